What follows belongs to an exercise in optimizing a design on an open flow for small area, a short achievable clock period and few clock cycles per item; a production flow would make more cautious choices.
RTL that was checked went through simulation tests only; none was proved equivalent to the original.
The runs stand in the order in which they began. Some may have run side by side, so a run need not build on the results above it, and the first need not be the original design.
The series may have gaps, and a smaller design here may also do less where the tests do not look.
For runs 2, 3, 5 to 8, 10, 12 to 14, 16, 18, 19, 22, 23 and 25, only the layout was checked, not whether the RTL still works.

==> design.v <==
package tconv_pkg;
  localparam int OMAP_W       = 14;
  localparam int OMAP_SEL_MSB = 13;
  localparam int OMAP_SEL_LSB = 10;
  localparam int OMAP_ADDR_W  = 9;
  localparam int OMAP_SEL_W   = OMAP_SEL_MSB - OMAP_SEL_LSB + 1;
  localparam int TGT_W = OMAP_SEL_W + OMAP_ADDR_W;
  localparam int ACC_PIPE_DEPTH = 6;
  typedef enum logic [1:0] {
    ST_IDLE  = 2'd0,
    ST_ISSUE = 2'd1,
    ST_DRAIN = 2'd2
  } sched_state_e;
  typedef struct packed {
    logic             valid;
    logic [TGT_W-1:0] tgt;
  } hist_entry_t;
endpackage
import tconv_pkg::*;
module hazard_window
#(
  parameter int DEPTH = ACC_PIPE_DEPTH
) (
  input  logic             clk,
  input  logic             rst_n,
  input  logic             push_valid,
  input  logic [TGT_W-1:0] push_tgt,
  input  logic [TGT_W-1:0] probe_tgt,
  output logic             hit
);
  localparam int SLOTS = DEPTH - 1;
  logic [SLOTS-1:0]            hist_v_q, hist_v_d;
  logic [SLOTS-1:0][TGT_W-1:0] hist_t_q, hist_t_d;
  always_comb begin
    hist_v_d[0] = push_valid;
    hist_t_d[0] = push_valid ? push_tgt : '0;
    for (int i = 1; i < SLOTS; i++) begin
      hist_v_d[i] = hist_v_q[i-1];
      hist_t_d[i] = hist_t_q[i-1];
    end
  end
  always_ff @(posedge clk or negedge rst_n) begin
    if (!rst_n) begin
      hist_v_q <= '0;
      hist_t_q <= '0;
    end else begin
      hist_v_q <= hist_v_d;
      hist_t_q <= hist_t_d;
    end
  end
  always_comb begin
    hit = 1'b0;
    for (int i = 0; i < SLOTS; i++) begin
      if (hist_v_q[i] && (hist_t_q[i] == probe_tgt)) begin
        hit = 1'b1;
      end
    end
  end
endmodule
import tconv_pkg::*;
module accum_drain_scheduler
#(
  parameter int DW        = 16,
  parameter int NUM_COLS  = 16,
  parameter int HAZ_DEPTH = ACC_PIPE_DEPTH
) (
  input  logic                       clk,
  input  logic                       rst_n,
  input  logic                       vec_valid,
  output logic                       vec_ready,
  input  logic [NUM_COLS*DW-1:0]     vec_flat,
  input  logic [NUM_COLS-1:0]        cmap,
  input  logic [NUM_COLS*OMAP_W-1:0] omap_flat,
  output logic [DW-1:0]              partial_out,
  output logic [3:0]                 col_id,
  output logic                       partial_valid,
  output logic [NUM_COLS-1:0]        cmap_out,
  output logic [NUM_COLS*OMAP_W-1:0] omap_out,
  output logic                       busy,
  output logic                       done,
  output logic [15:0]                stall_cnt
);
  localparam int CNT_W = $clog2(HAZ_DEPTH + 1);
  logic [1:0]                state_q, state_d;   
  logic [NUM_COLS-1:0]       pending_q, pending_d;
  logic [CNT_W-1:0]          drain_q, drain_d;
  logic [NUM_COLS*DW-1:0]    vec_q, vec_d;
  logic [NUM_COLS-1:0]       cmap_q, cmap_d;
  logic [NUM_COLS*OMAP_W-1:0] omap_q, omap_d;
  logic [DW-1:0]             out_q, out_d;
  logic [3:0]                col_q, col_d;
  logic                      pv_q, pv_d;
  logic                      done_q, done_d;
  logic [15:0]               stall_q, stall_d;
  logic [3:0]       col_sel;
  logic [TGT_W-1:0] probe_tgt;
  logic             hit;
  logic             issue_fire;
  logic             stall_bump;
  always_comb begin
    col_sel = '0;
    for (int i = NUM_COLS - 1; i >= 0; i--) begin
      if (pending_q[i]) col_sel = 4'(i);
    end
  end
  assign probe_tgt  = {omap_q[int'(col_sel)*OMAP_W + OMAP_SEL_LSB +: OMAP_SEL_W],
                       omap_q[int'(col_sel)*OMAP_W +: OMAP_ADDR_W]};
  assign issue_fire = (state_q == ST_ISSUE) && !hit;
  assign stall_bump = (state_q == ST_ISSUE) && hit;
  hazard_window #(
    .DEPTH (HAZ_DEPTH)
  ) u_hazard_window (
    .clk        (clk),
    .rst_n      (rst_n),
    .push_valid (issue_fire),
    .push_tgt   (probe_tgt),
    .probe_tgt  (probe_tgt),
    .hit        (hit)
  );
  always_ff @(posedge clk or negedge rst_n) begin
    if (!rst_n) begin
      state_q   <= ST_IDLE;
      pending_q <= '0;
      drain_q   <= '0;
      vec_q     <= '0;
      cmap_q    <= '0;
      omap_q    <= '0;
      out_q     <= '0;
      col_q     <= '0;
      pv_q      <= 1'b0;
      done_q    <= 1'b0;
      stall_q   <= '0;
    end else begin
      state_q   <= state_d;
      pending_q <= pending_d;
      drain_q   <= drain_d;
      vec_q     <= vec_d;
      cmap_q    <= cmap_d;
      omap_q    <= omap_d;
      out_q     <= out_d;
      col_q     <= col_d;
      pv_q      <= pv_d;
      done_q    <= done_d;
      stall_q   <= stall_d;
    end
  end
  always_comb begin
    state_d   = state_q;
    pending_d = pending_q;
    drain_d   = drain_q;
    vec_d     = vec_q;
    cmap_d    = cmap_q;
    omap_d    = omap_q;
    case (state_q)
      ST_IDLE: begin
        if (vec_valid) begin
          vec_d     = vec_flat;
          cmap_d    = cmap;
          omap_d    = omap_flat;
          pending_d = cmap;
          if (cmap != '0) begin
            state_d = ST_ISSUE;
          end else begin
            state_d = ST_DRAIN;
            drain_d = '0;
          end
        end
      end
      ST_ISSUE: begin
        if (!hit) begin
          pending_d[col_sel] = 1'b0;
          if (pending_d == '0) begin
            state_d = ST_DRAIN;
            drain_d = CNT_W'(HAZ_DEPTH);
          end
        end
      end
      ST_DRAIN: begin
        if (drain_q == '0) begin
          state_d = ST_IDLE;
        end else begin
          drain_d = drain_q - 1'b1;
        end
      end
      default: state_d = ST_IDLE;
    endcase
  end
  always_comb begin
    out_d   = '0;
    col_d   = '0;
    pv_d    = 1'b0;
    done_d  = 1'b0;
    stall_d = stall_q;
    if (issue_fire) begin
      pv_d  = 1'b1;
      col_d = col_sel;
      out_d = vec_q[int'(col_sel)*DW +: DW];
    end
    if (stall_bump && (stall_q != 16'hFFFF)) begin
      stall_d = stall_q + 16'd1;
    end
    if ((state_q == ST_DRAIN) && (drain_q == '0)) begin
      done_d = 1'b1;
    end
  end
  assign vec_ready     = (state_q == ST_IDLE);
  assign busy          = (state_q != ST_IDLE);
  assign partial_out   = out_q;
  assign col_id        = col_q;
  assign partial_valid = pv_q;
  assign done          = done_q;
  assign stall_cnt     = stall_q;
  assign cmap_out      = cmap_q;
  assign omap_out      = omap_q;
endmodule
==> run.sh <==
#!/bin/bash
# synth_recipe.tcl (not shown) runs the flow's synth.tcl, then flattens the netlist and writes it again
# the make line also repeats each setting of config.mk as NAME=value (left out here)
make -C /OpenROAD-flow-scripts/flow DESIGN_CONFIG=/design/flow/config.mk WORK_HOME=/design/flow/orfs CLKGATE_MAP_FILE= SYNTH_SCRIPT=/design/flow/synth_recipe.tcl finish
==> config.mk <==
export PLATFORM = sky130hd
export DESIGN_NAME = accum_drain_scheduler
export DESIGN_NICKNAME = accum_drain_scheduler
export VERILOG_FILES = /design/flow/design.v
export SDC_FILE = /design/flow/constraint.sdc
export NUM_CORES = 4
export LEC_CHECK = 0
export CAP_MARGIN = 20
export CORE_MARGIN = 2
export CORE_UTILIZATION = 40
export SLEW_MARGIN = 20
==> constraint.sdc <==
create_clock -name core_clock -period 6.0 [get_ports {clk}]
set_input_delay 1.2000 -clock core_clock [delete_from_list [all_inputs] [get_ports {clk}]]
set_output_delay 1.2000 -clock core_clock [all_outputs]
set_load 0.01 [all_outputs]
==> results of run 1 <==
repair_timing:
item | in CTS | in global routing
gates resized for setup | 0 | 1
endpoints found under the hold margin | 0 | 0
setup buffers | 0 | 0
setup endpoints to repair | 0 | 1
cell families after synthesis:
| kind of cell | synth area share |
|---|---|
| and+or+nand+nor | 0.300 |
| buffers and inverters | 0.0366 |
| muxes | 0.0313 |
| DFF | 0.522 |
| xor gates and xnor gates | 0.0188 |
| AOI/OAI and AO/OA | 0.0863 |
| adders and majority gates | 0.00460 |
sequential cells by signal, indices dropped and copies added (netlist names), 3 cells and up:
name                      flops
pending_q                    16
vec_q                       256
cmap_q                       16
stall_q                      16
omap_q                      224
out_q                        16
u_hazard_window.hist_t_q     65
drain_q                       3
u_hazard_window.hist_v_q      5
col_q                         4
through the flow:
stage	area [um2]	setup WS, ps	hold slack (ps)
after CTS	41100	420	387
after detailed placement	38600	441	366
final	41200	368	381
after global routing	41200	15.8	394
after global placement	38600	479	360
after floorplan	29900	1090	352
how the worst max path moves through the flow:
stage                                     to  slack (ps)  depth (start not counted)
global route        pending_q[6]$_DFFE_PN0P_          20                         15
floorplan             drain_q[1]$_DFFE_PN0P_        1090                         22
finish              pending_q[6]$_DFFE_PN0P_         370                         15
CTS                 pending_q[6]$_DFFE_PN0P_         420                         15
detailed placement  pending_q[6]$_DFFE_PN0P_         440                         15
global placement    pending_q[8]$_DFFE_PN0P_         480                         15
cell type report:
cell class | instances | area, um2
multi-input cells | 2683 | 13200
inverters | 39 | 154
diodes | 12 | 30.0
fillers | 6865 | 33000
flip-flops and latches | 624 | 15600
clock inverters | 28 | 369
well taps | 969 | 1210
repair buffers | 839 | 8430
clock buffers | 100 | 2140
routing by layer:
layer	vias up	share of wire	global-route usage	routed length, um
met5	-	0.00043	0	57
met4	8	0.024	0.0805	3120
met3	168	0.072	0.0719	9570
met2	1093	0.47	0.542	62500
met1	14300	0.43	0.467	57100
li1	13200	-	-	-
synth_stat cells (22+ instances only):
library cell | instances | area (um2)
sky130_fd_sc_hd__nor3_1 | 54 | 270
sky130_fd_sc_hd__inv_1 | 36 | 135
sky130_fd_sc_hd__a211oi_1 | 22 | 165
sky130_fd_sc_hd__nand2_1 | 1783 | 6690
sky130_fd_sc_hd__xor2_1 | 33 | 289
sky130_fd_sc_hd__a311oi_1 | 56 | 490
sky130_fd_sc_hd__nor2_1 | 77 | 289
sky130_fd_sc_hd__and3_1 | 41 | 257
sky130_fd_sc_hd__o21ai_0 | 55 | 275
sky130_fd_sc_hd__nand3_1 | 108 | 541
sky130_fd_sc_hd__dfrtp_1 | 624 | 15600
sky130_fd_sc_hd__xnor2_1 | 31 | 272
sky130_fd_sc_hd__a21oi_1 | 44 | 220
sky130_fd_sc_hd__mux2i_1 | 78 | 781
sky130_fd_sc_hd__clkbuf_1 | 165 | 619
==> run notes, run 1 <==
Setup path
Of all nets on the critical path, the largest fanout is 29. The worst register-to-register path has a setup slack of 370 ps. For this run, the slowest stage of the critical path takes 750 ps.

The critical path is of the reg -> reg type. The number of cells on the worst reg-to-reg path is 15. The worst setup path startpoint is pending_q[11]$_DFFE_PN0P_. At the worst endpoint, the arrival time is 6120 ps. The required arrival time at the worst endpoint is 6490 ps. In this run the critical register-to-register path is launched from pending_q[11]$_DFFE_PN0P_.

The largest delay contributor family on the critical path is compound AO/OA/AOI/OAI gates. STA classifies the critical path endpoint as a register. The capturing point of the worst reg2reg path is pending_q[6]$_DFFE_PN0P_. The library cell contributing the largest single delay on the critical path is sky130_fd_sc_hd__or4_1.

Traced cell by cell, the critical path runs through or4_1, o21ai_2, and2_2, buf_4, nand2_1, a211oi_1, nor2_1, o21ai_0, nor3_1, nand4_1, or4_1, o2111ai_2, o21ai_2, o211ai_1, a221o_1. The critical path launch point type is a register. Together, buffers and inverters on the worst path number 1.

Detailed routing
The detail-routed net length per standard cell is 25.0 um. The overall via count from detail_route is 28700. The average via count per standard cell is 5.42. The final routed DRC violation total is 0.

The first-pass iteration count of the detailed router is 6. The sum of routed wire length over all layers is 132000 um. The first-iteration detailed-routing DRC count is 2560. The final antenna-violating net count is 0.

Clocking
The post-cts hold buffer count is 0. Clock-pin slew was measured on the worst setup and hold paths at 60 ps. For this design, the sink count on the clock tree is 624. The TritonCTS clock tree is done.

The library cell used as clock root buffer is sky130_fd_sc_hd__clkbuf_16. The maximum clock insertion buffer count is 3. At the later pin of the worst-skew pair, clock insertion delay measures 630 ps. The H-tree was split into 3 levels.

Clock tree synthesis inserted a total of 73 buffers.

Die
The horizontal die dimension is 277 um. The die covers 76900 um2. From bottom edge to top edge, the die measures 277 um. The initial standard-cell utilization of the core is 0.403. 779 I/O pins were placed. The number of placement rows is 100. The region available for standard cell placement spans 74200 um2.

Synthesis
When the netlist entered floorplanning its net count stood at 4077. The synthesized instance count is 3567. Counting flops with an async set or reset pin after synthesis yields a share of 1.00. The total number of yosys warnings is 2. The post-synthesis cell area is 29900 um2. For this run, the register share of the synthesized area comes to 0.522. Yosys mapped a number of flops with a built-in enable equal to 0. Yosys mapped the design onto 95 distinct sky130hd cell types.

The number of synthesized register bits is 624. The most used flip-flop cell after synthesis is sky130_fd_sc_hd__dfrtp_1. Dividing the synthesized area by the synthesized cell count gives 8.38 um2.

Placed design
The total instance count after detailed placement is 5154. The detailed placer's ending HPWL is 99400 um. Port buffering added 778 buffers. The weighted congestion reported at the end of routability-driven placement is 0.961.

Timing
The final count of negative-setup-slack endpoints is 0. The portion of the clock cycle consumed by the worst path in the final layout is 0.939. Subtracting the final worst setup slack from the clock period gives 5630 ps. The worst max-slew margin expressed relative to the limit is 0.241. The aggregate negative setup slack is 0 ps. The number of pins with negative max-slew slack in the final report is 0. Setup repair after global routing left no endpoint under its margin. Across the routed clock network, the largest skew measured is 28.7 ps.

The highest attainable clock frequency is 178 MHz. The number of failing hold endpoints at the final stage is 0. For the pin with the worst max-slew slack, the measured transition is 1140 ps.

Min path
The path with the worst hold slack has its endpoint at u_hazard_window.hist_t_q[47]$_DFF_PN0_. The worst hold path belongs to the class reg -> reg. The number of cells on the worst hold path is 0. In this run the most critical hold path is launched from u_hazard_window.hist_t_q[34]$_DFF_PN0_.

Layout
Of the cells placed in the final design, the portion with a size suffix greater than 1 is 0.0554. The final standard cell count with taps included and fillers excluded is 5294. The number of nets in the finished design is 4770. The top cell types in the final layout, fill and taps aside, are sky130_fd_sc_hd__nand2_1 (1781), sky130_fd_sc_hd__clkdlybuf4s50_1 (777), sky130_fd_sc_hd__dfrtp_1 (624). From synthesis to final layout, the design area changed by 37.8%. At the end of the flow the core is filled with cells to 0.555.

The most common cell after layout, fill and taps aside is sky130_fd_sc_hd__nand2_1.

Global routing
Summed over all layers, the global routing overflow is 0. The largest net degree at the start of global routing is 190. The number of antenna violations at the first check in global routing is 17.

The number of global-route vias before repair is 27900. The first-pass GRT wire length is 193000 um. The overall routing resource usage is 0.337.

Job
Across the run, the number of max-cap violations was 0.

Outcome
The flow ran to the end and the layout has no timing, DRC or antenna violations.
Testbench counts, summed over its fixed seeds: cycles 104,098, items 3,200.
Power of run 1 is not shown: the default activity estimate is doubtful for this run.
==> inputs of run 2 (changes only) <==
==> design.v (replaced) <==
package tconv_pkg;
  localparam int OMAP_W       = 14;
  localparam int OMAP_SEL_MSB = 13;
  localparam int OMAP_SEL_LSB = 10;
  localparam int OMAP_ADDR_W  = 9;
  localparam int OMAP_SEL_W   = OMAP_SEL_MSB - OMAP_SEL_LSB + 1;
  localparam int TGT_W = OMAP_SEL_W + OMAP_ADDR_W;
  localparam int ACC_PIPE_DEPTH = 6;
  typedef enum logic [1:0] {
    ST_IDLE  = 2'd0,
    ST_ISSUE = 2'd1,
    ST_DRAIN = 2'd2
  } sched_state_e;
  typedef struct packed {
    logic             valid;
    logic [TGT_W-1:0] tgt;
  } hist_entry_t;
endpackage
import tconv_pkg::*;
module hazard_window
#(
  parameter int DEPTH = ACC_PIPE_DEPTH
) (
  input  logic             clk,
  input  logic             rst_n,
  input  logic             push_valid,
  input  logic [TGT_W-1:0] push_tgt,
  input  logic [TGT_W-1:0] probe_tgt,
  output logic             hit
);
  localparam int SLOTS = DEPTH - 1;
  logic [SLOTS-1:0]            hist_v_q;
  logic [SLOTS-1:0][TGT_W-1:0] hist_t_q;
  always_ff @(posedge clk or negedge rst_n) begin
    if (!rst_n) hist_v_q <= '0;
    else        hist_v_q <= {hist_v_q[SLOTS-2:0], push_valid};
  end
  always_ff @(posedge clk) begin
    hist_t_q <= {hist_t_q[SLOTS-2:0], push_tgt};
  end
  always_comb begin
    hit = 1'b0;
    for (int i = 0; i < SLOTS; i++) begin
      if (hist_v_q[i] && (hist_t_q[i] == probe_tgt)) hit = 1'b1;
    end
  end
endmodule
import tconv_pkg::*;
module accum_drain_scheduler
#(
  parameter int DW        = 16,
  parameter int NUM_COLS  = 16,
  parameter int HAZ_DEPTH = ACC_PIPE_DEPTH
) (
  input  logic                       clk,
  input  logic                       rst_n,
  input  logic                       vec_valid,
  output logic                       vec_ready,
  input  logic [NUM_COLS*DW-1:0]     vec_flat,
  input  logic [NUM_COLS-1:0]        cmap,
  input  logic [NUM_COLS*OMAP_W-1:0] omap_flat,
  output logic [DW-1:0]              partial_out,
  output logic [3:0]                 col_id,
  output logic                       partial_valid,
  output logic [NUM_COLS-1:0]        cmap_out,
  output logic [NUM_COLS*OMAP_W-1:0] omap_out,
  output logic                       busy,
  output logic                       done,
  output logic [15:0]                stall_cnt
);
  localparam int NC = NUM_COLS;
  function automatic logic [TGT_W-1:0] tgt_of(input logic [OMAP_W-1:0] e);
    tgt_of = {e[OMAP_SEL_MSB:OMAP_SEL_LSB], e[OMAP_ADDR_W-1:0]};
  endfunction
  function automatic logic [NC-1:0] lowest(input logic [NC-1:0] m);
    logic [NC-1:0] r;
    logic          seen;
    r = '0;
    seen = 1'b0;
    for (int i = 0; i < NC; i++) begin
      r[i] = m[i] & ~seen;
      seen = seen | m[i];
    end
    lowest = r;
  endfunction
  function automatic logic [3:0] enc(input logic [NC-1:0] oh);
    logic [3:0] r;
    r = '0;
    for (int i = 0; i < NC; i++) if (oh[i]) r = r | 4'(i);
    enc = r;
  endfunction
  logic [NC*DW-1:0]     vec_q;
  logic [NC-1:0]        cmap_q;
  logic [NC*OMAP_W-1:0] omap_q;
  logic [NC-1:0]        pend_q, pend_d;
  logic                 c_v_q, c_v_d;
  logic                 c_old_q, c_old_d;
  logic [3:0]           c_col_q, c_col_d;
  logic [TGT_W-1:0]     c_tgt_q, c_tgt_d;
  logic [DW-1:0]        c_dat_q, c_dat_d;
  logic                 ready_q, ready_d;
  logic                 busy_q, busy_d;
  logic                 zpend_q, zpend_d;
  logic [6:0]           tok_q, tok_d;
  logic                 done_q;
  logic [DW-1:0]        out_q;
  logic [3:0]           col_q;
  logic                 pv_q;
  logic [15:0]          stall_q;
  logic hit, fire, accept;
  hazard_window #(
    .DEPTH (HAZ_DEPTH)
  ) u_hazard_window (
    .clk        (clk),
    .rst_n      (rst_n),
    .push_valid (fire),
    .push_tgt   (c_tgt_q),
    .probe_tgt  (c_tgt_q),
    .hit        (hit)
  );
  assign fire   = c_v_q & ~hit;
  assign accept = ready_q & vec_valid;
  logic [NC-1:0]    in_oh;
  logic [TGT_W-1:0] in_tgt;
  logic [DW-1:0]    in_dat;
  logic             in_zero, in_le1;
  always_comb begin
    in_oh  = lowest(cmap);
    in_tgt = '0;
    in_dat = '0;
    for (int i = 0; i < NC; i++) begin
      in_tgt = in_tgt | ({TGT_W{in_oh[i]}} & tgt_of(omap_flat[i*OMAP_W +: OMAP_W]));
      in_dat = in_dat | ({DW{in_oh[i]}} & vec_flat[i*DW +: DW]);
    end
    in_zero = (cmap == '0);
    in_le1  = ((cmap & ~in_oh) == '0);
  end
  logic [NC-1:0]    above, nx_oh, c_oh;
  logic [TGT_W-1:0] nx_tgt;
  logic [DW-1:0]    nx_dat;
  logic             p_any, p_one;
  always_comb begin
    for (int i = 0; i < NC; i++) begin
      above[i] = (4'(i) > c_col_q);
      c_oh[i]  = (4'(i) == c_col_q);
    end
    nx_oh = ((pend_q & above) != '0) ? lowest(pend_q & above) : lowest(pend_q);
    nx_tgt = '0;
    nx_dat = '0;
    for (int i = 0; i < NC; i++) begin
      nx_tgt = nx_tgt | ({TGT_W{nx_oh[i]}} & tgt_of(omap_q[i*OMAP_W +: OMAP_W]));
      nx_dat = nx_dat | ({DW{nx_oh[i]}} & vec_q[i*DW +: DW]);
    end
    p_any = (pend_q != '0);
    p_one = p_any & ((pend_q & ~lowest(pend_q)) == '0);
  end
  logic c_free, last_fire, zins;
  always_comb begin
    c_free    = ~c_v_q | fire;
    last_fire = fire & (c_old_q | ~p_any);
    c_v_d   = c_v_q;
    c_old_d = c_old_q;
    c_col_d = c_col_q;
    c_tgt_d = c_tgt_q;
    c_dat_d = c_dat_q;
    pend_d  = pend_q;
    if (accept) begin
      if (!c_free) begin
        c_old_d = 1'b1;
        pend_d  = cmap;
      end else begin
        c_v_d   = ~in_zero;
        c_old_d = 1'b0;
        c_col_d = enc(in_oh);
        c_tgt_d = in_tgt;
        c_dat_d = in_dat;
        pend_d  = cmap & ~in_oh;
      end
    end else if (p_any && (fire || (c_v_q && !c_old_q))) begin
      c_v_d   = 1'b1;
      c_old_d = 1'b0;
      c_col_d = enc(nx_oh);
      c_tgt_d = nx_tgt;
      c_dat_d = nx_dat;
      pend_d  = (pend_q & ~nx_oh) | (fire ? '0 : c_oh);
    end else if (fire) begin
      c_v_d   = 1'b0;
      c_old_d = 1'b0;
    end
    zins    = (accept & in_zero & ~c_v_q) | (zpend_q & ~c_v_q);
    zpend_d = zpend_q ? c_v_q : (accept & in_zero & c_v_q);
    tok_d   = {tok_q[5:0], last_fire | zins};
    busy_d  = c_v_d | zpend_d | (tok_d != '0);
    ready_d = ~zpend_d & (accept ? (c_free ? in_le1 : in_zero)
                                 : (~p_any | (p_one & fire)));
  end
  always_ff @(posedge clk or negedge rst_n) begin
    if (!rst_n) begin
      cmap_q  <= '0;
      omap_q  <= '0;
    end else if (accept) begin
      cmap_q  <= cmap;
      omap_q  <= omap_flat;
    end
  end
  always_ff @(posedge clk) begin
    if (accept) vec_q <= vec_flat;
  end
  always_ff @(posedge clk or negedge rst_n) begin
    if (!rst_n) begin
      pend_q  <= '0;
      c_v_q   <= 1'b0;
      c_old_q <= 1'b0;
      ready_q <= 1'b1;
      busy_q  <= 1'b0;
      zpend_q <= 1'b0;
      tok_q   <= '0;
      done_q  <= 1'b0;
      pv_q    <= 1'b0;
      stall_q <= '0;
    end else begin
      pend_q  <= pend_d;
      c_v_q   <= c_v_d;
      c_old_q <= c_old_d;
      ready_q <= ready_d;
      busy_q  <= busy_d;
      zpend_q <= zpend_d;
      tok_q   <= tok_d;
      done_q  <= tok_q[6];
      pv_q    <= fire;
      if (c_v_q && hit && (stall_q != 16'hFFFF)) stall_q <= stall_q + 16'd1;
    end
  end
  always_ff @(posedge clk) begin
    c_col_q <= c_col_d;
    c_tgt_q <= c_tgt_d;
    c_dat_q <= c_dat_d;
    out_q   <= c_dat_q;
    col_q   <= c_col_q;
  end
  assign vec_ready     = ready_q;
  assign busy          = busy_q;
  assign partial_out   = out_q;
  assign col_id        = col_q;
  assign partial_valid = pv_q;
  assign done          = done_q;
  assign stall_cnt     = stall_q;
  assign cmap_out      = cmap_q;
  assign omap_out      = omap_q;
endmodule
==> run 2 against run 1 <==
Clock-buffer cell count increased by 10. Sequential share of layout area increased by 5.2 points. Clock skew shrank 6.5 ps. Final area shrank 0.67%. Synthesized cell count decreased by 22%. Critical path depth down 6. Hold slack lost 40 ps. Synthesized area down 1.2%. Via count grew 2.2%. Non-clock buffer count grew 5. Critical path type unchanged.
==> run notes, run 2 <==
Setup path
The largest fanout on the critical path is 27 (was 29). The critical path class is reg -> reg (unchanged). The register-to-register setup slack is 1330 ps (was 370 ps). The type of element capturing the critical path is a register (unchanged). The number of cells on the worst reg-to-reg path was 9 (was 15). The arrival time of data at the critical path endpoint is 5160 ps (was 6120 ps). The worst setup path startpoint is c_col_q[2]$_DFFE_PP_ (was pending_q[11]$_DFFE_PN0P_). The capturing point of the worst reg2reg path was c_tgt_q[11]$_DFFE_PP_ (was pending_q[6]$_DFFE_PN0P_).

The required arrival time at the worst endpoint is 6490 ps (about the same). The reg-to-reg critical path startpoint is c_col_q[2]$_DFFE_PP_ (was pending_q[11]$_DFFE_PN0P_). The critical path launch point type is a register (unchanged). The end point of the critical path is c_tgt_q[11]$_DFFE_PP_ (was pending_q[6]$_DFFE_PN0P_).

Synthesis
The library cell occupying the most area in the post-synthesis netlist is sky130_fd_sc_hd__edfxtp_1 (was sky130_fd_sc_hd__dfrtp_1). Cell types with the largest area share after synthesis: sky130_fd_sc_hd__edfxtp_1 (29%), sky130_fd_sc_hd__dfrtp_1 (24%), sky130_fd_sc_hd__nand2_1 (12%), sky130_fd_sc_hd__dfxtp_1 (5.8%), sky130_fd_sc_hd__a222oi_1 (3.9%) (was sky130_fd_sc_hd__dfrtp_1 (52%), sky130_fd_sc_hd__nand2_1 (22%), sky130_fd_sc_hd__mux2i_1 (2.6%), sky130_fd_sc_hd__clkbuf_1 (2.1%), sky130_fd_sc_hd__nand3_1 (1.8%)). The number of synthesized register bits is 664 (was 624). The share of synthesized area occupied by flip-flops and latches was 0.597 (was 0.522). The synthesized instance count was 2787 (was 3567). The total number of yosys warnings is 2 (unchanged). The number of synthesized flops with an enable pin is 289 (was 0). The share of flip-flops with an asynchronous set or reset is 0.437 (was 1.00). The net count after synthesis is 3287 (was 4077). The post-synthesis cell area is 29500 um2 (was 29900 um2). The unique cell type count in the Yosys netlist is 78 (was 95). The average cell area after synthesis is 10.6 um2 (was 8.38 um2). The most used flip-flop cell after synthesis is sky130_fd_sc_hd__edfxtp_1 (was sky130_fd_sc_hd__dfrtp_1). The share of the synthesized area in the top cell type is 0.294 (was 0.522). The most common cell in the synthesized netlist is sky130_fd_sc_hd__nand2_1 (unchanged). Synth cell count leaders: sky130_fd_sc_hd__nand2_1 (909), sky130_fd_sc_hd__dfrtp_1 (289), sky130_fd_sc_hd__edfxtp_1 (289) (was sky130_fd_sc_hd__nand2_1 (1783), sky130_fd_sc_hd__dfrtp_1 (624), sky130_fd_sc_hd__clkbuf_1 (165)).

Timing
The final count of negative-setup-slack endpoints is 0 (unchanged). The actual transition at the worst max-transition pin came to 1270 ps (was 1140 ps). RSZ-0062 raised after global routing: false (unchanged). The highest attainable clock frequency is 214 MHz (was 178 MHz). The aggregate negative setup slack is 0 ps (unchanged). The number of pins with negative max-slew slack in the final report is 0 (unchanged).

The worst setup margin is 1330 ps (was 368 ps). The worst clock skew on the final layout is 22.3 ps (was 28.7 ps). The time the worst path needs with I/O delays and setup is 4670 ps (was 5630 ps). The worst max-slew margin expressed relative to the limit came to 0.154 (was 0.241). The number of failing hold endpoints at the final stage is 0 (unchanged). The portion of the clock cycle consumed by the worst path in the final layout is 0.779 (was 0.939).

Layout
The flip-flop count of the largest register, all copies and words added is 256 (unchanged). Commonest cells after routing, fill and taps aside: sky130_fd_sc_hd__nand2_1 (908), sky130_fd_sc_hd__clkdlybuf4s50_1 (776), sky130_fd_sc_hd__dfrtp_1 (289), sky130_fd_sc_hd__edfxtp_1 (289), sky130_fd_sc_hd__a221oi_1 (127) (was sky130_fd_sc_hd__nand2_1 (1781), sky130_fd_sc_hd__clkdlybuf4s50_1 (777), sky130_fd_sc_hd__dfrtp_1 (624)). The growth of design area from synthesis to finish is 38.4% (was 37.8%). The fraction of final layout cells with drive strength greater than 1 was 0.0663 (was 0.0554). The number of nets in the finished design is 3994 (was 4770). The largest register by flop count is vec_q (unchanged). The utilization after layout was 0.560 (was 0.555). The most common cell after layout, fill and taps aside is sky130_fd_sc_hd__nand2_1 (unchanged).

Regs by FF count: vec_q: 256 flops, omap_q: 224 flops, u_hazard_window.hist_t_q: 65 flops (unchanged).

Clocking
The clock input transition at the sequential cells of the worst setup and hold paths is 60 ps (about the same). The level count of the clock H-tree is 3 (unchanged). The post-cts hold buffer count is 0 (unchanged).

The number of gates resized after CTS came to 0 (unchanged). The number of buffers added for setup after CTS is 0 (unchanged). The TritonCTS sink count is 664 (was 624). The TritonCTS clock tree was done (unchanged).

The maximum clock insertion buffer count came to 3 (unchanged). The number of CTS-inserted buffers is 75 (was 73). The insertion delay of the later-clocked pin in the worst-skew pair was 630 ps (about the same). The library cell used as clock root buffer is sky130_fd_sc_hd__clkbuf_16 (unchanged).

Die
The number of placement rows was 99 (was 100). The I/O pin count is 779 (unchanged). The die area is 76100 um2 (was 76900 um2).

The horizontal die dimension is 276 um (was 277 um). The vertical die dimension is 276 um (was 277 um). The initial standard-cell utilization of the core is 0.404 (was 0.403). The standard cell core area is 73100 um2 (was 74200 um2).

Placed design
The number of buffers added on ports came to 778 (unchanged). The weighted congestion reported at the end of routability-driven placement is 1.04 (was 0.961). The detailed placer's ending HPWL is 116000 um (was 99400 um). The pre-CTS worst setup slack is 1370 ps (was 441 ps).

Detailed routing
The first-iteration detailed-routing DRC count is 4794 (was 2560). The final routed DRC violation total is 0 (unchanged). The final antenna-violating net count is 0 (unchanged).

The sum of routed wire length over all layers was 160000 um (was 132000 um). The detail-routed net length per standard cell is 35.0 um (was 25.0 um). The average via count per standard cell is 6.44 (was 5.42). The first-pass iteration count of the detailed router is 25 (was 6). The overall via count from detail_route is 29400 (was 28700).

Global routing
The number of antenna violations at the first check in global routing is 49 (was 17). The overall routing resource usage is 0.407 (was 0.337). The first-pass GRT wire length came to 217000 um (was 193000 um). The largest net degree at the start of global routing is 122 (was 190).

The number of global-route vias before repair was 28400 (was 27900). The total congestion overflow after global routing is 0 (unchanged).

Job
The count of maximum capacitance violations is 0 (unchanged).

Outcome
Outcome: complete, no violations (unchanged).

Min path
The path category of the worst min-delay check was reg -> reg (unchanged).
==> run 2: final cells by class <==
| class | instances | area (um2) |
|---|---|---|
| Clock buffer | 110 | 2170 |
| Tap cell | 959 | 1200 |
| Multi-Input combinational cell | 1896 | 11100 |
| Clock inverter | 30 | 253 |
| Fill cell | 6371 | 32200 |
| Inverter | 13 | 56.3 |
| Timing Repair Buffer | 844 | 8360 |
| Sequential cell | 664 | 17600 |
| Antenna cell | 41 | 103 |
==> run 2: layer usage <==
layer / vias up / track usage / share of wire
li1: 11900 / - / -
met1: 14500 / 0.519 / 0.36
met2: 2383 / 0.623 / 0.45
met3: 547 / 0.118 / 0.12
met4: 14 / 0.227 / 0.063
met5: - / 0 / 0.00056
==> run 2: critical path, stage by stage, from the launching register on <==
cell and delay (ps):
sky130_fd_sc_hd__edfxtp_1 830, sky130_fd_sc_hd__a21boi_0 280, sky130_fd_sc_hd__o21ai_0 500, sky130_fd_sc_hd__nand3_1 170
sky130_fd_sc_hd__buf_4 240, sky130_fd_sc_hd__nor3_2 590, sky130_fd_sc_hd__a41o_2 990, sky130_fd_sc_hd__a22oi_1 530
sky130_fd_sc_hd__nand3_1 230, sky130_fd_sc_hd__o21a_1 140
==> run 2: worst min-delay path by stage <==
stage	from	endpoint	slack, ps	cells past startpoint
finish	c_dat_q[4]$_DFFE_PP_	out_q[4]$_DFF_P_	340	0
global route	c_dat_q[4]$_DFFE_PP_	out_q[4]$_DFF_P_	350	0
CTS	c_dat_q[4]$_DFFE_PP_	out_q[4]$_DFF_P_	340	0
detailed placement	c_dat_q[8]$_DFFE_PP_	out_q[8]$_DFF_P_	330	0
global placement	c_dat_q[4]$_DFFE_PP_	out_q[4]$_DFF_P_	330	0
floorplan	c_dat_q[0]$_DFFE_PP_	out_q[0]$_DFF_P_	320	0
==> run 2: through the flow <==
stage	std cells	instance area, um2	hold WS, ps
2_1_floorplan	2787	29500	323
3_3_place_gp	4376	38400	331
3_5_place_dp	4376	38400	332
4_1_cts	4516	40800	344
5_1_grt	4547	40900	355
6_report	4557	40900	341
==> run 2: kinds of logic after synthesis <==
| group | after synthesis | share of synthesized area |
|---|---|---|
| compound gates | 558 | 0.160 |
| fa+ha+maj | 5 | 0.00178 |
| buf+inv | 227 | 0.0315 |
| mux | 2 | 0.000762 |
| flops | 664 | 0.597 |
| xor+xnor | 79 | 0.0234 |
| simple gates | 1252 | 0.185 |
Power of run 2 is not shown: the default activity estimate is doubtful for this run.
==> inputs of run 3 (changes only) <==
--- a/config.mk
+++ b/config.mk
@@ -7,2 +7,3 @@
 export LEC_CHECK = 0
+export ABC_CLOCK_PERIOD_IN_PS = 2000
 export CAP_MARGIN = 20
@@ -10,2 +11,3 @@
 export CORE_UTILIZATION = 40
+export SETUP_SLACK_MARGIN = 3.7
 export SLEW_MARGIN = 20
==> run 3 against run 2 <==
Maximum frequency up 45%. Via count up 13%. Clock skew up 5.6 ps. Wire length up 17%. Clock-buffer cell count up 7. Flip-flop and latch count unchanged. Hold slack worse by 5.8 ps. Synthesized cell count unchanged. Still clean. Critical path depth up 2. Setup slack better by 1500 ps.
==> run notes, run 3 <==
Die
The die area is 76100 um2 (unchanged). The initial standard-cell utilization of the core was 0.404 (unchanged). The standard cell core area is 73100 um2 (unchanged).

The vertical die dimension is 276 um (unchanged). The I/O pin count was 779 (unchanged). The number of placement rows is 99 (unchanged). The horizontal die dimension was 276 um (unchanged).

Timing
The number of pins with negative max-slew slack in the final report came to 0 (unchanged). RSZ-0062 raised after global routing: true (was false). The highest attainable clock frequency came to 310 MHz (was 214 MHz).

The worst max-slew margin expressed relative to the limit is 0.251 (was 0.154). The time the worst path needs with I/O delays and setup is 3220 ps (was 4670 ps). The portion of the clock cycle consumed by the worst path in the final layout was 0.537 (was 0.779). The actual transition at the worst max-transition pin is 1120 ps (was 1270 ps). The aggregate negative setup slack was 0 ps (unchanged). The worst clock skew on the final layout is 27.9 ps (was 22.3 ps). The number of failing hold endpoints at the final stage is 0 (unchanged).

The final count of negative-setup-slack endpoints came to 0 (unchanged).

Clocking
The maximum clock insertion buffer count was 3 (unchanged). The level count of the clock H-tree came to 3 (unchanged). The insertion delay of the later-clocked pin in the worst-skew pair is 640 ps (was 630 ps). The number of CTS-inserted buffers is 76 (was 75).

The TritonCTS clock tree is done (unchanged). The clock input transition at the sequential cells of the worst setup and hold paths was 70 ps (was 60 ps). The post-cts hold buffer count came to 0 (unchanged).

The TritonCTS sink count is 664 (unchanged). The library cell used as clock root buffer is sky130_fd_sc_hd__clkbuf_16 (unchanged).

Outcome
Outcome: complete, no violations (unchanged).

Global routing
The number of antenna violations at the first check in global routing is 51 (was 49). The busiest layer in global routing was met2 (unchanged). The fraction of met3 tracks used by global routing came to 0.173 (was 0.118). The total congestion overflow after global routing is 0 (unchanged). The first-pass GRT wire length is 250000 um (was 217000 um). The met1 usage came to 0.585 (was 0.519). The global-route met2 utilization came to 0.697 (was 0.623). The largest net degree at the start of global routing was 120 (was 122). The overall routing resource usage came to 0.473 (was 0.407).

The number of global-route vias before repair is 31800 (was 28400).

Synthesis
The share of synthesized cell area in and, or, nand and nor gates is 0.185 (unchanged). The unique cell type count in the Yosys netlist was 78 (unchanged). The post-synthesis cell area is 29500 um2 (unchanged). The most used flip-flop cell after synthesis is sky130_fd_sc_hd__edfxtp_1 (unchanged). The net count after synthesis was 3287 (unchanged). The share of cell area taken by muxes after synthesis is 0.000762 (unchanged). The share of the synthesized area in compound gates (AO/OA/AOI/OAI) is 0.160 (unchanged). Synth cell count leaders: sky130_fd_sc_hd__nand2_1 (909), sky130_fd_sc_hd__dfrtp_1 (289), sky130_fd_sc_hd__edfxtp_1 (289) (unchanged). The number of synthesized register bits came to 664 (unchanged).

The total number of yosys warnings was 2 (unchanged). The dominant combinational cell family by area after synthesis is simple AND/OR/NAND/NOR gates (unchanged). The synthesized instance count came to 2787 (unchanged). The parity-gate share of the synthesized area counting xor and xnor cells is 0.0234 (unchanged). The library cell occupying the most area in the post-synthesis netlist is sky130_fd_sc_hd__edfxtp_1 (unchanged). The most common cell in the synthesized netlist is sky130_fd_sc_hd__nand2_1 (unchanged). Cell types with the largest area share after synthesis: sky130_fd_sc_hd__edfxtp_1 (29%), sky130_fd_sc_hd__dfrtp_1 (24%), sky130_fd_sc_hd__nand2_1 (12%), sky130_fd_sc_hd__dfxtp_1 (5.8%), sky130_fd_sc_hd__a222oi_1 (3.9%) (unchanged). The adder and majority cell fraction of the synthesized area is 0.00178 (unchanged). The share of flip-flops with an asynchronous set or reset is 0.437 (unchanged). The share of the synthesized area in the top cell type is 0.294 (unchanged). The number of synthesized flops with an enable pin came to 289 (unchanged). The average cell area after synthesis is 10.6 um2 (unchanged). The share of synthesized area occupied by flip-flops and latches is 0.597 (unchanged).

Detailed routing
The first-iteration detailed-routing DRC count is 6434 (was 4794). The final routed DRC violation total is 0 (unchanged). The average via count per standard cell is 6.49 (was 6.44). The first-pass iteration count of the detailed router was 27 (was 25). The final antenna-violating net count is 0 (unchanged).

The detail-routed net length per standard cell is 36.5 um (was 35.0 um). The sum of routed wire length over all layers is 187000 um (was 160000 um). The overall via count from detail_route is 33200 (was 29400).

Placed design
The weighted congestion reported at the end of routability-driven placement came to 0.990 (was 1.04). The number of buffers added on ports came to 778 (unchanged). The detailed placer's ending HPWL is 119000 um (was 116000 um).

Job
The count of maximum capacitance violations is 0 (unchanged).

Layout
Regs by FF count: vec_q: 256 flops, omap_q: 224 flops, u_hazard_window.hist_t_q: 65 flops (unchanged). The flip-flop count of the largest register, all copies and words added is 256 (unchanged). The area of all sequential standard cells is 17700 um2 (was 17600 um2). The footprint of the multi-input gates is 12900 um2 (was 11100 um2). Commonest cells after routing, fill and taps aside: sky130_fd_sc_hd__nand2_1 (885), sky130_fd_sc_hd__clkdlybuf4s50_1 (481), sky130_fd_sc_hd__buf_4 (458) (was sky130_fd_sc_hd__nand2_1 (908), sky130_fd_sc_hd__clkdlybuf4s50_1 (776), sky130_fd_sc_hd__dfrtp_1 (289), sky130_fd_sc_hd__edfxtp_1 (289), sky130_fd_sc_hd__a221oi_1 (127)). The growth of design area from synthesis to finish is 62.0% (was 38.4%). The fraction of final layout cells with drive strength greater than 1 was 0.327 (was 0.0663). The number of nets in the finished design came to 4544 (was 3994). The largest register by flop count is vec_q (unchanged).

The count of filler cells inserted in the layout came to 5726 (was 6371). The most common cell after layout, fill and taps aside was sky130_fd_sc_hd__nand2_1 (unchanged).

Setup path
The worst setup path startpoint is c_col_q[2]$_DFFE_PP_ (unchanged). The required arrival time at the worst endpoint came to 6380 ps (was 6490 ps). The critical path class is reg -> reg (unchanged). The largest fanout on the critical path came to 21 (was 27). The type of element capturing the critical path is a register (unchanged). The arrival time of data at the critical path endpoint was 3600 ps (was 5160 ps). The critical path launch point type is a register (unchanged). The reg-to-reg critical path startpoint is c_col_q[2]$_DFFE_PP_ (unchanged).

Min path
The beginning of the worst hold path is c_dat_q[7]$_DFFE_PP_ (was c_dat_q[4]$_DFFE_PP_). The path category of the worst min-delay check is reg -> reg (unchanged).
[run 3: cell families (layout without fill, tap and decap cells)]
kind of cell               after synthesis  in the layout
other                                    0             47
buffers and inverters                  227           1534
muxes                                    2              2
AOI/OAI and AO/OA                      558            561
xor gates and xnor gates                79             79
DFF                                    664            664
and+or+nand+nor                       1252           1263
adders and majority gates                5              5
[run 3: through the flow]
step,worst slack (ps),cells,util,instance area (um2),hold WS (ps)
2_1_floorplan,2950,2787,-,30100,323
6_report,2780,5114,0.655,47900,335
4_1_cts,2860,4999,0.637,46600,335
3_3_place_gp,1400,4374,0.527,38500,328
5_1_grt,2740,5105,0.655,47900,347
3_5_place_dp,1360,4376,0.528,38600,327
[run 3: area by class of cell]
class,instances,share of cell area
Clock inverter,25,0.00457
Clock buffer,117,0.0474
Multi-Input combinational cell,1910,0.269
Antenna cell,47,0.00246
Sequential cell,664,0.370
Inverter,13,0.00172
Timing Repair inverter,3,0.000549
Tap cell,959,0.0251
Timing Repair Buffer,1376,0.278
[run 3: worst max-delay path, cell delays in order (launching register included)]
cell                       delay, ps
sky130_fd_sc_hd__edfxtp_1        450
sky130_fd_sc_hd__buf_12          200
sky130_fd_sc_hd__and4b_1         200
sky130_fd_sc_hd__or3_4           400
sky130_fd_sc_hd__nand3_4         130
sky130_fd_sc_hd__buf_12          140
sky130_fd_sc_hd__nor4_4           50
sky130_fd_sc_hd__buf_6           130
sky130_fd_sc_hd__or2_4           330
sky130_fd_sc_hd__a222oi_1        470
sky130_fd_sc_hd__nand3_1         210
sky130_fd_sc_hd__o21a_1          230
[run 3: final timing paths]
check | to | slack [ps] | cells past startpoint
hold reg to reg | out_q[7]$_DFF_P_ | 340 | 0
setup reg to reg | c_tgt_q[5]$_DFFE_PP_ | 2780 | 11
min in group asynchronous | stall_q[11]$_DFFE_PN0P_ | 580 | 1
setup / recovery | c_tgt_q[5]$_DFFE_PP_ | 2780 | 11
hold / removal | out_q[7]$_DFF_P_ | 340 | 0
max in group asynchronous | omap_q[159]$_DFFE_PN0P_ | 3970 | 2
[run 3: repair_timing]
| item | CTS | global route |
|---|---|---|
| endpoints found under the setup margin | 877 | 517 |
| gates resized for setup | 1827 | 115 |
| pin swaps | 125 | 75 |
| setup buffers | 454 | 65 |
| gates cloned | 27 | 3 |
[run 3: metal layers]
layer  share of wire  vias up
met2            0.43     3158
li1                -    13000
met4           0.080       18
met3            0.15      794
met5         0.00063        -
met1            0.34    16200
Power of run 3 is not shown: the default activity estimate is doubtful for this run.
==> inputs of run 4 (changes only) <==
--- a/design.v
+++ b/design.v
@@ -28,3 +28,4 @@
   input  logic [TGT_W-1:0] probe_tgt,
-  output logic             hit
+  output logic             hit,
+  output logic             hit_young    
 );
@@ -33,2 +34,3 @@
   logic [SLOTS-1:0][TGT_W-1:0] hist_t_q;
+  logic [SLOTS-1:0]            match;
   always_ff @(posedge clk or negedge rst_n) begin
@@ -41,6 +43,5 @@
   always_comb begin
-    hit = 1'b0;
-    for (int i = 0; i < SLOTS; i++) begin
-      if (hist_v_q[i] && (hist_t_q[i] == probe_tgt)) hit = 1'b1;
-    end
+    for (int i = 0; i < SLOTS; i++) match[i] = hist_v_q[i] && (hist_t_q[i] == probe_tgt);
+    hit       = |match;
+    hit_young = |match[SLOTS-2:0];
   end
@@ -85,2 +86,19 @@
   endfunction
+  function automatic logic [NC-1:0] rr_next(input logic [NC-1:0] p, input logic [NC-1:0] s);
+    logic [NC-1:0]   above;
+    logic [2*NC-1:0] l;
+    logic            seen;
+    seen = 1'b0;
+    for (int i = 0; i < NC; i++) begin
+      above[i] = seen;
+      seen = seen | p[i];
+    end
+    l = '0;
+    seen = 1'b0;
+    for (int i = 0; i < 2*NC; i++) begin
+      l[i] = ((i < NC) ? (s[i] & above[i]) : s[i-NC]) & ~seen;
+      seen = seen | l[i];
+    end
+    rr_next = l[NC-1:0] | l[2*NC-1:NC];
+  endfunction
   function automatic logic [3:0] enc(input logic [NC-1:0] oh);
@@ -94,8 +112,8 @@
   logic [NC*OMAP_W-1:0] omap_q;
-  logic [NC-1:0]        pend_q, pend_d;
+  logic [NC-1:0]        pend_q, pend_d;    
+  logic [NC-1:0]        nx_q, nx_d;        
   logic                 c_v_q, c_v_d;
-  logic                 c_old_q, c_old_d;
+  logic                 c_old_q, c_old_d;  
   logic [3:0]           c_col_q, c_col_d;
   logic [TGT_W-1:0]     c_tgt_q, c_tgt_d;
-  logic [DW-1:0]        c_dat_q, c_dat_d;
   logic                 ready_q, ready_d;
@@ -109,3 +127,3 @@
   logic [15:0]          stall_q;
-  logic hit, fire, accept;
+  logic hit, hit_young, fire, accept;
   hazard_window #(
@@ -118,3 +136,4 @@
     .probe_tgt  (c_tgt_q),
-    .hit        (hit)
+    .hit        (hit),
+    .hit_young  (hit_young)
   );
@@ -122,5 +141,4 @@
   assign accept = ready_q & vec_valid;
-  logic [NC-1:0]    in_oh;
+  logic [NC-1:0]    in_oh, in_oh2;
   logic [TGT_W-1:0] in_tgt;
-  logic [DW-1:0]    in_dat;
   logic             in_zero, in_le1;
@@ -128,33 +146,30 @@
     in_oh  = lowest(cmap);
+    in_oh2 = lowest(cmap & ~in_oh);
     in_tgt = '0;
-    in_dat = '0;
     for (int i = 0; i < NC; i++) begin
       in_tgt = in_tgt | ({TGT_W{in_oh[i]}} & tgt_of(omap_flat[i*OMAP_W +: OMAP_W]));
-      in_dat = in_dat | ({DW{in_oh[i]}} & vec_flat[i*DW +: DW]);
     end
     in_zero = (cmap == '0);
-    in_le1  = ((cmap & ~in_oh) == '0);
-  end
-  logic [NC-1:0]    above, nx_oh, c_oh;
+    in_le1  = (in_oh2 == '0);
+  end
+  logic [NC-1:0]    c_oh, n2;
   logic [TGT_W-1:0] nx_tgt;
-  logic [DW-1:0]    nx_dat;
-  logic             p_any, p_one;
-  always_comb begin
-    for (int i = 0; i < NC; i++) begin
-      above[i] = (4'(i) > c_col_q);
-      c_oh[i]  = (4'(i) == c_col_q);
-    end
-    nx_oh = ((pend_q & above) != '0) ? lowest(pend_q & above) : lowest(pend_q);
+  logic [DW-1:0]    c_dat;
+  logic             p_any, n2_any;
+  always_comb begin
+    for (int i = 0; i < NC; i++) c_oh[i] = (c_col_q == 4'(i));
     nx_tgt = '0;
-    nx_dat = '0;
-    for (int i = 0; i < NC; i++) begin
-      nx_tgt = nx_tgt | ({TGT_W{nx_oh[i]}} & tgt_of(omap_q[i*OMAP_W +: OMAP_W]));
-      nx_dat = nx_dat | ({DW{nx_oh[i]}} & vec_q[i*DW +: DW]);
-    end
-    p_any = (pend_q != '0);
-    p_one = p_any & ((pend_q & ~lowest(pend_q)) == '0);
-  end
-  logic c_free, last_fire, zins;
+    c_dat  = '0;
+    for (int i = 0; i < NC; i++) begin
+      nx_tgt = nx_tgt | ({TGT_W{nx_q[i]}} & tgt_of(omap_q[i*OMAP_W +: OMAP_W]));
+      c_dat  = c_dat  | ({DW{c_oh[i]}} & vec_q[i*DW +: DW]);
+    end
+    p_any  = (nx_q != '0);
+    n2_any = ((pend_q & ~nx_q) != '0);
+    n2     = rr_next(nx_q, pend_q & ~nx_q);
+  end
+  logic c_free, take, last_fire, zins;
   always_comb begin
     c_free    = ~c_v_q | fire;
+    take      = p_any & (fire | (c_v_q & ~c_old_q & hit_young));
     last_fire = fire & (c_old_q | ~p_any);
@@ -164,4 +179,4 @@
     c_tgt_d = c_tgt_q;
-    c_dat_d = c_dat_q;
     pend_d  = pend_q;
+    nx_d    = nx_q;
     if (accept) begin
@@ -170,2 +185,3 @@
         pend_d  = cmap;
+        nx_d    = in_oh;
       end else begin
@@ -175,12 +191,17 @@
         c_tgt_d = in_tgt;
-        c_dat_d = in_dat;
         pend_d  = cmap & ~in_oh;
+        nx_d    = in_oh2;
       end
-    end else if (p_any && (fire || (c_v_q && !c_old_q))) begin
+    end else if (take) begin
       c_v_d   = 1'b1;
       c_old_d = 1'b0;
-      c_col_d = enc(nx_oh);
+      c_col_d = enc(nx_q);
       c_tgt_d = nx_tgt;
-      c_dat_d = nx_dat;
-      pend_d  = (pend_q & ~nx_oh) | (fire ? '0 : c_oh);
+      if (fire) begin
+        pend_d = pend_q & ~nx_q;
+        nx_d   = n2;
+      end else begin
+        pend_d = (pend_q & ~nx_q) | c_oh;
+        nx_d   = n2_any ? n2 : c_oh;
+      end
     end else if (fire) begin
@@ -194,3 +215,3 @@
     ready_d = ~zpend_d & (accept ? (c_free ? in_le1 : in_zero)
-                                 : (~p_any | (p_one & fire)));
+                                 : (~p_any | (fire & ~n2_any)));
   end
@@ -211,2 +232,3 @@
       pend_q  <= '0;
+      nx_q    <= '0;
       c_v_q   <= 1'b0;
@@ -222,2 +244,3 @@
       pend_q  <= pend_d;
+      nx_q    <= nx_d;
       c_v_q   <= c_v_d;
@@ -236,5 +259,4 @@
     c_tgt_q <= c_tgt_d;
-    c_dat_q <= c_dat_d;
-    out_q   <= c_dat_q;
     col_q   <= c_col_q;
+    if (!c_old_q) out_q <= c_dat;
   end
--- a/config.mk
+++ b/config.mk
@@ -7,3 +7,3 @@
 export LEC_CHECK = 0
-export ABC_CLOCK_PERIOD_IN_PS = 2000
+export ABC_CLOCK_PERIOD_IN_PS = 2500
 export CAP_MARGIN = 20
@@ -11,3 +11,3 @@
 export CORE_UTILIZATION = 40
-export SETUP_SLACK_MARGIN = 3.7
+export SETUP_SLACK_MARGIN = 3.5
 export SLEW_MARGIN = 20
==> run 4 against run 3 <==
Still clean. Die area fell by 5.0%. Core utilization fell by 4.2 points. Global-route usage fell by 7.1 points. Synthesized cell count fell by 8.3%. Setup slack improved by 310 ps. Register-to-register slack improved by 310 ps. Final cell count fell by 11%. Via count fell by 17%. Critical path depth did not move. Wire length fell by 20%. Highest routed layer unchanged.
==> run notes, run 4 <==
Outcome
Outcome: complete, no violations (unchanged).

Global routing
The number of global-route vias before repair is 27100 (was 31800). The overall routing resource usage came to 0.402 (was 0.473). The number of antenna violations at the first check in global routing is 35 (was 51).

The total congestion overflow after global routing came to 0 (unchanged). The first-pass GRT wire length came to 203000 um (was 250000 um). The largest net degree at the start of global routing was 127 (was 120).

Setup path
The number of cells on the worst reg-to-reg path came to 11 (unchanged). The largest fanout on the critical path is 5 (was 21). The register-to-register setup slack is 3090 ps (was 2780 ps).

The critical path launch point type is a register (unchanged). The critical path class is reg -> reg (unchanged). The capturing point of the worst reg2reg path is nx_q[15]$_DFFE_PN0P_ (was c_tgt_q[5]$_DFFE_PP_).

The type of element capturing the critical path was a register (unchanged). The arrival time of data at the critical path endpoint is 3420 ps (was 3600 ps). The required arrival time at the worst endpoint is 6510 ps (was 6380 ps). The reg-to-reg critical path startpoint is c_tgt_q[3]$_DFFE_PP_ (was c_col_q[2]$_DFFE_PP_).

Synthesis
The number of synthesized register bits came to 664 (unchanged). The share of synthesized area occupied by flip-flops and latches was 0.632 (was 0.597). The share of the synthesized area in the top cell type is 0.310 (was 0.294). The synthesized instance count is 2555 (was 2787). The unique cell type count in the Yosys netlist is 83 (was 78). Synth cell count leaders: sky130_fd_sc_hd__nand2_1 (810), sky130_fd_sc_hd__dfrtp_1 (305), sky130_fd_sc_hd__edfxtp_1 (289) (was sky130_fd_sc_hd__nand2_1 (909), sky130_fd_sc_hd__dfrtp_1 (289), sky130_fd_sc_hd__edfxtp_1 (289)).

The most common cell in the synthesized netlist is sky130_fd_sc_hd__nand2_1 (unchanged). Cell types with the largest area share after synthesis: sky130_fd_sc_hd__edfxtp_1 (31%), sky130_fd_sc_hd__dfrtp_1 (27%), sky130_fd_sc_hd__nand2_1 (11%), sky130_fd_sc_hd__dfxtp_1 (4.9%), sky130_fd_sc_hd__a221oi_1 (3.1%) (was sky130_fd_sc_hd__edfxtp_1 (29%), sky130_fd_sc_hd__dfrtp_1 (24%), sky130_fd_sc_hd__nand2_1 (12%), sky130_fd_sc_hd__dfxtp_1 (5.8%), sky130_fd_sc_hd__a222oi_1 (3.9%)). The average cell area after synthesis is 11.0 um2 (was 10.6 um2).

The total number of yosys warnings is 2 (unchanged). The net count after synthesis is 3055 (was 3287). The library cell occupying the most area in the post-synthesis netlist is sky130_fd_sc_hd__edfxtp_1 (unchanged). The share of flip-flops with an asynchronous set or reset is 0.461 (was 0.437).

The most used flip-flop cell after synthesis is sky130_fd_sc_hd__dfrtp_1 (was sky130_fd_sc_hd__edfxtp_1). The number of synthesized flops with an enable pin was 289 (unchanged). The post-synthesis cell area was 28000 um2 (was 29500 um2).

Placed design
The weighted congestion reported at the end of routability-driven placement came to 1.06 (was 0.990). The area after detailed placement is 37000 um2 (was 38600 um2). The detailed placer's ending HPWL was 107000 um (was 119000 um). The number of buffers added on ports is 778 (unchanged).

The pre-CTS worst setup slack came to 787 ps (was 1360 ps).

Timing
The final count of negative-setup-slack endpoints is 0 (unchanged). The number of pins with negative max-slew slack in the final report was 0 (unchanged). The worst clock skew on the final layout is 19.0 ps (was 27.9 ps).

The highest attainable clock frequency is 343 MHz (was 310 MHz). The final-layout worst hold slack is 355 ps (was 335 ps). The number of failing hold endpoints at the final stage is 0 (unchanged).

The time the worst path needs with I/O delays and setup is 2910 ps (was 3220 ps). The aggregate negative setup slack is 0 ps (unchanged). The worst setup margin is 3090 ps (was 2780 ps). The worst max-slew margin expressed relative to the limit is 0.211 (was 0.251). RSZ-0062 raised after global routing: true (unchanged).

The actual transition at the worst max-transition pin is 1180 ps (was 1120 ps). The portion of the clock cycle consumed by the worst path in the final layout is 0.486 (was 0.537).

Clocking
The level count of the clock H-tree is 3 (unchanged). The clock input transition at the sequential cells of the worst setup and hold paths was 60 ps (was 70 ps). The insertion delay of the later-clocked pin in the worst-skew pair is 630 ps (was 640 ps).

The library cell used as clock root buffer is sky130_fd_sc_hd__clkbuf_16 (unchanged). The number of CTS-inserted buffers is 74 (was 76). The TritonCTS sink count was 664 (unchanged).

The TritonCTS clock tree was done (unchanged). The maximum clock insertion buffer count is 3 (unchanged).

Detailed routing
The sum of routed wire length over all layers is 150000 um (was 187000 um). The average via count per standard cell is 6.05 (was 6.49). The final routed DRC violation total came to 0 (unchanged). The first-iteration detailed-routing DRC count is 4035 (was 6434). The detail-routed net length per standard cell was 32.7 um (was 36.5 um).

The overall via count from detail_route is 27700 (was 33200). The final antenna-violating net count was 0 (unchanged). The first-pass iteration count of the detailed router is 11 (was 27).

Layout
The fraction of final layout cells with drive strength greater than 1 is 0.253 (was 0.327). The final standard cell area without fillers came to 42700 um2 (was 47900 um2). The flip-flop count of the largest register, all copies and words added is 256 (unchanged). Commonest cells after routing, fill and taps aside: sky130_fd_sc_hd__nand2_1 (789), sky130_fd_sc_hd__clkdlybuf4s50_1 (484), sky130_fd_sc_hd__edfxtp_1 (289) (was sky130_fd_sc_hd__nand2_1 (885), sky130_fd_sc_hd__clkdlybuf4s50_1 (481), sky130_fd_sc_hd__buf_4 (458)).

Regs by FF count: vec_q: 256 flops, omap_q: 224 flops, u_hazard_window.hist_t_q: 65 flops (unchanged). The number of nets in the finished design is 4052 (was 4544). The count of filler cells inserted in the layout was 5695 (was 5726).

The most common cell after layout, fill and taps aside is sky130_fd_sc_hd__nand2_1 (unchanged). The largest register by flop count was vec_q (unchanged). The growth of design area from synthesis to finish was 52.3% (was 62.0%).

Die
The vertical die dimension came to 269 um (was 276 um). The initial standard-cell utilization of the core is 0.402 (was 0.404). The standard cell core area is 69700 um2 (was 73100 um2). The horizontal die dimension was 269 um (was 276 um). The I/O pin count is 779 (unchanged). The die area came to 72200 um2 (was 76100 um2). The number of placement rows is 97 (was 99).

Min path
The number of cells on the worst hold path is 0 (unchanged). The beginning of the worst hold path is tok_q[6]$_DFF_PN0_ (was c_dat_q[7]$_DFFE_PP_). The worst hold endpoint was done_q$_DFF_PN0_ (was out_q[7]$_DFF_P_). The path category of the worst min-delay check is reg -> reg (unchanged).

Job
The count of maximum capacitance violations was 0 (unchanged).
-- run 4: cell types whose count changed after synthesis, sizes merged, moves of 27 or more --
cell    previous run  this run
a221oi           127       100
a22o              43        77
a222oi           114        39
nand2            909       810
a221o             39         0
a21oi             16        43
nand3             77        46
-- run 4: cells by family after synthesis --
| family | Yosys count | share of synthesized area |
|---|---|---|
| compound gates | 507 | 0.142 |
| xor+xnor | 84 | 0.0262 |
| fa+ha+maj | 3 | 0.00116 |
| buf+inv | 195 | 0.0278 |
| flops | 664 | 0.632 |
| mux | 11 | 0.00411 |
| simple gates | 1091 | 0.167 |
-- run 4: metal layers --
layer | routed length (um) | up-vias | track usage
met3 | 17300 | 586 | 0.134
li1 | - | 11400 | -
met2 | 67600 | 2042 | 0.635
met5 | 178 | - | 0
met4 | 12600 | 28 | 0.277
met1 | 51800 | 13700 | 0.463
-- run 4: how the worst max path moves through the flow --
stage	startpoint	endpoint	slack (ps)	depth (start not counted)
6_report	c_tgt_q[3]$_DFFE_PP_	nx_q[15]$_DFFE_PN0P_	3090	11
5_1_grt	c_tgt_q[10]$_DFFE_PP_	nx_q[15]$_DFFE_PN0P_	3000	12
4_1_cts	cmap[11]	c_col_q[0]$_DFFE_PP_	3110	7
3_5_place_dp	cmap[6]	nx_q[15]$_DFFE_PN0P_	790	9
3_3_place_gp	cmap[4]	nx_q[15]$_DFFE_PN0P_	890	9
2_1_floorplan	cmap[3]	busy_q$_DFF_PN0_	2620	10
-- run 4: what timing repair did --
item	CTS	global route
cloned	15	5
setup buffers	222	28
endpoints found under the setup margin	873	292
gates resized for setup	1164	136
hold buffers	0	0
pin swaps	64	57
-- run 4: layout make-up --
class	instances	area (um2)	share of cell area
diodes	23	57.6	0.00135
clock buffers	95	2070	0.0484
clock inverters	41	480	0.0113
inverters	13	67.6	0.00158
multi-input cells	1705	10900	0.254
flip-flops and latches	664	17800	0.417
well taps	940	1180	0.0275
repair buffers	1093	10200	0.238
repair inverters	1	8.76	0.000205
-- run 4: critical path: stages (launching register included) --
cell and delay [ps]:
sky130_fd_sc_hd__edfxtp_1 530, sky130_fd_sc_hd__buf_6 190, sky130_fd_sc_hd__xnor2_2 110, sky130_fd_sc_hd__nand4_1 90
sky130_fd_sc_hd__or4_4 610, sky130_fd_sc_hd__a21boi_4 310, sky130_fd_sc_hd__buf_6 150, sky130_fd_sc_hd__buf_8 130
sky130_fd_sc_hd__buf_8 130, sky130_fd_sc_hd__mux2_4 300, sky130_fd_sc_hd__a31oi_1 150, sky130_fd_sc_hd__o21ai_1 90
-- run 4: stage by stage --
stage / util / std cells
finish: 0.613 / 4575
global route: 0.613 / 4565
CTS: 0.601 / 4519
detailed placement: 0.530 / 4146
global placement: 0.530 / 4145
floorplan: - / 2555
Testbench counts for the RTL of run 4, summed over its fixed seeds: cycles 76,115, items 3,200.
Power of run 4 is not shown: the default activity estimate is doubtful for this run.
==> inputs of run 5 (changes only) <==
--- a/design.v
+++ b/design.v
@@ -21,16 +21,17 @@
 #(
-  parameter int DEPTH = ACC_PIPE_DEPTH
+  parameter int DEPTH  = ACC_PIPE_DEPTH,
+  parameter int NPROBE = 1
 ) (
-  input  logic             clk,
-  input  logic             rst_n,
-  input  logic             push_valid,
-  input  logic [TGT_W-1:0] push_tgt,
-  input  logic [TGT_W-1:0] probe_tgt,
-  output logic             hit,
-  output logic             hit_young    
+  input  logic                          clk,
+  input  logic                          rst_n,
+  input  logic                          push_valid,
+  input  logic [TGT_W-1:0]              push_tgt,
+  input  logic [NPROBE-1:0][TGT_W-1:0]  probe_tgt,
+  output logic [NPROBE-1:0]             hit_next,     
+  output logic [NPROBE-1:0]             young_next    
 );
-  localparam int SLOTS = DEPTH - 1;
+  localparam int SLOTS = DEPTH - 2;
   logic [SLOTS-1:0]            hist_v_q;
   logic [SLOTS-1:0][TGT_W-1:0] hist_t_q;
-  logic [SLOTS-1:0]            match;
+  logic [NPROBE-1:0][SLOTS:0]  m;
   always_ff @(posedge clk or negedge rst_n) begin
@@ -43,5 +44,8 @@
   always_comb begin
-    for (int i = 0; i < SLOTS; i++) match[i] = hist_v_q[i] && (hist_t_q[i] == probe_tgt);
-    hit       = |match;
-    hit_young = |match[SLOTS-2:0];
+    for (int p = 0; p < NPROBE; p++) begin
+      m[p][0] = push_valid && (push_tgt == probe_tgt[p]);
+      for (int i = 0; i < SLOTS; i++) m[p][i+1] = hist_v_q[i] && (hist_t_q[i] == probe_tgt[p]);
+      hit_next[p]   = |m[p];
+      young_next[p] = |m[p][SLOTS-1:0];
+    end
   end
@@ -118,2 +122,8 @@
   logic [TGT_W-1:0]     c_tgt_q, c_tgt_d;
+  logic                 hit_q, hit_d;      
+  logic                 young_q, young_d;  
+  logic [3:0]           in_col_q;
+  logic [TGT_W-1:0]     in_tgt_q;
+  logic [NC-1:0]        in_nx_q;
+  logic                 in_zero_q, in_le1_q;
   logic                 ready_q, ready_d;
@@ -127,5 +137,45 @@
   logic [15:0]          stall_q;
-  logic hit, hit_young, fire, accept;
+  logic fire, accept;
+  assign fire   = c_v_q & ~hit_q;
+  assign accept = ready_q & vec_valid;
+  logic [NC-1:0]    in_oh;
+  logic [TGT_W-1:0] in_tgt;
+  always_comb begin
+    in_oh  = lowest(cmap);
+    in_tgt = '0;
+    for (int i = 0; i < NC; i++) begin
+      in_tgt = in_tgt | ({TGT_W{in_oh[i]}} & tgt_of(omap_flat[i*OMAP_W +: OMAP_W]));
+    end
+  end
+  always_ff @(posedge clk) begin
+    in_col_q  <= enc(in_oh);
+    in_tgt_q  <= in_tgt;
+    in_nx_q   <= lowest(cmap & ~in_oh);
+    in_zero_q <= (cmap == '0);
+    in_le1_q  <= ((cmap & ~in_oh) == '0);
+  end
+  logic [NC-1:0]    c_oh, in_oh_q, n2;
+  logic [TGT_W-1:0] nx_tgt;
+  logic [DW-1:0]    c_dat;
+  logic             p_any, n2_any;
+  always_comb begin
+    for (int i = 0; i < NC; i++) begin
+      c_oh[i]    = (c_col_q == 4'(i));
+      in_oh_q[i] = (in_col_q == 4'(i)) & ~in_zero_q;
+    end
+    nx_tgt = '0;
+    c_dat  = '0;
+    for (int i = 0; i < NC; i++) begin
+      nx_tgt = nx_tgt | ({TGT_W{nx_q[i]}} & tgt_of(omap_q[i*OMAP_W +: OMAP_W]));
+      c_dat  = c_dat  | ({DW{c_oh[i]}} & vec_q[i*DW +: DW]);
+    end
+    p_any  = (nx_q != '0);
+    n2_any = ((pend_q & ~nx_q) != '0);
+    n2     = rr_next(nx_q, pend_q & ~nx_q);
+  end
+  localparam int PR_C = 0, PR_NX = 1, PR_IN = 2;
+  logic [2:0] hitn, youngn;
   hazard_window #(
-    .DEPTH (HAZ_DEPTH)
+    .DEPTH  (HAZ_DEPTH),
+    .NPROBE (3)
   ) u_hazard_window (
@@ -135,37 +185,6 @@
     .push_tgt   (c_tgt_q),
-    .probe_tgt  (c_tgt_q),
-    .hit        (hit),
-    .hit_young  (hit_young)
+    .probe_tgt  ({in_tgt_q, nx_tgt, c_tgt_q}),
+    .hit_next   (hitn),
+    .young_next (youngn)
   );
-  assign fire   = c_v_q & ~hit;
-  assign accept = ready_q & vec_valid;
-  logic [NC-1:0]    in_oh, in_oh2;
-  logic [TGT_W-1:0] in_tgt;
-  logic             in_zero, in_le1;
-  always_comb begin
-    in_oh  = lowest(cmap);
-    in_oh2 = lowest(cmap & ~in_oh);
-    in_tgt = '0;
-    for (int i = 0; i < NC; i++) begin
-      in_tgt = in_tgt | ({TGT_W{in_oh[i]}} & tgt_of(omap_flat[i*OMAP_W +: OMAP_W]));
-    end
-    in_zero = (cmap == '0);
-    in_le1  = (in_oh2 == '0);
-  end
-  logic [NC-1:0]    c_oh, n2;
-  logic [TGT_W-1:0] nx_tgt;
-  logic [DW-1:0]    c_dat;
-  logic             p_any, n2_any;
-  always_comb begin
-    for (int i = 0; i < NC; i++) c_oh[i] = (c_col_q == 4'(i));
-    nx_tgt = '0;
-    c_dat  = '0;
-    for (int i = 0; i < NC; i++) begin
-      nx_tgt = nx_tgt | ({TGT_W{nx_q[i]}} & tgt_of(omap_q[i*OMAP_W +: OMAP_W]));
-      c_dat  = c_dat  | ({DW{c_oh[i]}} & vec_q[i*DW +: DW]);
-    end
-    p_any  = (nx_q != '0);
-    n2_any = ((pend_q & ~nx_q) != '0);
-    n2     = rr_next(nx_q, pend_q & ~nx_q);
-  end
   logic c_free, take, last_fire, zins;
@@ -173,3 +192,3 @@
     c_free    = ~c_v_q | fire;
-    take      = p_any & (fire | (c_v_q & ~c_old_q & hit_young));
+    take      = p_any & (fire | (c_v_q & ~c_old_q & young_q));
     last_fire = fire & (c_old_q | ~p_any);
@@ -179,2 +198,4 @@
     c_tgt_d = c_tgt_q;
+    hit_d   = hitn[PR_C];
+    young_d = youngn[PR_C];
     pend_d  = pend_q;
@@ -185,10 +206,12 @@
         pend_d  = cmap;
-        nx_d    = in_oh;
+        nx_d    = in_oh_q;
       end else begin
-        c_v_d   = ~in_zero;
+        c_v_d   = ~in_zero_q;
         c_old_d = 1'b0;
-        c_col_d = enc(in_oh);
-        c_tgt_d = in_tgt;
-        pend_d  = cmap & ~in_oh;
-        nx_d    = in_oh2;
+        c_col_d = in_col_q;
+        c_tgt_d = in_tgt_q;
+        hit_d   = hitn[PR_IN];
+        young_d = youngn[PR_IN];
+        pend_d  = cmap & ~in_oh_q;
+        nx_d    = in_nx_q;
       end
@@ -199,2 +222,4 @@
       c_tgt_d = nx_tgt;
+      hit_d   = hitn[PR_NX];
+      young_d = youngn[PR_NX];
       if (fire) begin
@@ -210,8 +235,7 @@
     end
-    zins    = (accept & in_zero & ~c_v_q) | (zpend_q & ~c_v_q);
-    zpend_d = zpend_q ? c_v_q : (accept & in_zero & c_v_q);
+    zins    = (accept & in_zero_q & ~c_v_q) | (zpend_q & ~c_v_q);
+    zpend_d = zpend_q ? c_v_q : (accept & in_zero_q & c_v_q);
     tok_d   = {tok_q[5:0], last_fire | zins};
     busy_d  = c_v_d | zpend_d | (tok_d != '0);
-    ready_d = ~zpend_d & (accept ? (c_free ? in_le1 : in_zero)
-                                 : (~p_any | (fire & ~n2_any)));
+    ready_d = vec_valid & ~accept & ~zpend_d & (~p_any | (fire & ~n2_any));
   end
@@ -235,3 +259,5 @@
       c_old_q <= 1'b0;
-      ready_q <= 1'b1;
+      hit_q   <= 1'b0;
+      young_q <= 1'b0;
+      ready_q <= 1'b0;
       busy_q  <= 1'b0;
@@ -247,2 +273,4 @@
       c_old_q <= c_old_d;
+      hit_q   <= hit_d;
+      young_q <= young_d;
       ready_q <= ready_d;
@@ -253,3 +281,3 @@
       pv_q    <= fire;
-      if (c_v_q && hit && (stall_q != 16'hFFFF)) stall_q <= stall_q + 16'd1;
+      if (c_v_q && hit_q && (stall_q != 16'hFFFF)) stall_q <= stall_q + 16'd1;
     end
==> flow/run.sh (new file) <==
#!/bin/bash
# Standard layout, but the port buffers are the platform's smallest buffer instead of the
# delay buffer buffer_ports picks by default; repair still resizes any that need it.
set -euo pipefail
cd "$(dirname "$0")/.."
bash standard.sh BUFFER_PORTS_ARGS="-buffer_cell sky130_fd_sc_hd__buf_1" finish > run_standard.log 2>&1
==> standard.sh (new file) <==
#!/bin/bash
# synth_recipe.tcl (not shown) runs the flow's synth.tcl, then flattens the netlist and writes it again
# the make line also repeats each setting of config.mk as NAME=value (left out here)
make -C /OpenROAD-flow-scripts/flow DESIGN_CONFIG=/design/flow/config.mk WORK_HOME=/design/flow/orfs CLKGATE_MAP_FILE= SYNTH_SCRIPT=/design/flow/synth_recipe.tcl "${@:-finish}"
--- a/config.mk
+++ b/config.mk
@@ -7,3 +7,3 @@
 export LEC_CHECK = 0
-export ABC_CLOCK_PERIOD_IN_PS = 2500
+export ABC_CLOCK_PERIOD_IN_PS = 2000
 export CAP_MARGIN = 20
@@ -11,3 +11,3 @@
 export CORE_UTILIZATION = 40
-export SETUP_SLACK_MARGIN = 3.5
+export SETUP_SLACK_MARGIN = 3.8
 export SLEW_MARGIN = 20
removed: run.sh
==> run 5 against run 4 <==
Die area rose by 6.6%. Setup slack got worse by 280 ps. Still clean on timing, DRC and antenna. Clock-buffer cell count rose by 12. First-iteration DRC count fell by 8.0%. Hold slack got worse by 9.2 ps. Wire length rose by 1.8%.
==> run notes, run 5 <==
Setup path
The most frequent cell on the critical path is sky130_fd_sc_hd__or3_4. The number of buffers and inverters on the critical path came to 3 (was 4). The library cell contributing the largest single delay on the critical path was sky130_fd_sc_hd__or4_4 (unchanged).

The largest delay contributor family on the critical path is simple AND/OR/NAND/NOR gates (unchanged). The critical path class is in -> reg (was reg -> reg). The critical path launch point type was an input pin (was register). The reg-to-reg critical path startpoint is nx_q[5]$_DFFE_PN0P_ (was c_tgt_q[3]$_DFFE_PP_). Worst-path cell chain: buf_6, buf_6, or3_4, or4_4, or3_4, or3_4, nor3_4, buf_12, and4b_4, a2111oi_4, nand2_1 (was buf_6, xnor2_2, nand4_1, or4_4, a21boi_4, buf_6, buf_8, buf_8, mux2_4, a31oi_1, o21ai_1). The register-to-register setup slack is 3050 ps (was 3090 ps). The capturing point of the worst reg2reg path was hit_q$_DFF_PN0_ (was nx_q[15]$_DFFE_PN0P_). The arrival time of data at the critical path endpoint is 3780 ps (was 3420 ps). The worst setup path startpoint is cmap[2] (was c_tgt_q[3]$_DFFE_PP_). The required arrival time at the worst endpoint is 6580 ps (was 6510 ps). The largest fanout on the critical path is 7 (was 5). The type of element capturing the critical path is a register (unchanged). The number of cells on the worst reg-to-reg path is 11 (unchanged). The critical path depth in cells is 11 (unchanged). The longest individual stage delay on the worst path is 430 ps (was 610 ps).

Layout
The largest register by flop count is vec_q (unchanged). The flip-flop count of the largest register, all copies and words added is 256 (unchanged). Commonest cells after routing, fill and taps aside: sky130_fd_sc_hd__nand2_1 (803), sky130_fd_sc_hd__buf_1 (495), sky130_fd_sc_hd__edfxtp_1 (289) (was sky130_fd_sc_hd__nand2_1 (789), sky130_fd_sc_hd__clkdlybuf4s50_1 (484), sky130_fd_sc_hd__edfxtp_1 (289)). The fraction of final layout cells with drive strength greater than 1 is 0.270 (was 0.253). The count of filler cells inserted in the layout came to 6404 (was 5695). The number of nets in the finished design was 4286 (was 4052). Regs by FF count: vec_q: 256 flops, omap_q: 224 flops, u_hazard_window.hist_t_q: 52 flops (was vec_q: 256 flops, omap_q: 224 flops, u_hazard_window.hist_t_q: 65 flops). The growth of design area from synthesis to finish was 41.0% (was 52.3%).

The most common cell after layout, fill and taps aside is sky130_fd_sc_hd__nand2_1 (unchanged).

Placed design
The number of buffers added on ports is 778 (unchanged). The detailed placer's ending HPWL is 110000 um (was 107000 um). The weighted congestion reported at the end of routability-driven placement is 1.02 (was 1.06).

Clocking
The maximum clock insertion buffer count is 3 (unchanged). The TritonCTS sink count came to 685 (was 664). The insertion delay of the later-clocked pin in the worst-skew pair was 650 ps (was 630 ps). The clock input transition at the sequential cells of the worst setup and hold paths is 60 ps (about the same). The library cell used as clock root buffer is sky130_fd_sc_hd__clkbuf_16 (unchanged). The post-cts hold buffer count is 0 (unchanged).

The TritonCTS clock tree is done (unchanged). The level count of the clock H-tree is 3 (unchanged). The number of CTS-inserted buffers is 77 (was 74).

Detailed routing
The final routed DRC violation total came to 0 (unchanged). The sum of routed wire length over all layers is 152000 um (was 150000 um). The first-iteration detailed-routing DRC count is 3712 (was 4035). The first-pass iteration count of the detailed router is 8 (was 11). The overall via count from detail_route is 29000 (was 27700). The average via count per standard cell is 6.00 (was 6.05). The final antenna-violating net count is 0 (unchanged). The detail-routed net length per standard cell is 31.5 um (was 32.7 um).

Global routing
The number of global-route vias before repair is 27700 (was 27100). The first-pass GRT wire length is 209000 um (was 203000 um). The overall routing resource usage is 0.381 (was 0.402). The largest net degree at the start of global routing is 101 (was 127). The total congestion overflow after global routing was 0 (unchanged). The number of antenna violations at the first check in global routing is 33 (was 35).

Min path
The number of cells on the worst hold path is 0 (unchanged). The path category of the worst min-delay check is reg -> reg (unchanged). The worst hold endpoint is done_q$_DFF_PN0_ (unchanged). The beginning of the worst hold path is tok_q[6]$_DFF_PN0_ (unchanged).

Timing
The number of failing hold endpoints at the final stage is 0 (unchanged). The worst clock skew on the final layout is 45.9 ps (was 19.0 ps). The highest attainable clock frequency is 313 MHz (was 343 MHz). RSZ-0062 raised after global routing: true (unchanged). The portion of the clock cycle consumed by the worst path in the final layout came to 0.533 (was 0.486).

The time the worst path needs with I/O delays and setup is 3200 ps (was 2910 ps). The number of pins with negative max-slew slack in the final report is 0 (unchanged). The worst max-slew margin expressed relative to the limit is 0.417 (was 0.211). The actual transition at the worst max-transition pin is 874 ps (was 1180 ps). The aggregate negative setup slack is 0 ps (unchanged). The final count of negative-setup-slack endpoints is 0 (unchanged).

Outcome
Outcome: complete, no violations (unchanged).

Synthesis
The parity-gate share of the synthesized area counting xor and xnor cells is 0.0586 (was 0.0262). The number of synthesized flops with an enable pin came to 289 (unchanged). The dominant combinational cell family by area after synthesis is simple AND/OR/NAND/NOR gates (unchanged). The total number of yosys warnings is 2 (unchanged).

The share of flip-flops with an asynchronous set or reset is 0.448 (was 0.461). The average cell area after synthesis is 10.6 um2 (was 11.0 um2). The most common cell in the synthesized netlist is sky130_fd_sc_hd__nand2_1 (unchanged). The post-synthesis cell area was 29900 um2 (was 28000 um2). The share of synthesized cell area in and, or, nand and nor gates is 0.168 (was 0.167). Synth cell count leaders: sky130_fd_sc_hd__nand2_1 (830), sky130_fd_sc_hd__dfrtp_1 (307), sky130_fd_sc_hd__edfxtp_1 (289) (was sky130_fd_sc_hd__nand2_1 (810), sky130_fd_sc_hd__dfrtp_1 (305), sky130_fd_sc_hd__edfxtp_1 (289)). The share of the synthesized area in the top cell type is 0.290 (was 0.310). The share of synthesized area occupied by flip-flops and latches came to 0.606 (was 0.632).

The number of synthesized register bits is 685 (was 664). Cell types with the largest area share after synthesis: sky130_fd_sc_hd__edfxtp_1 (29%), sky130_fd_sc_hd__dfrtp_1 (26%), sky130_fd_sc_hd__nand2_1 (10%), sky130_fd_sc_hd__dfxtp_1 (6.0%), sky130_fd_sc_hd__a221oi_1 (4.6%) (was sky130_fd_sc_hd__edfxtp_1 (31%), sky130_fd_sc_hd__dfrtp_1 (27%), sky130_fd_sc_hd__nand2_1 (11%), sky130_fd_sc_hd__dfxtp_1 (4.9%), sky130_fd_sc_hd__a221oi_1 (3.1%)). The share of cell area taken by muxes after synthesis was 0.000376 (was 0.00411). The unique cell type count in the Yosys netlist is 69 (was 83). The library cell occupying the most area in the post-synthesis netlist is sky130_fd_sc_hd__edfxtp_1 (unchanged).

The adder and majority cell fraction of the synthesized area is 0.000418 (was 0.00116). The most used flip-flop cell after synthesis is sky130_fd_sc_hd__dfrtp_1 (unchanged). The synthesized instance count is 2819 (was 2555). The share of the synthesized area in compound gates (AO/OA/AOI/OAI) came to 0.137 (was 0.142). The net count after synthesis is 3319 (was 3055).

Die
The vertical die dimension is 277 um (was 269 um). The die area is 77000 um2 (was 72200 um2). The initial standard-cell utilization of the core is 0.403 (was 0.402).

The horizontal die dimension is 277 um (was 269 um). The standard cell core area came to 74200 um2 (was 69700 um2). The number of placement rows is 100 (was 97). The I/O pin count is 779 (unchanged).

Job
The count of maximum capacitance violations came to 0 (unchanged).
-- run 5: kinds of logic after synthesis --
group,Yosys count
AO/OA/AOI/OAI,540
XOR/XNOR,200
adder cells (fa/ha/maj),1
buffers and inverters,221
flip-flops,685
multiplexers,1
AND/OR/NAND/NOR,1171
-- run 5: per-layer routing --
metal	global-route usage	up-vias	routed length, um
li1	-	12200	-
met1	0.459	14200	54000
met2	0.599	2046	68900
met3	0.101	574	16600
met4	0.258	22	12600
met5	0	-	138
-- run 5: worst max path at each step --
stage and end:
2_1_floorplan in_tgt_q[10]$_DFF_P_, 3_3_place_gp in_nx_q[12]$_DFF_P_, 3_5_place_dp in_nx_q[13]$_DFF_P_, 4_1_cts in_tgt_q[9]$_DFF_P_, 5_1_grt in_tgt_q[5]$_DFF_P_, 6_report in_col_q[0]$_SDFF_PP1_
-- run 5: what timing repair did --
action                                  CTS  global route
pin swaps                                60            70
setup buffers                           169            73
resized for setup                       757           206
endpoints found under the setup margin  894           578
gates cloned                             11             4
-- run 5: area by class of cell --
class	count	area, um2	share of cell area
flip-flops and latches	685	18300	0.433
multi-input cells	1918	12500	0.295
repair buffers	1088	7360	0.174
clock buffers	107	2260	0.0536
well taps	969	1210	0.0287
clock inverters	36	514	0.0122
inverters	15	72.6	0.00172
diodes	21	52.6	0.00125
repair inverters	1	8.76	0.000208
-- run 5: through the flow --
step,hold WS (ps),utilization,area [um2],std cells,worst slack [ps]
after global placement,338,0.459,34100,4419,1420
after detailed placement,336,0.459,34100,4419,1380
after global routing,350,0.568,42200,4835,2760
final,345,0.569,42200,4840,2800
after floorplan,331,-,30500,2819,2200
after CTS,344,0.549,40700,4742,2580
Power of run 5 is not shown: the default activity estimate is doubtful for this run.
==> inputs of run 6 (changes only) <==
--- a/config.mk
+++ b/config.mk
@@ -7,3 +7,3 @@
 export LEC_CHECK = 0
-export ABC_CLOCK_PERIOD_IN_PS = 2000
+export ABC_CLOCK_PERIOD_IN_PS = 2500
 export CAP_MARGIN = 20
@@ -11,3 +11,3 @@
 export CORE_UTILIZATION = 40
-export SETUP_SLACK_MARGIN = 3.8
+export SETUP_SLACK_MARGIN = 3.6
 export SLEW_MARGIN = 20
==> run 6 against run 5 <==
Still clean. Register-to-register slack better by 70 ps. Setup slack got worse by 39 ps. Clock skew rose by 14 ps. Wire length decreased by 0.38%. Clock-buffer cell count is 1 lower. Non-clock buffer count increased by 39. Core utilization decreased by 0.15 points. Final cell count increased by 0.97%. Via count about the same. Hold slack better by 16 ps. Final area decreased by 0.27%. Critical path type unchanged. Highest routed layer unchanged.
==> run notes, run 6 <==
Global routing
The number of global-route vias before repair was 27900 (was 27700). The largest net degree at the start of global routing is 131 (was 101). The overall routing resource usage is 0.379 (was 0.381). The total congestion overflow after global routing is 0 (unchanged). The number of antenna violations at the first check in global routing came to 30 (was 33).

The first-pass GRT wire length came to 208000 um (was 209000 um).

Synthesis
The unique cell type count in the Yosys netlist is 69 (unchanged). The share of the synthesized area in the top cell type is 0.290 (unchanged). Cell types with the largest area share after synthesis: sky130_fd_sc_hd__edfxtp_1 (29%), sky130_fd_sc_hd__dfrtp_1 (26%), sky130_fd_sc_hd__nand2_1 (10%), sky130_fd_sc_hd__dfxtp_1 (6.0%), sky130_fd_sc_hd__a221oi_1 (4.6%) (unchanged). The share of synthesized area occupied by flip-flops and latches is 0.606 (unchanged).

The net count after synthesis is 3319 (unchanged). Synth cell count leaders: sky130_fd_sc_hd__nand2_1 (830), sky130_fd_sc_hd__dfrtp_1 (307), sky130_fd_sc_hd__edfxtp_1 (289) (unchanged). The number of synthesized register bits is 685 (unchanged). The average cell area after synthesis is 10.6 um2 (unchanged). The total number of yosys warnings is 2 (unchanged). The library cell occupying the most area in the post-synthesis netlist is sky130_fd_sc_hd__edfxtp_1 (unchanged). The synthesized instance count came to 2819 (unchanged). The number of synthesized flops with an enable pin was 289 (unchanged). The share of flip-flops with an asynchronous set or reset is 0.448 (unchanged). The most used flip-flop cell after synthesis is sky130_fd_sc_hd__dfrtp_1 (unchanged). The most common cell in the synthesized netlist was sky130_fd_sc_hd__nand2_1 (unchanged). The post-synthesis cell area is 29900 um2 (unchanged).

Timing
RSZ-0062 raised after global routing: true (unchanged). The worst clock skew on the final layout was 60.1 ps (was 45.9 ps). The time the worst path needs with I/O delays and setup is 3240 ps (was 3200 ps). The final-layout worst hold slack was 361 ps (was 345 ps).

The number of pins with negative max-slew slack in the final report is 0 (unchanged). The aggregate negative setup slack is 0 ps (unchanged). The number of failing hold endpoints at the final stage came to 0 (unchanged). The portion of the clock cycle consumed by the worst path in the final layout is 0.539 (was 0.533).

The final count of negative-setup-slack endpoints is 0 (unchanged). The highest attainable clock frequency is 309 MHz (was 313 MHz). The worst max-slew margin expressed relative to the limit is 0.155 (was 0.417). The actual transition at the worst max-transition pin is 1250 ps (was 874 ps).

Placed design
The total instance count after detailed placement was 4422 (was 4419). The weighted congestion reported at the end of routability-driven placement is 1.03 (was 1.02). The detailed placer's ending HPWL came to 109000 um (was 110000 um). The area after detailed placement was 34000 um2 (was 34100 um2). The number of buffers added on ports is 778 (unchanged).

Die
The number of placement rows is 100 (unchanged). The initial standard-cell utilization of the core is 0.403 (unchanged). The standard cell core area is 74200 um2 (unchanged). The die area is 77000 um2 (unchanged). The I/O pin count came to 779 (unchanged). The vertical die dimension came to 277 um (unchanged). The horizontal die dimension came to 277 um (unchanged).

Layout
Regs by FF count: vec_q: 256 flops, omap_q: 224 flops, u_hazard_window.hist_t_q: 52 flops (unchanged). The count of filler cells inserted in the layout is 6371 (was 6404). The fraction of final layout cells with drive strength greater than 1 is 0.264 (was 0.270). The most common cell after layout, fill and taps aside is sky130_fd_sc_hd__nand2_1 (unchanged). The largest register by flop count is vec_q (unchanged). The number of nets in the finished design is 4325 (was 4286).

The final standard cell area without fillers is 42100 um2 (was 42200 um2). The growth of design area from synthesis to finish came to 40.7% (was 41.0%). Commonest cells after routing, fill and taps aside: sky130_fd_sc_hd__nand2_1 (807), sky130_fd_sc_hd__buf_1 (524), sky130_fd_sc_hd__edfxtp_1 (289) (was sky130_fd_sc_hd__nand2_1 (803), sky130_fd_sc_hd__buf_1 (495), sky130_fd_sc_hd__edfxtp_1 (289)). The final standard cell count with taps included and fillers excluded was 4887 (was 4840). The flip-flop count of the largest register, all copies and words added is 256 (unchanged).

Clocking
The library cell used as clock root buffer is sky130_fd_sc_hd__clkbuf_16 (unchanged). The TritonCTS sink count came to 685 (unchanged). The level count of the clock H-tree is 3 (unchanged). The post-cts hold buffer count is 0 (unchanged). The clock input transition at the sequential cells of the worst setup and hold paths came to 60 ps (about the same). The TritonCTS clock tree is done (unchanged). The maximum clock insertion buffer count was 3 (unchanged).

The number of CTS-inserted buffers is 77 (unchanged). The insertion delay of the later-clocked pin in the worst-skew pair came to 670 ps (was 650 ps).

Job
The count of maximum capacitance violations is 0 (unchanged).

Detailed routing
The average via count per standard cell is 5.94 (was 6.00). The wire length on met3 is 16400 um (was 16600 um). The first-pass iteration count of the detailed router was 7 (was 8).

The uppermost layer routed is met5 (unchanged). The overall via count from detail_route came to 29000 (about the same). The first-iteration detailed-routing DRC count is 3803 (was 3712). The final routed DRC violation total came to 0 (unchanged). The detail-routed net length per standard cell was 31.0 um (was 31.5 um). The sum of routed wire length over all layers is 152000 um (about the same). The length of routed met2 wiring is 68300 um (was 68900 um).

The routed metal-1 wire length is 53800 um (was 54000 um). The final antenna-violating net count is 0 (unchanged).

Setup path
Worst-path cell chain: buf_1, buf_6, or3_4, or4_4, or3_4, or3_4, nor3_4, buf_6, and4b_4, nand2_2, nand3_2 (was buf_6, buf_6, or3_4, or4_4, or3_4, or3_4, nor3_4, buf_12, and4b_4, a2111oi_4, nand2_1). The type of element capturing the critical path is a register (unchanged). The largest fanout on the critical path is 7 (unchanged). The arrival time of data at the critical path endpoint is 3820 ps (was 3780 ps). The number of cells on the worst reg-to-reg path is 10 (was 11).

The critical path class is in -> reg (unchanged). The library cell contributing the largest single delay on the critical path is sky130_fd_sc_hd__or4_4 (unchanged). The capturing point of the worst reg2reg path is hit_q$_DFF_PN0_ (unchanged). The critical path launch point type is an input pin (unchanged). The longest individual stage delay on the worst path is 430 ps (about the same).

The reg-to-reg critical path startpoint is nx_q[6]$_DFFE_PN0P_ (was nx_q[5]$_DFFE_PN0P_). The required arrival time at the worst endpoint came to 6580 ps (about the same). The most frequent cell on the critical path is sky130_fd_sc_hd__or3_4 (unchanged). The register-to-register setup slack is 3120 ps (was 3050 ps).

Min path
The worst hold endpoint is done_q$_DFF_PN0_ (unchanged). The number of cells on the worst hold path is 0 (unchanged). The beginning of the worst hold path is tok_q[6]$_DFF_PN0_ (unchanged). The path category of the worst min-delay check is reg -> reg (unchanged).

Outcome
Outcome: complete, no violations (unchanged).
==> run 6: cell type report <==
cell class	count	area, um2	share of cell area
Antenna cell	29	72.6	0.00172
Clock buffer	106	2160	0.0512
Clock inverter	37	442	0.0105
Inverter	15	72.6	0.00172
Multi-Input combinational cell	1917	12500	0.296
Sequential cell	685	18200	0.434
Tap cell	969	1210	0.0288
Timing Repair Buffer	1127	7410	0.176
Timing Repair inverter	2	17.5	0.000416
==> run 6: critical path, delay by kind of cell <==
kind | cells | cell delay, ps
buffers and inverters | 3 | 370
AND/OR/NAND/NOR | 8 | 2240
==> run 6: per-stage QoR <==
| step | utilization | setup WS [ps] |
|---|---|---|
| 2_1_floorplan | - | 2200 |
| 3_3_place_gp | 0.459 | 1470 |
| 3_5_place_dp | 0.459 | 1440 |
| 4_1_cts | 0.549 | 2570 |
| 5_1_grt | 0.567 | 2760 |
| 6_report | 0.567 | 2760 |
==> run 6: routing by layer <==
metal	global-route usage	vias up
li1	-	12200
met1	0.461	14100
met2	0.591	2154
met3	0.0959	602
met4	0.262	6
met5	0	-
==> run 6: cells by family after synthesis <==
logic type,after synthesis,synth area share
AND/OR/NAND/NOR,1171,0.168
flip-flops,685,0.606
AO/OA/AOI/OAI,540,0.137
buffers and inverters,221,0.0285
XOR/XNOR,200,0.0586
multiplexers,1,0.000376
adder cells (fa/ha/maj),1,0.000418
==> run 6: how the worst max path moves through the flow <==
stage                        from  slack, ps              endpoint  cells past startpoint
after floorplan           cmap[2]       2200  in_tgt_q[10]$_DFF_P_                     12
after global placement    cmap[2]       1470   in_nx_q[12]$_DFF_P_                     10
after detailed placement  cmap[2]       1440   in_nx_q[14]$_DFF_P_                     10
after CTS                 cmap[2]       2570   in_nx_q[14]$_DFF_P_                     12
after global routing      cmap[2]       2760  in_tgt_q[12]$_DFF_P_                     11
final                     cmap[2]       2760   in_tgt_q[0]$_DFF_P_                     11
==> run 6: repair_timing <==
action	CTS	global route
gates resized for setup	694	214
gates cloned	10	2
endpoints found under the setup margin	844	419
pin swaps	68	71
setup buffers	221	60
Power of run 6 is not shown: the default activity estimate is doubtful for this run.
==> inputs of run 7 (changes only) <==
--- a/design.v
+++ b/design.v
@@ -127,3 +127,3 @@
   logic [NC-1:0]        in_nx_q;
-  logic                 in_zero_q, in_le1_q;
+  logic                 in_zero_q;
   logic                 ready_q, ready_d;
@@ -140,9 +140,9 @@
   assign accept = ready_q & vec_valid;
-  logic [NC-1:0]    in_oh;
+  logic [NC-1:0]    in_oh_q;
   logic [TGT_W-1:0] in_tgt;
+  logic             seen_q;
   always_comb begin
-    in_oh  = lowest(cmap);
     in_tgt = '0;
     for (int i = 0; i < NC; i++) begin
-      in_tgt = in_tgt | ({TGT_W{in_oh[i]}} & tgt_of(omap_flat[i*OMAP_W +: OMAP_W]));
+      in_tgt = in_tgt | ({TGT_W{in_oh_q[i]}} & tgt_of(omap_flat[i*OMAP_W +: OMAP_W]));
     end
@@ -150,9 +150,9 @@
   always_ff @(posedge clk) begin
-    in_col_q  <= enc(in_oh);
+    in_oh_q   <= lowest(cmap);
+    in_col_q  <= enc(lowest(cmap));
     in_tgt_q  <= in_tgt;
-    in_nx_q   <= lowest(cmap & ~in_oh);
+    in_nx_q   <= lowest(cmap & ~lowest(cmap));
     in_zero_q <= (cmap == '0);
-    in_le1_q  <= ((cmap & ~in_oh) == '0);
   end
-  logic [NC-1:0]    c_oh, in_oh_q, n2;
+  logic [NC-1:0]    c_oh, n2;
   logic [TGT_W-1:0] nx_tgt;
@@ -163,3 +163,2 @@
       c_oh[i]    = (c_col_q == 4'(i));
-      in_oh_q[i] = (in_col_q == 4'(i)) & ~in_zero_q;
     end
@@ -239,3 +238,3 @@
     busy_d  = c_v_d | zpend_d | (tok_d != '0);
-    ready_d = vec_valid & ~accept & ~zpend_d & (~p_any | (fire & ~n2_any));
+    ready_d = vec_valid & ~accept & seen_q & ~zpend_d & (~p_any | (fire & ~n2_any));
   end
@@ -262,2 +261,3 @@
       ready_q <= 1'b0;
+      seen_q  <= 1'b0;
       busy_q  <= 1'b0;
@@ -276,2 +276,3 @@
       ready_q <= ready_d;
+      seen_q  <= vec_valid & ~accept;
       busy_q  <= busy_d;
--- a/config.mk
+++ b/config.mk
@@ -11,3 +11,3 @@
 export CORE_UTILIZATION = 40
-export SETUP_SLACK_MARGIN = 3.6
+export SETUP_SLACK_MARGIN = 3.2
 export SLEW_MARGIN = 20
==> run 7 against run 6 <==
Still clean on timing, DRC and antenna. Non-clock buffer count shrank 216. Die area grew 1.1%. Sequential share of layout area grew 5.2 points. Final area shrank 9.4%.
==> run notes, run 7 <==
Clocking
The library cell used as clock root buffer was sky130_fd_sc_hd__clkbuf_16 (unchanged). The clock input transition at the sequential cells of the worst setup and hold paths is 60 ps (about the same). The TritonCTS clock tree is done (unchanged). The insertion delay of the later-clocked pin in the worst-skew pair is 660 ps (was 670 ps).

The number of CTS-inserted buffers is 78 (was 77). The level count of the clock H-tree is 3 (unchanged). The maximum clock insertion buffer count is 3 (unchanged). The TritonCTS sink count came to 702 (was 685).

Global routing
The first-pass GRT wire length came to 193000 um (was 208000 um). The overall routing resource usage is 0.349 (was 0.379). The number of antenna violations at the first check in global routing is 35 (was 30). The total congestion overflow after global routing is 0 (unchanged). The number of global-route vias before repair is 26200 (was 27900). The largest net degree at the start of global routing is 178 (was 131).

Synthesis
The unique cell type count in the Yosys netlist is 70 (was 69). The number of synthesized register bits was 702 (was 685). The share of flip-flops with an asynchronous set or reset is 0.439 (was 0.448). The most common cell in the synthesized netlist is sky130_fd_sc_hd__nand2_1 (unchanged). The most used flip-flop cell after synthesis is sky130_fd_sc_hd__dfrtp_1 (unchanged).

Cell types with the largest area share after synthesis: sky130_fd_sc_hd__edfxtp_1 (29%), sky130_fd_sc_hd__dfrtp_1 (25%), sky130_fd_sc_hd__nand2_1 (9.9%), sky130_fd_sc_hd__dfxtp_1 (6.9%), sky130_fd_sc_hd__a221oi_1 (5.2%) (was sky130_fd_sc_hd__edfxtp_1 (29%), sky130_fd_sc_hd__dfrtp_1 (26%), sky130_fd_sc_hd__nand2_1 (10%), sky130_fd_sc_hd__dfxtp_1 (6.0%), sky130_fd_sc_hd__a221oi_1 (4.6%)). The adder and majority cell fraction of the synthesized area is 0.00108 (was 0.000418). The net count after synthesis is 3285 (was 3319). The share of synthesized cell area in and, or, nand and nor gates was 0.164 (was 0.168). The synthesized instance count is 2785 (was 2819). The library cell occupying the most area in the post-synthesis netlist is sky130_fd_sc_hd__edfxtp_1 (unchanged). The share of synthesized area occupied by flip-flops and latches is 0.611 (was 0.606). The share of the synthesized area in the top cell type was 0.287 (was 0.290). The post-synthesis cell area was 30300 um2 (was 29900 um2).

The number of synthesized flops with an enable pin is 289 (unchanged). The dominant combinational cell family by area after synthesis was simple AND/OR/NAND/NOR gates (unchanged). The average cell area after synthesis is 10.9 um2 (was 10.6 um2). The share of the synthesized area in compound gates (AO/OA/AOI/OAI) is 0.137 (about the same). Synth cell count leaders: sky130_fd_sc_hd__nand2_1 (801), sky130_fd_sc_hd__dfrtp_1 (308), sky130_fd_sc_hd__edfxtp_1 (289) (was sky130_fd_sc_hd__nand2_1 (830), sky130_fd_sc_hd__dfrtp_1 (307), sky130_fd_sc_hd__edfxtp_1 (289)). The share of cell area taken by muxes after synthesis was 0.00170 (was 0.000376). The total number of yosys warnings is 2 (unchanged). The parity-gate share of the synthesized area counting xor and xnor cells is 0.0579 (was 0.0586).

Timing
The final count of negative-setup-slack endpoints is 0 (unchanged). The time the worst path needs with I/O delays and setup came to 2980 ps (was 3240 ps). The number of pins with negative max-slew slack in the final report is 0 (unchanged). The number of failing hold endpoints at the final stage came to 0 (unchanged). The worst max-slew margin expressed relative to the limit is 0.254 (was 0.155). The highest attainable clock frequency is 335 MHz (was 309 MHz). The worst clock skew on the final layout was 50.8 ps (was 60.1 ps). The actual transition at the worst max-transition pin is 1120 ps (was 1250 ps). The aggregate negative setup slack is 0 ps (unchanged). The final-layout worst hold slack is 352 ps (was 361 ps). RSZ-0062 raised after global routing: true (unchanged). The portion of the clock cycle consumed by the worst path in the final layout came to 0.497 (was 0.539).

Setup path
The arrival time of data at the critical path endpoint is 3440 ps (was 3820 ps). The number of cells on the worst reg-to-reg path is 12 (was 10). The worst setup path startpoint is nx_q[2]$_DFFE_PN0P_ (was cmap[2]).

The reg-to-reg critical path startpoint is nx_q[2]$_DFFE_PN0P_ (was nx_q[6]$_DFFE_PN0P_). The largest fanout on the critical path was 6 (was 7). The register-to-register setup slack was 3020 ps (was 3120 ps). The critical path class is reg -> reg (was in -> reg). The required arrival time at the worst endpoint was 6460 ps (was 6580 ps). The type of element capturing the critical path is a register (unchanged).

The end point of the critical path was hit_q$_DFF_PN0_ (was in_tgt_q[0]$_DFF_P_). The capturing point of the worst reg2reg path is hit_q$_DFF_PN0_ (unchanged). The critical path launch point type was a register (was input pin).

Layout
The flip-flop count of the largest register, all copies and words added is 256 (unchanged). The most common cell after layout, fill and taps aside is sky130_fd_sc_hd__nand2_1 (unchanged). The number of nets in the finished design was 4081 (was 4325).

The utilization after layout is 0.511 (was 0.567). Commonest cells after routing, fill and taps aside: sky130_fd_sc_hd__nand2_1 (796), sky130_fd_sc_hd__buf_1 (773), sky130_fd_sc_hd__dfrtp_1 (297) (was sky130_fd_sc_hd__nand2_1 (807), sky130_fd_sc_hd__buf_1 (524), sky130_fd_sc_hd__edfxtp_1 (289)). The growth of design area from synthesis to finish came to 26.0% (was 40.7%). Regs by FF count: vec_q: 256 flops, omap_q: 224 flops, u_hazard_window.hist_t_q: 52 flops (unchanged). The largest register by flop count is vec_q (unchanged). The fraction of final layout cells with drive strength greater than 1 is 0.102 (was 0.264).

Placed design
The detailed placer's ending HPWL was 102000 um (was 109000 um). The number of buffers added on ports is 778 (unchanged). The weighted congestion reported at the end of routability-driven placement is 1.01 (was 1.03).

Job
The count of maximum capacitance violations was 0 (unchanged).

Detailed routing
The sum of routed wire length over all layers was 140000 um (was 152000 um). The first-pass iteration count of the detailed router came to 6 (was 7). The first-iteration detailed-routing DRC count is 3713 (was 3803). The overall via count from detail_route is 27500 (was 29000).

The average via count per standard cell came to 5.93 (was 5.94). The detail-routed net length per standard cell was 30.2 um (was 31.0 um). The final routed DRC violation total is 0 (unchanged). The final antenna-violating net count was 0 (unchanged).

Die
The die area was 77900 um2 (was 77000 um2). The number of placement rows is 100 (unchanged). The standard cell core area is 74700 um2 (was 74200 um2). The horizontal die dimension is 279 um (was 277 um). The vertical die dimension is 279 um (was 277 um). The I/O pin count came to 779 (unchanged). The initial standard-cell utilization of the core is 0.405 (was 0.403).

Min path
The path category of the worst min-delay check is reg -> reg (unchanged).

Outcome
Outcome: complete, no violations (unchanged).
-- run 7: cell count changes after synthesis, sizes merged, moves of 12 or more --
cell / previous run / this run
a22o: 119 / 168
o21ai: 80 / 32
a22oi: 32 / 1
nand2: 830 / 801
a221oi: 158 / 181
nand3: 46 / 28
dfxtp: 89 / 105
nor3: 23 / 38
xnor2: 104 / 89
xor2: 96 / 111
a221o: 14 / 1
a222oi: 13 / 0
a21oi: 70 / 58
-- run 7: metrics by stage --
| step | cell area (um2) | std cells | setup WS, ps |
|---|---|---|---|
| after floorplan | 30400 | 2785 | 2910 |
| after global placement | 34300 | 4397 | 2360 |
| after detailed placement | 34300 | 4397 | 2320 |
| after CTS | 37600 | 4585 | 3030 |
| after global routing | 38100 | 4632 | 2900 |
| final | 38100 | 4639 | 3020 |
-- run 7: area by class of cell --
cell class | instances | area (um2)
Antenna cell | 25 | 62.6
Clock buffer | 111 | 2210
Clock inverter | 33 | 422
Fill cell | 6879 | 36600
Inverter | 15 | 82.6
Multi-Input combinational cell | 1872 | 11400
Sequential cell | 702 | 18500
Tap cell | 969 | 1210
Timing Repair Buffer | 911 | 4170
Timing Repair inverter | 1 | 16.3
-- run 7: kinds of logic (layout without fill, tap and decap cells) --
logic type / count (synthesis) / after routing
xor+xnor: 200 / 200
other cells: 0 / 25
buf+inv: 211 / 1071
fa+ha+maj: 3 / 3
mux: 5 / 5
simple gates: 1142 / 1142
flops: 702 / 702
compound gates: 522 / 522
-- run 7: worst min-delay path by stage --
stage | start | slack, ps | endpoint | depth (start not counted)
finish | tok_q[6]$_DFF_PN0_ | 350 | done_q$_DFF_PN0_ | 0
global route | tok_q[6]$_DFF_PN0_ | 370 | done_q$_DFF_PN0_ | 0
CTS | tok_q[6]$_DFF_PN0_ | 360 | done_q$_DFF_PN0_ | 0
detailed placement | tok_q[6]$_DFF_PN0_ | 350 | done_q$_DFF_PN0_ | 0
global placement | tok_q[6]$_DFF_PN0_ | 340 | done_q$_DFF_PN0_ | 0
floorplan | tok_q[6]$_DFF_PN0_ | 330 | done_q$_DFF_PN0_ | 0
-- run 7: what timing repair did --
action | in CTS | in global routing
resized for setup | 93 | 54
pin swaps | 23 | 43
setup buffers | 43 | 28
endpoints found under the hold margin | 0 | 0
setup endpoints to repair | 222 | 180
cloned | 1 | 1
hold buffers | 0 | 0
-- run 7: critical path, cell delays in order, from the launching register on --
cell                        delay, ps
sky130_fd_sc_hd__dfrtp_2          430
sky130_fd_sc_hd__buf_12           130
sky130_fd_sc_hd__buf_4            140
sky130_fd_sc_hd__buf_12           140
sky130_fd_sc_hd__a22o_1           240
sky130_fd_sc_hd__a221oi_2         210
sky130_fd_sc_hd__and4_4           340
sky130_fd_sc_hd__xor2_2           100
sky130_fd_sc_hd__nand4_1          200
sky130_fd_sc_hd__nor4_2            80
sky130_fd_sc_hd__or3_1            370
sky130_fd_sc_hd__o31ai_1          220
sky130_fd_sc_hd__o2111ai_1        160
-- run 7: layer usage --
metal	vias up	wire length, um	global-route usage
li1	11700	-	-
met1	13500	52800	0.443
met5	-	149	0
met4	22	7680	0.167
met2	1834	65000	0.554
met3	434	14700	0.0935
Power of run 7 is not shown: the default activity estimate is doubtful for this run.
==> inputs of run 8 (changes only) <==
--- a/config.mk
+++ b/config.mk
@@ -11,3 +11,3 @@
 export CORE_UTILIZATION = 40
-export SETUP_SLACK_MARGIN = 3.2
+export SETUP_SLACK_MARGIN = 3.5
 export SLEW_MARGIN = 20
==> run 8 against run 7 <==
Still clean. Setup slack gained 35 ps. Maximum frequency grew 1.2%. Core utilization grew 1.4 points. Hold slack gained 5.6 ps. Global-route usage grew 0.19 points. Wire length grew 0.90%. Clock-buffer cell count shrank 5. Highest routed layer unchanged.
==> run notes, run 8 <==
Outcome
Outcome: complete, no violations (unchanged).

Min path
The path category of the worst min-delay check is reg -> reg (unchanged). The beginning of the worst hold path is tok_q[6]$_DFF_PN0_ (unchanged). The worst hold endpoint is done_q$_DFF_PN0_ (unchanged). The number of cells on the worst hold path was 0 (unchanged).

Clocking
The level count of the clock H-tree came to 3 (unchanged). The insertion delay of the later-clocked pin in the worst-skew pair is 670 ps (was 660 ps). The TritonCTS sink count is 702 (unchanged). The post-cts hold buffer count came to 0 (unchanged). The TritonCTS clock tree is done (unchanged). The maximum clock insertion buffer count is 3 (unchanged). The clock input transition at the sequential cells of the worst setup and hold paths was 60 ps (about the same). The library cell used as clock root buffer is sky130_fd_sc_hd__clkbuf_16 (unchanged).

The number of CTS-inserted buffers is 78 (unchanged).

Synthesis
The most used flip-flop cell after synthesis is sky130_fd_sc_hd__dfrtp_1 (unchanged). The average cell area after synthesis is 10.9 um2 (unchanged). The number of synthesized flops with an enable pin is 289 (unchanged).

Synth cell count leaders: sky130_fd_sc_hd__nand2_1 (801), sky130_fd_sc_hd__dfrtp_1 (308), sky130_fd_sc_hd__edfxtp_1 (289) (unchanged). The total number of yosys warnings is 2 (unchanged). The unique cell type count in the Yosys netlist is 70 (unchanged). The net count after synthesis came to 3285 (unchanged). The number of synthesized register bits is 702 (unchanged). The library cell occupying the most area in the post-synthesis netlist was sky130_fd_sc_hd__edfxtp_1 (unchanged). The share of synthesized area occupied by flip-flops and latches is 0.611 (unchanged). Cell types with the largest area share after synthesis: sky130_fd_sc_hd__edfxtp_1 (29%), sky130_fd_sc_hd__dfrtp_1 (25%), sky130_fd_sc_hd__nand2_1 (9.9%), sky130_fd_sc_hd__dfxtp_1 (6.9%), sky130_fd_sc_hd__a221oi_1 (5.2%) (unchanged). The synthesized instance count is 2785 (unchanged). The share of flip-flops with an asynchronous set or reset was 0.439 (unchanged).

The share of the synthesized area in the top cell type is 0.287 (unchanged). The post-synthesis cell area came to 30300 um2 (unchanged). The most common cell in the synthesized netlist was sky130_fd_sc_hd__nand2_1 (unchanged).

Layout
Commonest cells after routing, fill and taps aside: sky130_fd_sc_hd__nand2_1 (796), sky130_fd_sc_hd__buf_1 (718), sky130_fd_sc_hd__edfxtp_1 (289) (was sky130_fd_sc_hd__nand2_1 (796), sky130_fd_sc_hd__buf_1 (773), sky130_fd_sc_hd__dfrtp_1 (297)). The growth of design area from synthesis to finish came to 29.6% (was 26.0%). The final standard cell area without fillers is 39200 um2 (was 38100 um2). Regs by FF count: vec_q: 256 flops, omap_q: 224 flops, u_hazard_window.hist_t_q: 52 flops (unchanged). The most common cell after layout, fill and taps aside is sky130_fd_sc_hd__nand2_1 (unchanged). The fraction of final layout cells with drive strength greater than 1 is 0.144 (was 0.102). The largest register by flop count is vec_q (unchanged). The flip-flop count of the largest register, all copies and words added is 256 (unchanged). The final standard cell count with taps included and fillers excluded was 4694 (was 4639).

The number of nets in the finished design is 4142 (was 4081).

Detailed routing
The average via count per standard cell is 5.94 (was 5.93). The final routed DRC violation total is 0 (unchanged). The final antenna-violating net count is 0 (unchanged). The overall via count from detail_route is 27900 (was 27500). The first-iteration detailed-routing DRC count came to 3609 (was 3713).

The detail-routed net length per standard cell was 30.2 um (about the same). The first-pass iteration count of the detailed router came to 9 (was 6). The sum of routed wire length over all layers was 142000 um (was 140000 um).

Global routing
The first-pass GRT wire length is 195000 um (was 193000 um). The largest net degree at the start of global routing came to 149 (was 178). The total congestion overflow after global routing came to 0 (unchanged). The number of global-route vias before repair is 26700 (was 26200). The number of antenna violations at the first check in global routing is 28 (was 35). The overall routing resource usage is 0.351 (was 0.349).

Setup path
The type of element capturing the critical path is a register (unchanged). The number of cells on the worst reg-to-reg path was 13 (was 12). The reg-to-reg critical path startpoint is nx_q[0]$_DFFE_PN0P_ (was nx_q[2]$_DFFE_PN0P_).

The most frequent cell on the critical path was sky130_fd_sc_hd__buf_6 (was sky130_fd_sc_hd__buf_12). Worst-path cell chain: buf_4, buf_6, buf_8, a22o_1, a221oi_2, and4_4, buf_6, xor2_2, nand2_1, nor4_2, or3_4, o31ai_4, o2111ai_1 (was buf_12, buf_4, buf_12, a22o_1, a221oi_2, and4_4, xor2_2, nand4_1, nor4_2, or3_1, o31ai_1, o2111ai_1). The capturing point of the worst reg2reg path was hit_q$_DFF_PN0_ (unchanged). The largest fanout on the critical path is 8 (was 6).

The required arrival time at the worst endpoint is 6490 ps (was 6460 ps). The critical path launch point type is a register (unchanged). The critical path class is reg -> reg (unchanged). The longest individual stage delay on the worst path came to 500 ps (was 430 ps). The arrival time of data at the critical path endpoint is 3440 ps (about the same). The register-to-register setup slack is 3050 ps (was 3020 ps). The library cell contributing the largest single delay on the critical path is sky130_fd_sc_hd__dfrtp_4 (was sky130_fd_sc_hd__dfrtp_2).

Timing
The aggregate negative setup slack is 0 ps (unchanged). The worst clock skew on the final layout is 64.6 ps (was 50.8 ps). The worst max-slew margin expressed relative to the limit is 0.164 (was 0.254). The time the worst path needs with I/O delays and setup came to 2950 ps (was 2980 ps). The final count of negative-setup-slack endpoints is 0 (unchanged). The number of failing hold endpoints at the final stage is 0 (unchanged). RSZ-0062 raised after global routing: true (unchanged). The number of pins with negative max-slew slack in the final report came to 0 (unchanged). The portion of the clock cycle consumed by the worst path in the final layout is 0.491 (was 0.497). The highest attainable clock frequency is 339 MHz (was 335 MHz). The actual transition at the worst max-transition pin is 1250 ps (was 1120 ps). The worst setup margin is 3050 ps (was 3020 ps).

Die
The horizontal die dimension is 279 um (unchanged). The standard cell core area was 74700 um2 (unchanged). The vertical die dimension was 279 um (unchanged). The number of placement rows is 100 (unchanged). The I/O pin count is 779 (unchanged).

The die area is 77900 um2 (unchanged). The initial standard-cell utilization of the core was 0.405 (unchanged).

Placed design
The area after detailed placement came to 34300 um2 (about the same). The pre-CTS worst setup slack came to 2120 ps (was 2320 ps). The weighted congestion reported at the end of routability-driven placement was 1.02 (was 1.01).

The detailed placer's ending HPWL is 98800 um (was 102000 um). The total instance count after detailed placement came to 4391 (was 4397). The number of buffers added on ports came to 778 (unchanged).

Job
The count of maximum capacitance violations is 0 (unchanged).
[run 8: worst max-delay path by stage]
stage	cells past startpoint	slack [ps]	to	start
after CTS	10	3080	nx_q[13]$_DFFE_PN0P_	nx_q[6]$_DFFE_PN0P_
after floorplan	11	2910	in_nx_q[15]$_DFF_P_	cmap[2]
after detailed placement	6	2120	c_col_q[2]$_DFFE_PP_	vec_valid
after global routing	13	2980	hit_q$_DFF_PN0_	nx_q[0]$_DFFE_PN0P_
final	13	3050	hit_q$_DFF_PN0_	nx_q[0]$_DFFE_PN0P_
after global placement	6	2170	c_col_q[2]$_DFFE_PP_	vec_valid
[run 8: stage by stage]
step                      hold WS (ps)  utilization
after global placement             344        0.459
after global routing               360        0.525
final                              358        0.525
after CTS                          349        0.514
after floorplan                    331            -
after detailed placement           348        0.459
[run 8: worst max-delay path, delay by kind of cell (launching register included)]
kind | cells | cell delay [ps]
buf+inv | 4 | 560
compound gates | 4 | 760
xor+xnor | 1 | 60
simple gates | 4 | 900
flops | 1 | 500
[run 8: what timing repair did]
action                     in CTS  in global routing
setup buffers                  78                 53
setup endpoints to repair     562                175
pin swaps                      42                 38
resized for setup             239                 78
cloned                          7                  2
[run 8: cells by family after synthesis]
family | count (synthesis) | share of synthesized area
AND/OR/NAND/NOR | 1142 | 0.164
flip-flops | 702 | 0.611
AO/OA/AOI/OAI | 522 | 0.137
buffers and inverters | 211 | 0.0268
XOR/XNOR | 200 | 0.0579
multiplexers | 5 | 0.00170
adder cells (fa/ha/maj) | 3 | 0.00108
[run 8: per-layer routing]
layer,GRT usage,up-vias,part of all wire
met2,0.555,1869,0.46
li1,-,11800,-
met5,0,-,0.00077
met1,0.445,13700,0.38
met3,0.0931,457,0.11
met4,0.176,16,0.054
[run 8: final cells by class]
class	instances	area, um2
repair inverters	1	16.3
clock buffers	106	2170
clock inverters	37	394
multi-input cells	1875	11800
well taps	969	1210
flip-flops and latches	702	18600
repair buffers	969	4980
diodes	20	50.0
fillers	6762	35500
inverters	15	82.6
Power of run 8 is not shown: the default activity estimate is doubtful for this run.
==> inputs of run 9 (changes only) <==
==> design.v: back to that of run 4 <==
==> run 9 against run 8 <==
Sequential share of layout area grew 0.21 points. Flip-flop and latch count shrank 38. Core utilization is 1.2 points higher. Critical endpoint is now c_tgt_q[6]$_DFFE_PP_. Critical path type unchanged.
==> run notes, run 9 <==
Synthesis
The share of the synthesized area in the top cell type is 0.310 (was 0.287). The share of flip-flops with an asynchronous set or reset was 0.461 (was 0.439). The most common cell in the synthesized netlist was sky130_fd_sc_hd__nand2_1 (unchanged).

The average cell area after synthesis is 11.0 um2 (was 10.9 um2). The total number of yosys warnings was 2 (unchanged). The library cell occupying the most area in the post-synthesis netlist is sky130_fd_sc_hd__edfxtp_1 (unchanged). The post-synthesis cell area is 28000 um2 (was 30300 um2). The number of synthesized flops with an enable pin came to 289 (unchanged). The net count after synthesis is 3055 (was 3285). The share of synthesized area occupied by flip-flops and latches was 0.632 (was 0.611). The number of synthesized register bits was 664 (was 702). The unique cell type count in the Yosys netlist is 83 (was 70). The synthesized instance count is 2555 (was 2785). Synth cell count leaders: sky130_fd_sc_hd__nand2_1 (810), sky130_fd_sc_hd__dfrtp_1 (305), sky130_fd_sc_hd__edfxtp_1 (289) (was sky130_fd_sc_hd__nand2_1 (801), sky130_fd_sc_hd__dfrtp_1 (308), sky130_fd_sc_hd__edfxtp_1 (289)). Cell types with the largest area share after synthesis: sky130_fd_sc_hd__edfxtp_1 (31%), sky130_fd_sc_hd__dfrtp_1 (27%), sky130_fd_sc_hd__nand2_1 (11%), sky130_fd_sc_hd__dfxtp_1 (4.9%), sky130_fd_sc_hd__a221oi_1 (3.1%) (was sky130_fd_sc_hd__edfxtp_1 (29%), sky130_fd_sc_hd__dfrtp_1 (25%), sky130_fd_sc_hd__nand2_1 (9.9%), sky130_fd_sc_hd__dfxtp_1 (6.9%), sky130_fd_sc_hd__a221oi_1 (5.2%)). The most used flip-flop cell after synthesis is sky130_fd_sc_hd__dfrtp_1 (unchanged).

Die
The initial standard-cell utilization of the core came to 0.402 (was 0.405). The I/O pin count is 779 (unchanged). The standard cell core area is 69700 um2 (was 74700 um2).

The number of placement rows is 97 (was 100). The horizontal die dimension is 269 um (was 279 um). The die area was 72200 um2 (was 77900 um2). The vertical die dimension came to 269 um (was 279 um).

Global routing
The largest net degree at the start of global routing is 112 (was 149). The first-pass GRT wire length is 194000 um (was 195000 um). The total congestion overflow after global routing is 0 (unchanged).

The number of antenna violations at the first check in global routing is 29 (was 28). The overall routing resource usage is 0.382 (was 0.351). The number of global-route vias before repair is 25800 (was 26700).

Setup path
The required arrival time at the worst endpoint is 6360 ps (was 6490 ps). The critical path launch point type is a register (unchanged). The critical path class is reg -> reg (unchanged). The number of cells on the worst reg-to-reg path came to 7 (was 13). The worst setup path startpoint was nx_q[0]$_DFFE_PN0P_ (unchanged). The type of element capturing the critical path was a register (unchanged). The end point of the critical path was c_tgt_q[6]$_DFFE_PP_ (was hit_q$_DFF_PN0_). The reg-to-reg critical path startpoint is nx_q[0]$_DFFE_PN0P_ (unchanged). The largest fanout on the critical path came to 10 (was 8). The arrival time of data at the critical path endpoint is 3350 ps (was 3440 ps). The capturing point of the worst reg2reg path is c_tgt_q[6]$_DFFE_PP_ (was hit_q$_DFF_PN0_).

The register-to-register setup slack came to 3010 ps (was 3050 ps).

Timing
The highest attainable clock frequency is 335 MHz (was 339 MHz). The worst clock skew on the final layout is 30.4 ps (was 64.6 ps). The final-layout worst hold slack was 343 ps (was 358 ps).

The number of failing hold endpoints at the final stage came to 0 (unchanged). The worst max-slew margin expressed relative to the limit came to 0.231 (was 0.164). The aggregate negative setup slack is 0 ps (unchanged). RSZ-0062 raised after global routing: true (unchanged).

The final count of negative-setup-slack endpoints is 0 (unchanged). The time the worst path needs with I/O delays and setup is 2990 ps (was 2950 ps). The number of pins with negative max-slew slack in the final report came to 0 (unchanged). The portion of the clock cycle consumed by the worst path in the final layout is 0.498 (was 0.491). The actual transition at the worst max-transition pin is 1150 ps (was 1250 ps).

Clocking
The insertion delay of the later-clocked pin in the worst-skew pair came to 630 ps (was 670 ps). The maximum clock insertion buffer count is 3 (unchanged). The TritonCTS sink count is 664 (was 702). The post-cts hold buffer count came to 0 (unchanged). The TritonCTS clock tree is done (unchanged).

The clock input transition at the sequential cells of the worst setup and hold paths is 70 ps (was 60 ps). The number of CTS-inserted buffers is 75 (was 78). The library cell used as clock root buffer was sky130_fd_sc_hd__clkbuf_16 (unchanged).

The level count of the clock H-tree is 3 (unchanged).

Detailed routing
The average via count per standard cell is 6.08 (was 5.94). The sum of routed wire length over all layers is 144000 um (was 142000 um). The overall via count from detail_route is 27000 (was 27900). The final antenna-violating net count is 0 (unchanged). The first-iteration detailed-routing DRC count was 4094 (was 3609). The detail-routed net length per standard cell was 32.4 um (was 30.2 um). The final routed DRC violation total was 0 (unchanged). The first-pass iteration count of the detailed router was 9 (unchanged).

Placed design
The weighted congestion reported at the end of routability-driven placement is 1.08 (was 1.02). The area after detailed placement is 32100 um2 (was 34300 um2). The number of buffers added on ports is 778 (unchanged). The detailed placer's ending HPWL is 103000 um (was 98800 um). The total instance count after detailed placement was 4148 (was 4391).

Layout
The final standard cell area without fillers is 37400 um2 (was 39200 um2). The final standard cell count with taps included and fillers excluded is 4448 (was 4694). The most common cell after layout, fill and taps aside is sky130_fd_sc_hd__nand2_1 (unchanged). The number of nets in the finished design was 3922 (was 4142). The flip-flop count of the largest register, all copies and words added is 256 (unchanged). Commonest cells after routing, fill and taps aside: sky130_fd_sc_hd__nand2_1 (800), sky130_fd_sc_hd__buf_1 (702), sky130_fd_sc_hd__edfxtp_1 (289) (was sky130_fd_sc_hd__nand2_1 (796), sky130_fd_sc_hd__buf_1 (718), sky130_fd_sc_hd__edfxtp_1 (289)).

The largest register by flop count is vec_q (unchanged). The fraction of final layout cells with drive strength greater than 1 is 0.178 (was 0.144). Regs by FF count: vec_q: 256 flops, omap_q: 224 flops, u_hazard_window.hist_t_q: 65 flops (was vec_q: 256 flops, omap_q: 224 flops, u_hazard_window.hist_t_q: 52 flops). The growth of design area from synthesis to finish is 33.4% (was 29.6%).

Job
The count of maximum capacitance violations came to 0 (unchanged).

Min path
The path category of the worst min-delay check is reg -> reg (unchanged).

Outcome
Outcome: complete, no violations (unchanged).
run 9: cell count changes after synthesis, sizes merged, moves of 18 or more:
cell     delta
o21ai      +22
clkbuf     -35
xor2      -103
nand4      -21
buf        +21
a22o       -91
a2111oi    +18
a221oi     -81
nand3      +18
a222oi     +39
a22oi      +83
nor2       -28
dfxtp      -36
run 9: layer usage:
layer,share of wire,track usage,up-vias
met1,0.34,0.450,13300
met3,0.12,0.112,537
met2,0.46,0.610,2108
li1,-,-,11100
met4,0.080,0.252,18
met5,0.00085,0,-
run 9: how the worst min path moves through the flow:
stage / slack [ps] / startpoint / to / depth (start not counted)
CTS: 350 / tok_q[6]$_DFF_PN0_ / done_q$_DFF_PN0_ / 0
global route: 350 / tok_q[6]$_DFF_PN0_ / done_q$_DFF_PN0_ / 0
floorplan: 330 / tok_q[6]$_DFF_PN0_ / done_q$_DFF_PN0_ / 0
global placement: 350 / tok_q[6]$_DFF_PN0_ / done_q$_DFF_PN0_ / 0
finish: 340 / tok_q[6]$_DFF_PN0_ / done_q$_DFF_PN0_ / 0
detailed placement: 340 / tok_q[6]$_DFF_PN0_ / done_q$_DFF_PN0_ / 0
run 9: cell families (layout without fill, tap and decap cells):
family | after synthesis | in the layout | synth area share
DFF | 664 | 664 | 0.632
buffers and inverters | 195 | 1112 | 0.0278
and+or+nand+nor | 1091 | 1093 | 0.167
other | 0 | 28 | 0
muxes | 11 | 16 | 0.00411
xor gates and xnor gates | 84 | 84 | 0.0262
AOI/OAI and AO/OA | 507 | 508 | 0.142
adders and majority gates | 3 | 3 | 0.00116
run 9: critical path: stages (launching register included):
cell	delay, ps
sky130_fd_sc_hd__dfrtp_2	420
sky130_fd_sc_hd__buf_12	130
sky130_fd_sc_hd__buf_4	160
sky130_fd_sc_hd__buf_4	220
sky130_fd_sc_hd__a221oi_1	990
sky130_fd_sc_hd__nand3_1	150
sky130_fd_sc_hd__a2111oi_0	530
sky130_fd_sc_hd__a31oi_1	90
run 9: area by class of cell:
cell class	instances	area, um2
tap	940	1180
fill	6219	32300
timing repair buffer	961	4960
timing repair inverter	3	26.3
clock inverter	32	332
sequential	664	17800
clock buffer	103	2170
antenna	28	70.1
inverter	13	65.1
multi-input combinational	1704	10800
run 9: through the flow:
step                setup WS, ps  utilization
global placement            1320        0.461
finish                      3010        0.537
floorplan                   2620            -
detailed placement          1190        0.461
CTS                         3010        0.522
global route                3010        0.537
run 9: repair_timing:
item	CTS	global route
resized for setup	285	124
gates cloned	12	6
endpoints found under the setup margin	537	330
setup buffers	84	35
pin swaps	72	65
Testbench counts for the RTL of run 9, summed over its fixed seeds: cycles 76,115, items 3,200.
Power of run 9 is not shown: the default activity estimate is doubtful for this run.
==> inputs of run 10 (changes only) <==
--- a/design.v
+++ b/design.v
@@ -109,2 +109,7 @@
   endfunction
+  function automatic logic [NC-1:0] dec(input logic [3:0] c);
+    logic [NC-1:0] r;
+    for (int i = 0; i < NC; i++) r[i] = (c == 4'(i));
+    dec = r;
+  endfunction
   logic [NC*DW-1:0]     vec_q;
@@ -118,2 +123,9 @@
   logic [TGT_W-1:0]     c_tgt_q, c_tgt_d;
+  logic                 n_v_q, n_v_d;
+  logic [3:0]           n_col_q, n_col_d;
+  logic [TGT_W-1:0]     n_tgt_q, n_tgt_d;
+  logic [3:0]           in_c1_q, in_c2_q, in_c3_q;
+  logic                 in_v1_q, in_v2_q, in_v3_q;
+  logic [NC-1:0]        in_rest_q;
+  logic                 seen_q;
   logic                 ready_q, ready_d;
@@ -141,14 +153,26 @@
   assign accept = ready_q & vec_valid;
-  logic [NC-1:0]    in_oh, in_oh2;
-  logic [TGT_W-1:0] in_tgt;
-  logic             in_zero, in_le1;
+  logic [NC-1:0]    in_oh1, in_oh2, in_oh3, in_d1, in_d2, in_d3;
+  logic [TGT_W-1:0] in_tgt1, in_tgt2;
   always_comb begin
-    in_oh  = lowest(cmap);
-    in_oh2 = lowest(cmap & ~in_oh);
-    in_tgt = '0;
+    in_oh1 = lowest(cmap);
+    in_oh2 = lowest(in_rest_q);
+    in_oh3 = lowest(in_rest_q & ~in_oh2);
+    in_d1  = dec(in_c1_q) & {NC{in_v1_q}};
+    in_d2  = dec(in_c2_q) & {NC{in_v2_q}};
+    in_d3  = dec(in_c3_q) & {NC{in_v3_q}};
+    in_tgt1 = '0;
+    in_tgt2 = '0;
     for (int i = 0; i < NC; i++) begin
-      in_tgt = in_tgt | ({TGT_W{in_oh[i]}} & tgt_of(omap_flat[i*OMAP_W +: OMAP_W]));
-    end
-    in_zero = (cmap == '0);
-    in_le1  = (in_oh2 == '0);
+      in_tgt1 = in_tgt1 | ({TGT_W{in_d1[i]}} & tgt_of(omap_flat[i*OMAP_W +: OMAP_W]));
+      in_tgt2 = in_tgt2 | ({TGT_W{in_d2[i]}} & tgt_of(omap_flat[i*OMAP_W +: OMAP_W]));
+    end
+  end
+  always_ff @(posedge clk) begin
+    in_c1_q   <= enc(in_oh1);
+    in_v1_q   <= (cmap != '0);
+    in_rest_q <= cmap & ~in_oh1;
+    in_c2_q   <= enc(in_oh2);
+    in_v2_q   <= (in_oh2 != '0);
+    in_c3_q   <= enc(in_oh3);
+    in_v3_q   <= (in_oh3 != '0);
   end
@@ -159,3 +183,3 @@
   always_comb begin
-    for (int i = 0; i < NC; i++) c_oh[i] = (c_col_q == 4'(i));
+    c_oh   = dec(c_col_q);
     nx_tgt = '0;
@@ -170,7 +194,7 @@
   end
-  logic c_free, take, last_fire, zins;
+  logic c_free, swap, last_fire, zins;
   always_comb begin
     c_free    = ~c_v_q | fire;
-    take      = p_any & (fire | (c_v_q & ~c_old_q & hit_young));
-    last_fire = fire & (c_old_q | ~p_any);
+    swap      = c_v_q & ~c_old_q & hit_young & n_v_q;
+    last_fire = fire & (c_old_q | ~n_v_q);
     c_v_d   = c_v_q;
@@ -179,2 +203,5 @@
     c_tgt_d = c_tgt_q;
+    n_v_d   = n_v_q;
+    n_col_d = n_col_q;
+    n_tgt_d = n_tgt_q;
     pend_d  = pend_q;
@@ -184,34 +211,46 @@
         c_old_d = 1'b1;
-        pend_d  = cmap;
-        nx_d    = in_oh;
+        n_v_d   = in_v1_q;
+        n_col_d = in_c1_q;
+        n_tgt_d = in_tgt1;
+        pend_d  = cmap & ~in_d1;
+        nx_d    = in_d2;
       end else begin
-        c_v_d   = ~in_zero;
+        c_v_d   = in_v1_q;
         c_old_d = 1'b0;
-        c_col_d = enc(in_oh);
-        c_tgt_d = in_tgt;
-        pend_d  = cmap & ~in_oh;
-        nx_d    = in_oh2;
+        c_col_d = in_c1_q;
+        c_tgt_d = in_tgt1;
+        n_v_d   = in_v2_q;
+        n_col_d = in_c2_q;
+        n_tgt_d = in_tgt2;
+        pend_d  = cmap & ~in_d1 & ~in_d2;
+        nx_d    = in_d3;
       end
-    end else if (take) begin
-      c_v_d   = 1'b1;
+    end else if (fire || swap) begin
+      c_v_d   = n_v_q;
       c_old_d = 1'b0;
-      c_col_d = enc(nx_q);
-      c_tgt_d = nx_tgt;
-      if (fire) begin
-        pend_d = pend_q & ~nx_q;
-        nx_d   = n2;
+      c_col_d = n_col_q;
+      c_tgt_d = n_tgt_q;
+      if (p_any) begin
+        n_v_d   = 1'b1;
+        n_col_d = enc(nx_q);
+        n_tgt_d = nx_tgt;
+        if (fire) begin
+          pend_d = pend_q & ~nx_q;
+          nx_d   = n2;
+        end else begin
+          pend_d = (pend_q & ~nx_q) | c_oh;
+          nx_d   = n2_any ? n2 : c_oh;
+        end
+      end else if (fire) begin
+        n_v_d   = 1'b0;
       end else begin
-        pend_d = (pend_q & ~nx_q) | c_oh;
-        nx_d   = n2_any ? n2 : c_oh;
+        n_col_d = c_col_q;
+        n_tgt_d = c_tgt_q;
       end
-    end else if (fire) begin
-      c_v_d   = 1'b0;
-      c_old_d = 1'b0;
-    end
-    zins    = (accept & in_zero & ~c_v_q) | (zpend_q & ~c_v_q);
-    zpend_d = zpend_q ? c_v_q : (accept & in_zero & c_v_q);
+    end
+    zins    = (accept & ~in_v1_q & ~c_v_q) | (zpend_q & ~c_v_q);
+    zpend_d = zpend_q ? c_v_q : (accept & ~in_v1_q & c_v_q);
     tok_d   = {tok_q[5:0], last_fire | zins};
     busy_d  = c_v_d | zpend_d | (tok_d != '0);
-    ready_d = ~zpend_d & (accept ? (c_free ? in_le1 : in_zero)
-                                 : (~p_any | (fire & ~n2_any)));
+    ready_d = vec_valid & ~accept & seen_q & ~zpend_d & (~n_v_q | (fire & ~p_any));
   end
@@ -235,3 +274,5 @@
       c_old_q <= 1'b0;
-      ready_q <= 1'b1;
+      n_v_q   <= 1'b0;
+      seen_q  <= 1'b0;
+      ready_q <= 1'b0;
       busy_q  <= 1'b0;
@@ -247,2 +288,4 @@
       c_old_q <= c_old_d;
+      n_v_q   <= n_v_d;
+      seen_q  <= vec_valid & ~accept;
       ready_q <= ready_d;
@@ -259,2 +302,4 @@
     c_tgt_q <= c_tgt_d;
+    n_col_q <= n_col_d;
+    n_tgt_q <= n_tgt_d;
     col_q   <= c_col_q;
==> run 10 against run 9 <==
Still clean. Wire length is 9.8% higher. First-iteration DRC count rose by 12%. Global-route usage shrank 1.3 points. Synthesized area rose by 14%. Largest cell class unchanged.
==> run notes, run 10 <==
Timing
The number of failing hold endpoints at the final stage is 0 (unchanged). The worst clock skew on the final layout is 66.0 ps (was 30.4 ps). The actual transition at the worst max-transition pin was 902 ps (was 1150 ps). The worst max-slew margin expressed relative to the limit was 0.399 (was 0.231).

The time the worst path needs with I/O delays and setup is 3040 ps (was 2990 ps). The highest attainable clock frequency is 329 MHz (was 335 MHz). RSZ-0062 raised after global routing: true (unchanged). The number of pins with negative max-slew slack in the final report is 0 (unchanged). The final count of negative-setup-slack endpoints came to 0 (unchanged). The worst setup margin is 2960 ps (was 3010 ps). The portion of the clock cycle consumed by the worst path in the final layout was 0.506 (was 0.498).

The aggregate negative setup slack is 0 ps (unchanged).

Synthesis
The number of synthesized flops with an enable pin is 306 (was 289). The share of the synthesized area in the top cell type is 0.288 (was 0.310). The share of synthesized area occupied by flip-flops and latches is 0.592 (was 0.632).

Synth cell count leaders: sky130_fd_sc_hd__nand2_1 (902), sky130_fd_sc_hd__dfrtp_1 (308), sky130_fd_sc_hd__edfxtp_1 (306) (was sky130_fd_sc_hd__nand2_1 (810), sky130_fd_sc_hd__dfrtp_1 (305), sky130_fd_sc_hd__edfxtp_1 (289)). The average cell area after synthesis is 10.4 um2 (was 11.0 um2). The most used flip-flop cell after synthesis is sky130_fd_sc_hd__dfrtp_1 (unchanged).

The net count after synthesis was 3575 (was 3055). The number of synthesized register bits was 713 (was 664). The library cell occupying the most area in the post-synthesis netlist is sky130_fd_sc_hd__edfxtp_1 (unchanged).

The synthesized instance count was 3075 (was 2555). The post-synthesis cell area is 31900 um2 (was 28000 um2). The most common cell in the synthesized netlist is sky130_fd_sc_hd__nand2_1 (unchanged). The total number of yosys warnings is 2 (unchanged). Cell types with the largest area share after synthesis: sky130_fd_sc_hd__edfxtp_1 (29%), sky130_fd_sc_hd__dfrtp_1 (24%), sky130_fd_sc_hd__nand2_1 (11%), sky130_fd_sc_hd__dfxtp_1 (6.2%), sky130_fd_sc_hd__a22oi_1 (5.8%) (was sky130_fd_sc_hd__edfxtp_1 (31%), sky130_fd_sc_hd__dfrtp_1 (27%), sky130_fd_sc_hd__nand2_1 (11%), sky130_fd_sc_hd__dfxtp_1 (4.9%), sky130_fd_sc_hd__a221oi_1 (3.1%)). The unique cell type count in the Yosys netlist is 81 (was 83). The share of flip-flops with an asynchronous set or reset is 0.432 (was 0.461).

Setup path
The largest fanout on the critical path is 5 (was 10). The required arrival time at the worst endpoint was 6560 ps (was 6360 ps). The register-to-register setup slack is 2960 ps (was 3010 ps). The type of element capturing the critical path is a register (unchanged). The critical path launch point type was a register (unchanged). The reg-to-reg critical path startpoint is nx_q[1]$_DFFE_PN0P_ (was nx_q[0]$_DFFE_PN0P_). The arrival time of data at the critical path endpoint is 3600 ps (was 3350 ps).

The critical path class is reg -> reg (unchanged). The worst setup path startpoint is nx_q[1]$_DFFE_PN0P_ (was nx_q[0]$_DFFE_PN0P_).

Global routing
The first-pass GRT wire length is 217000 um (was 194000 um). The overall routing resource usage was 0.369 (was 0.382). The number of global-route vias before repair came to 30000 (was 25800). The number of antenna violations at the first check in global routing came to 34 (was 29). The total congestion overflow after global routing was 0 (unchanged). The largest net degree at the start of global routing is 151 (was 112).

Die
The initial standard-cell utilization of the core is 0.404 (was 0.402). The die area is 82000 um2 (was 72200 um2). The standard cell core area is 79000 um2 (was 69700 um2). The number of placement rows is 103 (was 97).

The horizontal die dimension is 286 um (was 269 um). The I/O pin count is 779 (unchanged). The vertical die dimension is 286 um (was 269 um).

Detailed routing
The sum of routed wire length over all layers was 158000 um (was 144000 um). The average via count per standard cell is 6.19 (was 6.08). The first-pass iteration count of the detailed router is 10 (was 9). The detail-routed net length per standard cell is 30.8 um (was 32.4 um). The final antenna-violating net count was 0 (unchanged).

The final routed DRC violation total came to 0 (unchanged). The overall via count from detail_route was 31800 (was 27000). The first-iteration detailed-routing DRC count came to 4598 (was 4094).

Clocking
The post-cts hold buffer count is 0 (unchanged). The level count of the clock H-tree was 3 (unchanged). The clock input transition at the sequential cells of the worst setup and hold paths is 70 ps (about the same). The TritonCTS sink count came to 713 (was 664). The insertion delay of the later-clocked pin in the worst-skew pair was 680 ps (was 630 ps). The TritonCTS clock tree is done (unchanged). The number of CTS-inserted buffers was 81 (was 75). The library cell used as clock root buffer is sky130_fd_sc_hd__clkbuf_16 (unchanged). The maximum clock insertion buffer count was 3 (unchanged).

Placed design
The pre-CTS worst setup slack is 2220 ps (was 1190 ps). The area after detailed placement is 36500 um2 (was 32100 um2). The detailed placer's ending HPWL came to 109000 um (was 103000 um). The number of buffers added on ports is 778 (unchanged). The weighted congestion reported at the end of routability-driven placement was 0.971 (was 1.08).

Layout
Commonest cells after routing, fill and taps aside: sky130_fd_sc_hd__nand2_1 (894), sky130_fd_sc_hd__buf_1 (700), sky130_fd_sc_hd__edfxtp_1 (306) (was sky130_fd_sc_hd__nand2_1 (800), sky130_fd_sc_hd__buf_1 (702), sky130_fd_sc_hd__edfxtp_1 (289)). The largest register by flop count is vec_q (unchanged). Regs by FF count: vec_q: 256 flops, omap_q: 224 flops, u_hazard_window.hist_t_q: 65 flops (unchanged). The growth of design area from synthesis to finish was 34.4% (was 33.4%). The fraction of final layout cells with drive strength greater than 1 is 0.181 (was 0.178). The flip-flop count of the largest register, all copies and words added is 256 (unchanged). The number of nets in the finished design is 4492 (was 3922). The most common cell after layout, fill and taps aside is sky130_fd_sc_hd__nand2_1 (unchanged). The final standard cell area without fillers is 42900 um2 (was 37400 um2).

Job
The count of maximum capacitance violations is 0 (unchanged).

Min path
The beginning of the worst hold path is u_hazard_window.hist_t_q[43]$_DFF_P_ (was tok_q[6]$_DFF_PN0_). The path category of the worst min-delay check is reg -> reg (unchanged).

Outcome
Outcome: complete, no violations (unchanged).
-- run 10: cell types whose count changed after synthesis, moves of 23 or more --
cell,change
sky130_fd_sc_hd__nor2_1,+41
sky130_fd_sc_hd__a22oi_1,+164
sky130_fd_sc_hd__nor3_1,+30
sky130_fd_sc_hd__clkbuf_1,+36
sky130_fd_sc_hd__a222oi_1,-26
sky130_fd_sc_hd__dfxtp_1,+30
sky130_fd_sc_hd__buf_2,-23
sky130_fd_sc_hd__nand4_1,+39
sky130_fd_sc_hd__nand2_1,+92
-- run 10: worst paths after layout --
kind / endpoint / cells past startpoint
max in group asynchronous: omap_q[0]$_DFFE_PN0P_ / 2
min: u_hazard_window.hist_t_q[56]$_DFF_P_ / 0
max: nx_q[10]$_DFFE_PN0P_ / 9
min reg2reg: u_hazard_window.hist_t_q[56]$_DFF_P_ / 0
max reg2reg: nx_q[10]$_DFFE_PN0P_ / 9
min in group asynchronous: stall_q[2]$_DFFE_PN0P_ / 1
-- run 10: stage by stage --
stage / utilization / hold slack [ps] / cells
floorplan: - / 331 / 3075
global placement: 0.461 / 337 / 4777
detailed placement: 0.461 / 345 / 4777
CTS: 0.531 / 340 / 5078
global route: 0.543 / 356 / 5136
finish: 0.543 / 336 / 5138
-- run 10: repair_timing --
item / CTS / global route
cloned: 13 / 2
setup buffers: 137 / 29
endpoints found under the setup margin: 431 / 228
pin swaps: 80 / 64
resized for setup: 318 / 115
-- run 10: layout make-up --
class | count | area [um2]
multi-input cells | 2140 | 13900
repair inverters | 1 | 16.3
well taps | 1050 | 1310
flip-flops and latches | 713 | 18900
clock buffers | 107 | 2230
fillers | 7081 | 36100
diodes | 28 | 70.1
inverters | 21 | 111
repair buffers | 1034 | 5800
clock inverters | 44 | 495
-- run 10: critical path, cell delays in order (launching register included) --
cell and delay, ps:
sky130_fd_sc_hd__dfrtp_2 420, sky130_fd_sc_hd__buf_12 130, sky130_fd_sc_hd__or4_4 580, sky130_fd_sc_hd__a211o_1 310, sky130_fd_sc_hd__a2111oi_4 430, sky130_fd_sc_hd__buf_4 210
sky130_fd_sc_hd__o211ai_1 120, sky130_fd_sc_hd__a2111oi_2 360, sky130_fd_sc_hd__nor3_1 110, sky130_fd_sc_hd__o31ai_1 260
-- run 10: kinds of logic (layout without fill, tap and decap cells) --
family,Yosys count,in the layout,synth area share
AO/OA/AOI/OAI,685,685,0.165
XOR/XNOR,82,82,0.0225
adder cells (fa/ha/maj),7,7,0.00228
buffers and inverters,225,1207,0.0272
flip-flops,713,713,0.592
multiplexers,32,32,0.0108
other,0,28,0
AND/OR/NAND/NOR,1331,1334,0.181
-- run 10: metal layers --
metal	global-route usage	up-vias	wire length, um
li1	-	13300	-
met1	0.458	15500	57400
met5	0	-	57
met3	0.107	702	18100
met2	0.561	2389	70100
met4	0.247	8	12400
Power of run 10 is not shown: the default activity estimate is doubtful for this run.
==> inputs of run 11 (changes only) <==
==> design.v: back to that of run 4 <==
--- a/config.mk
+++ b/config.mk
@@ -11,2 +11,4 @@
 export CORE_UTILIZATION = 40
+export CTS_CLUSTER_DIAMETER = 80
+export CTS_CLUSTER_SIZE = 20
 export SETUP_SLACK_MARGIN = 3.5
==> run 11 against run 10 <==
Via count is 15% lower. Die area is 12% lower. Global-route usage is 1.6 points higher. First-iteration DRC count is 9.8% lower. Critical path type is now in -> reg. Still clean on timing, DRC and antenna. Clock-buffer cell count is 42 lower.
==> run notes, run 11 <==
Detailed routing
The detail-routed net length per standard cell came to 33.0 um (was 30.8 um). The average via count per standard cell is 6.16 (was 6.19). The final antenna-violating net count came to 0 (unchanged). The first-pass iteration count of the detailed router is 13 (was 10). The overall via count from detail_route is 27100 (was 31800). The first-iteration detailed-routing DRC count is 4147 (was 4598). The sum of routed wire length over all layers is 146000 um (was 158000 um).

The final routed DRC violation total is 0 (unchanged).

Die
The standard cell core area was 69700 um2 (was 79000 um2). The vertical die dimension came to 269 um (was 286 um). The I/O pin count was 779 (unchanged). The horizontal die dimension is 269 um (was 286 um). The die area is 72200 um2 (was 82000 um2). The number of placement rows is 97 (was 103).

The initial standard-cell utilization of the core was 0.402 (was 0.404).

Timing
The number of failing hold endpoints at the final stage is 0 (unchanged). RSZ-0062 raised after global routing: true (unchanged). The worst max-slew margin expressed relative to the limit came to 0.265 (was 0.399). The aggregate negative setup slack was 0 ps (unchanged). The number of pins with negative max-slew slack in the final report is 0 (unchanged).

The final count of negative-setup-slack endpoints is 0 (unchanged). The highest attainable clock frequency was 330 MHz (was 329 MHz). The final-layout worst hold slack is 341 ps (was 336 ps).

The worst clock skew on the final layout is 38.1 ps (was 66.0 ps). The actual transition at the worst max-transition pin was 1100 ps (was 902 ps). The time the worst path needs with I/O delays and setup came to 3030 ps (was 3040 ps). The portion of the clock cycle consumed by the worst path in the final layout is 0.505 (was 0.506).

Clocking
The number of CTS-inserted buffers is 44 (was 81). The clock input transition at the sequential cells of the worst setup and hold paths is 90 ps (was 70 ps). The library cell used as clock root buffer is sky130_fd_sc_hd__clkbuf_16 (unchanged). The TritonCTS clock tree is done (unchanged).

The level count of the clock H-tree is 2 (was 3). The TritonCTS sink count is 664 (was 713). The post-cts hold buffer count is 0 (unchanged). The insertion delay of the later-clocked pin in the worst-skew pair is 640 ps (was 680 ps). The maximum clock insertion buffer count is 3 (unchanged).

Layout
The most common cell after layout, fill and taps aside is sky130_fd_sc_hd__nand2_1 (unchanged). Regs by FF count: vec_q: 256 flops, omap_q: 224 flops, u_hazard_window.hist_t_q: 65 flops (unchanged). The flip-flop count of the largest register, all copies and words added is 256 (unchanged).

The footprint of the multi-input gates is 11100 um2 (was 13900 um2). Commonest cells after routing, fill and taps aside: sky130_fd_sc_hd__nand2_1 (795), sky130_fd_sc_hd__buf_1 (699), sky130_fd_sc_hd__edfxtp_1 (289) (was sky130_fd_sc_hd__nand2_1 (894), sky130_fd_sc_hd__buf_1 (700), sky130_fd_sc_hd__edfxtp_1 (306)). The count of filler cells inserted in the layout is 6262 (was 7081).

The number of nets in the finished design is 3914 (was 4492). The growth of design area from synthesis to finish is 31.3% (was 34.4%). The fraction of final layout cells with drive strength greater than 1 is 0.182 (was 0.181). The largest register by flop count is vec_q (unchanged). The area of all sequential standard cells is 17800 um2 (was 18900 um2).

Global routing
The number of antenna violations at the first check in global routing is 32 (was 34). The overall routing resource usage came to 0.386 (was 0.369). The first-pass GRT wire length came to 196000 um (was 217000 um). The number of global-route vias before repair is 25800 (was 30000).

The total congestion overflow after global routing is 0 (unchanged). The largest net degree at the start of global routing is 112 (was 151).

Synthesis
The share of the synthesized area in the top cell type is 0.310 (was 0.288). Synth cell count leaders: sky130_fd_sc_hd__nand2_1 (810), sky130_fd_sc_hd__dfrtp_1 (305), sky130_fd_sc_hd__edfxtp_1 (289) (was sky130_fd_sc_hd__nand2_1 (902), sky130_fd_sc_hd__dfrtp_1 (308), sky130_fd_sc_hd__edfxtp_1 (306)). The most common cell in the synthesized netlist was sky130_fd_sc_hd__nand2_1 (unchanged). The net count after synthesis is 3055 (was 3575). The total number of yosys warnings is 2 (unchanged). The share of flip-flops with an asynchronous set or reset was 0.461 (was 0.432). The share of synthesized area occupied by flip-flops and latches is 0.632 (was 0.592).

Cell types with the largest area share after synthesis: sky130_fd_sc_hd__edfxtp_1 (31%), sky130_fd_sc_hd__dfrtp_1 (27%), sky130_fd_sc_hd__nand2_1 (11%), sky130_fd_sc_hd__dfxtp_1 (4.9%), sky130_fd_sc_hd__a221oi_1 (3.1%) (was sky130_fd_sc_hd__edfxtp_1 (29%), sky130_fd_sc_hd__dfrtp_1 (24%), sky130_fd_sc_hd__nand2_1 (11%), sky130_fd_sc_hd__dfxtp_1 (6.2%), sky130_fd_sc_hd__a22oi_1 (5.8%)). The post-synthesis cell area came to 28000 um2 (was 31900 um2). The unique cell type count in the Yosys netlist is 83 (was 81).

The library cell occupying the most area in the post-synthesis netlist is sky130_fd_sc_hd__edfxtp_1 (unchanged). The number of synthesized flops with an enable pin is 289 (was 306). The average cell area after synthesis is 11.0 um2 (was 10.4 um2). The number of synthesized register bits is 664 (was 713). The synthesized instance count is 2555 (was 3075). The most used flip-flop cell after synthesis is sky130_fd_sc_hd__dfrtp_1 (unchanged).

Min path
The path category of the worst min-delay check was reg -> reg (unchanged). The worst hold endpoint is done_q$_DFF_PN0_ (was u_hazard_window.hist_t_q[56]$_DFF_P_). The number of cells on the worst hold path is 0 (unchanged). The beginning of the worst hold path is tok_q[6]$_DFF_PN0_ (was u_hazard_window.hist_t_q[43]$_DFF_P_).

Setup path
The arrival time of data at the critical path endpoint is 3370 ps (was 3600 ps). The register-to-register setup slack was 3030 ps (was 2960 ps). The critical path class is in -> reg (was reg -> reg). The type of element capturing the critical path was a register (unchanged).

The critical path launch point type is an input pin (was register). The largest fanout on the critical path came to 15 (was 5). The required arrival time at the worst endpoint is 6340 ps (was 6560 ps).

The number of cells on the worst reg-to-reg path is 5 (was 9). The reg-to-reg critical path startpoint is nx_q[5]$_DFFE_PN0P_ (was nx_q[1]$_DFFE_PN0P_). The capturing point of the worst reg2reg path is c_tgt_q[5]$_DFFE_PP_ (was nx_q[10]$_DFFE_PN0P_).

Outcome
Outcome: complete, no violations (unchanged).

Placed design
The detailed placer's ending HPWL was 103000 um (was 109000 um). The weighted congestion reported at the end of routability-driven placement was 1.08 (was 0.971). The number of buffers added on ports came to 778 (unchanged).

Job
The count of maximum capacitance violations is 0 (unchanged).
-- run 11: worst max-delay path, cell delays in order --
cell,delay (ps)
sky130_fd_sc_hd__buf_2,150
sky130_fd_sc_hd__buf_12,160
sky130_fd_sc_hd__nor2_4,60
sky130_fd_sc_hd__buf_4,160
sky130_fd_sc_hd__nand2_2,200
sky130_fd_sc_hd__nor3b_2,80
sky130_fd_sc_hd__buf_4,250
sky130_fd_sc_hd__a221oi_1,380
sky130_fd_sc_hd__nand2_1,120
sky130_fd_sc_hd__a21oi_2,240
sky130_fd_sc_hd__and4_1,270
sky130_fd_sc_hd__a31oi_1,100
-- run 11: routing by layer --
metal	global-route usage	vias to the layer above	routed length, um
met5	0	-	141
met4	0.251	22	11600
met3	0.106	569	16800
met2	0.616	2177	66900
met1	0.459	13300	50000
li1	-	11100	-
-- run 11: timing repair --
item,4_1_cts,5_1_grt
cloned,20,2
gates resized for setup,312,171
pin swaps,75,58
setup buffers,98,40
endpoints found under the setup margin,544,171
-- run 11: through the flow --
stage / worst slack [ps] / utilization / std cells / area [um2]
2_1_floorplan: 2620 / - / 2555 / 28300
3_3_place_gp: 1320 / 0.461 / 4147 / 32100
3_5_place_dp: 1190 / 0.461 / 4148 / 32100
4_1_cts: 2960 / 0.513 / 4345 / 35700
5_1_grt: 2990 / 0.528 / 4400 / 36800
6_report: 2970 / 0.529 / 4409 / 36800
-- run 11: layout make-up --
cell class / instances / area share
inverter: 13 / 0.00183
sequential: 664 / 0.483
clock inverter: 14 / 0.00489
timing repair buffer: 983 / 0.143
multi-input combinational: 1705 / 0.300
antenna: 22 / 0.00149
clock buffer: 65 / 0.0327
timing repair inverter: 3 / 0.000951
tap: 940 / 0.0319
-- run 11: cell families (layout without fill, tap and decap cells) --
kind of cell	Yosys count	count (layout)	synth area share
muxes	11	17	0.00411
buffers and inverters	195	1078	0.0278
xor gates and xnor gates	84	84	0.0262
other	0	22	0
adders and majority gates	3	3	0.00116
AOI/OAI and AO/OA	507	508	0.142
DFF	664	664	0.632
and+or+nand+nor	1091	1093	0.167
-- run 11: worst max-delay path by stage --
stage | from | end | slack [ps] | cells past startpoint
3_5_place_dp | cmap[4] | c_col_q[1]$_DFFE_PP_ | 1190 | 8
3_3_place_gp | cmap[4] | nx_q[15]$_DFFE_PN0P_ | 1320 | 9
6_report | cmap[1] | c_tgt_q[7]$_DFFE_PP_ | 2970 | 12
2_1_floorplan | cmap[3] | busy_q$_DFF_PN0_ | 2620 | 10
5_1_grt | cmap[1] | c_tgt_q[5]$_DFFE_PP_ | 2990 | 12
4_1_cts | cmap[1] | c_tgt_q[0]$_DFFE_PP_ | 2960 | 12
Testbench counts for the RTL of run 11, summed over its fixed seeds: cycles 76,115, items 3,200.
Power of run 11 is not shown: the default activity estimate is doubtful for this run.
==> inputs of run 12 (changes only) <==
--- a/design.v
+++ b/design.v
@@ -114,2 +114,3 @@
   logic [NC-1:0]        nx_q, nx_d;        
+  logic                 p_any, p_any_d;    
   logic                 c_v_q, c_v_d;
@@ -141,14 +142,16 @@
   assign accept = ready_q & vec_valid;
-  logic [NC-1:0]    in_oh, in_oh2;
+  logic [NC-1:0]    in_oh_q, in_nx;
   logic [TGT_W-1:0] in_tgt;
-  logic             in_zero, in_le1;
-  always_comb begin
-    in_oh  = lowest(cmap);
-    in_oh2 = lowest(cmap & ~in_oh);
+  logic             in_zero, in_rest;
+  always_comb begin
     in_tgt = '0;
     for (int i = 0; i < NC; i++) begin
-      in_tgt = in_tgt | ({TGT_W{in_oh[i]}} & tgt_of(omap_flat[i*OMAP_W +: OMAP_W]));
-    end
-    in_zero = (cmap == '0);
-    in_le1  = (in_oh2 == '0);
+      in_tgt = in_tgt | ({TGT_W{in_oh_q[i]}} & tgt_of(omap_flat[i*OMAP_W +: OMAP_W]));
+    end
+    in_zero = (in_oh_q == '0);
+    in_nx   = lowest(cmap & ~in_oh_q);
+    in_rest = ((cmap & ~in_oh_q) != '0);
+  end
+  always_ff @(posedge clk) begin
+    in_oh_q <= lowest(cmap);
   end
@@ -157,3 +160,3 @@
   logic [DW-1:0]    c_dat;
-  logic             p_any, n2_any;
+  logic             n2_any;
   always_comb begin
@@ -166,3 +169,2 @@
     end
-    p_any  = (nx_q != '0);
     n2_any = ((pend_q & ~nx_q) != '0);
@@ -181,2 +183,3 @@
     nx_d    = nx_q;
+    p_any_d = p_any;
     if (accept) begin
@@ -185,3 +188,4 @@
         pend_d  = cmap;
-        nx_d    = in_oh;
+        nx_d    = in_oh_q;
+        p_any_d = ~in_zero;
       end else begin
@@ -189,6 +193,7 @@
         c_old_d = 1'b0;
-        c_col_d = enc(in_oh);
+        c_col_d = enc(in_oh_q);
         c_tgt_d = in_tgt;
-        pend_d  = cmap & ~in_oh;
-        nx_d    = in_oh2;
+        pend_d  = cmap & ~in_oh_q;
+        nx_d    = in_nx;
+        p_any_d = in_rest;
       end
@@ -200,4 +205,5 @@
       if (fire) begin
-        pend_d = pend_q & ~nx_q;
-        nx_d   = n2;
+        pend_d  = pend_q & ~nx_q;
+        nx_d    = n2;
+        p_any_d = n2_any;
       end else begin
@@ -214,4 +220,3 @@
     busy_d  = c_v_d | zpend_d | (tok_d != '0);
-    ready_d = ~zpend_d & (accept ? (c_free ? in_le1 : in_zero)
-                                 : (~p_any | (fire & ~n2_any)));
+    ready_d = vec_valid & ~accept & ~zpend_d & (~p_any | (fire & ~n2_any));
   end
@@ -233,5 +238,6 @@
       nx_q    <= '0;
+      p_any   <= 1'b0;
       c_v_q   <= 1'b0;
       c_old_q <= 1'b0;
-      ready_q <= 1'b1;
+      ready_q <= 1'b0;
       busy_q  <= 1'b0;
@@ -245,2 +251,3 @@
       nx_q    <= nx_d;
+      p_any   <= p_any_d;
       c_v_q   <= c_v_d;
--- a/config.mk
+++ b/config.mk
@@ -11,4 +11,2 @@
 export CORE_UTILIZATION = 40
-export CTS_CLUSTER_DIAMETER = 80
-export CTS_CLUSTER_SIZE = 20
 export SETUP_SLACK_MARGIN = 3.5
==> run 12 against run 11 <==
Synthesized area rose by 0.46%. Still clean on timing, DRC and antenna. Clock-buffer cell count is 41 higher. Wire length shrank 1.4%. Critical path type is now reg -> reg. Setup slack worse by 170 ps.
==> run notes, run 12 <==
Layout
The largest register by flop count is vec_q (unchanged). The most common cell after layout, fill and taps aside is sky130_fd_sc_hd__nand2_1 (unchanged). Regs by FF count: vec_q: 256 flops, omap_q: 224 flops, u_hazard_window.hist_t_q: 65 flops (unchanged). The count of filler cells inserted in the layout was 6210 (was 6262).

The growth of design area from synthesis to finish is 34.5% (was 31.3%). The fraction of final layout cells with drive strength greater than 1 came to 0.177 (was 0.182). The flip-flop count of the largest register, all copies and words added came to 256 (unchanged). Commonest cells after routing, fill and taps aside: sky130_fd_sc_hd__nand2_1 (751), sky130_fd_sc_hd__buf_1 (705), sky130_fd_sc_hd__edfxtp_1 (289) (was sky130_fd_sc_hd__nand2_1 (795), sky130_fd_sc_hd__buf_1 (699), sky130_fd_sc_hd__edfxtp_1 (289)). The final standard cell count with taps included and fillers excluded is 4430 (was 4409). The number of nets in the finished design is 3913 (was 3914).

Die
The vertical die dimension came to 269 um (about the same). The initial standard-cell utilization of the core was 0.403 (was 0.402). The horizontal die dimension is 269 um (about the same).

The I/O pin count is 779 (unchanged). The number of placement rows was 97 (unchanged). The standard cell core area is 69900 um2 (was 69700 um2). The die area is 72600 um2 (was 72200 um2).

Placed design
The weighted congestion reported at the end of routability-driven placement was 1.05 (was 1.08). The detailed placer's ending HPWL came to 101000 um (was 103000 um). The total instance count after detailed placement is 4151 (was 4148). The number of buffers added on ports is 778 (unchanged).

Synthesis
Synth cell count leaders: sky130_fd_sc_hd__nand2_1 (772), sky130_fd_sc_hd__dfrtp_1 (307), sky130_fd_sc_hd__edfxtp_1 (289) (was sky130_fd_sc_hd__nand2_1 (810), sky130_fd_sc_hd__dfrtp_1 (305), sky130_fd_sc_hd__edfxtp_1 (289)). The most used flip-flop cell after synthesis is sky130_fd_sc_hd__dfrtp_1 (unchanged). The number of synthesized register bits is 681 (was 664). The unique cell type count in the Yosys netlist is 67 (was 83). The share of synthesized area occupied by flip-flops and latches is 0.641 (was 0.632). The average cell area after synthesis was 11.1 um2 (was 11.0 um2). The number of synthesized flops with an enable pin is 289 (unchanged).

The most common cell in the synthesized netlist is sky130_fd_sc_hd__nand2_1 (unchanged). The share of flip-flops with an asynchronous set or reset was 0.451 (was 0.461). The share of the synthesized area in the top cell type is 0.308 (was 0.310). Cell types with the largest area share after synthesis: sky130_fd_sc_hd__edfxtp_1 (31%), sky130_fd_sc_hd__dfrtp_1 (27%), sky130_fd_sc_hd__nand2_1 (10%), sky130_fd_sc_hd__dfxtp_1 (6.0%), sky130_fd_sc_hd__a22oi_1 (3.4%) (was sky130_fd_sc_hd__edfxtp_1 (31%), sky130_fd_sc_hd__dfrtp_1 (27%), sky130_fd_sc_hd__nand2_1 (11%), sky130_fd_sc_hd__dfxtp_1 (4.9%), sky130_fd_sc_hd__a221oi_1 (3.1%)).

The net count after synthesis is 3049 (was 3055). The post-synthesis cell area was 28200 um2 (was 28000 um2). The library cell occupying the most area in the post-synthesis netlist is sky130_fd_sc_hd__edfxtp_1 (unchanged). The synthesized instance count is 2549 (was 2555). The total number of yosys warnings is 2 (unchanged).

Timing
The worst clock skew on the final layout was 26.8 ps (was 38.1 ps). The final-layout worst hold slack came to 362 ps (was 341 ps). The portion of the clock cycle consumed by the worst path in the final layout is 0.533 (was 0.505). The worst max-slew margin expressed relative to the limit is 0.135 (was 0.265). The actual transition at the worst max-transition pin came to 1300 ps (was 1100 ps). The final count of negative-setup-slack endpoints is 0 (unchanged). The aggregate negative setup slack was 0 ps (unchanged). RSZ-0062 raised after global routing: true (unchanged). The time the worst path needs with I/O delays and setup is 3200 ps (was 3030 ps). The number of failing hold endpoints at the final stage came to 0 (unchanged). The highest attainable clock frequency is 313 MHz (was 330 MHz). The number of pins with negative max-slew slack in the final report was 0 (unchanged).

Setup path
The reg-to-reg critical path startpoint is nx_q[4]$_DFFE_PN0N_ (was nx_q[5]$_DFFE_PN0P_). The register-to-register setup slack is 2800 ps (was 3030 ps). The arrival time of data at the critical path endpoint is 3770 ps (was 3370 ps). The largest fanout on the critical path came to 21 (was 15). The critical path launch point type was a register (was input pin). The critical path class is reg -> reg (was in -> reg). The number of cells on the worst reg-to-reg path is 9 (was 5).

The capturing point of the worst reg2reg path was nx_q[1]$_DFFE_PN0N_ (was c_tgt_q[5]$_DFFE_PP_). The type of element capturing the critical path is a register (unchanged). The required arrival time at the worst endpoint was 6570 ps (was 6340 ps).

Clocking
The post-cts hold buffer count came to 0 (unchanged). The TritonCTS sink count is 681 (was 664). The clock input transition at the sequential cells of the worst setup and hold paths is 70 ps (was 90 ps).

The number of CTS-inserted buffers was 77 (was 44). The library cell used as clock root buffer is sky130_fd_sc_hd__clkbuf_16 (unchanged). The maximum clock insertion buffer count is 3 (unchanged). The level count of the clock H-tree was 3 (was 2).

The insertion delay of the later-clocked pin in the worst-skew pair is 650 ps (was 640 ps). The TritonCTS clock tree is done (unchanged).

Global routing
The overall routing resource usage came to 0.379 (was 0.386). The number of global-route vias before repair came to 26800 (was 25800). The first-pass GRT wire length is 197000 um (was 196000 um). The number of antenna violations at the first check in global routing is 25 (was 32). The largest net degree at the start of global routing was 157 (was 112). The total congestion overflow after global routing was 0 (unchanged).

Detailed routing
The first-pass iteration count of the detailed router is 8 (was 13). The average via count per standard cell is 6.06 (was 6.16). The detail-routed net length per standard cell is 32.4 um (was 33.0 um). The final routed DRC violation total is 0 (unchanged).

The sum of routed wire length over all layers is 143000 um (was 146000 um). The overall via count from detail_route is 26800 (was 27100). The final antenna-violating net count is 0 (unchanged). The first-iteration detailed-routing DRC count came to 3314 (was 4147).

Outcome
Outcome: complete, no violations (unchanged).

Min path
The beginning of the worst hold path is u_hazard_window.hist_t_q[20]$_DFF_P_ (was tok_q[6]$_DFF_PN0_). The number of cells on the worst hold path came to 0 (unchanged). The worst hold endpoint is u_hazard_window.hist_t_q[33]$_DFF_P_ (was done_q$_DFF_PN0_).

The path category of the worst min-delay check is reg -> reg (unchanged).

Job
The count of maximum capacitance violations is 0 (unchanged).
## run 12: changes by cell type after synthesis, moves of 16 or more
cell,delta
sky130_fd_sc_hd__dfxtp_1,+16
sky130_fd_sc_hd__nand4_1,+23
sky130_fd_sc_hd__o21ai_0,-37
sky130_fd_sc_hd__nand3_1,+23
sky130_fd_sc_hd__buf_2,-21
sky130_fd_sc_hd__nand2_1,-38
sky130_fd_sc_hd__a22oi_1,+43
## run 12: worst max path at each step
| stage | startpoint | cells after the start | endpoint |
|---|---|---|---|
| global route | nx_q[4]$_DFFE_PN0N_ | 10 | nx_q[7]$_DFFE_PN0N_ |
| CTS | nx_q[3]$_DFFE_PN0N_ | 9 | nx_q[1]$_DFFE_PN0N_ |
| finish | nx_q[4]$_DFFE_PN0N_ | 9 | nx_q[1]$_DFFE_PN0N_ |
| detailed placement | vec_valid | 6 | c_tgt_q[2]$_DFFE_PP_ |
| floorplan | nx_q[2]$_DFFE_PN0N_ | 9 | nx_q[13]$_DFFE_PN0N_ |
| global placement | vec_valid | 6 | c_tgt_q[2]$_DFFE_PP_ |
## run 12: metal layers
| metal | track usage | part of all wire |
|---|---|---|
| met4 | 0.273 | 0.089 |
| met2 | 0.616 | 0.47 |
| met5 | 0 | 0.00091 |
| met1 | 0.433 | 0.34 |
| met3 | 0.102 | 0.11 |
## run 12: critical path, stage by stage (launching register included)
cell and delay, ps:
sky130_fd_sc_hd__dfrtp_1 360, sky130_fd_sc_hd__buf_4 280, sky130_fd_sc_hd__or4_4 520, sky130_fd_sc_hd__or4_4 450, sky130_fd_sc_hd__a221o_2 430, sky130_fd_sc_hd__nor4b_4 300, sky130_fd_sc_hd__a21oi_2 100, sky130_fd_sc_hd__or3b_1 420
sky130_fd_sc_hd__a21oi_1 160, sky130_fd_sc_hd__a211o_1 100
## run 12: what timing repair did
action | CTS | global route
pin swaps | 58 | 65
setup buffers | 80 | 30
cloned | 10 | 3
resized for setup | 255 | 194
setup endpoints to repair | 474 | 106
## run 12: logic make-up after synthesis
family	after synthesis	share of synthesized area
muxes	2	0.000799
xor gates and xnor gates	79	0.0246
DFF	681	0.641
AOI/OAI and AO/OA	478	0.134
adders and majority gates	1	0.000444
and+or+nand+nor	1113	0.172
buffers and inverters	195	0.0267
## run 12: final cells by class
cell class                 instances  area (um2)  share of cell area
sequential                       681       18100               0.478
multi-input combinational       1675       11000               0.290
timing repair buffer             958        5000               0.132
clock buffer                     106        2130              0.0561
tap                              940        1180              0.0310
clock inverter                    34         349             0.00921
inverter                          19         105             0.00277
antenna                           16        40.0             0.00106
timing repair inverter             1        11.3            0.000297
## run 12: per-stage QoR
step	area (um2)	utilization	worst slack, ps
floorplan	28500	-	2980
global placement	32300	0.462	2400
detailed placement	32300	0.462	2320
CTS	36700	0.524	2800
global route	37900	0.542	2750
finish	37900	0.542	2800
Power of run 12 is not shown: the default activity estimate is doubtful for this run.
==> inputs of run 13 (changes only) <==
--- a/config.mk
+++ b/config.mk
@@ -10,3 +10,4 @@
 export CORE_MARGIN = 2
-export CORE_UTILIZATION = 40
+export CORE_UTILIZATION = 55
+export PLACE_DENSITY = 0.7
 export SETUP_SLACK_MARGIN = 3.5
==> run 13 against run 12 <==
Still clean. Register-to-register slack hardly changed. Highest routed layer unchanged. Clock skew is 9.7 ps lower. Die area is 27% lower. Critical endpoint is now nx_q[2]$_DFFE_PN0N_. Final area is 3.0% lower.
==> run notes, run 13 <==
Outcome
Outcome: complete, no violations (unchanged).

Detailed routing
The detail-routed net length per standard cell came to 33.5 um (was 32.4 um). The overall via count from detail_route is 28200 (was 26800). The first-iteration detailed-routing DRC count came to 4738 (was 3314).

The first-pass iteration count of the detailed router is 10 (was 8). The final antenna-violating net count is 0 (unchanged). The average via count per standard cell is 6.78 (was 6.06). The final routed DRC violation total is 0 (unchanged). The sum of routed wire length over all layers came to 139000 um (was 143000 um).

Layout
The fraction of final layout cells with drive strength greater than 1 was 0.155 (was 0.177). The growth of design area from synthesis to finish is 30.5% (was 34.5%). The count of filler cells inserted in the layout is 3486 (was 6210). The flip-flop count of the largest register, all copies and words added came to 256 (unchanged).

The utilization after layout is 0.729 (was 0.542). The largest register by flop count is vec_q (unchanged). Commonest cells after routing, fill and taps aside: sky130_fd_sc_hd__nand2_1 (751), sky130_fd_sc_hd__buf_1 (728), sky130_fd_sc_hd__edfxtp_1 (289) (was sky130_fd_sc_hd__nand2_1 (751), sky130_fd_sc_hd__buf_1 (705), sky130_fd_sc_hd__edfxtp_1 (289)). The most common cell after layout, fill and taps aside is sky130_fd_sc_hd__nand2_1 (unchanged). The number of nets in the finished design is 3907 (was 3913). Regs by FF count: vec_q: 256 flops, omap_q: 224 flops, u_hazard_window.hist_t_q: 65 flops (unchanged).

Timing
The time the worst path needs with I/O delays and setup came to 3190 ps (was 3200 ps). The number of failing hold endpoints at the final stage is 0 (unchanged). RSZ-0062 raised after global routing: true (unchanged). The aggregate negative setup slack is 0 ps (unchanged).

The highest attainable clock frequency is 314 MHz (was 313 MHz). The portion of the clock cycle consumed by the worst path in the final layout came to 0.531 (was 0.533). The worst clock skew on the final layout is 17.1 ps (was 26.8 ps). The worst max-slew margin expressed relative to the limit is 0.348 (was 0.135). The actual transition at the worst max-transition pin is 972 ps (was 1300 ps). The final count of negative-setup-slack endpoints is 0 (unchanged).

The number of pins with negative max-slew slack in the final report is 0 (unchanged).

Clocking
The insertion delay of the later-clocked pin in the worst-skew pair is 630 ps (was 650 ps). The maximum clock insertion buffer count came to 3 (unchanged). The post-cts hold buffer count is 0 (unchanged).

The clock input transition at the sequential cells of the worst setup and hold paths is 60 ps (was 70 ps). The level count of the clock H-tree came to 3 (unchanged). The library cell used as clock root buffer is sky130_fd_sc_hd__clkbuf_16 (unchanged). The number of CTS-inserted buffers came to 72 (was 77). The TritonCTS sink count came to 681 (unchanged). The TritonCTS clock tree is done (unchanged).

Synthesis
The share of synthesized area occupied by flip-flops and latches is 0.641 (unchanged). The share of flip-flops with an asynchronous set or reset is 0.451 (unchanged). Synth cell count leaders: sky130_fd_sc_hd__nand2_1 (772), sky130_fd_sc_hd__dfrtp_1 (307), sky130_fd_sc_hd__edfxtp_1 (289) (unchanged). The total number of yosys warnings was 2 (unchanged).

Cell types with the largest area share after synthesis: sky130_fd_sc_hd__edfxtp_1 (31%), sky130_fd_sc_hd__dfrtp_1 (27%), sky130_fd_sc_hd__nand2_1 (10%), sky130_fd_sc_hd__dfxtp_1 (6.0%), sky130_fd_sc_hd__a22oi_1 (3.4%) (unchanged). The net count after synthesis is 3049 (unchanged). The synthesized instance count is 2549 (unchanged). The library cell occupying the most area in the post-synthesis netlist is sky130_fd_sc_hd__edfxtp_1 (unchanged). The most common cell in the synthesized netlist is sky130_fd_sc_hd__nand2_1 (unchanged). The number of synthesized register bits was 681 (unchanged). The post-synthesis cell area was 28200 um2 (unchanged). The average cell area after synthesis is 11.1 um2 (unchanged). The number of synthesized flops with an enable pin is 289 (unchanged).

The most used flip-flop cell after synthesis is sky130_fd_sc_hd__dfrtp_1 (unchanged). The share of the synthesized area in the top cell type is 0.308 (unchanged). The unique cell type count in the Yosys netlist is 67 (unchanged).

Die
The standard cell core area is 50400 um2 (was 69900 um2). The initial standard-cell utilization of the core is 0.559 (was 0.403). The I/O pin count is 779 (unchanged). The number of placement rows is 82 (was 97). The vertical die dimension is 230 um (was 269 um).

The horizontal die dimension is 230 um (was 269 um). The die area is 53000 um2 (was 72600 um2).

Setup path
The arrival time of data at the critical path endpoint is 3740 ps (was 3770 ps). The required arrival time at the worst endpoint was 6550 ps (was 6570 ps). The critical path launch point type is a register (unchanged).

The type of element capturing the critical path is a register (unchanged). The largest fanout on the critical path is 5 (was 21). The critical path class is reg -> reg (unchanged).

The number of cells on the worst reg-to-reg path is 9 (unchanged).

Min path
The number of cells on the worst hold path is 0 (unchanged). The path category of the worst min-delay check is reg -> reg (unchanged).

Global routing
The largest net degree at the start of global routing came to 158 (was 157). The first-pass GRT wire length is 189000 um (was 197000 um). The number of global-route vias before repair is 27200 (was 26800).

The number of antenna violations at the first check in global routing is 11 (was 25). The total congestion overflow after global routing is 0 (unchanged). The overall routing resource usage was 0.503 (was 0.379).

Job
The count of maximum capacitance violations is 0 (unchanged).

Placed design
The number of buffers added on ports is 778 (unchanged). The detailed placer's ending HPWL is 94800 um (was 101000 um). The weighted congestion reported at the end of routability-driven placement came to 1.07 (was 1.05).
## run 13: path summary, 6_finish.rpt
check / end / from / slack, ps
worst max-delay path: nx_q[2]$_DFFE_PN0N_ / nx_q[2]$_DFFE_PN0N_ / 2810
min in group asynchronous: cmap_q[2]$_DFFE_PN0P_ / rst_n / 730
worst min-delay path: done_q$_DFF_PN0_ / tok_q[6]$_DFF_PN0_ / 360
worst max register to register: nx_q[2]$_DFFE_PN0N_ / nx_q[2]$_DFFE_PN0N_ / 2810
max in group asynchronous: omap_q[39]$_DFFE_PN0P_ / rst_n / 3910
worst min register to register: done_q$_DFF_PN0_ / tok_q[6]$_DFF_PN0_ / 360
## run 13: area by class of cell
| class | count | area, um2 | area share |
|---|---|---|---|
| clock inverters | 36 | 350 | 0.00953 |
| inverters | 19 | 92.6 | 0.00252 |
| multi-input cells | 1676 | 10600 | 0.288 |
| repair buffers | 955 | 4770 | 0.130 |
| repair inverters | 2 | 17.5 | 0.000477 |
| flip-flops and latches | 681 | 18100 | 0.493 |
| diodes | 18 | 45.0 | 0.00123 |
| well taps | 672 | 841 | 0.0229 |
| clock buffers | 97 | 1970 | 0.0535 |
## run 13: cells by family after synthesis
kind of cell    Yosys count  synth area share
mux                       2          0.000799
compound gates          478             0.134
xor+xnor                 79            0.0246
simple gates           1113             0.172
fa+ha+maj                 1          0.000444
buf+inv                 195            0.0267
flops                   681             0.641
## run 13: per-stage QoR
step / cell area, um2 / std cells / hold slack, ps / setup slack [ps]
global placement: 32000 / 3884 / 350 / 1870
detailed placement: 32000 / 3884 / 338 / 1810
finish: 36700 / 4156 / 357 / 2810
global route: 36700 / 4145 / 372 / 2800
floorplan: 28500 / 2549 / 331 / 2980
CTS: 36000 / 4110 / 360 / 2990
## run 13: worst max-delay path: stages (launching register included)
cell,delay (ps)
sky130_fd_sc_hd__dfrtp_2,480
sky130_fd_sc_hd__or4_4,580
sky130_fd_sc_hd__or4_4,480
sky130_fd_sc_hd__a221o_2,440
sky130_fd_sc_hd__nor4b_4,320
sky130_fd_sc_hd__a21oi_2,120
sky130_fd_sc_hd__buf_4,180
sky130_fd_sc_hd__o21bai_4,240
sky130_fd_sc_hd__a22oi_2,100
sky130_fd_sc_hd__o21ai_1,160
## run 13: what timing repair did
action | CTS | global route
gates resized for setup | 232 | 102
setup endpoints to repair | 504 | 90
pin swaps | 65 | 47
setup buffers | 84 | 27
gates cloned | 9 | 1
## run 13: per-layer routing
layer,global-route usage,vias to the layer above,share of wire,wire length [um]
met1,0.592,13400,0.32,44000
li1,-,11100,-,-
met5,0,-,0.00017,24
met3,0.174,871,0.14,19800
met2,0.753,2800,0.44,61100
met4,0.400,4,0.10,14100
Power of run 13 is not shown: the default activity estimate is doubtful for this run.
==> inputs of run 14 (changes only) <==
--- a/config.mk
+++ b/config.mk
@@ -7,7 +7,6 @@
 export LEC_CHECK = 0
-export ABC_CLOCK_PERIOD_IN_PS = 2500
+export ABC_AREA = 1
 export CAP_MARGIN = 20
 export CORE_MARGIN = 2
-export CORE_UTILIZATION = 55
-export PLACE_DENSITY = 0.7
+export CORE_UTILIZATION = 40
 export SETUP_SLACK_MARGIN = 3.5
==> run 14 against run 13 <==
Clock-buffer cell count rose by 18. First-iteration DRC count fell by 26%. Global-route usage fell by 15 points. Wire length rose by 1.5%. Critical path depth rose by 12. Maximum frequency rose by 3.8%. Register-to-register slack improved by 120 ps. Synthesized area rose by 5.6%. Sequential share of layout area fell by 4.6 points. Final cell count rose by 24%. Still clean on timing, DRC and antenna. Via count rose by 3.8%.
==> run notes, run 14 <==
Outcome
Outcome: complete, no violations (unchanged).

Timing
The final count of negative-setup-slack endpoints came to 0 (unchanged). The number of failing hold endpoints at the final stage is 0 (unchanged). RSZ-0062 raised after global routing: true (unchanged).

The actual transition at the worst max-transition pin is 1060 ps (was 972 ps). The worst max-slew margin expressed relative to the limit was 0.295 (was 0.348). The portion of the clock cycle consumed by the worst path in the final layout came to 0.511 (was 0.531). The aggregate negative setup slack came to 0 ps (unchanged). The worst clock skew on the final layout is 29.9 ps (was 17.1 ps).

The highest attainable clock frequency came to 326 MHz (was 314 MHz). The time the worst path needs with I/O delays and setup is 3070 ps (was 3190 ps). The number of pins with negative max-slew slack in the final report came to 0 (unchanged).

Setup path
The largest fanout on the critical path came to 10 (was 5). The arrival time of data at the critical path endpoint was 3640 ps (was 3740 ps). The number of cells on the worst reg-to-reg path is 21 (was 9). The critical path launch point type is a register (unchanged). The reg-to-reg critical path startpoint was nx_q[0]$_DFFE_PN0N_ (was nx_q[2]$_DFFE_PN0N_). The type of element capturing the critical path is a register (unchanged). The register-to-register setup slack was 2930 ps (was 2810 ps). The critical path class was reg -> reg (unchanged). The required arrival time at the worst endpoint was 6570 ps (was 6550 ps). The capturing point of the worst reg2reg path is nx_q[12]$_DFFE_PN0N_ (was nx_q[2]$_DFFE_PN0N_).

Die
The die area is 76600 um2 (was 53000 um2). The number of placement rows is 99 (was 82). The horizontal die dimension was 277 um (was 230 um). The standard cell core area is 73300 um2 (was 50400 um2). The I/O pin count is 779 (unchanged). The vertical die dimension is 277 um (was 230 um). The initial standard-cell utilization of the core was 0.406 (was 0.559).

Clocking
The clock input transition at the sequential cells of the worst setup and hold paths came to 60 ps (about the same). The TritonCTS clock tree is done (unchanged). The TritonCTS sink count is 681 (unchanged). The number of CTS-inserted buffers was 76 (was 72). The maximum clock insertion buffer count was 3 (unchanged). The level count of the clock H-tree is 3 (unchanged). The library cell used as clock root buffer was sky130_fd_sc_hd__clkbuf_16 (unchanged).

The insertion delay of the later-clocked pin in the worst-skew pair came to 630 ps (about the same).

Synthesis
The number of synthesized flops with an enable pin came to 289 (unchanged). Cell types with the largest area share after synthesis: sky130_fd_sc_hd__edfxtp_1 (29%), sky130_fd_sc_hd__dfrtp_1 (26%), sky130_fd_sc_hd__nand2_1 (13%), sky130_fd_sc_hd__dfxtp_1 (5.7%), sky130_fd_sc_hd__inv_1 (3.5%) (was sky130_fd_sc_hd__edfxtp_1 (31%), sky130_fd_sc_hd__dfrtp_1 (27%), sky130_fd_sc_hd__nand2_1 (10%), sky130_fd_sc_hd__dfxtp_1 (6.0%), sky130_fd_sc_hd__a22oi_1 (3.4%)). The share of the synthesized area in the top cell type is 0.292 (was 0.308). The library cell occupying the most area in the post-synthesis netlist is sky130_fd_sc_hd__edfxtp_1 (unchanged). The synthesized instance count is 3167 (was 2549).

The unique cell type count in the Yosys netlist is 59 (was 67). The total number of yosys warnings is 2 (unchanged). Synth cell count leaders: sky130_fd_sc_hd__nand2_1 (1060), sky130_fd_sc_hd__dfrtp_1 (307), sky130_fd_sc_hd__edfxtp_1 (289) (was sky130_fd_sc_hd__nand2_1 (772), sky130_fd_sc_hd__dfrtp_1 (307), sky130_fd_sc_hd__edfxtp_1 (289)).

The post-synthesis cell area was 29700 um2 (was 28200 um2). The most used flip-flop cell after synthesis is sky130_fd_sc_hd__dfrtp_1 (unchanged). The net count after synthesis is 3667 (was 3049). The number of synthesized register bits came to 681 (unchanged). The share of flip-flops with an asynchronous set or reset was 0.451 (unchanged). The most common cell in the synthesized netlist is sky130_fd_sc_hd__nand2_1 (unchanged). The average cell area after synthesis came to 9.39 um2 (was 11.1 um2). The share of synthesized area occupied by flip-flops and latches is 0.607 (was 0.641).

Placed design
The area after detailed placement is 33900 um2 (was 32000 um2). The number of buffers added on ports is 778 (unchanged). The weighted congestion reported at the end of routability-driven placement is 1.02 (was 1.07).

The detailed placer's ending HPWL is 103000 um (was 94800 um).

Global routing
The overall routing resource usage is 0.355 (was 0.503). The largest net degree at the start of global routing is 109 (was 158). The number of global-route vias before repair came to 27900 (was 27200).

The first-pass GRT wire length was 198000 um (was 189000 um). The number of antenna violations at the first check in global routing was 26 (was 11). The total congestion overflow after global routing is 0 (unchanged).

Layout
The count of filler cells inserted in the layout is 6749 (was 3486). The largest register by flop count is vec_q (unchanged). Commonest cells after routing, fill and taps aside: sky130_fd_sc_hd__nand2_1 (994), sky130_fd_sc_hd__buf_1 (705), sky130_fd_sc_hd__edfxtp_1 (289) (was sky130_fd_sc_hd__nand2_1 (751), sky130_fd_sc_hd__buf_1 (728), sky130_fd_sc_hd__edfxtp_1 (289)). The most common cell after layout, fill and taps aside is sky130_fd_sc_hd__nand2_1 (unchanged). The fraction of final layout cells with drive strength greater than 1 is 0.203 (was 0.155). The flip-flop count of the largest register, all copies and words added is 256 (unchanged). The number of nets in the finished design is 4624 (was 3907). Regs by FF count: vec_q: 256 flops, omap_q: 224 flops, u_hazard_window.hist_t_q: 65 flops (unchanged). The final standard cell area without fillers is 40600 um2 (was 36700 um2).

The growth of design area from synthesis to finish is 36.4% (was 30.5%).

Min path
The worst hold endpoint was done_q$_DFF_PN0_ (unchanged). The path category of the worst min-delay check is reg -> reg (unchanged). The number of cells on the worst hold path is 0 (unchanged). The beginning of the worst hold path is tok_q[6]$_DFF_PN0_ (unchanged).

Detailed routing
The final antenna-violating net count was 0 (unchanged). The final routed DRC violation total is 0 (unchanged). The detail-routed net length per standard cell is 27.3 um (was 33.5 um).

The average via count per standard cell came to 5.66 (was 6.78). The sum of routed wire length over all layers was 141000 um (was 139000 um). The first-pass iteration count of the detailed router is 7 (was 10). The overall via count from detail_route came to 29300 (was 28200). The first-iteration detailed-routing DRC count came to 3507 (was 4738).

Job
The count of maximum capacitance violations was 0 (unchanged).
==> run 14: changes by cell type in the layout (fill, tap and decap cells not counted), moves of 43 or more <==
cell / previous run / this run
sky130_fd_sc_hd__nand4_1: 62 / 107
sky130_fd_sc_hd__o21ai_0: 6 / 118
sky130_fd_sc_hd__inv_1: 16 / 245
sky130_fd_sc_hd__xnor2_1: 53 / 7
sky130_fd_sc_hd__a22o_1: 83 / 22
sky130_fd_sc_hd__buf_4: 117 / 160
sky130_fd_sc_hd__a221oi_1: 80 / 31
sky130_fd_sc_hd__nor2_1: 49 / 130
sky130_fd_sc_hd__nand2_1: 751 / 994
sky130_fd_sc_hd__a22oi_1: 126 / 0
==> run 14: worst max-delay path, cell delays in order, from the launching register on <==
cell,delay [ps]
sky130_fd_sc_hd__dfrtp_1,410
sky130_fd_sc_hd__buf_12,170
sky130_fd_sc_hd__nor2_8,150
sky130_fd_sc_hd__nand2_2,80
sky130_fd_sc_hd__nand2_2,80
sky130_fd_sc_hd__nand3_4,80
sky130_fd_sc_hd__nor2_4,130
sky130_fd_sc_hd__nand4_4,120
sky130_fd_sc_hd__nor2_4,190
sky130_fd_sc_hd__nand4_4,150
sky130_fd_sc_hd__nor2_4,150
sky130_fd_sc_hd__nand4_4,130
sky130_fd_sc_hd__nor2_4,130
sky130_fd_sc_hd__nand4_4,110
sky130_fd_sc_hd__nor2_4,150
sky130_fd_sc_hd__nand4_4,130
sky130_fd_sc_hd__nor2_4,170
sky130_fd_sc_hd__buf_4,140
sky130_fd_sc_hd__nand3_2,60
sky130_fd_sc_hd__nand3_2,80
sky130_fd_sc_hd__nand2_2,60
sky130_fd_sc_hd__a21oi_2,120
==> run 14: routing by layer <==
layer | vias to the layer above | track usage | part of all wire
met5 | - | 0 | 0.00035
met4 | 8 | 0.188 | 0.068
met3 | 436 | 0.0920 | 0.11
met2 | 1970 | 0.564 | 0.45
met1 | 14100 | 0.446 | 0.37
li1 | 12800 | - | -
==> run 14: final cells by class <==
type | count | area [um2] | area share
repair buffers | 1010 | 5570 | 0.137
clock inverters | 24 | 248 | 0.00611
clock buffers | 115 | 2180 | 0.0538
multi-input cells | 2052 | 11900 | 0.294
well taps | 959 | 1200 | 0.0296
inverters | 299 | 1220 | 0.0301
diodes | 22 | 55.1 | 0.00136
repair inverters | 4 | 32.5 | 0.000802
flip-flops and latches | 681 | 18100 | 0.447
==> run 14: logic make-up (layout without fill, tap and decap cells) <==
logic type	count (synthesis)	after routing	synth area share
other cells	0	22	0
fa+ha+maj	1	1	0.000421
simple gates	1548	1550	0.222
compound gates	471	471	0.105
xor+xnor	29	29	0.00854
buf+inv	436	1452	0.0565
mux	1	1	0.000379
flops	681	681	0.607
==> run 14: what timing repair did <==
action / in CTS / in global routing
setup endpoints to repair: 474 / 127
cloned: 15 / 2
setup buffers: 131 / 42
pin swaps: 100 / 132
hold buffers: 0 / 0
gates resized for setup: 429 / 233
==> run 14: worst max path at each step <==
stage,start,to,cells past startpoint,slack (ps)
4_1_cts,nx_q[2]$_DFFE_PN0N_,nx_q[11]$_DFFE_PN0N_,22,3070
3_5_place_dp,omap_flat[26],c_tgt_q[11]$_DFFE_PP_,11,1970
3_3_place_gp,omap_flat[16],c_tgt_q[2]$_DFFE_PP_,11,2050
6_report,nx_q[0]$_DFFE_PN0N_,nx_q[12]$_DFFE_PN0N_,21,2930
2_1_floorplan,cmap[1],nx_q[15]$_DFFE_PN0N_,17,3090
5_1_grt,nx_q[3]$_DFFE_PN0N_,nx_q[15]$_DFFE_PN0N_,21,2830
==> run 14: stage by stage <==
step,hold slack (ps),setup WS [ps],utilization,std cells
6_report,351,2930,0.553,5166
5_1_grt,357,2830,0.553,5160
4_1_cts,353,3070,0.535,5099
3_5_place_dp,339,1970,0.462,4814
3_3_place_gp,342,2050,0.462,4813
2_1_floorplan,331,3090,-,3167
Power of run 14 is not shown: the default activity estimate is doubtful for this run.
==> inputs of run 15 (changes only) <==
--- a/design.v
+++ b/design.v
@@ -86,18 +86,11 @@
   endfunction
-  function automatic logic [NC-1:0] rr_next(input logic [NC-1:0] p, input logic [NC-1:0] s);
-    logic [NC-1:0]   above;
-    logic [2*NC-1:0] l;
-    logic            seen;
+  function automatic logic [NC-1:0] pre(input logic [NC-1:0] m);
+    logic [NC-1:0] r;
+    logic          seen;
     seen = 1'b0;
     for (int i = 0; i < NC; i++) begin
-      above[i] = seen;
-      seen = seen | p[i];
-    end
-    l = '0;
-    seen = 1'b0;
-    for (int i = 0; i < 2*NC; i++) begin
-      l[i] = ((i < NC) ? (s[i] & above[i]) : s[i-NC]) & ~seen;
-      seen = seen | l[i];
-    end
-    rr_next = l[NC-1:0] | l[2*NC-1:NC];
+      r[i] = seen;
+      seen = seen | m[i];
+    end
+    pre = r;
   endfunction
@@ -114,2 +107,3 @@
   logic [NC-1:0]        nx_q, nx_d;        
+  logic [NC-1:0]        nx_ab_q, nx_ab_d;  
   logic                 p_any, p_any_d;    
@@ -157,3 +151,3 @@
   end
-  logic [NC-1:0]    c_oh, n2;
+  logic [NC-1:0]    c_oh, n2, n2_ab, c_ab, p_rest, p_hi;
   logic [TGT_W-1:0] nx_tgt;
@@ -170,3 +164,12 @@
     n2_any = ((pend_q & ~nx_q) != '0);
-    n2     = rr_next(nx_q, pend_q & ~nx_q);
+    p_rest = pend_q & ~nx_q;
+    p_hi   = p_rest & nx_ab_q;
+    if (p_hi != '0) begin
+      n2    = lowest(p_hi);
+      n2_ab = pre(p_hi);
+    end else begin
+      n2    = lowest(p_rest);
+      n2_ab = pre(p_rest);
+    end
+    for (int i = 0; i < NC; i++) c_ab[i] = (4'(i) > c_col_q);
   end
@@ -183,2 +186,3 @@
     nx_d    = nx_q;
+    nx_ab_d = nx_ab_q;
     p_any_d = p_any;
@@ -189,2 +193,3 @@
         nx_d    = in_oh_q;
+        nx_ab_d = pre(in_oh_q);
         p_any_d = ~in_zero;
@@ -197,2 +202,3 @@
         nx_d    = in_nx;
+        nx_ab_d = pre(cmap & ~in_oh_q);
         p_any_d = in_rest;
@@ -207,2 +213,3 @@
         nx_d    = n2;
+        nx_ab_d = n2_ab;
         p_any_d = n2_any;
@@ -210,3 +217,4 @@
         pend_d = (pend_q & ~nx_q) | c_oh;
-        nx_d   = n2_any ? n2 : c_oh;
+        nx_d    = n2_any ? n2 : c_oh;
+        nx_ab_d = n2_any ? n2_ab : c_ab;
       end
@@ -238,2 +246,3 @@
       nx_q    <= '0;
+      nx_ab_q <= '0;
       p_any   <= 1'b0;
@@ -251,2 +260,3 @@
       nx_q    <= nx_d;
+      nx_ab_q <= nx_ab_d;
       p_any   <= p_any_d;
--- a/config.mk
+++ b/config.mk
@@ -7,3 +7,3 @@
 export LEC_CHECK = 0
-export ABC_AREA = 1
+export ABC_CLOCK_PERIOD_IN_PS = 2500
 export CAP_MARGIN = 20
==> run 15 against run 14 <==
Clock-buffer cell count decreased by 9. Synthesized area shrank 0.95%. Final area shrank 4.0%. First-iteration DRC count grew 8.7%. Critical endpoint is now nx_q[15]$_DFFE_PN0N_. Hold slack worse by 4.1 ps. Final cell count decreased by 11%. Critical path depth is 9 lower. Via count fell by 3.6%. Still clean on timing, DRC and antenna. Wire length grew 2.7%.
==> run notes, run 15 <==
Clocking
The maximum clock insertion buffer count is 3 (unchanged). The library cell used as clock root buffer is sky130_fd_sc_hd__clkbuf_16 (unchanged). The TritonCTS clock tree is done (unchanged).

The post-cts hold buffer count is 0 (unchanged). The insertion delay of the later-clocked pin in the worst-skew pair is 680 ps (was 630 ps). The clock input transition at the sequential cells of the worst setup and hold paths was 60 ps (about the same). The TritonCTS sink count came to 696 (was 681).

The level count of the clock H-tree is 3 (unchanged). The number of CTS-inserted buffers is 78 (was 76).

Die
The initial standard-cell utilization of the core came to 0.404 (was 0.406). The die area is 75800 um2 (was 76600 um2). The I/O pin count is 779 (unchanged).

The vertical die dimension is 275 um (was 277 um). The number of placement rows is 99 (unchanged). The horizontal die dimension is 275 um (was 277 um). The standard cell core area is 73000 um2 (was 73300 um2).

Setup path
The longest individual stage delay on the worst path is 390 ps (was 410 ps). The critical path class is reg -> reg (unchanged). The capturing point of the worst reg2reg path is nx_q[15]$_DFFE_PN0N_ (was nx_q[12]$_DFFE_PN0N_). The reg-to-reg critical path startpoint is c_tgt_q[12]$_DFFE_PP_ (was nx_q[0]$_DFFE_PN0N_). The register-to-register setup slack is 3230 ps (was 2930 ps). The library cell contributing the largest single delay on the critical path is sky130_fd_sc_hd__edfxtp_1 (was sky130_fd_sc_hd__dfrtp_1). The largest delay contributor family on the critical path is simple AND/OR/NAND/NOR gates (unchanged). The required arrival time at the worst endpoint is 6510 ps (was 6570 ps). The number of buffers and inverters on the critical path is 4 (was 2). The most frequent cell on the critical path is sky130_fd_sc_hd__buf_6 (was sky130_fd_sc_hd__nor2_4). The number of cells on the worst reg-to-reg path is 12 (was 21). The type of element capturing the critical path is a register (unchanged). Worst-path cell chain: buf_6, xnor2_1, nand4_1, nor4_4, nor4_4, buf_6, mux2i_2, buf_6, buf_4, a31oi_4, a21oi_2, a211o_1 (was buf_12, nor2_8, nand2_2, nand2_2, nand3_4, nor2_4, nand4_4, nor2_4, nand4_4, nor2_4, nand4_4, nor2_4, nand4_4, nor2_4, nand4_4, nor2_4, buf_4, nand3_2, nand3_2, nand2_2, a21oi_2). The arrival time of data at the critical path endpoint is 3280 ps (was 3640 ps). The critical path depth in cells is 12 (was 21). The largest fanout on the critical path is 6 (was 10). The critical path launch point type is a register (unchanged).

Synthesis
Cell types with the largest area share after synthesis: sky130_fd_sc_hd__edfxtp_1 (29%), sky130_fd_sc_hd__dfrtp_1 (27%), sky130_fd_sc_hd__nand2_1 (10%), sky130_fd_sc_hd__dfxtp_1 (5.8%), sky130_fd_sc_hd__a22oi_1 (3.3%) (was sky130_fd_sc_hd__edfxtp_1 (29%), sky130_fd_sc_hd__dfrtp_1 (26%), sky130_fd_sc_hd__nand2_1 (13%), sky130_fd_sc_hd__dfxtp_1 (5.7%), sky130_fd_sc_hd__inv_1 (3.5%)). The unique cell type count in the Yosys netlist was 80 (was 59). The dominant combinational cell family by area after synthesis is simple AND/OR/NAND/NOR gates (unchanged). Synth cell count leaders: sky130_fd_sc_hd__nand2_1 (799), sky130_fd_sc_hd__dfrtp_1 (322), sky130_fd_sc_hd__edfxtp_1 (289) (was sky130_fd_sc_hd__nand2_1 (1060), sky130_fd_sc_hd__dfrtp_1 (307), sky130_fd_sc_hd__edfxtp_1 (289)). The share of cell area taken by muxes after synthesis was 0.00374 (was 0.000379).

The share of the synthesized area in compound gates (AO/OA/AOI/OAI) was 0.143 (was 0.105). The total number of yosys warnings was 2 (unchanged). The number of synthesized register bits is 696 (was 681). The parity-gate share of the synthesized area counting xor and xnor cells was 0.0240 (was 0.00854). The share of flip-flops with an asynchronous set or reset was 0.463 (was 0.451).

The share of synthesized area occupied by flip-flops and latches was 0.626 (was 0.607). The library cell occupying the most area in the post-synthesis netlist is sky130_fd_sc_hd__edfxtp_1 (unchanged). The average cell area after synthesis came to 10.9 um2 (was 9.39 um2). The share of the synthesized area in the top cell type is 0.295 (was 0.292). The most used flip-flop cell after synthesis was sky130_fd_sc_hd__dfrtp_1 (unchanged). The number of synthesized flops with an enable pin came to 289 (unchanged).

The share of synthesized cell area in and, or, nand and nor gates came to 0.172 (was 0.222). The net count after synthesis is 3195 (was 3667). The adder and majority cell fraction of the synthesized area is 0.000425 (was 0.000421). The most common cell in the synthesized netlist was sky130_fd_sc_hd__nand2_1 (unchanged).

The synthesized instance count is 2695 (was 3167). The post-synthesis cell area is 29500 um2 (was 29700 um2).

Layout
The fraction of final layout cells with drive strength greater than 1 is 0.173 (was 0.203). The count of filler cells inserted in the layout is 6607 (was 6749). The number of nets in the finished design is 4061 (was 4624).

Commonest cells after routing, fill and taps aside: sky130_fd_sc_hd__nand2_1 (780), sky130_fd_sc_hd__buf_1 (696), sky130_fd_sc_hd__dfrtp_1 (291) (was sky130_fd_sc_hd__nand2_1 (994), sky130_fd_sc_hd__buf_1 (705), sky130_fd_sc_hd__edfxtp_1 (289)). The most common cell after layout, fill and taps aside is sky130_fd_sc_hd__nand2_1 (unchanged). The flip-flop count of the largest register, all copies and words added came to 256 (unchanged). The final standard cell count with taps included and fillers excluded is 4617 (was 5166). The largest register by flop count was vec_q (unchanged). Regs by FF count: vec_q: 256 flops, omap_q: 224 flops, u_hazard_window.hist_t_q: 65 flops (unchanged). The growth of design area from synthesis to finish came to 32.1% (was 36.4%). The final standard cell area without fillers is 38900 um2 (was 40600 um2).

Timing
The number of failing hold endpoints at the final stage was 0 (unchanged). The worst max-slew margin expressed relative to the limit came to 0.327 (was 0.295). RSZ-0062 raised after global routing: true (unchanged). The worst clock skew on the final layout was 48.8 ps (was 29.9 ps). The time the worst path needs with I/O delays and setup is 2770 ps (was 3070 ps).

The portion of the clock cycle consumed by the worst path in the final layout came to 0.461 (was 0.511). The final count of negative-setup-slack endpoints is 0 (unchanged). The actual transition at the worst max-transition pin is 1010 ps (was 1060 ps). The aggregate negative setup slack is 0 ps (unchanged). The highest attainable clock frequency came to 362 MHz (was 326 MHz).

The number of pins with negative max-slew slack in the final report was 0 (unchanged).

Placed design
The total instance count after detailed placement is 4303 (was 4814). The number of buffers added on ports came to 778 (unchanged). The detailed placer's ending HPWL is 98100 um (was 103000 um). The area after detailed placement came to 33400 um2 (was 33900 um2). The weighted congestion reported at the end of routability-driven placement is 0.987 (was 1.02).

Detailed routing
The overall via count from detail_route was 28200 (was 29300). The sum of routed wire length over all layers is 145000 um (was 141000 um). The first-iteration detailed-routing DRC count came to 3811 (was 3507).

The average via count per standard cell is 6.11 (was 5.66). The final routed DRC violation total was 0 (unchanged). The detail-routed net length per standard cell came to 31.4 um (was 27.3 um).

The first-pass iteration count of the detailed router is 8 (was 7). The final antenna-violating net count came to 0 (unchanged).

Min path
The path category of the worst min-delay check is reg -> reg (unchanged). The worst hold endpoint was done_q$_DFF_PN0_ (unchanged). The number of cells on the worst hold path came to 0 (unchanged). The beginning of the worst hold path is tok_q[6]$_DFF_PN0_ (unchanged).

Global routing
The number of global-route vias before repair is 26900 (was 27900). The overall routing resource usage was 0.368 (was 0.355). The total congestion overflow after global routing is 0 (unchanged). The number of antenna violations at the first check in global routing is 35 (was 26).

The first-pass GRT wire length was 197000 um (was 198000 um). The largest net degree at the start of global routing is 175 (was 109).

Outcome
Outcome: complete, no violations (unchanged).

Job
The count of maximum capacitance violations was 0 (unchanged).
## run 15: cell types whose count changed after synthesis, moves of 63 or more
cell	delta
sky130_fd_sc_hd__a22oi_1	+128
sky130_fd_sc_hd__inv_1	-261
sky130_fd_sc_hd__nand2_1	-261
sky130_fd_sc_hd__nor2_1	-97
sky130_fd_sc_hd__o21ai_0	-110
sky130_fd_sc_hd__xnor2_1	+63
## run 15: per-stage QoR
step	setup WS (ps)	utilization	hold WS, ps
6_report	3230	0.534	347
5_1_grt	3160	0.533	358
4_1_cts	3320	0.518	349
3_5_place_dp	1850	0.458	336
3_3_place_gp	1940	0.458	337
2_1_floorplan	3140	-	331
## run 15: worst max-delay path by stage
stage                          start                     to  slack, ps
6_report       c_tgt_q[12]$_DFFE_PP_   nx_q[15]$_DFFE_PN0N_       3230
3_3_place_gp               vec_valid       busy_q$_DFF_PN0_       1940
5_1_grt         c_tgt_q[4]$_DFFE_PP_  pend_q[8]$_DFFE_PN0N_       3160
2_1_floorplan                cmap[3]    in_oh_q[15]$_DFF_P_       3140
4_1_cts        c_tgt_q[11]$_DFFE_PP_   c_tgt_q[6]$_DFFE_PP_       3320
3_5_place_dp               vec_valid       busy_q$_DFF_PN0_       1850
## run 15: cell type report
type / count / area (um2) / share of cell area
antenna: 31 / 77.6 / 0.00199
clock buffer: 106 / 2190 / 0.0564
clock inverter: 40 / 395 / 0.0102
inverter: 19 / 87.6 / 0.00225
multi-input combinational: 1798 / 11500 / 0.295
sequential: 696 / 18500 / 0.475
tap: 959 / 1200 / 0.0308
timing repair buffer: 966 / 4970 / 0.128
timing repair inverter: 2 / 17.5 / 0.000450
## run 15: layer usage
| layer | GRT usage | up-vias | wire length (um) |
|---|---|---|---|
| met2 | 0.570 | 2106 | 65700 |
| met4 | 0.252 | 18 | 11500 |
| li1 | - | 11700 | - |
| met1 | 0.436 | 13800 | 50200 |
| met5 | 0 | - | 123 |
| met3 | 0.121 | 617 | 17400 |
## run 15: worst register-to-register path, stage by stage (launching register included)
cell                       delay (ps)
sky130_fd_sc_hd__edfxtp_1         390
sky130_fd_sc_hd__buf_6            170
sky130_fd_sc_hd__xnor2_1          230
sky130_fd_sc_hd__nand4_1          220
sky130_fd_sc_hd__nor4_4           380
sky130_fd_sc_hd__nor4_4           130
sky130_fd_sc_hd__buf_6            170
sky130_fd_sc_hd__mux2i_2          170
sky130_fd_sc_hd__buf_6            170
sky130_fd_sc_hd__buf_4            140
sky130_fd_sc_hd__a31oi_4          130
sky130_fd_sc_hd__a21oi_2           80
sky130_fd_sc_hd__a211o_1          230
## run 15: timing repair
action                     CTS  global route
setup buffers               86            37
cloned                      13             1
gates resized for setup    245           185
setup endpoints to repair  604           234
pin swaps                   43            43
## run 15: kinds of logic after synthesis
logic type	count (synthesis)
simple gates	1153
flops	696
compound gates	547
buf+inv	209
xor+xnor	79
mux	10
fa+ha+maj	1
Testbench counts for the RTL of run 15, summed over its fixed seeds: cycles 76,207, items 3,200.
Power of run 15 is not shown: the default activity estimate is doubtful for this run.
==> inputs of run 16 (changes only) <==
--- a/design.v
+++ b/design.v
@@ -188,11 +188,13 @@
     p_any_d = p_any;
-    if (accept) begin
+    if (ready_q) begin
       if (!c_free) begin
-        c_old_d = 1'b1;
-        pend_d  = cmap;
-        nx_d    = in_oh_q;
-        nx_ab_d = pre(in_oh_q);
-        p_any_d = ~in_zero;
+        c_old_d = accept | c_old_q;
+        if (accept) begin
+          pend_d  = cmap;
+          nx_d    = in_oh_q;
+          nx_ab_d = pre(in_oh_q);
+          p_any_d = ~in_zero;
+        end
       end else begin
-        c_v_d   = ~in_zero;
+        c_v_d   = accept & ~in_zero;
         c_old_d = 1'b0;
@@ -200,6 +202,8 @@
         c_tgt_d = in_tgt;
-        pend_d  = cmap & ~in_oh_q;
-        nx_d    = in_nx;
-        nx_ab_d = pre(cmap & ~in_oh_q);
-        p_any_d = in_rest;
+        if (accept) begin
+          pend_d  = cmap & ~in_oh_q;
+          nx_d    = in_nx;
+          nx_ab_d = pre(cmap & ~in_oh_q);
+          p_any_d = in_rest;
+        end
       end
@@ -240,3 +244,3 @@
   always_ff @(posedge clk) begin
-    if (accept) vec_q <= vec_flat;
+    if (ready_q) vec_q <= vec_flat;
   end
==> run 16 against run 15 <==
Synthesized cell count rose by 0.15%. Non-clock buffer count is 22 higher. Core utilization grew 0.79 points.
==> run notes, run 16 <==
Synthesis
The net count after synthesis is 3199 (was 3195). The share of cell area taken by muxes after synthesis is 0.00247 (was 0.00374). The adder and majority cell fraction of the synthesized area is 0.000426 (was 0.000425). The parity-gate share of the synthesized area counting xor and xnor cells is 0.0236 (was 0.0240).

The dominant combinational cell family by area after synthesis is simple AND/OR/NAND/NOR gates (unchanged). The share of the synthesized area in compound gates (AO/OA/AOI/OAI) is 0.141 (was 0.143). The library cell occupying the most area in the post-synthesis netlist was sky130_fd_sc_hd__edfxtp_1 (unchanged). The number of synthesized register bits is 696 (unchanged).

The share of synthesized cell area in and, or, nand and nor gates is 0.176 (was 0.172). The share of flip-flops with an asynchronous set or reset is 0.463 (unchanged). Synth cell count leaders: sky130_fd_sc_hd__nand2_1 (809), sky130_fd_sc_hd__dfrtp_1 (322), sky130_fd_sc_hd__edfxtp_1 (289) (was sky130_fd_sc_hd__nand2_1 (799), sky130_fd_sc_hd__dfrtp_1 (322), sky130_fd_sc_hd__edfxtp_1 (289)). The post-synthesis cell area is 29300 um2 (was 29500 um2). The share of the synthesized area in the top cell type was 0.296 (was 0.295).

Cell types with the largest area share after synthesis: sky130_fd_sc_hd__edfxtp_1 (30%), sky130_fd_sc_hd__dfrtp_1 (27%), sky130_fd_sc_hd__nand2_1 (10%), sky130_fd_sc_hd__dfxtp_1 (5.8%), sky130_fd_sc_hd__a22oi_1 (3.1%) (was sky130_fd_sc_hd__edfxtp_1 (29%), sky130_fd_sc_hd__dfrtp_1 (27%), sky130_fd_sc_hd__nand2_1 (10%), sky130_fd_sc_hd__dfxtp_1 (5.8%), sky130_fd_sc_hd__a22oi_1 (3.3%)). The most common cell in the synthesized netlist is sky130_fd_sc_hd__nand2_1 (unchanged). The most used flip-flop cell after synthesis is sky130_fd_sc_hd__dfrtp_1 (unchanged). The number of synthesized flops with an enable pin is 289 (unchanged). The total number of yosys warnings is 2 (unchanged). The average cell area after synthesis is 10.9 um2 (about the same).

The synthesized instance count came to 2699 (was 2695). The share of synthesized area occupied by flip-flops and latches is 0.628 (was 0.626). The unique cell type count in the Yosys netlist came to 70 (was 80).

Placed design
The detailed placer's ending HPWL came to 91100 um (was 98100 um). The area after detailed placement is 33400 um2 (about the same). The number of buffers added on ports is 778 (unchanged). The weighted congestion reported at the end of routability-driven placement is 0.962 (was 0.987).

Timing
The time the worst path needs with I/O delays and setup is 2880 ps (was 2770 ps). The portion of the clock cycle consumed by the worst path in the final layout is 0.479 (was 0.461). The worst clock skew on the final layout was 59.4 ps (was 48.8 ps). RSZ-0062 raised after global routing: true (unchanged).

The actual transition at the worst max-transition pin is 1100 ps (was 1010 ps). The number of pins with negative max-slew slack in the final report is 0 (unchanged). The number of failing hold endpoints at the final stage is 0 (unchanged). The highest attainable clock frequency is 348 MHz (was 362 MHz). The aggregate negative setup slack is 0 ps (unchanged). The final count of negative-setup-slack endpoints is 0 (unchanged). The worst max-slew margin expressed relative to the limit is 0.264 (was 0.327).

Detailed routing
The sum of routed wire length over all layers is 137000 um (was 145000 um). The first-iteration detailed-routing DRC count is 3584 (was 3811). The overall via count from detail_route is 27800 (was 28200). The first-pass iteration count of the detailed router is 11 (was 8). The final routed DRC violation total is 0 (unchanged). The final antenna-violating net count is 0 (unchanged). The detail-routed net length per standard cell was 29.4 um (was 31.4 um).

The average via count per standard cell is 5.98 (was 6.11).

Clocking
The level count of the clock H-tree is 3 (unchanged). The clock input transition at the sequential cells of the worst setup and hold paths is 70 ps (was 60 ps). The TritonCTS sink count was 696 (unchanged). The number of CTS-inserted buffers is 78 (unchanged). The insertion delay of the later-clocked pin in the worst-skew pair is 650 ps (was 680 ps). The maximum clock insertion buffer count came to 3 (unchanged). The library cell used as clock root buffer is sky130_fd_sc_hd__clkbuf_16 (unchanged). The TritonCTS clock tree was done (unchanged).

Setup path
The critical path class is reg -> reg (unchanged). The type of element capturing the critical path was a register (unchanged). The largest fanout on the critical path is 13 (was 6). The required arrival time at the worst endpoint is 6590 ps (was 6510 ps). The arrival time of data at the critical path endpoint is 3470 ps (was 3280 ps). The critical path launch point type is a register (unchanged).

Layout
The number of nets in the finished design is 4089 (was 4061). The footprint of the multi-input gates is 11500 um2 (about the same). The growth of design area from synthesis to finish is 34.4% (was 32.1%).

Regs by FF count: vec_q: 256 flops, omap_q: 224 flops, u_hazard_window.hist_t_q: 65 flops (unchanged). Commonest cells after routing, fill and taps aside: sky130_fd_sc_hd__nand2_1 (800), sky130_fd_sc_hd__buf_1 (729), sky130_fd_sc_hd__dfrtp_1 (301) (was sky130_fd_sc_hd__nand2_1 (780), sky130_fd_sc_hd__buf_1 (696), sky130_fd_sc_hd__dfrtp_1 (291)). The largest register by flop count is vec_q (unchanged). The utilization after layout is 0.542 (was 0.534).

The area of all sequential standard cells came to 18500 um2 (about the same). The fraction of final layout cells with drive strength greater than 1 was 0.167 (was 0.173). The most common cell after layout, fill and taps aside is sky130_fd_sc_hd__nand2_1 (unchanged). The flip-flop count of the largest register, all copies and words added is 256 (unchanged). The final standard cell area without fillers is 39400 um2 (was 38900 um2).

The count of filler cells inserted in the layout is 6428 (was 6607).

Die
The standard cell core area came to 72800 um2 (was 73000 um2). The I/O pin count is 779 (unchanged). The die area is 75600 um2 (was 75800 um2). The vertical die dimension came to 275 um (about the same). The horizontal die dimension is 275 um (about the same). The initial standard-cell utilization of the core is 0.403 (was 0.404).

The number of placement rows is 99 (unchanged).

Global routing
The overall routing resource usage came to 0.343 (was 0.368). The number of global-route vias before repair was 26300 (was 26900). The number of antenna violations at the first check in global routing is 26 (was 35).

The largest net degree at the start of global routing is 193 (was 175). The total congestion overflow after global routing is 0 (unchanged). The first-pass GRT wire length came to 186000 um (was 197000 um).

Min path
The path category of the worst min-delay check is reg -> reg (unchanged).

Job
The count of maximum capacitance violations is 0 (unchanged).

Outcome
Outcome: complete, no violations (unchanged).
[run 16: metal layers]
metal / GRT usage / vias up / part of all wire
met5: 0 / - / 0.00059
met4: 0.191 / 12 / 0.069
met3: 0.0923 / 560 / 0.11
met2: 0.531 / 2112 / 0.45
met1: 0.438 / 13400 / 0.37
li1: - / 11700 / -
[run 16: final timing paths]
| path | from | end | slack [ps] | cells past startpoint |
|---|---|---|---|---|
| setup / recovery | c_tgt_q[2]$_DFFE_PP_ | nx_q[1]$_DFFE_PN0P_ | 3120 | 12 |
| hold / removal | u_hazard_window.hist_t_q[25]$_DFF_P_ | u_hazard_window.hist_t_q[38]$_DFF_P_ | 340 | 0 |
| setup reg to reg | c_tgt_q[2]$_DFFE_PP_ | nx_q[1]$_DFFE_PN0P_ | 3120 | 12 |
| hold reg to reg | u_hazard_window.hist_t_q[25]$_DFF_P_ | u_hazard_window.hist_t_q[38]$_DFF_P_ | 340 | 0 |
| max in group asynchronous | rst_n | omap_q[17]$_DFFE_PN0P_ | 3970 | 2 |
| min in group asynchronous | rst_n | omap_q[205]$_DFFE_PN0P_ | 670 | 1 |
[run 16: area by class of cell]
type | instances | share of cell area
timing repair buffer | 988 | 0.135
sequential | 696 | 0.469
clock inverter | 53 | 0.0195
inverter | 23 | 0.00238
multi-input combinational | 1802 | 0.291
antenna | 23 | 0.00146
tap | 959 | 0.0304
clock buffer | 93 | 0.0519
[run 16: logic make-up (layout without fill, tap and decap cells)]
family,count (synthesis),after routing
compound gates,525,526
xor+xnor,79,79
fa+ha+maj,1,1
buf+inv,210,1157
flops,696,696
mux,7,7
other cells,0,23
simple gates,1181,1189
[run 16: repair_timing]
item                                   CTS  global route
gates cloned                            13             6
setup endpoints to repair              512           249
endpoints found under the hold margin    0             0
setup buffers                           97            39
hold buffers                             0             0
resized for setup                      278           141
pin swaps                               51            46
[run 16: worst max-delay path, stage by stage, from the launching register on]
cell and delay (ps):
sky130_fd_sc_hd__edfxtp_1 410, sky130_fd_sc_hd__buf_4 150, sky130_fd_sc_hd__buf_4 140, sky130_fd_sc_hd__xnor2_4 140, sky130_fd_sc_hd__nand4_1 120, sky130_fd_sc_hd__nor4_2 60
sky130_fd_sc_hd__nor4_4 420, sky130_fd_sc_hd__buf_4 200, sky130_fd_sc_hd__a21boi_4 60, sky130_fd_sc_hd__buf_12 150, sky130_fd_sc_hd__buf_4 150, sky130_fd_sc_hd__o311ai_1 600
sky130_fd_sc_hd__a22o_1 220
[run 16: metrics by stage]
stage	setup slack (ps)	cells	hold slack (ps)
finish	3120	4637	344
global placement	2230	4313	336
detailed placement	2210	4313	341
global route	3060	4633	361
CTS	3200	4569	352
floorplan	2430	2699	331
Power of run 16 is not shown: the default activity estimate is doubtful for this run.
==> inputs of run 17 (changes only) <==
--- a/design.v
+++ b/design.v
@@ -188,13 +188,11 @@
     p_any_d = p_any;
-    if (ready_q) begin
+    if (accept) begin
       if (!c_free) begin
-        c_old_d = accept | c_old_q;
-        if (accept) begin
-          pend_d  = cmap;
-          nx_d    = in_oh_q;
-          nx_ab_d = pre(in_oh_q);
-          p_any_d = ~in_zero;
-        end
+        c_old_d = 1'b1;
+        pend_d  = cmap;
+        nx_d    = in_oh_q;
+        nx_ab_d = pre(in_oh_q);
+        p_any_d = ~in_zero;
       end else begin
-        c_v_d   = accept & ~in_zero;
+        c_v_d   = ~in_zero;
         c_old_d = 1'b0;
@@ -202,8 +200,6 @@
         c_tgt_d = in_tgt;
-        if (accept) begin
-          pend_d  = cmap & ~in_oh_q;
-          nx_d    = in_nx;
-          nx_ab_d = pre(cmap & ~in_oh_q);
-          p_any_d = in_rest;
-        end
+        pend_d  = cmap & ~in_oh_q;
+        nx_d    = in_nx;
+        nx_ab_d = pre(cmap & ~in_oh_q);
+        p_any_d = in_rest;
       end
@@ -244,3 +240,3 @@
   always_ff @(posedge clk) begin
-    if (ready_q) vec_q <= vec_flat;
+    if (accept) vec_q <= vec_flat;
   end
--- a/config.mk
+++ b/config.mk
@@ -7,3 +7,2 @@
 export LEC_CHECK = 0
-export ABC_CLOCK_PERIOD_IN_PS = 2500
 export CAP_MARGIN = 20
@@ -11,3 +10,4 @@
 export CORE_UTILIZATION = 40
-export SETUP_SLACK_MARGIN = 3.5
+export SETUP_SLACK_MARGIN = 3.3
 export SLEW_MARGIN = 20
+export TNS_END_PERCENT = 5
==> run 17 against run 16 <==
Via count shrank 1.7%. Register-to-register slack improved by 60 ps. First-iteration DRC count grew 0.36%. Critical endpoint is now nx_ab_q[15]$_DFFE_PN0N_. Largest cell class unchanged.
==> run notes, run 17 <==
Layout
The fraction of final layout cells with drive strength greater than 1 is 0.103 (was 0.167). The largest register by flop count was vec_q (unchanged). Regs by FF count: vec_q: 256 flops, omap_q: 224 flops, u_hazard_window.hist_t_q: 65 flops (unchanged). The number of nets in the finished design is 3979 (was 4089). The flip-flop count of the largest register, all copies and words added is 256 (unchanged). The most common cell after layout, fill and taps aside is sky130_fd_sc_hd__nand2_1 (unchanged). The growth of design area from synthesis to finish came to 27.1% (was 34.4%). Commonest cells after routing, fill and taps aside: sky130_fd_sc_hd__nand2_1 (794), sky130_fd_sc_hd__buf_1 (775), sky130_fd_sc_hd__dfrtp_1 (321) (was sky130_fd_sc_hd__nand2_1 (800), sky130_fd_sc_hd__buf_1 (729), sky130_fd_sc_hd__dfrtp_1 (301)).

Detailed routing
The first-iteration detailed-routing DRC count is 3597 (was 3584). The final routed DRC violation total is 0 (unchanged). The sum of routed wire length over all layers is 139000 um (was 137000 um). The detail-routed net length per standard cell is 30.6 um (was 29.4 um). The overall via count from detail_route came to 27300 (was 27800). The final antenna-violating net count is 0 (unchanged).

The first-pass iteration count of the detailed router is 7 (was 11). The average via count per standard cell came to 6.02 (was 5.98).

Timing
The number of failing hold endpoints at the final stage is 0 (unchanged). The number of pins with negative max-slew slack in the final report is 0 (unchanged). The portion of the clock cycle consumed by the worst path in the final layout is 0.469 (was 0.479). The actual transition at the worst max-transition pin is 1160 ps (was 1100 ps).

The highest attainable clock frequency is 355 MHz (was 348 MHz). The aggregate negative setup slack was 0 ps (unchanged). The final count of negative-setup-slack endpoints was 0 (unchanged).

RSZ-0062 raised after global routing: true (unchanged). The worst max-slew margin expressed relative to the limit is 0.224 (was 0.264). The worst clock skew on the final layout is 53.8 ps (was 59.4 ps). The time the worst path needs with I/O delays and setup was 2820 ps (was 2880 ps).

Die
The vertical die dimension was 275 um (about the same). The I/O pin count is 779 (unchanged). The number of placement rows is 99 (unchanged).

The die area is 75800 um2 (was 75600 um2). The horizontal die dimension is 275 um (about the same). The initial standard-cell utilization of the core is 0.404 (was 0.403). The standard cell core area was 73000 um2 (was 72800 um2).

Synthesis
The synthesized instance count is 2695 (was 2699). The unique cell type count in the Yosys netlist is 80 (was 70). The average cell area after synthesis was 10.9 um2 (about the same). The most used flip-flop cell after synthesis is sky130_fd_sc_hd__dfrtp_1 (unchanged). The total number of yosys warnings is 2 (unchanged). The library cell occupying the most area in the post-synthesis netlist is sky130_fd_sc_hd__edfxtp_1 (unchanged). The share of synthesized area occupied by flip-flops and latches came to 0.626 (was 0.628). The share of flip-flops with an asynchronous set or reset is 0.463 (unchanged). The share of the synthesized area in the top cell type came to 0.295 (was 0.296). The number of synthesized flops with an enable pin was 289 (unchanged). The most common cell in the synthesized netlist is sky130_fd_sc_hd__nand2_1 (unchanged). The net count after synthesis came to 3195 (was 3199). The post-synthesis cell area was 29500 um2 (was 29300 um2). Cell types with the largest area share after synthesis: sky130_fd_sc_hd__edfxtp_1 (29%), sky130_fd_sc_hd__dfrtp_1 (27%), sky130_fd_sc_hd__nand2_1 (10%), sky130_fd_sc_hd__dfxtp_1 (5.8%), sky130_fd_sc_hd__a22oi_1 (3.3%) (was sky130_fd_sc_hd__edfxtp_1 (30%), sky130_fd_sc_hd__dfrtp_1 (27%), sky130_fd_sc_hd__nand2_1 (10%), sky130_fd_sc_hd__dfxtp_1 (5.8%), sky130_fd_sc_hd__a22oi_1 (3.1%)).

The number of synthesized register bits is 696 (unchanged). Synth cell count leaders: sky130_fd_sc_hd__nand2_1 (799), sky130_fd_sc_hd__dfrtp_1 (322), sky130_fd_sc_hd__edfxtp_1 (289) (was sky130_fd_sc_hd__nand2_1 (809), sky130_fd_sc_hd__dfrtp_1 (322), sky130_fd_sc_hd__edfxtp_1 (289)).

Clocking
The maximum clock insertion buffer count is 3 (unchanged). The TritonCTS clock tree is done (unchanged). The number of CTS-inserted buffers is 78 (unchanged). The clock input transition at the sequential cells of the worst setup and hold paths was 60 ps (was 70 ps). The insertion delay of the later-clocked pin in the worst-skew pair was 660 ps (was 650 ps).

The library cell used as clock root buffer is sky130_fd_sc_hd__clkbuf_16 (unchanged). The TritonCTS sink count is 696 (unchanged). The level count of the clock H-tree is 3 (unchanged). The post-cts hold buffer count is 0 (unchanged).

Setup path
The required arrival time at the worst endpoint is 6520 ps (was 6590 ps). The longest individual stage delay on the worst path came to 380 ps (was 600 ps). The library cell contributing the largest single delay on the critical path is sky130_fd_sc_hd__buf_4 (was sky130_fd_sc_hd__o311ai_1). The number of buffers and inverters on the critical path is 1 (was 5). The critical path class is reg -> reg (unchanged). The critical path launch point type is a register (unchanged). The largest delay contributor family on the critical path was compound AO/OA/AOI/OAI gates (unchanged). The arrival time of data at the critical path endpoint is 3330 ps (was 3470 ps). The type of element capturing the critical path is a register (unchanged). The register-to-register setup slack is 3180 ps (was 3120 ps). Worst-path cell chain: buf_4, nand2b_1, o2111ai_1, nand4b_1, a21oi_2, nand4_1, o31ai_1, a211oi_1, a22o_1 (was buf_4, buf_4, xnor2_4, nand4_1, nor4_2, nor4_4, buf_4, a21boi_4, buf_12, buf_4, o311ai_1, a22o_1). The largest fanout on the critical path was 19 (was 13).

Global routing
The overall routing resource usage came to 0.351 (was 0.343). The total congestion overflow after global routing is 0 (unchanged). The number of global-route vias before repair is 25800 (was 26300). The first-pass GRT wire length was 188000 um (was 186000 um). The largest net degree at the start of global routing came to 192 (was 193). The number of antenna violations at the first check in global routing is 40 (was 26).

Outcome
Outcome: complete, no violations (unchanged).

Placed design
The weighted congestion reported at the end of routability-driven placement was 0.994 (was 0.962). The detailed placer's ending HPWL is 97500 um (was 91100 um). The number of buffers added on ports is 778 (unchanged).

Min path
The path category of the worst min-delay check is reg -> reg (unchanged).

Job
The count of maximum capacitance violations is 0 (unchanged).
==> run 17: cell type report <==
class                   count  area (um2)
repair buffers            884        3890
well taps                 959        1200
flip-flops and latches    696       18400
diodes                     27        67.6
repair inverters            2        17.5
clock buffers             102        2180
inverters                  19        87.6
multi-input cells        1798       11000
clock inverters            41         577
fillers                  6805       35500
==> run 17: cell families after synthesis <==
family / Yosys count / synth area share
compound gates: 547 / 0.143
mux: 10 / 0.00374
simple gates: 1153 / 0.172
buf+inv: 209 / 0.0305
flops: 696 / 0.626
xor+xnor: 79 / 0.0240
fa+ha+maj: 1 / 0.000425
==> run 17: final timing paths <==
kind	from	endpoint	depth (start not counted)
max in group asynchronous	rst_n	nx_q[0]$_DFFE_PN0N_	2
max reg2reg	in_oh_q[3]$_DFF_P_	nx_ab_q[15]$_DFFE_PN0N_	9
min reg2reg	tok_q[6]$_DFF_PN0_	done_q$_DFF_PN0_	0
max	in_oh_q[3]$_DFF_P_	nx_ab_q[15]$_DFFE_PN0N_	9
min in group asynchronous	rst_n	stall_q[2]$_DFFE_PN0P_	1
min	tok_q[6]$_DFF_PN0_	done_q$_DFF_PN0_	0
==> run 17: stage by stage <==
stage	instance area (um2)	setup WS (ps)	hold WS [ps]	utilization	std cells
after detailed placement	33400	1970	346	0.457	4301
final	37400	3180	347	0.513	4528
after floorplan	29500	3140	331	-	2695
after CTS	36900	3210	344	0.506	4489
after global placement	33400	2050	337	0.457	4301
after global routing	37400	3140	356	0.513	4524
==> run 17: worst reg2reg max path: stages, from the launching register on <==
cell and delay [ps]:
sky130_fd_sc_hd__dfxtp_1 300, sky130_fd_sc_hd__buf_4 380, sky130_fd_sc_hd__nand2b_1 220, sky130_fd_sc_hd__o2111ai_1 270
sky130_fd_sc_hd__nand4b_1 380, sky130_fd_sc_hd__a21oi_2 240, sky130_fd_sc_hd__nand4_1 280, sky130_fd_sc_hd__o31ai_1 360
sky130_fd_sc_hd__a211oi_1 90, sky130_fd_sc_hd__a22o_1 190
==> run 17: repair_timing <==
item / CTS / global route
hold endpoints to repair: 0 / 0
setup buffers: 39 / 8
pin swaps: 13 / 29
cloned: 6 / 4
setup endpoints to repair: 378 / 107
resized for setup: 70 / 58
==> run 17: metal layers <==
metal  vias to the layer above  GRT usage  part of all wire
met4                        28      0.207             0.069
met3                       542      0.102              0.11
li1                      11500          -                 -
met5                         -          0            0.0013
met1                     13300      0.426              0.36
met2                      1949      0.555              0.46
Testbench counts for the RTL of run 17, summed over its fixed seeds: cycles 76,207, items 3,200.
Power of run 17 is not shown: the default activity estimate is doubtful for this run.
==> inputs of run 18 (changes only) <==
--- a/design.v
+++ b/design.v
@@ -188,11 +188,13 @@
     p_any_d = p_any;
-    if (accept) begin
+    if (ready_q) begin
       if (!c_free) begin
-        c_old_d = 1'b1;
-        pend_d  = cmap;
-        nx_d    = in_oh_q;
-        nx_ab_d = pre(in_oh_q);
-        p_any_d = ~in_zero;
+        c_old_d = accept | c_old_q;
+        if (accept) begin
+          pend_d  = cmap;
+          nx_d    = in_oh_q;
+          nx_ab_d = pre(in_oh_q);
+          p_any_d = ~in_zero;
+        end
       end else begin
-        c_v_d   = ~in_zero;
+        c_v_d   = accept & ~in_zero;
         c_old_d = 1'b0;
@@ -200,6 +202,8 @@
         c_tgt_d = in_tgt;
-        pend_d  = cmap & ~in_oh_q;
-        nx_d    = in_nx;
-        nx_ab_d = pre(cmap & ~in_oh_q);
-        p_any_d = in_rest;
+        if (accept) begin
+          pend_d  = cmap & ~in_oh_q;
+          nx_d    = in_nx;
+          nx_ab_d = pre(cmap & ~in_oh_q);
+          p_any_d = in_rest;
+        end
       end
@@ -240,3 +244,3 @@
   always_ff @(posedge clk) begin
-    if (accept) vec_q <= vec_flat;
+    if (ready_q) vec_q <= vec_flat;
   end
--- a/config.mk
+++ b/config.mk
@@ -9,3 +9,6 @@
 export CORE_MARGIN = 2
-export CORE_UTILIZATION = 40
+export CORE_UTILIZATION = 55
+export CTS_CLUSTER_DIAMETER = 80
+export CTS_CLUSTER_SIZE = 20
+export PLACE_DENSITY = 0.7
 export SETUP_SLACK_MARGIN = 3.3
==> run 18 against run 17 <==
Still clean. Setup slack worse by 180 ps. Final area down 4.8%. Clock-buffer cell count down 31. Via count up 1.7%. Hold slack better by 13 ps. Final cell count down 7.2%. Die area down 27%. Maximum frequency down 6.1%. Core utilization up 16 points.
==> run notes, run 18 <==
Setup path
The required arrival time at the worst endpoint is 6230 ps (was 6520 ps). The register-to-register setup slack is 3000 ps (was 3180 ps). The critical path launch point type is a register (unchanged).

The arrival time of data at the critical path endpoint is 3230 ps (was 3330 ps). The type of element capturing the critical path is a register (unchanged). The critical path class is reg -> reg (unchanged).

The number of cells on the worst reg-to-reg path is 2 (was 9). The largest fanout on the critical path is 200 (was 19).

Synthesis
The most common cell in the synthesized netlist was sky130_fd_sc_hd__nand2_1 (unchanged). The share of the synthesized area in the top cell type is 0.296 (was 0.295). The library cell occupying the most area in the post-synthesis netlist is sky130_fd_sc_hd__edfxtp_1 (unchanged). Cell types with the largest area share after synthesis: sky130_fd_sc_hd__edfxtp_1 (30%), sky130_fd_sc_hd__dfrtp_1 (27%), sky130_fd_sc_hd__nand2_1 (10%), sky130_fd_sc_hd__dfxtp_1 (5.8%), sky130_fd_sc_hd__a22oi_1 (3.1%) (was sky130_fd_sc_hd__edfxtp_1 (29%), sky130_fd_sc_hd__dfrtp_1 (27%), sky130_fd_sc_hd__nand2_1 (10%), sky130_fd_sc_hd__dfxtp_1 (5.8%), sky130_fd_sc_hd__a22oi_1 (3.3%)). The unique cell type count in the Yosys netlist is 70 (was 80). The share of flip-flops with an asynchronous set or reset came to 0.463 (unchanged).

The most used flip-flop cell after synthesis is sky130_fd_sc_hd__dfrtp_1 (unchanged). The number of synthesized flops with an enable pin is 289 (unchanged). Synth cell count leaders: sky130_fd_sc_hd__nand2_1 (809), sky130_fd_sc_hd__dfrtp_1 (322), sky130_fd_sc_hd__edfxtp_1 (289) (was sky130_fd_sc_hd__nand2_1 (799), sky130_fd_sc_hd__dfrtp_1 (322), sky130_fd_sc_hd__edfxtp_1 (289)). The net count after synthesis is 3199 (was 3195).

The synthesized instance count was 2699 (was 2695). The number of synthesized register bits is 696 (unchanged). The post-synthesis cell area came to 29300 um2 (was 29500 um2). The total number of yosys warnings is 2 (unchanged). The share of synthesized area occupied by flip-flops and latches is 0.628 (was 0.626). The average cell area after synthesis came to 10.9 um2 (about the same).

Detailed routing
The overall via count from detail_route is 27700 (was 27300). The average via count per standard cell is 6.60 (was 6.02). The final antenna-violating net count came to 0 (unchanged). The first-pass iteration count of the detailed router is 9 (was 7). The final routed DRC violation total is 0 (unchanged). The first-iteration detailed-routing DRC count is 4178 (was 3597). The detail-routed net length per standard cell is 30.8 um (was 30.6 um). The sum of routed wire length over all layers came to 129000 um (was 139000 um).

Clocking
The level count of the clock H-tree came to 2 (was 3). The clock input transition at the sequential cells of the worst setup and hold paths is 80 ps (was 60 ps). The maximum clock insertion buffer count came to 3 (unchanged).

The number of CTS-inserted buffers was 42 (was 78). The TritonCTS sink count is 696 (unchanged). The TritonCTS clock tree is done (unchanged).

The library cell used as clock root buffer is sky130_fd_sc_hd__clkbuf_16 (unchanged). The insertion delay of the later-clocked pin in the worst-skew pair is 620 ps (was 660 ps).

Timing
The actual transition at the worst max-transition pin is 1300 ps (was 1160 ps). The highest attainable clock frequency is 334 MHz (was 355 MHz). The time the worst path needs with I/O delays and setup is 3000 ps (was 2820 ps). The number of pins with negative max-slew slack in the final report is 0 (unchanged).

The final count of negative-setup-slack endpoints is 0 (unchanged). The number of failing hold endpoints at the final stage is 0 (unchanged). The aggregate negative setup slack came to 0 ps (unchanged). The portion of the clock cycle consumed by the worst path in the final layout is 0.500 (was 0.469). The worst clock skew on the final layout was 24.1 ps (was 53.8 ps). RSZ-0062 raised after global routing: true (unchanged).

The worst max-slew margin expressed relative to the limit was 0.134 (was 0.224).

Layout
The largest register by flop count is vec_q (unchanged). Commonest cells after routing, fill and taps aside: sky130_fd_sc_hd__nand2_1 (806), sky130_fd_sc_hd__buf_1 (777), sky130_fd_sc_hd__dfrtp_1 (321) (was sky130_fd_sc_hd__nand2_1 (794), sky130_fd_sc_hd__buf_1 (775), sky130_fd_sc_hd__dfrtp_1 (321)). The fraction of final layout cells with drive strength greater than 1 is 0.0863 (was 0.103).

The number of nets in the finished design is 3956 (was 3979). The growth of design area from synthesis to finish was 21.5% (was 27.1%). The flip-flop count of the largest register, all copies and words added was 256 (unchanged). The most common cell after layout, fill and taps aside is sky130_fd_sc_hd__nand2_1 (unchanged). Regs by FF count: vec_q: 256 flops, omap_q: 224 flops, u_hazard_window.hist_t_q: 65 flops (unchanged).

Job
The count of maximum capacitance violations is 0 (unchanged).

Global routing
The largest net degree at the start of global routing is 209 (was 192). The overall routing resource usage is 0.452 (was 0.351). The number of global-route vias before repair is 26800 (was 25800). The first-pass GRT wire length is 181000 um (was 188000 um). The total congestion overflow after global routing is 0 (unchanged). The number of antenna violations at the first check in global routing is 30 (was 40).

Min path
The number of cells on the worst hold path is 0 (unchanged). The path category of the worst min-delay check was reg -> reg (unchanged).

Placed design
The detailed placer's ending HPWL is 89500 um (was 97500 um). The weighted congestion reported at the end of routability-driven placement is 1.03 (was 0.994). The number of buffers added on ports was 778 (unchanged).

Outcome
Outcome: complete, no violations (unchanged).

Die
The number of placement rows is 84 (was 99). The initial standard-cell utilization of the core was 0.557 (was 0.404). The standard cell core area came to 52700 um2 (was 73000 um2). The die area is 55200 um2 (was 75800 um2). The horizontal die dimension is 235 um (was 275 um). The vertical die dimension is 235 um (was 275 um). The I/O pin count is 779 (unchanged).
run 18: changes by cell type after synthesis, moves of 10 or more:
cell	previous run	this run
sky130_fd_sc_hd__nand2b_1	12	35
sky130_fd_sc_hd__o22ai_1	15	2
sky130_fd_sc_hd__a2111oi_0	26	16
sky130_fd_sc_hd__buf_4	12	0
sky130_fd_sc_hd__nand3b_1	5	15
sky130_fd_sc_hd__nand3_1	71	60
sky130_fd_sc_hd__nand2_1	799	809
sky130_fd_sc_hd__clkbuf_1	141	156
sky130_fd_sc_hd__a221o_1	1	13
run 18: kinds of logic after synthesis:
kind of cell	share of synthesized area
mux	0.00247
flops	0.628
xor+xnor	0.0236
compound gates	0.141
fa+ha+maj	0.000426
simple gates	0.176
buf+inv	0.0281
run 18: metal layers:
metal	up-vias	GRT usage	part of all wire
li1	11400	-	-
met1	13400	0.557	0.34
met2	2307	0.688	0.44
met3	622	0.130	0.13
met4	12	0.316	0.089
met5	-	0	0.00075
run 18: layout make-up:
type	count	area (um2)
clock buffer	71	1210
clock inverter	6	56.3
multi-input combinational	1798	10900
timing repair buffer	895	4070
tap	688	861
inverter	23	90.1
fill	4211	17000
antenna	23	57.6
sequential	696	18400
run 18: stage by stage:
stage	hold slack, ps	area (um2)	utilization	worst slack [ps]	instances
finish	360	35700	0.677	3000	4200
global route	372	35600	0.677	3010	4195
CTS	362	35200	0.668	3120	4160
detailed placement	343	33000	0.627	2380	4037
global placement	339	33000	0.627	2520	4037
floorplan	331	29400	-	2430	2699
run 18: critical path, stage by stage, from the launching register on:
cell,delay (ps)
sky130_fd_sc_hd__dfrtp_4,780
sky130_fd_sc_hd__buf_12,620
sky130_fd_sc_hd__buf_6,790
run 18: final timing paths:
path	from	to
hold / removal	tok_q[6]$_DFF_PN0_	done_q$_DFF_PN0_
max in group asynchronous	rst_n	omap_q[100]$_DFFE_PN0P_
setup / recovery	ready_q$_DFF_PN0_	vec_q[224]$_DFFE_PP_
hold reg to reg	tok_q[6]$_DFF_PN0_	done_q$_DFF_PN0_
setup reg to reg	ready_q$_DFF_PN0_	vec_q[224]$_DFFE_PP_
min in group asynchronous	rst_n	p_any$_DFFE_PN0P_
run 18: repair_timing:
item | CTS | global route
setup buffers | 41 | 14
setup endpoints to repair | 396 | 294
hold buffers | 0 | 0
gates cloned | 5 | 2
resized for setup | 93 | 61
pin swaps | 20 | 17
Power of run 18 is not shown: the default activity estimate is doubtful for this run.
==> inputs of run 19 (changes only) <==
==> flow/run.sh (replaced) <==
#!/bin/bash
# Standard layout, except:
#  - the port buffers are the platform's smallest buffer instead of the delay buffer
#    buffer_ports picks by default; repair still resizes any that need it;
#  - clock tree synthesis adds no dummy loads.
set -euo pipefail
cd "$(dirname "$0")/.."
bash standard.sh \
  BUFFER_PORTS_ARGS="-buffer_cell sky130_fd_sc_hd__buf_1" \
  CTS_ARGS="-sink_clustering_enable -repair_clock_nets -dont_use_dummy_load -sink_clustering_size 20 -sink_clustering_max_diameter 80" \
  finish > run_standard.log 2>&1
--- a/config.mk
+++ b/config.mk
@@ -10,4 +10,2 @@
 export CORE_UTILIZATION = 55
-export CTS_CLUSTER_DIAMETER = 80
-export CTS_CLUSTER_SIZE = 20
 export PLACE_DENSITY = 0.7
==> run 19 against run 18 <==
Wire length grew 0.23%. First-iteration DRC count grew 1.2%. Clock skew grew 13 ps. Synthesized area is the same. Setup slack gained 45 ps. Final cell count shrank 0.67%. Maximum frequency grew 1.5%. Via count is essentially flat. Clock-buffer cell count shrank 29.
==> run notes, run 19 <==
Outcome
Outcome: complete, no violations (unchanged).

Die
The horizontal die dimension was 235 um (unchanged). The number of placement rows is 84 (unchanged). The vertical die dimension is 235 um (unchanged). The initial standard-cell utilization of the core came to 0.557 (unchanged). The standard cell core area is 52700 um2 (unchanged). The die area is 55200 um2 (unchanged). The I/O pin count came to 779 (unchanged).

Clocking
The library cell used as clock root buffer is sky130_fd_sc_hd__clkbuf_16 (unchanged). The number of CTS-inserted buffers is 42 (unchanged). The level count of the clock H-tree came to 2 (unchanged). The TritonCTS sink count is 696 (unchanged). The maximum clock insertion buffer count is 3 (unchanged). The post-cts hold buffer count is 0 (unchanged).

The insertion delay of the later-clocked pin in the worst-skew pair is 600 ps (was 620 ps). The TritonCTS clock tree is done (unchanged). The clock input transition at the sequential cells of the worst setup and hold paths is 80 ps (about the same).

Layout
The footprint of the multi-input gates is 11000 um2 (was 10900 um2). The largest register by flop count is vec_q (unchanged). The most common cell after layout, fill and taps aside was sky130_fd_sc_hd__nand2_1 (unchanged).

The flip-flop count of the largest register, all copies and words added was 256 (unchanged). Regs by FF count: vec_q: 256 flops, omap_q: 224 flops, u_hazard_window.hist_t_q: 65 flops (unchanged). The final standard cell area without fillers came to 35700 um2 (about the same). The growth of design area from synthesis to finish is 21.6% (was 21.5%).

The number of nets in the finished design is 3963 (was 3956). The fraction of final layout cells with drive strength greater than 1 is 0.0881 (was 0.0863). The count of filler cells inserted in the layout is 4164 (was 4211). The area of all sequential standard cells came to 18400 um2 (unchanged). Commonest cells after routing, fill and taps aside: sky130_fd_sc_hd__nand2_1 (806), sky130_fd_sc_hd__buf_1 (777), sky130_fd_sc_hd__dfrtp_1 (321) (unchanged).

Detailed routing
The final antenna-violating net count came to 0 (unchanged). The detail-routed net length per standard cell is 31.0 um (was 30.8 um). The average via count per standard cell was 6.64 (was 6.60).

The first-iteration detailed-routing DRC count is 4228 (was 4178). The overall via count from detail_route was 27700 (about the same). The first-pass iteration count of the detailed router is 9 (unchanged). The sum of routed wire length over all layers is 129000 um (about the same). The final routed DRC violation total is 0 (unchanged).

Timing
The number of failing hold endpoints at the final stage is 0 (unchanged). The portion of the clock cycle consumed by the worst path in the final layout is 0.492 (was 0.500). The worst max-slew margin expressed relative to the limit came to 0.216 (was 0.134). RSZ-0062 raised after global routing: true (unchanged).

The worst clock skew on the final layout came to 37.2 ps (was 24.1 ps). The actual transition at the worst max-transition pin is 1170 ps (was 1300 ps). The aggregate negative setup slack is 0 ps (unchanged).

The final count of negative-setup-slack endpoints is 0 (unchanged). The number of pins with negative max-slew slack in the final report came to 0 (unchanged). The highest attainable clock frequency is 339 MHz (was 334 MHz). The time the worst path needs with I/O delays and setup was 2950 ps (was 3000 ps).

Job
The count of maximum capacitance violations is 0 (unchanged).

Setup path
The type of element capturing the critical path is a register (unchanged). The critical path launch point type is a register (unchanged). The largest fanout on the critical path is 16 (was 200).

The arrival time of data at the critical path endpoint came to 3400 ps (was 3230 ps). The required arrival time at the worst endpoint is 6450 ps (was 6230 ps). The critical path class is reg -> reg (unchanged).

Min path
The path category of the worst min-delay check was reg -> reg (unchanged).

Synthesis
The number of synthesized register bits is 696 (unchanged). The share of synthesized area occupied by flip-flops and latches came to 0.628 (unchanged). The net count after synthesis is 3199 (unchanged). The most common cell in the synthesized netlist was sky130_fd_sc_hd__nand2_1 (unchanged). The post-synthesis cell area is 29300 um2 (unchanged). Synth cell count leaders: sky130_fd_sc_hd__nand2_1 (809), sky130_fd_sc_hd__dfrtp_1 (322), sky130_fd_sc_hd__edfxtp_1 (289) (unchanged). The most used flip-flop cell after synthesis was sky130_fd_sc_hd__dfrtp_1 (unchanged). The synthesized instance count is 2699 (unchanged). The average cell area after synthesis is 10.9 um2 (unchanged).

The library cell occupying the most area in the post-synthesis netlist is sky130_fd_sc_hd__edfxtp_1 (unchanged). The share of flip-flops with an asynchronous set or reset came to 0.463 (unchanged). The unique cell type count in the Yosys netlist was 70 (unchanged). The number of synthesized flops with an enable pin is 289 (unchanged). The total number of yosys warnings is 2 (unchanged).

The share of the synthesized area in the top cell type is 0.296 (unchanged). Cell types with the largest area share after synthesis: sky130_fd_sc_hd__edfxtp_1 (30%), sky130_fd_sc_hd__dfrtp_1 (27%), sky130_fd_sc_hd__nand2_1 (10%), sky130_fd_sc_hd__dfxtp_1 (5.8%), sky130_fd_sc_hd__a22oi_1 (3.1%) (unchanged).

Placed design
The number of buffers added on ports is 778 (unchanged). The detailed placer's ending HPWL came to 89500 um (unchanged). The area after detailed placement is 33000 um2 (unchanged). The weighted congestion reported at the end of routability-driven placement is 1.03 (unchanged).

Global routing
The first-pass GRT wire length is 182000 um (was 181000 um). The number of global-route vias before repair is 26800 (about the same). The number of antenna violations at the first check in global routing was 32 (was 30). The overall routing resource usage is 0.453 (was 0.452). The largest net degree at the start of global routing is 209 (unchanged). The total congestion overflow after global routing is 0 (unchanged).
run 19: cell count changes in the layout (fill, tap and decap cells not counted), moves of 5 or more:
| cell | delta |
|---|---|
| sky130_fd_sc_hd__clkbuf_1 | -26 |
| sky130_fd_sc_hd__xnor2_1 | -14 |
| sky130_fd_sc_hd__xnor2_2 | +10 |
| sky130_fd_sc_hd__buf_6 | +7 |
| sky130_fd_sc_hd__buf_4 | -5 |
run 19: what timing repair did:
action	4_1_cts	5_1_grt
resized for setup	96	72
gates cloned	6	4
setup endpoints to repair	396	282
setup buffers	43	16
endpoints found under the hold margin	0	0
pin swaps	17	34
run 19: stage by stage:
stage | std cells | hold WS (ps) | setup slack, ps | utilization
finish | 4172 | 361 | 3050 | 0.678
global route | 4168 | 376 | 3000 | 0.678
CTS | 4128 | 362 | 3120 | 0.666
floorplan | 2699 | 331 | 2430 | -
global placement | 4037 | 339 | 2520 | 0.627
detailed placement | 4037 | 343 | 2380 | 0.627
run 19: worst paths after layout:
check                      depth (start not counted)           startpoint                      end  slack [ps]
hold / removal                                     0   tok_q[6]$_DFF_PN0_         done_q$_DFF_PN0_         360
hold reg to reg                                    0   tok_q[6]$_DFF_PN0_         done_q$_DFF_PN0_         360
setup / recovery                                   9  nx_q[4]$_DFFE_PN0P_  nx_ab_q[12]$_DFFE_PN0P_        3050
setup reg to reg                                   9  nx_q[4]$_DFFE_PN0P_  nx_ab_q[12]$_DFFE_PN0P_        3050
max in group asynchronous                          2                rst_n  omap_q[216]$_DFFE_PN0P_        4000
min in group asynchronous                          1                rst_n    cmap_q[0]$_DFFE_PN0P_         710
run 19: cells by family (layout without fill, tap and decap cells):
family | Yosys count | in the layout | synth area share
simple gates | 1181 | 1185 | 0.176
flops | 696 | 696 | 0.628
compound gates | 525 | 526 | 0.141
buf+inv | 210 | 967 | 0.0281
xor+xnor | 79 | 79 | 0.0236
mux | 7 | 7 | 0.00247
fa+ha+maj | 1 | 1 | 0.000426
other cells | 0 | 23 | 0
run 19: metal layers:
| metal | wire (um) | part of all wire | track usage |
|---|---|---|---|
| met2 | 57000 | 0.44 | 0.691 |
| met5 | 82 | 0.00063 | 0 |
| met1 | 44300 | 0.34 | 0.562 |
| met3 | 16200 | 0.13 | 0.125 |
| met4 | 11800 | 0.091 | 0.317 |
run 19: final cells by class:
type,instances,share of cell area
sequential,696,0.517
multi-input combinational,1798,0.307
timing repair buffer,902,0.118
clock buffer,42,0.0294
tap,688,0.0241
inverter,23,0.00252
antenna,23,0.00161
run 19: worst max-delay path: stages (launching register included):
cell and delay, ps:
sky130_fd_sc_hd__dfrtp_1 390, sky130_fd_sc_hd__buf_8 250, sky130_fd_sc_hd__nand3b_1 190, sky130_fd_sc_hd__nand4_1 250, sky130_fd_sc_hd__nor3_1 760, sky130_fd_sc_hd__and3_1 340
sky130_fd_sc_hd__nand3_1 140, sky130_fd_sc_hd__a221oi_1 240, sky130_fd_sc_hd__nor2_1 60, sky130_fd_sc_hd__a22o_1 210
Power of run 19 is not shown: the default activity estimate is doubtful for this run.
==> inputs of run 20 (changes only) <==
--- a/design.v
+++ b/design.v
@@ -188,13 +188,11 @@
     p_any_d = p_any;
-    if (ready_q) begin
+    if (accept) begin
       if (!c_free) begin
-        c_old_d = accept | c_old_q;
-        if (accept) begin
-          pend_d  = cmap;
-          nx_d    = in_oh_q;
-          nx_ab_d = pre(in_oh_q);
-          p_any_d = ~in_zero;
-        end
+        c_old_d = 1'b1;
+        pend_d  = cmap;
+        nx_d    = in_oh_q;
+        nx_ab_d = pre(in_oh_q);
+        p_any_d = ~in_zero;
       end else begin
-        c_v_d   = accept & ~in_zero;
+        c_v_d   = ~in_zero;
         c_old_d = 1'b0;
@@ -202,8 +200,6 @@
         c_tgt_d = in_tgt;
-        if (accept) begin
-          pend_d  = cmap & ~in_oh_q;
-          nx_d    = in_nx;
-          nx_ab_d = pre(cmap & ~in_oh_q);
-          p_any_d = in_rest;
-        end
+        pend_d  = cmap & ~in_oh_q;
+        nx_d    = in_nx;
+        nx_ab_d = pre(cmap & ~in_oh_q);
+        p_any_d = in_rest;
       end
@@ -244,3 +240,3 @@
   always_ff @(posedge clk) begin
-    if (ready_q) vec_q <= vec_flat;
+    if (accept) vec_q <= vec_flat;
   end
==> run 20 against run 19 <==
Still clean on timing, DRC and antenna. Via count is 1.3% lower. Synthesized area is 0.38% higher. Clock-buffer cell count stayed put. Clock skew is 1.2 ps higher. Setup slack better by 32 ps. Largest cell class unchanged. Highest routed layer unchanged.
==> run notes, run 20 <==
Layout
The growth of design area from synthesis to finish was 18.7% (was 21.6%). The fraction of final layout cells with drive strength greater than 1 came to 0.0719 (was 0.0881). Regs by FF count: vec_q: 256 flops, omap_q: 224 flops, u_hazard_window.hist_t_q: 65 flops (unchanged). The number of nets in the finished design is 3935 (was 3963). Commonest cells after routing, fill and taps aside: sky130_fd_sc_hd__nand2_1 (796), sky130_fd_sc_hd__buf_1 (776), sky130_fd_sc_hd__dfrtp_1 (322) (was sky130_fd_sc_hd__nand2_1 (806), sky130_fd_sc_hd__buf_1 (777), sky130_fd_sc_hd__dfrtp_1 (321)).

The most common cell after layout, fill and taps aside is sky130_fd_sc_hd__nand2_1 (unchanged). The largest register by flop count is vec_q (unchanged). The flip-flop count of the largest register, all copies and words added is 256 (unchanged). The count of filler cells inserted in the layout is 4204 (was 4164).

Placed design
The detailed placer's ending HPWL is 94100 um (was 89500 um). The number of buffers added on ports is 778 (unchanged). The weighted congestion reported at the end of routability-driven placement is 1.03 (about the same).

Global routing
The largest net degree at the start of global routing is 239 (was 209). The number of antenna violations at the first check in global routing is 24 (was 32). The fraction of met3 tracks used by global routing came to 0.134 (was 0.125). The global-route met2 utilization is 0.713 (was 0.691).

The busiest layer in global routing is met2 (unchanged). The first-pass GRT wire length is 184000 um (was 182000 um). The met1 usage came to 0.567 (was 0.562). The total congestion overflow after global routing is 0 (unchanged). The number of global-route vias before repair was 26600 (was 26800). The overall routing resource usage came to 0.461 (was 0.453).

Outcome
Outcome: complete, no violations (unchanged).

Setup path
The capturing point of the worst reg2reg path is out_q[11]$_DFFE_PN_ (was nx_ab_q[12]$_DFFE_PN0P_). The end point of the critical path was out_q[11]$_DFFE_PN_ (was nx_ab_q[12]$_DFFE_PN0P_). The library cell contributing the largest single delay on the critical path is sky130_fd_sc_hd__edfxtp_1 (was sky130_fd_sc_hd__nor3_1). The critical path class is reg -> reg (unchanged). The reg-to-reg critical path startpoint was c_col_q[0]$_DFFE_PP_ (was nx_q[4]$_DFFE_PN0P_). The type of element capturing the critical path is a register (unchanged). The register-to-register setup slack is 3080 ps (was 3050 ps). The longest individual stage delay on the worst path came to 880 ps (was 760 ps). The arrival time of data at the critical path endpoint is 3350 ps (was 3400 ps).

The critical path launch point type was a register (unchanged). The number of cells on the worst reg-to-reg path came to 6 (was 9). The required arrival time at the worst endpoint is 6430 ps (was 6450 ps).

Worst-path cell chain: nand2_1, nor2_2, buf_4, a22o_1, a221oi_1, nand4_1 (was buf_8, nand3b_1, nand4_1, nor3_1, and3_1, nand3_1, a221oi_1, nor2_1, a22o_1). The worst setup path startpoint is c_col_q[0]$_DFFE_PP_ (was nx_q[4]$_DFFE_PN0P_). The largest fanout on the critical path is 14 (was 16).

Die
The number of placement rows came to 84 (unchanged). The vertical die dimension came to 235 um (about the same). The die area was 55400 um2 (was 55200 um2). The initial standard-cell utilization of the core came to 0.558 (was 0.557).

The standard cell core area is 52800 um2 (was 52700 um2). The horizontal die dimension is 235 um (about the same). The I/O pin count is 779 (unchanged).

Detailed routing
The detail-routed net length per standard cell was 31.5 um (was 31.0 um). The sum of routed wire length over all layers is 130000 um (was 129000 um). The final antenna-violating net count is 0 (unchanged). The overall via count from detail_route came to 27400 (was 27700). The final routed DRC violation total is 0 (unchanged). The first-iteration detailed-routing DRC count is 4141 (was 4228). The first-pass iteration count of the detailed router is 6 (was 9). The average via count per standard cell is 6.61 (was 6.64).

Timing
The number of failing hold endpoints at the final stage is 0 (unchanged). The worst max-slew margin expressed relative to the limit is 0.259 (was 0.216). The highest attainable clock frequency was 342 MHz (was 339 MHz). The time the worst path needs with I/O delays and setup is 2920 ps (was 2950 ps).

The number of pins with negative max-slew slack in the final report was 0 (unchanged). The actual transition at the worst max-transition pin is 1110 ps (was 1170 ps). The worst clock skew on the final layout was 38.5 ps (was 37.2 ps). The portion of the clock cycle consumed by the worst path in the final layout is 0.487 (was 0.492).

RSZ-0062 raised after global routing: true (unchanged). The aggregate negative setup slack was 0 ps (unchanged). The final count of negative-setup-slack endpoints is 0 (unchanged).

Clocking
The maximum clock insertion buffer count is 3 (unchanged). The post-cts hold buffer count is 0 (unchanged). The TritonCTS sink count is 696 (unchanged).

The number of CTS-inserted buffers came to 42 (unchanged). The TritonCTS clock tree is done (unchanged). The clock input transition at the sequential cells of the worst setup and hold paths came to 80 ps (about the same). The insertion delay of the later-clocked pin in the worst-skew pair was 600 ps (about the same). The library cell used as clock root buffer is sky130_fd_sc_hd__clkbuf_16 (unchanged). The level count of the clock H-tree came to 2 (unchanged).

Synthesis
The library cell occupying the most area in the post-synthesis netlist is sky130_fd_sc_hd__edfxtp_1 (unchanged). The share of synthesized area occupied by flip-flops and latches is 0.626 (was 0.628). The share of the synthesized area in the top cell type is 0.295 (was 0.296). Cell types with the largest area share after synthesis: sky130_fd_sc_hd__edfxtp_1 (29%), sky130_fd_sc_hd__dfrtp_1 (27%), sky130_fd_sc_hd__nand2_1 (10%), sky130_fd_sc_hd__dfxtp_1 (5.8%), sky130_fd_sc_hd__a22oi_1 (3.3%) (was sky130_fd_sc_hd__edfxtp_1 (30%), sky130_fd_sc_hd__dfrtp_1 (27%), sky130_fd_sc_hd__nand2_1 (10%), sky130_fd_sc_hd__dfxtp_1 (5.8%), sky130_fd_sc_hd__a22oi_1 (3.1%)).

The total number of yosys warnings is 2 (unchanged). The share of synthesized cell area in and, or, nand and nor gates is 0.172 (was 0.176). Synth cell count leaders: sky130_fd_sc_hd__nand2_1 (799), sky130_fd_sc_hd__dfrtp_1 (322), sky130_fd_sc_hd__edfxtp_1 (289) (was sky130_fd_sc_hd__nand2_1 (809), sky130_fd_sc_hd__dfrtp_1 (322), sky130_fd_sc_hd__edfxtp_1 (289)). The most used flip-flop cell after synthesis is sky130_fd_sc_hd__dfrtp_1 (unchanged). The most common cell in the synthesized netlist is sky130_fd_sc_hd__nand2_1 (unchanged).

The share of cell area taken by muxes after synthesis is 0.00374 (was 0.00247). The number of synthesized register bits is 696 (unchanged). The net count after synthesis is 3195 (was 3199). The unique cell type count in the Yosys netlist is 80 (was 70). The average cell area after synthesis is 10.9 um2 (about the same). The adder and majority cell fraction of the synthesized area is 0.000425 (was 0.000426).

The share of the synthesized area in compound gates (AO/OA/AOI/OAI) was 0.143 (was 0.141). The number of synthesized flops with an enable pin is 289 (unchanged). The parity-gate share of the synthesized area counting xor and xnor cells is 0.0240 (was 0.0236). The share of flip-flops with an asynchronous set or reset is 0.463 (unchanged).

The dominant combinational cell family by area after synthesis is simple AND/OR/NAND/NOR gates (unchanged). The post-synthesis cell area is 29500 um2 (was 29300 um2). The synthesized instance count is 2695 (was 2699).

Job
The count of maximum capacitance violations came to 0 (unchanged).

Min path
The path category of the worst min-delay check is reg -> reg (unchanged).
==> run 20: cell types whose count changed after synthesis, sizes merged, moves of 11 or more <==
cell    before  now
buf         31   48
clkbuf     156  142
o22ai        2   15
nand2b      35   12
o21ai       35   46
a221o       13    1
nand3       60   71
==> run 20: critical path, delay by kind of cell, from the launching register on <==
family | cells | cell delay [ps]
AO/OA/AOI/OAI | 2 | 250
AND/OR/NAND/NOR | 3 | 1240
flip-flops | 1 | 880
buffers and inverters | 1 | 380
==> run 20: through the flow <==
| step | instance area (um2) | setup slack, ps | cells | util | hold slack [ps] |
|---|---|---|---|---|---|
| 6_report | 35000 | 3080 | 4137 | 0.663 | 358 |
| 5_1_grt | 35000 | 3090 | 4134 | 0.663 | 372 |
| 4_1_cts | 34700 | 3210 | 4115 | 0.659 | 361 |
| 3_5_place_dp | 33000 | 1940 | 4028 | 0.626 | 338 |
| 3_3_place_gp | 33000 | 2050 | 4028 | 0.626 | 338 |
| 2_1_floorplan | 29500 | 3140 | 2695 | - | 331 |
==> run 20: layer usage <==
metal | share of wire | wire length (um)
met5 | 0.00080 | 104
met3 | 0.13 | 16500
met1 | 0.34 | 44300
met4 | 0.081 | 10600
met2 | 0.45 | 58900
==> run 20: how the worst min path moves through the flow <==
stage	start	to	slack [ps]	cells after the start
2_1_floorplan	tok_q[6]$_DFF_PN0_	done_q$_DFF_PN0_	330	0
3_3_place_gp	tok_q[6]$_DFF_PN0_	done_q$_DFF_PN0_	340	0
3_5_place_dp	tok_q[6]$_DFF_PN0_	done_q$_DFF_PN0_	340	0
4_1_cts	tok_q[6]$_DFF_PN0_	done_q$_DFF_PN0_	360	0
5_1_grt	u_hazard_window.hist_t_q[5]$_DFF_P_	u_hazard_window.hist_t_q[18]$_DFF_P_	370	0
6_report	tok_q[6]$_DFF_PN0_	done_q$_DFF_PN0_	360	0
==> run 20: cell type report <==
cell class              instances  area (um2)  area share
clock buffers                  42        1050      0.0301
inverters                      19        87.6     0.00250
repair inverters                2        17.5    0.000501
well taps                     688         861      0.0246
diodes                         16        40.0     0.00115
flip-flops and latches        696       18400       0.527
repair buffers                878        3810       0.109
multi-input cells            1796       10700       0.305
==> run 20: what timing repair did <==
action / 4_1_cts / 5_1_grt
hold endpoints to repair: 0 / 0
setup buffers: 37 / 6
gates cloned: 8 / 0
endpoints found under the setup margin: 530 / 104
gates resized for setup: 57 / 22
pin swaps: 12 / 9
==> run 20: kinds of logic after synthesis <==
kind of cell               Yosys count
buffers and inverters              209
DFF                                696
muxes                               10
adders and majority gates            1
xor gates and xnor gates            79
and+or+nand+nor                   1153
AOI/OAI and AO/OA                  547
Testbench counts for the RTL of run 20, summed over its fixed seeds: cycles 76,207, items 3,200.
Power of run 20 is not shown: the default activity estimate is doubtful for this run.
==> inputs of run 21 (changes only) <==
--- a/config.mk
+++ b/config.mk
@@ -11,3 +11,3 @@
 export PLACE_DENSITY = 0.7
-export SETUP_SLACK_MARGIN = 3.3
+export SETUP_SLACK_MARGIN = 3.5
 export SLEW_MARGIN = 20
==> run 21 against run 20 <==
Critical path depth decreased by 1. Sequential share of layout area decreased by 1.8 points. Clock skew decreased by 4.8 ps. Non-clock buffer count increased by 38. Hold slack got worse by 2.0 ps. Core utilization increased by 2.4 points. Largest cell class unchanged.
==> run notes, run 21 <==
Outcome
Outcome: complete, no violations (unchanged).

Synthesis
The share of the synthesized area in the top cell type is 0.295 (unchanged). The library cell occupying the most area in the post-synthesis netlist is sky130_fd_sc_hd__edfxtp_1 (unchanged). The total number of yosys warnings is 2 (unchanged). The net count after synthesis is 3195 (unchanged). The synthesized instance count came to 2695 (unchanged). The most common cell in the synthesized netlist is sky130_fd_sc_hd__nand2_1 (unchanged). The adder and majority cell fraction of the synthesized area is 0.000425 (unchanged). The parity-gate share of the synthesized area counting xor and xnor cells is 0.0240 (unchanged).

The number of synthesized register bits is 696 (unchanged). The share of synthesized cell area in and, or, nand and nor gates is 0.172 (unchanged). Synth cell count leaders: sky130_fd_sc_hd__nand2_1 (799), sky130_fd_sc_hd__dfrtp_1 (322), sky130_fd_sc_hd__edfxtp_1 (289) (unchanged). The average cell area after synthesis came to 10.9 um2 (unchanged).

The number of synthesized flops with an enable pin is 289 (unchanged). The share of flip-flops with an asynchronous set or reset was 0.463 (unchanged). The share of cell area taken by muxes after synthesis is 0.00374 (unchanged).

The post-synthesis cell area is 29500 um2 (unchanged). The share of the synthesized area in compound gates (AO/OA/AOI/OAI) is 0.143 (unchanged). Cell types with the largest area share after synthesis: sky130_fd_sc_hd__edfxtp_1 (29%), sky130_fd_sc_hd__dfrtp_1 (27%), sky130_fd_sc_hd__nand2_1 (10%), sky130_fd_sc_hd__dfxtp_1 (5.8%), sky130_fd_sc_hd__a22oi_1 (3.3%) (unchanged). The share of synthesized area occupied by flip-flops and latches is 0.626 (unchanged). The unique cell type count in the Yosys netlist came to 80 (unchanged). The most used flip-flop cell after synthesis is sky130_fd_sc_hd__dfrtp_1 (unchanged). The dominant combinational cell family by area after synthesis was simple AND/OR/NAND/NOR gates (unchanged).

Layout
The count of filler cells inserted in the layout is 4019 (was 4204). The growth of design area from synthesis to finish came to 23.0% (was 18.7%). The footprint of the multi-input gates is 11400 um2 (was 10700 um2). The flip-flop count of the largest register, all copies and words added came to 256 (unchanged).

The most common cell after layout, fill and taps aside is sky130_fd_sc_hd__nand2_1 (unchanged). Commonest cells after routing, fill and taps aside: sky130_fd_sc_hd__nand2_1 (793), sky130_fd_sc_hd__buf_1 (773), sky130_fd_sc_hd__dfrtp_1 (320) (was sky130_fd_sc_hd__nand2_1 (796), sky130_fd_sc_hd__buf_1 (776), sky130_fd_sc_hd__dfrtp_1 (322)). The fraction of final layout cells with drive strength greater than 1 was 0.104 (was 0.0719). The number of nets in the finished design is 3978 (was 3935).

The final standard cell area without fillers is 36200 um2 (was 35000 um2). The area of all sequential standard cells came to 18400 um2 (about the same). Regs by FF count: vec_q: 256 flops, omap_q: 224 flops, u_hazard_window.hist_t_q: 65 flops (unchanged). The largest register by flop count is vec_q (unchanged).

Placed design
The detailed placer's ending HPWL is 94100 um (unchanged). The weighted congestion reported at the end of routability-driven placement is 1.03 (unchanged). The area after detailed placement is 33000 um2 (unchanged). The number of buffers added on ports is 778 (unchanged).

Setup path
The number of cells on the worst reg-to-reg path was 5 (was 6). The critical path launch point type is a register (unchanged). The critical path class is reg -> reg (unchanged). The required arrival time at the worst endpoint was 6290 ps (was 6430 ps). The arrival time of data at the critical path endpoint is 3100 ps (was 3350 ps). The largest fanout on the critical path is 14 (unchanged). The type of element capturing the critical path is a register (unchanged).

Global routing
The met1 usage is 0.574 (was 0.567). The global-route met2 utilization is 0.722 (was 0.713). The largest net degree at the start of global routing came to 192 (was 239). The number of global-route vias before repair is 27200 (was 26600).

The first-pass GRT wire length came to 188000 um (was 184000 um). The number of antenna violations at the first check in global routing is 26 (was 24). The total congestion overflow after global routing was 0 (unchanged). The fraction of met3 tracks used by global routing came to 0.144 (was 0.134). The busiest layer in global routing was met2 (unchanged).

The overall routing resource usage is 0.470 (was 0.461).

Timing
The number of pins with negative max-slew slack in the final report is 0 (unchanged). The aggregate negative setup slack is 0 ps (unchanged). The actual transition at the worst max-transition pin is 1060 ps (was 1110 ps). The time the worst path needs with I/O delays and setup is 2820 ps (was 2920 ps).

The highest attainable clock frequency came to 355 MHz (was 342 MHz). The worst max-slew margin expressed relative to the limit is 0.292 (was 0.259). The portion of the clock cycle consumed by the worst path in the final layout is 0.469 (was 0.487). The number of failing hold endpoints at the final stage is 0 (unchanged). RSZ-0062 raised after global routing: true (unchanged).

The final count of negative-setup-slack endpoints is 0 (unchanged). The worst clock skew on the final layout is 33.6 ps (was 38.5 ps).

Clocking
The number of CTS-inserted buffers is 42 (unchanged). The post-cts hold buffer count is 0 (unchanged). The level count of the clock H-tree is 2 (unchanged). The clock input transition at the sequential cells of the worst setup and hold paths is 90 ps (was 80 ps). The library cell used as clock root buffer is sky130_fd_sc_hd__clkbuf_16 (unchanged). The maximum clock insertion buffer count was 3 (unchanged).

The TritonCTS sink count is 696 (unchanged). The TritonCTS clock tree was done (unchanged). The insertion delay of the later-clocked pin in the worst-skew pair was 600 ps (about the same).

Detailed routing
The sum of routed wire length over all layers is 134000 um (was 130000 um). The first-pass iteration count of the detailed router is 9 (was 6). The overall via count from detail_route came to 27900 (was 27400). The first-iteration detailed-routing DRC count is 4501 (was 4141). The final routed DRC violation total was 0 (unchanged). The final antenna-violating net count is 0 (unchanged).

The average via count per standard cell is 6.68 (was 6.61). The detail-routed net length per standard cell was 32.0 um (was 31.5 um).

Min path
The number of cells on the worst hold path is 0 (unchanged). The path category of the worst min-delay check is reg -> reg (unchanged).

Die
The horizontal die dimension came to 235 um (unchanged). The I/O pin count is 779 (unchanged). The standard cell core area was 52800 um2 (unchanged). The die area is 55400 um2 (unchanged).

The initial standard-cell utilization of the core is 0.558 (unchanged). The vertical die dimension is 235 um (unchanged). The number of placement rows is 84 (unchanged).

Job
The count of maximum capacitance violations is 0 (unchanged).
## run 21: cell counts after synthesis
Identical to the previous run, type by type.
## run 21: routing by layer
layer  up-vias  wire length [um]
met5         -               117
met1     13500             45300
met3       651             17600
met4        18             11100
met2      2368             59900
li1      11400                 -
## run 21: timing repair
| item | in CTS | in global routing |
|---|---|---|
| pin swaps | 34 | 36 |
| endpoints found under the setup margin | 567 | 215 |
| setup buffers | 55 | 20 |
| gates cloned | 16 | 3 |
| gates resized for setup | 134 | 92 |
| endpoints found under the hold margin | 0 | 0 |
## run 21: final timing paths
kind                       slack, ps                     to                  from
max in group asynchronous       4040      ready_q$_DFF_PN0_                 rst_n
min reg2reg                      360       done_q$_DFF_PN0_    tok_q[6]$_DFF_PN0_
min in group asynchronous        710  pend_q[3]$_DFFE_PN0N_                 rst_n
max                             3180    out_q[11]$_DFFE_PN_  c_col_q[2]$_DFFE_PP_
max reg2reg                     3180    out_q[11]$_DFFE_PN_  c_col_q[2]$_DFFE_PP_
min                              360       done_q$_DFF_PN0_    tok_q[6]$_DFF_PN0_
## run 21: layout make-up
| type | count | area share |
|---|---|---|
| Timing Repair inverter | 2 | 0.000483 |
| Multi-Input combinational cell | 1801 | 0.315 |
| Antenna cell | 17 | 0.00117 |
| Clock buffer | 42 | 0.0290 |
| Timing Repair Buffer | 916 | 0.120 |
| Inverter | 19 | 0.00242 |
| Tap cell | 688 | 0.0238 |
| Sequential cell | 696 | 0.509 |
## run 21: critical path, stage by stage (launching register included)
cell,delay (ps)
sky130_fd_sc_hd__edfxtp_1,690
sky130_fd_sc_hd__nand2b_1,540
sky130_fd_sc_hd__nor2_2,200
sky130_fd_sc_hd__buf_4,270
sky130_fd_sc_hd__a221oi_1,540
sky130_fd_sc_hd__nand4_1,240
## run 21: per-stage QoR
stage	utilization	hold WS, ps	cells	worst slack [ps]
after CTS	0.673	361	4141	3280
final	0.687	356	4181	3180
after floorplan	-	331	2695	3140
after detailed placement	0.626	338	4028	1940
after global routing	0.687	376	4180	3180
after global placement	0.626	338	4028	2050
## run 21: kinds of logic (layout without fill, tap and decap cells)
logic type / Yosys count / after routing
AOI/OAI and AO/OA: 547 / 549
xor gates and xnor gates: 79 / 79
adders and majority gates: 1 / 1
buffers and inverters: 209 / 979
DFF: 696 / 696
muxes: 10 / 14
other: 0 / 17
and+or+nand+nor: 1153 / 1158
Power of run 21 is not shown: the default activity estimate is doubtful for this run.
==> inputs of run 22 (changes only) <==
--- a/design.v
+++ b/design.v
@@ -111,3 +111,3 @@
   logic                 c_old_q, c_old_d;  
-  logic [3:0]           c_col_q, c_col_d;
+  logic [NC-1:0]        c_oh_q, c_oh_d;    
   logic [TGT_W-1:0]     c_tgt_q, c_tgt_d;
@@ -156,3 +156,3 @@
   always_comb begin
-    for (int i = 0; i < NC; i++) c_oh[i] = (c_col_q == 4'(i));
+    c_oh = c_oh_q;
     nx_tgt = '0;
@@ -173,3 +173,3 @@
     end
-    for (int i = 0; i < NC; i++) c_ab[i] = (4'(i) > c_col_q);
+    c_ab = pre(c_oh_q);
   end
@@ -182,3 +182,3 @@
     c_old_d = c_old_q;
-    c_col_d = c_col_q;
+    c_oh_d  = c_oh_q;
     c_tgt_d = c_tgt_q;
@@ -198,3 +198,3 @@
         c_old_d = 1'b0;
-        c_col_d = enc(in_oh_q);
+        c_oh_d  = in_oh_q;
         c_tgt_d = in_tgt;
@@ -208,3 +208,3 @@
       c_old_d = 1'b0;
-      c_col_d = enc(nx_q);
+      c_oh_d  = nx_q;
       c_tgt_d = nx_tgt;
@@ -274,5 +274,5 @@
   always_ff @(posedge clk) begin
-    c_col_q <= c_col_d;
+    c_oh_q  <= c_oh_d;
     c_tgt_q <= c_tgt_d;
-    col_q   <= c_col_q;
+    col_q   <= enc(c_oh_q);
     if (!c_old_q) out_q <= c_dat;
--- a/config.mk
+++ b/config.mk
@@ -11,3 +11,3 @@
 export PLACE_DENSITY = 0.7
-export SETUP_SLACK_MARGIN = 3.5
+export SETUP_SLACK_MARGIN = 3.3
 export SLEW_MARGIN = 20
==> run 22 against run 21 <==
Global-route usage up 0.33 points. Final area decreased by 1.6%. Final cell count is essentially flat. Synthesized area rose by 1.4%. Flip-flop and latch count up 11. Highest routed layer unchanged. Via count grew 0.24%. Die area is 1.4% higher. Clock-buffer cell count rose by 2. Hold slack barely moved.
==> run notes, run 22 <==
Outcome
Outcome: complete, no violations (unchanged).

Detailed routing
The final antenna-violating net count is 0 (unchanged). The final routed DRC violation total is 0 (unchanged). The average via count per standard cell is 6.69 (was 6.68). The first-pass iteration count of the detailed router is 9 (unchanged).

The overall via count from detail_route was 28000 (was 27900). The first-iteration detailed-routing DRC count was 4425 (was 4501). The sum of routed wire length over all layers was 137000 um (was 134000 um). The detail-routed net length per standard cell is 32.8 um (was 32.0 um).

Global routing
The busiest layer in global routing is met2 (unchanged). The number of antenna violations at the first check in global routing is 27 (was 26). The fraction of met3 tracks used by global routing is 0.157 (was 0.144). The global-route met2 utilization is 0.706 (was 0.722). The number of global-route vias before repair is 26500 (was 27200).

The first-pass GRT wire length is 189000 um (was 188000 um). The met1 usage is 0.589 (was 0.574). The total congestion overflow after global routing is 0 (unchanged). The largest net degree at the start of global routing is 161 (was 192).

The overall routing resource usage is 0.474 (was 0.470).

Synthesis
The number of synthesized flops with an enable pin is 301 (was 289). The share of cell area taken by muxes after synthesis is 0.00834 (was 0.00374). The share of the synthesized area in the top cell type came to 0.303 (was 0.295). The most common cell in the synthesized netlist was sky130_fd_sc_hd__nand2_1 (unchanged). The average cell area after synthesis is 11.0 um2 (was 10.9 um2). The total number of yosys warnings is 2 (unchanged). The library cell occupying the most area in the post-synthesis netlist was sky130_fd_sc_hd__edfxtp_1 (unchanged).

The dominant combinational cell family by area after synthesis is simple AND/OR/NAND/NOR gates (unchanged). The net count after synthesis is 3203 (was 3195). The share of the synthesized area in compound gates (AO/OA/AOI/OAI) is 0.141 (was 0.143). The post-synthesis cell area is 29900 um2 (was 29500 um2).

Cell types with the largest area share after synthesis: sky130_fd_sc_hd__edfxtp_1 (30%), sky130_fd_sc_hd__dfrtp_1 (27%), sky130_fd_sc_hd__nand2_1 (10%), sky130_fd_sc_hd__dfxtp_1 (5.7%), sky130_fd_sc_hd__a22oi_1 (3.2%) (was sky130_fd_sc_hd__edfxtp_1 (29%), sky130_fd_sc_hd__dfrtp_1 (27%), sky130_fd_sc_hd__nand2_1 (10%), sky130_fd_sc_hd__dfxtp_1 (5.8%), sky130_fd_sc_hd__a22oi_1 (3.3%)). Synth cell count leaders: sky130_fd_sc_hd__nand2_1 (829), sky130_fd_sc_hd__dfrtp_1 (321), sky130_fd_sc_hd__edfxtp_1 (301) (was sky130_fd_sc_hd__nand2_1 (799), sky130_fd_sc_hd__dfrtp_1 (322), sky130_fd_sc_hd__edfxtp_1 (289)). The number of synthesized register bits is 707 (was 696). The most used flip-flop cell after synthesis is sky130_fd_sc_hd__dfrtp_1 (unchanged). The adder and majority cell fraction of the synthesized area is 0.000419 (was 0.000425).

The share of synthesized cell area in and, or, nand and nor gates is 0.167 (was 0.172). The unique cell type count in the Yosys netlist came to 83 (was 80). The parity-gate share of the synthesized area counting xor and xnor cells is 0.0232 (was 0.0240).

The share of flip-flops with an asynchronous set or reset is 0.454 (was 0.463). The share of synthesized area occupied by flip-flops and latches is 0.629 (was 0.626). The synthesized instance count is 2703 (was 2695).

Min path
The path category of the worst min-delay check is reg -> reg (unchanged).

Setup path
The largest fanout on the critical path was 20 (was 14). Worst-path cell chain: buf_4, nor2_1, nand4b_1, or3_1, nor4_1, o211ai_1, o311ai_1, a2bb2oi_1 (was nand2b_1, nor2_2, buf_4, a221oi_1, nand4_1). The library cell contributing the largest single delay on the critical path is sky130_fd_sc_hd__or3_1 (was sky130_fd_sc_hd__edfxtp_1).

The required arrival time at the worst endpoint is 6480 ps (was 6290 ps). The critical path class was reg -> reg (unchanged). The type of element capturing the critical path was a register (unchanged).

The longest individual stage delay on the worst path is 510 ps (was 690 ps). The critical path launch point type is a register (unchanged). The arrival time of data at the critical path endpoint is 3370 ps (was 3100 ps).

Die
The initial standard-cell utilization of the core was 0.556 (was 0.558). The vertical die dimension is 237 um (was 235 um). The standard cell core area is 53700 um2 (was 52800 um2).

The horizontal die dimension is 237 um (was 235 um). The I/O pin count is 779 (unchanged). The number of placement rows is 85 (was 84). The die area came to 56200 um2 (was 55400 um2).

Clocking
The TritonCTS sink count came to 707 (was 696). The maximum clock insertion buffer count is 3 (unchanged). The clock input transition at the sequential cells of the worst setup and hold paths is 80 ps (was 90 ps). The level count of the clock H-tree is 2 (unchanged).

The insertion delay of the later-clocked pin in the worst-skew pair is 630 ps (was 600 ps). The library cell used as clock root buffer is sky130_fd_sc_hd__clkbuf_16 (unchanged). The TritonCTS clock tree is done (unchanged). The number of CTS-inserted buffers was 44 (was 42).

Timing
The worst clock skew on the final layout is 43.6 ps (was 33.6 ps). The time the worst path needs with I/O delays and setup is 2890 ps (was 2820 ps). The actual transition at the worst max-transition pin is 1250 ps (was 1060 ps). The final count of negative-setup-slack endpoints is 0 (unchanged).

The number of failing hold endpoints at the final stage is 0 (unchanged). RSZ-0062 raised after global routing: true (unchanged). The aggregate negative setup slack was 0 ps (unchanged).

The worst max-slew margin expressed relative to the limit is 0.164 (was 0.292). The number of pins with negative max-slew slack in the final report is 0 (unchanged). The portion of the clock cycle consumed by the worst path in the final layout was 0.482 (was 0.469).

The highest attainable clock frequency was 346 MHz (was 355 MHz).

Placed design
The total instance count after detailed placement is 4043 (was 4028). The number of buffers added on ports is 778 (unchanged). The detailed placer's ending HPWL is 97100 um (was 94100 um). The weighted congestion reported at the end of routability-driven placement is 1.10 (was 1.03).

Layout
The largest register by flop count is vec_q (unchanged). The final standard cell count with taps included and fillers excluded was 4179 (was 4181). The number of nets in the finished design is 3957 (was 3978). The growth of design area from synthesis to finish was 19.4% (was 23.0%). The most common cell after layout, fill and taps aside is sky130_fd_sc_hd__nand2_1 (unchanged). The fraction of final layout cells with drive strength greater than 1 is 0.0721 (was 0.104).

Regs by FF count: vec_q: 256 flops, omap_q: 224 flops, u_hazard_window.hist_t_q: 65 flops (unchanged). The flip-flop count of the largest register, all copies and words added is 256 (unchanged). Commonest cells after routing, fill and taps aside: sky130_fd_sc_hd__nand2_1 (825), sky130_fd_sc_hd__buf_1 (776), sky130_fd_sc_hd__dfrtp_1 (319) (was sky130_fd_sc_hd__nand2_1 (793), sky130_fd_sc_hd__buf_1 (773), sky130_fd_sc_hd__dfrtp_1 (320)).

Job
The count of maximum capacitance violations is 0 (unchanged).
## run 22: cell count changes after synthesis, sizes merged, moves of 7 or more
cell / previous run / this run
o31ai: 13 / 5
a211o: 6 / 18
mux2i: 5 / 20
nor2: 74 / 53
nor2b: 27 / 18
nor4: 25 / 15
clkbuf: 142 / 151
edfxtp: 289 / 301
nor3: 24 / 31
a31oi: 24 / 5
o21ai: 46 / 24
nand2: 799 / 829
nand2b: 12 / 25
## run 22: area by class of cell
cell class	count	area, um2
inverters	14	72.6
diodes	28	70.1
multi-input cells	1787	10600
fillers	4260	18000
well taps	696	871
repair buffers	903	4220
flip-flops and latches	707	18800
clock buffers	44	1100
## run 22: path summary, 6_finish.rpt
check	startpoint	end	slack, ps	cells past startpoint
max reg2reg	c_oh_q[9]$_DFFE_PP_	nx_ab_q[15]$_DFFE_PN0N_	3110	8
min	tok_q[6]$_DFF_PN0_	done_q$_DFF_PN0_	360	0
min in group asynchronous	rst_n	omap_q[100]$_DFFE_PN0P_	700	1
max in group asynchronous	rst_n	nx_q[4]$_DFFE_PN0N_	3730	2
max	c_oh_q[9]$_DFFE_PP_	nx_ab_q[15]$_DFFE_PN0N_	3110	8
min reg2reg	tok_q[6]$_DFF_PN0_	done_q$_DFF_PN0_	360	0
## run 22: stage by stage
step / setup WS (ps) / hold slack [ps] / util / area [um2]
after floorplan: 2780 / 331 / - / 29900
after global placement: 2020 / 338 / 0.622 / 33400
after detailed placement: 1940 / 338 / 0.622 / 33400
after CTS: 3200 / 356 / 0.655 / 35200
after global routing: 3070 / 358 / 0.664 / 35600
final: 3110 / 355 / 0.664 / 35700
## run 22: logic make-up after synthesis
| kind of cell | count (synthesis) |
|---|---|
| and+or+nand+nor | 1149 |
| DFF | 707 |
| AOI/OAI and AO/OA | 528 |
| buffers and inverters | 215 |
| xor gates and xnor gates | 79 |
| muxes | 24 |
| adders and majority gates | 1 |
## run 22: routing by layer
layer	wire, um	vias up
met5	48	-
met4	12000	8
met3	19800	680
met2	59400	2525
met1	45800	13400
li1	-	11300
## run 22: worst max-delay path: cells and delay by family (launching register included)
family,cells,cell delay (ps)
buf+inv,1,280
flops,1,370
compound gates,3,420
simple gates,4,1660
## run 22: what timing repair did
item	CTS	global route
cloned	7	5
pin swaps	16	14
setup buffers	35	17
hold buffers	0	0
setup endpoints to repair	113	237
resized for setup	50	40
Power of run 22 is not shown: the default activity estimate is doubtful for this run.
==> inputs of run 23 (changes only) <==
--- a/design.v
+++ b/design.v
@@ -151,3 +151,3 @@
   end
-  logic [NC-1:0]    c_oh, n2, n2_ab, c_ab, p_rest, p_hi;
+  logic [NC-1:0]    c_oh, n2, n2_ab, p_rest, p_hi;
   logic [TGT_W-1:0] nx_tgt;
@@ -173,3 +173,2 @@
     end
-    c_ab = pre(c_oh_q);
   end
@@ -188,11 +187,7 @@
     p_any_d = p_any;
-    if (accept) begin
+    if (ready_q) begin
       if (!c_free) begin
-        c_old_d = 1'b1;
-        pend_d  = cmap;
-        nx_d    = in_oh_q;
-        nx_ab_d = pre(in_oh_q);
-        p_any_d = ~in_zero;
+        c_old_d = accept | c_old_q;
       end else begin
-        c_v_d   = ~in_zero;
+        c_v_d   = accept & ~in_zero;
         c_old_d = 1'b0;
@@ -200,6 +195,15 @@
         c_tgt_d = in_tgt;
-        pend_d  = cmap & ~in_oh_q;
-        nx_d    = in_nx;
-        nx_ab_d = pre(cmap & ~in_oh_q);
-        p_any_d = in_rest;
+      end
+      if (accept) begin
+        if (!c_free) begin
+          pend_d  = cmap;
+          nx_d    = in_oh_q;
+          nx_ab_d = pre(in_oh_q);
+          p_any_d = ~in_zero;
+        end else begin
+          pend_d  = cmap & ~in_oh_q;
+          nx_d    = in_nx;
+          nx_ab_d = pre(cmap & ~in_oh_q);
+          p_any_d = in_rest;
+        end
       end
@@ -216,5 +220,5 @@
       end else begin
-        pend_d = (pend_q & ~nx_q) | c_oh;
+        pend_d  = (pend_q & ~nx_q) | c_oh;
         nx_d    = n2_any ? n2 : c_oh;
-        nx_ab_d = n2_any ? n2_ab : c_ab;
+        nx_ab_d = n2_ab;
       end
==> run 23 against run 22 <==
Sequential share of layout area down 0.19 points. Synthesized area up 0.54%. Core utilization up 0.051 points. First-iteration DRC count up 6.8%. Highest routed layer unchanged.
==> run notes, run 23 <==
Detailed routing
The first-iteration detailed-routing DRC count is 4724 (was 4425). The sum of routed wire length over all layers is 143000 um (was 137000 um). The final routed DRC violation total is 0 (unchanged). The first-pass iteration count of the detailed router is 9 (unchanged).

The detail-routed net length per standard cell is 34.0 um (was 32.8 um). The overall via count from detail_route was 28800 (was 28000). The average via count per standard cell is 6.87 (was 6.69). The final antenna-violating net count came to 0 (unchanged).

Timing
The highest attainable clock frequency came to 335 MHz (was 346 MHz). The number of pins with negative max-slew slack in the final report is 0 (unchanged). The worst max-slew margin expressed relative to the limit is 0.162 (was 0.164).

The final-layout worst hold slack is 363 ps (was 355 ps). The worst clock skew on the final layout came to 59.1 ps (was 43.6 ps). The actual transition at the worst max-transition pin is 1260 ps (was 1250 ps). The number of failing hold endpoints at the final stage is 0 (unchanged).

RSZ-0062 raised after global routing: true (unchanged). The aggregate negative setup slack is 0 ps (unchanged). The portion of the clock cycle consumed by the worst path in the final layout came to 0.498 (was 0.482). The time the worst path needs with I/O delays and setup is 2990 ps (was 2890 ps). The worst setup margin is 3010 ps (was 3110 ps). The final count of negative-setup-slack endpoints is 0 (unchanged).

Layout
The number of nets in the finished design is 3975 (was 3957). The most common cell after layout, fill and taps aside is sky130_fd_sc_hd__nand2_1 (unchanged). Regs by FF count: vec_q: 256 flops, omap_q: 224 flops, u_hazard_window.hist_t_q: 65 flops (unchanged).

The final standard cell area without fillers is 35800 um2 (was 35700 um2). The largest register by flop count was vec_q (unchanged). The flip-flop count of the largest register, all copies and words added is 256 (unchanged). The count of filler cells inserted in the layout was 4356 (was 4260). The fraction of final layout cells with drive strength greater than 1 is 0.0786 (was 0.0721). The growth of design area from synthesis to finish came to 19.4% (about the same). Commonest cells after routing, fill and taps aside: sky130_fd_sc_hd__nand2_1 (807), sky130_fd_sc_hd__buf_1 (774), sky130_fd_sc_hd__dfrtp_1 (318) (was sky130_fd_sc_hd__nand2_1 (825), sky130_fd_sc_hd__buf_1 (776), sky130_fd_sc_hd__dfrtp_1 (319)).

Synthesis
The post-synthesis cell area is 30000 um2 (was 29900 um2). The share of synthesized area occupied by flip-flops and latches came to 0.626 (was 0.629). Synth cell count leaders: sky130_fd_sc_hd__nand2_1 (811), sky130_fd_sc_hd__dfrtp_1 (322), sky130_fd_sc_hd__edfxtp_1 (301) (was sky130_fd_sc_hd__nand2_1 (829), sky130_fd_sc_hd__dfrtp_1 (321), sky130_fd_sc_hd__edfxtp_1 (301)).

The share of the synthesized area in compound gates (AO/OA/AOI/OAI) came to 0.146 (was 0.141). Cell types with the largest area share after synthesis: sky130_fd_sc_hd__edfxtp_1 (30%), sky130_fd_sc_hd__dfrtp_1 (27%), sky130_fd_sc_hd__nand2_1 (10%), sky130_fd_sc_hd__dfxtp_1 (5.7%), sky130_fd_sc_hd__a22oi_1 (3.0%) (was sky130_fd_sc_hd__edfxtp_1 (30%), sky130_fd_sc_hd__dfrtp_1 (27%), sky130_fd_sc_hd__nand2_1 (10%), sky130_fd_sc_hd__dfxtp_1 (5.7%), sky130_fd_sc_hd__a22oi_1 (3.2%)). The average cell area after synthesis was 11.0 um2 (about the same).

The library cell occupying the most area in the post-synthesis netlist is sky130_fd_sc_hd__edfxtp_1 (unchanged). The parity-gate share of the synthesized area counting xor and xnor cells was 0.0230 (was 0.0232). The dominant combinational cell family by area after synthesis is simple AND/OR/NAND/NOR gates (unchanged). The share of cell area taken by muxes after synthesis is 0.00908 (was 0.00834). The unique cell type count in the Yosys netlist is 83 (unchanged).

The number of synthesized flops with an enable pin came to 301 (unchanged). The net count after synthesis is 3228 (was 3203). The adder and majority cell fraction of the synthesized area came to 0.000417 (was 0.000419). The most common cell in the synthesized netlist is sky130_fd_sc_hd__nand2_1 (unchanged). The share of the synthesized area in the top cell type is 0.301 (was 0.303). The synthesized instance count is 2728 (was 2703). The most used flip-flop cell after synthesis is sky130_fd_sc_hd__dfrtp_1 (unchanged). The share of flip-flops with an asynchronous set or reset is 0.455 (was 0.454). The number of synthesized register bits is 708 (was 707). The share of synthesized cell area in and, or, nand and nor gates is 0.166 (was 0.167). The total number of yosys warnings is 2 (unchanged).

Global routing
The overall routing resource usage is 0.492 (was 0.474). The total congestion overflow after global routing came to 0 (unchanged). The number of antenna violations at the first check in global routing is 32 (was 27). The number of global-route vias before repair is 26700 (was 26500). The first-pass GRT wire length came to 195000 um (was 189000 um). The largest net degree at the start of global routing is 157 (was 161).

Placed design
The detailed placer's ending HPWL is 101000 um (was 97100 um). The weighted congestion reported at the end of routability-driven placement is 1.08 (was 1.10). The number of buffers added on ports was 778 (unchanged). The area after detailed placement is 33600 um2 (was 33400 um2). The pre-CTS worst setup slack was 2240 ps (was 1940 ps).

Setup path
The largest fanout on the critical path was 5 (was 20). The critical path launch point type is a register (unchanged). The critical path class is reg -> reg (unchanged).

The arrival time of data at the critical path endpoint is 3410 ps (was 3370 ps). The required arrival time at the worst endpoint is 6420 ps (was 6480 ps). The type of element capturing the critical path is a register (unchanged).

Clocking
The library cell used as clock root buffer is sky130_fd_sc_hd__clkbuf_16 (unchanged). The TritonCTS sink count is 708 (was 707). The TritonCTS clock tree was done (unchanged). The maximum clock insertion buffer count came to 3 (unchanged). The level count of the clock H-tree came to 2 (unchanged). The number of CTS-inserted buffers was 42 (was 44). The clock input transition at the sequential cells of the worst setup and hold paths was 90 ps (was 80 ps). The insertion delay of the later-clocked pin in the worst-skew pair came to 620 ps (was 630 ps).

Die
The standard cell core area is 53900 um2 (was 53700 um2). The initial standard-cell utilization of the core was 0.557 (was 0.556). The number of placement rows came to 85 (unchanged). The die area was 56500 um2 (was 56200 um2). The horizontal die dimension is 238 um (was 237 um).

The vertical die dimension is 238 um (was 237 um). The I/O pin count is 779 (unchanged).

Outcome
Outcome: complete, no violations (unchanged).

Job
The count of maximum capacitance violations is 0 (unchanged).

Min path
The path category of the worst min-delay check is reg -> reg (unchanged).
==> run 23: cell count changes after synthesis, sizes merged, moves of 12 or more <==
cell	delta
a31oi	+39
o21ai	+24
a21oi	-23
nand2	-17
a211o	-15
mux2	+14
mux2i	-13
nor2	+13
o31ai	+12
==> run 23: worst paths after layout <==
kind | startpoint | end | slack, ps | depth (start not counted)
min in group asynchronous | rst_n | cmap_q[8]$_DFFE_PN0P_ | 740 | 1
min | u_hazard_window.hist_t_q[27]$_DFF_P_ | u_hazard_window.hist_t_q[40]$_DFF_P_ | 360 | 0
max in group asynchronous | rst_n | omap_q[53]$_DFFE_PN0P_ | 3790 | 2
min reg2reg | u_hazard_window.hist_t_q[27]$_DFF_P_ | u_hazard_window.hist_t_q[40]$_DFF_P_ | 360 | 0
max reg2reg | c_tgt_q[5]$_DFFE_PP_ | nx_q[10]$_DFFE_PN0P_ | 3010 | 10
max | c_tgt_q[5]$_DFFE_PP_ | nx_q[10]$_DFFE_PN0P_ | 3010 | 10
==> run 23: area by class of cell <==
cell class                 instances  area [um2]  share of cell area
antenna                           27        67.6             0.00189
multi-input combinational       1807       10900               0.303
inverter                          16        86.3             0.00241
tap                              696         871              0.0243
timing repair buffer             900        4090               0.114
clock buffer                      42        1050              0.0293
sequential                       708       18800               0.525
==> run 23: per-stage QoR <==
step / utilization / instances
2_1_floorplan: - / 2728
3_5_place_dp: 0.623 / 4067
6_report: 0.665 / 4196
5_1_grt: 0.664 / 4181
4_1_cts: 0.656 / 4152
3_3_place_gp: 0.623 / 4066
==> run 23: critical path, cell delays in order, from the launching register on <==
cell,delay [ps]
sky130_fd_sc_hd__edfxtp_1,520
sky130_fd_sc_hd__buf_6,180
sky130_fd_sc_hd__buf_4,130
sky130_fd_sc_hd__xnor2_2,190
sky130_fd_sc_hd__and4_1,280
sky130_fd_sc_hd__nand4_1,300
sky130_fd_sc_hd__buf_4,280
sky130_fd_sc_hd__nand2b_1,150
sky130_fd_sc_hd__nor4_1,80
sky130_fd_sc_hd__a2111oi_0,550
sky130_fd_sc_hd__o31ai_1,150
==> run 23: per-layer routing <==
layer,share of wire,wire length [um],global-route usage,vias up
met5,0.0016,224,0.0199,-
met4,0.062,8830,0.230,12
met3,0.18,25200,0.242,583
met2,0.41,58200,0.683,2821
met1,0.35,50300,0.643,13900
li1,-,-,-,11500
==> run 23: repair_timing <==
| item | in CTS | in global routing |
|---|---|---|
| hold buffers | 0 | 0 |
| endpoints found under the setup margin | 581 | 412 |
| pin swaps | 19 | 20 |
| cloned | 4 | 2 |
| resized for setup | 63 | 44 |
| setup buffers | 39 | 11 |
==> run 23: cell families after synthesis <==
| group | Yosys count |
|---|---|
| and+or+nand+nor | 1147 |
| DFF | 708 |
| AOI/OAI and AO/OA | 552 |
| buffers and inverters | 216 |
| xor gates and xnor gates | 79 |
| muxes | 25 |
| adders and majority gates | 1 |
Power of run 23 is not shown: the default activity estimate is doubtful for this run.
==> inputs of run 24 (changes only) <==
--- a/design.v
+++ b/design.v
@@ -111,3 +111,3 @@
   logic                 c_old_q, c_old_d;  
-  logic [NC-1:0]        c_oh_q, c_oh_d;    
+  logic [3:0]           c_col_q, c_col_d;
   logic [TGT_W-1:0]     c_tgt_q, c_tgt_d;
@@ -151,3 +151,3 @@
   end
-  logic [NC-1:0]    c_oh, n2, n2_ab, p_rest, p_hi;
+  logic [NC-1:0]    c_oh, n2, n2_ab, c_ab, p_rest, p_hi;
   logic [TGT_W-1:0] nx_tgt;
@@ -156,3 +156,3 @@
   always_comb begin
-    c_oh = c_oh_q;
+    for (int i = 0; i < NC; i++) c_oh[i] = (c_col_q == 4'(i));
     nx_tgt = '0;
@@ -173,2 +173,3 @@
     end
+    for (int i = 0; i < NC; i++) c_ab[i] = (4'(i) > c_col_q);
   end
@@ -181,3 +182,3 @@
     c_old_d = c_old_q;
-    c_oh_d  = c_oh_q;
+    c_col_d = c_col_q;
     c_tgt_d = c_tgt_q;
@@ -187,23 +188,18 @@
     p_any_d = p_any;
-    if (ready_q) begin
+    if (accept) begin
       if (!c_free) begin
-        c_old_d = accept | c_old_q;
+        c_old_d = 1'b1;
+        pend_d  = cmap;
+        nx_d    = in_oh_q;
+        nx_ab_d = pre(in_oh_q);
+        p_any_d = ~in_zero;
       end else begin
-        c_v_d   = accept & ~in_zero;
+        c_v_d   = ~in_zero;
         c_old_d = 1'b0;
-        c_oh_d  = in_oh_q;
+        c_col_d = enc(in_oh_q);
         c_tgt_d = in_tgt;
-      end
-      if (accept) begin
-        if (!c_free) begin
-          pend_d  = cmap;
-          nx_d    = in_oh_q;
-          nx_ab_d = pre(in_oh_q);
-          p_any_d = ~in_zero;
-        end else begin
-          pend_d  = cmap & ~in_oh_q;
-          nx_d    = in_nx;
-          nx_ab_d = pre(cmap & ~in_oh_q);
-          p_any_d = in_rest;
-        end
+        pend_d  = cmap & ~in_oh_q;
+        nx_d    = in_nx;
+        nx_ab_d = pre(cmap & ~in_oh_q);
+        p_any_d = in_rest;
       end
@@ -212,3 +208,3 @@
       c_old_d = 1'b0;
-      c_oh_d  = nx_q;
+      c_col_d = enc(nx_q);
       c_tgt_d = nx_tgt;
@@ -220,5 +216,5 @@
       end else begin
-        pend_d  = (pend_q & ~nx_q) | c_oh;
+        pend_d = (pend_q & ~nx_q) | c_oh;
         nx_d    = n2_any ? n2 : c_oh;
-        nx_ab_d = n2_ab;
+        nx_ab_d = n2_any ? n2_ab : c_ab;
       end
@@ -278,5 +274,5 @@
   always_ff @(posedge clk) begin
-    c_oh_q  <= c_oh_d;
+    c_col_q <= c_col_d;
     c_tgt_q <= c_tgt_d;
-    col_q   <= enc(c_oh_q);
+    col_q   <= c_col_q;
     if (!c_old_q) out_q <= c_dat;
--- a/config.mk
+++ b/config.mk
@@ -11,3 +11,3 @@
 export PLACE_DENSITY = 0.7
-export SETUP_SLACK_MARGIN = 3.3
+export SETUP_SLACK_MARGIN = 3.0
 export SLEW_MARGIN = 20
==> run 24 against run 23 <==
Sequential share of layout area grew 0.85 points. Synthesized cell count shrank 1.2%. Clock-buffer cell count is the same. Clock skew shrank 6.5 ps. Via count shrank 5.2%. Register-to-register slack lost 70 ps. Global-route usage shrank 3.0 points. Critical path depth shrank 2. Final cell count shrank 1.9%.
==> run notes, run 24 <==
Clocking
The TritonCTS sink count is 696 (was 708). The post-cts hold buffer count is 0 (unchanged). The TritonCTS clock tree is done (unchanged).

The insertion delay of the later-clocked pin in the worst-skew pair is 620 ps (about the same). The number of CTS-inserted buffers is 42 (unchanged). The level count of the clock H-tree came to 2 (unchanged). The clock input transition at the sequential cells of the worst setup and hold paths was 80 ps (was 90 ps).

The maximum clock insertion buffer count is 3 (unchanged). The library cell used as clock root buffer is sky130_fd_sc_hd__clkbuf_16 (unchanged).

Detailed routing
The final antenna-violating net count is 0 (unchanged). The average via count per standard cell is 6.63 (was 6.87). The first-iteration detailed-routing DRC count is 4173 (was 4724). The overall via count from detail_route came to 27300 (was 28800). The final routed DRC violation total is 0 (unchanged). The first-pass iteration count of the detailed router is 8 (was 9). The sum of routed wire length over all layers was 132000 um (was 143000 um). The detail-routed net length per standard cell came to 32.0 um (was 34.0 um).

Placed design
The number of buffers added on ports is 778 (unchanged). The detailed placer's ending HPWL came to 94800 um (was 101000 um). The weighted congestion reported at the end of routability-driven placement was 1.03 (was 1.08).

Timing
The worst max-slew margin expressed relative to the limit is 0.278 (was 0.162). The highest attainable clock frequency was 327 MHz (was 335 MHz). The time the worst path needs with I/O delays and setup is 3060 ps (was 2990 ps). RSZ-0062 raised after global routing: true (unchanged).

The number of pins with negative max-slew slack in the final report is 0 (unchanged). The portion of the clock cycle consumed by the worst path in the final layout is 0.510 (was 0.498). The final count of negative-setup-slack endpoints is 0 (unchanged).

The number of failing hold endpoints at the final stage is 0 (unchanged). The worst clock skew on the final layout is 52.6 ps (was 59.1 ps). The actual transition at the worst max-transition pin is 1080 ps (was 1260 ps). The aggregate negative setup slack is 0 ps (unchanged).

Die
The number of placement rows came to 84 (was 85). The standard cell core area came to 52800 um2 (was 53900 um2). The horizontal die dimension is 235 um (was 238 um).

The die area was 55400 um2 (was 56500 um2). The initial standard-cell utilization of the core is 0.558 (was 0.557). The vertical die dimension is 235 um (was 238 um). The I/O pin count is 779 (unchanged).

Synthesis
The net count after synthesis is 3195 (was 3228). The share of the synthesized area in compound gates (AO/OA/AOI/OAI) is 0.143 (was 0.146). The number of synthesized flops with an enable pin is 289 (was 301).

The most used flip-flop cell after synthesis is sky130_fd_sc_hd__dfrtp_1 (unchanged). The adder and majority cell fraction of the synthesized area was 0.000425 (was 0.000417). Synth cell count leaders: sky130_fd_sc_hd__nand2_1 (799), sky130_fd_sc_hd__dfrtp_1 (322), sky130_fd_sc_hd__edfxtp_1 (289) (was sky130_fd_sc_hd__nand2_1 (811), sky130_fd_sc_hd__dfrtp_1 (322), sky130_fd_sc_hd__edfxtp_1 (301)). The parity-gate share of the synthesized area counting xor and xnor cells is 0.0240 (was 0.0230). The post-synthesis cell area is 29500 um2 (was 30000 um2).

The unique cell type count in the Yosys netlist is 80 (was 83). Cell types with the largest area share after synthesis: sky130_fd_sc_hd__edfxtp_1 (29%), sky130_fd_sc_hd__dfrtp_1 (27%), sky130_fd_sc_hd__nand2_1 (10%), sky130_fd_sc_hd__dfxtp_1 (5.8%), sky130_fd_sc_hd__a22oi_1 (3.3%) (was sky130_fd_sc_hd__edfxtp_1 (30%), sky130_fd_sc_hd__dfrtp_1 (27%), sky130_fd_sc_hd__nand2_1 (10%), sky130_fd_sc_hd__dfxtp_1 (5.7%), sky130_fd_sc_hd__a22oi_1 (3.0%)). The number of synthesized register bits was 696 (was 708). The most common cell in the synthesized netlist is sky130_fd_sc_hd__nand2_1 (unchanged).

The share of synthesized cell area in and, or, nand and nor gates came to 0.172 (was 0.166). The share of the synthesized area in the top cell type is 0.295 (was 0.301). The share of cell area taken by muxes after synthesis was 0.00374 (was 0.00908). The share of synthesized area occupied by flip-flops and latches was 0.626 (about the same). The library cell occupying the most area in the post-synthesis netlist is sky130_fd_sc_hd__edfxtp_1 (unchanged). The average cell area after synthesis is 10.9 um2 (was 11.0 um2). The total number of yosys warnings was 2 (unchanged). The share of flip-flops with an asynchronous set or reset is 0.463 (was 0.455).

The synthesized instance count came to 2695 (was 2728). The dominant combinational cell family by area after synthesis is simple AND/OR/NAND/NOR gates (unchanged).

Setup path
The largest fanout on the critical path is 17 (was 5). The required arrival time at the worst endpoint was 6420 ps (about the same). The type of element capturing the critical path is a register (unchanged). The most frequent cell on the critical path is sky130_fd_sc_hd__and3_1 (was sky130_fd_sc_hd__buf_4). The capturing point of the worst reg2reg path is nx_q[13]$_DFFE_PN0N_ (was nx_q[10]$_DFFE_PN0P_). The longest individual stage delay on the worst path was 440 ps (was 550 ps). The library cell contributing the largest single delay on the critical path is sky130_fd_sc_hd__a221oi_1 (was sky130_fd_sc_hd__a2111oi_0). The arrival time of data at the critical path endpoint is 3480 ps (was 3410 ps). The critical path launch point type was a register (unchanged). Worst-path cell chain: buf_4, nand3b_1, and3_1, and3_1, and3_4, a211oi_1, a221oi_1, o22ai_1 (was buf_6, buf_4, xnor2_2, and4_1, nand4_1, buf_4, nand2b_1, nor4_1, a2111oi_0, o31ai_1).

The register-to-register setup slack is 2940 ps (was 3010 ps). The critical path class is reg -> reg (unchanged). The number of cells on the worst reg-to-reg path came to 8 (was 10).

The reg-to-reg critical path startpoint is nx_q[1]$_DFFE_PN0N_ (was c_tgt_q[5]$_DFFE_PP_).

Min path
The number of cells on the worst hold path is 0 (unchanged). The beginning of the worst hold path was tok_q[6]$_DFF_PN0_ (was u_hazard_window.hist_t_q[27]$_DFF_P_). The worst hold endpoint is done_q$_DFF_PN0_ (was u_hazard_window.hist_t_q[40]$_DFF_P_). The path category of the worst min-delay check is reg -> reg (unchanged).

Layout
Commonest cells after routing, fill and taps aside: sky130_fd_sc_hd__nand2_1 (797), sky130_fd_sc_hd__buf_1 (776), sky130_fd_sc_hd__dfrtp_1 (321) (was sky130_fd_sc_hd__nand2_1 (807), sky130_fd_sc_hd__buf_1 (774), sky130_fd_sc_hd__dfrtp_1 (318)). The growth of design area from synthesis to finish came to 17.4% (was 19.4%). The count of filler cells inserted in the layout is 4302 (was 4356). The number of nets in the finished design is 3908 (was 3975). Regs by FF count: vec_q: 256 flops, omap_q: 224 flops, u_hazard_window.hist_t_q: 65 flops (unchanged). The flip-flop count of the largest register, all copies and words added came to 256 (unchanged).

The fraction of final layout cells with drive strength greater than 1 is 0.0587 (was 0.0786). The largest register by flop count is vec_q (unchanged). The most common cell after layout, fill and taps aside is sky130_fd_sc_hd__nand2_1 (unchanged).

Global routing
The overall routing resource usage is 0.462 (was 0.492). The total congestion overflow after global routing is 0 (unchanged). The first-pass GRT wire length is 184000 um (was 195000 um). The largest net degree at the start of global routing is 224 (was 157). The number of global-route vias before repair is 26600 (was 26700).

The number of antenna violations at the first check in global routing is 27 (was 32).

Job
The count of maximum capacitance violations was 0 (unchanged).

Outcome
Outcome: complete, no violations (unchanged).
## run 24: cell count changes in the layout (fill, tap and decap cells not counted), moves of 12 or more
cell / delta
sky130_fd_sc_hd__edfxtp_1: -12
sky130_fd_sc_hd__mux2_2: -12
sky130_fd_sc_hd__a21oi_1: +19
sky130_fd_sc_hd__a31oi_1: -20
sky130_fd_sc_hd__o22ai_1: +13
sky130_fd_sc_hd__buf_4: -21
## run 24: timing repair
item                       in CTS  in global routing
setup buffers                   9                 10
setup endpoints to repair     469                184
gates resized for setup        22                 33
gates cloned                    3                  1
pin swaps                       4                  3
hold endpoints to repair        0                  0
## run 24: how the worst max path moves through the flow
stage,from,endpoint,depth (start not counted)
detailed placement,vec_valid,busy_q$_DFF_PN0_,8
CTS,nx_q[1]$_DFFE_PN0N_,nx_q[2]$_DFFE_PN0N_,9
floorplan,cmap[3],in_oh_q[15]$_DFF_P_,6
global route,c_col_q[3]$_DFFE_PP_,out_q[11]$_DFFE_PN_,7
finish,nx_q[1]$_DFFE_PN0N_,nx_q[13]$_DFFE_PN0N_,8
global placement,vec_valid,busy_q$_DFF_PN0_,8
## run 24: cell type report
cell class,instances,area [um2],area share
multi-input cells,1793,10500,0.303
flip-flops and latches,696,18400,0.533
clock buffers,42,1050,0.0304
repair inverters,1,8.76,0.000253
diodes,23,57.6,0.00166
repair buffers,855,3590,0.104
well taps,688,861,0.0249
inverters,19,97.6,0.00282
## run 24: cell families (layout without fill, tap and decap cells)
kind of cell,after synthesis,after routing
xor gates and xnor gates,79,79
other,0,23
DFF,696,696
buffers and inverters,209,917
AOI/OAI and AO/OA,547,547
adders and majority gates,1,1
muxes,10,12
and+or+nand+nor,1153,1154
## run 24: critical path, delay by kind of cell, from the launching register on
kind            cells  cell delay, ps
compound gates      3             750
buf+inv             1             370
flops               1             360
simple gates        4            1420
## run 24: layer usage
metal  routed length [um]  GRT usage  vias up
li1                     -          -    11200
met1                44900      0.575    13200
met2                58100      0.700     2266
met3                17000      0.134      607
met4                11400      0.322       16
met5                  111          0        -
## run 24: metrics by stage
| step | hold WS, ps | util | worst slack, ps | instance area (um2) | cells |
|---|---|---|---|---|---|
| 2_1_floorplan | 331 | - | 2970 | 29500 | 2695 |
| 3_3_place_gp | 342 | 0.625 | 1880 | 33000 | 4029 |
| 6_report | 358 | 0.655 | 2940 | 34600 | 4117 |
| 4_1_cts | 358 | 0.649 | 2890 | 34200 | 4083 |
| 3_5_place_dp | 335 | 0.625 | 1820 | 33000 | 4029 |
| 5_1_grt | 358 | 0.655 | 2910 | 34600 | 4109 |
Testbench counts for the RTL of run 24, summed over its fixed seeds: cycles 76,207, items 3,200.
Power of run 24 is not shown: the default activity estimate is doubtful for this run.
==> inputs of run 25 (changes only) <==
--- a/design.v
+++ b/design.v
@@ -111,3 +111,3 @@
   logic                 c_old_q, c_old_d;  
-  logic [3:0]           c_col_q, c_col_d;
+  logic [NC-1:0]        c_oh_q, c_oh_d;    
   logic [TGT_W-1:0]     c_tgt_q, c_tgt_d;
@@ -156,3 +156,3 @@
   always_comb begin
-    for (int i = 0; i < NC; i++) c_oh[i] = (c_col_q == 4'(i));
+    c_oh = c_oh_q;
     nx_tgt = '0;
@@ -173,3 +173,3 @@
     end
-    for (int i = 0; i < NC; i++) c_ab[i] = (4'(i) > c_col_q);
+    c_ab = pre(c_oh_q);
   end
@@ -182,3 +182,3 @@
     c_old_d = c_old_q;
-    c_col_d = c_col_q;
+    c_oh_d  = c_oh_q;
     c_tgt_d = c_tgt_q;
@@ -198,3 +198,3 @@
         c_old_d = 1'b0;
-        c_col_d = enc(in_oh_q);
+        c_oh_d  = in_oh_q;
         c_tgt_d = in_tgt;
@@ -208,3 +208,3 @@
       c_old_d = 1'b0;
-      c_col_d = enc(nx_q);
+      c_oh_d  = nx_q;
       c_tgt_d = nx_tgt;
@@ -274,5 +274,5 @@
   always_ff @(posedge clk) begin
-    c_col_q <= c_col_d;
+    c_oh_q  <= c_oh_d;
     c_tgt_q <= c_tgt_d;
-    col_q   <= c_col_q;
+    col_q   <= enc(c_oh_q);
     if (!c_old_q) out_q <= c_dat;
--- a/config.mk
+++ b/config.mk
@@ -11,3 +11,3 @@
 export PLACE_DENSITY = 0.7
-export SETUP_SLACK_MARGIN = 3.0
+export SETUP_SLACK_MARGIN = 3.5
 export SLEW_MARGIN = 20
==> run 25 against run 24 <==
Via count increased by 2.8%. Still clean. Wire length rose by 5.2%. Highest routed layer unchanged. Clock skew fell by 16 ps. Largest cell class unchanged.
==> run notes, run 25 <==
Timing
RSZ-0062 raised after global routing: true (unchanged). The final-layout worst hold slack is 355 ps (was 358 ps). The aggregate negative setup slack is 0 ps (unchanged). The time the worst path needs with I/O delays and setup was 2880 ps (was 3060 ps). The actual transition at the worst max-transition pin came to 1170 ps (was 1080 ps).

The highest attainable clock frequency came to 347 MHz (was 327 MHz). The final count of negative-setup-slack endpoints came to 0 (unchanged). The worst clock skew on the final layout came to 37.0 ps (was 52.6 ps). The number of pins with negative max-slew slack in the final report is 0 (unchanged). The portion of the clock cycle consumed by the worst path in the final layout came to 0.480 (was 0.510). The number of failing hold endpoints at the final stage was 0 (unchanged). The worst max-slew margin expressed relative to the limit is 0.216 (was 0.278).

Global routing
The number of global-route vias before repair is 26700 (was 26600). The largest net degree at the start of global routing is 142 (was 224). The overall routing resource usage is 0.481 (was 0.462). The met1 usage came to 0.598 (was 0.575). The global-route met2 utilization is 0.713 (was 0.700). The first-pass GRT wire length is 192000 um (was 184000 um). The number of antenna violations at the first check in global routing was 19 (was 27).

The busiest layer in global routing is met2 (unchanged). The total congestion overflow after global routing is 0 (unchanged). The fraction of met3 tracks used by global routing came to 0.160 (was 0.134).

Setup path
The arrival time of data at the critical path endpoint is 3210 ps (was 3480 ps). The capturing point of the worst reg2reg path is c_tgt_q[9]$_DFFE_PP_ (was nx_q[13]$_DFFE_PN0N_). The register-to-register setup slack was 3120 ps (was 2940 ps). The required arrival time at the worst endpoint is 6330 ps (was 6420 ps). The critical path launch point type is a register (unchanged). The largest fanout on the critical path came to 12 (was 17). The critical path class is reg -> reg (unchanged). The type of element capturing the critical path is a register (unchanged).

The reg-to-reg critical path startpoint is in_oh_q[4]$_DFF_P_ (was nx_q[1]$_DFFE_PN0N_). The number of cells on the worst reg-to-reg path is 5 (was 8).

Synthesis
The share of the synthesized area in compound gates (AO/OA/AOI/OAI) was 0.141 (was 0.143). The share of synthesized cell area in and, or, nand and nor gates is 0.167 (was 0.172). The unique cell type count in the Yosys netlist was 83 (was 80).

The parity-gate share of the synthesized area counting xor and xnor cells is 0.0232 (was 0.0240). The average cell area after synthesis was 11.0 um2 (was 10.9 um2). The share of flip-flops with an asynchronous set or reset is 0.454 (was 0.463). The adder and majority cell fraction of the synthesized area came to 0.000419 (was 0.000425).

The library cell occupying the most area in the post-synthesis netlist is sky130_fd_sc_hd__edfxtp_1 (unchanged). The share of cell area taken by muxes after synthesis came to 0.00834 (was 0.00374). The total number of yosys warnings is 2 (unchanged). The post-synthesis cell area is 29900 um2 (was 29500 um2).

The share of the synthesized area in the top cell type was 0.303 (was 0.295). The share of synthesized area occupied by flip-flops and latches was 0.629 (was 0.626). The net count after synthesis is 3203 (was 3195). Cell types with the largest area share after synthesis: sky130_fd_sc_hd__edfxtp_1 (30%), sky130_fd_sc_hd__dfrtp_1 (27%), sky130_fd_sc_hd__nand2_1 (10%), sky130_fd_sc_hd__dfxtp_1 (5.7%), sky130_fd_sc_hd__a22oi_1 (3.2%) (was sky130_fd_sc_hd__edfxtp_1 (29%), sky130_fd_sc_hd__dfrtp_1 (27%), sky130_fd_sc_hd__nand2_1 (10%), sky130_fd_sc_hd__dfxtp_1 (5.8%), sky130_fd_sc_hd__a22oi_1 (3.3%)). The number of synthesized flops with an enable pin is 301 (was 289).

The dominant combinational cell family by area after synthesis is simple AND/OR/NAND/NOR gates (unchanged). The number of synthesized register bits is 707 (was 696). Synth cell count leaders: sky130_fd_sc_hd__nand2_1 (829), sky130_fd_sc_hd__dfrtp_1 (321), sky130_fd_sc_hd__edfxtp_1 (301) (was sky130_fd_sc_hd__nand2_1 (799), sky130_fd_sc_hd__dfrtp_1 (322), sky130_fd_sc_hd__edfxtp_1 (289)). The synthesized instance count came to 2703 (was 2695). The most common cell in the synthesized netlist was sky130_fd_sc_hd__nand2_1 (unchanged). The most used flip-flop cell after synthesis was sky130_fd_sc_hd__dfrtp_1 (unchanged).

Die
The standard cell core area is 53700 um2 (was 52800 um2). The initial standard-cell utilization of the core is 0.556 (was 0.558). The vertical die dimension is 237 um (was 235 um). The horizontal die dimension came to 237 um (was 235 um).

The I/O pin count came to 779 (unchanged). The number of placement rows is 85 (was 84). The die area came to 56200 um2 (was 55400 um2).

Layout
The final standard cell count with taps included and fillers excluded is 4182 (was 4117). Regs by FF count: vec_q: 256 flops, omap_q: 224 flops, u_hazard_window.hist_t_q: 65 flops (unchanged). The number of nets in the finished design is 3971 (was 3908). The count of filler cells inserted in the layout is 4220 (was 4302). The most common cell after layout, fill and taps aside is sky130_fd_sc_hd__nand2_1 (unchanged). The fraction of final layout cells with drive strength greater than 1 is 0.0781 (was 0.0587). The flip-flop count of the largest register, all copies and words added was 256 (unchanged). The growth of design area from synthesis to finish came to 20.3% (was 17.4%).

Commonest cells after routing, fill and taps aside: sky130_fd_sc_hd__nand2_1 (825), sky130_fd_sc_hd__buf_1 (776), sky130_fd_sc_hd__dfrtp_1 (317) (was sky130_fd_sc_hd__nand2_1 (797), sky130_fd_sc_hd__buf_1 (776), sky130_fd_sc_hd__dfrtp_1 (321)). The largest register by flop count is vec_q (unchanged). The final standard cell area without fillers is 35900 um2 (was 34600 um2).

Min path
The beginning of the worst hold path is tok_q[6]$_DFF_PN0_ (unchanged). The path category of the worst min-delay check is reg -> reg (unchanged). The number of cells on the worst hold path is 0 (unchanged). The worst hold endpoint is done_q$_DFF_PN0_ (unchanged).

Placed design
The weighted congestion reported at the end of routability-driven placement is 1.10 (was 1.03). The area after detailed placement is 33400 um2 (was 33000 um2). The number of buffers added on ports is 778 (unchanged). The total instance count after detailed placement is 4043 (was 4029). The detailed placer's ending HPWL is 97100 um (was 94800 um).

Clocking
The number of CTS-inserted buffers came to 44 (was 42). The insertion delay of the later-clocked pin in the worst-skew pair was 620 ps (about the same). The maximum clock insertion buffer count is 3 (unchanged). The library cell used as clock root buffer is sky130_fd_sc_hd__clkbuf_16 (unchanged). The clock input transition at the sequential cells of the worst setup and hold paths is 90 ps (was 80 ps). The TritonCTS sink count is 707 (was 696). The level count of the clock H-tree is 2 (unchanged). The TritonCTS clock tree is done (unchanged). The post-cts hold buffer count is 0 (unchanged).

Detailed routing
The detail-routed net length per standard cell is 33.1 um (was 32.0 um). The average via count per standard cell was 6.72 (was 6.63). The first-iteration detailed-routing DRC count is 4311 (was 4173).

The sum of routed wire length over all layers is 138000 um (was 132000 um). The first-pass iteration count of the detailed router was 11 (was 8). The overall via count from detail_route is 28100 (was 27300). The final antenna-violating net count is 0 (unchanged). The final routed DRC violation total was 0 (unchanged).

Job
The count of maximum capacitance violations is 0 (unchanged).

Outcome
Outcome: complete, no violations (unchanged).
## run 25: cells by family (layout without fill, tap and decap cells)
logic type,after synthesis,in the layout
AOI/OAI and AO/OA,528,530
xor gates and xnor gates,79,79
adders and majority gates,1,1
buffers and inverters,215,976
DFF,707,707
muxes,24,26
other,0,17
and+or+nand+nor,1149,1150
## run 25: routing by layer
| metal | vias up | share of wire |
|---|---|---|
| met2 | 2578 | 0.43 |
| li1 | 11400 | - |
| met5 | - | 0.00040 |
| met1 | 13500 | 0.33 |
| met3 | 685 | 0.14 |
| met4 | 8 | 0.091 |
## run 25: critical path, cell delays in order (launching register included)
cell                        delay, ps
sky130_fd_sc_hd__dfxtp_1          590
sky130_fd_sc_hd__buf_4            380
sky130_fd_sc_hd__a222oi_1         910
sky130_fd_sc_hd__nand3_1          150
sky130_fd_sc_hd__a2111oi_0        430
sky130_fd_sc_hd__nor2_1           130
## run 25: worst max-delay path by stage
stage,startpoint,endpoint,cells past startpoint
after CTS,c_tgt_q[2]$_DFFE_PP_,c_tgt_q[3]$_DFFE_PP_,10
after global placement,c_tgt_q[2]$_DFFE_PP_,c_tgt_q[7]$_DFFE_PP_,8
final,in_oh_q[4]$_DFF_P_,c_tgt_q[9]$_DFFE_PP_,5
after detailed placement,c_tgt_q[1]$_DFFE_PP_,c_tgt_q[1]$_DFFE_PP_,8
after global routing,c_tgt_q[0]$_DFFE_PP_,nx_q[12]$_DFFE_PN0N_,11
after floorplan,vec_valid,c_oh_q[0]$_DFFE_PP_,6
## run 25: cell type report
type | count | area [um2] | area share
timing repair buffer | 917 | 4420 | 0.123
multi-input combinational | 1786 | 10600 | 0.295
tap | 696 | 871 | 0.0242
timing repair inverter | 1 | 8.76 | 0.000244
sequential | 707 | 18800 | 0.523
antenna | 17 | 42.5 | 0.00118
clock buffer | 44 | 1100 | 0.0307
inverter | 14 | 75.1 | 0.00209
## run 25: through the flow
| stage | utilization | setup slack [ps] |
|---|---|---|
| 2_1_floorplan | - | 2780 |
| 3_3_place_gp | 0.622 | 2020 |
| 3_5_place_dp | 0.622 | 1940 |
| 4_1_cts | 0.660 | 3280 |
| 5_1_grt | 0.669 | 3080 |
| 6_report | 0.669 | 3120 |
## run 25: timing repair
action                                  in CTS  in global routing
gates cloned                                12                  3
resized for setup                           79                 34
endpoints found under the setup margin     534                255
setup buffers                               43                 20
pin swaps                                   20                 21
hold endpoints to repair                     0                  0
Power of run 25 is not shown: the default activity estimate is doubtful for this run.
==> inputs of run 26 (changes only) <==
--- a/design.v
+++ b/design.v
@@ -111,3 +111,3 @@
   logic                 c_old_q, c_old_d;  
-  logic [NC-1:0]        c_oh_q, c_oh_d;    
+  logic [3:0]           c_col_q, c_col_d;
   logic [TGT_W-1:0]     c_tgt_q, c_tgt_d;
@@ -156,3 +156,3 @@
   always_comb begin
-    c_oh = c_oh_q;
+    for (int i = 0; i < NC; i++) c_oh[i] = (c_col_q == 4'(i));
     nx_tgt = '0;
@@ -173,3 +173,3 @@
     end
-    c_ab = pre(c_oh_q);
+    for (int i = 0; i < NC; i++) c_ab[i] = (4'(i) > c_col_q);
   end
@@ -182,3 +182,3 @@
     c_old_d = c_old_q;
-    c_oh_d  = c_oh_q;
+    c_col_d = c_col_q;
     c_tgt_d = c_tgt_q;
@@ -198,3 +198,3 @@
         c_old_d = 1'b0;
-        c_oh_d  = in_oh_q;
+        c_col_d = enc(in_oh_q);
         c_tgt_d = in_tgt;
@@ -208,3 +208,3 @@
       c_old_d = 1'b0;
-      c_oh_d  = nx_q;
+      c_col_d = enc(nx_q);
       c_tgt_d = nx_tgt;
@@ -274,5 +274,5 @@
   always_ff @(posedge clk) begin
-    c_oh_q  <= c_oh_d;
+    c_col_q <= c_col_d;
     c_tgt_q <= c_tgt_d;
-    col_q   <= enc(c_oh_q);
+    col_q   <= c_col_q;
     if (!c_old_q) out_q <= c_dat;
--- a/config.mk
+++ b/config.mk
@@ -9,6 +9,6 @@
 export CORE_MARGIN = 2
-export CORE_UTILIZATION = 55
-export PLACE_DENSITY = 0.7
-export SETUP_SLACK_MARGIN = 3.5
+export CORE_UTILIZATION = 50
+export PLACE_DENSITY = 0.65
+export SETUP_SLACK_MARGIN = 3.4
 export SLEW_MARGIN = 20
-export TNS_END_PERCENT = 5
+export TNS_END_PERCENT = 10
==> run 26 against run 25 <==
Via count decreased by 0.69%. Highest routed layer unchanged. Critical path type is now in -> reg. Still clean on timing, DRC and antenna. First-iteration DRC count fell by 3.8%. Non-clock buffer count decreased by 6.
==> run notes, run 26 <==
Synthesis
The post-synthesis cell area came to 29500 um2 (was 29900 um2). The adder and majority cell fraction of the synthesized area is 0.000425 (was 0.000419). Cell types with the largest area share after synthesis: sky130_fd_sc_hd__edfxtp_1 (29%), sky130_fd_sc_hd__dfrtp_1 (27%), sky130_fd_sc_hd__nand2_1 (10%), sky130_fd_sc_hd__dfxtp_1 (5.8%), sky130_fd_sc_hd__a22oi_1 (3.3%) (was sky130_fd_sc_hd__edfxtp_1 (30%), sky130_fd_sc_hd__dfrtp_1 (27%), sky130_fd_sc_hd__nand2_1 (10%), sky130_fd_sc_hd__dfxtp_1 (5.7%), sky130_fd_sc_hd__a22oi_1 (3.2%)).

The share of flip-flops with an asynchronous set or reset is 0.463 (was 0.454). The most common cell in the synthesized netlist was sky130_fd_sc_hd__nand2_1 (unchanged). Synth cell count leaders: sky130_fd_sc_hd__nand2_1 (799), sky130_fd_sc_hd__dfrtp_1 (322), sky130_fd_sc_hd__edfxtp_1 (289) (was sky130_fd_sc_hd__nand2_1 (829), sky130_fd_sc_hd__dfrtp_1 (321), sky130_fd_sc_hd__edfxtp_1 (301)). The share of synthesized area occupied by flip-flops and latches is 0.626 (was 0.629). The parity-gate share of the synthesized area counting xor and xnor cells is 0.0240 (was 0.0232). The total number of yosys warnings is 2 (unchanged). The dominant combinational cell family by area after synthesis is simple AND/OR/NAND/NOR gates (unchanged). The synthesized instance count was 2695 (was 2703). The share of cell area taken by muxes after synthesis was 0.00374 (was 0.00834). The number of synthesized register bits is 696 (was 707). The share of the synthesized area in compound gates (AO/OA/AOI/OAI) was 0.143 (was 0.141). The average cell area after synthesis is 10.9 um2 (was 11.0 um2). The net count after synthesis is 3195 (was 3203).

The share of the synthesized area in the top cell type is 0.295 (was 0.303). The share of synthesized cell area in and, or, nand and nor gates is 0.172 (was 0.167). The number of synthesized flops with an enable pin is 289 (was 301).

The most used flip-flop cell after synthesis is sky130_fd_sc_hd__dfrtp_1 (unchanged). The unique cell type count in the Yosys netlist was 80 (was 83). The library cell occupying the most area in the post-synthesis netlist is sky130_fd_sc_hd__edfxtp_1 (unchanged).

Setup path
The library cell contributing the largest single delay on the critical path is sky130_fd_sc_hd__nor4_1 (was sky130_fd_sc_hd__a222oi_1). The capturing point of the worst reg2reg path is nx_ab_q[10]$_DFFE_PN0N_ (was c_tgt_q[9]$_DFFE_PP_). The longest individual stage delay on the worst path was 390 ps (was 910 ps). The number of cells on the worst reg-to-reg path is 9 (was 5). The reg-to-reg critical path startpoint is c_tgt_q[3]$_DFFE_PP_ (was in_oh_q[4]$_DFF_P_).

Worst-path cell chain: buf_2, nand2_8, inv_16, nand4_1, nor4_1, nor2b_2, nor2_1, nor2b_2, or4_4 (was buf_4, a222oi_1, nand3_1, a2111oi_0, nor2_1). The required arrival time at the worst endpoint came to 6540 ps (was 6330 ps). The register-to-register setup slack was 3150 ps (was 3120 ps).

The largest fanout on the critical path is 38 (was 12). The critical path launch point type is an input pin (was register). The arrival time of data at the critical path endpoint was 3440 ps (was 3210 ps). The critical path class is in -> reg (was reg -> reg). The largest delay contributor family on the critical path is simple AND/OR/NAND/NOR gates (was compound AO/OA/AOI/OAI gates). Counting stages on the worst path, the most repeated cell is sky130_fd_sc_hd__nor2b_2.

The type of element capturing the critical path is a register (unchanged). The number of buffers and inverters on the critical path was 2 (was 1).

Global routing
The total congestion overflow after global routing is 0 (unchanged). The largest net degree at the start of global routing is 133 (was 142). The number of global-route vias before repair came to 26300 (was 26700). The overall routing resource usage is 0.441 (was 0.481).

The number of antenna violations at the first check in global routing is 37 (was 19). The first-pass GRT wire length is 190000 um (was 192000 um).

Timing
RSZ-0062 raised after global routing: true (unchanged). The portion of the clock cycle consumed by the worst path in the final layout is 0.484 (was 0.480). The actual transition at the worst max-transition pin is 1030 ps (was 1170 ps). The number of pins with negative max-slew slack in the final report is 0 (unchanged).

The worst max-slew margin expressed relative to the limit is 0.311 (was 0.216). The number of failing hold endpoints at the final stage is 0 (unchanged). The time the worst path needs with I/O delays and setup is 2900 ps (was 2880 ps). The worst clock skew on the final layout is 37.3 ps (was 37.0 ps).

The highest attainable clock frequency is 345 MHz (was 347 MHz). The aggregate negative setup slack was 0 ps (unchanged). The final count of negative-setup-slack endpoints is 0 (unchanged).

Placed design
The weighted congestion reported at the end of routability-driven placement is 1.01 (was 1.10). The area after detailed placement is 33100 um2 (was 33400 um2). The total instance count after detailed placement is 4111 (was 4043). The detailed placer's ending HPWL came to 98700 um (was 97100 um). The number of buffers added on ports came to 778 (unchanged).

Clocking
The TritonCTS clock tree is done (unchanged). The post-cts hold buffer count came to 0 (unchanged). The level count of the clock H-tree came to 2 (unchanged). The clock input transition at the sequential cells of the worst setup and hold paths was 80 ps (was 90 ps). The maximum clock insertion buffer count is 3 (unchanged). The number of CTS-inserted buffers is 43 (was 44). The library cell used as clock root buffer is sky130_fd_sc_hd__clkbuf_16 (unchanged). The TritonCTS sink count came to 696 (was 707). The insertion delay of the later-clocked pin in the worst-skew pair is 610 ps (was 620 ps).

Die
The standard cell core area is 58000 um2 (was 53700 um2). The horizontal die dimension is 247 um (was 237 um). The die area is 60900 um2 (was 56200 um2). The vertical die dimension came to 247 um (was 237 um). The number of placement rows came to 88 (was 85). The I/O pin count is 779 (unchanged).

The initial standard-cell utilization of the core is 0.508 (was 0.556).

Layout
The final standard cell area without fillers was 35700 um2 (was 35900 um2). The largest register by flop count is vec_q (unchanged). The fraction of final layout cells with drive strength greater than 1 is 0.0863 (was 0.0781).

Commonest cells after routing, fill and taps aside: sky130_fd_sc_hd__nand2_1 (796), sky130_fd_sc_hd__buf_1 (776), sky130_fd_sc_hd__dfrtp_1 (322) (was sky130_fd_sc_hd__nand2_1 (825), sky130_fd_sc_hd__buf_1 (776), sky130_fd_sc_hd__dfrtp_1 (317)). Regs by FF count: vec_q: 256 flops, omap_q: 224 flops, u_hazard_window.hist_t_q: 65 flops (unchanged). The number of nets in the finished design was 3965 (was 3971). The most common cell after layout, fill and taps aside is sky130_fd_sc_hd__nand2_1 (unchanged). The utilization after layout came to 0.616 (was 0.669). The final standard cell count with taps included and fillers excluded is 4254 (was 4182). The flip-flop count of the largest register, all copies and words added is 256 (unchanged). The growth of design area from synthesis to finish is 21.3% (was 20.3%).

Outcome
Outcome: complete, no violations (unchanged).

Min path
The beginning of the worst hold path is tok_q[6]$_DFF_PN0_ (unchanged). The worst hold endpoint is done_q$_DFF_PN0_ (unchanged). The path category of the worst min-delay check was reg -> reg (unchanged). The number of cells on the worst hold path is 0 (unchanged).

Detailed routing
The overall via count from detail_route came to 27900 (was 28100). The first-pass iteration count of the detailed router is 8 (was 11). The final routed DRC violation total is 0 (unchanged). The final antenna-violating net count is 0 (unchanged).

The sum of routed wire length over all layers is 138000 um (about the same). The first-iteration detailed-routing DRC count is 4149 (was 4311). The detail-routed net length per standard cell is 32.4 um (was 33.1 um). The average via count per standard cell is 6.56 (was 6.72).

Job
The count of maximum capacitance violations is 0 (unchanged).
==> run 26: cell count changes after synthesis, sizes merged, moves of 7 or more <==
cell,delta
a211o,-12
a31oi,+19
clkbuf,-9
edfxtp,-12
mux2i,-15
nand2,-30
nand2b,-13
nor2,+21
nor2b,+9
nor3,-7
nor4,+10
o21ai,+22
o31ai,+8
==> run 26: kinds of logic (layout without fill, tap and decap cells) <==
| kind of cell | after synthesis | count (layout) |
|---|---|---|
| other | 0 | 26 |
| DFF | 696 | 696 |
| buffers and inverters | 209 | 973 |
| and+or+nand+nor | 1153 | 1154 |
| AOI/OAI and AO/OA | 547 | 548 |
| adders and majority gates | 1 | 1 |
| xor gates and xnor gates | 79 | 79 |
| muxes | 10 | 12 |
==> run 26: area by class of cell <==
| type | count | area, um2 |
|---|---|---|
| Fill cell | 5001 | 22300 |
| Sequential cell | 696 | 18400 |
| Multi-Input combinational cell | 1794 | 10800 |
| Timing Repair Buffer | 911 | 4270 |
| Clock buffer | 43 | 1080 |
| Tap cell | 765 | 957 |
| Inverter | 19 | 87.6 |
| Antenna cell | 26 | 65.1 |
==> run 26: worst max path at each step <==
| stage | start | cells past startpoint | slack, ps | end |
|---|---|---|---|---|
| floorplan | cmap[3] | 6 | 3140 | in_oh_q[15]$_DFF_P_ |
| global placement | vec_valid | 5 | 2180 | vec_q[245]$_DFFE_PP_ |
| detailed placement | vec_valid | 5 | 2130 | vec_q[25]$_DFFE_PP_ |
| CTS | omap_q[7]$_DFFE_PN0P_ | 1 | 3280 | omap_out[7] |
| global route | cmap[6] | 9 | 3110 | nx_ab_q[15]$_DFFE_PN0N_ |
| finish | vec_valid | 9 | 3100 | busy_q$_DFF_PN0_ |
==> run 26: layer usage <==
metal | vias up | share of wire | GRT usage
li1 | 11400 | - | -
met1 | 13700 | 0.36 | 0.561
met2 | 2258 | 0.44 | 0.658
met3 | 571 | 0.12 | 0.136
met4 | 14 | 0.076 | 0.281
met5 | - | 0.00067 | 0
==> run 26: repair_timing <==
| item | CTS | global route |
|---|---|---|
| gates cloned | 6 | 1 |
| gates resized for setup | 123 | 23 |
| pin swaps | 38 | 14 |
| setup buffers | 60 | 7 |
| endpoints found under the setup margin | 396 | 396 |
==> run 26: stage by stage <==
step / setup WS, ps / hold WS, ps
3_3_place_gp: 2180 / 354
4_1_cts: 3280 / 357
2_1_floorplan: 3140 / 331
6_report: 3100 / 361
3_5_place_dp: 2130 / 347
5_1_grt: 3110 / 377
Testbench counts for the RTL of run 26, summed over its fixed seeds: cycles 76,207, items 3,200.
Power of run 26 is not shown: the default activity estimate is doubtful for this run.

afterwards: timing with drivers on the ports:
How much do the figures lean on ideal ports? The routed layouts below were timed once more, with nothing changed but the port constraints. Step 1 sets driving cells, clkbuf_16 on the clock port and buf_2 on the other inputs (assumed; they add their load-dependent delay and slew). Step 2, shift: input delay + t, output delay - t, t = (earliest + latest rising clock arrival at the registers) / 2. This alone moves slack from input paths to output paths. Three values: no drivers, after step 1, after step 2; two values: the first two.
run | t, ns | setup slack, ns | clock arrival spread, ns
run 1 | 0.687 | 0.368 / 0.368 / 0.368 | 0.030 / 0.030
run 2 | 0.694 | 1.328 / 1.328 / 1.252 | 0.025 / 0.025
run 3 | 0.697 | 2.779 / 2.779 / 2.182 | 0.028 / 0.028
run 4 | 0.690 | 3.086 / 3.086 / 2.407 | 0.024 / 0.024
run 5 | 0.692 | 2.804 / 2.827 / 2.135 | 0.048 / 0.048
run 6 | 0.696 | 2.764 / 2.801 / 2.105 | 0.076 / 0.076
run 7 | 0.709 | 3.018 / 3.018 / 2.479 | 0.056 / 0.056
run 8 | 0.693 | 3.053 / 3.053 / 2.746 | 0.076 / 0.077
run 9 | 0.680 | 3.013 / 3.013 / 2.413 | 0.033 / 0.033
run 10 | 0.721 | 2.961 / 2.961 / 2.709 | 0.072 / 0.072
run 11 | 0.680 | 2.972 / 3.007 / 2.327 | 0.050 / 0.051
run 12 | 0.705 | 2.802 / 2.802 / 2.674 | 0.031 / 0.030
run 13 | 0.682 | 2.814 / 2.814 / 2.246 | 0.017 / 0.018
run 14 | 0.685 | 2.931 / 2.931 / 2.483 | 0.031 / 0.031
run 15 | 0.718 | 3.235 / 3.235 / 2.651 | 0.051 / 0.051
run 16 | 0.695 | 3.123 / 3.123 / 2.771 | 0.060 / 0.060
run 17 | 0.700 | 3.185 / 3.154 / 2.526 | 0.059 / 0.058
run 18 | 0.666 | 3.002 / 3.002 / 2.616 | 0.026 / 0.026
run 19 | 0.649 | 3.047 / 3.047 / 2.686 | 0.038 / 0.038
run 20 | 0.649 | 3.079 / 3.079 / 2.515 | 0.039 / 0.039
run 21 | 0.651 | 3.185 / 3.185 / 2.592 | 0.034 / 0.034
run 22 | 0.666 | 3.109 / 3.109 / 2.493 | 0.059 / 0.058
run 23 | 0.653 | 3.013 / 3.013 / 2.515 | 0.061 / 0.061
run 24 | 0.654 | 2.941 / 2.941 / 2.379 | 0.053 / 0.052
run 25 | 0.661 | 3.120 / 3.120 / 2.592 | 0.056 / 0.055
run 26 | 0.661 | 3.098 / 3.141 / 2.481 | 0.043 / 0.043
After both steps every run listed still meets setup and hold. The setup slack of run 4, which loses most, moves by 0.000 ns with the drivers and by -0.679 ns with both steps.
